Background: an optimization exercise with open tools, aiming at small area, a short achievable clock period and few clock cycles. Do not read the settings as production practice.
At most, simulation tests tie the RTL to the original design; equivalence was not proved.
Order is by start time. A run may have started before the one above it ended, and the first run may already hold edits.
Not every run is shown, and edits may drop behaviour that the tests do not exercise.
For runs 1 to 4, 9 to 11, 15, 17, 24, 25 and 27, only the layout was checked, not whether the RTL still works.
Power and IR drop assume default switching activity.

## flow/design.v

```verilog
package ml_ops_pkg;
  typedef logic [32-1:0] word_t;
  typedef logic [32-1:0] addr_t;
  typedef logic [32-1:0] len_t;
  typedef logic [$clog2(16):0] batch_cnt_t;
  typedef logic [$clog2(2)-1:0] desc_idx_t;
  typedef enum logic [3:0] {
    IDLE,
    LOAD,
    SET_ADDR,
    RELU_TAKE,
    RELU_WAIT,
    RELU_GIVE,
    DOTP_TAKE,
    DOTP_WAIT,
    DOTP_GIVE,
    DONE
  } seq_state_t;
endpackage
module ml_datapath (
  input  logic [31:0] x_i,
  input  logic [7:0]  one_i,
  input  logic [7:0]  two_i,
  input  logic [7:0]  neg_i,
  input  logic [31:0] s_i,
  input  logic [31:0] c_i,
  input  logic        clr_i,
  output logic [31:0] so,
  output logic [31:0] co
);
  logic [31:0] sa, ca;
  assign sa = s_i & {32{!clr_i}};
  assign ca = c_i & {32{!clr_i}};
  logic [31:0] pp0;
  assign pp0 = ((x_i[31:0] & {32{one_i[0]}}) | ({x_i[30:0], 1'b0} & {32{two_i[0]}})) ^ {32{neg_i[0]}};
  logic [29:0] pp1;
  assign pp1 = ((x_i[29:0] & {30{one_i[1]}}) | ({x_i[28:0], 1'b0} & {30{two_i[1]}})) ^ {30{neg_i[1]}};
  logic [27:0] pp2;
  assign pp2 = ((x_i[27:0] & {28{one_i[2]}}) | ({x_i[26:0], 1'b0} & {28{two_i[2]}})) ^ {28{neg_i[2]}};
  logic [25:0] pp3;
  assign pp3 = ((x_i[25:0] & {26{one_i[3]}}) | ({x_i[24:0], 1'b0} & {26{two_i[3]}})) ^ {26{neg_i[3]}};
  logic [23:0] pp4;
  assign pp4 = ((x_i[23:0] & {24{one_i[4]}}) | ({x_i[22:0], 1'b0} & {24{two_i[4]}})) ^ {24{neg_i[4]}};
  logic [21:0] pp5;
  assign pp5 = ((x_i[21:0] & {22{one_i[5]}}) | ({x_i[20:0], 1'b0} & {22{two_i[5]}})) ^ {22{neg_i[5]}};
  logic [19:0] pp6;
  assign pp6 = ((x_i[19:0] & {20{one_i[6]}}) | ({x_i[18:0], 1'b0} & {20{two_i[6]}})) ^ {20{neg_i[6]}};
  logic [17:0] pp7;
  assign pp7 = ((x_i[17:0] & {18{one_i[7]}}) | ({x_i[16:0], 1'b0} & {18{two_i[7]}})) ^ {18{neg_i[7]}};
  logic s0;
  logic k0;
  logic s1;
  logic k1;
  logic s2;
  logic k2;
  logic s3;
  logic k3;
  logic s4;
  logic k4;
  logic s5;
  logic k5;
  logic s6;
  logic k6;
  logic s7;
  logic k7;
  logic s8;
  logic k8;
  logic s9;
  logic k9;
  logic s10;
  logic k10;
  logic s11;
  logic k11;
  logic s12;
  logic k12;
  logic s13;
  logic k13;
  logic s14;
  logic k14;
  logic s15;
  logic k15;
  logic s16;
  logic k16;
  logic s17;
  logic k17;
  logic s18;
  logic k18;
  logic s19;
  logic k19;
  logic s20;
  logic k20;
  logic s21;
  logic k21;
  logic s22;
  logic k22;
  logic s23;
  logic k23;
  logic s24;
  logic k24;
  logic s25;
  logic k25;
  logic s26;
  logic k26;
  logic s27;
  logic k27;
  logic s28;
  logic k28;
  logic s29;
  logic k29;
  logic s30;
  logic k30;
  logic s31;
  logic k31;
  logic s32;
  logic k32;
  logic s33;
  logic k33;
  logic s34;
  logic k34;
  logic s35;
  logic k35;
  logic s36;
  logic k36;
  logic s37;
  logic k37;
  logic s38;
  logic k38;
  logic s39;
  logic k39;
  logic s40;
  logic k40;
  logic s41;
  logic k41;
  logic s42;
  logic k42;
  logic s43;
  logic k43;
  logic s44;
  logic k44;
  logic s45;
  logic k45;
  logic s46;
  logic k46;
  logic s47;
  logic k47;
  logic s48;
  logic k48;
  logic s49;
  logic k49;
  logic s50;
  logic k50;
  logic s51;
  logic k51;
  logic s52;
  logic k52;
  logic s53;
  logic k53;
  logic s54;
  logic k54;
  logic s55;
  logic k55;
  logic s56;
  logic k56;
  logic s57;
  logic k57;
  logic s58;
  logic k58;
  logic s59;
  logic k59;
  logic s60;
  logic k60;
  logic s61;
  logic k61;
  logic s62;
  logic k62;
  logic s63;
  logic k63;
  logic s64;
  logic k64;
  logic s65;
  logic k65;
  logic s66;
  logic k66;
  logic s67;
  logic k67;
  logic s68;
  logic k68;
  logic s69;
  logic k69;
  logic s70;
  logic k70;
  logic s71;
  logic k71;
  logic s72;
  logic k72;
  logic s73;
  logic k73;
  logic s74;
  logic k74;
  logic s75;
  logic k75;
  logic s76;
  logic k76;
  logic s77;
  logic k77;
  logic s78;
  logic k78;
  logic s79;
  logic k79;
  logic s80;
  logic k80;
  logic s81;
  logic k81;
  logic s82;
  logic k82;
  logic s83;
  logic k83;
  logic s84;
  logic k84;
  logic s85;
  logic k85;
  logic s86;
  logic k86;
  logic s87;
  logic k87;
  logic s88;
  logic k88;
  logic s89;
  logic k89;
  logic s90;
  logic k90;
  logic s91;
  logic k91;
  logic s92;
  logic k92;
  logic s93;
  logic k93;
  logic s94;
  logic k94;
  logic s95;
  logic k95;
  logic s96;
  logic k96;
  logic s97;
  logic k97;
  logic s98;
  logic k98;
  logic s99;
  logic k99;
  logic s100;
  logic k100;
  logic s101;
  logic k101;
  logic s102;
  logic k102;
  logic s103;
  logic k103;
  logic s104;
  logic k104;
  logic s105;
  logic k105;
  logic s106;
  logic k106;
  logic s107;
  logic k107;
  logic s108;
  logic k108;
  logic s109;
  logic k109;
  logic s110;
  logic k110;
  logic s111;
  logic k111;
  logic s112;
  logic k112;
  logic s113;
  logic k113;
  logic s114;
  logic k114;
  logic s115;
  logic k115;
  logic s116;
  logic k116;
  logic s117;
  logic k117;
  logic s118;
  logic k118;
  logic s119;
  logic k119;
  logic s120;
  logic k120;
  logic s121;
  logic k121;
  logic s122;
  logic k122;
  logic s123;
  logic k123;
  logic s124;
  logic k124;
  logic s125;
  logic k125;
  logic s126;
  logic k126;
  logic s127;
  logic k127;
  logic s128;
  logic k128;
  logic s129;
  logic k129;
  logic s130;
  logic k130;
  logic s131;
  logic k131;
  logic s132;
  logic k132;
  logic s133;
  logic k133;
  logic s134;
  logic k134;
  logic s135;
  logic k135;
  logic s136;
  logic k136;
  logic s137;
  logic k137;
  logic s138;
  logic k138;
  logic s139;
  logic k139;
  logic s140;
  logic k140;
  logic s141;
  logic k141;
  logic s142;
  logic k142;
  logic s143;
  logic k143;
  logic s144;
  logic k144;
  logic s145;
  logic k145;
  logic s146;
  logic k146;
  logic s147;
  logic k147;
  logic s148;
  logic k148;
  logic s149;
  logic k149;
  logic s150;
  logic k150;
  logic s151;
  logic k151;
  logic s152;
  logic k152;
  logic s153;
  logic k153;
  logic s154;
  logic k154;
  logic s155;
  logic k155;
  logic s156;
  logic k156;
  logic s157;
  logic k157;
  logic s158;
  logic k158;
  logic s159;
  logic k159;
  logic s160;
  logic k160;
  logic s161;
  logic k161;
  logic s162;
  logic k162;
  logic s163;
  logic k163;
  logic s164;
  logic k164;
  logic s165;
  logic k165;
  logic s166;
  logic k166;
  logic s167;
  logic k167;
  logic s168;
  logic k168;
  logic s169;
  logic k169;
  logic s170;
  logic k170;
  logic s171;
  logic k171;
  logic s172;
  logic k172;
  logic s173;
  logic k173;
  logic s174;
  logic k174;
  logic s175;
  logic k175;
  logic s176;
  logic k176;
  logic s177;
  logic k177;
  logic s178;
  logic k178;
  logic s179;
  logic k179;
  logic s180;
  logic k180;
  logic s181;
  logic k181;
  logic s182;
  logic k182;
  logic s183;
  logic k183;
  logic s184;
  logic k184;
  logic s185;
  logic k185;
  logic s186;
  logic k186;
  logic s187;
  logic k187;
  logic s188;
  logic k188;
  logic s189;
  logic k189;
  logic s190;
  logic k190;
  logic s191;
  logic k191;
  logic s192;
  logic s193;
  logic s194;
  logic s195;
  logic s196;
  logic s197;
  logic s198;
  logic s199;
  assign s0 = neg_i[0] ^ sa[0] ^ ca[0];
  assign k0 = (neg_i[0] & sa[0]) | (neg_i[0] & ca[0]) | (sa[0] & ca[0]);
  assign s1 = sa[1] ^ ca[1] ^ pp0[1];
  assign k1 = (sa[1] & ca[1]) | (sa[1] & pp0[1]) | (ca[1] & pp0[1]);
  assign s2 = neg_i[1] ^ sa[2] ^ ca[2];
  assign k2 = (neg_i[1] & sa[2]) | (neg_i[1] & ca[2]) | (sa[2] & ca[2]);
  assign s3 = pp0[2] ^ pp1[0] ^ s2;
  assign k3 = (pp0[2] & pp1[0]) | (pp0[2] & s2) | (pp1[0] & s2);
  assign s4 = sa[3] ^ ca[3] ^ pp0[3];
  assign k4 = (sa[3] & ca[3]) | (sa[3] & pp0[3]) | (ca[3] & pp0[3]);
  assign s5 = pp1[1] ^ k2 ^ s4;
  assign k5 = (pp1[1] & k2) | (pp1[1] & s4) | (k2 & s4);
  assign s6 = neg_i[2] ^ sa[4] ^ ca[4];
  assign k6 = (neg_i[2] & sa[4]) | (neg_i[2] & ca[4]) | (sa[4] & ca[4]);
  assign s7 = pp0[4] ^ pp1[2] ^ pp2[0];
  assign k7 = (pp0[4] & pp1[2]) | (pp0[4] & pp2[0]) | (pp1[2] & pp2[0]);
  assign s8 = s6 ^ k4 ^ s7;
  assign k8 = (s6 & k4) | (s6 & s7) | (k4 & s7);
  assign s9 = sa[5] ^ ca[5] ^ pp0[5];
  assign k9 = (sa[5] & ca[5]) | (sa[5] & pp0[5]) | (ca[5] & pp0[5]);
  assign s10 = pp1[3] ^ pp2[1] ^ k6;
  assign k10 = (pp1[3] & pp2[1]) | (pp1[3] & k6) | (pp2[1] & k6);
  assign s11 = k7 ^ s9 ^ s10;
  assign k11 = (k7 & s9) | (k7 & s10) | (s9 & s10);
  assign s12 = neg_i[3] ^ sa[6] ^ ca[6];
  assign k12 = (neg_i[3] & sa[6]) | (neg_i[3] & ca[6]) | (sa[6] & ca[6]);
  assign s13 = pp0[6] ^ pp1[4] ^ pp2[2];
  assign k13 = (pp0[6] & pp1[4]) | (pp0[6] & pp2[2]) | (pp1[4] & pp2[2]);
  assign s14 = pp3[0] ^ s12 ^ k9;
  assign k14 = (pp3[0] & s12) | (pp3[0] & k9) | (s12 & k9);
  assign s15 = k10 ^ s13 ^ s14;
  assign k15 = (k10 & s13) | (k10 & s14) | (s13 & s14);
  assign s16 = sa[7] ^ ca[7] ^ pp0[7];
  assign k16 = (sa[7] & ca[7]) | (sa[7] & pp0[7]) | (ca[7] & pp0[7]);
  assign s17 = pp1[5] ^ pp2[3] ^ pp3[1];
  assign k17 = (pp1[5] & pp2[3]) | (pp1[5] & pp3[1]) | (pp2[3] & pp3[1]);
  assign s18 = k12 ^ k13 ^ s16;
  assign k18 = (k12 & k13) | (k12 & s16) | (k13 & s16);
  assign s19 = s17 ^ k14 ^ s18;
  assign k19 = (s17 & k14) | (s17 & s18) | (k14 & s18);
  assign s20 = neg_i[4] ^ sa[8] ^ ca[8];
  assign k20 = (neg_i[4] & sa[8]) | (neg_i[4] & ca[8]) | (sa[8] & ca[8]);
  assign s21 = pp0[8] ^ pp1[6] ^ pp2[4];
  assign k21 = (pp0[8] & pp1[6]) | (pp0[8] & pp2[4]) | (pp1[6] & pp2[4]);
  assign s22 = pp3[2] ^ pp4[0] ^ s20;
  assign k22 = (pp3[2] & pp4[0]) | (pp3[2] & s20) | (pp4[0] & s20);
  assign s23 = k16 ^ k17 ^ s21;
  assign k23 = (k16 & k17) | (k16 & s21) | (k17 & s21);
  assign s24 = s22 ^ k18 ^ s23;
  assign k24 = (s22 & k18) | (s22 & s23) | (k18 & s23);
  assign s25 = sa[9] ^ ca[9] ^ pp0[9];
  assign k25 = (sa[9] & ca[9]) | (sa[9] & pp0[9]) | (ca[9] & pp0[9]);
  assign s26 = pp1[7] ^ pp2[5] ^ pp3[3];
  assign k26 = (pp1[7] & pp2[5]) | (pp1[7] & pp3[3]) | (pp2[5] & pp3[3]);
  assign s27 = pp4[1] ^ k20 ^ k21;
  assign k27 = (pp4[1] & k20) | (pp4[1] & k21) | (k20 & k21);
  assign s28 = s25 ^ s26 ^ k22;
  assign k28 = (s25 & s26) | (s25 & k22) | (s26 & k22);
  assign s29 = k23 ^ s27 ^ s28;
  assign k29 = (k23 & s27) | (k23 & s28) | (s27 & s28);
  assign s30 = neg_i[5] ^ sa[10] ^ ca[10];
  assign k30 = (neg_i[5] & sa[10]) | (neg_i[5] & ca[10]) | (sa[10] & ca[10]);
  assign s31 = pp0[10] ^ pp1[8] ^ pp2[6];
  assign k31 = (pp0[10] & pp1[8]) | (pp0[10] & pp2[6]) | (pp1[8] & pp2[6]);
  assign s32 = pp3[4] ^ pp4[2] ^ pp5[0];
  assign k32 = (pp3[4] & pp4[2]) | (pp3[4] & pp5[0]) | (pp4[2] & pp5[0]);
  assign s33 = s30 ^ k25 ^ k26;
  assign k33 = (s30 & k25) | (s30 & k26) | (k25 & k26);
  assign s34 = s31 ^ s32 ^ k27;
  assign k34 = (s31 & s32) | (s31 & k27) | (s32 & k27);
  assign s35 = s33 ^ k28 ^ s34;
  assign k35 = (s33 & k28) | (s33 & s34) | (k28 & s34);
  assign s36 = sa[11] ^ ca[11] ^ pp0[11];
  assign k36 = (sa[11] & ca[11]) | (sa[11] & pp0[11]) | (ca[11] & pp0[11]);
  assign s37 = pp1[9] ^ pp2[7] ^ pp3[5];
  assign k37 = (pp1[9] & pp2[7]) | (pp1[9] & pp3[5]) | (pp2[7] & pp3[5]);
  assign s38 = pp4[3] ^ pp5[1] ^ k30;
  assign k38 = (pp4[3] & pp5[1]) | (pp4[3] & k30) | (pp5[1] & k30);
  assign s39 = k31 ^ k32 ^ s36;
  assign k39 = (k31 & k32) | (k31 & s36) | (k32 & s36);
  assign s40 = s37 ^ s38 ^ k33;
  assign k40 = (s37 & s38) | (s37 & k33) | (s38 & k33);
  assign s41 = s39 ^ k34 ^ s40;
  assign k41 = (s39 & k34) | (s39 & s40) | (k34 & s40);
  assign s42 = neg_i[6] ^ sa[12] ^ ca[12];
  assign k42 = (neg_i[6] & sa[12]) | (neg_i[6] & ca[12]) | (sa[12] & ca[12]);
  assign s43 = pp0[12] ^ pp1[10] ^ pp2[8];
  assign k43 = (pp0[12] & pp1[10]) | (pp0[12] & pp2[8]) | (pp1[10] & pp2[8]);
  assign s44 = pp3[6] ^ pp4[4] ^ pp5[2];
  assign k44 = (pp3[6] & pp4[4]) | (pp3[6] & pp5[2]) | (pp4[4] & pp5[2]);
  assign s45 = pp6[0] ^ s42 ^ k36;
  assign k45 = (pp6[0] & s42) | (pp6[0] & k36) | (s42 & k36);
  assign s46 = k37 ^ k38 ^ s43;
  assign k46 = (k37 & k38) | (k37 & s43) | (k38 & s43);
  assign s47 = s44 ^ k39 ^ s45;
  assign k47 = (s44 & k39) | (s44 & s45) | (k39 & s45);
  assign s48 = s46 ^ k40 ^ s47;
  assign k48 = (s46 & k40) | (s46 & s47) | (k40 & s47);
  assign s49 = sa[13] ^ ca[13] ^ pp0[13];
  assign k49 = (sa[13] & ca[13]) | (sa[13] & pp0[13]) | (ca[13] & pp0[13]);
  assign s50 = pp1[11] ^ pp2[9] ^ pp3[7];
  assign k50 = (pp1[11] & pp2[9]) | (pp1[11] & pp3[7]) | (pp2[9] & pp3[7]);
  assign s51 = pp4[5] ^ pp5[3] ^ pp6[1];
  assign k51 = (pp4[5] & pp5[3]) | (pp4[5] & pp6[1]) | (pp5[3] & pp6[1]);
  assign s52 = k42 ^ k43 ^ k44;
  assign k52 = (k42 & k43) | (k42 & k44) | (k43 & k44);
  assign s53 = s49 ^ s50 ^ s51;
  assign k53 = (s49 & s50) | (s49 & s51) | (s50 & s51);
  assign s54 = k45 ^ k46 ^ s52;
  assign k54 = (k45 & k46) | (k45 & s52) | (k46 & s52);
  assign s55 = s53 ^ k47 ^ s54;
  assign k55 = (s53 & k47) | (s53 & s54) | (k47 & s54);
  assign s56 = neg_i[7] ^ sa[14] ^ ca[14];
  assign k56 = (neg_i[7] & sa[14]) | (neg_i[7] & ca[14]) | (sa[14] & ca[14]);
  assign s57 = pp0[14] ^ pp1[12] ^ pp2[10];
  assign k57 = (pp0[14] & pp1[12]) | (pp0[14] & pp2[10]) | (pp1[12] & pp2[10]);
  assign s58 = pp3[8] ^ pp4[6] ^ pp5[4];
  assign k58 = (pp3[8] & pp4[6]) | (pp3[8] & pp5[4]) | (pp4[6] & pp5[4]);
  assign s59 = pp6[2] ^ pp7[0] ^ s56;
  assign k59 = (pp6[2] & pp7[0]) | (pp6[2] & s56) | (pp7[0] & s56);
  assign s60 = k49 ^ k50 ^ k51;
  assign k60 = (k49 & k50) | (k49 & k51) | (k50 & k51);
  assign s61 = s57 ^ s58 ^ s59;
  assign k61 = (s57 & s58) | (s57 & s59) | (s58 & s59);
  assign s62 = k52 ^ k53 ^ s60;
  assign k62 = (k52 & k53) | (k52 & s60) | (k53 & s60);
  assign s63 = s61 ^ k54 ^ s62;
  assign k63 = (s61 & k54) | (s61 & s62) | (k54 & s62);
  assign s64 = sa[15] ^ ca[15] ^ pp0[15];
  assign k64 = (sa[15] & ca[15]) | (sa[15] & pp0[15]) | (ca[15] & pp0[15]);
  assign s65 = pp1[13] ^ pp2[11] ^ pp3[9];
  assign k65 = (pp1[13] & pp2[11]) | (pp1[13] & pp3[9]) | (pp2[11] & pp3[9]);
  assign s66 = pp4[7] ^ pp5[5] ^ pp6[3];
  assign k66 = (pp4[7] & pp5[5]) | (pp4[7] & pp6[3]) | (pp5[5] & pp6[3]);
  assign s67 = pp7[1] ^ k56 ^ k57;
  assign k67 = (pp7[1] & k56) | (pp7[1] & k57) | (k56 & k57);
  assign s68 = k58 ^ s64 ^ s65;
  assign k68 = (k58 & s64) | (k58 & s65) | (s64 & s65);
  assign s69 = s66 ^ k59 ^ k60;
  assign k69 = (s66 & k59) | (s66 & k60) | (k59 & k60);
  assign s70 = s67 ^ s68 ^ k61;
  assign k70 = (s67 & s68) | (s67 & k61) | (s68 & k61);
  assign s71 = k62 ^ s69 ^ s70;
  assign k71 = (k62 & s69) | (k62 & s70) | (s69 & s70);
  assign s72 = sa[16] ^ ca[16] ^ pp0[16];
  assign k72 = (sa[16] & ca[16]) | (sa[16] & pp0[16]) | (ca[16] & pp0[16]);
  assign s73 = pp1[14] ^ pp2[12] ^ pp3[10];
  assign k73 = (pp1[14] & pp2[12]) | (pp1[14] & pp3[10]) | (pp2[12] & pp3[10]);
  assign s74 = pp4[8] ^ pp5[6] ^ pp6[4];
  assign k74 = (pp4[8] & pp5[6]) | (pp4[8] & pp6[4]) | (pp5[6] & pp6[4]);
  assign s75 = pp7[2] ^ k64 ^ k65;
  assign k75 = (pp7[2] & k64) | (pp7[2] & k65) | (k64 & k65);
  assign s76 = k66 ^ s72 ^ s73;
  assign k76 = (k66 & s72) | (k66 & s73) | (s72 & s73);
  assign s77 = s74 ^ k67 ^ k68;
  assign k77 = (s74 & k67) | (s74 & k68) | (k67 & k68);
  assign s78 = s75 ^ s76 ^ k69;
  assign k78 = (s75 & s76) | (s75 & k69) | (s76 & k69);
  assign s79 = s77 ^ k70 ^ s78;
  assign k79 = (s77 & k70) | (s77 & s78) | (k70 & s78);
  assign s80 = sa[17] ^ ca[17] ^ pp0[17];
  assign k80 = (sa[17] & ca[17]) | (sa[17] & pp0[17]) | (ca[17] & pp0[17]);
  assign s81 = pp1[15] ^ pp2[13] ^ pp3[11];
  assign k81 = (pp1[15] & pp2[13]) | (pp1[15] & pp3[11]) | (pp2[13] & pp3[11]);
  assign s82 = pp4[9] ^ pp5[7] ^ pp6[5];
  assign k82 = (pp4[9] & pp5[7]) | (pp4[9] & pp6[5]) | (pp5[7] & pp6[5]);
  assign s83 = pp7[3] ^ k72 ^ k73;
  assign k83 = (pp7[3] & k72) | (pp7[3] & k73) | (k72 & k73);
  assign s84 = k74 ^ s80 ^ s81;
  assign k84 = (k74 & s80) | (k74 & s81) | (s80 & s81);
  assign s85 = s82 ^ k75 ^ k76;
  assign k85 = (s82 & k75) | (s82 & k76) | (k75 & k76);
  assign s86 = s83 ^ s84 ^ k77;
  assign k86 = (s83 & s84) | (s83 & k77) | (s84 & k77);
  assign s87 = s85 ^ k78 ^ s86;
  assign k87 = (s85 & k78) | (s85 & s86) | (k78 & s86);
  assign s88 = sa[18] ^ ca[18] ^ pp0[18];
  assign k88 = (sa[18] & ca[18]) | (sa[18] & pp0[18]) | (ca[18] & pp0[18]);
  assign s89 = pp1[16] ^ pp2[14] ^ pp3[12];
  assign k89 = (pp1[16] & pp2[14]) | (pp1[16] & pp3[12]) | (pp2[14] & pp3[12]);
  assign s90 = pp4[10] ^ pp5[8] ^ pp6[6];
  assign k90 = (pp4[10] & pp5[8]) | (pp4[10] & pp6[6]) | (pp5[8] & pp6[6]);
  assign s91 = pp7[4] ^ k80 ^ k81;
  assign k91 = (pp7[4] & k80) | (pp7[4] & k81) | (k80 & k81);
  assign s92 = k82 ^ s88 ^ s89;
  assign k92 = (k82 & s88) | (k82 & s89) | (s88 & s89);
  assign s93 = s90 ^ k83 ^ k84;
  assign k93 = (s90 & k83) | (s90 & k84) | (k83 & k84);
  assign s94 = s91 ^ s92 ^ k85;
  assign k94 = (s91 & s92) | (s91 & k85) | (s92 & k85);
  assign s95 = s93 ^ k86 ^ s94;
  assign k95 = (s93 & k86) | (s93 & s94) | (k86 & s94);
  assign s96 = sa[19] ^ ca[19] ^ pp0[19];
  assign k96 = (sa[19] & ca[19]) | (sa[19] & pp0[19]) | (ca[19] & pp0[19]);
  assign s97 = pp1[17] ^ pp2[15] ^ pp3[13];
  assign k97 = (pp1[17] & pp2[15]) | (pp1[17] & pp3[13]) | (pp2[15] & pp3[13]);
  assign s98 = pp4[11] ^ pp5[9] ^ pp6[7];
  assign k98 = (pp4[11] & pp5[9]) | (pp4[11] & pp6[7]) | (pp5[9] & pp6[7]);
  assign s99 = pp7[5] ^ k88 ^ k89;
  assign k99 = (pp7[5] & k88) | (pp7[5] & k89) | (k88 & k89);
  assign s100 = k90 ^ s96 ^ s97;
  assign k100 = (k90 & s96) | (k90 & s97) | (s96 & s97);
  assign s101 = s98 ^ k91 ^ k92;
  assign k101 = (s98 & k91) | (s98 & k92) | (k91 & k92);
  assign s102 = s99 ^ s100 ^ k93;
  assign k102 = (s99 & s100) | (s99 & k93) | (s100 & k93);
  assign s103 = s101 ^ k94 ^ s102;
  assign k103 = (s101 & k94) | (s101 & s102) | (k94 & s102);
  assign s104 = sa[20] ^ ca[20] ^ pp0[20];
  assign k104 = (sa[20] & ca[20]) | (sa[20] & pp0[20]) | (ca[20] & pp0[20]);
  assign s105 = pp1[18] ^ pp2[16] ^ pp3[14];
  assign k105 = (pp1[18] & pp2[16]) | (pp1[18] & pp3[14]) | (pp2[16] & pp3[14]);
  assign s106 = pp4[12] ^ pp5[10] ^ pp6[8];
  assign k106 = (pp4[12] & pp5[10]) | (pp4[12] & pp6[8]) | (pp5[10] & pp6[8]);
  assign s107 = pp7[6] ^ k96 ^ k97;
  assign k107 = (pp7[6] & k96) | (pp7[6] & k97) | (k96 & k97);
  assign s108 = k98 ^ s104 ^ s105;
  assign k108 = (k98 & s104) | (k98 & s105) | (s104 & s105);
  assign s109 = s106 ^ k99 ^ k100;
  assign k109 = (s106 & k99) | (s106 & k100) | (k99 & k100);
  assign s110 = s107 ^ s108 ^ k101;
  assign k110 = (s107 & s108) | (s107 & k101) | (s108 & k101);
  assign s111 = s109 ^ k102 ^ s110;
  assign k111 = (s109 & k102) | (s109 & s110) | (k102 & s110);
  assign s112 = sa[21] ^ ca[21] ^ pp0[21];
  assign k112 = (sa[21] & ca[21]) | (sa[21] & pp0[21]) | (ca[21] & pp0[21]);
  assign s113 = pp1[19] ^ pp2[17] ^ pp3[15];
  assign k113 = (pp1[19] & pp2[17]) | (pp1[19] & pp3[15]) | (pp2[17] & pp3[15]);
  assign s114 = pp4[13] ^ pp5[11] ^ pp6[9];
  assign k114 = (pp4[13] & pp5[11]) | (pp4[13] & pp6[9]) | (pp5[11] & pp6[9]);
  assign s115 = pp7[7] ^ k104 ^ k105;
  assign k115 = (pp7[7] & k104) | (pp7[7] & k105) | (k104 & k105);
  assign s116 = k106 ^ s112 ^ s113;
  assign k116 = (k106 & s112) | (k106 & s113) | (s112 & s113);
  assign s117 = s114 ^ k107 ^ k108;
  assign k117 = (s114 & k107) | (s114 & k108) | (k107 & k108);
  assign s118 = s115 ^ s116 ^ k109;
  assign k118 = (s115 & s116) | (s115 & k109) | (s116 & k109);
  assign s119 = s117 ^ k110 ^ s118;
  assign k119 = (s117 & k110) | (s117 & s118) | (k110 & s118);
  assign s120 = sa[22] ^ ca[22] ^ pp0[22];
  assign k120 = (sa[22] & ca[22]) | (sa[22] & pp0[22]) | (ca[22] & pp0[22]);
  assign s121 = pp1[20] ^ pp2[18] ^ pp3[16];
  assign k121 = (pp1[20] & pp2[18]) | (pp1[20] & pp3[16]) | (pp2[18] & pp3[16]);
  assign s122 = pp4[14] ^ pp5[12] ^ pp6[10];
  assign k122 = (pp4[14] & pp5[12]) | (pp4[14] & pp6[10]) | (pp5[12] & pp6[10]);
  assign s123 = pp7[8] ^ k112 ^ k113;
  assign k123 = (pp7[8] & k112) | (pp7[8] & k113) | (k112 & k113);
  assign s124 = k114 ^ s120 ^ s121;
  assign k124 = (k114 & s120) | (k114 & s121) | (s120 & s121);
  assign s125 = s122 ^ k115 ^ k116;
  assign k125 = (s122 & k115) | (s122 & k116) | (k115 & k116);
  assign s126 = s123 ^ s124 ^ k117;
  assign k126 = (s123 & s124) | (s123 & k117) | (s124 & k117);
  assign s127 = s125 ^ k118 ^ s126;
  assign k127 = (s125 & k118) | (s125 & s126) | (k118 & s126);
  assign s128 = sa[23] ^ ca[23] ^ pp0[23];
  assign k128 = (sa[23] & ca[23]) | (sa[23] & pp0[23]) | (ca[23] & pp0[23]);
  assign s129 = pp1[21] ^ pp2[19] ^ pp3[17];
  assign k129 = (pp1[21] & pp2[19]) | (pp1[21] & pp3[17]) | (pp2[19] & pp3[17]);
  assign s130 = pp4[15] ^ pp5[13] ^ pp6[11];
  assign k130 = (pp4[15] & pp5[13]) | (pp4[15] & pp6[11]) | (pp5[13] & pp6[11]);
  assign s131 = pp7[9] ^ k120 ^ k121;
  assign k131 = (pp7[9] & k120) | (pp7[9] & k121) | (k120 & k121);
  assign s132 = k122 ^ s128 ^ s129;
  assign k132 = (k122 & s128) | (k122 & s129) | (s128 & s129);
  assign s133 = s130 ^ k123 ^ k124;
  assign k133 = (s130 & k123) | (s130 & k124) | (k123 & k124);
  assign s134 = s131 ^ s132 ^ k125;
  assign k134 = (s131 & s132) | (s131 & k125) | (s132 & k125);
  assign s135 = s133 ^ k126 ^ s134;
  assign k135 = (s133 & k126) | (s133 & s134) | (k126 & s134);
  assign s136 = sa[24] ^ ca[24] ^ pp0[24];
  assign k136 = (sa[24] & ca[24]) | (sa[24] & pp0[24]) | (ca[24] & pp0[24]);
  assign s137 = pp1[22] ^ pp2[20] ^ pp3[18];
  assign k137 = (pp1[22] & pp2[20]) | (pp1[22] & pp3[18]) | (pp2[20] & pp3[18]);
  assign s138 = pp4[16] ^ pp5[14] ^ pp6[12];
  assign k138 = (pp4[16] & pp5[14]) | (pp4[16] & pp6[12]) | (pp5[14] & pp6[12]);
  assign s139 = pp7[10] ^ k128 ^ k129;
  assign k139 = (pp7[10] & k128) | (pp7[10] & k129) | (k128 & k129);
  assign s140 = k130 ^ s136 ^ s137;
  assign k140 = (k130 & s136) | (k130 & s137) | (s136 & s137);
  assign s141 = s138 ^ k131 ^ k132;
  assign k141 = (s138 & k131) | (s138 & k132) | (k131 & k132);
  assign s142 = s139 ^ s140 ^ k133;
  assign k142 = (s139 & s140) | (s139 & k133) | (s140 & k133);
  assign s143 = s141 ^ k134 ^ s142;
  assign k143 = (s141 & k134) | (s141 & s142) | (k134 & s142);
  assign s144 = sa[25] ^ ca[25] ^ pp0[25];
  assign k144 = (sa[25] & ca[25]) | (sa[25] & pp0[25]) | (ca[25] & pp0[25]);
  assign s145 = pp1[23] ^ pp2[21] ^ pp3[19];
  assign k145 = (pp1[23] & pp2[21]) | (pp1[23] & pp3[19]) | (pp2[21] & pp3[19]);
  assign s146 = pp4[17] ^ pp5[15] ^ pp6[13];
  assign k146 = (pp4[17] & pp5[15]) | (pp4[17] & pp6[13]) | (pp5[15] & pp6[13]);
  assign s147 = pp7[11] ^ k136 ^ k137;
  assign k147 = (pp7[11] & k136) | (pp7[11] & k137) | (k136 & k137);
  assign s148 = k138 ^ s144 ^ s145;
  assign k148 = (k138 & s144) | (k138 & s145) | (s144 & s145);
  assign s149 = s146 ^ k139 ^ k140;
  assign k149 = (s146 & k139) | (s146 & k140) | (k139 & k140);
  assign s150 = s147 ^ s148 ^ k141;
  assign k150 = (s147 & s148) | (s147 & k141) | (s148 & k141);
  assign s151 = s149 ^ k142 ^ s150;
  assign k151 = (s149 & k142) | (s149 & s150) | (k142 & s150);
  assign s152 = sa[26] ^ ca[26] ^ pp0[26];
  assign k152 = (sa[26] & ca[26]) | (sa[26] & pp0[26]) | (ca[26] & pp0[26]);
  assign s153 = pp1[24] ^ pp2[22] ^ pp3[20];
  assign k153 = (pp1[24] & pp2[22]) | (pp1[24] & pp3[20]) | (pp2[22] & pp3[20]);
  assign s154 = pp4[18] ^ pp5[16] ^ pp6[14];
  assign k154 = (pp4[18] & pp5[16]) | (pp4[18] & pp6[14]) | (pp5[16] & pp6[14]);
  assign s155 = pp7[12] ^ k144 ^ k145;
  assign k155 = (pp7[12] & k144) | (pp7[12] & k145) | (k144 & k145);
  assign s156 = k146 ^ s152 ^ s153;
  assign k156 = (k146 & s152) | (k146 & s153) | (s152 & s153);
  assign s157 = s154 ^ k147 ^ k148;
  assign k157 = (s154 & k147) | (s154 & k148) | (k147 & k148);
  assign s158 = s155 ^ s156 ^ k149;
  assign k158 = (s155 & s156) | (s155 & k149) | (s156 & k149);
  assign s159 = s157 ^ k150 ^ s158;
  assign k159 = (s157 & k150) | (s157 & s158) | (k150 & s158);
  assign s160 = sa[27] ^ ca[27] ^ pp0[27];
  assign k160 = (sa[27] & ca[27]) | (sa[27] & pp0[27]) | (ca[27] & pp0[27]);
  assign s161 = pp1[25] ^ pp2[23] ^ pp3[21];
  assign k161 = (pp1[25] & pp2[23]) | (pp1[25] & pp3[21]) | (pp2[23] & pp3[21]);
  assign s162 = pp4[19] ^ pp5[17] ^ pp6[15];
  assign k162 = (pp4[19] & pp5[17]) | (pp4[19] & pp6[15]) | (pp5[17] & pp6[15]);
  assign s163 = pp7[13] ^ k152 ^ k153;
  assign k163 = (pp7[13] & k152) | (pp7[13] & k153) | (k152 & k153);
  assign s164 = k154 ^ s160 ^ s161;
  assign k164 = (k154 & s160) | (k154 & s161) | (s160 & s161);
  assign s165 = s162 ^ k155 ^ k156;
  assign k165 = (s162 & k155) | (s162 & k156) | (k155 & k156);
  assign s166 = s163 ^ s164 ^ k157;
  assign k166 = (s163 & s164) | (s163 & k157) | (s164 & k157);
  assign s167 = s165 ^ k158 ^ s166;
  assign k167 = (s165 & k158) | (s165 & s166) | (k158 & s166);
  assign s168 = sa[28] ^ ca[28] ^ pp0[28];
  assign k168 = (sa[28] & ca[28]) | (sa[28] & pp0[28]) | (ca[28] & pp0[28]);
  assign s169 = pp1[26] ^ pp2[24] ^ pp3[22];
  assign k169 = (pp1[26] & pp2[24]) | (pp1[26] & pp3[22]) | (pp2[24] & pp3[22]);
  assign s170 = pp4[20] ^ pp5[18] ^ pp6[16];
  assign k170 = (pp4[20] & pp5[18]) | (pp4[20] & pp6[16]) | (pp5[18] & pp6[16]);
  assign s171 = pp7[14] ^ k160 ^ k161;
  assign k171 = (pp7[14] & k160) | (pp7[14] & k161) | (k160 & k161);
  assign s172 = k162 ^ s168 ^ s169;
  assign k172 = (k162 & s168) | (k162 & s169) | (s168 & s169);
  assign s173 = s170 ^ k163 ^ k164;
  assign k173 = (s170 & k163) | (s170 & k164) | (k163 & k164);
  assign s174 = s171 ^ s172 ^ k165;
  assign k174 = (s171 & s172) | (s171 & k165) | (s172 & k165);
  assign s175 = s173 ^ k166 ^ s174;
  assign k175 = (s173 & k166) | (s173 & s174) | (k166 & s174);
  assign s176 = sa[29] ^ ca[29] ^ pp0[29];
  assign k176 = (sa[29] & ca[29]) | (sa[29] & pp0[29]) | (ca[29] & pp0[29]);
  assign s177 = pp1[27] ^ pp2[25] ^ pp3[23];
  assign k177 = (pp1[27] & pp2[25]) | (pp1[27] & pp3[23]) | (pp2[25] & pp3[23]);
  assign s178 = pp4[21] ^ pp5[19] ^ pp6[17];
  assign k178 = (pp4[21] & pp5[19]) | (pp4[21] & pp6[17]) | (pp5[19] & pp6[17]);
  assign s179 = pp7[15] ^ k168 ^ k169;
  assign k179 = (pp7[15] & k168) | (pp7[15] & k169) | (k168 & k169);
  assign s180 = k170 ^ s176 ^ s177;
  assign k180 = (k170 & s176) | (k170 & s177) | (s176 & s177);
  assign s181 = s178 ^ k171 ^ k172;
  assign k181 = (s178 & k171) | (s178 & k172) | (k171 & k172);
  assign s182 = s179 ^ s180 ^ k173;
  assign k182 = (s179 & s180) | (s179 & k173) | (s180 & k173);
  assign s183 = s181 ^ k174 ^ s182;
  assign k183 = (s181 & k174) | (s181 & s182) | (k174 & s182);
  assign s184 = sa[30] ^ ca[30] ^ pp0[30];
  assign k184 = (sa[30] & ca[30]) | (sa[30] & pp0[30]) | (ca[30] & pp0[30]);
  assign s185 = pp1[28] ^ pp2[26] ^ pp3[24];
  assign k185 = (pp1[28] & pp2[26]) | (pp1[28] & pp3[24]) | (pp2[26] & pp3[24]);
  assign s186 = pp4[22] ^ pp5[20] ^ pp6[18];
  assign k186 = (pp4[22] & pp5[20]) | (pp4[22] & pp6[18]) | (pp5[20] & pp6[18]);
  assign s187 = pp7[16] ^ k176 ^ k177;
  assign k187 = (pp7[16] & k176) | (pp7[16] & k177) | (k176 & k177);
  assign s188 = k178 ^ s184 ^ s185;
  assign k188 = (k178 & s184) | (k178 & s185) | (s184 & s185);
  assign s189 = s186 ^ k179 ^ k180;
  assign k189 = (s186 & k179) | (s186 & k180) | (k179 & k180);
  assign s190 = s187 ^ s188 ^ k181;
  assign k190 = (s187 & s188) | (s187 & k181) | (s188 & k181);
  assign s191 = s189 ^ k182 ^ s190;
  assign k191 = (s189 & k182) | (s189 & s190) | (k182 & s190);
  assign s192 = sa[31] ^ ca[31] ^ pp0[31];
  assign s193 = pp1[29] ^ pp2[27] ^ pp3[25];
  assign s194 = pp4[23] ^ pp5[21] ^ pp6[19];
  assign s195 = pp7[17] ^ k184 ^ k185;
  assign s196 = k186 ^ s192 ^ s193;
  assign s197 = s194 ^ k187 ^ k188;
  assign s198 = s195 ^ s196 ^ k189;
  assign s199 = s197 ^ k190 ^ s198;
  assign so[0] = pp0[0];
  assign co[0] = s0;
  assign so[1] = k0;
  assign co[1] = s1;
  assign so[2] = k1;
  assign co[2] = s3;
  assign so[3] = k3;
  assign co[3] = s5;
  assign so[4] = k5;
  assign co[4] = s8;
  assign so[5] = k8;
  assign co[5] = s11;
  assign so[6] = k11;
  assign co[6] = s15;
  assign so[7] = k15;
  assign co[7] = s19;
  assign so[8] = k19;
  assign co[8] = s24;
  assign so[9] = k24;
  assign co[9] = s29;
  assign so[10] = k29;
  assign co[10] = s35;
  assign so[11] = k35;
  assign co[11] = s41;
  assign so[12] = k41;
  assign co[12] = s48;
  assign so[13] = k48;
  assign co[13] = s55;
  assign so[14] = k55;
  assign co[14] = s63;
  assign so[15] = k63;
  assign co[15] = s71;
  assign so[16] = k71;
  assign co[16] = s79;
  assign so[17] = k79;
  assign co[17] = s87;
  assign so[18] = k87;
  assign co[18] = s95;
  assign so[19] = k95;
  assign co[19] = s103;
  assign so[20] = k103;
  assign co[20] = s111;
  assign so[21] = k111;
  assign co[21] = s119;
  assign so[22] = k119;
  assign co[22] = s127;
  assign so[23] = k127;
  assign co[23] = s135;
  assign so[24] = k135;
  assign co[24] = s143;
  assign so[25] = k143;
  assign co[25] = s151;
  assign so[26] = k151;
  assign co[26] = s159;
  assign so[27] = k159;
  assign co[27] = s167;
  assign so[28] = k167;
  assign co[28] = s175;
  assign so[29] = k175;
  assign co[29] = s183;
  assign so[30] = k183;
  assign co[30] = s191;
  assign so[31] = k191;
  assign co[31] = s199;
endmodule
module ml_ops_top (
  input  logic              clk_i,
  input  logic              rst_i,
  input  logic              ml_ops_enable_i,
  input  logic              loading_data_i,
  input  logic              relu_en_i,
  input  logic              dotp_en_i,
  input  logic              ex_ready_i,
  input  ml_ops_pkg::addr_t operand_a_addr_i,
  input  ml_ops_pkg::len_t  operand_b_size_i,
  input  ml_ops_pkg::word_t mem_rd_data_i,
  output ml_ops_pkg::word_t reg_wr_data_o,
  output ml_ops_pkg::word_t mem_wr_data_o,
  output ml_ops_pkg::addr_t mem_addr_o,
  output logic              mem_rd_en_o,
  output logic              mem_wr_en_o,
  output logic              reg_wr_en_o,
  output logic              ml_op_done_o,
  output logic              ml_ready_o
);
  localparam logic [3:0] IDLE = 4'd0;
  localparam logic [3:0] LD2  = 4'd1;
  localparam logic [3:0] RR1  = 4'd2;
  localparam logic [3:0] RR2  = 4'd3;
  localparam logic [3:0] RBUB = 4'd4;
  localparam logic [3:0] RW1  = 4'd5;
  localparam logic [3:0] RW2  = 4'd6;
  localparam logic [3:0] DA   = 4'd7;
  localparam logic [3:0] DB   = 4'd8;
  localparam logic [3:0] T1   = 4'd9;
  localparam logic [3:0] T2   = 4'd10;
  localparam logic [3:0] T3   = 4'd11;
  localparam logic [3:0] T4   = 4'd12;
  localparam logic [3:0] FIN  = 4'd13;
  logic [3:0]  st_q, st_d;
  logic        rd_d, wr_d, done_d, regwr_d, ready_d;
  logic        relu_q;
  logic        last_q;
  logic [15:0] rem_q;
  logic        rem_dec;
  logic        rem_one;
  logic        inc;
  logic [31:0] cur_q, oth_q, cur_nx;
  logic [31:0] a_q;
  logic [31:0] x_q;
  logic [7:0]  one_q, two_q, neg_q;
  logic [31:0] s_q, c_q, s_nx, c_nx;
  logic        v1_q, v2_q;
  assign rem_one = (rem_q == 16'd1);
  always_comb begin
    st_d    = st_q;
    rd_d    = 1'b0;
    wr_d    = 1'b0;
    done_d  = 1'b0;
    regwr_d = 1'b0;
    rem_dec = 1'b0;
    case (st_q)
      IDLE: if (loading_data_i) st_d = LD2;
      LD2: begin
        st_d = relu_q ? RR1 : DA;
        rd_d = 1'b1;
      end
      RR1: begin
        rem_dec = 1'b1;
        if (rem_one) begin
          st_d = RBUB;
        end else begin
          st_d = RR2;
          rd_d = 1'b1;
        end
      end
      RR2: begin
        rem_dec = 1'b1;
        st_d    = RW1;
        wr_d    = 1'b1;
      end
      RBUB: begin
        st_d   = RW1;
        wr_d   = 1'b1;
        done_d = 1'b1;
      end
      RW1: begin
        st_d   = RW2;
        wr_d   = 1'b1;
        done_d = last_q;
      end
      RW2: begin
        st_d = RR1;
        rd_d = 1'b1;
      end
      DA: begin
        st_d = DB;
        rd_d = 1'b1;
      end
      DB: begin
        rem_dec = 1'b1;
        if (rem_one) begin
          st_d = T1;
        end else begin
          st_d = DA;
          rd_d = 1'b1;
        end
      end
      T1: st_d = T2;
      T2: st_d = T3;
      T3: st_d = T4;
      T4: begin
        st_d    = FIN;
        regwr_d = 1'b1;
        done_d  = 1'b1;
      end
      default: st_d = FIN;
    endcase
    if (ml_op_done_o) begin
      st_d    = ex_ready_i ? IDLE : FIN;
      rd_d    = 1'b0;
      wr_d    = 1'b0;
      regwr_d = 1'b0;
      done_d  = !ex_ready_i;
    end
    if (!ml_ops_enable_i) begin
      st_d    = IDLE;
      rd_d    = 1'b0;
      wr_d    = 1'b0;
      regwr_d = 1'b0;
      done_d  = 1'b0;
    end
    ready_d = (st_d == IDLE) || (st_d == LD2) || done_d;
  end
  always_ff @(posedge clk_i or negedge rst_i) begin
    if (!rst_i) begin
      st_q         <= IDLE;
      mem_rd_en_o  <= 1'b0;
      mem_wr_en_o  <= 1'b0;
      reg_wr_en_o  <= 1'b0;
      ml_op_done_o <= 1'b0;
      ml_ready_o   <= 1'b1;
      v1_q         <= 1'b0;
      v2_q         <= 1'b0;
    end else begin
      st_q         <= st_d;
      mem_rd_en_o  <= rd_d;
      mem_wr_en_o  <= wr_d;
      reg_wr_en_o  <= regwr_d;
      ml_op_done_o <= done_d;
      ml_ready_o   <= ready_d;
      v1_q         <= ml_ops_enable_i && (st_q == DB);
      v2_q         <= ml_ops_enable_i && v1_q;
    end
  end
  always_ff @(posedge clk_i) begin
    if (st_q == IDLE) begin
      relu_q <= relu_en_i;
      rem_q  <= operand_b_size_i[15:0];
    end else if (rem_dec) begin
      rem_q  <= rem_q - 16'd1;
    end
    if (st_q == RR2) begin
      last_q <= rem_one;
    end
  end
  assign inc    = (st_q == RR1) || (st_q == RW1);
  assign cur_nx = {cur_q[31:2] + 30'd1, cur_q[1:0]};
  always_ff @(posedge clk_i) begin
    cur_q <= inc ? cur_nx : oth_q;
    if (st_q == IDLE || st_q == LD2) begin
      oth_q <= operand_a_addr_i;
    end else if (!inc) begin
      oth_q <= cur_nx;
    end
  end
  assign mem_addr_o = cur_q;
  logic [16:0] yraw;
  logic [7:0]  one_d, two_d, neg_d;
  always_comb begin
    yraw = v1_q ? {mem_rd_data_i[15:0], 1'b0} : a_q[31:15];
    for (int r = 0; r < 8; r++) begin
      one_d[r] = (v1_q || v2_q) && (yraw[2*r+1] ^ yraw[2*r]);
      two_d[r] = (v1_q || v2_q) && ((yraw[2*r+2] && !yraw[2*r+1] && !yraw[2*r]) ||
                                    (!yraw[2*r+2] && yraw[2*r+1] && yraw[2*r]));
      neg_d[r] = (v1_q || v2_q) && yraw[2*r+2] && !(yraw[2*r+1] && yraw[2*r]);
    end
  end
  always_ff @(posedge clk_i) begin
    if (st_q == T4) begin
      a_q <= s_q + c_q;
    end else begin
      a_q <= mem_rd_data_i & ~{32{relu_q && mem_rd_data_i[31]}};
    end
    if (v1_q) begin
      x_q <= a_q;
    end else begin
      x_q <= {x_q[15:0], 16'd0};
    end
    one_q <= one_d;
    two_q <= two_d;
    neg_q <= neg_d;
    s_q   <= s_nx;
    c_q   <= c_nx;
  end
  ml_datapath mac_i (
    .x_i   (x_q),
    .one_i (one_q),
    .two_i (two_q),
    .neg_i (neg_q),
    .s_i   (s_q),
    .c_i   (c_q),
    .clr_i (st_q == LD2),
    .so    (s_nx),
    .co    (c_nx)
  );
  assign mem_wr_data_o = a_q;
  assign reg_wr_data_o = a_q;
endmodule
```

## flow/run.sh

```bash
#!/bin/bash
# synth_recipe.tcl (not shown) runs the flow's synth.tcl, then flattens the netlist and writes it again
# the make line also repeats each setting of config.mk as NAME=value (left out here)
make -C /OpenROAD-flow-scripts/flow DESIGN_CONFIG=/design/flow/config.mk WORK_HOME=/design/flow/orfs CLKGATE_MAP_FILE= SYNTH_SCRIPT=/design/flow/synth_recipe.tcl finish
```

## flow/config.mk

```make
export PLATFORM = sky130hd
export DESIGN_NAME = ml_ops_top
export DESIGN_NICKNAME = ml_ops_top
export VERILOG_FILES = /design/flow/design.v
export SDC_FILE = /design/flow/constraint.sdc
export NUM_CORES = 4
export LEC_CHECK = 0
export CAP_MARGIN = 20
export CORE_MARGIN = 2
export CORE_UTILIZATION = 40
export SLEW_MARGIN = 20
```

## flow/constraint.sdc

```tcl
create_clock -name core_clock -period 9.0 [get_ports {clk_i}]
set_input_delay 1.8000 -clock core_clock [delete_from_list [all_inputs] [get_ports {clk_i}]]
set_output_delay 1.8000 -clock core_clock [all_outputs]
set_load 0.01 [all_outputs]
```

==> results of run 1 <==
==> layer usage <==
metal	GRT usage (%)	routed length, um	vias to the layer above
met5	0	0	-
li1	-	-	6679
met2	37.4	26100	555
met1	30.4	23500	7233
met3	4.24	4580	97
met4	7.52	1720	0
==> state kept, by name, summed over array words and instances, names as in the netlist, 4 cells and up <==
signal / count
cur_q: 32
oth_q: 32
one_q: 8
two_q: 8
c_q: 32
x_q: 32
a_q: 32
s_q: 32
st_q: 4
neg_q: 8
rem_q: 16
==> cell usage in the layout, fill, tap and decap left out, types with 51 or more instances in the layout <==
master / synthesis / final
xnor2_1: 200 / 200
a22oi_1: 194 / 194
fa_1: 193 / 193
clkdlybuf4s50_1: 0 / 186
dfxtp_1: 182 / 181
inv_1: 177 / 177
nand2_1: 121 / 120
nor2_1: 108 / 108
a21oi_1: 100 / 99
xor2_1: 84 / 84
edfxtp_1: 52 / 52
nand3_1: 51 / 51
==> layout make-up <==
class	instances	share of cell area, %
inverter	184	3.16
multi-input combinational	1369	54.5
clock buffer	41	3.84
antenna	2	0.0228
clock inverter	15	0.725
sequential	245	25.0
timing repair buffer	209	9.28
tap	607	3.46
==> power by group <==
part | internal, W | leakage, nW | total [W] | switching, W
combinational | 0.000733 | 5.69 | 0.00172 | 0.000987
clock | 0.000714 | 0.494 | 0.00122 | 0.000503
sequential | 0.00151 | 2.17 | 0.00180 | 0.000286
total | 0.00296 | 8.35 | 0.00473 | 0.00178
==> stage by stage <==
stage	cells	hold slack [ns]	cell area [sq um]	power (W)
2_1_floorplan	1978	0.400	18900	0.00286
5_1_grt	2670	0.432	21900	0.00505
3_5_place_dp	2614	0.406	20900	0.00354
3_3_place_gp	2614	0.403	20900	0.00350
4_1_cts	2670	0.420	21900	0.00478
6_report	2672	0.419	21900	0.00473
==> Yosys cell counts (all sizes together), types with 3 or more instances <==
cell type / n / area, sq um
clkbuf: 127 / 497
edfxtp: 52 / 1560
a21boi: 5 / 37.5
a31oi: 6 / 37.5
xnor2: 200 / 1750
dfrtp: 10 / 250
nand3: 51 / 255
nand2b: 4 / 25.0
nor3: 30 / 160
a21oi: 101 / 509
nand3b: 3 / 22.5
nor2b: 12 / 75.1
fa: 193 / 3860
dfxtp: 182 / 3640
nor2: 109 / 412
nand4: 7 / 50.1
and2: 28 / 175
inv: 183 / 687
ha: 42 / 526
mux2: 26 / 293
a22oi: 194 / 1460
o211ai: 4 / 35.0
o21ai: 62 / 310
buf: 52 / 320
a21o: 16 / 123
nor3b: 6 / 45.0
o21a: 8 / 60.1
mux2i: 7 / 70.1
or3: 11 / 68.8
a211oi: 4 / 40.0
nor4: 5 / 31.3
and3: 7 / 43.8
xor2: 84 / 736
nand2: 121 / 454
==> kinds of logic (layout without fill, tap and decap cells) <==
logic type | count (synthesis) | in the layout | share of synthesized area, %
other | 0 | 2 | 0
xor gates and xnor gates | 284 | 284 | 13.1
buffers and inverters | 364 | 449 | 8.03
adders and majority gates | 235 | 235 | 23.2
muxes | 33 | 33 | 1.92
and+or+nand+nor | 402 | 402 | 9.97
DFF | 245 | 245 | 29.0
AOI/OAI and AO/OA | 415 | 415 | 14.8
==> worst max path at each step <==
stage                     cells past startpoint     from  slack, ns  endpoint
after CTS                                    10  st_q[3]       4.37   c_q[15]
final                                        10  st_q[3]       4.33   c_q[15]
after floorplan                              11  st_q[2]       5.04   c_q[15]
after global routing                         16  st_q[3]       4.06   c_q[31]
after detailed placement                     10  st_q[3]       4.36   c_q[15]
after global placement                       10  st_q[3]       4.38   c_q[15]
==> worst max-delay path, cell delays in order, from the launching register on <==
cell	delay [ns]
dfrtp_1	0.57
nor3_1	0.79
nand2_2	0.09
buf_4	0.31
nand2_1	0.20
fa_1	0.46
fa_1	0.53
fa_1	0.47
fa_1	0.54
inv_1	0.06
fa_1	0.46
==> impl_metrics.py, run 1 <==
metrics = {
    "status": {
        "outcome": "complete, no violations",
    },
    "timing": {
        "finClkSkew_ns": 0.0174,
        "max_clock_freq_mhz": 214,
        "timing_worst_slew_pin_value_ns": 1.17,
        "final-max-slew-violation-count": 0,
        "grt_setup_unrepaired": "no",
        "final_min_period_over_clock_period_pct": 51.9,
        "setup_tns_ns": 0,
        "final-hold-violation-count": 0,
        "worst_slew_margin_rel_pct": 21.7,
        "layout_setup_ws_ns": 4.33,
        "finalSetupViolCount": 0,
        "timing.final.crit_period_ns": 4.67,
    },
    "worst_setup_path": {
        "worst_setup_path_end_kind": "register",
        "cp_data_arrival_time_ns": 5.14,
        "cp.required_ns": 9.47,
        "worstRegToRegCells": 10,
        "crit-reg2reg-capture": "c_q[15]",
        "setup.worst_path.start_class": "register",
        "worstReg2RegStart": "st_q[3]",
        "worst-setup-path-type": "reg2reg",
        "worst-path-max-fanout": 62,
        "regToRegSetupSlack_ns": 4.33,
    },
    "clock_tree": {
        "cts_resized": 0,
        "postCtsSetupRepairBufs": 0,
        "cts.sinks": 245,
        "clock_tree_from_tritoncts": "built",
        "cts-root-buf": "clkbuf_16",
        "htreeDepth": 1,
        "hold_buffers": 0,
        "worst_setup_hold_path_clk_slew_ns": 0.06,
        "latest_clock_arrival_within_the_worst_skew_pair_ns": 0.60,
        "cts_max_path_buffers": 3,
        "cts_inserted_buffers": 30,
    },
    "cells_and_area": {
        "regArea_sq_mm": 0.00548,
        "finalCoreUtilization_pct": 47.0,
        "final_nets": 2377,
        "fill_cell_instance_count_of_the_final_layout": 4397,
        "multi_input_area_sq_mm": 0.0119,
        "syn2layout_area_growth_pct": 15.8,
        "share_of_layout_cells_above_drive_strength_1_pct": 6.35,
    },
    "route": {
        "vias": 14600,
        "drt_first_iter_violations": 1027,
        "avgViaCountPerCell": 5.45,
        "drc_errors": 0,
        "drt-pass1-iter-count": 17,
        "route.detailed.wl_per_inst_um": 20.9,
        "detail-route-antenna-nets": 0,
        "totalWireLength_um": 55900,
    },
    "place": {
        "port-buffer-count": 186,
        "detailed_place_hpwl_um": 40600,
        "routabilityCongestion": 0.883,
        "placement.setup.worst_slack_ns": 4.36,
    },
    "logic_synthesis": {
        "mappedNetlistArea_sq_mm": 0.0189,
        "syn-instance-count": 1978,
        "synth_sequential_area_ratio_pct": 29.0,
        "synth_edf_count": 52,
        "synth_area_per_cell_sq_um": 9.57,
        "postSynthRegisterBits": 245,
        "synth_flop_cell": "dfxtp_1",
        "yosys.cell_types.count": 73,
        "synthArstFlopShare_pct": 4.49,
        "syn_nets": 2316,
        "yosysWarningCount": 1,
    },
    "run": {
        "cap_violations": 0,
    },
    "global_routing": {
        "grt_max_degree": 66,
        "gr-total-overflow": 0,
        "first_global_vias": 15200,
        "initial_antenna_violation_count": 2,
        "grt_util_all_layers_pct": 22.8,
        "grt_first_pass_wirelength_um": 87800,
    },
    "die": {
        "floorplan.io_pins": 204,
        "rows": 79,
        "die_h_um": 222,
        "floorplan.initialDensity_pct": 40.6,
        "dieArea_sq_mm": 0.0491,
        "core_area_sq_mm": 0.0467,
        "dieWidth_um": 222,
    },
    "power_and_ir_drop": {
        "peakVddDrop_mv": 0.175,
        "power_density_mw_per_mm2": 216,
        "leakage_power_of_the_design_nw": 8.35,
    },
    "min_path": {
        "hold_path_depth": 0,
        "hold_path.startpoint": "oth_q[1]",
        "min_path_type": "reg2reg",
        "holdPathEnd": "cur_q[1]",
    },
}
==> run 2: changes to the inputs <==
==> flow/design.v (replaced) <==
package ml_ops_pkg;
  typedef logic [32-1:0] word_t;
  typedef logic [32-1:0] addr_t;
  typedef logic [32-1:0] len_t;
  typedef logic [$clog2(16):0] batch_cnt_t;
  typedef logic [$clog2(2)-1:0] desc_idx_t;
  typedef enum logic [3:0] {
    IDLE,
    LOAD,
    SET_ADDR,
    RELU_TAKE,
    RELU_WAIT,
    RELU_GIVE,
    DOTP_TAKE,
    DOTP_WAIT,
    DOTP_GIVE,
    DONE
  } seq_state_t;
endpackage
module ml_datapath (
  input  logic [31:0] x_i,
  input  logic [7:0]  one_i,
  input  logic [7:0]  two_i,
  input  logic [7:0]  neg_i,
  output logic [31:0] so,
  output logic [31:0] co
);
  logic [31:0] pp0;
  assign pp0 = ((x_i[31:0] & {32{one_i[0]}}) | ({x_i[30:0], 1'b0} & {32{two_i[0]}})) ^ {32{neg_i[0]}};
  logic [29:0] pp1;
  assign pp1 = ((x_i[29:0] & {30{one_i[1]}}) | ({x_i[28:0], 1'b0} & {30{two_i[1]}})) ^ {30{neg_i[1]}};
  logic [27:0] pp2;
  assign pp2 = ((x_i[27:0] & {28{one_i[2]}}) | ({x_i[26:0], 1'b0} & {28{two_i[2]}})) ^ {28{neg_i[2]}};
  logic [25:0] pp3;
  assign pp3 = ((x_i[25:0] & {26{one_i[3]}}) | ({x_i[24:0], 1'b0} & {26{two_i[3]}})) ^ {26{neg_i[3]}};
  logic [23:0] pp4;
  assign pp4 = ((x_i[23:0] & {24{one_i[4]}}) | ({x_i[22:0], 1'b0} & {24{two_i[4]}})) ^ {24{neg_i[4]}};
  logic [21:0] pp5;
  assign pp5 = ((x_i[21:0] & {22{one_i[5]}}) | ({x_i[20:0], 1'b0} & {22{two_i[5]}})) ^ {22{neg_i[5]}};
  logic [19:0] pp6;
  assign pp6 = ((x_i[19:0] & {20{one_i[6]}}) | ({x_i[18:0], 1'b0} & {20{two_i[6]}})) ^ {20{neg_i[6]}};
  logic [17:0] pp7;
  assign pp7 = ((x_i[17:0] & {18{one_i[7]}}) | ({x_i[16:0], 1'b0} & {18{two_i[7]}})) ^ {18{neg_i[7]}};
  logic s0;
  logic k0;
  logic s1;
  logic k1;
  logic s2;
  logic k2;
  logic s3;
  logic k3;
  logic s4;
  logic k4;
  logic s5;
  logic k5;
  logic s6;
  logic k6;
  logic s7;
  logic k7;
  logic s8;
  logic k8;
  logic s9;
  logic k9;
  logic s10;
  logic k10;
  logic s11;
  logic k11;
  logic s12;
  logic k12;
  logic s13;
  logic k13;
  logic s14;
  logic k14;
  logic s15;
  logic k15;
  logic s16;
  logic k16;
  logic s17;
  logic k17;
  logic s18;
  logic k18;
  logic s19;
  logic k19;
  logic s20;
  logic k20;
  logic s21;
  logic k21;
  logic s22;
  logic k22;
  logic s23;
  logic k23;
  logic s24;
  logic k24;
  logic s25;
  logic k25;
  logic s26;
  logic k26;
  logic s27;
  logic k27;
  logic s28;
  logic k28;
  logic s29;
  logic k29;
  logic s30;
  logic k30;
  logic s31;
  logic k31;
  logic s32;
  logic k32;
  logic s33;
  logic k33;
  logic s34;
  logic k34;
  logic s35;
  logic k35;
  logic s36;
  logic k36;
  logic s37;
  logic k37;
  logic s38;
  logic k38;
  logic s39;
  logic k39;
  logic s40;
  logic k40;
  logic s41;
  logic k41;
  logic s42;
  logic k42;
  logic s43;
  logic k43;
  logic s44;
  logic k44;
  logic s45;
  logic k45;
  logic s46;
  logic k46;
  logic s47;
  logic k47;
  logic s48;
  logic k48;
  logic s49;
  logic k49;
  logic s50;
  logic k50;
  logic s51;
  logic k51;
  logic s52;
  logic k52;
  logic s53;
  logic k53;
  logic s54;
  logic k54;
  logic s55;
  logic k55;
  logic s56;
  logic k56;
  logic s57;
  logic k57;
  logic s58;
  logic k58;
  logic s59;
  logic k59;
  logic s60;
  logic k60;
  logic s61;
  logic k61;
  logic s62;
  logic k62;
  logic s63;
  logic k63;
  logic s64;
  logic k64;
  logic s65;
  logic k65;
  logic s66;
  logic k66;
  logic s67;
  logic k67;
  logic s68;
  logic k68;
  logic s69;
  logic k69;
  logic s70;
  logic k70;
  logic s71;
  logic k71;
  logic s72;
  logic k72;
  logic s73;
  logic k73;
  logic s74;
  logic k74;
  logic s75;
  logic k75;
  logic s76;
  logic k76;
  logic s77;
  logic k77;
  logic s78;
  logic k78;
  logic s79;
  logic k79;
  logic s80;
  logic k80;
  logic s81;
  logic k81;
  logic s82;
  logic k82;
  logic s83;
  logic k83;
  logic s84;
  logic k84;
  logic s85;
  logic k85;
  logic s86;
  logic k86;
  logic s87;
  logic k87;
  logic s88;
  logic k88;
  logic s89;
  logic k89;
  logic s90;
  logic k90;
  logic s91;
  logic k91;
  logic s92;
  logic k92;
  logic s93;
  logic k93;
  logic s94;
  logic k94;
  logic s95;
  logic k95;
  logic s96;
  logic k96;
  logic s97;
  logic k97;
  logic s98;
  logic k98;
  logic s99;
  logic k99;
  logic s100;
  logic k100;
  logic s101;
  logic k101;
  logic s102;
  logic k102;
  logic s103;
  logic k103;
  logic s104;
  logic k104;
  logic s105;
  logic k105;
  logic s106;
  logic k106;
  logic s107;
  logic k107;
  logic s108;
  logic k108;
  logic s109;
  logic k109;
  logic s110;
  logic k110;
  logic s111;
  logic k111;
  logic s112;
  logic k112;
  logic s113;
  logic k113;
  logic s114;
  logic k114;
  logic s115;
  logic k115;
  logic s116;
  logic k116;
  logic s117;
  logic k117;
  logic s118;
  logic k118;
  logic s119;
  logic k119;
  logic s120;
  logic k120;
  logic s121;
  logic k121;
  logic s122;
  logic k122;
  logic s123;
  logic k123;
  logic s124;
  logic k124;
  logic s125;
  logic k125;
  logic s126;
  logic k126;
  logic s127;
  logic k127;
  logic s128;
  logic k128;
  logic s129;
  logic k129;
  logic s130;
  logic k130;
  logic s131;
  logic k131;
  logic s132;
  logic k132;
  logic s133;
  logic k133;
  logic s134;
  logic k134;
  logic s135;
  logic k135;
  logic s136;
  logic k136;
  logic s137;
  logic k137;
  logic s138;
  logic k138;
  logic s139;
  logic k139;
  logic s140;
  logic k140;
  logic s141;
  logic k141;
  logic s142;
  logic k142;
  logic s143;
  logic k143;
  logic s144;
  logic k144;
  logic s145;
  logic k145;
  logic s146;
  logic k146;
  logic s147;
  logic k147;
  logic s148;
  logic k148;
  logic s149;
  logic k149;
  logic s150;
  logic k150;
  logic s151;
  logic k151;
  logic s152;
  logic k152;
  logic s153;
  logic k153;
  logic s154;
  logic k154;
  logic s155;
  logic k155;
  logic s156;
  logic k156;
  logic s157;
  logic k157;
  logic s158;
  logic k158;
  logic s159;
  logic k159;
  logic s160;
  logic k160;
  logic s161;
  logic s162;
  logic s163;
  logic s164;
  logic s165;
  logic s166;
  logic s167;
  assign s0 = neg_i[1] ^ pp0[2];
  assign k0 = neg_i[1] & pp0[2];
  assign s1 = pp0[3] ^ pp1[1];
  assign k1 = pp0[3] & pp1[1];
  assign s2 = neg_i[2] ^ pp0[4] ^ pp1[2];
  assign k2 = (neg_i[2] & pp0[4]) | (neg_i[2] & pp1[2]) | (pp0[4] & pp1[2]);
  assign s3 = pp2[0] ^ k1;
  assign k3 = pp2[0] & k1;
  assign s4 = pp0[5] ^ pp1[3] ^ pp2[1];
  assign k4 = (pp0[5] & pp1[3]) | (pp0[5] & pp2[1]) | (pp1[3] & pp2[1]);
  assign s5 = k3 ^ k2;
  assign k5 = k3 & k2;
  assign s6 = neg_i[3] ^ pp0[6] ^ pp1[4];
  assign k6 = (neg_i[3] & pp0[6]) | (neg_i[3] & pp1[4]) | (pp0[6] & pp1[4]);
  assign s7 = pp2[2] ^ pp3[0] ^ k4;
  assign k7 = (pp2[2] & pp3[0]) | (pp2[2] & k4) | (pp3[0] & k4);
  assign s8 = s6 ^ k5;
  assign k8 = s6 & k5;
  assign s9 = pp0[7] ^ pp1[5] ^ pp2[3];
  assign k9 = (pp0[7] & pp1[5]) | (pp0[7] & pp2[3]) | (pp1[5] & pp2[3]);
  assign s10 = pp3[1] ^ k6 ^ s9;
  assign k10 = (pp3[1] & k6) | (pp3[1] & s9) | (k6 & s9);
  assign s11 = k8 ^ k7;
  assign k11 = k8 & k7;
  assign s12 = neg_i[4] ^ pp0[8] ^ pp1[6];
  assign k12 = (neg_i[4] & pp0[8]) | (neg_i[4] & pp1[6]) | (pp0[8] & pp1[6]);
  assign s13 = pp2[4] ^ pp3[2] ^ pp4[0];
  assign k13 = (pp2[4] & pp3[2]) | (pp2[4] & pp4[0]) | (pp3[2] & pp4[0]);
  assign s14 = k9 ^ s12 ^ s13;
  assign k14 = (k9 & s12) | (k9 & s13) | (s12 & s13);
  assign s15 = k10 ^ s14;
  assign k15 = k10 & s14;
  assign s16 = pp0[9] ^ pp1[7] ^ pp2[5];
  assign k16 = (pp0[9] & pp1[7]) | (pp0[9] & pp2[5]) | (pp1[7] & pp2[5]);
  assign s17 = pp3[3] ^ pp4[1] ^ k12;
  assign k17 = (pp3[3] & pp4[1]) | (pp3[3] & k12) | (pp4[1] & k12);
  assign s18 = k13 ^ s16 ^ k14;
  assign k18 = (k13 & s16) | (k13 & k14) | (s16 & k14);
  assign s19 = s17 ^ k15;
  assign k19 = s17 & k15;
  assign s20 = neg_i[5] ^ pp0[10] ^ pp1[8];
  assign k20 = (neg_i[5] & pp0[10]) | (neg_i[5] & pp1[8]) | (pp0[10] & pp1[8]);
  assign s21 = pp2[6] ^ pp3[4] ^ pp4[2];
  assign k21 = (pp2[6] & pp3[4]) | (pp2[6] & pp4[2]) | (pp3[4] & pp4[2]);
  assign s22 = pp5[0] ^ k16 ^ s20;
  assign k22 = (pp5[0] & k16) | (pp5[0] & s20) | (k16 & s20);
  assign s23 = s21 ^ k17 ^ s22;
  assign k23 = (s21 & k17) | (s21 & s22) | (k17 & s22);
  assign s24 = k18 ^ k19;
  assign k24 = k18 & k19;
  assign s25 = pp0[11] ^ pp1[9] ^ pp2[7];
  assign k25 = (pp0[11] & pp1[9]) | (pp0[11] & pp2[7]) | (pp1[9] & pp2[7]);
  assign s26 = pp3[5] ^ pp4[3] ^ pp5[1];
  assign k26 = (pp3[5] & pp4[3]) | (pp3[5] & pp5[1]) | (pp4[3] & pp5[1]);
  assign s27 = k20 ^ k21 ^ s25;
  assign k27 = (k20 & k21) | (k20 & s25) | (k21 & s25);
  assign s28 = s26 ^ k22 ^ s27;
  assign k28 = (s26 & k22) | (s26 & s27) | (k22 & s27);
  assign s29 = k23 ^ s28;
  assign k29 = k23 & s28;
  assign s30 = neg_i[6] ^ pp0[12] ^ pp1[10];
  assign k30 = (neg_i[6] & pp0[12]) | (neg_i[6] & pp1[10]) | (pp0[12] & pp1[10]);
  assign s31 = pp2[8] ^ pp3[6] ^ pp4[4];
  assign k31 = (pp2[8] & pp3[6]) | (pp2[8] & pp4[4]) | (pp3[6] & pp4[4]);
  assign s32 = pp5[2] ^ pp6[0] ^ k25;
  assign k32 = (pp5[2] & pp6[0]) | (pp5[2] & k25) | (pp6[0] & k25);
  assign s33 = k26 ^ s30 ^ s31;
  assign k33 = (k26 & s30) | (k26 & s31) | (s30 & s31);
  assign s34 = k27 ^ s32 ^ s33;
  assign k34 = (k27 & s32) | (k27 & s33) | (s32 & s33);
  assign s35 = k28 ^ s34;
  assign k35 = k28 & s34;
  assign s36 = pp0[13] ^ pp1[11] ^ pp2[9];
  assign k36 = (pp0[13] & pp1[11]) | (pp0[13] & pp2[9]) | (pp1[11] & pp2[9]);
  assign s37 = pp3[7] ^ pp4[5] ^ pp5[3];
  assign k37 = (pp3[7] & pp4[5]) | (pp3[7] & pp5[3]) | (pp4[5] & pp5[3]);
  assign s38 = pp6[1] ^ k30 ^ k31;
  assign k38 = (pp6[1] & k30) | (pp6[1] & k31) | (k30 & k31);
  assign s39 = s36 ^ s37 ^ k32;
  assign k39 = (s36 & s37) | (s36 & k32) | (s37 & k32);
  assign s40 = k33 ^ s38 ^ s39;
  assign k40 = (k33 & s38) | (k33 & s39) | (s38 & s39);
  assign s41 = k34 ^ k35;
  assign k41 = k34 & k35;
  assign s42 = neg_i[7] ^ pp0[14] ^ pp1[12];
  assign k42 = (neg_i[7] & pp0[14]) | (neg_i[7] & pp1[12]) | (pp0[14] & pp1[12]);
  assign s43 = pp2[10] ^ pp3[8] ^ pp4[6];
  assign k43 = (pp2[10] & pp3[8]) | (pp2[10] & pp4[6]) | (pp3[8] & pp4[6]);
  assign s44 = pp5[4] ^ pp6[2] ^ pp7[0];
  assign k44 = (pp5[4] & pp6[2]) | (pp5[4] & pp7[0]) | (pp6[2] & pp7[0]);
  assign s45 = k36 ^ k37 ^ s42;
  assign k45 = (k36 & k37) | (k36 & s42) | (k37 & s42);
  assign s46 = s43 ^ s44 ^ k38;
  assign k46 = (s43 & s44) | (s43 & k38) | (s44 & k38);
  assign s47 = s45 ^ k39 ^ s46;
  assign k47 = (s45 & k39) | (s45 & s46) | (k39 & s46);
  assign s48 = k40 ^ s47;
  assign k48 = k40 & s47;
  assign s49 = pp0[15] ^ pp1[13] ^ pp2[11];
  assign k49 = (pp0[15] & pp1[13]) | (pp0[15] & pp2[11]) | (pp1[13] & pp2[11]);
  assign s50 = pp3[9] ^ pp4[7] ^ pp5[5];
  assign k50 = (pp3[9] & pp4[7]) | (pp3[9] & pp5[5]) | (pp4[7] & pp5[5]);
  assign s51 = pp6[3] ^ pp7[1] ^ k42;
  assign k51 = (pp6[3] & pp7[1]) | (pp6[3] & k42) | (pp7[1] & k42);
  assign s52 = k43 ^ k44 ^ s49;
  assign k52 = (k43 & k44) | (k43 & s49) | (k44 & s49);
  assign s53 = s50 ^ k45 ^ s51;
  assign k53 = (s50 & k45) | (s50 & s51) | (k45 & s51);
  assign s54 = s52 ^ k46 ^ s53;
  assign k54 = (s52 & k46) | (s52 & s53) | (k46 & s53);
  assign s55 = k47 ^ s54;
  assign k55 = k47 & s54;
  assign s56 = pp0[16] ^ pp1[14] ^ pp2[12];
  assign k56 = (pp0[16] & pp1[14]) | (pp0[16] & pp2[12]) | (pp1[14] & pp2[12]);
  assign s57 = pp3[10] ^ pp4[8] ^ pp5[6];
  assign k57 = (pp3[10] & pp4[8]) | (pp3[10] & pp5[6]) | (pp4[8] & pp5[6]);
  assign s58 = pp6[4] ^ pp7[2] ^ k49;
  assign k58 = (pp6[4] & pp7[2]) | (pp6[4] & k49) | (pp7[2] & k49);
  assign s59 = k50 ^ s56 ^ s57;
  assign k59 = (k50 & s56) | (k50 & s57) | (s56 & s57);
  assign s60 = k51 ^ k52 ^ s58;
  assign k60 = (k51 & k52) | (k51 & s58) | (k52 & s58);
  assign s61 = s59 ^ k53 ^ s60;
  assign k61 = (s59 & k53) | (s59 & s60) | (k53 & s60);
  assign s62 = k54 ^ s61;
  assign k62 = k54 & s61;
  assign s63 = pp0[17] ^ pp1[15] ^ pp2[13];
  assign k63 = (pp0[17] & pp1[15]) | (pp0[17] & pp2[13]) | (pp1[15] & pp2[13]);
  assign s64 = pp3[11] ^ pp4[9] ^ pp5[7];
  assign k64 = (pp3[11] & pp4[9]) | (pp3[11] & pp5[7]) | (pp4[9] & pp5[7]);
  assign s65 = pp6[5] ^ pp7[3] ^ k56;
  assign k65 = (pp6[5] & pp7[3]) | (pp6[5] & k56) | (pp7[3] & k56);
  assign s66 = k57 ^ s63 ^ s64;
  assign k66 = (k57 & s63) | (k57 & s64) | (s63 & s64);
  assign s67 = k58 ^ k59 ^ s65;
  assign k67 = (k58 & k59) | (k58 & s65) | (k59 & s65);
  assign s68 = s66 ^ k60 ^ s67;
  assign k68 = (s66 & k60) | (s66 & s67) | (k60 & s67);
  assign s69 = k61 ^ s68;
  assign k69 = k61 & s68;
  assign s70 = pp0[18] ^ pp1[16] ^ pp2[14];
  assign k70 = (pp0[18] & pp1[16]) | (pp0[18] & pp2[14]) | (pp1[16] & pp2[14]);
  assign s71 = pp3[12] ^ pp4[10] ^ pp5[8];
  assign k71 = (pp3[12] & pp4[10]) | (pp3[12] & pp5[8]) | (pp4[10] & pp5[8]);
  assign s72 = pp6[6] ^ pp7[4] ^ k63;
  assign k72 = (pp6[6] & pp7[4]) | (pp6[6] & k63) | (pp7[4] & k63);
  assign s73 = k64 ^ s70 ^ s71;
  assign k73 = (k64 & s70) | (k64 & s71) | (s70 & s71);
  assign s74 = k65 ^ k66 ^ s72;
  assign k74 = (k65 & k66) | (k65 & s72) | (k66 & s72);
  assign s75 = s73 ^ k67 ^ s74;
  assign k75 = (s73 & k67) | (s73 & s74) | (k67 & s74);
  assign s76 = k68 ^ s75;
  assign k76 = k68 & s75;
  assign s77 = pp0[19] ^ pp1[17] ^ pp2[15];
  assign k77 = (pp0[19] & pp1[17]) | (pp0[19] & pp2[15]) | (pp1[17] & pp2[15]);
  assign s78 = pp3[13] ^ pp4[11] ^ pp5[9];
  assign k78 = (pp3[13] & pp4[11]) | (pp3[13] & pp5[9]) | (pp4[11] & pp5[9]);
  assign s79 = pp6[7] ^ pp7[5] ^ k70;
  assign k79 = (pp6[7] & pp7[5]) | (pp6[7] & k70) | (pp7[5] & k70);
  assign s80 = k71 ^ s77 ^ s78;
  assign k80 = (k71 & s77) | (k71 & s78) | (s77 & s78);
  assign s81 = k72 ^ k73 ^ s79;
  assign k81 = (k72 & k73) | (k72 & s79) | (k73 & s79);
  assign s82 = s80 ^ k74 ^ s81;
  assign k82 = (s80 & k74) | (s80 & s81) | (k74 & s81);
  assign s83 = k75 ^ s82;
  assign k83 = k75 & s82;
  assign s84 = pp0[20] ^ pp1[18] ^ pp2[16];
  assign k84 = (pp0[20] & pp1[18]) | (pp0[20] & pp2[16]) | (pp1[18] & pp2[16]);
  assign s85 = pp3[14] ^ pp4[12] ^ pp5[10];
  assign k85 = (pp3[14] & pp4[12]) | (pp3[14] & pp5[10]) | (pp4[12] & pp5[10]);
  assign s86 = pp6[8] ^ pp7[6] ^ k77;
  assign k86 = (pp6[8] & pp7[6]) | (pp6[8] & k77) | (pp7[6] & k77);
  assign s87 = k78 ^ s84 ^ s85;
  assign k87 = (k78 & s84) | (k78 & s85) | (s84 & s85);
  assign s88 = k79 ^ k80 ^ s86;
  assign k88 = (k79 & k80) | (k79 & s86) | (k80 & s86);
  assign s89 = s87 ^ k81 ^ s88;
  assign k89 = (s87 & k81) | (s87 & s88) | (k81 & s88);
  assign s90 = k82 ^ s89;
  assign k90 = k82 & s89;
  assign s91 = pp0[21] ^ pp1[19] ^ pp2[17];
  assign k91 = (pp0[21] & pp1[19]) | (pp0[21] & pp2[17]) | (pp1[19] & pp2[17]);
  assign s92 = pp3[15] ^ pp4[13] ^ pp5[11];
  assign k92 = (pp3[15] & pp4[13]) | (pp3[15] & pp5[11]) | (pp4[13] & pp5[11]);
  assign s93 = pp6[9] ^ pp7[7] ^ k84;
  assign k93 = (pp6[9] & pp7[7]) | (pp6[9] & k84) | (pp7[7] & k84);
  assign s94 = k85 ^ s91 ^ s92;
  assign k94 = (k85 & s91) | (k85 & s92) | (s91 & s92);
  assign s95 = k86 ^ k87 ^ s93;
  assign k95 = (k86 & k87) | (k86 & s93) | (k87 & s93);
  assign s96 = s94 ^ k88 ^ s95;
  assign k96 = (s94 & k88) | (s94 & s95) | (k88 & s95);
  assign s97 = k89 ^ s96;
  assign k97 = k89 & s96;
  assign s98 = pp0[22] ^ pp1[20] ^ pp2[18];
  assign k98 = (pp0[22] & pp1[20]) | (pp0[22] & pp2[18]) | (pp1[20] & pp2[18]);
  assign s99 = pp3[16] ^ pp4[14] ^ pp5[12];
  assign k99 = (pp3[16] & pp4[14]) | (pp3[16] & pp5[12]) | (pp4[14] & pp5[12]);
  assign s100 = pp6[10] ^ pp7[8] ^ k91;
  assign k100 = (pp6[10] & pp7[8]) | (pp6[10] & k91) | (pp7[8] & k91);
  assign s101 = k92 ^ s98 ^ s99;
  assign k101 = (k92 & s98) | (k92 & s99) | (s98 & s99);
  assign s102 = k93 ^ k94 ^ s100;
  assign k102 = (k93 & k94) | (k93 & s100) | (k94 & s100);
  assign s103 = s101 ^ k95 ^ s102;
  assign k103 = (s101 & k95) | (s101 & s102) | (k95 & s102);
  assign s104 = k96 ^ s103;
  assign k104 = k96 & s103;
  assign s105 = pp0[23] ^ pp1[21] ^ pp2[19];
  assign k105 = (pp0[23] & pp1[21]) | (pp0[23] & pp2[19]) | (pp1[21] & pp2[19]);
  assign s106 = pp3[17] ^ pp4[15] ^ pp5[13];
  assign k106 = (pp3[17] & pp4[15]) | (pp3[17] & pp5[13]) | (pp4[15] & pp5[13]);
  assign s107 = pp6[11] ^ pp7[9] ^ k98;
  assign k107 = (pp6[11] & pp7[9]) | (pp6[11] & k98) | (pp7[9] & k98);
  assign s108 = k99 ^ s105 ^ s106;
  assign k108 = (k99 & s105) | (k99 & s106) | (s105 & s106);
  assign s109 = k100 ^ k101 ^ s107;
  assign k109 = (k100 & k101) | (k100 & s107) | (k101 & s107);
  assign s110 = s108 ^ k102 ^ s109;
  assign k110 = (s108 & k102) | (s108 & s109) | (k102 & s109);
  assign s111 = k103 ^ s110;
  assign k111 = k103 & s110;
  assign s112 = pp0[24] ^ pp1[22] ^ pp2[20];
  assign k112 = (pp0[24] & pp1[22]) | (pp0[24] & pp2[20]) | (pp1[22] & pp2[20]);
  assign s113 = pp3[18] ^ pp4[16] ^ pp5[14];
  assign k113 = (pp3[18] & pp4[16]) | (pp3[18] & pp5[14]) | (pp4[16] & pp5[14]);
  assign s114 = pp6[12] ^ pp7[10] ^ k105;
  assign k114 = (pp6[12] & pp7[10]) | (pp6[12] & k105) | (pp7[10] & k105);
  assign s115 = k106 ^ s112 ^ s113;
  assign k115 = (k106 & s112) | (k106 & s113) | (s112 & s113);
  assign s116 = k107 ^ k108 ^ s114;
  assign k116 = (k107 & k108) | (k107 & s114) | (k108 & s114);
  assign s117 = s115 ^ k109 ^ s116;
  assign k117 = (s115 & k109) | (s115 & s116) | (k109 & s116);
  assign s118 = k110 ^ s117;
  assign k118 = k110 & s117;
  assign s119 = pp0[25] ^ pp1[23] ^ pp2[21];
  assign k119 = (pp0[25] & pp1[23]) | (pp0[25] & pp2[21]) | (pp1[23] & pp2[21]);
  assign s120 = pp3[19] ^ pp4[17] ^ pp5[15];
  assign k120 = (pp3[19] & pp4[17]) | (pp3[19] & pp5[15]) | (pp4[17] & pp5[15]);
  assign s121 = pp6[13] ^ pp7[11] ^ k112;
  assign k121 = (pp6[13] & pp7[11]) | (pp6[13] & k112) | (pp7[11] & k112);
  assign s122 = k113 ^ s119 ^ s120;
  assign k122 = (k113 & s119) | (k113 & s120) | (s119 & s120);
  assign s123 = k114 ^ k115 ^ s121;
  assign k123 = (k114 & k115) | (k114 & s121) | (k115 & s121);
  assign s124 = s122 ^ k116 ^ s123;
  assign k124 = (s122 & k116) | (s122 & s123) | (k116 & s123);
  assign s125 = k117 ^ s124;
  assign k125 = k117 & s124;
  assign s126 = pp0[26] ^ pp1[24] ^ pp2[22];
  assign k126 = (pp0[26] & pp1[24]) | (pp0[26] & pp2[22]) | (pp1[24] & pp2[22]);
  assign s127 = pp3[20] ^ pp4[18] ^ pp5[16];
  assign k127 = (pp3[20] & pp4[18]) | (pp3[20] & pp5[16]) | (pp4[18] & pp5[16]);
  assign s128 = pp6[14] ^ pp7[12] ^ k119;
  assign k128 = (pp6[14] & pp7[12]) | (pp6[14] & k119) | (pp7[12] & k119);
  assign s129 = k120 ^ s126 ^ s127;
  assign k129 = (k120 & s126) | (k120 & s127) | (s126 & s127);
  assign s130 = k121 ^ k122 ^ s128;
  assign k130 = (k121 & k122) | (k121 & s128) | (k122 & s128);
  assign s131 = s129 ^ k123 ^ s130;
  assign k131 = (s129 & k123) | (s129 & s130) | (k123 & s130);
  assign s132 = k124 ^ s131;
  assign k132 = k124 & s131;
  assign s133 = pp0[27] ^ pp1[25] ^ pp2[23];
  assign k133 = (pp0[27] & pp1[25]) | (pp0[27] & pp2[23]) | (pp1[25] & pp2[23]);
  assign s134 = pp3[21] ^ pp4[19] ^ pp5[17];
  assign k134 = (pp3[21] & pp4[19]) | (pp3[21] & pp5[17]) | (pp4[19] & pp5[17]);
  assign s135 = pp6[15] ^ pp7[13] ^ k126;
  assign k135 = (pp6[15] & pp7[13]) | (pp6[15] & k126) | (pp7[13] & k126);
  assign s136 = k127 ^ s133 ^ s134;
  assign k136 = (k127 & s133) | (k127 & s134) | (s133 & s134);
  assign s137 = k128 ^ k129 ^ s135;
  assign k137 = (k128 & k129) | (k128 & s135) | (k129 & s135);
  assign s138 = s136 ^ k130 ^ s137;
  assign k138 = (s136 & k130) | (s136 & s137) | (k130 & s137);
  assign s139 = k131 ^ s138;
  assign k139 = k131 & s138;
  assign s140 = pp0[28] ^ pp1[26] ^ pp2[24];
  assign k140 = (pp0[28] & pp1[26]) | (pp0[28] & pp2[24]) | (pp1[26] & pp2[24]);
  assign s141 = pp3[22] ^ pp4[20] ^ pp5[18];
  assign k141 = (pp3[22] & pp4[20]) | (pp3[22] & pp5[18]) | (pp4[20] & pp5[18]);
  assign s142 = pp6[16] ^ pp7[14] ^ k133;
  assign k142 = (pp6[16] & pp7[14]) | (pp6[16] & k133) | (pp7[14] & k133);
  assign s143 = k134 ^ s140 ^ s141;
  assign k143 = (k134 & s140) | (k134 & s141) | (s140 & s141);
  assign s144 = k135 ^ k136 ^ s142;
  assign k144 = (k135 & k136) | (k135 & s142) | (k136 & s142);
  assign s145 = s143 ^ k137 ^ s144;
  assign k145 = (s143 & k137) | (s143 & s144) | (k137 & s144);
  assign s146 = k138 ^ s145;
  assign k146 = k138 & s145;
  assign s147 = pp0[29] ^ pp1[27] ^ pp2[25];
  assign k147 = (pp0[29] & pp1[27]) | (pp0[29] & pp2[25]) | (pp1[27] & pp2[25]);
  assign s148 = pp3[23] ^ pp4[21] ^ pp5[19];
  assign k148 = (pp3[23] & pp4[21]) | (pp3[23] & pp5[19]) | (pp4[21] & pp5[19]);
  assign s149 = pp6[17] ^ pp7[15] ^ k140;
  assign k149 = (pp6[17] & pp7[15]) | (pp6[17] & k140) | (pp7[15] & k140);
  assign s150 = k141 ^ s147 ^ s148;
  assign k150 = (k141 & s147) | (k141 & s148) | (s147 & s148);
  assign s151 = k142 ^ k143 ^ s149;
  assign k151 = (k142 & k143) | (k142 & s149) | (k143 & s149);
  assign s152 = s150 ^ k144 ^ s151;
  assign k152 = (s150 & k144) | (s150 & s151) | (k144 & s151);
  assign s153 = k145 ^ s152;
  assign k153 = k145 & s152;
  assign s154 = pp0[30] ^ pp1[28] ^ pp2[26];
  assign k154 = (pp0[30] & pp1[28]) | (pp0[30] & pp2[26]) | (pp1[28] & pp2[26]);
  assign s155 = pp3[24] ^ pp4[22] ^ pp5[20];
  assign k155 = (pp3[24] & pp4[22]) | (pp3[24] & pp5[20]) | (pp4[22] & pp5[20]);
  assign s156 = pp6[18] ^ pp7[16] ^ k147;
  assign k156 = (pp6[18] & pp7[16]) | (pp6[18] & k147) | (pp7[16] & k147);
  assign s157 = k148 ^ s154 ^ s155;
  assign k157 = (k148 & s154) | (k148 & s155) | (s154 & s155);
  assign s158 = k149 ^ k150 ^ s156;
  assign k158 = (k149 & k150) | (k149 & s156) | (k150 & s156);
  assign s159 = s157 ^ k151 ^ s158;
  assign k159 = (s157 & k151) | (s157 & s158) | (k151 & s158);
  assign s160 = k152 ^ s159;
  assign k160 = k152 & s159;
  assign s161 = pp0[31] ^ pp1[29] ^ pp2[27];
  assign s162 = pp3[25] ^ pp4[23] ^ pp5[21];
  assign s163 = pp6[19] ^ pp7[17] ^ k154;
  assign s164 = k155 ^ s161 ^ s162;
  assign s165 = k156 ^ k157 ^ s163;
  assign s166 = s164 ^ k158 ^ s165;
  assign s167 = k159 ^ s166;
  assign so[0] = pp0[0];
  assign co[0] = neg_i[0];
  assign so[1] = pp0[1];
  assign co[1] = 1'b0;
  assign so[2] = pp1[0];
  assign co[2] = s0;
  assign so[3] = k0;
  assign co[3] = s1;
  assign so[4] = s2;
  assign co[4] = s3;
  assign so[5] = s4;
  assign co[5] = s5;
  assign so[6] = s7;
  assign co[6] = s8;
  assign so[7] = s10;
  assign co[7] = s11;
  assign so[8] = k11;
  assign co[8] = s15;
  assign so[9] = s18;
  assign co[9] = s19;
  assign so[10] = s23;
  assign co[10] = s24;
  assign so[11] = k24;
  assign co[11] = s29;
  assign so[12] = k29;
  assign co[12] = s35;
  assign so[13] = s40;
  assign co[13] = s41;
  assign so[14] = k41;
  assign co[14] = s48;
  assign so[15] = k48;
  assign co[15] = s55;
  assign so[16] = k55;
  assign co[16] = s62;
  assign so[17] = k62;
  assign co[17] = s69;
  assign so[18] = k69;
  assign co[18] = s76;
  assign so[19] = k76;
  assign co[19] = s83;
  assign so[20] = k83;
  assign co[20] = s90;
  assign so[21] = k90;
  assign co[21] = s97;
  assign so[22] = k97;
  assign co[22] = s104;
  assign so[23] = k104;
  assign co[23] = s111;
  assign so[24] = k111;
  assign co[24] = s118;
  assign so[25] = k118;
  assign co[25] = s125;
  assign so[26] = k125;
  assign co[26] = s132;
  assign so[27] = k132;
  assign co[27] = s139;
  assign so[28] = k139;
  assign co[28] = s146;
  assign so[29] = k146;
  assign co[29] = s153;
  assign so[30] = k153;
  assign co[30] = s160;
  assign so[31] = k160;
  assign co[31] = s167;
endmodule
module ml_ops_top (
  input  logic              clk_i,
  input  logic              rst_i,
  input  logic              ml_ops_enable_i,
  input  logic              loading_data_i,
  input  logic              relu_en_i,
  input  logic              dotp_en_i,
  input  logic              ex_ready_i,
  input  ml_ops_pkg::addr_t operand_a_addr_i,
  input  ml_ops_pkg::len_t  operand_b_size_i,
  input  ml_ops_pkg::word_t mem_rd_data_i,
  output ml_ops_pkg::word_t reg_wr_data_o,
  output ml_ops_pkg::word_t mem_wr_data_o,
  output ml_ops_pkg::addr_t mem_addr_o,
  output logic              mem_rd_en_o,
  output logic              mem_wr_en_o,
  output logic              reg_wr_en_o,
  output logic              ml_op_done_o,
  output logic              ml_ready_o
);
  localparam logic [3:0] IDLE = 4'd0;
  localparam logic [3:0] LD2  = 4'd1;
  localparam logic [3:0] RR1  = 4'd2;
  localparam logic [3:0] RR2  = 4'd3;
  localparam logic [3:0] RBUB = 4'd4;
  localparam logic [3:0] RW1  = 4'd5;
  localparam logic [3:0] RW2  = 4'd6;
  localparam logic [3:0] DA   = 4'd7;
  localparam logic [3:0] DB   = 4'd8;
  localparam logic [3:0] T1   = 4'd9;
  localparam logic [3:0] T2   = 4'd10;
  localparam logic [3:0] T3   = 4'd11;
  localparam logic [3:0] T4   = 4'd12;
  localparam logic [3:0] FIN  = 4'd13;
  logic [3:0]  st_q, st_d;
  logic        rd_d, wr_d, done_d, regwr_d, ready_d;
  logic        relu_q;
  logic        last_q;
  logic [15:0] rem_q;
  logic        rem_dec;
  logic        rem_one;
  logic        inc;
  logic [31:0] cur_q, oth_q, cur_nx;
  logic [31:0] a_q;
  logic [31:0] x_q;
  logic [7:0]  one_q, two_q, neg_q;
  logic [31:0] p_q, q_q, p_nx, q_nx;
  logic [31:0] s_q, sa, c3s, c3c;
  logic        v1_q, v2_q;
  logic        inc_q, clr_q;
  assign rem_one = (rem_q == 16'd1);
  always_comb begin
    st_d    = st_q;
    rd_d    = 1'b0;
    wr_d    = 1'b0;
    done_d  = 1'b0;
    regwr_d = 1'b0;
    rem_dec = 1'b0;
    case (st_q)
      IDLE: if (loading_data_i) st_d = LD2;
      LD2: begin
        st_d = relu_q ? RR1 : DA;
        rd_d = 1'b1;
      end
      RR1: begin
        rem_dec = 1'b1;
        if (rem_one) begin
          st_d = RBUB;
        end else begin
          st_d = RR2;
          rd_d = 1'b1;
        end
      end
      RR2: begin
        rem_dec = 1'b1;
        st_d    = RW1;
        wr_d    = 1'b1;
      end
      RBUB: begin
        st_d   = RW1;
        wr_d   = 1'b1;
        done_d = 1'b1;
      end
      RW1: begin
        st_d   = RW2;
        wr_d   = 1'b1;
        done_d = last_q;
      end
      RW2: begin
        st_d = RR1;
        rd_d = 1'b1;
      end
      DA: begin
        st_d = DB;
        rd_d = 1'b1;
      end
      DB: begin
        rem_dec = 1'b1;
        if (rem_one) begin
          st_d = T1;
        end else begin
          st_d = DA;
          rd_d = 1'b1;
        end
      end
      T1: st_d = T2;
      T2: st_d = T3;
      T3: st_d = T4;
      T4: begin
        st_d    = FIN;
        regwr_d = 1'b1;
        done_d  = 1'b1;
      end
      default: st_d = FIN;
    endcase
    if (ml_op_done_o) begin
      st_d    = ex_ready_i ? IDLE : FIN;
      rd_d    = 1'b0;
      wr_d    = 1'b0;
      regwr_d = 1'b0;
      done_d  = !ex_ready_i;
    end
    if (!ml_ops_enable_i) begin
      st_d    = IDLE;
      rd_d    = 1'b0;
      wr_d    = 1'b0;
      regwr_d = 1'b0;
      done_d  = 1'b0;
    end
    ready_d = (st_d == IDLE) || (st_d == LD2) || done_d;
  end
  always_ff @(posedge clk_i or negedge rst_i) begin
    if (!rst_i) begin
      st_q         <= IDLE;
      mem_rd_en_o  <= 1'b0;
      mem_wr_en_o  <= 1'b0;
      reg_wr_en_o  <= 1'b0;
      ml_op_done_o <= 1'b0;
      ml_ready_o   <= 1'b1;
      v1_q         <= 1'b0;
      v2_q         <= 1'b0;
      inc_q        <= 1'b0;
      clr_q        <= 1'b0;
    end else begin
      st_q         <= st_d;
      mem_rd_en_o  <= rd_d;
      mem_wr_en_o  <= wr_d;
      reg_wr_en_o  <= regwr_d;
      ml_op_done_o <= done_d;
      ml_ready_o   <= ready_d;
      v1_q         <= ml_ops_enable_i && (st_q == DB);
      v2_q         <= ml_ops_enable_i && v1_q;
      inc_q        <= (st_d == RR1) || (st_d == RW1);
      clr_q        <= (st_d == LD2);
    end
  end
  always_ff @(posedge clk_i) begin
    if (st_q == IDLE) begin
      relu_q <= relu_en_i;
      rem_q  <= operand_b_size_i[15:0];
    end else if (rem_dec) begin
      rem_q  <= rem_q - 16'd1;
    end
    if (st_q == RR2) begin
      last_q <= rem_one;
    end
  end
  assign inc    = inc_q;
  assign cur_nx = {cur_q[31:2] + 30'd1, cur_q[1:0]};
  always_ff @(posedge clk_i) begin
    cur_q <= inc ? cur_nx : oth_q;
    if (st_q == IDLE || st_q == LD2) begin
      oth_q <= operand_a_addr_i;
    end else if (!inc) begin
      oth_q <= cur_nx;
    end
  end
  assign mem_addr_o = cur_q;
  logic [16:0] yraw;
  logic [7:0]  one_d, two_d, neg_d;
  logic        yv;
  assign yv = ml_ops_enable_i && (v1_q || v2_q);
  always_comb begin
    yraw = v1_q ? {mem_rd_data_i[15:0], 1'b0} : a_q[31:15];
    for (int r = 0; r < 8; r++) begin
      one_d[r] = yv && (yraw[2*r+1] ^ yraw[2*r]);
      two_d[r] = yv && ((yraw[2*r+2] && !yraw[2*r+1] && !yraw[2*r]) ||
                        (!yraw[2*r+2] && yraw[2*r+1] && yraw[2*r]));
      neg_d[r] = yv && yraw[2*r+2] && !(yraw[2*r+1] && yraw[2*r]);
    end
  end
  always_ff @(posedge clk_i) begin
    a_q <= mem_rd_data_i & ~{32{relu_q && mem_rd_data_i[31]}};
    if (v1_q) begin
      x_q <= a_q;
    end else begin
      x_q <= {x_q[15:0], 16'd0};
    end
    one_q <= one_d;
    two_q <= two_d;
    neg_q <= neg_d;
    p_q   <= p_nx;
    q_q   <= q_nx;
    s_q   <= c3s + c3c;
  end
  assign sa  = s_q & {32{!clr_q}};
  assign c3s = sa ^ p_q ^ q_q;
  assign c3c = {(sa[30:0] & p_q[30:0]) | (sa[30:0] & q_q[30:0]) | (p_q[30:0] & q_q[30:0]), 1'b0};
  ml_datapath mac_i (
    .x_i   (x_q),
    .one_i (one_q),
    .two_i (two_q),
    .neg_i (neg_q),
    .so    (p_nx),
    .co    (q_nx)
  );
  assign mem_wr_data_o = a_q;
  assign reg_wr_data_o = s_q;
endmodule
==> run 2 against run 1 <==
  * Still clean
  * Critical path depth is 3 higher
  * Clock power is 3% higher
  * Synthesized area is 0.37% higher
  * Final cell count increased by 1.0%
  * Count of clock-buffer cells in the layout is 4 higher
  * Critical path type unchanged
  * Largest cell class unchanged
==> impl_metrics.py, run 2 <==
metrics = {
    "status": {
        "outcome": "complete, no violations",
    },
    "cells_and_area": {
        "layout.cell_area.non_filler_sq_mm": 0.0223,
        "syn2layout_area_growth_pct": 17.6,
        "finalCoreUtilization_pct": 47.8,
        "fill_cell_instance_count_of_the_final_layout": 4393,
        "antennaDiodeCount": 0,
        "final_nets": 2407,
        "most-common-layout-cells": "255 x inv_1, 211 x dfxtp_1, 193 x a22oi_1",
        "regArea_sq_mm": 0.00616,
        "multi_input_area_sq_mm": 0.0114,
        "share_of_layout_cells_above_drive_strength_1_pct": 5.83,
        "leading_cell_type_in_the_layout_fill_and_taps_excluded": "inv_1",
    },
    "logic_synthesis": {
        "synth_sequential_area_ratio_pct": 32.4,
        "yosys.area.top_type_share_pct": 22.4,
        "yosysMostFrequentCell": "inv_1",
        "yosysWarningCount": 1,
        "synthArstFlopShare_pct": 4.68,
        "mappedNetlistArea_sq_mm": 0.0190,
        "synthDominantAreaCellType": "dfxtp_1",
        "syn_nets": 2302,
        "postSynthRegisterBits": 278,
        "synth_area_per_cell_sq_um": 9.67,
        "synth_edf_count": 52,
        "synth_flop_cell": "dfxtp_1",
        "synth.area.top_cells": "dfxtp_1 22%, fa_1 17%, edfxtp_1 8.2%",
        "yosys.cell_types.count": 59,
        "synth_top_cells_by_count": "255 x inv_1, 213 x dfxtp_1, 193 x a22oi_1",
        "syn-instance-count": 1965,
    },
    "worst_setup_path": {
        "path_cells": "a22oi_1 > xnor2_1 > fa_1 > inv_1 > fa_1 > inv_1 > fa_1 > fa_1 > xnor2_1 > xnor2_1 > xnor2_1 > xnor2_1 > xnor2_1",
        "cp.required_ns": 9.46,
        "worst-setup-path-type": "reg2reg",
        "cp_data_arrival_time_ns": 4.83,
        "cp_max_stage_cell": "dfxtp_1",
        "cpPeakStageDelay_ns": 1.03,
        "worst_setup_path_end_kind": "register",
        "setup.worst_path.start_class": "register",
        "endpoint": "q_q[31]",
        "critPathBufInv": 2,
        "timing.critical_path.max_delay_family": "adder cells",
        "crit_start": "two_q[5]",
        "worstReg2RegStart": "two_q[5]",
        "critical_path_depth": 13,
        "regToRegSetupSlack_ns": 4.63,
        "worstRegToRegCells": 13,
        "critPathMostFrequentCell": "xnor2_1",
        "worst-path-max-fanout": 21,
        "crit-reg2reg-capture": "q_q[31]",
    },
    "timing": {
        "worst_slew_margin_rel_pct": 27.6,
        "finClkSkew_ns": 0.0119,
        "max_clock_freq_mhz": 229,
        "setup_tns_ns": 0,
        "timing.final.crit_period_ns": 4.37,
        "layout_setup_ws_ns": 4.63,
        "final-max-slew-violation-count": 0,
        "grt_setup_unrepaired": "no",
        "timing_worst_slew_pin_value_ns": 1.08,
        "finalSetupViolCount": 0,
        "final-hold-violation-count": 0,
        "final_min_period_over_clock_period_pct": 48.5,
    },
    "global_routing": {
        "gr-total-overflow": 0,
        "grt_first_pass_wirelength_um": 78000,
        "grt_max_degree": 63,
        "first_global_vias": 14400,
        "initial_antenna_violation_count": 0,
        "grt_util_all_layers_pct": 19.5,
    },
    "die": {
        "floorplan.io_pins": 204,
        "dieArea_sq_mm": 0.0493,
        "die_h_um": 222,
        "dieWidth_um": 222,
        "rows": 79,
        "core_area_sq_mm": 0.0468,
        "floorplan.initialDensity_pct": 40.6,
    },
    "clock_tree": {
        "htreeDepth": 1,
        "clock_tree_from_tritoncts": "built",
        "cts-root-buf": "clkbuf_16",
        "cts_max_path_buffers": 3,
        "cts_resized": 0,
        "cts.sinks": 278,
        "postCtsSetupRepairBufs": 0,
        "hold_buffers": 0,
        "cts_inserted_buffers": 31,
        "latest_clock_arrival_within_the_worst_skew_pair_ns": 0.59,
        "worst_setup_hold_path_clk_slew_ns": 0.06,
    },
    "power_and_ir_drop": {
        "power_density_mw_per_mm2": 217,
        "leakage_power_of_the_design_nw": 8.75,
        "peakVddDrop_mv": 0.209,
    },
    "route": {
        "drt-pass1-iter-count": 6,
        "drc_errors": 0,
        "route.detailed.wl_per_inst_um": 17.9,
        "detail-route-antenna-nets": 0,
        "drt_first_iter_violations": 1004,
        "vias": 14100,
        "totalWireLength_um": 48300,
        "avgViaCountPerCell": 5.22,
    },
    "place": {
        "placement.cell_area_sq_mm": 0.0213,
        "routabilityCongestion": 0.859,
        "port-buffer-count": 186,
        "detailed_place_hpwl_um": 34200,
        "placement.setup.worst_slack_ns": 4.68,
    },
    "run": {
        "cap_violations": 0,
    },
    "min_path": {
        "min_path_type": "reg2reg",
    },
}
==> run 2: per-stage QoR <==
step                      hold WS (ns)  power [W]  instances
final                            0.418    0.00484       2700
after global placement           0.402    0.00356       2644
after global routing             0.422    0.00515       2700
after detailed placement         0.407    0.00361       2644
after floorplan                  0.329    0.00293       1965
after CTS                        0.420    0.00490       2700
==> run 2: cell families after synthesis <==
kind of cell             count (synthesis)  synth area share [%]
AND/OR/NAND/NOR                        353                  9.36
AO/OA/AOI/OAI                          384                  13.4
multiplexers                            37                  2.14
adder cells (fa/ha/maj)                234                  21.9
buffers and inverters                  398                  7.87
XOR/XNOR                               281                  13.0
flip-flops                             278                  32.4
==> run 2: worst min-delay path by stage <==
stage / startpoint / end / depth (start not counted)
after floorplan: neg_q[0] / q_q[0] / 0
after global placement: oth_q[0] / cur_q[0] / 0
after detailed placement: oth_q[1] / cur_q[1] / 0
after CTS: oth_q[1] / cur_q[1] / 0
after global routing: oth_q[0] / cur_q[0] / 0
final: oth_q[1] / cur_q[1] / 0
==> run 2: worst reg2reg max path, cell delays in order, from the launching register on <==
cell,delay (ns)
dfxtp_1,1.03
a22oi_1,0.26
xnor2_1,0.20
fa_1,0.50
inv_1,0.05
fa_1,0.35
inv_1,0.08
fa_1,0.43
fa_1,0.41
xnor2_1,0.15
xnor2_1,0.21
xnor2_1,0.12
xnor2_1,0.31
xnor2_1,0.14
==> run 2: layout make-up <==
cell class | instances | share of cell area, %
well taps | 607 | 3.40
flip-flops and latches | 278 | 27.6
multi-input cells | 1289 | 50.9
inverters | 256 | 4.30
repair buffers | 214 | 9.28
clock inverters | 11 | 0.443
clock buffers | 45 | 4.16
==> run 2: routing by layer <==
metal / share of wire (%) / global-route usage (%) / wire length, um / vias up
met5: 0 / 0 / 0 / -
met4: 2.4 / 5.56 / 1160 / 0
met3: 7.5 / 4.07 / 3640 / 88
met2: 46 / 31.6 / 22300 / 480
met1: 44 / 26.2 / 21200 / 6867
li1: - / - / - / 6672
==> run 2: report_power, final <==
part           switching [W]  internal, W  total (W)  leakage (nW)
Combinational       0.000897     0.000735    0.00163          5.79
Clock               0.000521     0.000743    0.00126         0.517
Sequential          0.000274      0.00167    0.00194          2.44
==> run 3: changes to the inputs <==
--- a/flow/design.v
+++ b/flow/design.v
@@ -364,11 +364,17 @@
   logic s160;
   logic k160;
-  logic s161;
-  logic s162;
-  logic s163;
-  logic s164;
-  logic s165;
-  logic s166;
-  logic s167;
+  logic x322;
+  logic x323;
+  logic x324;
+  logic x325;
+  logic x326;
+  logic x327;
+  logic x328;
+  logic x329;
+  logic x330;
+  logic x331;
+  logic x332;
+  logic x333;
+  logic x334;
   assign s0 = neg_i[1] ^ pp0[2];
   assign k0 = neg_i[1] & pp0[2];
@@ -693,11 +699,17 @@
   assign s160 = k152 ^ s159;
   assign k160 = k152 & s159;
-  assign s161 = pp0[31] ^ pp1[29] ^ pp2[27];
-  assign s162 = pp3[25] ^ pp4[23] ^ pp5[21];
-  assign s163 = pp6[19] ^ pp7[17] ^ k154;
-  assign s164 = k155 ^ s161 ^ s162;
-  assign s165 = k156 ^ k157 ^ s163;
-  assign s166 = s164 ^ k158 ^ s165;
-  assign s167 = k159 ^ s166;
+  assign x322 = pp0[31] ^ pp1[29];
+  assign x323 = pp2[27] ^ pp3[25];
+  assign x324 = pp4[23] ^ pp5[21];
+  assign x325 = pp6[19] ^ pp7[17];
+  assign x326 = x322 ^ x323;
+  assign x327 = x324 ^ x325;
+  assign x328 = k154 ^ k155;
+  assign x329 = x326 ^ x327;
+  assign x330 = x328 ^ x329;
+  assign x331 = k156 ^ x330;
+  assign x332 = k157 ^ x331;
+  assign x333 = k158 ^ x332;
+  assign x334 = x333 ^ k159;
   assign so[0] = pp0[0];
   assign co[0] = neg_i[0];
@@ -763,5 +775,5 @@
   assign co[30] = s160;
   assign so[31] = k160;
-  assign co[31] = s167;
+  assign co[31] = x334;
 endmodule
 module ml_ops_top (
--- a/flow/config.mk
+++ b/flow/config.mk
@@ -6,6 +6,8 @@
 export NUM_CORES = 4
 export LEC_CHECK = 0
+export ABC_CLOCK_PERIOD_IN_PS = 3000
 export CAP_MARGIN = 20
 export CORE_MARGIN = 2
 export CORE_UTILIZATION = 40
+export SETUP_SLACK_MARGIN = 5
 export SLEW_MARGIN = 20
==> run 3 against run 2 <==
  * Utilization decreased by 0.061 points
  * Sequential cell count unchanged
  * Clock power increased by 13%
  * Fmax is 11% higher
  * Final area rose by 1.4%
  * Via count is the same
  * Sequential power about the same
  * Sequential share of layout area shrank 0.30 points
  * Setup slack better by 0.43 ns
  * First-iteration DRC count fell by 14%
  * Total power is 4.4% higher
  * Highest routed layer unchanged
==> impl_metrics.py, run 3 <==
metrics = {
    "status": {
        "outcome": "complete, no violations",
    },
    "power_and_ir_drop": {
        "post_route_total_power_w": 0.00505,
        "power.internal_w": 0.00332,
        "clock_power_share_pct": 28.1,
        "peakVddDrop_mv": 0.169,
        "power_density_mw_per_mm2": 223,
        "netSwitchingPower_w": 0.00173,
        "leakage_power_of_the_design_nw": 8.95,
        "p_comb_share_pct": 32.9,
        "seq_power_share_pct": 39.0,
        "power.switching_fraction_pct": 34.2,
    },
    "clock_tree": {
        "htreeDepth": 1,
        "cts_inserted_buffers": 31,
        "cts_max_path_buffers": 3,
        "cts-root-buf": "clkbuf_16",
        "latest_clock_arrival_within_the_worst_skew_pair_ns": 0.58,
        "hold_buffers": 0,
        "clock_tree_from_tritoncts": "built",
        "worst_setup_hold_path_clk_slew_ns": 0.06,
        "cts.sinks": 278,
    },
    "global_routing": {
        "gr-total-overflow": 0,
        "grt_first_pass_wirelength_um": 78700,
        "grt_max_degree": 64,
        "first_global_vias": 14600,
        "grt_util_all_layers_pct": 19.7,
        "initial_antenna_violation_count": 0,
    },
    "timing": {
        "setup_tns_ns": 0,
        "timing_worst_slew_pin_value_ns": 1.05,
        "final-max-slew-violation-count": 0,
        "final_min_period_over_clock_period_pct": 43.7,
        "max_clock_freq_mhz": 254,
        "finClkSkew_ns": 0.0175,
        "timing.hold.ws_ns": 0.421,
        "finalSetupViolCount": 0,
        "worst_slew_margin_rel_pct": 30.1,
        "final-hold-violation-count": 0,
        "grt_setup_unrepaired": "yes",
        "timing.final.crit_period_ns": 3.93,
    },
    "logic_synthesis": {
        "synth_edf_count": 52,
        "synth.area.top_cells": "dfxtp_1 22%, fa_1 17%, edfxtp_1 8.2%",
        "synthArstFlopShare_pct": 4.68,
        "synth_sequential_area_ratio_pct": 32.2,
        "synthDominantAreaCellType": "dfxtp_1",
        "yosysMostFrequentCell": "inv_1",
        "syn_nets": 2313,
        "postSynthRegisterBits": 278,
        "syn-instance-count": 1976,
        "mappedNetlistArea_sq_mm": 0.0191,
        "yosys.cell_types.count": 65,
        "yosysWarningCount": 1,
        "yosys.area.top_type_share_pct": 22.3,
        "synth_top_cells_by_count": "261 x inv_1, 213 x dfxtp_1, 192 x a22oi_1",
        "synth_flop_cell": "dfxtp_1",
        "synth_area_per_cell_sq_um": 9.66,
    },
    "cells_and_area": {
        "syn2layout_area_growth_pct": 18.6,
        "share_of_layout_cells_above_drive_strength_1_pct": 6.79,
        "antennaDiodeCount": 0,
        "stdcell_count": 2722,
        "most-common-layout-cells": "261 x inv_1, 204 x dfxtp_1, 192 x a22oi_1",
        "final_nets": 2419,
        "fill_cell_instance_count_of_the_final_layout": 4499,
        "leading_cell_type_in_the_layout_fill_and_taps_excluded": "inv_1",
        "finalCoreUtilization_pct": 47.7,
    },
    "die": {
        "floorplan.io_pins": 204,
        "die_h_um": 222,
        "dieArea_sq_mm": 0.0495,
        "floorplan.initialDensity_pct": 40.2,
        "core_area_sq_mm": 0.0474,
        "dieWidth_um": 222,
        "rows": 80,
    },
    "route": {
        "detail-route-antenna-nets": 0,
        "route.detailed.wl_per_inst_um": 17.9,
        "avgViaCountPerCell": 5.18,
        "totalWireLength_um": 48900,
        "drt-pass1-iter-count": 6,
        "drc_errors": 0,
        "drt_first_iter_violations": 861,
        "vias": 14100,
    },
    "worst_setup_path": {
        "cp.required_ns": 9.47,
        "worst-setup-path-type": "reg2reg",
        "cp_data_arrival_time_ns": 4.40,
        "worst-path-max-fanout": 18,
        "worstReg2RegStart": "one_q[7]",
        "crit_start": "one_q[7]",
        "worst_setup_path_end_kind": "register",
        "worstRegToRegCells": 11,
        "setup.worst_path.start_class": "register",
    },
    "place": {
        "port-buffer-count": 186,
        "detailed_place_hpwl_um": 34200,
        "routabilityCongestion": 0.849,
        "dpl.cell_count": 2663,
    },
    "min_path": {
        "min_path_type": "reg2reg",
        "hold_path_depth": 0,
        "hold_path.startpoint": "oth_q[1]",
    },
    "run": {
        "cap_violations": 0,
    },
}
## run 3: cell count changes in the layout (fill, tap and decap cells not counted), moves of 7 or more
| cell | delta |
|---|---|
| nor2_1 | +9 |
| dfxtp_1 | -7 |
| buf_6 | +7 |
| a21oi_1 | -9 |
| buf_4 | -12 |
## run 3: power groups by stage
stage	Sequential, W	Combinational (W)	Clock (W)
after floorplan	0.00193	0.00105	0
after global placement	0.00199	0.00163	0
after detailed placement	0.00199	0.00166	0
after CTS	0.00197	0.00167	0.00145
after global routing	0.00202	0.00187	0.00150
final	0.00197	0.00166	0.00142
## run 3: logic make-up (layout without fill, tap and decap cells)
group           Yosys count  after routing  synth area share, %
buf+inv                 402            533                 7.98
simple gates            374            374                 9.95
compound gates          369            369                 13.0
xor+xnor                281            281                 12.9
flops                   278            278                 32.2
fa+ha+maj               234            234                 21.7
mux                      38             38                 2.18
## run 3: final cells by class
class | count | area [sq um] | share of cell area, %
clock inverters | 20 | 272 | 1.20
inverters | 263 | 990 | 4.37
multi-input cells | 1296 | 11400 | 50.5
well taps | 615 | 769 | 3.40
clock buffers | 38 | 895 | 3.95
flip-flops and latches | 278 | 6170 | 27.3
repair buffers | 212 | 2110 | 9.30
## run 3: timing repair
action / in CTS / in global routing
resized for setup: 7 / 16
gates cloned: 0 / 0
endpoints found under the setup margin: 9 / 6
pin swaps: 0 / 0
setup buffers: 0 / 1
## run 3: final timing paths
kind | endpoint | slack, ns
min reg2reg | cur_q[1] | 0.42
max in group asynchronous | clr_q | 6.97
max reg2reg | q_q[31] | 5.07
max | q_q[31] | 5.07
min | cur_q[1] | 0.42
min in group asynchronous | mem_wr_en_o | 1.60
## run 3: metrics by stage
step	area, sq um	setup WS, ns
after detailed placement	21400	4.49
after global routing	22600	4.88
after global placement	21400	4.51
after CTS	22600	5.02
after floorplan	19100	5.09
final	22600	5.07
## run 3: worst max-delay path: stages (launching register included)
cell and delay, ns:
dfxtp_1 0.96, a22oi_1 0.24, xnor2_1 0.20, fa_1 0.44
fa_1 0.55, inv_1 0.05, fa_1 0.37, xor2_1 0.16
xnor2_1 0.27, xnor2_1 0.17, xnor2_1 0.10, xnor2_1 0.30
## run 3: metal layers
layer	up-vias	track usage, %	wire length, um
li1	6665	-	-
met1	6827	25.5	21000
met2	545	32.2	22600
met3	70	5.45	4230
met4	0	5.50	942
met5	-	0	0
==> run 4: changes to the inputs <==
==> flow/flow/run.sh (new file) <==
#!/bin/bash
# The standard layout, with stronger port buffers and setup repair aimed
# below the clock period (same clock, same constraints).
export BUFFER_PORTS_ARGS="-buffer_cell sky130_fd_sc_hd__buf_4"
export SETUP_SLACK_MARGIN=5.8
export ABC_CLOCK_PERIOD_IN_PS=3000
bash standard.sh > standard_run.log 2>&1
==> flow/standard.sh (new file) <==
#!/bin/bash
# synth_recipe.tcl (not shown) runs the flow's synth.tcl, then flattens the netlist and writes it again
# the make line also repeats each setting of config.mk as NAME=value (left out here)
make -C /OpenROAD-flow-scripts/flow DESIGN_CONFIG=/design/flow/config.mk WORK_HOME=/design/flow/orfs CLKGATE_MAP_FILE= SYNTH_SCRIPT=/design/flow/synth_recipe.tcl "${@:-finish}"
--- a/flow/config.mk
+++ b/flow/config.mk
@@ -6,8 +6,6 @@
 export NUM_CORES = 4
 export LEC_CHECK = 0
-export ABC_CLOCK_PERIOD_IN_PS = 3000
 export CAP_MARGIN = 20
 export CORE_MARGIN = 2
 export CORE_UTILIZATION = 40
-export SETUP_SLACK_MARGIN = 5
 export SLEW_MARGIN = 20
removed: flow/run.sh
==> run 4 against run 3 <==
  * Final cell count increased by 3.5%
  * Sequential share of layout area is 1.7 points lower
  * Fmax grew 9.6%
  * Clock power is 13% lower
  * Worst hold slack worse by 0.0077 ns
  * Combinational power rose by 9%
  * Die area is the same
  * Critical endpoint unchanged
  * Largest cell class unchanged
  * Largest power group unchanged
==> impl_metrics.py, run 4 <==
metrics = {
    "clock_tree": {
        "worst_setup_hold_path_clk_slew_ns": 0.07,
        "cts.sinks": 278,
        "latest_clock_arrival_within_the_worst_skew_pair_ns": 0.59,
        "hold_buffers": 0,
        "htreeDepth": 1,
        "cts_max_path_buffers": 3,
        "clock_tree_from_tritoncts": "built",
        "cts_inserted_buffers": 30,
        "cts-root-buf": "clkbuf_16",
    },
    "die": {
        "floorplan.io_pins": 204,
        "floorplan.initialDensity_pct": 40.2,
        "dieWidth_um": 222,
        "core_area_sq_mm": 0.0474,
        "dieArea_sq_mm": 0.0495,
        "rows": 80,
        "die_h_um": 222,
    },
    "logic_synthesis": {
        "yosysWarningCount": 1,
        "synth-adder-area-share_pct": 21.7,
        "yosys.cell_types.count": 65,
        "synth_compound_area_share_pct": 13.0,
        "yosys.area.top_type_share_pct": 22.3,
        "synth_top_cells_by_count": "261 x inv_1, 213 x dfxtp_1, 192 x a22oi_1",
        "synth_edf_count": 52,
        "postSynthRegisterBits": 278,
        "synth_comb_area_leader": "adder cells",
        "mappedNetlistArea_sq_mm": 0.0191,
        "synth_area_per_cell_sq_um": 9.66,
        "synth_sequential_area_ratio_pct": 32.2,
        "yosysMostFrequentCell": "inv_1",
        "synth.area.top_cells": "dfxtp_1 22%, fa_1 17%, edfxtp_1 8.2%",
        "post_synth_xor_area_fraction_pct": 12.9,
        "syn_nets": 2313,
        "synth_simple_gate_area_share_pct": 9.95,
        "synthArstFlopShare_pct": 4.68,
        "synth.mux.area_fraction_pct": 2.18,
        "synthDominantAreaCellType": "dfxtp_1",
        "synth_flop_cell": "dfxtp_1",
        "syn-instance-count": 1976,
    },
    "route": {
        "vias": 14900,
        "drc_errors": 0,
        "route.detailed.wl_per_inst_um": 18.9,
        "drt-pass1-iter-count": 6,
        "detail-route-antenna-nets": 0,
        "drt_first_iter_violations": 1007,
        "totalWireLength_um": 53200,
        "avgViaCountPerCell": 5.29,
    },
    "cells_and_area": {
        "finalCoreUtilization_pct": 51.7,
        "regArea_sq_mm": 0.00627,
        "antennaDiodeCount": 0,
        "multi_input_area_sq_mm": 0.0126,
        "share_of_layout_cells_above_drive_strength_1_pct": 31.6,
        "final_nets": 2514,
        "leading_cell_type_in_the_layout_fill_and_taps_excluded": "buf_4",
        "syn2layout_area_growth_pct": 28.3,
        "fill_cell_instance_count_of_the_final_layout": 4266,
        "most-common-layout-cells": "251 x buf_4, 221 x inv_1, 171 x dfxtp_1",
    },
    "timing": {
        "final-hold-violation-count": 0,
        "worst_slew_margin_rel_pct": 32.5,
        "setup_tns_ns": 0,
        "finalSetupViolCount": 0,
        "max_clock_freq_mhz": 279,
        "final_min_period_over_clock_period_pct": 39.9,
        "finClkSkew_ns": 0.0209,
        "timing.final.crit_period_ns": 3.59,
        "grt_setup_unrepaired": "yes",
        "timing_worst_slew_pin_value_ns": 1.01,
        "final-max-slew-violation-count": 0,
    },
    "worst_setup_path": {
        "worst-setup-path-type": "reg2reg",
        "cpPeakStageDelay_ns": 0.62,
        "critPathMostFrequentCell": "xnor2_1",
        "setup.worst_path.start_class": "register",
        "cp.required_ns": 9.47,
        "path_cells": "a22oi_2 > xnor2_1 > fa_1 > fa_1 > inv_1 > fa_1 > inv_1 > fa_2 > xor2_1 > xnor2_1 > xnor2_1 > xnor2_1 > xnor2_1",
        "worst_setup_path_end_kind": "register",
        "critPathBufInv": 2,
        "crit_start": "two_q[5]",
        "worst-path-max-fanout": 12,
        "worstReg2RegStart": "two_q[5]",
        "timing.critical_path.max_delay_family": "adder cells",
        "cp_max_stage_cell": "fa_1",
        "cp_data_arrival_time_ns": 4.06,
    },
    "status": {
        "outcome": "complete, no violations",
    },
    "global_routing": {
        "grt_max_degree": 63,
        "grt_first_pass_wirelength_um": 84100,
        "grt_util_all_layers_pct": 21.2,
        "first_global_vias": 15200,
        "gr-max-usage-layer": "met2",
        "gr-total-overflow": 0,
        "initial_antenna_violation_count": 1,
        "routing_usage_on_met3_pct": 4.84,
        "global_route.usage.met2_pct": 34.5,
        "grtUsageMet1_pct": 27.8,
    },
    "power_and_ir_drop": {
        "power_density_mw_per_mm2": 204,
        "peakVddDrop_mv": 0.197,
        "leakage_power_of_the_design_nw": 9.79,
    },
    "place": {
        "port-buffer-count": 186,
        "detailed_place_hpwl_um": 33700,
        "routabilityCongestion": 0.880,
    },
    "min_path": {
        "hold_path.startpoint": "oth_q[1]",
        "min_path_type": "reg2reg",
    },
    "run": {
        "cap_violations": 0,
    },
}
run 4: worst reg2reg max path, delay by kind of cell, from the launching register on:
family / cells / cell delay (ns)
AO/OA/AOI/OAI: 1 / 0.13
XOR/XNOR: 6 / 1.14
adder cells (fa/ha/maj): 4 / 1.63
buffers and inverters: 2 / 0.10
flip-flops: 1 / 0.48
run 4: logic make-up (layout without fill, tap and decap cells):
group	after synthesis	after routing
compound gates	369	369
xor+xnor	281	281
mux	38	38
fa+ha+maj	234	234
flops	278	278
simple gates	374	374
buf+inv	402	627
run 4: final cells by class:
class	instances	share of cell area, %
repair buffers	308	11.8
well taps	615	3.14
flip-flops and latches	278	25.6
multi-input cells	1296	51.4
clock buffers	42	3.50
clock inverters	14	0.480
inverters	263	4.07
run 4: path summary, 6_finish.rpt:
| kind | end | slack [ns] | cells past startpoint |
|---|---|---|---|
| max reg2reg | q_q[31] | 5.41 | 13 |
| max | q_q[31] | 5.41 | 13 |
| min | cur_q[1] | 0.41 | 0 |
| max in group asynchronous | ml_ready_o | 7.71 | 1 |
| min reg2reg | cur_q[1] | 0.41 | 0 |
| min in group asynchronous | reg_wr_en_o | 1.05 | 1 |
run 4: through the flow:
step           area (sq um)  hold slack [ns]  total power, W  std cells  setup WS, ns
6_report              24500            0.413         0.00499       2816          5.41
5_1_grt               24500            0.415         0.00532       2816          5.35
4_1_cts               23800            0.416         0.00499       2793          5.38
3_5_place_dp          20900            0.424         0.00358       2657          4.43
3_3_place_gp          20900            0.405         0.00354       2657          4.53
2_1_floorplan         19400            0.329         0.00299       1976          5.70
run 4: per-layer routing:
metal	wire length (um)	up-vias
li1	-	6878
met1	22300	7259
met2	24400	632
met3	4650	141
met4	1850	0
met5	0	-
run 4: power breakdown:
group          internal (W)  switching (W)
logic              0.000834       0.000979
clock network      0.000694       0.000533
registers           0.00166       0.000292
run 4: what timing repair did:
item / CTS / global route
gates cloned: 8 / 1
setup buffers: 72 / 22
endpoints found under the setup margin: 68 / 54
pin swaps: 109 / 93
resized for setup: 287 / 121
==> run 5: changes to the inputs <==
==> flow/design.v (replaced) <==
package ml_ops_pkg;
  typedef logic [32-1:0] word_t;
  typedef logic [32-1:0] addr_t;
  typedef logic [32-1:0] len_t;
  typedef logic [$clog2(16):0] batch_cnt_t;
  typedef logic [$clog2(2)-1:0] desc_idx_t;
  typedef enum logic [3:0] {
    IDLE,
    LOAD,
    SET_ADDR,
    RELU_TAKE,
    RELU_WAIT,
    RELU_GIVE,
    DOTP_TAKE,
    DOTP_WAIT,
    DOTP_GIVE,
    DONE
  } seq_state_t;
endpackage
module ml_datapath (
  input  logic [31:0] x_i,
  input  logic [7:0]  one_i,
  input  logic [7:0]  two_i,
  input  logic [7:0]  neg_i,
  input  logic [31:0] s_i,
  input  logic [31:0] c_i,
  input  logic        clr_i,
  output logic [31:0] so,
  output logic [31:0] co
);
  logic [31:0] sa, ca;
  assign sa = s_i & {32{!clr_i}};
  assign ca = c_i & {32{!clr_i}};
  logic [31:0] pp0;
  assign pp0 = ((x_i[31:0] & {32{one_i[0]}}) | ({x_i[30:0], 1'b0} & {32{two_i[0]}})) ^ {32{neg_i[0]}};
  logic [29:0] pp1;
  assign pp1 = ((x_i[29:0] & {30{one_i[1]}}) | ({x_i[28:0], 1'b0} & {30{two_i[1]}})) ^ {30{neg_i[1]}};
  logic [27:0] pp2;
  assign pp2 = ((x_i[27:0] & {28{one_i[2]}}) | ({x_i[26:0], 1'b0} & {28{two_i[2]}})) ^ {28{neg_i[2]}};
  logic [25:0] pp3;
  assign pp3 = ((x_i[25:0] & {26{one_i[3]}}) | ({x_i[24:0], 1'b0} & {26{two_i[3]}})) ^ {26{neg_i[3]}};
  logic [23:0] pp4;
  assign pp4 = ((x_i[23:0] & {24{one_i[4]}}) | ({x_i[22:0], 1'b0} & {24{two_i[4]}})) ^ {24{neg_i[4]}};
  logic [21:0] pp5;
  assign pp5 = ((x_i[21:0] & {22{one_i[5]}}) | ({x_i[20:0], 1'b0} & {22{two_i[5]}})) ^ {22{neg_i[5]}};
  logic [19:0] pp6;
  assign pp6 = ((x_i[19:0] & {20{one_i[6]}}) | ({x_i[18:0], 1'b0} & {20{two_i[6]}})) ^ {20{neg_i[6]}};
  logic [17:0] pp7;
  assign pp7 = ((x_i[17:0] & {18{one_i[7]}}) | ({x_i[16:0], 1'b0} & {18{two_i[7]}})) ^ {18{neg_i[7]}};
  logic s0;
  logic k0;
  logic s1;
  logic k1;
  logic s2;
  logic k2;
  logic s3;
  logic k3;
  logic s4;
  logic k4;
  logic s5;
  logic k5;
  logic s6;
  logic k6;
  logic s7;
  logic k7;
  logic s8;
  logic k8;
  logic s9;
  logic k9;
  logic s10;
  logic k10;
  logic s11;
  logic k11;
  logic s12;
  logic k12;
  logic s13;
  logic k13;
  logic s14;
  logic k14;
  logic s15;
  logic k15;
  logic s16;
  logic k16;
  logic s17;
  logic k17;
  logic s18;
  logic k18;
  logic s19;
  logic k19;
  logic s20;
  logic k20;
  logic s21;
  logic k21;
  logic s22;
  logic k22;
  logic s23;
  logic k23;
  logic s24;
  logic k24;
  logic s25;
  logic k25;
  logic s26;
  logic k26;
  logic s27;
  logic k27;
  logic s28;
  logic k28;
  logic s29;
  logic k29;
  logic s30;
  logic k30;
  logic s31;
  logic k31;
  logic s32;
  logic k32;
  logic s33;
  logic k33;
  logic s34;
  logic k34;
  logic s35;
  logic k35;
  logic s36;
  logic k36;
  logic s37;
  logic k37;
  logic s38;
  logic k38;
  logic s39;
  logic k39;
  logic s40;
  logic k40;
  logic s41;
  logic k41;
  logic s42;
  logic k42;
  logic s43;
  logic k43;
  logic s44;
  logic k44;
  logic s45;
  logic k45;
  logic s46;
  logic k46;
  logic s47;
  logic k47;
  logic s48;
  logic k48;
  logic s49;
  logic k49;
  logic s50;
  logic k50;
  logic s51;
  logic k51;
  logic s52;
  logic k52;
  logic s53;
  logic k53;
  logic s54;
  logic k54;
  logic s55;
  logic k55;
  logic s56;
  logic k56;
  logic s57;
  logic k57;
  logic s58;
  logic k58;
  logic s59;
  logic k59;
  logic s60;
  logic k60;
  logic s61;
  logic k61;
  logic s62;
  logic k62;
  logic s63;
  logic k63;
  logic s64;
  logic k64;
  logic s65;
  logic k65;
  logic s66;
  logic k66;
  logic s67;
  logic k67;
  logic s68;
  logic k68;
  logic s69;
  logic k69;
  logic s70;
  logic k70;
  logic s71;
  logic k71;
  logic s72;
  logic k72;
  logic s73;
  logic k73;
  logic s74;
  logic k74;
  logic s75;
  logic k75;
  logic s76;
  logic k76;
  logic s77;
  logic k77;
  logic s78;
  logic k78;
  logic s79;
  logic k79;
  logic s80;
  logic k80;
  logic s81;
  logic k81;
  logic s82;
  logic k82;
  logic s83;
  logic k83;
  logic s84;
  logic k84;
  logic s85;
  logic k85;
  logic s86;
  logic k86;
  logic s87;
  logic k87;
  logic s88;
  logic k88;
  logic s89;
  logic k89;
  logic s90;
  logic k90;
  logic s91;
  logic k91;
  logic s92;
  logic k92;
  logic s93;
  logic k93;
  logic s94;
  logic k94;
  logic s95;
  logic k95;
  logic s96;
  logic k96;
  logic s97;
  logic k97;
  logic s98;
  logic k98;
  logic s99;
  logic k99;
  logic s100;
  logic k100;
  logic s101;
  logic k101;
  logic s102;
  logic k102;
  logic s103;
  logic k103;
  logic s104;
  logic k104;
  logic s105;
  logic k105;
  logic s106;
  logic k106;
  logic s107;
  logic k107;
  logic s108;
  logic k108;
  logic s109;
  logic k109;
  logic s110;
  logic k110;
  logic s111;
  logic k111;
  logic s112;
  logic k112;
  logic s113;
  logic k113;
  logic s114;
  logic k114;
  logic s115;
  logic k115;
  logic s116;
  logic k116;
  logic s117;
  logic k117;
  logic s118;
  logic k118;
  logic s119;
  logic k119;
  logic s120;
  logic k120;
  logic s121;
  logic k121;
  logic s122;
  logic k122;
  logic s123;
  logic k123;
  logic s124;
  logic k124;
  logic s125;
  logic k125;
  logic s126;
  logic k126;
  logic s127;
  logic k127;
  logic s128;
  logic k128;
  logic s129;
  logic k129;
  logic s130;
  logic k130;
  logic s131;
  logic k131;
  logic s132;
  logic k132;
  logic s133;
  logic k133;
  logic s134;
  logic k134;
  logic s135;
  logic k135;
  logic s136;
  logic k136;
  logic s137;
  logic k137;
  logic s138;
  logic k138;
  logic s139;
  logic k139;
  logic s140;
  logic k140;
  logic s141;
  logic k141;
  logic s142;
  logic k142;
  logic s143;
  logic k143;
  logic s144;
  logic k144;
  logic s145;
  logic k145;
  logic s146;
  logic k146;
  logic s147;
  logic k147;
  logic s148;
  logic k148;
  logic s149;
  logic k149;
  logic s150;
  logic k150;
  logic s151;
  logic k151;
  logic s152;
  logic k152;
  logic s153;
  logic k153;
  logic s154;
  logic k154;
  logic s155;
  logic k155;
  logic s156;
  logic k156;
  logic s157;
  logic k157;
  logic s158;
  logic k158;
  logic s159;
  logic k159;
  logic s160;
  logic k160;
  logic s161;
  logic k161;
  logic s162;
  logic k162;
  logic s163;
  logic k163;
  logic s164;
  logic k164;
  logic s165;
  logic k165;
  logic s166;
  logic k166;
  logic s167;
  logic k167;
  logic s168;
  logic k168;
  logic s169;
  logic k169;
  logic s170;
  logic k170;
  logic s171;
  logic k171;
  logic s172;
  logic k172;
  logic s173;
  logic k173;
  logic s174;
  logic k174;
  logic s175;
  logic k175;
  logic s176;
  logic k176;
  logic s177;
  logic k177;
  logic s178;
  logic k178;
  logic s179;
  logic k179;
  logic s180;
  logic k180;
  logic s181;
  logic k181;
  logic s182;
  logic k182;
  logic s183;
  logic k183;
  logic s184;
  logic k184;
  logic s185;
  logic k185;
  logic s186;
  logic k186;
  logic s187;
  logic k187;
  logic s188;
  logic k188;
  logic s189;
  logic k189;
  logic s190;
  logic k190;
  logic s191;
  logic k191;
  logic s192;
  logic s193;
  logic s194;
  logic s195;
  logic s196;
  logic s197;
  logic s198;
  logic s199;
  assign s0 = neg_i[0] ^ sa[0] ^ ca[0];
  assign k0 = (neg_i[0] & sa[0]) | (neg_i[0] & ca[0]) | (sa[0] & ca[0]);
  assign s1 = sa[1] ^ ca[1] ^ pp0[1];
  assign k1 = (sa[1] & ca[1]) | (sa[1] & pp0[1]) | (ca[1] & pp0[1]);
  assign s2 = neg_i[1] ^ sa[2] ^ ca[2];
  assign k2 = (neg_i[1] & sa[2]) | (neg_i[1] & ca[2]) | (sa[2] & ca[2]);
  assign s3 = pp0[2] ^ pp1[0] ^ s2;
  assign k3 = (pp0[2] & pp1[0]) | (pp0[2] & s2) | (pp1[0] & s2);
  assign s4 = sa[3] ^ ca[3] ^ pp0[3];
  assign k4 = (sa[3] & ca[3]) | (sa[3] & pp0[3]) | (ca[3] & pp0[3]);
  assign s5 = pp1[1] ^ k2 ^ s4;
  assign k5 = (pp1[1] & k2) | (pp1[1] & s4) | (k2 & s4);
  assign s6 = neg_i[2] ^ sa[4] ^ ca[4];
  assign k6 = (neg_i[2] & sa[4]) | (neg_i[2] & ca[4]) | (sa[4] & ca[4]);
  assign s7 = pp0[4] ^ pp1[2] ^ pp2[0];
  assign k7 = (pp0[4] & pp1[2]) | (pp0[4] & pp2[0]) | (pp1[2] & pp2[0]);
  assign s8 = s6 ^ k4 ^ s7;
  assign k8 = (s6 & k4) | (s6 & s7) | (k4 & s7);
  assign s9 = sa[5] ^ ca[5] ^ pp0[5];
  assign k9 = (sa[5] & ca[5]) | (sa[5] & pp0[5]) | (ca[5] & pp0[5]);
  assign s10 = pp1[3] ^ pp2[1] ^ k6;
  assign k10 = (pp1[3] & pp2[1]) | (pp1[3] & k6) | (pp2[1] & k6);
  assign s11 = k7 ^ s9 ^ s10;
  assign k11 = (k7 & s9) | (k7 & s10) | (s9 & s10);
  assign s12 = neg_i[3] ^ sa[6] ^ ca[6];
  assign k12 = (neg_i[3] & sa[6]) | (neg_i[3] & ca[6]) | (sa[6] & ca[6]);
  assign s13 = pp0[6] ^ pp1[4] ^ pp2[2];
  assign k13 = (pp0[6] & pp1[4]) | (pp0[6] & pp2[2]) | (pp1[4] & pp2[2]);
  assign s14 = pp3[0] ^ s12 ^ k9;
  assign k14 = (pp3[0] & s12) | (pp3[0] & k9) | (s12 & k9);
  assign s15 = k10 ^ s13 ^ s14;
  assign k15 = (k10 & s13) | (k10 & s14) | (s13 & s14);
  assign s16 = sa[7] ^ ca[7] ^ pp0[7];
  assign k16 = (sa[7] & ca[7]) | (sa[7] & pp0[7]) | (ca[7] & pp0[7]);
  assign s17 = pp1[5] ^ pp2[3] ^ pp3[1];
  assign k17 = (pp1[5] & pp2[3]) | (pp1[5] & pp3[1]) | (pp2[3] & pp3[1]);
  assign s18 = k12 ^ k13 ^ s16;
  assign k18 = (k12 & k13) | (k12 & s16) | (k13 & s16);
  assign s19 = s17 ^ k14 ^ s18;
  assign k19 = (s17 & k14) | (s17 & s18) | (k14 & s18);
  assign s20 = neg_i[4] ^ sa[8] ^ ca[8];
  assign k20 = (neg_i[4] & sa[8]) | (neg_i[4] & ca[8]) | (sa[8] & ca[8]);
  assign s21 = pp0[8] ^ pp1[6] ^ pp2[4];
  assign k21 = (pp0[8] & pp1[6]) | (pp0[8] & pp2[4]) | (pp1[6] & pp2[4]);
  assign s22 = pp3[2] ^ pp4[0] ^ s20;
  assign k22 = (pp3[2] & pp4[0]) | (pp3[2] & s20) | (pp4[0] & s20);
  assign s23 = k16 ^ k17 ^ s21;
  assign k23 = (k16 & k17) | (k16 & s21) | (k17 & s21);
  assign s24 = s22 ^ k18 ^ s23;
  assign k24 = (s22 & k18) | (s22 & s23) | (k18 & s23);
  assign s25 = sa[9] ^ ca[9] ^ pp0[9];
  assign k25 = (sa[9] & ca[9]) | (sa[9] & pp0[9]) | (ca[9] & pp0[9]);
  assign s26 = pp1[7] ^ pp2[5] ^ pp3[3];
  assign k26 = (pp1[7] & pp2[5]) | (pp1[7] & pp3[3]) | (pp2[5] & pp3[3]);
  assign s27 = pp4[1] ^ k20 ^ k21;
  assign k27 = (pp4[1] & k20) | (pp4[1] & k21) | (k20 & k21);
  assign s28 = s25 ^ s26 ^ k22;
  assign k28 = (s25 & s26) | (s25 & k22) | (s26 & k22);
  assign s29 = k23 ^ s27 ^ s28;
  assign k29 = (k23 & s27) | (k23 & s28) | (s27 & s28);
  assign s30 = neg_i[5] ^ sa[10] ^ ca[10];
  assign k30 = (neg_i[5] & sa[10]) | (neg_i[5] & ca[10]) | (sa[10] & ca[10]);
  assign s31 = pp0[10] ^ pp1[8] ^ pp2[6];
  assign k31 = (pp0[10] & pp1[8]) | (pp0[10] & pp2[6]) | (pp1[8] & pp2[6]);
  assign s32 = pp3[4] ^ pp4[2] ^ pp5[0];
  assign k32 = (pp3[4] & pp4[2]) | (pp3[4] & pp5[0]) | (pp4[2] & pp5[0]);
  assign s33 = s30 ^ k25 ^ k26;
  assign k33 = (s30 & k25) | (s30 & k26) | (k25 & k26);
  assign s34 = s31 ^ s32 ^ k27;
  assign k34 = (s31 & s32) | (s31 & k27) | (s32 & k27);
  assign s35 = s33 ^ k28 ^ s34;
  assign k35 = (s33 & k28) | (s33 & s34) | (k28 & s34);
  assign s36 = sa[11] ^ ca[11] ^ pp0[11];
  assign k36 = (sa[11] & ca[11]) | (sa[11] & pp0[11]) | (ca[11] & pp0[11]);
  assign s37 = pp1[9] ^ pp2[7] ^ pp3[5];
  assign k37 = (pp1[9] & pp2[7]) | (pp1[9] & pp3[5]) | (pp2[7] & pp3[5]);
  assign s38 = pp4[3] ^ pp5[1] ^ k30;
  assign k38 = (pp4[3] & pp5[1]) | (pp4[3] & k30) | (pp5[1] & k30);
  assign s39 = k31 ^ k32 ^ s36;
  assign k39 = (k31 & k32) | (k31 & s36) | (k32 & s36);
  assign s40 = s37 ^ s38 ^ k33;
  assign k40 = (s37 & s38) | (s37 & k33) | (s38 & k33);
  assign s41 = s39 ^ k34 ^ s40;
  assign k41 = (s39 & k34) | (s39 & s40) | (k34 & s40);
  assign s42 = neg_i[6] ^ sa[12] ^ ca[12];
  assign k42 = (neg_i[6] & sa[12]) | (neg_i[6] & ca[12]) | (sa[12] & ca[12]);
  assign s43 = pp0[12] ^ pp1[10] ^ pp2[8];
  assign k43 = (pp0[12] & pp1[10]) | (pp0[12] & pp2[8]) | (pp1[10] & pp2[8]);
  assign s44 = pp3[6] ^ pp4[4] ^ pp5[2];
  assign k44 = (pp3[6] & pp4[4]) | (pp3[6] & pp5[2]) | (pp4[4] & pp5[2]);
  assign s45 = pp6[0] ^ s42 ^ k36;
  assign k45 = (pp6[0] & s42) | (pp6[0] & k36) | (s42 & k36);
  assign s46 = k37 ^ k38 ^ s43;
  assign k46 = (k37 & k38) | (k37 & s43) | (k38 & s43);
  assign s47 = s44 ^ k39 ^ s45;
  assign k47 = (s44 & k39) | (s44 & s45) | (k39 & s45);
  assign s48 = s46 ^ k40 ^ s47;
  assign k48 = (s46 & k40) | (s46 & s47) | (k40 & s47);
  assign s49 = sa[13] ^ ca[13] ^ pp0[13];
  assign k49 = (sa[13] & ca[13]) | (sa[13] & pp0[13]) | (ca[13] & pp0[13]);
  assign s50 = pp1[11] ^ pp2[9] ^ pp3[7];
  assign k50 = (pp1[11] & pp2[9]) | (pp1[11] & pp3[7]) | (pp2[9] & pp3[7]);
  assign s51 = pp4[5] ^ pp5[3] ^ pp6[1];
  assign k51 = (pp4[5] & pp5[3]) | (pp4[5] & pp6[1]) | (pp5[3] & pp6[1]);
  assign s52 = k42 ^ k43 ^ k44;
  assign k52 = (k42 & k43) | (k42 & k44) | (k43 & k44);
  assign s53 = s49 ^ s50 ^ s51;
  assign k53 = (s49 & s50) | (s49 & s51) | (s50 & s51);
  assign s54 = k45 ^ k46 ^ s52;
  assign k54 = (k45 & k46) | (k45 & s52) | (k46 & s52);
  assign s55 = s53 ^ k47 ^ s54;
  assign k55 = (s53 & k47) | (s53 & s54) | (k47 & s54);
  assign s56 = neg_i[7] ^ sa[14] ^ ca[14];
  assign k56 = (neg_i[7] & sa[14]) | (neg_i[7] & ca[14]) | (sa[14] & ca[14]);
  assign s57 = pp0[14] ^ pp1[12] ^ pp2[10];
  assign k57 = (pp0[14] & pp1[12]) | (pp0[14] & pp2[10]) | (pp1[12] & pp2[10]);
  assign s58 = pp3[8] ^ pp4[6] ^ pp5[4];
  assign k58 = (pp3[8] & pp4[6]) | (pp3[8] & pp5[4]) | (pp4[6] & pp5[4]);
  assign s59 = pp6[2] ^ pp7[0] ^ s56;
  assign k59 = (pp6[2] & pp7[0]) | (pp6[2] & s56) | (pp7[0] & s56);
  assign s60 = k49 ^ k50 ^ k51;
  assign k60 = (k49 & k50) | (k49 & k51) | (k50 & k51);
  assign s61 = s57 ^ s58 ^ s59;
  assign k61 = (s57 & s58) | (s57 & s59) | (s58 & s59);
  assign s62 = k52 ^ k53 ^ s60;
  assign k62 = (k52 & k53) | (k52 & s60) | (k53 & s60);
  assign s63 = s61 ^ k54 ^ s62;
  assign k63 = (s61 & k54) | (s61 & s62) | (k54 & s62);
  assign s64 = sa[15] ^ ca[15] ^ pp0[15];
  assign k64 = (sa[15] & ca[15]) | (sa[15] & pp0[15]) | (ca[15] & pp0[15]);
  assign s65 = pp1[13] ^ pp2[11] ^ pp3[9];
  assign k65 = (pp1[13] & pp2[11]) | (pp1[13] & pp3[9]) | (pp2[11] & pp3[9]);
  assign s66 = pp4[7] ^ pp5[5] ^ pp6[3];
  assign k66 = (pp4[7] & pp5[5]) | (pp4[7] & pp6[3]) | (pp5[5] & pp6[3]);
  assign s67 = pp7[1] ^ k56 ^ k57;
  assign k67 = (pp7[1] & k56) | (pp7[1] & k57) | (k56 & k57);
  assign s68 = k58 ^ s64 ^ s65;
  assign k68 = (k58 & s64) | (k58 & s65) | (s64 & s65);
  assign s69 = s66 ^ k59 ^ k60;
  assign k69 = (s66 & k59) | (s66 & k60) | (k59 & k60);
  assign s70 = s67 ^ s68 ^ k61;
  assign k70 = (s67 & s68) | (s67 & k61) | (s68 & k61);
  assign s71 = k62 ^ s69 ^ s70;
  assign k71 = (k62 & s69) | (k62 & s70) | (s69 & s70);
  assign s72 = sa[16] ^ ca[16] ^ pp0[16];
  assign k72 = (sa[16] & ca[16]) | (sa[16] & pp0[16]) | (ca[16] & pp0[16]);
  assign s73 = pp1[14] ^ pp2[12] ^ pp3[10];
  assign k73 = (pp1[14] & pp2[12]) | (pp1[14] & pp3[10]) | (pp2[12] & pp3[10]);
  assign s74 = pp4[8] ^ pp5[6] ^ pp6[4];
  assign k74 = (pp4[8] & pp5[6]) | (pp4[8] & pp6[4]) | (pp5[6] & pp6[4]);
  assign s75 = pp7[2] ^ k64 ^ k65;
  assign k75 = (pp7[2] & k64) | (pp7[2] & k65) | (k64 & k65);
  assign s76 = k66 ^ s72 ^ s73;
  assign k76 = (k66 & s72) | (k66 & s73) | (s72 & s73);
  assign s77 = s74 ^ k67 ^ k68;
  assign k77 = (s74 & k67) | (s74 & k68) | (k67 & k68);
  assign s78 = s75 ^ s76 ^ k69;
  assign k78 = (s75 & s76) | (s75 & k69) | (s76 & k69);
  assign s79 = s77 ^ k70 ^ s78;
  assign k79 = (s77 & k70) | (s77 & s78) | (k70 & s78);
  assign s80 = sa[17] ^ ca[17] ^ pp0[17];
  assign k80 = (sa[17] & ca[17]) | (sa[17] & pp0[17]) | (ca[17] & pp0[17]);
  assign s81 = pp1[15] ^ pp2[13] ^ pp3[11];
  assign k81 = (pp1[15] & pp2[13]) | (pp1[15] & pp3[11]) | (pp2[13] & pp3[11]);
  assign s82 = pp4[9] ^ pp5[7] ^ pp6[5];
  assign k82 = (pp4[9] & pp5[7]) | (pp4[9] & pp6[5]) | (pp5[7] & pp6[5]);
  assign s83 = pp7[3] ^ k72 ^ k73;
  assign k83 = (pp7[3] & k72) | (pp7[3] & k73) | (k72 & k73);
  assign s84 = k74 ^ s80 ^ s81;
  assign k84 = (k74 & s80) | (k74 & s81) | (s80 & s81);
  assign s85 = s82 ^ k75 ^ k76;
  assign k85 = (s82 & k75) | (s82 & k76) | (k75 & k76);
  assign s86 = s83 ^ s84 ^ k77;
  assign k86 = (s83 & s84) | (s83 & k77) | (s84 & k77);
  assign s87 = s85 ^ k78 ^ s86;
  assign k87 = (s85 & k78) | (s85 & s86) | (k78 & s86);
  assign s88 = sa[18] ^ ca[18] ^ pp0[18];
  assign k88 = (sa[18] & ca[18]) | (sa[18] & pp0[18]) | (ca[18] & pp0[18]);
  assign s89 = pp1[16] ^ pp2[14] ^ pp3[12];
  assign k89 = (pp1[16] & pp2[14]) | (pp1[16] & pp3[12]) | (pp2[14] & pp3[12]);
  assign s90 = pp4[10] ^ pp5[8] ^ pp6[6];
  assign k90 = (pp4[10] & pp5[8]) | (pp4[10] & pp6[6]) | (pp5[8] & pp6[6]);
  assign s91 = pp7[4] ^ k80 ^ k81;
  assign k91 = (pp7[4] & k80) | (pp7[4] & k81) | (k80 & k81);
  assign s92 = k82 ^ s88 ^ s89;
  assign k92 = (k82 & s88) | (k82 & s89) | (s88 & s89);
  assign s93 = s90 ^ k83 ^ k84;
  assign k93 = (s90 & k83) | (s90 & k84) | (k83 & k84);
  assign s94 = s91 ^ s92 ^ k85;
  assign k94 = (s91 & s92) | (s91 & k85) | (s92 & k85);
  assign s95 = s93 ^ k86 ^ s94;
  assign k95 = (s93 & k86) | (s93 & s94) | (k86 & s94);
  assign s96 = sa[19] ^ ca[19] ^ pp0[19];
  assign k96 = (sa[19] & ca[19]) | (sa[19] & pp0[19]) | (ca[19] & pp0[19]);
  assign s97 = pp1[17] ^ pp2[15] ^ pp3[13];
  assign k97 = (pp1[17] & pp2[15]) | (pp1[17] & pp3[13]) | (pp2[15] & pp3[13]);
  assign s98 = pp4[11] ^ pp5[9] ^ pp6[7];
  assign k98 = (pp4[11] & pp5[9]) | (pp4[11] & pp6[7]) | (pp5[9] & pp6[7]);
  assign s99 = pp7[5] ^ k88 ^ k89;
  assign k99 = (pp7[5] & k88) | (pp7[5] & k89) | (k88 & k89);
  assign s100 = k90 ^ s96 ^ s97;
  assign k100 = (k90 & s96) | (k90 & s97) | (s96 & s97);
  assign s101 = s98 ^ k91 ^ k92;
  assign k101 = (s98 & k91) | (s98 & k92) | (k91 & k92);
  assign s102 = s99 ^ s100 ^ k93;
  assign k102 = (s99 & s100) | (s99 & k93) | (s100 & k93);
  assign s103 = s101 ^ k94 ^ s102;
  assign k103 = (s101 & k94) | (s101 & s102) | (k94 & s102);
  assign s104 = sa[20] ^ ca[20] ^ pp0[20];
  assign k104 = (sa[20] & ca[20]) | (sa[20] & pp0[20]) | (ca[20] & pp0[20]);
  assign s105 = pp1[18] ^ pp2[16] ^ pp3[14];
  assign k105 = (pp1[18] & pp2[16]) | (pp1[18] & pp3[14]) | (pp2[16] & pp3[14]);
  assign s106 = pp4[12] ^ pp5[10] ^ pp6[8];
  assign k106 = (pp4[12] & pp5[10]) | (pp4[12] & pp6[8]) | (pp5[10] & pp6[8]);
  assign s107 = pp7[6] ^ k96 ^ k97;
  assign k107 = (pp7[6] & k96) | (pp7[6] & k97) | (k96 & k97);
  assign s108 = k98 ^ s104 ^ s105;
  assign k108 = (k98 & s104) | (k98 & s105) | (s104 & s105);
  assign s109 = s106 ^ k99 ^ k100;
  assign k109 = (s106 & k99) | (s106 & k100) | (k99 & k100);
  assign s110 = s107 ^ s108 ^ k101;
  assign k110 = (s107 & s108) | (s107 & k101) | (s108 & k101);
  assign s111 = s109 ^ k102 ^ s110;
  assign k111 = (s109 & k102) | (s109 & s110) | (k102 & s110);
  assign s112 = sa[21] ^ ca[21] ^ pp0[21];
  assign k112 = (sa[21] & ca[21]) | (sa[21] & pp0[21]) | (ca[21] & pp0[21]);
  assign s113 = pp1[19] ^ pp2[17] ^ pp3[15];
  assign k113 = (pp1[19] & pp2[17]) | (pp1[19] & pp3[15]) | (pp2[17] & pp3[15]);
  assign s114 = pp4[13] ^ pp5[11] ^ pp6[9];
  assign k114 = (pp4[13] & pp5[11]) | (pp4[13] & pp6[9]) | (pp5[11] & pp6[9]);
  assign s115 = pp7[7] ^ k104 ^ k105;
  assign k115 = (pp7[7] & k104) | (pp7[7] & k105) | (k104 & k105);
  assign s116 = k106 ^ s112 ^ s113;
  assign k116 = (k106 & s112) | (k106 & s113) | (s112 & s113);
  assign s117 = s114 ^ k107 ^ k108;
  assign k117 = (s114 & k107) | (s114 & k108) | (k107 & k108);
  assign s118 = s115 ^ s116 ^ k109;
  assign k118 = (s115 & s116) | (s115 & k109) | (s116 & k109);
  assign s119 = s117 ^ k110 ^ s118;
  assign k119 = (s117 & k110) | (s117 & s118) | (k110 & s118);
  assign s120 = sa[22] ^ ca[22] ^ pp0[22];
  assign k120 = (sa[22] & ca[22]) | (sa[22] & pp0[22]) | (ca[22] & pp0[22]);
  assign s121 = pp1[20] ^ pp2[18] ^ pp3[16];
  assign k121 = (pp1[20] & pp2[18]) | (pp1[20] & pp3[16]) | (pp2[18] & pp3[16]);
  assign s122 = pp4[14] ^ pp5[12] ^ pp6[10];
  assign k122 = (pp4[14] & pp5[12]) | (pp4[14] & pp6[10]) | (pp5[12] & pp6[10]);
  assign s123 = pp7[8] ^ k112 ^ k113;
  assign k123 = (pp7[8] & k112) | (pp7[8] & k113) | (k112 & k113);
  assign s124 = k114 ^ s120 ^ s121;
  assign k124 = (k114 & s120) | (k114 & s121) | (s120 & s121);
  assign s125 = s122 ^ k115 ^ k116;
  assign k125 = (s122 & k115) | (s122 & k116) | (k115 & k116);
  assign s126 = s123 ^ s124 ^ k117;
  assign k126 = (s123 & s124) | (s123 & k117) | (s124 & k117);
  assign s127 = s125 ^ k118 ^ s126;
  assign k127 = (s125 & k118) | (s125 & s126) | (k118 & s126);
  assign s128 = sa[23] ^ ca[23] ^ pp0[23];
  assign k128 = (sa[23] & ca[23]) | (sa[23] & pp0[23]) | (ca[23] & pp0[23]);
  assign s129 = pp1[21] ^ pp2[19] ^ pp3[17];
  assign k129 = (pp1[21] & pp2[19]) | (pp1[21] & pp3[17]) | (pp2[19] & pp3[17]);
  assign s130 = pp4[15] ^ pp5[13] ^ pp6[11];
  assign k130 = (pp4[15] & pp5[13]) | (pp4[15] & pp6[11]) | (pp5[13] & pp6[11]);
  assign s131 = pp7[9] ^ k120 ^ k121;
  assign k131 = (pp7[9] & k120) | (pp7[9] & k121) | (k120 & k121);
  assign s132 = k122 ^ s128 ^ s129;
  assign k132 = (k122 & s128) | (k122 & s129) | (s128 & s129);
  assign s133 = s130 ^ k123 ^ k124;
  assign k133 = (s130 & k123) | (s130 & k124) | (k123 & k124);
  assign s134 = s131 ^ s132 ^ k125;
  assign k134 = (s131 & s132) | (s131 & k125) | (s132 & k125);
  assign s135 = s133 ^ k126 ^ s134;
  assign k135 = (s133 & k126) | (s133 & s134) | (k126 & s134);
  assign s136 = sa[24] ^ ca[24] ^ pp0[24];
  assign k136 = (sa[24] & ca[24]) | (sa[24] & pp0[24]) | (ca[24] & pp0[24]);
  assign s137 = pp1[22] ^ pp2[20] ^ pp3[18];
  assign k137 = (pp1[22] & pp2[20]) | (pp1[22] & pp3[18]) | (pp2[20] & pp3[18]);
  assign s138 = pp4[16] ^ pp5[14] ^ pp6[12];
  assign k138 = (pp4[16] & pp5[14]) | (pp4[16] & pp6[12]) | (pp5[14] & pp6[12]);
  assign s139 = pp7[10] ^ k128 ^ k129;
  assign k139 = (pp7[10] & k128) | (pp7[10] & k129) | (k128 & k129);
  assign s140 = k130 ^ s136 ^ s137;
  assign k140 = (k130 & s136) | (k130 & s137) | (s136 & s137);
  assign s141 = s138 ^ k131 ^ k132;
  assign k141 = (s138 & k131) | (s138 & k132) | (k131 & k132);
  assign s142 = s139 ^ s140 ^ k133;
  assign k142 = (s139 & s140) | (s139 & k133) | (s140 & k133);
  assign s143 = s141 ^ k134 ^ s142;
  assign k143 = (s141 & k134) | (s141 & s142) | (k134 & s142);
  assign s144 = sa[25] ^ ca[25] ^ pp0[25];
  assign k144 = (sa[25] & ca[25]) | (sa[25] & pp0[25]) | (ca[25] & pp0[25]);
  assign s145 = pp1[23] ^ pp2[21] ^ pp3[19];
  assign k145 = (pp1[23] & pp2[21]) | (pp1[23] & pp3[19]) | (pp2[21] & pp3[19]);
  assign s146 = pp4[17] ^ pp5[15] ^ pp6[13];
  assign k146 = (pp4[17] & pp5[15]) | (pp4[17] & pp6[13]) | (pp5[15] & pp6[13]);
  assign s147 = pp7[11] ^ k136 ^ k137;
  assign k147 = (pp7[11] & k136) | (pp7[11] & k137) | (k136 & k137);
  assign s148 = k138 ^ s144 ^ s145;
  assign k148 = (k138 & s144) | (k138 & s145) | (s144 & s145);
  assign s149 = s146 ^ k139 ^ k140;
  assign k149 = (s146 & k139) | (s146 & k140) | (k139 & k140);
  assign s150 = s147 ^ s148 ^ k141;
  assign k150 = (s147 & s148) | (s147 & k141) | (s148 & k141);
  assign s151 = s149 ^ k142 ^ s150;
  assign k151 = (s149 & k142) | (s149 & s150) | (k142 & s150);
  assign s152 = sa[26] ^ ca[26] ^ pp0[26];
  assign k152 = (sa[26] & ca[26]) | (sa[26] & pp0[26]) | (ca[26] & pp0[26]);
  assign s153 = pp1[24] ^ pp2[22] ^ pp3[20];
  assign k153 = (pp1[24] & pp2[22]) | (pp1[24] & pp3[20]) | (pp2[22] & pp3[20]);
  assign s154 = pp4[18] ^ pp5[16] ^ pp6[14];
  assign k154 = (pp4[18] & pp5[16]) | (pp4[18] & pp6[14]) | (pp5[16] & pp6[14]);
  assign s155 = pp7[12] ^ k144 ^ k145;
  assign k155 = (pp7[12] & k144) | (pp7[12] & k145) | (k144 & k145);
  assign s156 = k146 ^ s152 ^ s153;
  assign k156 = (k146 & s152) | (k146 & s153) | (s152 & s153);
  assign s157 = s154 ^ k147 ^ k148;
  assign k157 = (s154 & k147) | (s154 & k148) | (k147 & k148);
  assign s158 = s155 ^ s156 ^ k149;
  assign k158 = (s155 & s156) | (s155 & k149) | (s156 & k149);
  assign s159 = s157 ^ k150 ^ s158;
  assign k159 = (s157 & k150) | (s157 & s158) | (k150 & s158);
  assign s160 = sa[27] ^ ca[27] ^ pp0[27];
  assign k160 = (sa[27] & ca[27]) | (sa[27] & pp0[27]) | (ca[27] & pp0[27]);
  assign s161 = pp1[25] ^ pp2[23] ^ pp3[21];
  assign k161 = (pp1[25] & pp2[23]) | (pp1[25] & pp3[21]) | (pp2[23] & pp3[21]);
  assign s162 = pp4[19] ^ pp5[17] ^ pp6[15];
  assign k162 = (pp4[19] & pp5[17]) | (pp4[19] & pp6[15]) | (pp5[17] & pp6[15]);
  assign s163 = pp7[13] ^ k152 ^ k153;
  assign k163 = (pp7[13] & k152) | (pp7[13] & k153) | (k152 & k153);
  assign s164 = k154 ^ s160 ^ s161;
  assign k164 = (k154 & s160) | (k154 & s161) | (s160 & s161);
  assign s165 = s162 ^ k155 ^ k156;
  assign k165 = (s162 & k155) | (s162 & k156) | (k155 & k156);
  assign s166 = s163 ^ s164 ^ k157;
  assign k166 = (s163 & s164) | (s163 & k157) | (s164 & k157);
  assign s167 = s165 ^ k158 ^ s166;
  assign k167 = (s165 & k158) | (s165 & s166) | (k158 & s166);
  assign s168 = sa[28] ^ ca[28] ^ pp0[28];
  assign k168 = (sa[28] & ca[28]) | (sa[28] & pp0[28]) | (ca[28] & pp0[28]);
  assign s169 = pp1[26] ^ pp2[24] ^ pp3[22];
  assign k169 = (pp1[26] & pp2[24]) | (pp1[26] & pp3[22]) | (pp2[24] & pp3[22]);
  assign s170 = pp4[20] ^ pp5[18] ^ pp6[16];
  assign k170 = (pp4[20] & pp5[18]) | (pp4[20] & pp6[16]) | (pp5[18] & pp6[16]);
  assign s171 = pp7[14] ^ k160 ^ k161;
  assign k171 = (pp7[14] & k160) | (pp7[14] & k161) | (k160 & k161);
  assign s172 = k162 ^ s168 ^ s169;
  assign k172 = (k162 & s168) | (k162 & s169) | (s168 & s169);
  assign s173 = s170 ^ k163 ^ k164;
  assign k173 = (s170 & k163) | (s170 & k164) | (k163 & k164);
  assign s174 = s171 ^ s172 ^ k165;
  assign k174 = (s171 & s172) | (s171 & k165) | (s172 & k165);
  assign s175 = s173 ^ k166 ^ s174;
  assign k175 = (s173 & k166) | (s173 & s174) | (k166 & s174);
  assign s176 = sa[29] ^ ca[29] ^ pp0[29];
  assign k176 = (sa[29] & ca[29]) | (sa[29] & pp0[29]) | (ca[29] & pp0[29]);
  assign s177 = pp1[27] ^ pp2[25] ^ pp3[23];
  assign k177 = (pp1[27] & pp2[25]) | (pp1[27] & pp3[23]) | (pp2[25] & pp3[23]);
  assign s178 = pp4[21] ^ pp5[19] ^ pp6[17];
  assign k178 = (pp4[21] & pp5[19]) | (pp4[21] & pp6[17]) | (pp5[19] & pp6[17]);
  assign s179 = pp7[15] ^ k168 ^ k169;
  assign k179 = (pp7[15] & k168) | (pp7[15] & k169) | (k168 & k169);
  assign s180 = k170 ^ s176 ^ s177;
  assign k180 = (k170 & s176) | (k170 & s177) | (s176 & s177);
  assign s181 = s178 ^ k171 ^ k172;
  assign k181 = (s178 & k171) | (s178 & k172) | (k171 & k172);
  assign s182 = s179 ^ s180 ^ k173;
  assign k182 = (s179 & s180) | (s179 & k173) | (s180 & k173);
  assign s183 = s181 ^ k174 ^ s182;
  assign k183 = (s181 & k174) | (s181 & s182) | (k174 & s182);
  assign s184 = sa[30] ^ ca[30] ^ pp0[30];
  assign k184 = (sa[30] & ca[30]) | (sa[30] & pp0[30]) | (ca[30] & pp0[30]);
  assign s185 = pp1[28] ^ pp2[26] ^ pp3[24];
  assign k185 = (pp1[28] & pp2[26]) | (pp1[28] & pp3[24]) | (pp2[26] & pp3[24]);
  assign s186 = pp4[22] ^ pp5[20] ^ pp6[18];
  assign k186 = (pp4[22] & pp5[20]) | (pp4[22] & pp6[18]) | (pp5[20] & pp6[18]);
  assign s187 = pp7[16] ^ k176 ^ k177;
  assign k187 = (pp7[16] & k176) | (pp7[16] & k177) | (k176 & k177);
  assign s188 = k178 ^ s184 ^ s185;
  assign k188 = (k178 & s184) | (k178 & s185) | (s184 & s185);
  assign s189 = s186 ^ k179 ^ k180;
  assign k189 = (s186 & k179) | (s186 & k180) | (k179 & k180);
  assign s190 = s187 ^ s188 ^ k181;
  assign k190 = (s187 & s188) | (s187 & k181) | (s188 & k181);
  assign s191 = s189 ^ k182 ^ s190;
  assign k191 = (s189 & k182) | (s189 & s190) | (k182 & s190);
  assign s192 = sa[31] ^ ca[31] ^ pp0[31];
  assign s193 = pp1[29] ^ pp2[27] ^ pp3[25];
  assign s194 = pp4[23] ^ pp5[21] ^ pp6[19];
  assign s195 = pp7[17] ^ k184 ^ k185;
  assign s196 = k186 ^ s192 ^ s193;
  assign s197 = s194 ^ k187 ^ k188;
  assign s198 = s195 ^ s196 ^ k189;
  assign s199 = s197 ^ k190 ^ s198;
  assign so[0] = pp0[0];
  assign co[0] = s0;
  assign so[1] = k0;
  assign co[1] = s1;
  assign so[2] = k1;
  assign co[2] = s3;
  assign so[3] = k3;
  assign co[3] = s5;
  assign so[4] = k5;
  assign co[4] = s8;
  assign so[5] = k8;
  assign co[5] = s11;
  assign so[6] = k11;
  assign co[6] = s15;
  assign so[7] = k15;
  assign co[7] = s19;
  assign so[8] = k19;
  assign co[8] = s24;
  assign so[9] = k24;
  assign co[9] = s29;
  assign so[10] = k29;
  assign co[10] = s35;
  assign so[11] = k35;
  assign co[11] = s41;
  assign so[12] = k41;
  assign co[12] = s48;
  assign so[13] = k48;
  assign co[13] = s55;
  assign so[14] = k55;
  assign co[14] = s63;
  assign so[15] = k63;
  assign co[15] = s71;
  assign so[16] = k71;
  assign co[16] = s79;
  assign so[17] = k79;
  assign co[17] = s87;
  assign so[18] = k87;
  assign co[18] = s95;
  assign so[19] = k95;
  assign co[19] = s103;
  assign so[20] = k103;
  assign co[20] = s111;
  assign so[21] = k111;
  assign co[21] = s119;
  assign so[22] = k119;
  assign co[22] = s127;
  assign so[23] = k127;
  assign co[23] = s135;
  assign so[24] = k135;
  assign co[24] = s143;
  assign so[25] = k143;
  assign co[25] = s151;
  assign so[26] = k151;
  assign co[26] = s159;
  assign so[27] = k159;
  assign co[27] = s167;
  assign so[28] = k167;
  assign co[28] = s175;
  assign so[29] = k175;
  assign co[29] = s183;
  assign so[30] = k183;
  assign co[30] = s191;
  assign so[31] = k191;
  assign co[31] = s199;
endmodule
module ml_ops_top (
  input  logic              clk_i,
  input  logic              rst_i,
  input  logic              ml_ops_enable_i,
  input  logic              loading_data_i,
  input  logic              relu_en_i,
  input  logic              dotp_en_i,
  input  logic              ex_ready_i,
  input  ml_ops_pkg::addr_t operand_a_addr_i,
  input  ml_ops_pkg::len_t  operand_b_size_i,
  input  ml_ops_pkg::word_t mem_rd_data_i,
  output ml_ops_pkg::word_t reg_wr_data_o,
  output ml_ops_pkg::word_t mem_wr_data_o,
  output ml_ops_pkg::addr_t mem_addr_o,
  output logic              mem_rd_en_o,
  output logic              mem_wr_en_o,
  output logic              reg_wr_en_o,
  output logic              ml_op_done_o,
  output logic              ml_ready_o
);
  localparam logic [3:0] IDLE = 4'd0;
  localparam logic [3:0] LD2  = 4'd1;
  localparam logic [3:0] RR1  = 4'd2;
  localparam logic [3:0] RR2  = 4'd3;
  localparam logic [3:0] RBUB = 4'd4;
  localparam logic [3:0] RW1  = 4'd5;
  localparam logic [3:0] RW2  = 4'd6;
  localparam logic [3:0] DA   = 4'd7;
  localparam logic [3:0] DB   = 4'd8;
  localparam logic [3:0] T1   = 4'd9;
  localparam logic [3:0] T2   = 4'd10;
  localparam logic [3:0] T3   = 4'd11;
  localparam logic [3:0] T4   = 4'd12;
  localparam logic [3:0] FIN  = 4'd13;
  logic [3:0]  st_q, st_d;
  logic        rd_d, wr_d, done_d, regwr_d, ready_d;
  logic        relu_q;
  logic        last_q;
  logic [15:0] rem_q;
  logic        rem_dec;
  logic        rem_one;
  logic        inc;
  logic [31:0] cur_q, oth_q, cur_nx;
  logic [31:0] a_q;
  logic [31:0] x_q;
  logic [7:0]  one_q, two_q, neg_q;
  logic [31:0] s_q, c_q, s_nx, c_nx;
  logic        v1_q, v2_q;
  logic        inc_q, clr_q, sum_q;
  assign rem_one = (rem_q == 16'd1);
  always_comb begin
    st_d    = st_q;
    rd_d    = 1'b0;
    wr_d    = 1'b0;
    done_d  = 1'b0;
    regwr_d = 1'b0;
    rem_dec = 1'b0;
    case (st_q)
      IDLE: if (loading_data_i) st_d = LD2;
      LD2: begin
        st_d = relu_q ? RR1 : DA;
        rd_d = 1'b1;
      end
      RR1: begin
        rem_dec = 1'b1;
        if (rem_one) begin
          st_d = RBUB;
        end else begin
          st_d = RR2;
          rd_d = 1'b1;
        end
      end
      RR2: begin
        rem_dec = 1'b1;
        st_d    = RW1;
        wr_d    = 1'b1;
      end
      RBUB: begin
        st_d   = RW1;
        wr_d   = 1'b1;
        done_d = 1'b1;
      end
      RW1: begin
        st_d   = RW2;
        wr_d   = 1'b1;
        done_d = last_q;
      end
      RW2: begin
        st_d = RR1;
        rd_d = 1'b1;
      end
      DA: begin
        st_d = DB;
        rd_d = 1'b1;
      end
      DB: begin
        rem_dec = 1'b1;
        if (rem_one) begin
          st_d = T1;
        end else begin
          st_d = DA;
          rd_d = 1'b1;
        end
      end
      T1: st_d = T2;
      T2: st_d = T3;
      T3: st_d = T4;
      T4: begin
        st_d    = FIN;
        regwr_d = 1'b1;
        done_d  = 1'b1;
      end
      default: st_d = FIN;
    endcase
    if (ml_op_done_o) begin
      st_d    = ex_ready_i ? IDLE : FIN;
      rd_d    = 1'b0;
      wr_d    = 1'b0;
      regwr_d = 1'b0;
      done_d  = !ex_ready_i;
    end
    if (!ml_ops_enable_i) begin
      st_d    = IDLE;
      rd_d    = 1'b0;
      wr_d    = 1'b0;
      regwr_d = 1'b0;
      done_d  = 1'b0;
    end
    ready_d = (st_d == IDLE) || (st_d == LD2) || done_d;
  end
  always_ff @(posedge clk_i or negedge rst_i) begin
    if (!rst_i) begin
      st_q         <= IDLE;
      mem_rd_en_o  <= 1'b0;
      mem_wr_en_o  <= 1'b0;
      reg_wr_en_o  <= 1'b0;
      ml_op_done_o <= 1'b0;
      ml_ready_o   <= 1'b1;
      v1_q         <= 1'b0;
      v2_q         <= 1'b0;
      inc_q        <= 1'b0;
      clr_q        <= 1'b0;
      sum_q        <= 1'b0;
    end else begin
      st_q         <= st_d;
      mem_rd_en_o  <= rd_d;
      mem_wr_en_o  <= wr_d;
      reg_wr_en_o  <= regwr_d;
      ml_op_done_o <= done_d;
      ml_ready_o   <= ready_d;
      v1_q         <= ml_ops_enable_i && (st_q == DB);
      v2_q         <= ml_ops_enable_i && v1_q;
      inc_q        <= (st_d == RR1) || (st_d == RW1);
      clr_q        <= (st_d == LD2);
      sum_q        <= (st_d == T4);
    end
  end
  always_ff @(posedge clk_i) begin
    if (st_q == IDLE) begin
      relu_q <= relu_en_i;
      rem_q  <= operand_b_size_i[15:0];
    end else if (rem_dec) begin
      rem_q  <= rem_q - 16'd1;
    end
    if (st_q == RR2) begin
      last_q <= rem_one;
    end
  end
  assign inc    = inc_q;
  assign cur_nx = {cur_q[31:2] + 30'd1, cur_q[1:0]};
  always_ff @(posedge clk_i) begin
    cur_q <= inc ? cur_nx : oth_q;
    if (st_q == IDLE || st_q == LD2) begin
      oth_q <= operand_a_addr_i;
    end else if (!inc) begin
      oth_q <= cur_nx;
    end
  end
  assign mem_addr_o = cur_q;
  logic [16:0] yraw;
  logic [7:0]  one_d, two_d, neg_d;
  always_comb begin
    yraw = v1_q ? {mem_rd_data_i[15:0], 1'b0} : a_q[31:15];
    for (int r = 0; r < 8; r++) begin
      one_d[r] = (v1_q || v2_q) && (yraw[2*r+1] ^ yraw[2*r]);
      two_d[r] = (v1_q || v2_q) && ((yraw[2*r+2] && !yraw[2*r+1] && !yraw[2*r]) ||
                                    (!yraw[2*r+2] && yraw[2*r+1] && yraw[2*r]));
      neg_d[r] = (v1_q || v2_q) && yraw[2*r+2] && !(yraw[2*r+1] && yraw[2*r]);
    end
  end
  always_ff @(posedge clk_i) begin
    if (sum_q) begin
      a_q <= s_q + c_q;
    end else begin
      a_q <= mem_rd_data_i & ~{32{relu_q && mem_rd_data_i[31]}};
    end
    if (v1_q) begin
      x_q <= a_q;
    end else begin
      x_q <= {x_q[15:0], 16'd0};
    end
    one_q <= one_d;
    two_q <= two_d;
    neg_q <= neg_d;
    s_q   <= s_nx;
    c_q   <= c_nx;
  end
  ml_datapath mac_i (
    .x_i   (x_q),
    .one_i (one_q),
    .two_i (two_q),
    .neg_i (neg_q),
    .s_i   (s_q),
    .c_i   (c_q),
    .clr_i (clr_q),
    .so    (s_nx),
    .co    (c_nx)
  );
  assign mem_wr_data_o = a_q;
  assign reg_wr_data_o = a_q;
endmodule
==> flow/run.sh (new file) <==
#!/bin/bash
# synth_recipe.tcl (not shown) runs the flow's synth.tcl, then flattens the netlist and writes it again
# the make line also repeats each setting of config.mk as NAME=value (left out here)
make -C /OpenROAD-flow-scripts/flow DESIGN_CONFIG=/design/flow/config.mk WORK_HOME=/design/flow/orfs CLKGATE_MAP_FILE= SYNTH_SCRIPT=/design/flow/synth_recipe.tcl finish
--- a/flow/config.mk
+++ b/flow/config.mk
@@ -6,6 +6,8 @@
 export NUM_CORES = 4
 export LEC_CHECK = 0
+export ABC_CLOCK_PERIOD_IN_PS = 3500
 export CAP_MARGIN = 20
 export CORE_MARGIN = 2
 export CORE_UTILIZATION = 40
+export SETUP_SLACK_MARGIN = 5
 export SLEW_MARGIN = 20
removed: flow/flow/run.sh
removed: flow/standard.sh
==> run 5 against run 4 <==
  * Utilization down 4.6 points
  * Sequential power about the same
  * Clock skew grew 0.021 ns
  * Clock power hardly changed
  * Via count grew 2.3%
  * Sequential cell count fell by 30
  * Highest routed layer is now met5
==> impl_metrics.py, run 5 <==
metrics = {
    "status": {
        "outcome": "complete, no violations",
    },
    "global_routing": {
        "grt_first_pass_wirelength_um": 93500,
        "gr-total-overflow": 0,
        "grt_util_all_layers_pct": 24.4,
        "grt_max_degree": 64,
        "first_global_vias": 16000,
        "initial_antenna_violation_count": 6,
    },
    "logic_synthesis": {
        "yosys.cell_types.count": 73,
        "synth_top_cells_by_count": "194 x a22oi_1, 193 x fa_1, 185 x xnor2_1",
        "post_synth_xor_area_fraction_pct": 12.8,
        "postSynthRegisterBits": 248,
        "synth_compound_area_share_pct": 14.5,
        "synth_area_per_cell_sq_um": 9.52,
        "synth.area.top_cells": "fa_1 20%, dfxtp_1 19%, xnor2_1 8.4%",
        "yosysWarningCount": 1,
        "mappedNetlistArea_sq_mm": 0.0193,
        "syn-instance-count": 2028,
        "synth_sequential_area_ratio_pct": 28.8,
        "yosysMostFrequentCell": "a22oi_1",
        "synth-adder-area-share_pct": 22.7,
        "syn_nets": 2366,
        "synth.mux.area_fraction_pct": 2.26,
        "synth_flop_cell": "dfxtp_1",
        "yosys.area.top_type_share_pct": 20.0,
        "synth_edf_count": 52,
        "synthDominantAreaCellType": "fa_1",
        "synthArstFlopShare_pct": 5.65,
        "synth_comb_area_leader": "adder cells",
        "synth_simple_gate_area_share_pct": 10.9,
    },
    "timing": {
        "timing.final.crit_period_ns": 3.79,
        "final_min_period_over_clock_period_pct": 42.1,
        "worst_slew_margin_rel_pct": 30.5,
        "finalSetupViolCount": 0,
        "finClkSkew_ns": 0.0422,
        "grt_setup_unrepaired": "no",
        "final-max-slew-violation-count": 0,
        "timing_worst_slew_pin_value_ns": 1.03,
        "max_clock_freq_mhz": 264,
        "final-hold-violation-count": 0,
        "setup_tns_ns": 0,
    },
    "route": {
        "drt_first_iter_violations": 1311,
        "totalWireLength_um": 60700,
        "detail-route-antenna-nets": 0,
        "drt-pass1-iter-count": 6,
        "drc_errors": 0,
        "avgViaCountPerCell": 5.59,
        "route.detailed.wl_per_inst_um": 22.2,
        "vias": 15300,
    },
    "clock_tree": {
        "cts_max_path_buffers": 3,
        "cts.sinks": 248,
        "postCtsSetupRepairBufs": 0,
        "latest_clock_arrival_within_the_worst_skew_pair_ns": 0.61,
        "htreeDepth": 1,
        "cts_resized": 2,
        "hold_buffers": 0,
        "clock_tree_from_tritoncts": "built",
        "cts_inserted_buffers": 30,
        "cts-root-buf": "clkbuf_16",
        "worst_setup_hold_path_clk_slew_ns": 0.06,
    },
    "worst_setup_path": {
        "worst-path-max-fanout": 15,
        "cp_data_arrival_time_ns": 4.24,
        "worst-setup-path-type": "reg2reg",
        "cp.required_ns": 9.45,
        "worst_setup_path_end_kind": "register",
        "setup.worst_path.start_class": "register",
    },
    "power_and_ir_drop": {
        "leakage_power_of_the_design_nw": 8.48,
        "power_density_mw_per_mm2": 247,
        "post_route_total_power_w": 0.00554,
        "peakVddDrop_mv": 0.308,
    },
    "die": {
        "dieArea_sq_mm": 0.0500,
        "rows": 80,
        "floorplan.io_pins": 204,
        "core_area_sq_mm": 0.0476,
        "die_h_um": 224,
        "floorplan.initialDensity_pct": 40.5,
        "dieWidth_um": 224,
    },
    "cells_and_area": {
        "multi_input_area_sq_mm": 0.0122,
        "final_nets": 2428,
        "fill_cell_instance_count_of_the_final_layout": 4562,
        "syn2layout_area_growth_pct": 16.1,
        "most-common-layout-cells": "194 x a22oi_1, 193 x fa_1, 186 x clkdlybuf4s50_1",
        "share_of_layout_cells_above_drive_strength_1_pct": 6.72,
        "leading_cell_type_in_the_layout_fill_and_taps_excluded": "a22oi_1",
        "regArea_sq_mm": 0.00558,
    },
    "run": {
        "cap_violations": 0,
    },
    "place": {
        "routabilityCongestion": 0.863,
        "detailed_place_hpwl_um": 43600,
        "port-buffer-count": 186,
    },
    "min_path": {
        "min_path_type": "reg2reg",
    },
}
-- run 5: worst paths after layout --
check	slack, ns	start	cells past startpoint	end
min	0.42	oth_q[0]	0	cur_q[0]
max in group asynchronous	6.96	rst_i	1	v1_q
max	5.21	neg_q[0]	11	c_q[17]
min reg2reg	0.42	oth_q[0]	0	cur_q[0]
min in group asynchronous	1.59	rst_i	1	ml_op_done_o
max reg2reg	5.21	neg_q[0]	11	c_q[17]
-- run 5: layout make-up --
type | count | share of cell area [%]
antenna | 3 | 0.0335
clock buffer | 49 | 4.16
clock inverter | 5 | 0.463
inverter | 183 | 3.07
multi-input combinational | 1408 | 54.6
sequential | 248 | 24.9
tap | 615 | 3.43
timing repair buffer | 219 | 9.41
-- run 5: cell families (layout without fill, tap and decap cells) --
group,count (synthesis),after routing
multiplexers,40,40
other,0,3
flip-flops,248,248
AO/OA/AOI/OAI,430,430
buffers and inverters,372,456
AND/OR/NAND/NOR,421,421
XOR/XNOR,282,282
adder cells (fa/ha/maj),235,235
-- run 5: routing by layer --
layer	track usage, %	routed length, um
met3	6.75	6070
met1	31.4	24700
met2	38.6	27100
met5	0	64
met4	10.3	2820
-- run 5: where the power goes --
part	internal (W)	switching, W	total (W)	leakage [nW]
sequential	0.00157	0.000380	0.00195	2.22
clock	0.000760	0.000499	0.00126	0.506
combinational	0.00100	0.00133	0.00233	5.75
-- run 5: through the flow --
step	worst slack, ns	hold WS (ns)	utilization [%]	std cells	area, sq um
finish	5.21	0.421	47.0	2730	22400
global route	5.01	0.440	47.0	2729	22400
CTS	5.03	0.423	47.0	2727	22400
detailed placement	4.99	0.418	44.8	2673	21400
global placement	5.03	0.401	44.8	2673	21400
floorplan	5.36	0.400	-	2028	19300
-- run 5: critical path, stage by stage, from the launching register on --
cell and delay (ns):
dfxtp_2 0.40, inv_2 0.44, buf_4 0.41, xnor2_1 0.16, fa_1 0.51, fa_1 0.40
inv_1 0.10, fa_1 0.17, inv_1 0.05, fa_1 0.47, inv_1 0.05, fa_1 0.45
Testbench counts for the RTL of run 5, summed over its fixed seeds: cycles 45,090.
==> run 6: changes to the inputs <==
==> flow/design.v (replaced) <==
package ml_ops_pkg;
  typedef logic [32-1:0] word_t;
  typedef logic [32-1:0] addr_t;
  typedef logic [32-1:0] len_t;
  typedef logic [$clog2(16):0] batch_cnt_t;
  typedef logic [$clog2(2)-1:0] desc_idx_t;
  typedef enum logic [3:0] {
    IDLE,
    LOAD,
    SET_ADDR,
    RELU_TAKE,
    RELU_WAIT,
    RELU_GIVE,
    DOTP_TAKE,
    DOTP_WAIT,
    DOTP_GIVE,
    DONE
  } seq_state_t;
endpackage
module ml_datapath (
  input  logic [31:0] x_i,
  input  logic [7:0]  one_i,
  input  logic [7:0]  two_i,
  input  logic [7:0]  neg_i,
  output logic [31:0] so,
  output logic [31:0] co,
  output logic [31:0] to
);
  logic [31:0] pp0;
  assign pp0 = ((x_i[31:0] & {32{one_i[0]}}) | ({x_i[30:0], 1'b0} & {32{two_i[0]}})) ^ {32{neg_i[0]}};
  logic [29:0] pp1;
  assign pp1 = ((x_i[29:0] & {30{one_i[1]}}) | ({x_i[28:0], 1'b0} & {30{two_i[1]}})) ^ {30{neg_i[1]}};
  logic [27:0] pp2;
  assign pp2 = ((x_i[27:0] & {28{one_i[2]}}) | ({x_i[26:0], 1'b0} & {28{two_i[2]}})) ^ {28{neg_i[2]}};
  logic [25:0] pp3;
  assign pp3 = ((x_i[25:0] & {26{one_i[3]}}) | ({x_i[24:0], 1'b0} & {26{two_i[3]}})) ^ {26{neg_i[3]}};
  logic [23:0] pp4;
  assign pp4 = ((x_i[23:0] & {24{one_i[4]}}) | ({x_i[22:0], 1'b0} & {24{two_i[4]}})) ^ {24{neg_i[4]}};
  logic [21:0] pp5;
  assign pp5 = ((x_i[21:0] & {22{one_i[5]}}) | ({x_i[20:0], 1'b0} & {22{two_i[5]}})) ^ {22{neg_i[5]}};
  logic [19:0] pp6;
  assign pp6 = ((x_i[19:0] & {20{one_i[6]}}) | ({x_i[18:0], 1'b0} & {20{two_i[6]}})) ^ {20{neg_i[6]}};
  logic [17:0] pp7;
  assign pp7 = ((x_i[17:0] & {18{one_i[7]}}) | ({x_i[16:0], 1'b0} & {18{two_i[7]}})) ^ {18{neg_i[7]}};
  logic s0;
  logic k0;
  logic s1;
  logic k1;
  logic s2;
  logic k2;
  logic s3;
  logic k3;
  logic s4;
  logic k4;
  logic s5;
  logic k5;
  logic s6;
  logic k6;
  logic s7;
  logic k7;
  logic s8;
  logic k8;
  logic s9;
  logic k9;
  logic s10;
  logic k10;
  logic s11;
  logic k11;
  logic s12;
  logic k12;
  logic s13;
  logic k13;
  logic s14;
  logic k14;
  logic s15;
  logic k15;
  logic s16;
  logic k16;
  logic s17;
  logic k17;
  logic s18;
  logic k18;
  logic s19;
  logic k19;
  logic s20;
  logic k20;
  logic s21;
  logic k21;
  logic s22;
  logic k22;
  logic s23;
  logic k23;
  logic s24;
  logic k24;
  logic s25;
  logic k25;
  logic s26;
  logic k26;
  logic s27;
  logic k27;
  logic s28;
  logic k28;
  logic s29;
  logic k29;
  logic s30;
  logic k30;
  logic s31;
  logic k31;
  logic s32;
  logic k32;
  logic s33;
  logic k33;
  logic s34;
  logic k34;
  logic s35;
  logic k35;
  logic s36;
  logic k36;
  logic s37;
  logic k37;
  logic s38;
  logic k38;
  logic s39;
  logic k39;
  logic s40;
  logic k40;
  logic s41;
  logic k41;
  logic s42;
  logic k42;
  logic s43;
  logic k43;
  logic s44;
  logic k44;
  logic s45;
  logic k45;
  logic s46;
  logic k46;
  logic s47;
  logic k47;
  logic s48;
  logic k48;
  logic s49;
  logic k49;
  logic s50;
  logic k50;
  logic s51;
  logic k51;
  logic s52;
  logic k52;
  logic s53;
  logic k53;
  logic s54;
  logic k54;
  logic s55;
  logic k55;
  logic s56;
  logic k56;
  logic s57;
  logic k57;
  logic s58;
  logic k58;
  logic s59;
  logic k59;
  logic s60;
  logic k60;
  logic s61;
  logic k61;
  logic s62;
  logic k62;
  logic s63;
  logic k63;
  logic s64;
  logic k64;
  logic s65;
  logic k65;
  logic s66;
  logic k66;
  logic s67;
  logic k67;
  logic s68;
  logic k68;
  logic s69;
  logic k69;
  logic s70;
  logic k70;
  logic s71;
  logic k71;
  logic s72;
  logic k72;
  logic s73;
  logic k73;
  logic s74;
  logic k74;
  logic s75;
  logic k75;
  logic s76;
  logic k76;
  logic s77;
  logic k77;
  logic s78;
  logic k78;
  logic s79;
  logic k79;
  logic s80;
  logic k80;
  logic s81;
  logic k81;
  logic s82;
  logic k82;
  logic s83;
  logic k83;
  logic s84;
  logic k84;
  logic s85;
  logic k85;
  logic s86;
  logic k86;
  logic s87;
  logic k87;
  logic s88;
  logic k88;
  logic s89;
  logic k89;
  logic s90;
  logic k90;
  logic s91;
  logic k91;
  logic s92;
  logic k92;
  logic s93;
  logic k93;
  logic s94;
  logic k94;
  logic s95;
  logic k95;
  logic s96;
  logic k96;
  logic s97;
  logic k97;
  logic s98;
  logic k98;
  logic s99;
  logic k99;
  logic s100;
  logic k100;
  logic s101;
  logic k101;
  logic s102;
  logic k102;
  logic s103;
  logic k103;
  logic s104;
  logic k104;
  logic s105;
  logic k105;
  logic s106;
  logic k106;
  logic s107;
  logic k107;
  logic s108;
  logic k108;
  logic s109;
  logic k109;
  logic s110;
  logic k110;
  logic s111;
  logic k111;
  logic s112;
  logic k112;
  logic s113;
  logic k113;
  logic s114;
  logic k114;
  logic s115;
  logic k115;
  logic s116;
  logic k116;
  logic s117;
  logic k117;
  logic s118;
  logic k118;
  logic s119;
  logic k119;
  logic s120;
  logic k120;
  logic s121;
  logic k121;
  logic s122;
  logic k122;
  logic s123;
  logic k123;
  logic s124;
  logic k124;
  logic s125;
  logic k125;
  logic s126;
  logic k126;
  logic s127;
  logic k127;
  logic s128;
  logic k128;
  logic s129;
  logic k129;
  logic s130;
  logic k130;
  logic s131;
  logic k131;
  logic x264;
  logic x265;
  logic x266;
  logic x267;
  logic x268;
  logic x269;
  logic x270;
  logic x271;
  logic x272;
  logic x273;
  logic x274;
  assign s0 = neg_i[2] ^ pp0[4];
  assign k0 = neg_i[2] & pp0[4];
  assign s1 = pp0[5] ^ pp1[3];
  assign k1 = pp0[5] & pp1[3];
  assign s2 = neg_i[3] ^ pp0[6] ^ pp1[4];
  assign k2 = (neg_i[3] & pp0[6]) | (neg_i[3] & pp1[4]) | (pp0[6] & pp1[4]);
  assign s3 = pp2[2] ^ pp3[0];
  assign k3 = pp2[2] & pp3[0];
  assign s4 = pp0[7] ^ pp1[5] ^ pp2[3];
  assign k4 = (pp0[7] & pp1[5]) | (pp0[7] & pp2[3]) | (pp1[5] & pp2[3]);
  assign s5 = pp3[1] ^ k3;
  assign k5 = pp3[1] & k3;
  assign s6 = neg_i[4] ^ pp0[8] ^ pp1[6];
  assign k6 = (neg_i[4] & pp0[8]) | (neg_i[4] & pp1[6]) | (pp0[8] & pp1[6]);
  assign s7 = pp2[4] ^ pp3[2] ^ pp4[0];
  assign k7 = (pp2[4] & pp3[2]) | (pp2[4] & pp4[0]) | (pp3[2] & pp4[0]);
  assign s8 = k5 ^ k4;
  assign k8 = k5 & k4;
  assign s9 = pp0[9] ^ pp1[7] ^ pp2[5];
  assign k9 = (pp0[9] & pp1[7]) | (pp0[9] & pp2[5]) | (pp1[7] & pp2[5]);
  assign s10 = pp3[3] ^ pp4[1] ^ k6;
  assign k10 = (pp3[3] & pp4[1]) | (pp3[3] & k6) | (pp4[1] & k6);
  assign s11 = k7 ^ s9;
  assign k11 = k7 & s9;
  assign s12 = neg_i[5] ^ pp0[10] ^ pp1[8];
  assign k12 = (neg_i[5] & pp0[10]) | (neg_i[5] & pp1[8]) | (pp0[10] & pp1[8]);
  assign s13 = pp2[6] ^ pp3[4] ^ pp4[2];
  assign k13 = (pp2[6] & pp3[4]) | (pp2[6] & pp4[2]) | (pp3[4] & pp4[2]);
  assign s14 = pp5[0] ^ k9 ^ s12;
  assign k14 = (pp5[0] & k9) | (pp5[0] & s12) | (k9 & s12);
  assign s15 = s13 ^ k11;
  assign k15 = s13 & k11;
  assign s16 = pp0[11] ^ pp1[9] ^ pp2[7];
  assign k16 = (pp0[11] & pp1[9]) | (pp0[11] & pp2[7]) | (pp1[9] & pp2[7]);
  assign s17 = pp3[5] ^ pp4[3] ^ pp5[1];
  assign k17 = (pp3[5] & pp4[3]) | (pp3[5] & pp5[1]) | (pp4[3] & pp5[1]);
  assign s18 = k12 ^ k13 ^ s16;
  assign k18 = (k12 & k13) | (k12 & s16) | (k13 & s16);
  assign s19 = s17 ^ k15;
  assign k19 = s17 & k15;
  assign s20 = neg_i[6] ^ pp0[12] ^ pp1[10];
  assign k20 = (neg_i[6] & pp0[12]) | (neg_i[6] & pp1[10]) | (pp0[12] & pp1[10]);
  assign s21 = pp2[8] ^ pp3[6] ^ pp4[4];
  assign k21 = (pp2[8] & pp3[6]) | (pp2[8] & pp4[4]) | (pp3[6] & pp4[4]);
  assign s22 = pp5[2] ^ pp6[0] ^ k16;
  assign k22 = (pp5[2] & pp6[0]) | (pp5[2] & k16) | (pp6[0] & k16);
  assign s23 = k17 ^ s20 ^ s21;
  assign k23 = (k17 & s20) | (k17 & s21) | (s20 & s21);
  assign s24 = k18 ^ s22;
  assign k24 = k18 & s22;
  assign s25 = pp0[13] ^ pp1[11] ^ pp2[9];
  assign k25 = (pp0[13] & pp1[11]) | (pp0[13] & pp2[9]) | (pp1[11] & pp2[9]);
  assign s26 = pp3[7] ^ pp4[5] ^ pp5[3];
  assign k26 = (pp3[7] & pp4[5]) | (pp3[7] & pp5[3]) | (pp4[5] & pp5[3]);
  assign s27 = pp6[1] ^ k20 ^ k21;
  assign k27 = (pp6[1] & k20) | (pp6[1] & k21) | (k20 & k21);
  assign s28 = s25 ^ s26 ^ k22;
  assign k28 = (s25 & s26) | (s25 & k22) | (s26 & k22);
  assign s29 = k23 ^ s27;
  assign k29 = k23 & s27;
  assign s30 = neg_i[7] ^ pp0[14] ^ pp1[12];
  assign k30 = (neg_i[7] & pp0[14]) | (neg_i[7] & pp1[12]) | (pp0[14] & pp1[12]);
  assign s31 = pp2[10] ^ pp3[8] ^ pp4[6];
  assign k31 = (pp2[10] & pp3[8]) | (pp2[10] & pp4[6]) | (pp3[8] & pp4[6]);
  assign s32 = pp5[4] ^ pp6[2] ^ pp7[0];
  assign k32 = (pp5[4] & pp6[2]) | (pp5[4] & pp7[0]) | (pp6[2] & pp7[0]);
  assign s33 = k25 ^ k26 ^ s30;
  assign k33 = (k25 & k26) | (k25 & s30) | (k26 & s30);
  assign s34 = s31 ^ s32 ^ k27;
  assign k34 = (s31 & s32) | (s31 & k27) | (s32 & k27);
  assign s35 = s33 ^ k29;
  assign k35 = s33 & k29;
  assign s36 = pp0[15] ^ pp1[13] ^ pp2[11];
  assign k36 = (pp0[15] & pp1[13]) | (pp0[15] & pp2[11]) | (pp1[13] & pp2[11]);
  assign s37 = pp3[9] ^ pp4[7] ^ pp5[5];
  assign k37 = (pp3[9] & pp4[7]) | (pp3[9] & pp5[5]) | (pp4[7] & pp5[5]);
  assign s38 = pp6[3] ^ pp7[1] ^ k30;
  assign k38 = (pp6[3] & pp7[1]) | (pp6[3] & k30) | (pp7[1] & k30);
  assign s39 = k31 ^ k32 ^ s36;
  assign k39 = (k31 & k32) | (k31 & s36) | (k32 & s36);
  assign s40 = s37 ^ k33 ^ s38;
  assign k40 = (s37 & k33) | (s37 & s38) | (k33 & s38);
  assign s41 = s39 ^ k34;
  assign k41 = s39 & k34;
  assign s42 = pp0[16] ^ pp1[14] ^ pp2[12];
  assign k42 = (pp0[16] & pp1[14]) | (pp0[16] & pp2[12]) | (pp1[14] & pp2[12]);
  assign s43 = pp3[10] ^ pp4[8] ^ pp5[6];
  assign k43 = (pp3[10] & pp4[8]) | (pp3[10] & pp5[6]) | (pp4[8] & pp5[6]);
  assign s44 = pp6[4] ^ pp7[2] ^ k36;
  assign k44 = (pp6[4] & pp7[2]) | (pp6[4] & k36) | (pp7[2] & k36);
  assign s45 = k37 ^ s42 ^ s43;
  assign k45 = (k37 & s42) | (k37 & s43) | (s42 & s43);
  assign s46 = k38 ^ k39 ^ s44;
  assign k46 = (k38 & k39) | (k38 & s44) | (k39 & s44);
  assign s47 = s45 ^ k40;
  assign k47 = s45 & k40;
  assign s48 = pp0[17] ^ pp1[15] ^ pp2[13];
  assign k48 = (pp0[17] & pp1[15]) | (pp0[17] & pp2[13]) | (pp1[15] & pp2[13]);
  assign s49 = pp3[11] ^ pp4[9] ^ pp5[7];
  assign k49 = (pp3[11] & pp4[9]) | (pp3[11] & pp5[7]) | (pp4[9] & pp5[7]);
  assign s50 = pp6[5] ^ pp7[3] ^ k42;
  assign k50 = (pp6[5] & pp7[3]) | (pp6[5] & k42) | (pp7[3] & k42);
  assign s51 = k43 ^ s48 ^ s49;
  assign k51 = (k43 & s48) | (k43 & s49) | (s48 & s49);
  assign s52 = k44 ^ k45 ^ s50;
  assign k52 = (k44 & k45) | (k44 & s50) | (k45 & s50);
  assign s53 = s51 ^ k46;
  assign k53 = s51 & k46;
  assign s54 = pp0[18] ^ pp1[16] ^ pp2[14];
  assign k54 = (pp0[18] & pp1[16]) | (pp0[18] & pp2[14]) | (pp1[16] & pp2[14]);
  assign s55 = pp3[12] ^ pp4[10] ^ pp5[8];
  assign k55 = (pp3[12] & pp4[10]) | (pp3[12] & pp5[8]) | (pp4[10] & pp5[8]);
  assign s56 = pp6[6] ^ pp7[4] ^ k48;
  assign k56 = (pp6[6] & pp7[4]) | (pp6[6] & k48) | (pp7[4] & k48);
  assign s57 = k49 ^ s54 ^ s55;
  assign k57 = (k49 & s54) | (k49 & s55) | (s54 & s55);
  assign s58 = k50 ^ k51 ^ s56;
  assign k58 = (k50 & k51) | (k50 & s56) | (k51 & s56);
  assign s59 = s57 ^ k52;
  assign k59 = s57 & k52;
  assign s60 = pp0[19] ^ pp1[17] ^ pp2[15];
  assign k60 = (pp0[19] & pp1[17]) | (pp0[19] & pp2[15]) | (pp1[17] & pp2[15]);
  assign s61 = pp3[13] ^ pp4[11] ^ pp5[9];
  assign k61 = (pp3[13] & pp4[11]) | (pp3[13] & pp5[9]) | (pp4[11] & pp5[9]);
  assign s62 = pp6[7] ^ pp7[5] ^ k54;
  assign k62 = (pp6[7] & pp7[5]) | (pp6[7] & k54) | (pp7[5] & k54);
  assign s63 = k55 ^ s60 ^ s61;
  assign k63 = (k55 & s60) | (k55 & s61) | (s60 & s61);
  assign s64 = k56 ^ k57 ^ s62;
  assign k64 = (k56 & k57) | (k56 & s62) | (k57 & s62);
  assign s65 = s63 ^ k58;
  assign k65 = s63 & k58;
  assign s66 = pp0[20] ^ pp1[18] ^ pp2[16];
  assign k66 = (pp0[20] & pp1[18]) | (pp0[20] & pp2[16]) | (pp1[18] & pp2[16]);
  assign s67 = pp3[14] ^ pp4[12] ^ pp5[10];
  assign k67 = (pp3[14] & pp4[12]) | (pp3[14] & pp5[10]) | (pp4[12] & pp5[10]);
  assign s68 = pp6[8] ^ pp7[6] ^ k60;
  assign k68 = (pp6[8] & pp7[6]) | (pp6[8] & k60) | (pp7[6] & k60);
  assign s69 = k61 ^ s66 ^ s67;
  assign k69 = (k61 & s66) | (k61 & s67) | (s66 & s67);
  assign s70 = k62 ^ k63 ^ s68;
  assign k70 = (k62 & k63) | (k62 & s68) | (k63 & s68);
  assign s71 = s69 ^ k64;
  assign k71 = s69 & k64;
  assign s72 = pp0[21] ^ pp1[19] ^ pp2[17];
  assign k72 = (pp0[21] & pp1[19]) | (pp0[21] & pp2[17]) | (pp1[19] & pp2[17]);
  assign s73 = pp3[15] ^ pp4[13] ^ pp5[11];
  assign k73 = (pp3[15] & pp4[13]) | (pp3[15] & pp5[11]) | (pp4[13] & pp5[11]);
  assign s74 = pp6[9] ^ pp7[7] ^ k66;
  assign k74 = (pp6[9] & pp7[7]) | (pp6[9] & k66) | (pp7[7] & k66);
  assign s75 = k67 ^ s72 ^ s73;
  assign k75 = (k67 & s72) | (k67 & s73) | (s72 & s73);
  assign s76 = k68 ^ k69 ^ s74;
  assign k76 = (k68 & k69) | (k68 & s74) | (k69 & s74);
  assign s77 = s75 ^ k70;
  assign k77 = s75 & k70;
  assign s78 = pp0[22] ^ pp1[20] ^ pp2[18];
  assign k78 = (pp0[22] & pp1[20]) | (pp0[22] & pp2[18]) | (pp1[20] & pp2[18]);
  assign s79 = pp3[16] ^ pp4[14] ^ pp5[12];
  assign k79 = (pp3[16] & pp4[14]) | (pp3[16] & pp5[12]) | (pp4[14] & pp5[12]);
  assign s80 = pp6[10] ^ pp7[8] ^ k72;
  assign k80 = (pp6[10] & pp7[8]) | (pp6[10] & k72) | (pp7[8] & k72);
  assign s81 = k73 ^ s78 ^ s79;
  assign k81 = (k73 & s78) | (k73 & s79) | (s78 & s79);
  assign s82 = k74 ^ k75 ^ s80;
  assign k82 = (k74 & k75) | (k74 & s80) | (k75 & s80);
  assign s83 = s81 ^ k76;
  assign k83 = s81 & k76;
  assign s84 = pp0[23] ^ pp1[21] ^ pp2[19];
  assign k84 = (pp0[23] & pp1[21]) | (pp0[23] & pp2[19]) | (pp1[21] & pp2[19]);
  assign s85 = pp3[17] ^ pp4[15] ^ pp5[13];
  assign k85 = (pp3[17] & pp4[15]) | (pp3[17] & pp5[13]) | (pp4[15] & pp5[13]);
  assign s86 = pp6[11] ^ pp7[9] ^ k78;
  assign k86 = (pp6[11] & pp7[9]) | (pp6[11] & k78) | (pp7[9] & k78);
  assign s87 = k79 ^ s84 ^ s85;
  assign k87 = (k79 & s84) | (k79 & s85) | (s84 & s85);
  assign s88 = k80 ^ k81 ^ s86;
  assign k88 = (k80 & k81) | (k80 & s86) | (k81 & s86);
  assign s89 = s87 ^ k82;
  assign k89 = s87 & k82;
  assign s90 = pp0[24] ^ pp1[22] ^ pp2[20];
  assign k90 = (pp0[24] & pp1[22]) | (pp0[24] & pp2[20]) | (pp1[22] & pp2[20]);
  assign s91 = pp3[18] ^ pp4[16] ^ pp5[14];
  assign k91 = (pp3[18] & pp4[16]) | (pp3[18] & pp5[14]) | (pp4[16] & pp5[14]);
  assign s92 = pp6[12] ^ pp7[10] ^ k84;
  assign k92 = (pp6[12] & pp7[10]) | (pp6[12] & k84) | (pp7[10] & k84);
  assign s93 = k85 ^ s90 ^ s91;
  assign k93 = (k85 & s90) | (k85 & s91) | (s90 & s91);
  assign s94 = k86 ^ k87 ^ s92;
  assign k94 = (k86 & k87) | (k86 & s92) | (k87 & s92);
  assign s95 = s93 ^ k88;
  assign k95 = s93 & k88;
  assign s96 = pp0[25] ^ pp1[23] ^ pp2[21];
  assign k96 = (pp0[25] & pp1[23]) | (pp0[25] & pp2[21]) | (pp1[23] & pp2[21]);
  assign s97 = pp3[19] ^ pp4[17] ^ pp5[15];
  assign k97 = (pp3[19] & pp4[17]) | (pp3[19] & pp5[15]) | (pp4[17] & pp5[15]);
  assign s98 = pp6[13] ^ pp7[11] ^ k90;
  assign k98 = (pp6[13] & pp7[11]) | (pp6[13] & k90) | (pp7[11] & k90);
  assign s99 = k91 ^ s96 ^ s97;
  assign k99 = (k91 & s96) | (k91 & s97) | (s96 & s97);
  assign s100 = k92 ^ k93 ^ s98;
  assign k100 = (k92 & k93) | (k92 & s98) | (k93 & s98);
  assign s101 = s99 ^ k94;
  assign k101 = s99 & k94;
  assign s102 = pp0[26] ^ pp1[24] ^ pp2[22];
  assign k102 = (pp0[26] & pp1[24]) | (pp0[26] & pp2[22]) | (pp1[24] & pp2[22]);
  assign s103 = pp3[20] ^ pp4[18] ^ pp5[16];
  assign k103 = (pp3[20] & pp4[18]) | (pp3[20] & pp5[16]) | (pp4[18] & pp5[16]);
  assign s104 = pp6[14] ^ pp7[12] ^ k96;
  assign k104 = (pp6[14] & pp7[12]) | (pp6[14] & k96) | (pp7[12] & k96);
  assign s105 = k97 ^ s102 ^ s103;
  assign k105 = (k97 & s102) | (k97 & s103) | (s102 & s103);
  assign s106 = k98 ^ k99 ^ s104;
  assign k106 = (k98 & k99) | (k98 & s104) | (k99 & s104);
  assign s107 = s105 ^ k100;
  assign k107 = s105 & k100;
  assign s108 = pp0[27] ^ pp1[25] ^ pp2[23];
  assign k108 = (pp0[27] & pp1[25]) | (pp0[27] & pp2[23]) | (pp1[25] & pp2[23]);
  assign s109 = pp3[21] ^ pp4[19] ^ pp5[17];
  assign k109 = (pp3[21] & pp4[19]) | (pp3[21] & pp5[17]) | (pp4[19] & pp5[17]);
  assign s110 = pp6[15] ^ pp7[13] ^ k102;
  assign k110 = (pp6[15] & pp7[13]) | (pp6[15] & k102) | (pp7[13] & k102);
  assign s111 = k103 ^ s108 ^ s109;
  assign k111 = (k103 & s108) | (k103 & s109) | (s108 & s109);
  assign s112 = k104 ^ k105 ^ s110;
  assign k112 = (k104 & k105) | (k104 & s110) | (k105 & s110);
  assign s113 = s111 ^ k106;
  assign k113 = s111 & k106;
  assign s114 = pp0[28] ^ pp1[26] ^ pp2[24];
  assign k114 = (pp0[28] & pp1[26]) | (pp0[28] & pp2[24]) | (pp1[26] & pp2[24]);
  assign s115 = pp3[22] ^ pp4[20] ^ pp5[18];
  assign k115 = (pp3[22] & pp4[20]) | (pp3[22] & pp5[18]) | (pp4[20] & pp5[18]);
  assign s116 = pp6[16] ^ pp7[14] ^ k108;
  assign k116 = (pp6[16] & pp7[14]) | (pp6[16] & k108) | (pp7[14] & k108);
  assign s117 = k109 ^ s114 ^ s115;
  assign k117 = (k109 & s114) | (k109 & s115) | (s114 & s115);
  assign s118 = k110 ^ k111 ^ s116;
  assign k118 = (k110 & k111) | (k110 & s116) | (k111 & s116);
  assign s119 = s117 ^ k112;
  assign k119 = s117 & k112;
  assign s120 = pp0[29] ^ pp1[27] ^ pp2[25];
  assign k120 = (pp0[29] & pp1[27]) | (pp0[29] & pp2[25]) | (pp1[27] & pp2[25]);
  assign s121 = pp3[23] ^ pp4[21] ^ pp5[19];
  assign k121 = (pp3[23] & pp4[21]) | (pp3[23] & pp5[19]) | (pp4[21] & pp5[19]);
  assign s122 = pp6[17] ^ pp7[15] ^ k114;
  assign k122 = (pp6[17] & pp7[15]) | (pp6[17] & k114) | (pp7[15] & k114);
  assign s123 = k115 ^ s120 ^ s121;
  assign k123 = (k115 & s120) | (k115 & s121) | (s120 & s121);
  assign s124 = k116 ^ k117 ^ s122;
  assign k124 = (k116 & k117) | (k116 & s122) | (k117 & s122);
  assign s125 = s123 ^ k118;
  assign k125 = s123 & k118;
  assign s126 = pp0[30] ^ pp1[28] ^ pp2[26];
  assign k126 = (pp0[30] & pp1[28]) | (pp0[30] & pp2[26]) | (pp1[28] & pp2[26]);
  assign s127 = pp3[24] ^ pp4[22] ^ pp5[20];
  assign k127 = (pp3[24] & pp4[22]) | (pp3[24] & pp5[20]) | (pp4[22] & pp5[20]);
  assign s128 = pp6[18] ^ pp7[16] ^ k120;
  assign k128 = (pp6[18] & pp7[16]) | (pp6[18] & k120) | (pp7[16] & k120);
  assign s129 = k121 ^ s126 ^ s127;
  assign k129 = (k121 & s126) | (k121 & s127) | (s126 & s127);
  assign s130 = k122 ^ k123 ^ s128;
  assign k130 = (k122 & k123) | (k122 & s128) | (k123 & s128);
  assign s131 = s129 ^ k124;
  assign k131 = s129 & k124;
  assign x264 = pp0[31] ^ pp1[29];
  assign x265 = pp2[27] ^ pp3[25];
  assign x266 = pp4[23] ^ pp5[21];
  assign x267 = pp6[19] ^ pp7[17];
  assign x268 = x264 ^ x265;
  assign x269 = x266 ^ x267;
  assign x270 = k126 ^ k127;
  assign x271 = x268 ^ x269;
  assign x272 = x270 ^ x271;
  assign x273 = k128 ^ x272;
  assign x274 = k129 ^ x273;
  assign so[0] = pp0[0];
  assign co[0] = neg_i[0];
  assign to[0] = 1'b0;
  assign so[1] = pp0[1];
  assign co[1] = 1'b0;
  assign to[1] = 1'b0;
  assign so[2] = pp0[2];
  assign co[2] = pp1[0];
  assign to[2] = neg_i[1];
  assign so[3] = pp0[3];
  assign co[3] = pp1[1];
  assign to[3] = 1'b0;
  assign so[4] = pp1[2];
  assign co[4] = pp2[0];
  assign to[4] = s0;
  assign so[5] = pp2[1];
  assign co[5] = k0;
  assign to[5] = s1;
  assign so[6] = k1;
  assign co[6] = s2;
  assign to[6] = s3;
  assign so[7] = k2;
  assign co[7] = s4;
  assign to[7] = s5;
  assign so[8] = s6;
  assign co[8] = s7;
  assign to[8] = s8;
  assign so[9] = k8;
  assign co[9] = s10;
  assign to[9] = s11;
  assign so[10] = k10;
  assign co[10] = s14;
  assign to[10] = s15;
  assign so[11] = k14;
  assign co[11] = s18;
  assign to[11] = s19;
  assign so[12] = s23;
  assign co[12] = k19;
  assign to[12] = s24;
  assign so[13] = k24;
  assign co[13] = s28;
  assign to[13] = s29;
  assign so[14] = k28;
  assign co[14] = s34;
  assign to[14] = s35;
  assign so[15] = k35;
  assign co[15] = s40;
  assign to[15] = s41;
  assign so[16] = s46;
  assign co[16] = k41;
  assign to[16] = s47;
  assign so[17] = s52;
  assign co[17] = k47;
  assign to[17] = s53;
  assign so[18] = s58;
  assign co[18] = k53;
  assign to[18] = s59;
  assign so[19] = s64;
  assign co[19] = k59;
  assign to[19] = s65;
  assign so[20] = s70;
  assign co[20] = k65;
  assign to[20] = s71;
  assign so[21] = s76;
  assign co[21] = k71;
  assign to[21] = s77;
  assign so[22] = s82;
  assign co[22] = k77;
  assign to[22] = s83;
  assign so[23] = s88;
  assign co[23] = k83;
  assign to[23] = s89;
  assign so[24] = s94;
  assign co[24] = k89;
  assign to[24] = s95;
  assign so[25] = s100;
  assign co[25] = k95;
  assign to[25] = s101;
  assign so[26] = s106;
  assign co[26] = k101;
  assign to[26] = s107;
  assign so[27] = s112;
  assign co[27] = k107;
  assign to[27] = s113;
  assign so[28] = s118;
  assign co[28] = k113;
  assign to[28] = s119;
  assign so[29] = s124;
  assign co[29] = k119;
  assign to[29] = s125;
  assign so[30] = s130;
  assign co[30] = k125;
  assign to[30] = s131;
  assign so[31] = k130;
  assign co[31] = k131;
  assign to[31] = x274;
endmodule
module ml_ops_top (
  input  logic              clk_i,
  input  logic              rst_i,
  input  logic              ml_ops_enable_i,
  input  logic              loading_data_i,
  input  logic              relu_en_i,
  input  logic              dotp_en_i,
  input  logic              ex_ready_i,
  input  ml_ops_pkg::addr_t operand_a_addr_i,
  input  ml_ops_pkg::len_t  operand_b_size_i,
  input  ml_ops_pkg::word_t mem_rd_data_i,
  output ml_ops_pkg::word_t reg_wr_data_o,
  output ml_ops_pkg::word_t mem_wr_data_o,
  output ml_ops_pkg::addr_t mem_addr_o,
  output logic              mem_rd_en_o,
  output logic              mem_wr_en_o,
  output logic              reg_wr_en_o,
  output logic              ml_op_done_o,
  output logic              ml_ready_o
);
  localparam logic [3:0] IDLE = 4'd0;
  localparam logic [3:0] LD2  = 4'd1;
  localparam logic [3:0] RR1  = 4'd2;
  localparam logic [3:0] RR2  = 4'd3;
  localparam logic [3:0] RBUB = 4'd4;
  localparam logic [3:0] RW1  = 4'd5;
  localparam logic [3:0] RW2  = 4'd6;
  localparam logic [3:0] DA   = 4'd7;
  localparam logic [3:0] DB   = 4'd8;
  localparam logic [3:0] T1   = 4'd9;
  localparam logic [3:0] T2   = 4'd10;
  localparam logic [3:0] T3   = 4'd11;
  localparam logic [3:0] T4   = 4'd12;
  localparam logic [3:0] T5   = 4'd13;
  localparam logic [3:0] FIN  = 4'd14;
  logic [3:0]  st_q, st_d;
  logic        rd_d, wr_d, done_d, regwr_d, ready_d;
  logic        relu_q;
  logic        last_q;
  logic [15:0] rem_q;
  logic        rem_dec;
  logic        rem_one;
  logic        inc;
  logic [31:0] cur_q, oth_q, cur_nx;
  logic [31:0] a_q;
  logic [31:0] x_q;
  logic [7:0]  one_q, two_q, neg_q;
  logic [31:0] p_q, q_q, r_q, p_nx, q_nx, r_nx;
  logic [31:0] s_q, c_q, sa, ca, c1s, c1c, c2s, c2c, c3s, c3c;
  logic        v1_q, v2_q;
  logic        inc_q, clr_q, sum_q;
  assign rem_one = (rem_q == 16'd1);
  always_comb begin
    st_d    = st_q;
    rd_d    = 1'b0;
    wr_d    = 1'b0;
    done_d  = 1'b0;
    regwr_d = 1'b0;
    rem_dec = 1'b0;
    case (st_q)
      IDLE: if (loading_data_i) st_d = LD2;
      LD2: begin
        st_d = relu_q ? RR1 : DA;
        rd_d = 1'b1;
      end
      RR1: begin
        rem_dec = 1'b1;
        if (rem_one) begin
          st_d = RBUB;
        end else begin
          st_d = RR2;
          rd_d = 1'b1;
        end
      end
      RR2: begin
        rem_dec = 1'b1;
        st_d    = RW1;
        wr_d    = 1'b1;
      end
      RBUB: begin
        st_d   = RW1;
        wr_d   = 1'b1;
        done_d = 1'b1;
      end
      RW1: begin
        st_d   = RW2;
        wr_d   = 1'b1;
        done_d = last_q;
      end
      RW2: begin
        st_d = RR1;
        rd_d = 1'b1;
      end
      DA: begin
        st_d = DB;
        rd_d = 1'b1;
      end
      DB: begin
        rem_dec = 1'b1;
        if (rem_one) begin
          st_d = T1;
        end else begin
          st_d = DA;
          rd_d = 1'b1;
        end
      end
      T1: st_d = T2;
      T2: st_d = T3;
      T3: st_d = T4;
      T4: st_d = T5;
      T5: begin
        st_d    = FIN;
        regwr_d = 1'b1;
        done_d  = 1'b1;
      end
      default: st_d = FIN;
    endcase
    if (ml_op_done_o) begin
      st_d    = ex_ready_i ? IDLE : FIN;
      rd_d    = 1'b0;
      wr_d    = 1'b0;
      regwr_d = 1'b0;
      done_d  = !ex_ready_i;
    end
    if (!ml_ops_enable_i) begin
      st_d    = IDLE;
      rd_d    = 1'b0;
      wr_d    = 1'b0;
      regwr_d = 1'b0;
      done_d  = 1'b0;
    end
    ready_d = (st_d == IDLE) || (st_d == LD2) || done_d;
  end
  always_ff @(posedge clk_i or negedge rst_i) begin
    if (!rst_i) begin
      st_q         <= IDLE;
      mem_rd_en_o  <= 1'b0;
      mem_wr_en_o  <= 1'b0;
      reg_wr_en_o  <= 1'b0;
      ml_op_done_o <= 1'b0;
      ml_ready_o   <= 1'b1;
      v1_q         <= 1'b0;
      v2_q         <= 1'b0;
    end else begin
      st_q         <= st_d;
      mem_rd_en_o  <= rd_d;
      mem_wr_en_o  <= wr_d;
      reg_wr_en_o  <= regwr_d;
      ml_op_done_o <= done_d;
      ml_ready_o   <= ready_d;
      v1_q         <= ml_ops_enable_i && (st_q == DB);
      v2_q         <= ml_ops_enable_i && v1_q;
    end
  end
  always_ff @(posedge clk_i) begin
    inc_q <= (st_d == RR1) || (st_d == RW1);
    clr_q <= (st_d == LD2);
    sum_q <= (st_d == T5);
  end
  always_ff @(posedge clk_i) begin
    if (st_q == IDLE) begin
      relu_q <= relu_en_i;
      rem_q  <= operand_b_size_i[15:0];
    end else if (rem_dec) begin
      rem_q  <= rem_q - 16'd1;
    end
    if (st_q == RR2) begin
      last_q <= rem_one;
    end
  end
  assign inc    = inc_q;
  assign cur_nx = {cur_q[31:2] + 30'd1, cur_q[1:0]};
  always_ff @(posedge clk_i) begin
    cur_q <= inc ? cur_nx : oth_q;
    if (st_q == IDLE || st_q == LD2) begin
      oth_q <= operand_a_addr_i;
    end else if (!inc) begin
      oth_q <= cur_nx;
    end
  end
  assign mem_addr_o = cur_q;
  logic [16:0] yraw;
  logic [7:0]  one_d, two_d, neg_d;
  logic        yv;
  assign yv = ml_ops_enable_i && (v1_q || v2_q);
  always_comb begin
    yraw = v1_q ? {mem_rd_data_i[15:0], 1'b0} : a_q[31:15];
    for (int r = 0; r < 8; r++) begin
      one_d[r] = yv && (yraw[2*r+1] ^ yraw[2*r]);
      two_d[r] = yv && ((yraw[2*r+2] && !yraw[2*r+1] && !yraw[2*r]) ||
                        (!yraw[2*r+2] && yraw[2*r+1] && yraw[2*r]));
      neg_d[r] = yv && yraw[2*r+2] && !(yraw[2*r+1] && yraw[2*r]);
    end
  end
  always_ff @(posedge clk_i) begin
    if (sum_q) begin
      a_q <= s_q + c_q;
    end else begin
      a_q <= mem_rd_data_i & ~{32{relu_q && mem_rd_data_i[31]}};
    end
    if (v1_q) begin
      x_q <= a_q;
    end else begin
      x_q <= {x_q[15:0], 16'd0};
    end
    one_q <= one_d;
    two_q <= two_d;
    neg_q <= neg_d;
    p_q   <= p_nx;
    q_q   <= q_nx;
    r_q   <= r_nx;
    s_q   <= c3s;
    c_q   <= c3c;
  end
  assign sa  = s_q & {32{!clr_q}};
  assign ca  = c_q & {32{!clr_q}};
  assign c1s = p_q ^ q_q ^ r_q;
  assign c1c = {(p_q[30:0] & q_q[30:0]) | (p_q[30:0] & r_q[30:0]) | (q_q[30:0] & r_q[30:0]), 1'b0};
  assign c2s = sa ^ c1s ^ c1c;
  assign c2c = {(sa[30:0] & c1s[30:0]) | (sa[30:0] & c1c[30:0]) | (c1s[30:0] & c1c[30:0]), 1'b0};
  assign c3s = ca ^ c2s ^ c2c;
  assign c3c = {(ca[30:0] & c2s[30:0]) | (ca[30:0] & c2c[30:0]) | (c2s[30:0] & c2c[30:0]), 1'b0};
  ml_datapath mac_i (
    .x_i   (x_q),
    .one_i (one_q),
    .two_i (two_q),
    .neg_i (neg_q),
    .so    (p_nx),
    .co    (q_nx),
    .to    (r_nx)
  );
  assign mem_wr_data_o = a_q;
  assign reg_wr_data_o = a_q;
endmodule
==> flow/flow/run.sh (new file) <==
#!/bin/bash
# The standard layout, with stronger port buffers and setup repair aimed
# below the clock period (same clock, same constraints).
export BUFFER_PORTS_ARGS="-buffer_cell sky130_fd_sc_hd__buf_4"
export SETUP_SLACK_MARGIN=6.0
export ABC_CLOCK_PERIOD_IN_PS=3000
bash standard.sh > standard_run.log 2>&1
==> flow/standard.sh (new file) <==
#!/bin/bash
# synth_recipe.tcl (not shown) runs the flow's synth.tcl, then flattens the netlist and writes it again
# the make line also repeats each setting of config.mk as NAME=value (left out here)
make -C /OpenROAD-flow-scripts/flow DESIGN_CONFIG=/design/flow/config.mk WORK_HOME=/design/flow/orfs CLKGATE_MAP_FILE= SYNTH_SCRIPT=/design/flow/synth_recipe.tcl "${@:-finish}"
--- a/flow/config.mk
+++ b/flow/config.mk
@@ -6,8 +6,8 @@
 export NUM_CORES = 4
 export LEC_CHECK = 0
-export ABC_CLOCK_PERIOD_IN_PS = 3500
 export CAP_MARGIN = 20
 export CORE_MARGIN = 2
 export CORE_UTILIZATION = 40
-export SETUP_SLACK_MARGIN = 5
+export CTS_CLUSTER_DIAMETER = 150
+export CTS_CLUSTER_SIZE = 30
 export SLEW_MARGIN = 20
removed: flow/run.sh
==> run 6 against run 5 <==
  * Synthesized area grew 8.9%
  * Sequential share of layout area grew 6.9 points
  * Global-route usage shrank 2.3 points
  * Fmax grew 27%
  * Critical path depth shrank 1
  * Clock power shrank 34%
  * Critical endpoint is now a_q[24]
==> impl_metrics.py, run 6 <==
metrics = {
    "clock_tree": {
        "clock_tree_from_tritoncts": "built",
        "cts-root-buf": "clkbuf_16",
        "cts_inserted_buffers": 15,
        "htreeDepth": 1,
        "cts_max_path_buffers": 3,
        "hold_buffers": 0,
        "latest_clock_arrival_within_the_worst_skew_pair_ns": 0.54,
        "cts.sinks": 338,
        "worst_setup_hold_path_clk_slew_ns": 0.12,
    },
    "cells_and_area": {
        "regArea_sq_mm": 0.00744,
        "antennaDiodeCount": 0,
        "stdcell_count": 2767,
        "fill_cell_instance_count_of_the_final_layout": 4893,
        "final_nets": 2441,
        "syn2layout_area_growth_pct": 11.5,
        "multi_input_area_sq_mm": 0.0125,
        "share_of_layout_cells_above_drive_strength_1_pct": 16.6,
        "most-common-layout-cells": "232 x dfxtp_1, 212 x buf_4, 193 x a22oi_1",
        "leading_cell_type_in_the_layout_fill_and_taps_excluded": "dfxtp_1",
    },
    "timing": {
        "finClkSkew_ns": 0.0249,
        "layout_setup_ws_ns": 6.01,
        "grt_setup_unrepaired": "yes",
        "timing.final.crit_period_ns": 2.99,
        "worst_slew_margin_rel_pct": 36.3,
        "final_min_period_over_clock_period_pct": 33.2,
        "max_clock_freq_mhz": 335,
        "final-max-slew-violation-count": 0,
        "finalSetupViolCount": 0,
        "final-hold-violation-count": 0,
        "setup_tns_ns": 0,
        "timing_worst_slew_pin_value_ns": 0.955,
    },
    "die": {
        "floorplan.io_pins": 204,
        "dieWidth_um": 233,
        "die_h_um": 233,
        "rows": 84,
        "dieArea_sq_mm": 0.0544,
        "core_area_sq_mm": 0.0522,
        "floorplan.initialDensity_pct": 40.2,
    },
    "place": {
        "placement.setup.worst_slack_ns": 5.52,
        "dpl.cell_count": 2739,
        "routabilityCongestion": 0.866,
        "detailed_place_hpwl_um": 42100,
        "port-buffer-count": 186,
    },
    "power_and_ir_drop": {
        "power_density_mw_per_mm2": 198,
        "peakVddDrop_mv": 0.123,
        "leakage_power_of_the_design_nw": 9.96,
    },
    "min_path": {
        "min_path_type": "reg2reg",
        "hold_path_depth": 0,
    },
    "worst_setup_path": {
        "cp_max_stage_cell": "a2111oi_4",
        "critPathMostFrequentCell": "o211ai_1",
        "worst-setup-path-type": "reg2reg",
        "worstRegToRegCells": 10,
        "worst_setup_path_end_kind": "register",
        "cpPeakStageDelay_ns": 0.42,
        "cp.required_ns": 9.44,
        "path_cells": "ha_4 > fa_2 > a211oi_2 > o21ai_2 > a2111oi_4 > o211ai_1 > o211ai_1 > a21oi_2 > or3_1 > a32o_1",
        "cp_data_arrival_time_ns": 3.43,
        "setup.worst_path.start_class": "register",
        "worst-path-max-fanout": 3,
    },
    "global_routing": {
        "gr-total-overflow": 0,
        "grt_util_all_layers_pct": 22.1,
        "grt_first_pass_wirelength_um": 92300,
        "grt_max_degree": 63,
        "initial_antenna_violation_count": 1,
        "first_global_vias": 15600,
    },
    "logic_synthesis": {
        "synth.area.top_cells": "dfxtp_1 26%, fa_1 18%, edfxtp_1 7.4%",
        "synth_sequential_area_ratio_pct": 34.9,
        "mappedNetlistArea_sq_mm": 0.0210,
        "synth_edf_count": 52,
        "synthArstFlopShare_pct": 3.25,
        "yosysWarningCount": 1,
        "synth_flop_cell": "dfxtp_1",
        "yosys.cell_types.count": 72,
        "yosys.area.top_type_share_pct": 26.2,
        "yosysMostFrequentCell": "dfxtp_1",
        "synth_top_cells_by_count": "275 x dfxtp_1, 193 x a22oi_1, 192 x fa_1",
        "postSynthRegisterBits": 338,
        "synth_area_per_cell_sq_um": 10.5,
        "syn-instance-count": 2010,
        "syn_nets": 2377,
        "synthDominantAreaCellType": "dfxtp_1",
    },
    "route": {
        "drt-pass1-iter-count": 6,
        "vias": 15200,
        "drt_first_iter_violations": 1210,
        "totalWireLength_um": 60000,
        "route.detailed.wl_per_inst_um": 21.7,
        "detail-route-antenna-nets": 0,
        "avgViaCountPerCell": 5.51,
        "drc_errors": 0,
    },
    "run": {
        "cap_violations": 0,
    },
    "status": {
        "outcome": "complete, no violations",
    },
}
-- run 6: cell types whose count changed after synthesis, sizes merged, moves of 23 or more --
cell / change
dfxtp: +93
inv: -54
nand2b: -52
nor2b: +50
nand2: -41
o21ai: -40
ha: +30
a22o: +23
-- run 6: layout make-up --
class                   count  share of cell area [%]
inverters                 129                    2.07
flip-flops and latches    338                    31.7
repair buffers            225                    7.41
clock inverters             2                   0.117
multi-input cells        1365                    53.3
clock buffers              20                    1.68
well taps                 688                    3.67
-- run 6: report_power, final --
part	internal [W]	switching, W
logic	0.000667	0.000861
registers	0.00193	0.000349
clock network	0.000321	0.000509
-- run 6: what timing repair did --
| action | 4_1_cts | 5_1_grt |
|---|---|---|
| cloned | 0 | 0 |
| resized for setup | 57 | 24 |
| endpoints found under the setup margin | 65 | 41 |
| setup buffers | 3 | 3 |
| pin swaps | 8 | 8 |
-- run 6: cell families (layout without fill, tap and decap cells) --
group	after synthesis	count (layout)	share of synthesized area (%)
compound gates	421	421	13.9
xor+xnor	277	277	11.5
fa+ha+maj	264	264	22.6
buf+inv	307	376	6.08
mux	36	36	1.89
flops	338	338	34.9
simple gates	367	367	9.11
-- run 6: metrics by stage --
step	hold slack (ns)	instance area (sq um)	total power, W	util, %
finish	0.436	23400	0.00464	44.9
global route	0.453	23400	0.00492	44.9
CTS	0.440	23300	0.00467	44.7
detailed placement	0.411	22800	0.00382	43.6
global placement	0.403	22800	0.00378	43.6
floorplan	0.329	21000	0.00322	-
-- run 6: critical path, delay by kind of cell, from the launching register on --
kind	cells	cell delay (ns)
fa+ha+maj	2	0.52
flops	1	0.36
compound gates	7	1.71
simple gates	1	0.32
-- run 6: metal layers --
| metal | routed length (um) | vias to the layer above | GRT usage [%] |
|---|---|---|---|
| li1 | - | 6883 | - |
| met1 | 24900 | 7689 | 29.0 |
| met2 | 29300 | 547 | 37.7 |
| met3 | 3650 | 130 | 2.83 |
| met4 | 2180 | 0 | 7.42 |
| met5 | 0 | - | 0 |
-- run 6: worst paths after layout --
kind / to / from / slack (ns)
max: a_q[24] / s_q[2] / 6.01
min: cur_q[0] / oth_q[0] / 0.44
max reg2reg: a_q[24] / s_q[2] / 6.01
min reg2reg: cur_q[0] / oth_q[0] / 0.44
max in group asynchronous: ml_ready_o / rst_i / 7.69
min in group asynchronous: mem_rd_en_o / rst_i / 1.08
Testbench counts for the RTL of run 6, summed over its fixed seeds: cycles 45,209.
==> run 7: changes to the inputs <==
--- a/flow/config.mk
+++ b/flow/config.mk
@@ -9,5 +9,3 @@
 export CORE_MARGIN = 2
 export CORE_UTILIZATION = 40
-export CTS_CLUSTER_DIAMETER = 150
-export CTS_CLUSTER_SIZE = 30
 export SLEW_MARGIN = 20
==> run 7 against run 6 <==
  * Still clean
  * Register-to-register slack about the same
  * Sequential share of layout area shrank 1.3 points
  * Clock skew rose by 0.0072 ns
  * Sequential cell count did not move
  * Routed wire length grew 1.5%
  * First-iteration DRC count down 4.3%
  * Highest routed layer unchanged
  * Synthesized area is the same
  * Count of clock-buffer cells in the layout is 38 higher
  * Worst hold slack got worse by 0.012 ns
  * Global-route usage up 0.49 points
==> impl_metrics.py, run 7 <==
metrics = {
    "timing": {
        "final_min_period_over_clock_period_pct": 33.1,
        "worst_slew_margin_rel_pct": 31.1,
        "finClkSkew_ns": 0.0322,
        "final-hold-violation-count": 0,
        "finalSetupViolCount": 0,
        "timing_worst_slew_pin_value_ns": 1.03,
        "grt_setup_unrepaired": "yes",
        "setup_tns_ns": 0,
        "max_clock_freq_mhz": 335,
        "timing.final.crit_period_ns": 2.98,
        "final-max-slew-violation-count": 0,
        "timing.hold.ws_ns": 0.424,
    },
    "route": {
        "avgViaCountPerCell": 5.49,
        "detail-route-antenna-nets": 0,
        "route.detailed.wl_per_inst_um": 21.6,
        "vias": 15500,
        "totalWireLength_um": 60900,
        "drt_first_iter_violations": 1158,
        "drt-pass1-iter-count": 5,
        "drc_errors": 0,
    },
    "global_routing": {
        "first_global_vias": 15900,
        "gr-max-usage-layer": "met2",
        "grt_max_degree": 63,
        "grt_first_pass_wirelength_um": 93600,
        "initial_antenna_violation_count": 1,
        "grt_util_all_layers_pct": 22.6,
        "global_route.usage.met2_pct": 37.8,
        "grtUsageMet1_pct": 29.0,
        "routing_usage_on_met3_pct": 4.30,
        "gr-total-overflow": 0,
    },
    "worst_setup_path": {
        "worst-path-max-fanout": 3,
        "crit-reg2reg-capture": "a_q[24]",
        "worstRegToRegCells": 10,
        "worst-setup-path-type": "reg2reg",
        "cp.required_ns": 9.47,
        "critPathBufInv": 0,
        "regToRegSetupSlack_ns": 6.02,
        "path_cells": "ha_4 > fa_2 > a211oi_2 > o21ai_2 > a2111oi_4 > o211ai_1 > o211ai_1 > a21oi_2 > or3_1 > a32o_1",
        "timing.critical_path.max_delay_family": "compound AO/OA/AOI/OAI gates",
        "cpPeakStageDelay_ns": 0.42,
        "setup.worst_path.start_class": "register",
        "worst_setup_path_end_kind": "register",
        "cp_data_arrival_time_ns": 3.45,
        "cp_max_stage_cell": "a2111oi_4",
        "critPathMostFrequentCell": "o211ai_1",
        "worstReg2RegStart": "s_q[2]",
    },
    "status": {
        "outcome": "complete, no violations",
    },
    "logic_synthesis": {
        "yosysMostFrequentCell": "dfxtp_1",
        "mappedNetlistArea_sq_mm": 0.0210,
        "syn_nets": 2377,
        "synth_top_cells_by_count": "275 x dfxtp_1, 193 x a22oi_1, 192 x fa_1",
        "synthArstFlopShare_pct": 3.25,
        "synthDominantAreaCellType": "dfxtp_1",
        "postSynthRegisterBits": 338,
        "synth.area.top_cells": "dfxtp_1 26%, fa_1 18%, edfxtp_1 7.4%",
        "synth_flop_cell": "dfxtp_1",
        "synth_area_per_cell_sq_um": 10.5,
        "yosys.area.top_type_share_pct": 26.2,
        "yosys.cell_types.count": 72,
        "synth_sequential_area_ratio_pct": 34.9,
        "syn-instance-count": 2010,
        "synth_edf_count": 52,
        "yosysWarningCount": 1,
    },
    "cells_and_area": {
        "fill_cell_instance_count_of_the_final_layout": 4798,
        "share_of_layout_cells_above_drive_strength_1_pct": 18.6,
        "most-common-layout-cells": "229 x dfxtp_1, 215 x buf_4, 193 x a22oi_1",
        "syn2layout_area_growth_pct": 16.3,
        "leading_cell_type_in_the_layout_fill_and_taps_excluded": "dfxtp_1",
        "layout.cell_area.non_filler_sq_mm": 0.0244,
        "final_nets": 2466,
    },
    "die": {
        "dieArea_sq_mm": 0.0544,
        "rows": 84,
        "dieWidth_um": 233,
        "floorplan.io_pins": 204,
        "floorplan.initialDensity_pct": 40.2,
        "die_h_um": 233,
        "core_area_sq_mm": 0.0522,
    },
    "place": {
        "placement.cell_area_sq_mm": 0.0228,
        "routabilityCongestion": 0.866,
        "detailed_place_hpwl_um": 42100,
        "port-buffer-count": 186,
    },
    "min_path": {
        "holdPathEnd": "cur_q[0]",
        "min_path_type": "reg2reg",
        "hold_path.startpoint": "oth_q[0]",
        "hold_path_depth": 0,
    },
    "clock_tree": {
        "worst_setup_hold_path_clk_slew_ns": 0.06,
        "htreeDepth": 2,
        "hold_buffers": 0,
        "clock_tree_from_tritoncts": "built",
        "cts_max_path_buffers": 3,
        "latest_clock_arrival_within_the_worst_skew_pair_ns": 0.58,
        "cts_inserted_buffers": 40,
        "cts.sinks": 338,
        "cts-root-buf": "clkbuf_16",
    },
    "power_and_ir_drop": {
        "leakage_power_of_the_design_nw": 10.4,
        "peakVddDrop_mv": 0.148,
        "post_route_total_power_w": 0.00556,
        "power_density_mw_per_mm2": 227,
    },
    "run": {
        "cap_violations": 0,
    },
}
[run 7: through the flow]
| step | setup WS, ns | std cells | utilization [%] |
|---|---|---|---|
| 6_report | 6.02 | 2819 | 46.8 |
| 5_1_grt | 5.87 | 2818 | 46.8 |
| 4_1_cts | 5.94 | 2815 | 46.6 |
| 3_5_place_dp | 5.52 | 2739 | 43.6 |
| 3_3_place_gp | 5.59 | 2739 | 43.6 |
| 2_1_floorplan | 6.01 | 2010 | - |
[run 7: layout make-up]
class	instances	area (sq um)	area share, %
flip-flops and latches	338	7450	30.5
repair buffers	225	1730	7.06
multi-input cells	1365	12500	51.1
well taps	688	861	3.52
inverters	129	485	1.99
clock inverters	15	241	0.988
clock buffers	58	1180	4.83
diodes	1	2.50	0.0102
[run 7: where the power goes]
part / leakage [nW] / switching [W] / internal [W]
Clock: 0.688 / 0.000681 / 0.00106
Combinational: 6.83 / 0.000861 / 0.000666
Sequential: 2.92 / 0.000351 / 0.00194
Total: 10.4 / 0.00189 / 0.00367
[run 7: kinds of logic (layout without fill, tap and decap cells)]
| group | count (synthesis) | count (layout) | share of synthesized area, % |
|---|---|---|---|
| mux | 36 | 36 | 1.89 |
| buf+inv | 307 | 427 | 6.08 |
| simple gates | 367 | 367 | 9.11 |
| other cells | 0 | 1 | 0 |
| flops | 338 | 338 | 34.9 |
| xor+xnor | 277 | 277 | 11.5 |
| compound gates | 421 | 421 | 13.9 |
| fa+ha+maj | 264 | 264 | 22.6 |
[run 7: repair_timing]
item	CTS	global route
pin swaps	7	10
resized for setup	69	13
setup buffers	3	3
setup endpoints to repair	67	27
[run 7: worst max-delay path by stage]
stage                               from  endpoint  slack (ns)  cells after the start
after global routing            one_q[4]   r_q[31]        5.87                     10
after global placement            s_q[2]   a_q[28]        5.59                     10
after floorplan           loading_data_i     inc_q        6.01                      5
after detailed placement          s_q[2]   a_q[28]        5.52                     10
after CTS                         s_q[2]   a_q[24]        5.94                     10
final                             s_q[2]   a_q[24]        6.02                     10
[run 7: per-layer routing]
layer / wire length, um / share of wire (%) / vias up
met5: 0 / 0 / -
met4: 2210 / 3.6 / 0
met3: 4230 / 6.9 / 123
met2: 29400 / 48 / 597
met1: 25100 / 41 / 7780
li1: - / - / 6968
==> run 8: changes to the inputs <==
--- a/flow/config.mk
+++ b/flow/config.mk
@@ -8,4 +8,6 @@
 export CAP_MARGIN = 20
 export CORE_MARGIN = 2
-export CORE_UTILIZATION = 40
+export CORE_UTILIZATION = 60
+export CTS_CLUSTER_DIAMETER = 120
+export CTS_CLUSTER_SIZE = 24
 export SLEW_MARGIN = 20
==> run 8 against run 7 <==
  * Final area down 4.9%
  * Clock power decreased by 46%
  * Global-route usage grew 8.1 points
  * Critical path type unchanged
  * Register-to-register slack worse by 0.02 ns
  * Final cell count fell by 10%
  * Setup slack got worse by 0.019 ns
  * Largest power group unchanged
  * Non-clock buffer count decreased by 12
  * Sequential cell count did not move
  * Routed wire length is 10% lower
  * Sequential share of layout area increased by 1.5 points
==> impl_metrics.py, run 8 <==
metrics = {
    "die": {
        "core_area_sq_mm": 0.0345,
        "dieWidth_um": 191,
        "rows": 68,
        "dieArea_sq_mm": 0.0365,
        "floorplan.initialDensity_pct": 60.9,
        "floorplan.io_pins": 204,
        "die_h_um": 191,
    },
    "logic_synthesis": {
        "yosysWarningCount": 1,
        "mappedNetlistArea_sq_mm": 0.0210,
        "synth_area_per_cell_sq_um": 10.5,
        "yosysMostFrequentCell": "dfxtp_1",
        "synth.area.top_cells": "dfxtp_1 26%, fa_1 18%, edfxtp_1 7.4%",
        "yosys.area.top_type_share_pct": 26.2,
        "synth_sequential_area_ratio_pct": 34.9,
        "synth_flop_cell": "dfxtp_1",
        "syn-instance-count": 2010,
        "postSynthRegisterBits": 338,
        "synth_top_cells_by_count": "275 x dfxtp_1, 193 x a22oi_1, 192 x fa_1",
        "yosys.cell_types.count": 72,
        "synthArstFlopShare_pct": 3.25,
        "synth_edf_count": 52,
        "syn_nets": 2377,
        "synthDominantAreaCellType": "dfxtp_1",
    },
    "global_routing": {
        "grt_max_degree": 63,
        "gr-total-overflow": 0,
        "first_global_vias": 15600,
        "initial_antenna_violation_count": 2,
        "grt_util_all_layers_pct": 30.7,
        "grt_first_pass_wirelength_um": 86400,
    },
    "worst_setup_path": {
        "critPathBufInv": 1,
        "endpoint": "a_q[24]",
        "crit_start": "c_q[2]",
        "worst_setup_path_end_kind": "register",
        "path_cells": "ha_4 > fa_2 > a211oi_2 > o21ai_2 > a2111oi_4 > o211ai_1 > o211ai_1 > buf_4 > a21oi_2 > or3_4 > a32o_1",
        "setup.worst_path.start_class": "register",
        "timing.critical_path.max_delay_family": "compound AO/OA/AOI/OAI gates",
        "cp_data_arrival_time_ns": 3.43,
        "critical_path_depth": 11,
        "regToRegSetupSlack_ns": 6.00,
        "critPathMostFrequentCell": "o211ai_1",
        "cp_max_stage_cell": "a2111oi_4",
        "cp.required_ns": 9.43,
        "worst-path-max-fanout": 3,
        "worstReg2RegStart": "c_q[2]",
        "crit-reg2reg-capture": "a_q[24]",
        "cpPeakStageDelay_ns": 0.38,
        "worst-setup-path-type": "reg2reg",
        "worstRegToRegCells": 11,
    },
    "cells_and_area": {
        "most-common-layout-cells": "230 x dfxtp_1, 198 x buf_4, 193 x a22oi_1",
        "share_of_layout_cells_above_drive_strength_1_pct": 16.5,
        "final_nets": 2432,
        "syn2layout_area_growth_pct": 10.5,
        "leading_cell_type_in_the_layout_fill_and_taps_excluded": "dfxtp_1",
    },
    "timing": {
        "timing.final.crit_period_ns": 3.00,
        "finClkSkew_ns": 0.0278,
        "final-max-slew-violation-count": 0,
        "timing_worst_slew_pin_value_ns": 1.07,
        "worst_slew_margin_rel_pct": 28.3,
        "max_clock_freq_mhz": 333,
        "final-hold-violation-count": 0,
        "final_min_period_over_clock_period_pct": 33.3,
        "setup_tns_ns": 0,
        "grt_setup_unrepaired": "yes",
        "finalSetupViolCount": 0,
        "layout_setup_ws_ns": 6.00,
    },
    "route": {
        "avgViaCountPerCell": 5.98,
        "drc_errors": 0,
        "drt-pass1-iter-count": 6,
        "detail-route-antenna-nets": 0,
        "totalWireLength_um": 54600,
        "drt_first_iter_violations": 1149,
        "vias": 15100,
        "route.detailed.wl_per_inst_um": 21.6,
    },
    "clock_tree": {
        "cts-root-buf": "clkbuf_16",
        "cts_inserted_buffers": 18,
        "latest_clock_arrival_within_the_worst_skew_pair_ns": 0.54,
        "cts.sinks": 338,
        "htreeDepth": 1,
        "worst_setup_hold_path_clk_slew_ns": 0.10,
        "cts_max_path_buffers": 3,
        "clock_tree_from_tritoncts": "built",
    },
    "power_and_ir_drop": {
        "leakage_power_of_the_design_nw": 9.96,
        "power_density_mw_per_mm2": 203,
        "peakVddDrop_mv": 0.228,
    },
    "place": {
        "port-buffer-count": 186,
        "detailed_place_hpwl_um": 39000,
        "placement.setup.worst_slack_ns": 5.49,
        "routabilityCongestion": 0.890,
    },
    "run": {
        "cap_violations": 0,
    },
    "status": {
        "outcome": "complete, no violations",
    },
    "min_path": {
        "min_path_type": "reg2reg",
    },
}
## run 8: cell counts after synthesis
Identical to the previous run, type by type.
## run 8: cell type report
type | instances | area [sq um]
sequential | 338 | 7420
tap | 455 | 569
antenna | 2 | 5.00
fill | 2811 | 11300
clock buffer | 25 | 477
timing repair buffer | 213 | 1680
multi-input combinational | 1365 | 12500
clock inverter | 3 | 66.3
inverter | 129 | 485
## run 8: worst min path at each step
stage | startpoint | to | slack, ns | depth (start not counted)
6_report | oth_q[1] | cur_q[1] | 0.43 | 0
2_1_floorplan | neg_q[0] | q_q[0] | 0.33 | 0
3_5_place_dp | oth_q[1] | cur_q[1] | 0.41 | 0
5_1_grt | oth_q[0] | cur_q[0] | 0.44 | 0
4_1_cts | oth_q[1] | cur_q[1] | 0.43 | 0
3_3_place_gp | oth_q[0] | cur_q[0] | 0.40 | 0
## run 8: report_power, final
group	internal, W	leakage, nW	total (W)	switching [W]
clock network	0.000411	0.261	0.000932	0.000521
registers	0.00193	2.92	0.00227	0.000345
logic	0.000667	6.77	0.00150	0.000835
## run 8: per-stage QoR
step           area (sq um)  utilization [%]  total power, W  hold slack, ns  instances
3_5_place_dp          22400             64.8         0.00379           0.410       2495
3_3_place_gp          22400             64.8         0.00373           0.402       2495
6_report              23200             67.3         0.00471           0.432       2530
4_1_cts               23100             66.8         0.00473           0.434       2526
2_1_floorplan         21000                -         0.00322           0.329       2010
5_1_grt               23200             67.3         0.00499           0.441       2530
## run 8: metal layers
layer | up-vias | share of wire [%] | global-route usage, % | wire length [um]
li1 | 6852 | - | - | -
met1 | 7455 | 41 | 41.2 | 22200
met2 | 685 | 47 | 49.7 | 25700
met3 | 126 | 9.1 | 6.02 | 4960
met4 | 0 | 3.2 | 11.5 | 1740
met5 | - | 0 | 0 | 0
## run 8: repair_timing
action / in CTS / in global routing
pin swaps: 7 / 9
setup endpoints to repair: 74 / 37
setup buffers: 3 / 2
gates resized for setup: 44 / 38
hold buffers: 0 / 0
hold endpoints to repair: 0 / 0
gates cloned: 0 / 0
## run 8: cells by family (layout without fill, tap and decap cells)
group | count (synthesis) | after routing | synth area share [%]
AO/OA/AOI/OAI | 421 | 421 | 13.9
XOR/XNOR | 277 | 277 | 11.5
adder cells (fa/ha/maj) | 264 | 264 | 22.6
buffers and inverters | 307 | 370 | 6.08
flip-flops | 338 | 338 | 34.9
multiplexers | 36 | 36 | 1.89
other | 0 | 2 | 0
AND/OR/NAND/NOR | 367 | 367 | 9.11
==> run 9: changes to the inputs <==
--- a/flow/design.v
+++ b/flow/design.v
@@ -725,7 +725,10 @@
   localparam logic [3:0] T5   = 4'd13;
   localparam logic [3:0] FIN  = 4'd14;
+  localparam logic [3:0] DS   = 4'd15;
   logic [3:0]  st_q, st_d;
   logic        rd_d, wr_d, done_d, regwr_d, ready_d;
   logic        relu_q;
+  logic        same;
+  logic        sq_q;
   logic        last_q;
   logic [15:0] rem_q;
@@ -742,4 +745,5 @@
   logic        inc_q, clr_q, sum_q;
   assign rem_one = (rem_q == 16'd1);
+  assign same    = (operand_a_addr_i == oth_q);
   always_comb begin
     st_d    = st_q;
@@ -752,5 +756,5 @@
       IDLE: if (loading_data_i) st_d = LD2;
       LD2: begin
-        st_d = relu_q ? RR1 : DA;
+        st_d = relu_q ? RR1 : same ? DS : DA;
         rd_d = 1'b1;
       end
@@ -796,7 +800,15 @@
         end
       end
+      DS: begin
+        rem_dec = 1'b1;
+        if (rem_one) begin
+          st_d = T1;
+        end else begin
+          rd_d = 1'b1;
+        end
+      end
       T1: st_d = T2;
       T2: st_d = T3;
-      T3: st_d = T4;
+      T3: st_d = sq_q ? T5 : T4;
       T4: st_d = T5;
       T5: begin
@@ -840,10 +852,10 @@
       ml_op_done_o <= done_d;
       ml_ready_o   <= ready_d;
-      v1_q         <= ml_ops_enable_i && (st_q == DB);
+      v1_q         <= ml_ops_enable_i && (st_q == DB || st_q == DS);
       v2_q         <= ml_ops_enable_i && v1_q;
     end
   end
   always_ff @(posedge clk_i) begin
-    inc_q <= (st_d == RR1) || (st_d == RW1);
+    inc_q <= (st_d == RR1) || (st_d == RW1) || (st_d == DS);
     clr_q <= (st_d == LD2);
     sum_q <= (st_d == T5);
@@ -859,4 +871,7 @@
       last_q <= rem_one;
     end
+    if (st_q == LD2) begin
+      sq_q <= same;
+    end
   end
   assign inc    = inc_q;
@@ -874,5 +889,5 @@
   logic [7:0]  one_d, two_d, neg_d;
   logic        yv;
-  assign yv = ml_ops_enable_i && (v1_q || v2_q);
+  assign yv = ml_ops_enable_i && (v1_q || (v2_q && !sq_q));
   always_comb begin
     yraw = v1_q ? {mem_rd_data_i[15:0], 1'b0} : a_q[31:15];
@@ -890,5 +905,7 @@
       a_q <= mem_rd_data_i & ~{32{relu_q && mem_rd_data_i[31]}};
     end
-    if (v1_q) begin
+    if (v1_q && sq_q) begin
+      x_q <= {mem_rd_data_i[30:15], mem_rd_data_i[15:0]};
+    end else if (v1_q) begin
       x_q <= a_q;
     end else begin
--- a/flow/config.mk
+++ b/flow/config.mk
@@ -8,6 +8,4 @@
 export CAP_MARGIN = 20
 export CORE_MARGIN = 2
-export CORE_UTILIZATION = 60
-export CTS_CLUSTER_DIAMETER = 120
-export CTS_CLUSTER_SIZE = 24
+export CORE_UTILIZATION = 40
 export SLEW_MARGIN = 20
==> run 9 against run 8 <==
  * First-iteration DRC count rose by 29%
  * Highest routed layer is now met5
  * Via count up 7.9%
  * Final cell count is 19% higher
  * Sequential power up 3%
  * Total power rose by 21%
  * Worst hold slack better by 0.045 ns
  * Synthesized area up 4.3%
  * Critical path type is now in2reg
  * Combinational power rose by 15%
  * Non-clock buffer count up 21
==> impl_metrics.py, run 9 <==
metrics = {
    "worst_setup_path": {
        "worst-path-max-fanout": 4,
        "worstReg2RegStart": "x_q[14]",
        "worst_setup_path_end_kind": "register",
        "crit_start": "operand_a_addr_i[10]",
        "cp_data_arrival_time_ns": 3.56,
        "cpPeakStageDelay_ns": 0.36,
        "setup.worst_path.start_class": "input port",
        "critPathBufInv": 1,
        "timing.critical_path.max_delay_family": "simple AND/OR/NAND/NOR gates",
        "cp.required_ns": 9.50,
        "worst-setup-path-type": "in2reg",
        "critPathMostFrequentCell": "a21oi_2",
        "cp_max_stage_cell": "o311ai_2",
        "path_cells": "buf_4 > xor2_2 > nor4_2 > nand4_1 > o311ai_2 > a21oi_2 > a21oi_2 > nor2_2 > or2_4",
    },
    "timing": {
        "finalSetupViolCount": 0,
        "setup_tns_ns": 0,
        "final_min_period_over_clock_period_pct": 34.0,
        "timing.final.crit_period_ns": 3.06,
        "worst_slew_margin_rel_pct": 35.4,
        "finClkSkew_ns": 0.0306,
        "grt_setup_unrepaired": "yes",
        "max_clock_freq_mhz": 327,
        "final-hold-violation-count": 0,
        "final-max-slew-violation-count": 0,
        "timing.hold.ws_ns": 0.477,
        "timing_worst_slew_pin_value_ns": 0.968,
    },
    "route": {
        "vias": 16300,
        "route.detailed.wl_per_inst_um": 20.9,
        "drt_first_iter_violations": 1481,
        "detail-route-antenna-nets": 0,
        "drc_errors": 0,
        "drt-pass1-iter-count": 5,
        "totalWireLength_um": 62700,
        "avgViaCountPerCell": 5.44,
    },
    "power_and_ir_drop": {
        "power.internal_w": 0.00365,
        "power_density_mw_per_mm2": 223,
        "leakage_power_of_the_design_nw": 10.9,
        "peakVddDrop_mv": 0.177,
        "post_route_total_power_w": 0.00568,
        "netSwitchingPower_w": 0.00203,
        "seq_power_share_pct": 41.1,
        "p_comb_share_pct": 30.5,
        "clock_power_share_pct": 28.4,
        "power.switching_fraction_pct": 35.8,
    },
    "logic_synthesis": {
        "synth-adder-area-share_pct": 21.6,
        "synth_flop_cell": "dfxtp_1",
        "syn_nets": 2550,
        "synth_compound_area_share_pct": 13.4,
        "syn-instance-count": 2183,
        "synth_sequential_area_ratio_pct": 33.6,
        "synthDominantAreaCellType": "dfxtp_1",
        "synth_top_cells_by_count": "275 x dfxtp_1, 199 x xnor2_1, 193 x a22oi_1",
        "post_synth_xor_area_fraction_pct": 12.3,
        "synth.mux.area_fraction_pct": 2.55,
        "synth_area_per_cell_sq_um": 10.0,
        "yosys.area.top_type_share_pct": 25.1,
        "synth_edf_count": 53,
        "synthArstFlopShare_pct": 3.24,
        "synth_simple_gate_area_share_pct": 9.80,
        "mappedNetlistArea_sq_mm": 0.0219,
        "yosys.cell_types.count": 74,
        "yosysWarningCount": 1,
        "yosysMostFrequentCell": "dfxtp_1",
        "synth_comb_area_leader": "adder cells",
        "postSynthRegisterBits": 339,
        "synth.area.top_cells": "dfxtp_1 25%, fa_1 18%, xnor2_1 7.9%",
    },
    "place": {
        "port-buffer-count": 186,
        "detailed_place_hpwl_um": 44100,
        "placement.cell_area_sq_mm": 0.0236,
        "routabilityCongestion": 0.884,
    },
    "cells_and_area": {
        "fill_cell_instance_count_of_the_final_layout": 5070,
        "share_of_layout_cells_above_drive_strength_1_pct": 18.3,
        "layout.cell_area.non_filler_sq_mm": 0.0255,
        "regArea_sq_mm": 0.00752,
        "final_nets": 2639,
        "most-common-layout-cells": "213 x buf_4, 209 x dfxtp_1, 198 x xnor2_1",
        "syn2layout_area_growth_pct": 16.3,
        "multi_input_area_sq_mm": 0.0133,
        "leading_cell_type_in_the_layout_fill_and_taps_excluded": "buf_4",
    },
    "die": {
        "rows": 85,
        "dieWidth_um": 238,
        "die_h_um": 238,
        "floorplan.initialDensity_pct": 40.6,
        "core_area_sq_mm": 0.0540,
        "dieArea_sq_mm": 0.0567,
        "floorplan.io_pins": 204,
    },
    "global_routing": {
        "first_global_vias": 16800,
        "grt_first_pass_wirelength_um": 96200,
        "grt_max_degree": 70,
        "gr-total-overflow": 0,
        "initial_antenna_violation_count": 4,
        "grt_util_all_layers_pct": 21.8,
    },
    "clock_tree": {
        "worst_setup_hold_path_clk_slew_ns": 0.06,
        "cts-root-buf": "clkbuf_16",
        "clock_tree_from_tritoncts": "built",
        "cts_inserted_buffers": 41,
        "htreeDepth": 2,
        "cts_max_path_buffers": 3,
        "latest_clock_arrival_within_the_worst_skew_pair_ns": 0.59,
        "hold_buffers": 0,
        "cts.sinks": 339,
    },
    "min_path": {
        "hold_path.startpoint": "oth_q[0]",
        "min_path_type": "reg2reg",
    },
    "status": {
        "outcome": "complete, no violations",
    },
    "run": {
        "cap_violations": 0,
    },
}
run 9: cells by family (layout without fill, tap and decap cells):
logic type               Yosys count  count (layout)
AO/OA/AOI/OAI                    438             438
XOR/XNOR                         309             309
adder cells (fa/ha/maj)          264             264
buffers and inverters            352             469
flip-flops                       339             339
multiplexers                      54              54
other                              0               3
AND/OR/NAND/NOR                  427             427
run 9: timing repair:
item,in CTS,in global routing
setup buffers,5,15
resized for setup,90,54
endpoints found under the setup margin,106,43
cloned,0,1
pin swaps,7,18
run 9: layout make-up:
type                            instances  share of cell area, %
Multi-Input combinational cell       1492                   52.1
Sequential cell                       339                   29.5
Timing Repair Buffer                  234                   7.40
Clock buffer                           62                   4.61
Tap cell                              696                   3.42
Inverter                              164                   2.44
Clock inverter                          9                  0.491
Antenna cell                            3                 0.0294
run 9: worst register-to-register path, cell delays in order, from the launching register on:
cell and delay (ns):
dfxtp_2 0.65, a22oi_1 0.21, xnor2_1 0.18, fa_1 0.47, fa_1 0.55, inv_1 0.06, fa_1 0.45, inv_1 0.08
ha_1 0.22
run 9: stage by stage:
stage,util [%],cells,setup slack [ns]
floorplan,-,2183,5.80
global placement,43.6,2902,5.28
detailed placement,43.6,2902,5.29
CTS,46.5,2978,5.89
global route,47.2,2996,5.88
finish,47.2,2999,5.94
run 9: final timing paths:
check / to / cells past startpoint / slack [ns]
max in group asynchronous: ml_ready_o / 1 / 7.70
worst max-delay path: ml_ready_o / 9 / 5.94
worst min register to register: cur_q[0] / 0 / 0.48
worst min-delay path: cur_q[0] / 0 / 0.48
worst max register to register: r_q[20] / 8 / 6.04
min in group asynchronous: mem_rd_en_o / 1 / 1.05
run 9: metal layers:
layer	global-route usage [%]	share of wire (%)	vias to the layer above
met5	0	0.021	-
met4	8.31	3.9	2
met3	5.25	8.2	179
met2	35.2	46	634
met1	28.2	42	8027
li1	-	-	7471
run 9: power by group through the flow:
stage | Sequential (W) | Clock, W | Combinational, W
6_report | 0.00234 | 0.00161 | 0.00173
5_1_grt | 0.00238 | 0.00171 | 0.00194
4_1_cts | 0.00233 | 0.00165 | 0.00171
3_5_place_dp | 0.00235 | 0 | 0.00168
3_3_place_gp | 0.00234 | 0 | 0.00163
2_1_floorplan | 0.00223 | 0 | 0.00117
==> run 10: changes to the inputs <==
==> flow/design.v (replaced) <==
package ml_ops_pkg;
  typedef logic [32-1:0] word_t;
  typedef logic [32-1:0] addr_t;
  typedef logic [32-1:0] len_t;
  typedef logic [$clog2(16):0] batch_cnt_t;
  typedef logic [$clog2(2)-1:0] desc_idx_t;
  typedef enum logic [3:0] {
    IDLE,
    LOAD,
    SET_ADDR,
    RELU_TAKE,
    RELU_WAIT,
    RELU_GIVE,
    DOTP_TAKE,
    DOTP_WAIT,
    DOTP_GIVE,
    DONE
  } seq_state_t;
endpackage
module ml_datapath (
  input  logic [31:0] x_i,
  input  logic [7:0]  one_i,
  input  logic [7:0]  two_i,
  input  logic [7:0]  neg_i,
  output logic [31:0] so,
  output logic [31:0] co,
  output logic [31:0] to
);
  logic [31:0] pp0;
  assign pp0 = ((x_i[31:0] & {32{one_i[0]}}) | ({x_i[30:0], 1'b0} & {32{two_i[0]}})) ^ {32{neg_i[0]}};
  logic [29:0] pp1;
  assign pp1 = ((x_i[29:0] & {30{one_i[1]}}) | ({x_i[28:0], 1'b0} & {30{two_i[1]}})) ^ {30{neg_i[1]}};
  logic [27:0] pp2;
  assign pp2 = ((x_i[27:0] & {28{one_i[2]}}) | ({x_i[26:0], 1'b0} & {28{two_i[2]}})) ^ {28{neg_i[2]}};
  logic [25:0] pp3;
  assign pp3 = ((x_i[25:0] & {26{one_i[3]}}) | ({x_i[24:0], 1'b0} & {26{two_i[3]}})) ^ {26{neg_i[3]}};
  logic [23:0] pp4;
  assign pp4 = ((x_i[23:0] & {24{one_i[4]}}) | ({x_i[22:0], 1'b0} & {24{two_i[4]}})) ^ {24{neg_i[4]}};
  logic [21:0] pp5;
  assign pp5 = ((x_i[21:0] & {22{one_i[5]}}) | ({x_i[20:0], 1'b0} & {22{two_i[5]}})) ^ {22{neg_i[5]}};
  logic [19:0] pp6;
  assign pp6 = ((x_i[19:0] & {20{one_i[6]}}) | ({x_i[18:0], 1'b0} & {20{two_i[6]}})) ^ {20{neg_i[6]}};
  logic [17:0] pp7;
  assign pp7 = ((x_i[17:0] & {18{one_i[7]}}) | ({x_i[16:0], 1'b0} & {18{two_i[7]}})) ^ {18{neg_i[7]}};
  logic s0;
  logic k0;
  logic s1;
  logic k1;
  logic s2;
  logic k2;
  logic s3;
  logic k3;
  logic s4;
  logic k4;
  logic s5;
  logic k5;
  logic s6;
  logic k6;
  logic s7;
  logic k7;
  logic s8;
  logic k8;
  logic s9;
  logic k9;
  logic s10;
  logic k10;
  logic s11;
  logic k11;
  logic s12;
  logic k12;
  logic s13;
  logic k13;
  logic s14;
  logic k14;
  logic s15;
  logic k15;
  logic s16;
  logic k16;
  logic s17;
  logic k17;
  logic s18;
  logic k18;
  logic s19;
  logic k19;
  logic s20;
  logic k20;
  logic s21;
  logic k21;
  logic s22;
  logic k22;
  logic s23;
  logic k23;
  logic s24;
  logic k24;
  logic s25;
  logic k25;
  logic s26;
  logic k26;
  logic s27;
  logic k27;
  logic s28;
  logic k28;
  logic s29;
  logic k29;
  logic s30;
  logic k30;
  logic s31;
  logic k31;
  logic s32;
  logic k32;
  logic s33;
  logic k33;
  logic s34;
  logic k34;
  logic s35;
  logic k35;
  logic s36;
  logic k36;
  logic s37;
  logic k37;
  logic s38;
  logic k38;
  logic s39;
  logic k39;
  logic s40;
  logic k40;
  logic s41;
  logic k41;
  logic s42;
  logic k42;
  logic s43;
  logic k43;
  logic s44;
  logic k44;
  logic s45;
  logic k45;
  logic s46;
  logic k46;
  logic s47;
  logic k47;
  logic s48;
  logic k48;
  logic s49;
  logic k49;
  logic s50;
  logic k50;
  logic s51;
  logic k51;
  logic s52;
  logic k52;
  logic s53;
  logic k53;
  logic s54;
  logic k54;
  logic s55;
  logic k55;
  logic s56;
  logic k56;
  logic s57;
  logic k57;
  logic s58;
  logic k58;
  logic s59;
  logic k59;
  logic s60;
  logic k60;
  logic s61;
  logic k61;
  logic s62;
  logic k62;
  logic s63;
  logic k63;
  logic s64;
  logic k64;
  logic s65;
  logic k65;
  logic s66;
  logic k66;
  logic s67;
  logic k67;
  logic s68;
  logic k68;
  logic s69;
  logic k69;
  logic s70;
  logic k70;
  logic s71;
  logic k71;
  logic s72;
  logic k72;
  logic s73;
  logic k73;
  logic s74;
  logic k74;
  logic s75;
  logic k75;
  logic s76;
  logic k76;
  logic s77;
  logic k77;
  logic s78;
  logic k78;
  logic s79;
  logic k79;
  logic s80;
  logic k80;
  logic s81;
  logic k81;
  logic s82;
  logic k82;
  logic s83;
  logic k83;
  logic s84;
  logic k84;
  logic s85;
  logic k85;
  logic s86;
  logic k86;
  logic s87;
  logic k87;
  logic s88;
  logic k88;
  logic s89;
  logic k89;
  logic s90;
  logic k90;
  logic s91;
  logic k91;
  logic s92;
  logic k92;
  logic s93;
  logic k93;
  logic s94;
  logic k94;
  logic s95;
  logic k95;
  logic s96;
  logic k96;
  logic s97;
  logic k97;
  logic s98;
  logic k98;
  logic s99;
  logic k99;
  logic s100;
  logic k100;
  logic s101;
  logic k101;
  logic s102;
  logic k102;
  logic s103;
  logic k103;
  logic s104;
  logic k104;
  logic s105;
  logic k105;
  logic s106;
  logic k106;
  logic s107;
  logic k107;
  logic s108;
  logic k108;
  logic s109;
  logic k109;
  logic s110;
  logic k110;
  logic s111;
  logic k111;
  logic s112;
  logic k112;
  logic s113;
  logic k113;
  logic s114;
  logic k114;
  logic s115;
  logic k115;
  logic s116;
  logic k116;
  logic s117;
  logic k117;
  logic s118;
  logic k118;
  logic s119;
  logic k119;
  logic s120;
  logic k120;
  logic s121;
  logic k121;
  logic s122;
  logic k122;
  logic s123;
  logic k123;
  logic s124;
  logic k124;
  logic s125;
  logic k125;
  logic s126;
  logic k126;
  logic s127;
  logic k127;
  logic s128;
  logic k128;
  logic s129;
  logic k129;
  logic s130;
  logic k130;
  logic s131;
  logic k131;
  logic s132;
  logic k132;
  logic s133;
  logic k133;
  logic s134;
  logic k134;
  logic s135;
  logic k135;
  logic s136;
  logic k136;
  logic s137;
  logic k137;
  logic s138;
  logic k138;
  logic s139;
  logic k139;
  logic x280;
  logic x281;
  logic x282;
  logic x283;
  logic x284;
  logic x285;
  logic x286;
  logic x287;
  logic x288;
  logic x289;
  logic x290;
  assign s0 = neg_i[1] ^ pp0[2];
  assign k0 = neg_i[1] & pp0[2];
  assign s1 = pp0[3] ^ pp1[1];
  assign k1 = pp0[3] & pp1[1];
  assign s2 = neg_i[2] ^ pp0[4] ^ pp1[2];
  assign k2 = (neg_i[2] & pp0[4]) | (neg_i[2] & pp1[2]) | (pp0[4] & pp1[2]);
  assign s3 = pp2[0] ^ k1;
  assign k3 = pp2[0] & k1;
  assign s4 = pp0[5] ^ pp1[3] ^ pp2[1];
  assign k4 = (pp0[5] & pp1[3]) | (pp0[5] & pp2[1]) | (pp1[3] & pp2[1]);
  assign s5 = k3 ^ k2;
  assign k5 = k3 & k2;
  assign s6 = neg_i[3] ^ pp0[6] ^ pp1[4];
  assign k6 = (neg_i[3] & pp0[6]) | (neg_i[3] & pp1[4]) | (pp0[6] & pp1[4]);
  assign s7 = pp2[2] ^ pp3[0] ^ k4;
  assign k7 = (pp2[2] & pp3[0]) | (pp2[2] & k4) | (pp3[0] & k4);
  assign s8 = s6 ^ k5;
  assign k8 = s6 & k5;
  assign s9 = pp0[7] ^ pp1[5] ^ pp2[3];
  assign k9 = (pp0[7] & pp1[5]) | (pp0[7] & pp2[3]) | (pp1[5] & pp2[3]);
  assign s10 = pp3[1] ^ k6 ^ s9;
  assign k10 = (pp3[1] & k6) | (pp3[1] & s9) | (k6 & s9);
  assign s11 = k8 ^ k7;
  assign k11 = k8 & k7;
  assign s12 = neg_i[4] ^ pp0[8] ^ pp1[6];
  assign k12 = (neg_i[4] & pp0[8]) | (neg_i[4] & pp1[6]) | (pp0[8] & pp1[6]);
  assign s13 = pp2[4] ^ pp3[2] ^ pp4[0];
  assign k13 = (pp2[4] & pp3[2]) | (pp2[4] & pp4[0]) | (pp3[2] & pp4[0]);
  assign s14 = k9 ^ s12 ^ s13;
  assign k14 = (k9 & s12) | (k9 & s13) | (s12 & s13);
  assign s15 = k10 ^ s14;
  assign k15 = k10 & s14;
  assign s16 = pp0[9] ^ pp1[7] ^ pp2[5];
  assign k16 = (pp0[9] & pp1[7]) | (pp0[9] & pp2[5]) | (pp1[7] & pp2[5]);
  assign s17 = pp3[3] ^ pp4[1] ^ k12;
  assign k17 = (pp3[3] & pp4[1]) | (pp3[3] & k12) | (pp4[1] & k12);
  assign s18 = k13 ^ s16 ^ k14;
  assign k18 = (k13 & s16) | (k13 & k14) | (s16 & k14);
  assign s19 = s17 ^ k15;
  assign k19 = s17 & k15;
  assign s20 = neg_i[5] ^ pp0[10] ^ pp1[8];
  assign k20 = (neg_i[5] & pp0[10]) | (neg_i[5] & pp1[8]) | (pp0[10] & pp1[8]);
  assign s21 = pp2[6] ^ pp3[4] ^ pp4[2];
  assign k21 = (pp2[6] & pp3[4]) | (pp2[6] & pp4[2]) | (pp3[4] & pp4[2]);
  assign s22 = pp5[0] ^ k16 ^ s20;
  assign k22 = (pp5[0] & k16) | (pp5[0] & s20) | (k16 & s20);
  assign s23 = s21 ^ k17 ^ s22;
  assign k23 = (s21 & k17) | (s21 & s22) | (k17 & s22);
  assign s24 = pp0[11] ^ pp1[9] ^ pp2[7];
  assign k24 = (pp0[11] & pp1[9]) | (pp0[11] & pp2[7]) | (pp1[9] & pp2[7]);
  assign s25 = pp3[5] ^ pp4[3] ^ pp5[1];
  assign k25 = (pp3[5] & pp4[3]) | (pp3[5] & pp5[1]) | (pp4[3] & pp5[1]);
  assign s26 = k20 ^ k21 ^ s24;
  assign k26 = (k20 & k21) | (k20 & s24) | (k21 & s24);
  assign s27 = s25 ^ k22;
  assign k27 = s25 & k22;
  assign s28 = neg_i[6] ^ pp0[12] ^ pp1[10];
  assign k28 = (neg_i[6] & pp0[12]) | (neg_i[6] & pp1[10]) | (pp0[12] & pp1[10]);
  assign s29 = pp2[8] ^ pp3[6] ^ pp4[4];
  assign k29 = (pp2[8] & pp3[6]) | (pp2[8] & pp4[4]) | (pp3[6] & pp4[4]);
  assign s30 = pp5[2] ^ pp6[0] ^ k24;
  assign k30 = (pp5[2] & pp6[0]) | (pp5[2] & k24) | (pp6[0] & k24);
  assign s31 = k25 ^ s28 ^ s29;
  assign k31 = (k25 & s28) | (k25 & s29) | (s28 & s29);
  assign s32 = k26 ^ s30;
  assign k32 = k26 & s30;
  assign s33 = pp0[13] ^ pp1[11] ^ pp2[9];
  assign k33 = (pp0[13] & pp1[11]) | (pp0[13] & pp2[9]) | (pp1[11] & pp2[9]);
  assign s34 = pp3[7] ^ pp4[5] ^ pp5[3];
  assign k34 = (pp3[7] & pp4[5]) | (pp3[7] & pp5[3]) | (pp4[5] & pp5[3]);
  assign s35 = pp6[1] ^ k28 ^ k29;
  assign k35 = (pp6[1] & k28) | (pp6[1] & k29) | (k28 & k29);
  assign s36 = s33 ^ s34 ^ k30;
  assign k36 = (s33 & s34) | (s33 & k30) | (s34 & k30);
  assign s37 = k31 ^ s35;
  assign k37 = k31 & s35;
  assign s38 = neg_i[7] ^ pp0[14] ^ pp1[12];
  assign k38 = (neg_i[7] & pp0[14]) | (neg_i[7] & pp1[12]) | (pp0[14] & pp1[12]);
  assign s39 = pp2[10] ^ pp3[8] ^ pp4[6];
  assign k39 = (pp2[10] & pp3[8]) | (pp2[10] & pp4[6]) | (pp3[8] & pp4[6]);
  assign s40 = pp5[4] ^ pp6[2] ^ pp7[0];
  assign k40 = (pp5[4] & pp6[2]) | (pp5[4] & pp7[0]) | (pp6[2] & pp7[0]);
  assign s41 = k33 ^ k34 ^ s38;
  assign k41 = (k33 & k34) | (k33 & s38) | (k34 & s38);
  assign s42 = s39 ^ s40 ^ k35;
  assign k42 = (s39 & s40) | (s39 & k35) | (s40 & k35);
  assign s43 = s41 ^ k37;
  assign k43 = s41 & k37;
  assign s44 = pp0[15] ^ pp1[13] ^ pp2[11];
  assign k44 = (pp0[15] & pp1[13]) | (pp0[15] & pp2[11]) | (pp1[13] & pp2[11]);
  assign s45 = pp3[9] ^ pp4[7] ^ pp5[5];
  assign k45 = (pp3[9] & pp4[7]) | (pp3[9] & pp5[5]) | (pp4[7] & pp5[5]);
  assign s46 = pp6[3] ^ pp7[1] ^ k38;
  assign k46 = (pp6[3] & pp7[1]) | (pp6[3] & k38) | (pp7[1] & k38);
  assign s47 = k39 ^ k40 ^ s44;
  assign k47 = (k39 & k40) | (k39 & s44) | (k40 & s44);
  assign s48 = s45 ^ k41 ^ s46;
  assign k48 = (s45 & k41) | (s45 & s46) | (k41 & s46);
  assign s49 = s47 ^ k42;
  assign k49 = s47 & k42;
  assign s50 = pp0[16] ^ pp1[14] ^ pp2[12];
  assign k50 = (pp0[16] & pp1[14]) | (pp0[16] & pp2[12]) | (pp1[14] & pp2[12]);
  assign s51 = pp3[10] ^ pp4[8] ^ pp5[6];
  assign k51 = (pp3[10] & pp4[8]) | (pp3[10] & pp5[6]) | (pp4[8] & pp5[6]);
  assign s52 = pp6[4] ^ pp7[2] ^ k44;
  assign k52 = (pp6[4] & pp7[2]) | (pp6[4] & k44) | (pp7[2] & k44);
  assign s53 = k45 ^ s50 ^ s51;
  assign k53 = (k45 & s50) | (k45 & s51) | (s50 & s51);
  assign s54 = k46 ^ k47 ^ s52;
  assign k54 = (k46 & k47) | (k46 & s52) | (k47 & s52);
  assign s55 = s53 ^ k48;
  assign k55 = s53 & k48;
  assign s56 = pp0[17] ^ pp1[15] ^ pp2[13];
  assign k56 = (pp0[17] & pp1[15]) | (pp0[17] & pp2[13]) | (pp1[15] & pp2[13]);
  assign s57 = pp3[11] ^ pp4[9] ^ pp5[7];
  assign k57 = (pp3[11] & pp4[9]) | (pp3[11] & pp5[7]) | (pp4[9] & pp5[7]);
  assign s58 = pp6[5] ^ pp7[3] ^ k50;
  assign k58 = (pp6[5] & pp7[3]) | (pp6[5] & k50) | (pp7[3] & k50);
  assign s59 = k51 ^ s56 ^ s57;
  assign k59 = (k51 & s56) | (k51 & s57) | (s56 & s57);
  assign s60 = k52 ^ k53 ^ s58;
  assign k60 = (k52 & k53) | (k52 & s58) | (k53 & s58);
  assign s61 = s59 ^ k54;
  assign k61 = s59 & k54;
  assign s62 = pp0[18] ^ pp1[16] ^ pp2[14];
  assign k62 = (pp0[18] & pp1[16]) | (pp0[18] & pp2[14]) | (pp1[16] & pp2[14]);
  assign s63 = pp3[12] ^ pp4[10] ^ pp5[8];
  assign k63 = (pp3[12] & pp4[10]) | (pp3[12] & pp5[8]) | (pp4[10] & pp5[8]);
  assign s64 = pp6[6] ^ pp7[4] ^ k56;
  assign k64 = (pp6[6] & pp7[4]) | (pp6[6] & k56) | (pp7[4] & k56);
  assign s65 = k57 ^ s62 ^ s63;
  assign k65 = (k57 & s62) | (k57 & s63) | (s62 & s63);
  assign s66 = k58 ^ k59 ^ s64;
  assign k66 = (k58 & k59) | (k58 & s64) | (k59 & s64);
  assign s67 = s65 ^ k60;
  assign k67 = s65 & k60;
  assign s68 = pp0[19] ^ pp1[17] ^ pp2[15];
  assign k68 = (pp0[19] & pp1[17]) | (pp0[19] & pp2[15]) | (pp1[17] & pp2[15]);
  assign s69 = pp3[13] ^ pp4[11] ^ pp5[9];
  assign k69 = (pp3[13] & pp4[11]) | (pp3[13] & pp5[9]) | (pp4[11] & pp5[9]);
  assign s70 = pp6[7] ^ pp7[5] ^ k62;
  assign k70 = (pp6[7] & pp7[5]) | (pp6[7] & k62) | (pp7[5] & k62);
  assign s71 = k63 ^ s68 ^ s69;
  assign k71 = (k63 & s68) | (k63 & s69) | (s68 & s69);
  assign s72 = k64 ^ k65 ^ s70;
  assign k72 = (k64 & k65) | (k64 & s70) | (k65 & s70);
  assign s73 = s71 ^ k66;
  assign k73 = s71 & k66;
  assign s74 = pp0[20] ^ pp1[18] ^ pp2[16];
  assign k74 = (pp0[20] & pp1[18]) | (pp0[20] & pp2[16]) | (pp1[18] & pp2[16]);
  assign s75 = pp3[14] ^ pp4[12] ^ pp5[10];
  assign k75 = (pp3[14] & pp4[12]) | (pp3[14] & pp5[10]) | (pp4[12] & pp5[10]);
  assign s76 = pp6[8] ^ pp7[6] ^ k68;
  assign k76 = (pp6[8] & pp7[6]) | (pp6[8] & k68) | (pp7[6] & k68);
  assign s77 = k69 ^ s74 ^ s75;
  assign k77 = (k69 & s74) | (k69 & s75) | (s74 & s75);
  assign s78 = k70 ^ k71 ^ s76;
  assign k78 = (k70 & k71) | (k70 & s76) | (k71 & s76);
  assign s79 = s77 ^ k72;
  assign k79 = s77 & k72;
  assign s80 = pp0[21] ^ pp1[19] ^ pp2[17];
  assign k80 = (pp0[21] & pp1[19]) | (pp0[21] & pp2[17]) | (pp1[19] & pp2[17]);
  assign s81 = pp3[15] ^ pp4[13] ^ pp5[11];
  assign k81 = (pp3[15] & pp4[13]) | (pp3[15] & pp5[11]) | (pp4[13] & pp5[11]);
  assign s82 = pp6[9] ^ pp7[7] ^ k74;
  assign k82 = (pp6[9] & pp7[7]) | (pp6[9] & k74) | (pp7[7] & k74);
  assign s83 = k75 ^ s80 ^ s81;
  assign k83 = (k75 & s80) | (k75 & s81) | (s80 & s81);
  assign s84 = k76 ^ k77 ^ s82;
  assign k84 = (k76 & k77) | (k76 & s82) | (k77 & s82);
  assign s85 = s83 ^ k78;
  assign k85 = s83 & k78;
  assign s86 = pp0[22] ^ pp1[20] ^ pp2[18];
  assign k86 = (pp0[22] & pp1[20]) | (pp0[22] & pp2[18]) | (pp1[20] & pp2[18]);
  assign s87 = pp3[16] ^ pp4[14] ^ pp5[12];
  assign k87 = (pp3[16] & pp4[14]) | (pp3[16] & pp5[12]) | (pp4[14] & pp5[12]);
  assign s88 = pp6[10] ^ pp7[8] ^ k80;
  assign k88 = (pp6[10] & pp7[8]) | (pp6[10] & k80) | (pp7[8] & k80);
  assign s89 = k81 ^ s86 ^ s87;
  assign k89 = (k81 & s86) | (k81 & s87) | (s86 & s87);
  assign s90 = k82 ^ k83 ^ s88;
  assign k90 = (k82 & k83) | (k82 & s88) | (k83 & s88);
  assign s91 = s89 ^ k84;
  assign k91 = s89 & k84;
  assign s92 = pp0[23] ^ pp1[21] ^ pp2[19];
  assign k92 = (pp0[23] & pp1[21]) | (pp0[23] & pp2[19]) | (pp1[21] & pp2[19]);
  assign s93 = pp3[17] ^ pp4[15] ^ pp5[13];
  assign k93 = (pp3[17] & pp4[15]) | (pp3[17] & pp5[13]) | (pp4[15] & pp5[13]);
  assign s94 = pp6[11] ^ pp7[9] ^ k86;
  assign k94 = (pp6[11] & pp7[9]) | (pp6[11] & k86) | (pp7[9] & k86);
  assign s95 = k87 ^ s92 ^ s93;
  assign k95 = (k87 & s92) | (k87 & s93) | (s92 & s93);
  assign s96 = k88 ^ k89 ^ s94;
  assign k96 = (k88 & k89) | (k88 & s94) | (k89 & s94);
  assign s97 = s95 ^ k90;
  assign k97 = s95 & k90;
  assign s98 = pp0[24] ^ pp1[22] ^ pp2[20];
  assign k98 = (pp0[24] & pp1[22]) | (pp0[24] & pp2[20]) | (pp1[22] & pp2[20]);
  assign s99 = pp3[18] ^ pp4[16] ^ pp5[14];
  assign k99 = (pp3[18] & pp4[16]) | (pp3[18] & pp5[14]) | (pp4[16] & pp5[14]);
  assign s100 = pp6[12] ^ pp7[10] ^ k92;
  assign k100 = (pp6[12] & pp7[10]) | (pp6[12] & k92) | (pp7[10] & k92);
  assign s101 = k93 ^ s98 ^ s99;
  assign k101 = (k93 & s98) | (k93 & s99) | (s98 & s99);
  assign s102 = k94 ^ k95 ^ s100;
  assign k102 = (k94 & k95) | (k94 & s100) | (k95 & s100);
  assign s103 = s101 ^ k96;
  assign k103 = s101 & k96;
  assign s104 = pp0[25] ^ pp1[23] ^ pp2[21];
  assign k104 = (pp0[25] & pp1[23]) | (pp0[25] & pp2[21]) | (pp1[23] & pp2[21]);
  assign s105 = pp3[19] ^ pp4[17] ^ pp5[15];
  assign k105 = (pp3[19] & pp4[17]) | (pp3[19] & pp5[15]) | (pp4[17] & pp5[15]);
  assign s106 = pp6[13] ^ pp7[11] ^ k98;
  assign k106 = (pp6[13] & pp7[11]) | (pp6[13] & k98) | (pp7[11] & k98);
  assign s107 = k99 ^ s104 ^ s105;
  assign k107 = (k99 & s104) | (k99 & s105) | (s104 & s105);
  assign s108 = k100 ^ k101 ^ s106;
  assign k108 = (k100 & k101) | (k100 & s106) | (k101 & s106);
  assign s109 = s107 ^ k102;
  assign k109 = s107 & k102;
  assign s110 = pp0[26] ^ pp1[24] ^ pp2[22];
  assign k110 = (pp0[26] & pp1[24]) | (pp0[26] & pp2[22]) | (pp1[24] & pp2[22]);
  assign s111 = pp3[20] ^ pp4[18] ^ pp5[16];
  assign k111 = (pp3[20] & pp4[18]) | (pp3[20] & pp5[16]) | (pp4[18] & pp5[16]);
  assign s112 = pp6[14] ^ pp7[12] ^ k104;
  assign k112 = (pp6[14] & pp7[12]) | (pp6[14] & k104) | (pp7[12] & k104);
  assign s113 = k105 ^ s110 ^ s111;
  assign k113 = (k105 & s110) | (k105 & s111) | (s110 & s111);
  assign s114 = k106 ^ k107 ^ s112;
  assign k114 = (k106 & k107) | (k106 & s112) | (k107 & s112);
  assign s115 = s113 ^ k108;
  assign k115 = s113 & k108;
  assign s116 = pp0[27] ^ pp1[25] ^ pp2[23];
  assign k116 = (pp0[27] & pp1[25]) | (pp0[27] & pp2[23]) | (pp1[25] & pp2[23]);
  assign s117 = pp3[21] ^ pp4[19] ^ pp5[17];
  assign k117 = (pp3[21] & pp4[19]) | (pp3[21] & pp5[17]) | (pp4[19] & pp5[17]);
  assign s118 = pp6[15] ^ pp7[13] ^ k110;
  assign k118 = (pp6[15] & pp7[13]) | (pp6[15] & k110) | (pp7[13] & k110);
  assign s119 = k111 ^ s116 ^ s117;
  assign k119 = (k111 & s116) | (k111 & s117) | (s116 & s117);
  assign s120 = k112 ^ k113 ^ s118;
  assign k120 = (k112 & k113) | (k112 & s118) | (k113 & s118);
  assign s121 = s119 ^ k114;
  assign k121 = s119 & k114;
  assign s122 = pp0[28] ^ pp1[26] ^ pp2[24];
  assign k122 = (pp0[28] & pp1[26]) | (pp0[28] & pp2[24]) | (pp1[26] & pp2[24]);
  assign s123 = pp3[22] ^ pp4[20] ^ pp5[18];
  assign k123 = (pp3[22] & pp4[20]) | (pp3[22] & pp5[18]) | (pp4[20] & pp5[18]);
  assign s124 = pp6[16] ^ pp7[14] ^ k116;
  assign k124 = (pp6[16] & pp7[14]) | (pp6[16] & k116) | (pp7[14] & k116);
  assign s125 = k117 ^ s122 ^ s123;
  assign k125 = (k117 & s122) | (k117 & s123) | (s122 & s123);
  assign s126 = k118 ^ k119 ^ s124;
  assign k126 = (k118 & k119) | (k118 & s124) | (k119 & s124);
  assign s127 = s125 ^ k120;
  assign k127 = s125 & k120;
  assign s128 = pp0[29] ^ pp1[27] ^ pp2[25];
  assign k128 = (pp0[29] & pp1[27]) | (pp0[29] & pp2[25]) | (pp1[27] & pp2[25]);
  assign s129 = pp3[23] ^ pp4[21] ^ pp5[19];
  assign k129 = (pp3[23] & pp4[21]) | (pp3[23] & pp5[19]) | (pp4[21] & pp5[19]);
  assign s130 = pp6[17] ^ pp7[15] ^ k122;
  assign k130 = (pp6[17] & pp7[15]) | (pp6[17] & k122) | (pp7[15] & k122);
  assign s131 = k123 ^ s128 ^ s129;
  assign k131 = (k123 & s128) | (k123 & s129) | (s128 & s129);
  assign s132 = k124 ^ k125 ^ s130;
  assign k132 = (k124 & k125) | (k124 & s130) | (k125 & s130);
  assign s133 = s131 ^ k126;
  assign k133 = s131 & k126;
  assign s134 = pp0[30] ^ pp1[28] ^ pp2[26];
  assign k134 = (pp0[30] & pp1[28]) | (pp0[30] & pp2[26]) | (pp1[28] & pp2[26]);
  assign s135 = pp3[24] ^ pp4[22] ^ pp5[20];
  assign k135 = (pp3[24] & pp4[22]) | (pp3[24] & pp5[20]) | (pp4[22] & pp5[20]);
  assign s136 = pp6[18] ^ pp7[16] ^ k128;
  assign k136 = (pp6[18] & pp7[16]) | (pp6[18] & k128) | (pp7[16] & k128);
  assign s137 = k129 ^ s134 ^ s135;
  assign k137 = (k129 & s134) | (k129 & s135) | (s134 & s135);
  assign s138 = k130 ^ k131 ^ s136;
  assign k138 = (k130 & k131) | (k130 & s136) | (k131 & s136);
  assign s139 = s137 ^ k132;
  assign k139 = s137 & k132;
  assign x280 = pp0[31] ^ pp1[29];
  assign x281 = pp2[27] ^ pp3[25];
  assign x282 = pp4[23] ^ pp5[21];
  assign x283 = pp6[19] ^ pp7[17];
  assign x284 = x280 ^ x281;
  assign x285 = x282 ^ x283;
  assign x286 = k134 ^ k135;
  assign x287 = x284 ^ x285;
  assign x288 = x286 ^ x287;
  assign x289 = k136 ^ x288;
  assign x290 = k137 ^ x289;
  assign so[0] = pp0[0];
  assign co[0] = neg_i[0];
  assign to[0] = 1'b0;
  assign so[1] = pp0[1];
  assign co[1] = 1'b0;
  assign to[1] = 1'b0;
  assign so[2] = pp1[0];
  assign co[2] = s0;
  assign to[2] = 1'b0;
  assign so[3] = k0;
  assign co[3] = s1;
  assign to[3] = 1'b0;
  assign so[4] = s2;
  assign co[4] = s3;
  assign to[4] = 1'b0;
  assign so[5] = s4;
  assign co[5] = s5;
  assign to[5] = 1'b0;
  assign so[6] = s7;
  assign co[6] = s8;
  assign to[6] = 1'b0;
  assign so[7] = s10;
  assign co[7] = s11;
  assign to[7] = 1'b0;
  assign so[8] = k11;
  assign co[8] = s15;
  assign to[8] = 1'b0;
  assign so[9] = s18;
  assign co[9] = s19;
  assign to[9] = 1'b0;
  assign so[10] = k18;
  assign co[10] = k19;
  assign to[10] = s23;
  assign so[11] = s26;
  assign co[11] = k23;
  assign to[11] = s27;
  assign so[12] = s31;
  assign co[12] = k27;
  assign to[12] = s32;
  assign so[13] = k32;
  assign co[13] = s36;
  assign to[13] = s37;
  assign so[14] = k36;
  assign co[14] = s42;
  assign to[14] = s43;
  assign so[15] = k43;
  assign co[15] = s48;
  assign to[15] = s49;
  assign so[16] = s54;
  assign co[16] = k49;
  assign to[16] = s55;
  assign so[17] = s60;
  assign co[17] = k55;
  assign to[17] = s61;
  assign so[18] = s66;
  assign co[18] = k61;
  assign to[18] = s67;
  assign so[19] = s72;
  assign co[19] = k67;
  assign to[19] = s73;
  assign so[20] = s78;
  assign co[20] = k73;
  assign to[20] = s79;
  assign so[21] = s84;
  assign co[21] = k79;
  assign to[21] = s85;
  assign so[22] = s90;
  assign co[22] = k85;
  assign to[22] = s91;
  assign so[23] = s96;
  assign co[23] = k91;
  assign to[23] = s97;
  assign so[24] = s102;
  assign co[24] = k97;
  assign to[24] = s103;
  assign so[25] = s108;
  assign co[25] = k103;
  assign to[25] = s109;
  assign so[26] = s114;
  assign co[26] = k109;
  assign to[26] = s115;
  assign so[27] = s120;
  assign co[27] = k115;
  assign to[27] = s121;
  assign so[28] = s126;
  assign co[28] = k121;
  assign to[28] = s127;
  assign so[29] = s132;
  assign co[29] = k127;
  assign to[29] = s133;
  assign so[30] = s138;
  assign co[30] = k133;
  assign to[30] = s139;
  assign so[31] = k138;
  assign co[31] = k139;
  assign to[31] = x290;
endmodule
module ml_ops_top (
  input  logic              clk_i,
  input  logic              rst_i,
  input  logic              ml_ops_enable_i,
  input  logic              loading_data_i,
  input  logic              relu_en_i,
  input  logic              dotp_en_i,
  input  logic              ex_ready_i,
  input  ml_ops_pkg::addr_t operand_a_addr_i,
  input  ml_ops_pkg::len_t  operand_b_size_i,
  input  ml_ops_pkg::word_t mem_rd_data_i,
  output ml_ops_pkg::word_t reg_wr_data_o,
  output ml_ops_pkg::word_t mem_wr_data_o,
  output ml_ops_pkg::addr_t mem_addr_o,
  output logic              mem_rd_en_o,
  output logic              mem_wr_en_o,
  output logic              reg_wr_en_o,
  output logic              ml_op_done_o,
  output logic              ml_ready_o
);
  localparam logic [3:0] IDLE = 4'd0;
  localparam logic [3:0] LD2  = 4'd1;
  localparam logic [3:0] RR1  = 4'd2;
  localparam logic [3:0] RR2  = 4'd3;
  localparam logic [3:0] RBUB = 4'd4;
  localparam logic [3:0] RW1  = 4'd5;
  localparam logic [3:0] RW2  = 4'd6;
  localparam logic [3:0] DA   = 4'd7;
  localparam logic [3:0] DB   = 4'd8;
  localparam logic [3:0] T1   = 4'd9;
  localparam logic [3:0] T2   = 4'd10;
  localparam logic [3:0] T3   = 4'd11;
  localparam logic [3:0] T4   = 4'd12;
  localparam logic [3:0] T5   = 4'd13;
  localparam logic [3:0] FIN  = 4'd14;
  localparam logic [3:0] DS   = 4'd15;
  logic [3:0]  st_q, st_d;
  logic        rd_d, wr_d, done_d, regwr_d, ready_d;
  logic        relu_q;
  logic        same;
  logic        sq_q;
  logic        last_q;
  logic [15:0] rem_q;
  logic        rem_dec;
  logic        rem_one;
  logic        inc;
  logic [31:0] cur_q, oth_q, cur_nx;
  logic [31:0] a_q;
  logic [31:0] x_q;
  logic [7:0]  one_q, two_q, neg_q;
  logic [31:0] p_q, q_q, r_q, p_nx, q_nx, r_nx;
  logic [31:0] s_q, c_q, sa, ca, c1s, c1c, c2s, c2c, c3s, c3c;
  logic        v1_q, v2_q;
  logic        inc_q, clr_q, sum_q;
  assign rem_one = (rem_q == 16'd1);
  assign same    = (operand_a_addr_i == oth_q);
  always_comb begin
    st_d    = st_q;
    rd_d    = 1'b0;
    wr_d    = 1'b0;
    done_d  = 1'b0;
    regwr_d = 1'b0;
    rem_dec = 1'b0;
    case (st_q)
      IDLE: if (loading_data_i) st_d = LD2;
      LD2: begin
        st_d = relu_q ? RR1 : same ? DS : DA;
        rd_d = 1'b1;
      end
      RR1: begin
        rem_dec = 1'b1;
        if (rem_one) begin
          st_d = RBUB;
        end else begin
          st_d = RR2;
          rd_d = 1'b1;
        end
      end
      RR2: begin
        rem_dec = 1'b1;
        st_d    = RW1;
        wr_d    = 1'b1;
      end
      RBUB: begin
        st_d   = RW1;
        wr_d   = 1'b1;
        done_d = 1'b1;
      end
      RW1: begin
        st_d   = RW2;
        wr_d   = 1'b1;
        done_d = last_q;
      end
      RW2: begin
        st_d = RR1;
        rd_d = 1'b1;
      end
      DA: begin
        st_d = DB;
        rd_d = 1'b1;
      end
      DB: begin
        rem_dec = 1'b1;
        if (rem_one) begin
          st_d = T1;
        end else begin
          st_d = DA;
          rd_d = 1'b1;
        end
      end
      DS: begin
        rem_dec = 1'b1;
        if (rem_one) begin
          st_d = T1;
        end else begin
          rd_d = 1'b1;
        end
      end
      T1: st_d = T2;
      T2: st_d = T3;
      T3: st_d = sq_q ? T5 : T4;
      T4: st_d = T5;
      T5: begin
        st_d    = FIN;
        regwr_d = 1'b1;
        done_d  = 1'b1;
      end
      default: st_d = FIN;
    endcase
    if (ml_op_done_o) begin
      st_d    = ex_ready_i ? IDLE : FIN;
      rd_d    = 1'b0;
      wr_d    = 1'b0;
      regwr_d = 1'b0;
      done_d  = !ex_ready_i;
    end
    if (!ml_ops_enable_i) begin
      st_d    = IDLE;
      rd_d    = 1'b0;
      wr_d    = 1'b0;
      regwr_d = 1'b0;
      done_d  = 1'b0;
    end
    ready_d = (st_d == IDLE) || (st_d == LD2) || done_d;
  end
  always_ff @(posedge clk_i or negedge rst_i) begin
    if (!rst_i) begin
      st_q         <= IDLE;
      mem_rd_en_o  <= 1'b0;
      mem_wr_en_o  <= 1'b0;
      reg_wr_en_o  <= 1'b0;
      ml_op_done_o <= 1'b0;
      ml_ready_o   <= 1'b1;
      v1_q         <= 1'b0;
      v2_q         <= 1'b0;
    end else begin
      st_q         <= st_d;
      mem_rd_en_o  <= rd_d;
      mem_wr_en_o  <= wr_d;
      reg_wr_en_o  <= regwr_d;
      ml_op_done_o <= done_d;
      ml_ready_o   <= ready_d;
      v1_q         <= ml_ops_enable_i && (st_q == DB || st_q == DS);
      v2_q         <= ml_ops_enable_i && v1_q;
    end
  end
  always_ff @(posedge clk_i) begin
    inc_q <= (st_d == RR1) || (st_d == RW1) || (st_d == DS);
    clr_q <= (st_d == LD2);
    sum_q <= (st_d == T5);
  end
  always_ff @(posedge clk_i) begin
    if (st_q == IDLE) begin
      relu_q <= relu_en_i;
      rem_q  <= operand_b_size_i[15:0];
    end else if (rem_dec) begin
      rem_q  <= rem_q - 16'd1;
    end
    if (st_q == RR2) begin
      last_q <= rem_one;
    end
    if (st_q == LD2) begin
      sq_q <= same;
    end
  end
  assign inc    = inc_q;
  assign cur_nx = {cur_q[31:2] + 30'd1, cur_q[1:0]};
  always_ff @(posedge clk_i) begin
    cur_q <= inc ? cur_nx : oth_q;
    if (st_q == IDLE || st_q == LD2) begin
      oth_q <= operand_a_addr_i;
    end else if (!inc) begin
      oth_q <= cur_nx;
    end
  end
  assign mem_addr_o = cur_q;
  logic [16:0] yraw;
  logic [7:0]  one_d, two_d, neg_d;
  logic        yv;
  assign yv = ml_ops_enable_i && (v1_q || (v2_q && !sq_q));
  always_comb begin
    yraw = v1_q ? {mem_rd_data_i[15:0], 1'b0} : a_q[31:15];
    for (int r = 0; r < 8; r++) begin
      one_d[r] = yv && (yraw[2*r+1] ^ yraw[2*r]);
      two_d[r] = yv && ((yraw[2*r+2] && !yraw[2*r+1] && !yraw[2*r]) ||
                        (!yraw[2*r+2] && yraw[2*r+1] && yraw[2*r]));
      neg_d[r] = yv && yraw[2*r+2] && !(yraw[2*r+1] && yraw[2*r]);
    end
  end
  always_ff @(posedge clk_i) begin
    if (sum_q) begin
      a_q <= s_q + c_q;
    end else begin
      a_q <= mem_rd_data_i & ~{32{relu_q && mem_rd_data_i[31]}};
    end
    if (v1_q && sq_q) begin
      x_q <= {mem_rd_data_i[30:15], mem_rd_data_i[15:0]};
    end else if (v1_q) begin
      x_q <= a_q;
    end else begin
      x_q <= {x_q[15:0], 16'd0};
    end
    one_q <= one_d;
    two_q <= two_d;
    neg_q <= neg_d;
    p_q   <= p_nx;
    q_q   <= q_nx;
    r_q   <= r_nx;
    s_q   <= c3s;
    c_q   <= c3c;
  end
  assign sa  = s_q & {32{!clr_q}};
  assign ca  = c_q & {32{!clr_q}};
  assign c1s = p_q ^ q_q ^ r_q;
  assign c1c = {(p_q[30:0] & q_q[30:0]) | (p_q[30:0] & r_q[30:0]) | (q_q[30:0] & r_q[30:0]), 1'b0};
  assign c2s = sa ^ c1s ^ c1c;
  assign c2c = {(sa[30:0] & c1s[30:0]) | (sa[30:0] & c1c[30:0]) | (c1s[30:0] & c1c[30:0]), 1'b0};
  assign c3s = ca ^ c2s ^ c2c;
  assign c3c = {(ca[30:0] & c2s[30:0]) | (ca[30:0] & c2c[30:0]) | (c2s[30:0] & c2c[30:0]), 1'b0};
  ml_datapath mac_i (
    .x_i   (x_q),
    .one_i (one_q),
    .two_i (two_q),
    .neg_i (neg_q),
    .so    (p_nx),
    .co    (q_nx),
    .to    (r_nx)
  );
  assign mem_wr_data_o = a_q;
  assign reg_wr_data_o = a_q;
endmodule
--- a/flow/config.mk
+++ b/flow/config.mk
@@ -8,4 +8,6 @@
 export CAP_MARGIN = 20
 export CORE_MARGIN = 2
-export CORE_UTILIZATION = 40
+export CORE_UTILIZATION = 60
+export CTS_CLUSTER_DIAMETER = 120
+export CTS_CLUSTER_SIZE = 24
 export SLEW_MARGIN = 20
==> run 10 against run 9 <==
  * Synthesized area grew 0.76%
  * Count of clock-buffer cells in the layout decreased by 38
  * Utilization increased by 19 points
  * Total power is 13% lower
  * Clock power decreased by 48%
  * Critical path type is now reg2out
  * Highest routed layer is now met4
==> impl_metrics.py, run 10 <==
metrics = {
    "logic_synthesis": {
        "synth_flop_cell": "dfxtp_1",
        "syn_nets": 2612,
        "mappedNetlistArea_sq_mm": 0.0221,
        "synth.area.top_cells": "dfxtp_1 24%, fa_1 17%, xnor2_1 7.3%",
        "syn-instance-count": 2237,
        "synthDominantAreaCellType": "dfxtp_1",
        "yosys.area.top_type_share_pct": 24.3,
        "synthArstFlopShare_pct": 3.31,
        "synth_top_cells_by_count": "268 x dfxtp_1, 200 x inv_1, 193 x a22oi_1",
        "yosysWarningCount": 1,
        "synth_area_per_cell_sq_um": 9.88,
        "yosys.cell_types.count": 70,
        "postSynthRegisterBits": 332,
        "synth_edf_count": 53,
        "synth_sequential_area_ratio_pct": 32.7,
        "yosysMostFrequentCell": "dfxtp_1",
    },
    "worst_setup_path": {
        "cp.required_ns": 7.20,
        "worstReg2RegStart": "two_q[4]",
        "worst-setup-path-type": "reg2out",
        "cp_data_arrival_time_ns": 1.19,
        "cpPeakStageDelay_ns": 0.49,
        "worst_setup_path_end_kind": "output pin",
        "worst-path-max-fanout": 4,
        "regToRegSetupSlack_ns": 6.02,
        "cp_max_stage_cell": "dfxtp_2",
        "setup.worst_path.start_class": "register",
        "critPathBufInv": 1,
        "timing.critical_path.max_delay_family": "flip-flops",
        "crit-reg2reg-capture": "r_q[31]",
        "path_cells": "buf_4",
        "worstRegToRegCells": 10,
    },
    "clock_tree": {
        "cts_max_path_buffers": 3,
        "latest_clock_arrival_within_the_worst_skew_pair_ns": 0.53,
        "htreeDepth": 1,
        "cts.sinks": 332,
        "cts-root-buf": "clkbuf_16",
        "hold_buffers": 0,
        "worst_setup_hold_path_clk_slew_ns": 0.10,
        "cts_inserted_buffers": 17,
        "clock_tree_from_tritoncts": "built",
    },
    "global_routing": {
        "gr-total-overflow": 0,
        "initial_antenna_violation_count": 1,
        "grt_max_degree": 70,
        "grt_util_all_layers_pct": 31.3,
        "grt_first_pass_wirelength_um": 93400,
        "first_global_vias": 16900,
    },
    "route": {
        "route.detailed.wl_per_inst_um": 21.5,
        "drc_errors": 0,
        "avgViaCountPerCell": 5.88,
        "totalWireLength_um": 59400,
        "detail-route-antenna-nets": 0,
        "drt-pass1-iter-count": 6,
        "vias": 16200,
        "drt_first_iter_violations": 1283,
    },
    "timing": {
        "final-hold-violation-count": 0,
        "final-max-slew-violation-count": 0,
        "final_min_period_over_clock_period_pct": 33.2,
        "finalSetupViolCount": 0,
        "finClkSkew_ns": 0.0197,
        "timing_worst_slew_pin_value_ns": 1.18,
        "max_clock_freq_mhz": 335,
        "setup_tns_ns": 0,
        "timing.final.crit_period_ns": 2.99,
        "worst_slew_margin_rel_pct": 20.9,
        "grt_setup_unrepaired": "yes",
    },
    "cells_and_area": {
        "final_nets": 2660,
        "stdcell_count": 2761,
        "leading_cell_type_in_the_layout_fill_and_taps_excluded": "dfxtp_1",
        "most-common-layout-cells": "227 x dfxtp_1, 204 x buf_4, 200 x inv_1",
        "syn2layout_area_growth_pct": 9.76,
        "share_of_layout_cells_above_drive_strength_1_pct": 14.1,
        "finalCoreUtilization_pct": 66.5,
    },
    "run": {
        "cap_violations": 0,
    },
    "min_path": {
        "min_path_type": "reg2reg",
        "hold_path_depth": 0,
        "hold_path.startpoint": "oth_q[0]",
        "holdPathEnd": "cur_q[0]",
    },
    "die": {
        "floorplan.io_pins": 204,
        "dieWidth_um": 196,
        "core_area_sq_mm": 0.0364,
        "rows": 70,
        "die_h_um": 196,
        "dieArea_sq_mm": 0.0384,
        "floorplan.initialDensity_pct": 60.6,
    },
    "power_and_ir_drop": {
        "peakVddDrop_mv": 0.211,
        "leakage_power_of_the_design_nw": 10.6,
        "power_density_mw_per_mm2": 203,
    },
    "place": {
        "dpl.cell_count": 2730,
        "routabilityCongestion": 0.916,
        "port-buffer-count": 186,
        "detailed_place_hpwl_um": 42000,
    },
    "status": {
        "outcome": "complete, no violations",
    },
}
[run 10: changes by cell type after synthesis, moves of 6 or more]
cell / before / now
inv_1: 161 / 200
xor2_1: 110 / 126
xnor2_1: 199 / 183
nand3_1: 26 / 32
a21oi_1: 117 / 123
ha_1: 72 / 80
dfxtp_1: 275 / 268
a211oi_1: 2 / 8
a21o_1: 11 / 17
buf_1: 19 / 25
nor2b_1: 80 / 74
[run 10: routing by layer]
layer / part of all wire (%) / global-route usage, % / vias to the layer above
met3: 9.2 / 7.13 / 136
met2: 47 / 51.3 / 647
li1: - / - / 7531
met1: 40 / 40.6 / 7930
met5: 0 / 0 / -
met4: 3.8 / 12.2 / 0
[run 10: area by class of cell]
| class | count | area, sq um |
|---|---|---|
| fill | 3016 | 12200 |
| inverter | 202 | 761 |
| sequential | 332 | 7300 |
| timing repair buffer | 218 | 1700 |
| clock buffer | 24 | 452 |
| clock inverter | 2 | 13.8 |
| multi-input combinational | 1514 | 13400 |
| antenna | 1 | 2.50 |
| tap | 468 | 586 |
[run 10: worst register-to-register path: stages (launching register included)]
cell and delay, ns:
dfxtp_1 0.32, buf_4 0.33, a22oi_1 0.18, xor2_1 0.19, fa_1 0.53, fa_1 0.45
xnor2_1 0.15, xnor2_1 0.20, xnor2_1 0.16, xnor2_1 0.11, xnor2_1 0.26
[run 10: worst max-delay path by stage]
stage                    startpoint           endpoint  slack (ns)  cells after the start
4_1_cts                    neg_q[5]            r_q[31]        5.87                      9
2_1_floorplan  operand_a_addr_i[11]         ml_ready_o        5.93                      7
3_5_place_dp   operand_a_addr_i[21]              clr_q        5.19                      8
5_1_grt                    two_q[3]            r_q[31]        5.87                     10
6_report                    a_q[22]  reg_wr_data_o[22]        6.01                      1
3_3_place_gp   operand_a_addr_i[14]              clr_q        5.19                      8
[run 10: cell families (layout without fill, tap and decap cells)]
| logic type | Yosys count | in the layout | synth area share, % |
|---|---|---|---|
| xor gates and xnor gates | 309 | 309 | 12.3 |
| AOI/OAI and AO/OA | 460 | 460 | 13.9 |
| DFF | 332 | 332 | 32.7 |
| other | 0 | 1 | 0 |
| buffers and inverters | 391 | 446 | 7.22 |
| and+or+nand+nor | 422 | 422 | 9.63 |
| adders and majority gates | 272 | 272 | 21.9 |
| muxes | 51 | 51 | 2.37 |
[run 10: repair_timing]
action,in CTS,in global routing
gates resized for setup,37,48
pin swaps,8,9
setup buffers,1,3
setup endpoints to repair,94,37
[run 10: power by group]
group	switching, W	leakage, nW	internal [W]
logic	0.00105	7.47	0.000744
registers	0.000362	2.88	0.00193
clock network	0.000489	0.226	0.000356
total	0.00190	10.6	0.00303
[run 10: stage by stage]
stage / setup WS, ns / cell area (sq um) / power [W] / hold slack, ns
final: 6.01 / 24200 / 0.00493 / 0.486
after global routing: 5.87 / 24200 / 0.00526 / 0.511
after CTS: 5.87 / 24000 / 0.00492 / 0.490
after detailed placement: 5.19 / 23500 / 0.00405 / 0.467
after global placement: 5.19 / 23500 / 0.00400 / 0.453
after floorplan: 5.93 / 22100 / 0.00341 / 0.329
==> run 11: changes to the inputs <==
--- a/flow/design.v
+++ b/flow/design.v
@@ -757,5 +757,4 @@
   localparam logic [3:0] T5   = 4'd13;
   localparam logic [3:0] FIN  = 4'd14;
-  localparam logic [3:0] DS   = 4'd15;
   logic [3:0]  st_q, st_d;
   logic        rd_d, wr_d, done_d, regwr_d, ready_d;
@@ -788,5 +787,5 @@
       IDLE: if (loading_data_i) st_d = LD2;
       LD2: begin
-        st_d = relu_q ? RR1 : same ? DS : DA;
+        st_d = relu_q ? RR1 : DA;
         rd_d = 1'b1;
       end
@@ -820,21 +819,22 @@
       end
       DA: begin
-        st_d = DB;
-        rd_d = 1'b1;
-      end
-      DB: begin
-        rem_dec = 1'b1;
-        if (rem_one) begin
-          st_d = T1;
-        end else begin
-          st_d = DA;
+        if (!sq_q) begin
+          st_d = DB;
           rd_d = 1'b1;
+        end else begin
+          rem_dec = 1'b1;
+          if (rem_one) begin
+            st_d = T1;
+          end else begin
+            rd_d = 1'b1;
+          end
         end
       end
-      DS: begin
+      DB: begin
         rem_dec = 1'b1;
         if (rem_one) begin
           st_d = T1;
         end else begin
+          st_d = DA;
           rd_d = 1'b1;
         end
@@ -884,10 +884,10 @@
       ml_op_done_o <= done_d;
       ml_ready_o   <= ready_d;
-      v1_q         <= ml_ops_enable_i && (st_q == DB || st_q == DS);
+      v1_q         <= ml_ops_enable_i && (st_q == DB || (st_q == DA && sq_q));
       v2_q         <= ml_ops_enable_i && v1_q;
     end
   end
   always_ff @(posedge clk_i) begin
-    inc_q <= (st_d == RR1) || (st_d == RW1) || (st_d == DS);
+    inc_q <= (st_d == RR1) || (st_d == RW1);
     clr_q <= (st_d == LD2);
     sum_q <= (st_d == T5);
@@ -905,7 +905,9 @@
     if (st_q == LD2) begin
       sq_q <= same;
+    end else if (st_q == IDLE) begin
+      sq_q <= 1'b0;
     end
   end
-  assign inc    = inc_q;
+  assign inc    = inc_q || sq_q;
   assign cur_nx = {cur_q[31:2] + 30'd1, cur_q[1:0]};
   always_ff @(posedge clk_i) begin
==> run 11 against run 10 <==
  * Still clean on timing, DRC and antenna
  * Global-route usage up 0.86 points
  * Synthesized area down 0.91%
  * Count of clock-buffer cells in the layout unchanged
  * Sequential power grew 4%
  * Via count grew 1.4%
  * Synthesized cell count is 1.7% lower
  * Critical path type unchanged
==> impl_metrics.py, run 11 <==
metrics = {
    "status": {
        "outcome": "complete, no violations",
    },
    "worst_setup_path": {
        "regToRegSetupSlack_ns": 6.03,
        "cp.required_ns": 7.20,
        "crit-reg2reg-capture": "a_q[22]",
        "endpoint": "ml_ready_o",
        "cp_max_stage_cell": "dfstp_2",
        "critical_path_depth": 1,
        "cp_data_arrival_time_ns": 1.18,
        "setup.worst_path.start_class": "register",
        "worstRegToRegCells": 10,
        "cpPeakStageDelay_ns": 0.54,
        "worst-path-max-fanout": 1,
        "critPathBufInv": 1,
        "worstReg2RegStart": "s_q[2]",
        "timing.critical_path.max_delay_family": "flip-flops",
        "crit_start": "ml_ready_o",
        "worst_setup_path_end_kind": "output pin",
        "worst-setup-path-type": "reg2out",
        "path_cells": "buf_6",
    },
    "timing": {
        "max_clock_freq_mhz": 335,
        "timing.final.crit_period_ns": 2.98,
        "timing_worst_slew_pin_value_ns": 0.934,
        "final_min_period_over_clock_period_pct": 33.1,
        "finClkSkew_ns": 0.0386,
        "grt_setup_unrepaired": "yes",
        "setup_tns_ns": 0,
        "worst_slew_margin_rel_pct": 37.6,
        "finalSetupViolCount": 0,
        "final-max-slew-violation-count": 0,
        "final-hold-violation-count": 0,
    },
    "power_and_ir_drop": {
        "post_route_total_power_w": 0.00533,
        "peakVddDrop_mv": 0.195,
        "leakage_power_of_the_design_nw": 10.2,
        "power_density_mw_per_mm2": 222,
    },
    "die": {
        "dieWidth_um": 195,
        "floorplan.initialDensity_pct": 61.2,
        "dieArea_sq_mm": 0.0380,
        "rows": 69,
        "core_area_sq_mm": 0.0357,
        "die_h_um": 195,
        "floorplan.io_pins": 204,
    },
    "route": {
        "avgViaCountPerCell": 6.06,
        "route.detailed.wl_per_inst_um": 22.3,
        "vias": 16500,
        "drt-pass1-iter-count": 6,
        "detail-route-antenna-nets": 0,
        "drt_first_iter_violations": 1531,
        "drc_errors": 0,
        "totalWireLength_um": 60600,
    },
    "global_routing": {
        "gr-max-usage-layer": "met2",
        "routing_usage_on_met3_pct": 6.51,
        "grt_max_degree": 70,
        "grt_util_all_layers_pct": 32.2,
        "initial_antenna_violation_count": 5,
        "global_route.usage.met2_pct": 51.0,
        "grt_first_pass_wirelength_um": 94400,
        "first_global_vias": 16200,
        "gr-total-overflow": 0,
        "grtUsageMet1_pct": 44.6,
    },
    "place": {
        "routabilityCongestion": 0.948,
        "port-buffer-count": 186,
        "detailed_place_hpwl_um": 44100,
    },
    "cells_and_area": {
        "syn2layout_area_growth_pct": 9.55,
        "multi_input_area_sq_mm": 0.0133,
        "finalCoreUtilization_pct": 67.1,
        "leading_cell_type_in_the_layout_fill_and_taps_excluded": "dfxtp_1",
        "most-common-layout-cells": "217 x dfxtp_1, 205 x buf_4, 195 x a22oi_1",
        "fill_cell_instance_count_of_the_final_layout": 2850,
        "share_of_layout_cells_above_drive_strength_1_pct": 14.4,
        "regArea_sq_mm": 0.00735,
        "final_nets": 2622,
    },
    "min_path": {
        "min_path_type": "reg2reg",
    },
    "run": {
        "cap_violations": 0,
    },
    "logic_synthesis": {
        "synth.area.top_cells": "dfxtp_1 25%, fa_1 18%, xnor2_1 7.5%",
        "syn-instance-count": 2200,
        "synth_flop_cell": "dfxtp_1",
        "synth_area_per_cell_sq_um": 9.95,
        "syn_nets": 2575,
        "synthDominantAreaCellType": "dfxtp_1",
        "synth_sequential_area_ratio_pct": 33.0,
        "yosys.cell_types.count": 66,
        "synthArstFlopShare_pct": 3.31,
        "postSynthRegisterBits": 332,
        "synth_edf_count": 53,
        "yosys.area.top_type_share_pct": 24.5,
        "yosysWarningCount": 1,
        "synth_top_cells_by_count": "268 x dfxtp_1, 195 x a22oi_1, 192 x fa_1",
        "mappedNetlistArea_sq_mm": 0.0219,
        "yosysMostFrequentCell": "dfxtp_1",
    },
    "clock_tree": {
        "cts_inserted_buffers": 17,
        "cts.sinks": 332,
        "htreeDepth": 1,
        "cts_max_path_buffers": 3,
        "worst_setup_hold_path_clk_slew_ns": 0.10,
        "latest_clock_arrival_within_the_worst_skew_pair_ns": 0.55,
        "cts-root-buf": "clkbuf_16",
        "clock_tree_from_tritoncts": "built",
    },
}
==> run 11: changes by cell type after synthesis, sizes merged, moves of 5 or more <==
cell / delta
nand2: +9
xnor2: +5
inv: -56
nand2b: +5
nor2: +13
or2: +6
nand3: -9
o21ai: +7
nor4: -5
a211o: -5
==> run 11: logic make-up after synthesis <==
| group | count (synthesis) | share of synthesized area [%] |
|---|---|---|
| flip-flops | 332 | 33.0 |
| XOR/XNOR | 311 | 12.4 |
| multiplexers | 51 | 2.39 |
| AND/OR/NAND/NOR | 447 | 10.2 |
| AO/OA/AOI/OAI | 452 | 13.5 |
| buffers and inverters | 335 | 6.30 |
| adder cells (fa/ha/maj) | 272 | 22.1 |
==> run 11: cell type report <==
cell class	count	share of cell area [%]
multi-input cells	1533	55.6
flip-flops and latches	332	30.6
repair buffers	216	7.00
well taps	461	2.41
inverters	147	2.32
clock buffers	24	1.97
diodes	6	0.0626
clock inverters	1	0.0365
==> run 11: power by group <==
group	internal (W)	total [W]	switching (W)	leakage, nW
Clock	0.000371	0.000862	0.000491	0.233
Combinational	0.000855	0.00208	0.00123	7.05
Sequential	0.00197	0.00238	0.000409	2.89
==> run 11: repair_timing <==
action | 4_1_cts | 5_1_grt
pin swaps | 1 | 1
endpoints found under the setup margin | 96 | 57
gates resized for setup | 48 | 44
hold buffers | 0 | 0
setup buffers | 1 | 5
cloned | 0 | 0
==> run 11: worst min-delay path by stage <==
stage / startpoint / endpoint / slack (ns) / cells after the start
after floorplan: neg_q[0] / q_q[0] / 0.33 / 0
after global placement: oth_q[0] / cur_q[0] / 0.46 / 0
after detailed placement: oth_q[1] / cur_q[1] / 0.48 / 0
after CTS: oth_q[0] / cur_q[0] / 0.51 / 0
after global routing: s_q[0] / a_q[0] / 0.53 / 1
final: oth_q[1] / cur_q[1] / 0.51 / 0
==> run 11: per-stage QoR <==
stage / std cells / instance area [sq um] / setup WS (ns) / hold slack, ns
6_report: 2720 / 24000 / 6.02 / 0.506
5_1_grt: 2718 / 24000 / 5.91 / 0.528
4_1_cts: 2709 / 23800 / 6.01 / 0.507
3_5_place_dp: 2683 / 23200 / 5.21 / 0.477
3_3_place_gp: 2683 / 23200 / 5.25 / 0.460
2_1_floorplan: 2200 / 21900 / 6.00 / 0.329
==> run 11: metal layers <==
metal  share of wire [%]  wire length, um
met1                  41            25100
met2                  46            27800
met3                 9.5             5740
met4                 3.2             1940
met5                   0                0
==> run 12: changes to the inputs <==
==> flow/design.v (replaced) <==
package ml_ops_pkg;
  typedef logic [32-1:0] word_t;
  typedef logic [32-1:0] addr_t;
  typedef logic [32-1:0] len_t;
  typedef logic [$clog2(16):0] batch_cnt_t;
  typedef logic [$clog2(2)-1:0] desc_idx_t;
  typedef enum logic [3:0] {
    IDLE,
    LOAD,
    SET_ADDR,
    RELU_TAKE,
    RELU_WAIT,
    RELU_GIVE,
    DOTP_TAKE,
    DOTP_WAIT,
    DOTP_GIVE,
    DONE
  } seq_state_t;
endpackage
module ml_datapath (
  input  logic [31:0] x_i,
  input  logic [7:0]  one_i,
  input  logic [7:0]  two_i,
  input  logic [7:0]  neg_i,
  output logic [31:0] so,
  output logic [31:0] co,
  output logic [31:0] to
);
  logic [31:0] pp0;
  assign pp0 = ((x_i[31:0] & {32{one_i[0]}}) | ({x_i[30:0], 1'b0} & {32{two_i[0]}})) ^ {32{neg_i[0]}};
  logic [29:0] pp1;
  assign pp1 = ((x_i[29:0] & {30{one_i[1]}}) | ({x_i[28:0], 1'b0} & {30{two_i[1]}})) ^ {30{neg_i[1]}};
  logic [27:0] pp2;
  assign pp2 = ((x_i[27:0] & {28{one_i[2]}}) | ({x_i[26:0], 1'b0} & {28{two_i[2]}})) ^ {28{neg_i[2]}};
  logic [25:0] pp3;
  assign pp3 = ((x_i[25:0] & {26{one_i[3]}}) | ({x_i[24:0], 1'b0} & {26{two_i[3]}})) ^ {26{neg_i[3]}};
  logic [23:0] pp4;
  assign pp4 = ((x_i[23:0] & {24{one_i[4]}}) | ({x_i[22:0], 1'b0} & {24{two_i[4]}})) ^ {24{neg_i[4]}};
  logic [21:0] pp5;
  assign pp5 = ((x_i[21:0] & {22{one_i[5]}}) | ({x_i[20:0], 1'b0} & {22{two_i[5]}})) ^ {22{neg_i[5]}};
  logic [19:0] pp6;
  assign pp6 = ((x_i[19:0] & {20{one_i[6]}}) | ({x_i[18:0], 1'b0} & {20{two_i[6]}})) ^ {20{neg_i[6]}};
  logic [17:0] pp7;
  assign pp7 = ((x_i[17:0] & {18{one_i[7]}}) | ({x_i[16:0], 1'b0} & {18{two_i[7]}})) ^ {18{neg_i[7]}};
  logic s0;
  logic k0;
  logic s1;
  logic k1;
  logic s2;
  logic k2;
  logic s3;
  logic k3;
  logic s4;
  logic k4;
  logic s5;
  logic k5;
  logic s6;
  logic k6;
  logic s7;
  logic k7;
  logic s8;
  logic k8;
  logic s9;
  logic k9;
  logic s10;
  logic k10;
  logic s11;
  logic k11;
  logic s12;
  logic k12;
  logic s13;
  logic k13;
  logic s14;
  logic k14;
  logic s15;
  logic k15;
  logic s16;
  logic k16;
  logic s17;
  logic k17;
  logic s18;
  logic k18;
  logic s19;
  logic k19;
  logic s20;
  logic k20;
  logic s21;
  logic k21;
  logic s22;
  logic k22;
  logic s23;
  logic k23;
  logic s24;
  logic k24;
  logic s25;
  logic k25;
  logic s26;
  logic k26;
  logic s27;
  logic k27;
  logic s28;
  logic k28;
  logic s29;
  logic k29;
  logic s30;
  logic k30;
  logic s31;
  logic k31;
  logic s32;
  logic k32;
  logic s33;
  logic k33;
  logic s34;
  logic k34;
  logic s35;
  logic k35;
  logic s36;
  logic k36;
  logic s37;
  logic k37;
  logic s38;
  logic k38;
  logic s39;
  logic k39;
  logic s40;
  logic k40;
  logic s41;
  logic k41;
  logic s42;
  logic k42;
  logic s43;
  logic k43;
  logic s44;
  logic k44;
  logic s45;
  logic k45;
  logic s46;
  logic k46;
  logic s47;
  logic k47;
  logic s48;
  logic k48;
  logic s49;
  logic k49;
  logic s50;
  logic k50;
  logic s51;
  logic k51;
  logic s52;
  logic k52;
  logic s53;
  logic k53;
  logic s54;
  logic k54;
  logic s55;
  logic k55;
  logic s56;
  logic k56;
  logic s57;
  logic k57;
  logic s58;
  logic k58;
  logic s59;
  logic k59;
  logic s60;
  logic k60;
  logic s61;
  logic k61;
  logic s62;
  logic k62;
  logic s63;
  logic k63;
  logic s64;
  logic k64;
  logic s65;
  logic k65;
  logic s66;
  logic k66;
  logic s67;
  logic k67;
  logic s68;
  logic k68;
  logic s69;
  logic k69;
  logic s70;
  logic k70;
  logic s71;
  logic k71;
  logic s72;
  logic k72;
  logic s73;
  logic k73;
  logic s74;
  logic k74;
  logic s75;
  logic k75;
  logic s76;
  logic k76;
  logic s77;
  logic k77;
  logic s78;
  logic k78;
  logic s79;
  logic k79;
  logic s80;
  logic k80;
  logic s81;
  logic k81;
  logic s82;
  logic k82;
  logic s83;
  logic k83;
  logic s84;
  logic k84;
  logic s85;
  logic k85;
  logic s86;
  logic k86;
  logic s87;
  logic k87;
  logic s88;
  logic k88;
  logic s89;
  logic k89;
  logic s90;
  logic k90;
  logic s91;
  logic k91;
  logic s92;
  logic k92;
  logic s93;
  logic k93;
  logic s94;
  logic k94;
  logic s95;
  logic k95;
  logic s96;
  logic k96;
  logic s97;
  logic k97;
  logic s98;
  logic k98;
  logic s99;
  logic k99;
  logic s100;
  logic k100;
  logic s101;
  logic k101;
  logic s102;
  logic k102;
  logic s103;
  logic k103;
  logic s104;
  logic k104;
  logic s105;
  logic k105;
  logic s106;
  logic k106;
  logic s107;
  logic k107;
  logic s108;
  logic k108;
  logic s109;
  logic k109;
  logic s110;
  logic k110;
  logic s111;
  logic k111;
  logic s112;
  logic k112;
  logic s113;
  logic k113;
  logic s114;
  logic k114;
  logic s115;
  logic k115;
  logic s116;
  logic k116;
  logic s117;
  logic k117;
  logic s118;
  logic k118;
  logic s119;
  logic k119;
  logic s120;
  logic k120;
  logic s121;
  logic k121;
  logic s122;
  logic k122;
  logic s123;
  logic k123;
  logic s124;
  logic k124;
  logic s125;
  logic k125;
  logic s126;
  logic k126;
  logic s127;
  logic k127;
  logic s128;
  logic k128;
  logic s129;
  logic k129;
  logic s130;
  logic k130;
  logic s131;
  logic k131;
  logic x264;
  logic x265;
  logic x266;
  logic x267;
  logic x268;
  logic x269;
  logic x270;
  logic x271;
  logic x272;
  logic x273;
  logic x274;
  assign s0 = neg_i[2] ^ pp0[4];
  assign k0 = neg_i[2] & pp0[4];
  assign s1 = pp0[5] ^ pp1[3];
  assign k1 = pp0[5] & pp1[3];
  assign s2 = neg_i[3] ^ pp0[6] ^ pp1[4];
  assign k2 = (neg_i[3] & pp0[6]) | (neg_i[3] & pp1[4]) | (pp0[6] & pp1[4]);
  assign s3 = pp2[2] ^ pp3[0];
  assign k3 = pp2[2] & pp3[0];
  assign s4 = pp0[7] ^ pp1[5] ^ pp2[3];
  assign k4 = (pp0[7] & pp1[5]) | (pp0[7] & pp2[3]) | (pp1[5] & pp2[3]);
  assign s5 = pp3[1] ^ k3;
  assign k5 = pp3[1] & k3;
  assign s6 = neg_i[4] ^ pp0[8] ^ pp1[6];
  assign k6 = (neg_i[4] & pp0[8]) | (neg_i[4] & pp1[6]) | (pp0[8] & pp1[6]);
  assign s7 = pp2[4] ^ pp3[2] ^ pp4[0];
  assign k7 = (pp2[4] & pp3[2]) | (pp2[4] & pp4[0]) | (pp3[2] & pp4[0]);
  assign s8 = k5 ^ k4;
  assign k8 = k5 & k4;
  assign s9 = pp0[9] ^ pp1[7] ^ pp2[5];
  assign k9 = (pp0[9] & pp1[7]) | (pp0[9] & pp2[5]) | (pp1[7] & pp2[5]);
  assign s10 = pp3[3] ^ pp4[1] ^ k6;
  assign k10 = (pp3[3] & pp4[1]) | (pp3[3] & k6) | (pp4[1] & k6);
  assign s11 = k7 ^ s9;
  assign k11 = k7 & s9;
  assign s12 = neg_i[5] ^ pp0[10] ^ pp1[8];
  assign k12 = (neg_i[5] & pp0[10]) | (neg_i[5] & pp1[8]) | (pp0[10] & pp1[8]);
  assign s13 = pp2[6] ^ pp3[4] ^ pp4[2];
  assign k13 = (pp2[6] & pp3[4]) | (pp2[6] & pp4[2]) | (pp3[4] & pp4[2]);
  assign s14 = pp5[0] ^ k9 ^ s12;
  assign k14 = (pp5[0] & k9) | (pp5[0] & s12) | (k9 & s12);
  assign s15 = s13 ^ k11;
  assign k15 = s13 & k11;
  assign s16 = pp0[11] ^ pp1[9] ^ pp2[7];
  assign k16 = (pp0[11] & pp1[9]) | (pp0[11] & pp2[7]) | (pp1[9] & pp2[7]);
  assign s17 = pp3[5] ^ pp4[3] ^ pp5[1];
  assign k17 = (pp3[5] & pp4[3]) | (pp3[5] & pp5[1]) | (pp4[3] & pp5[1]);
  assign s18 = k12 ^ k13 ^ s16;
  assign k18 = (k12 & k13) | (k12 & s16) | (k13 & s16);
  assign s19 = s17 ^ k15;
  assign k19 = s17 & k15;
  assign s20 = neg_i[6] ^ pp0[12] ^ pp1[10];
  assign k20 = (neg_i[6] & pp0[12]) | (neg_i[6] & pp1[10]) | (pp0[12] & pp1[10]);
  assign s21 = pp2[8] ^ pp3[6] ^ pp4[4];
  assign k21 = (pp2[8] & pp3[6]) | (pp2[8] & pp4[4]) | (pp3[6] & pp4[4]);
  assign s22 = pp5[2] ^ pp6[0] ^ k16;
  assign k22 = (pp5[2] & pp6[0]) | (pp5[2] & k16) | (pp6[0] & k16);
  assign s23 = k17 ^ s20 ^ s21;
  assign k23 = (k17 & s20) | (k17 & s21) | (s20 & s21);
  assign s24 = k18 ^ s22;
  assign k24 = k18 & s22;
  assign s25 = pp0[13] ^ pp1[11] ^ pp2[9];
  assign k25 = (pp0[13] & pp1[11]) | (pp0[13] & pp2[9]) | (pp1[11] & pp2[9]);
  assign s26 = pp3[7] ^ pp4[5] ^ pp5[3];
  assign k26 = (pp3[7] & pp4[5]) | (pp3[7] & pp5[3]) | (pp4[5] & pp5[3]);
  assign s27 = pp6[1] ^ k20 ^ k21;
  assign k27 = (pp6[1] & k20) | (pp6[1] & k21) | (k20 & k21);
  assign s28 = s25 ^ s26 ^ k22;
  assign k28 = (s25 & s26) | (s25 & k22) | (s26 & k22);
  assign s29 = k23 ^ s27;
  assign k29 = k23 & s27;
  assign s30 = neg_i[7] ^ pp0[14] ^ pp1[12];
  assign k30 = (neg_i[7] & pp0[14]) | (neg_i[7] & pp1[12]) | (pp0[14] & pp1[12]);
  assign s31 = pp2[10] ^ pp3[8] ^ pp4[6];
  assign k31 = (pp2[10] & pp3[8]) | (pp2[10] & pp4[6]) | (pp3[8] & pp4[6]);
  assign s32 = pp5[4] ^ pp6[2] ^ pp7[0];
  assign k32 = (pp5[4] & pp6[2]) | (pp5[4] & pp7[0]) | (pp6[2] & pp7[0]);
  assign s33 = k25 ^ k26 ^ s30;
  assign k33 = (k25 & k26) | (k25 & s30) | (k26 & s30);
  assign s34 = s31 ^ s32 ^ k27;
  assign k34 = (s31 & s32) | (s31 & k27) | (s32 & k27);
  assign s35 = s33 ^ k29;
  assign k35 = s33 & k29;
  assign s36 = pp0[15] ^ pp1[13] ^ pp2[11];
  assign k36 = (pp0[15] & pp1[13]) | (pp0[15] & pp2[11]) | (pp1[13] & pp2[11]);
  assign s37 = pp3[9] ^ pp4[7] ^ pp5[5];
  assign k37 = (pp3[9] & pp4[7]) | (pp3[9] & pp5[5]) | (pp4[7] & pp5[5]);
  assign s38 = pp6[3] ^ pp7[1] ^ k30;
  assign k38 = (pp6[3] & pp7[1]) | (pp6[3] & k30) | (pp7[1] & k30);
  assign s39 = k31 ^ k32 ^ s36;
  assign k39 = (k31 & k32) | (k31 & s36) | (k32 & s36);
  assign s40 = s37 ^ k33 ^ s38;
  assign k40 = (s37 & k33) | (s37 & s38) | (k33 & s38);
  assign s41 = s39 ^ k34;
  assign k41 = s39 & k34;
  assign s42 = pp0[16] ^ pp1[14] ^ pp2[12];
  assign k42 = (pp0[16] & pp1[14]) | (pp0[16] & pp2[12]) | (pp1[14] & pp2[12]);
  assign s43 = pp3[10] ^ pp4[8] ^ pp5[6];
  assign k43 = (pp3[10] & pp4[8]) | (pp3[10] & pp5[6]) | (pp4[8] & pp5[6]);
  assign s44 = pp6[4] ^ pp7[2] ^ k36;
  assign k44 = (pp6[4] & pp7[2]) | (pp6[4] & k36) | (pp7[2] & k36);
  assign s45 = k37 ^ s42 ^ s43;
  assign k45 = (k37 & s42) | (k37 & s43) | (s42 & s43);
  assign s46 = k38 ^ k39 ^ s44;
  assign k46 = (k38 & k39) | (k38 & s44) | (k39 & s44);
  assign s47 = s45 ^ k40;
  assign k47 = s45 & k40;
  assign s48 = pp0[17] ^ pp1[15] ^ pp2[13];
  assign k48 = (pp0[17] & pp1[15]) | (pp0[17] & pp2[13]) | (pp1[15] & pp2[13]);
  assign s49 = pp3[11] ^ pp4[9] ^ pp5[7];
  assign k49 = (pp3[11] & pp4[9]) | (pp3[11] & pp5[7]) | (pp4[9] & pp5[7]);
  assign s50 = pp6[5] ^ pp7[3] ^ k42;
  assign k50 = (pp6[5] & pp7[3]) | (pp6[5] & k42) | (pp7[3] & k42);
  assign s51 = k43 ^ s48 ^ s49;
  assign k51 = (k43 & s48) | (k43 & s49) | (s48 & s49);
  assign s52 = k44 ^ k45 ^ s50;
  assign k52 = (k44 & k45) | (k44 & s50) | (k45 & s50);
  assign s53 = s51 ^ k46;
  assign k53 = s51 & k46;
  assign s54 = pp0[18] ^ pp1[16] ^ pp2[14];
  assign k54 = (pp0[18] & pp1[16]) | (pp0[18] & pp2[14]) | (pp1[16] & pp2[14]);
  assign s55 = pp3[12] ^ pp4[10] ^ pp5[8];
  assign k55 = (pp3[12] & pp4[10]) | (pp3[12] & pp5[8]) | (pp4[10] & pp5[8]);
  assign s56 = pp6[6] ^ pp7[4] ^ k48;
  assign k56 = (pp6[6] & pp7[4]) | (pp6[6] & k48) | (pp7[4] & k48);
  assign s57 = k49 ^ s54 ^ s55;
  assign k57 = (k49 & s54) | (k49 & s55) | (s54 & s55);
  assign s58 = k50 ^ k51 ^ s56;
  assign k58 = (k50 & k51) | (k50 & s56) | (k51 & s56);
  assign s59 = s57 ^ k52;
  assign k59 = s57 & k52;
  assign s60 = pp0[19] ^ pp1[17] ^ pp2[15];
  assign k60 = (pp0[19] & pp1[17]) | (pp0[19] & pp2[15]) | (pp1[17] & pp2[15]);
  assign s61 = pp3[13] ^ pp4[11] ^ pp5[9];
  assign k61 = (pp3[13] & pp4[11]) | (pp3[13] & pp5[9]) | (pp4[11] & pp5[9]);
  assign s62 = pp6[7] ^ pp7[5] ^ k54;
  assign k62 = (pp6[7] & pp7[5]) | (pp6[7] & k54) | (pp7[5] & k54);
  assign s63 = k55 ^ s60 ^ s61;
  assign k63 = (k55 & s60) | (k55 & s61) | (s60 & s61);
  assign s64 = k56 ^ k57 ^ s62;
  assign k64 = (k56 & k57) | (k56 & s62) | (k57 & s62);
  assign s65 = s63 ^ k58;
  assign k65 = s63 & k58;
  assign s66 = pp0[20] ^ pp1[18] ^ pp2[16];
  assign k66 = (pp0[20] & pp1[18]) | (pp0[20] & pp2[16]) | (pp1[18] & pp2[16]);
  assign s67 = pp3[14] ^ pp4[12] ^ pp5[10];
  assign k67 = (pp3[14] & pp4[12]) | (pp3[14] & pp5[10]) | (pp4[12] & pp5[10]);
  assign s68 = pp6[8] ^ pp7[6] ^ k60;
  assign k68 = (pp6[8] & pp7[6]) | (pp6[8] & k60) | (pp7[6] & k60);
  assign s69 = k61 ^ s66 ^ s67;
  assign k69 = (k61 & s66) | (k61 & s67) | (s66 & s67);
  assign s70 = k62 ^ k63 ^ s68;
  assign k70 = (k62 & k63) | (k62 & s68) | (k63 & s68);
  assign s71 = s69 ^ k64;
  assign k71 = s69 & k64;
  assign s72 = pp0[21] ^ pp1[19] ^ pp2[17];
  assign k72 = (pp0[21] & pp1[19]) | (pp0[21] & pp2[17]) | (pp1[19] & pp2[17]);
  assign s73 = pp3[15] ^ pp4[13] ^ pp5[11];
  assign k73 = (pp3[15] & pp4[13]) | (pp3[15] & pp5[11]) | (pp4[13] & pp5[11]);
  assign s74 = pp6[9] ^ pp7[7] ^ k66;
  assign k74 = (pp6[9] & pp7[7]) | (pp6[9] & k66) | (pp7[7] & k66);
  assign s75 = k67 ^ s72 ^ s73;
  assign k75 = (k67 & s72) | (k67 & s73) | (s72 & s73);
  assign s76 = k68 ^ k69 ^ s74;
  assign k76 = (k68 & k69) | (k68 & s74) | (k69 & s74);
  assign s77 = s75 ^ k70;
  assign k77 = s75 & k70;
  assign s78 = pp0[22] ^ pp1[20] ^ pp2[18];
  assign k78 = (pp0[22] & pp1[20]) | (pp0[22] & pp2[18]) | (pp1[20] & pp2[18]);
  assign s79 = pp3[16] ^ pp4[14] ^ pp5[12];
  assign k79 = (pp3[16] & pp4[14]) | (pp3[16] & pp5[12]) | (pp4[14] & pp5[12]);
  assign s80 = pp6[10] ^ pp7[8] ^ k72;
  assign k80 = (pp6[10] & pp7[8]) | (pp6[10] & k72) | (pp7[8] & k72);
  assign s81 = k73 ^ s78 ^ s79;
  assign k81 = (k73 & s78) | (k73 & s79) | (s78 & s79);
  assign s82 = k74 ^ k75 ^ s80;
  assign k82 = (k74 & k75) | (k74 & s80) | (k75 & s80);
  assign s83 = s81 ^ k76;
  assign k83 = s81 & k76;
  assign s84 = pp0[23] ^ pp1[21] ^ pp2[19];
  assign k84 = (pp0[23] & pp1[21]) | (pp0[23] & pp2[19]) | (pp1[21] & pp2[19]);
  assign s85 = pp3[17] ^ pp4[15] ^ pp5[13];
  assign k85 = (pp3[17] & pp4[15]) | (pp3[17] & pp5[13]) | (pp4[15] & pp5[13]);
  assign s86 = pp6[11] ^ pp7[9] ^ k78;
  assign k86 = (pp6[11] & pp7[9]) | (pp6[11] & k78) | (pp7[9] & k78);
  assign s87 = k79 ^ s84 ^ s85;
  assign k87 = (k79 & s84) | (k79 & s85) | (s84 & s85);
  assign s88 = k80 ^ k81 ^ s86;
  assign k88 = (k80 & k81) | (k80 & s86) | (k81 & s86);
  assign s89 = s87 ^ k82;
  assign k89 = s87 & k82;
  assign s90 = pp0[24] ^ pp1[22] ^ pp2[20];
  assign k90 = (pp0[24] & pp1[22]) | (pp0[24] & pp2[20]) | (pp1[22] & pp2[20]);
  assign s91 = pp3[18] ^ pp4[16] ^ pp5[14];
  assign k91 = (pp3[18] & pp4[16]) | (pp3[18] & pp5[14]) | (pp4[16] & pp5[14]);
  assign s92 = pp6[12] ^ pp7[10] ^ k84;
  assign k92 = (pp6[12] & pp7[10]) | (pp6[12] & k84) | (pp7[10] & k84);
  assign s93 = k85 ^ s90 ^ s91;
  assign k93 = (k85 & s90) | (k85 & s91) | (s90 & s91);
  assign s94 = k86 ^ k87 ^ s92;
  assign k94 = (k86 & k87) | (k86 & s92) | (k87 & s92);
  assign s95 = s93 ^ k88;
  assign k95 = s93 & k88;
  assign s96 = pp0[25] ^ pp1[23] ^ pp2[21];
  assign k96 = (pp0[25] & pp1[23]) | (pp0[25] & pp2[21]) | (pp1[23] & pp2[21]);
  assign s97 = pp3[19] ^ pp4[17] ^ pp5[15];
  assign k97 = (pp3[19] & pp4[17]) | (pp3[19] & pp5[15]) | (pp4[17] & pp5[15]);
  assign s98 = pp6[13] ^ pp7[11] ^ k90;
  assign k98 = (pp6[13] & pp7[11]) | (pp6[13] & k90) | (pp7[11] & k90);
  assign s99 = k91 ^ s96 ^ s97;
  assign k99 = (k91 & s96) | (k91 & s97) | (s96 & s97);
  assign s100 = k92 ^ k93 ^ s98;
  assign k100 = (k92 & k93) | (k92 & s98) | (k93 & s98);
  assign s101 = s99 ^ k94;
  assign k101 = s99 & k94;
  assign s102 = pp0[26] ^ pp1[24] ^ pp2[22];
  assign k102 = (pp0[26] & pp1[24]) | (pp0[26] & pp2[22]) | (pp1[24] & pp2[22]);
  assign s103 = pp3[20] ^ pp4[18] ^ pp5[16];
  assign k103 = (pp3[20] & pp4[18]) | (pp3[20] & pp5[16]) | (pp4[18] & pp5[16]);
  assign s104 = pp6[14] ^ pp7[12] ^ k96;
  assign k104 = (pp6[14] & pp7[12]) | (pp6[14] & k96) | (pp7[12] & k96);
  assign s105 = k97 ^ s102 ^ s103;
  assign k105 = (k97 & s102) | (k97 & s103) | (s102 & s103);
  assign s106 = k98 ^ k99 ^ s104;
  assign k106 = (k98 & k99) | (k98 & s104) | (k99 & s104);
  assign s107 = s105 ^ k100;
  assign k107 = s105 & k100;
  assign s108 = pp0[27] ^ pp1[25] ^ pp2[23];
  assign k108 = (pp0[27] & pp1[25]) | (pp0[27] & pp2[23]) | (pp1[25] & pp2[23]);
  assign s109 = pp3[21] ^ pp4[19] ^ pp5[17];
  assign k109 = (pp3[21] & pp4[19]) | (pp3[21] & pp5[17]) | (pp4[19] & pp5[17]);
  assign s110 = pp6[15] ^ pp7[13] ^ k102;
  assign k110 = (pp6[15] & pp7[13]) | (pp6[15] & k102) | (pp7[13] & k102);
  assign s111 = k103 ^ s108 ^ s109;
  assign k111 = (k103 & s108) | (k103 & s109) | (s108 & s109);
  assign s112 = k104 ^ k105 ^ s110;
  assign k112 = (k104 & k105) | (k104 & s110) | (k105 & s110);
  assign s113 = s111 ^ k106;
  assign k113 = s111 & k106;
  assign s114 = pp0[28] ^ pp1[26] ^ pp2[24];
  assign k114 = (pp0[28] & pp1[26]) | (pp0[28] & pp2[24]) | (pp1[26] & pp2[24]);
  assign s115 = pp3[22] ^ pp4[20] ^ pp5[18];
  assign k115 = (pp3[22] & pp4[20]) | (pp3[22] & pp5[18]) | (pp4[20] & pp5[18]);
  assign s116 = pp6[16] ^ pp7[14] ^ k108;
  assign k116 = (pp6[16] & pp7[14]) | (pp6[16] & k108) | (pp7[14] & k108);
  assign s117 = k109 ^ s114 ^ s115;
  assign k117 = (k109 & s114) | (k109 & s115) | (s114 & s115);
  assign s118 = k110 ^ k111 ^ s116;
  assign k118 = (k110 & k111) | (k110 & s116) | (k111 & s116);
  assign s119 = s117 ^ k112;
  assign k119 = s117 & k112;
  assign s120 = pp0[29] ^ pp1[27] ^ pp2[25];
  assign k120 = (pp0[29] & pp1[27]) | (pp0[29] & pp2[25]) | (pp1[27] & pp2[25]);
  assign s121 = pp3[23] ^ pp4[21] ^ pp5[19];
  assign k121 = (pp3[23] & pp4[21]) | (pp3[23] & pp5[19]) | (pp4[21] & pp5[19]);
  assign s122 = pp6[17] ^ pp7[15] ^ k114;
  assign k122 = (pp6[17] & pp7[15]) | (pp6[17] & k114) | (pp7[15] & k114);
  assign s123 = k115 ^ s120 ^ s121;
  assign k123 = (k115 & s120) | (k115 & s121) | (s120 & s121);
  assign s124 = k116 ^ k117 ^ s122;
  assign k124 = (k116 & k117) | (k116 & s122) | (k117 & s122);
  assign s125 = s123 ^ k118;
  assign k125 = s123 & k118;
  assign s126 = pp0[30] ^ pp1[28] ^ pp2[26];
  assign k126 = (pp0[30] & pp1[28]) | (pp0[30] & pp2[26]) | (pp1[28] & pp2[26]);
  assign s127 = pp3[24] ^ pp4[22] ^ pp5[20];
  assign k127 = (pp3[24] & pp4[22]) | (pp3[24] & pp5[20]) | (pp4[22] & pp5[20]);
  assign s128 = pp6[18] ^ pp7[16] ^ k120;
  assign k128 = (pp6[18] & pp7[16]) | (pp6[18] & k120) | (pp7[16] & k120);
  assign s129 = k121 ^ s126 ^ s127;
  assign k129 = (k121 & s126) | (k121 & s127) | (s126 & s127);
  assign s130 = k122 ^ k123 ^ s128;
  assign k130 = (k122 & k123) | (k122 & s128) | (k123 & s128);
  assign s131 = s129 ^ k124;
  assign k131 = s129 & k124;
  assign x264 = pp0[31] ^ pp1[29];
  assign x265 = pp2[27] ^ pp3[25];
  assign x266 = pp4[23] ^ pp5[21];
  assign x267 = pp6[19] ^ pp7[17];
  assign x268 = x264 ^ x265;
  assign x269 = x266 ^ x267;
  assign x270 = k126 ^ k127;
  assign x271 = x268 ^ x269;
  assign x272 = x270 ^ x271;
  assign x273 = k128 ^ x272;
  assign x274 = k129 ^ x273;
  assign so[0] = pp0[0];
  assign co[0] = neg_i[0];
  assign to[0] = 1'b0;
  assign so[1] = pp0[1];
  assign co[1] = 1'b0;
  assign to[1] = 1'b0;
  assign so[2] = pp0[2];
  assign co[2] = pp1[0];
  assign to[2] = neg_i[1];
  assign so[3] = pp0[3];
  assign co[3] = pp1[1];
  assign to[3] = 1'b0;
  assign so[4] = pp1[2];
  assign co[4] = pp2[0];
  assign to[4] = s0;
  assign so[5] = pp2[1];
  assign co[5] = k0;
  assign to[5] = s1;
  assign so[6] = k1;
  assign co[6] = s2;
  assign to[6] = s3;
  assign so[7] = k2;
  assign co[7] = s4;
  assign to[7] = s5;
  assign so[8] = s6;
  assign co[8] = s7;
  assign to[8] = s8;
  assign so[9] = k8;
  assign co[9] = s10;
  assign to[9] = s11;
  assign so[10] = k10;
  assign co[10] = s14;
  assign to[10] = s15;
  assign so[11] = k14;
  assign co[11] = s18;
  assign to[11] = s19;
  assign so[12] = s23;
  assign co[12] = k19;
  assign to[12] = s24;
  assign so[13] = k24;
  assign co[13] = s28;
  assign to[13] = s29;
  assign so[14] = k28;
  assign co[14] = s34;
  assign to[14] = s35;
  assign so[15] = k35;
  assign co[15] = s40;
  assign to[15] = s41;
  assign so[16] = s46;
  assign co[16] = k41;
  assign to[16] = s47;
  assign so[17] = s52;
  assign co[17] = k47;
  assign to[17] = s53;
  assign so[18] = s58;
  assign co[18] = k53;
  assign to[18] = s59;
  assign so[19] = s64;
  assign co[19] = k59;
  assign to[19] = s65;
  assign so[20] = s70;
  assign co[20] = k65;
  assign to[20] = s71;
  assign so[21] = s76;
  assign co[21] = k71;
  assign to[21] = s77;
  assign so[22] = s82;
  assign co[22] = k77;
  assign to[22] = s83;
  assign so[23] = s88;
  assign co[23] = k83;
  assign to[23] = s89;
  assign so[24] = s94;
  assign co[24] = k89;
  assign to[24] = s95;
  assign so[25] = s100;
  assign co[25] = k95;
  assign to[25] = s101;
  assign so[26] = s106;
  assign co[26] = k101;
  assign to[26] = s107;
  assign so[27] = s112;
  assign co[27] = k107;
  assign to[27] = s113;
  assign so[28] = s118;
  assign co[28] = k113;
  assign to[28] = s119;
  assign so[29] = s124;
  assign co[29] = k119;
  assign to[29] = s125;
  assign so[30] = s130;
  assign co[30] = k125;
  assign to[30] = s131;
  assign so[31] = k130;
  assign co[31] = k131;
  assign to[31] = x274;
endmodule
module ml_ops_top (
  input  logic              clk_i,
  input  logic              rst_i,
  input  logic              ml_ops_enable_i,
  input  logic              loading_data_i,
  input  logic              relu_en_i,
  input  logic              dotp_en_i,
  input  logic              ex_ready_i,
  input  ml_ops_pkg::addr_t operand_a_addr_i,
  input  ml_ops_pkg::len_t  operand_b_size_i,
  input  ml_ops_pkg::word_t mem_rd_data_i,
  output ml_ops_pkg::word_t reg_wr_data_o,
  output ml_ops_pkg::word_t mem_wr_data_o,
  output ml_ops_pkg::addr_t mem_addr_o,
  output logic              mem_rd_en_o,
  output logic              mem_wr_en_o,
  output logic              reg_wr_en_o,
  output logic              ml_op_done_o,
  output logic              ml_ready_o
);
  localparam logic [3:0] IDLE = 4'd0;
  localparam logic [3:0] LD2  = 4'd1;
  localparam logic [3:0] RR1  = 4'd2;
  localparam logic [3:0] RR2  = 4'd3;
  localparam logic [3:0] RBUB = 4'd4;
  localparam logic [3:0] RW1  = 4'd5;
  localparam logic [3:0] RW2  = 4'd6;
  localparam logic [3:0] DA   = 4'd7;
  localparam logic [3:0] DB   = 4'd8;
  localparam logic [3:0] T1   = 4'd9;
  localparam logic [3:0] T2   = 4'd10;
  localparam logic [3:0] T3   = 4'd11;
  localparam logic [3:0] T4   = 4'd12;
  localparam logic [3:0] T5   = 4'd13;
  localparam logic [3:0] FIN  = 4'd14;
  logic [3:0]  st_q, st_d;
  logic        rd_d, wr_d, done_d, regwr_d, ready_d;
  logic        relu_q;
  logic        same;
  logic        sq_q;
  logic        last_q;
  logic [15:0] rem_q;
  logic        rem_dec;
  logic        rem_one;
  logic        inc;
  logic [31:0] cur_q, oth_q, cur_nx;
  logic [31:0] a_q;
  logic [31:0] x_q;
  logic [7:0]  one_q, two_q, neg_q;
  logic [31:0] p_q, q_q, r_q, p_nx, q_nx, r_nx;
  logic [31:0] s_q, c_q, sa, ca, c1s, c1c, c2s, c2c, c3s, c3c;
  logic        v1_q, v2_q;
  logic        inc_q, clr_q, sum_q;
  assign rem_one = (rem_q == 16'd1);
  assign same    = (operand_a_addr_i == oth_q);
  always_comb begin
    st_d    = st_q;
    rd_d    = 1'b0;
    wr_d    = 1'b0;
    done_d  = 1'b0;
    regwr_d = 1'b0;
    rem_dec = 1'b0;
    case (st_q)
      IDLE: if (loading_data_i) st_d = LD2;
      LD2: begin
        st_d = relu_q ? RR1 : DA;
        rd_d = 1'b1;
      end
      RR1: begin
        rem_dec = 1'b1;
        if (rem_one) begin
          st_d = RBUB;
        end else begin
          st_d = RR2;
          rd_d = 1'b1;
        end
      end
      RR2: begin
        rem_dec = 1'b1;
        st_d    = RW1;
        wr_d    = 1'b1;
      end
      RBUB: begin
        st_d   = RW1;
        wr_d   = 1'b1;
        done_d = 1'b1;
      end
      RW1: begin
        st_d   = RW2;
        wr_d   = 1'b1;
        done_d = last_q;
      end
      RW2: begin
        st_d = RR1;
        rd_d = 1'b1;
      end
      DA: begin
        if (!sq_q) begin
          st_d = DB;
          rd_d = 1'b1;
        end else begin
          rem_dec = 1'b1;
          if (rem_one) begin
            st_d = T1;
          end else begin
            rd_d = 1'b1;
          end
        end
      end
      DB: begin
        rem_dec = 1'b1;
        if (rem_one) begin
          st_d = T1;
        end else begin
          st_d = DA;
          rd_d = 1'b1;
        end
      end
      T1: st_d = T2;
      T2: st_d = T3;
      T3: st_d = sq_q ? T5 : T4;
      T4: st_d = T5;
      T5: begin
        st_d    = FIN;
        regwr_d = 1'b1;
        done_d  = 1'b1;
      end
      default: st_d = FIN;
    endcase
    if (ml_op_done_o) begin
      st_d    = ex_ready_i ? IDLE : FIN;
      rd_d    = 1'b0;
      wr_d    = 1'b0;
      regwr_d = 1'b0;
      done_d  = !ex_ready_i;
    end
    if (!ml_ops_enable_i) begin
      st_d    = IDLE;
      rd_d    = 1'b0;
      wr_d    = 1'b0;
      regwr_d = 1'b0;
      done_d  = 1'b0;
    end
    ready_d = (st_d == IDLE) || (st_d == LD2) || done_d;
  end
  always_ff @(posedge clk_i or negedge rst_i) begin
    if (!rst_i) begin
      st_q         <= IDLE;
      mem_rd_en_o  <= 1'b0;
      mem_wr_en_o  <= 1'b0;
      reg_wr_en_o  <= 1'b0;
      ml_op_done_o <= 1'b0;
      ml_ready_o   <= 1'b1;
      v1_q         <= 1'b0;
      v2_q         <= 1'b0;
    end else begin
      st_q         <= st_d;
      mem_rd_en_o  <= rd_d;
      mem_wr_en_o  <= wr_d;
      reg_wr_en_o  <= regwr_d;
      ml_op_done_o <= done_d;
      ml_ready_o   <= ready_d;
      v1_q         <= ml_ops_enable_i && (st_q == DB || (st_q == DA && sq_q));
      v2_q         <= ml_ops_enable_i && v1_q;
    end
  end
  always_ff @(posedge clk_i) begin
    inc_q <= (st_d == RR1) || (st_d == RW1);
    clr_q <= (st_d == LD2);
    sum_q <= (st_d == T5);
  end
  always_ff @(posedge clk_i) begin
    if (st_q == IDLE) begin
      relu_q <= relu_en_i;
      rem_q  <= operand_b_size_i[15:0];
    end else if (rem_dec) begin
      rem_q  <= rem_q - 16'd1;
    end
    if (st_q == RR2) begin
      last_q <= rem_one;
    end
    if (st_q == LD2) begin
      sq_q <= same;
    end else if (st_q == IDLE) begin
      sq_q <= 1'b0;
    end
  end
  assign inc    = inc_q || sq_q;
  assign cur_nx = {cur_q[31:2] + 30'd1, cur_q[1:0]};
  always_ff @(posedge clk_i) begin
    cur_q <= inc ? cur_nx : oth_q;
    if (st_q == IDLE || st_q == LD2) begin
      oth_q <= operand_a_addr_i;
    end else if (!inc) begin
      oth_q <= cur_nx;
    end
  end
  assign mem_addr_o = cur_q;
  logic [16:0] yraw;
  logic [7:0]  one_d, two_d, neg_d;
  logic        yv;
  assign yv = ml_ops_enable_i && (v1_q || (v2_q && !sq_q));
  always_comb begin
    yraw = v1_q ? {mem_rd_data_i[15:0], 1'b0} : a_q[31:15];
    for (int r = 0; r < 8; r++) begin
      one_d[r] = yv && (yraw[2*r+1] ^ yraw[2*r]);
      two_d[r] = yv && ((yraw[2*r+2] && !yraw[2*r+1] && !yraw[2*r]) ||
                        (!yraw[2*r+2] && yraw[2*r+1] && yraw[2*r]));
      neg_d[r] = yv && yraw[2*r+2] && !(yraw[2*r+1] && yraw[2*r]);
    end
  end
  always_ff @(posedge clk_i) begin
    if (sum_q) begin
      a_q <= s_q + c_q;
    end else begin
      a_q <= mem_rd_data_i & ~{32{relu_q && mem_rd_data_i[31]}};
    end
    if (v1_q && sq_q) begin
      x_q <= {mem_rd_data_i[30:15], mem_rd_data_i[15:0]};
    end else if (v1_q) begin
      x_q <= a_q;
    end else begin
      x_q <= {x_q[15:0], 16'd0};
    end
    one_q <= one_d;
    two_q <= two_d;
    neg_q <= neg_d;
    p_q   <= p_nx;
    q_q   <= q_nx;
    r_q   <= r_nx;
    s_q   <= c3s;
    c_q   <= c3c;
  end
  assign sa  = s_q & {32{!clr_q}};
  assign ca  = c_q & {32{!clr_q}};
  assign c1s = p_q ^ q_q ^ r_q;
  assign c1c = {(p_q[30:0] & q_q[30:0]) | (p_q[30:0] & r_q[30:0]) | (q_q[30:0] & r_q[30:0]), 1'b0};
  assign c2s = sa ^ c1s ^ c1c;
  assign c2c = {(sa[30:0] & c1s[30:0]) | (sa[30:0] & c1c[30:0]) | (c1s[30:0] & c1c[30:0]), 1'b0};
  assign c3s = ca ^ c2s ^ c2c;
  assign c3c = {(ca[30:0] & c2s[30:0]) | (ca[30:0] & c2c[30:0]) | (c2s[30:0] & c2c[30:0]), 1'b0};
  ml_datapath mac_i (
    .x_i   (x_q),
    .one_i (one_q),
    .two_i (two_q),
    .neg_i (neg_q),
    .so    (p_nx),
    .co    (q_nx),
    .to    (r_nx)
  );
  assign mem_wr_data_o = a_q;
  assign reg_wr_data_o = a_q;
endmodule
==> flow/flow/run.sh (replaced) <==
#!/bin/bash
# The standard layout, with stronger port buffers and setup repair aimed
# below the clock period (same clock, same constraints).
export BUFFER_PORTS_ARGS="-buffer_cell sky130_fd_sc_hd__buf_4"
export SETUP_SLACK_MARGIN=6.15
export ABC_CLOCK_PERIOD_IN_PS=3000
bash standard.sh > standard_run.log 2>&1
==> run 12 against run 11 <==
  * Highest routed layer unchanged
  * Via count rose by 1.1%
  * Sequential cell count grew 7
  * First-iteration DRC count is 0.98% higher
  * Critical path depth unchanged
  * Routed wire length grew 4.3%
  * Synthesized area down 0.15%
  * Utilization up 3.8 points
  * Final area is 5.6% higher
  * Fmax shrank 0.25%
  * Critical endpoint unchanged
  * Synthesized cell count down 2.0%
  * Worst hold slack worse by 0.019 ns
  * Sequential power down 7%
==> impl_metrics.py, run 12 <==
metrics = {
    "timing": {
        "finalSetupViolCount": 0,
        "finClkSkew_ns": 0.0281,
        "worst_slew_margin_rel_pct": 38.8,
        "timing.hold.ws_ns": 0.487,
        "setup_tns_ns": 0,
        "timing_worst_slew_pin_value_ns": 0.915,
        "final_min_period_over_clock_period_pct": 33.2,
        "final-max-slew-violation-count": 0,
        "grt_setup_unrepaired": "yes",
        "timing.final.crit_period_ns": 2.99,
        "final-hold-violation-count": 0,
        "max_clock_freq_mhz": 335,
    },
    "worst_setup_path": {
        "crit_start": "ml_ready_o",
        "worstRegToRegCells": 9,
        "worst-setup-path-type": "reg2out",
        "setup.worst_path.start_class": "register",
        "critPathBufInv": 1,
        "regToRegSetupSlack_ns": 6.06,
        "cp_data_arrival_time_ns": 1.19,
        "crit-reg2reg-capture": "r_q[31]",
        "worstReg2RegStart": "neg_q[0]",
        "path_cells": "buf_6",
        "worst-path-max-fanout": 1,
        "worst_setup_path_end_kind": "output pin",
        "cp.required_ns": 7.20,
        "cpPeakStageDelay_ns": 0.54,
        "timing.critical_path.max_delay_family": "flip-flops",
        "cp_max_stage_cell": "dfstp_2",
    },
    "place": {
        "port-buffer-count": 186,
        "detailed_place_hpwl_um": 43000,
        "routabilityCongestion": 0.975,
        "dpl.cell_count": 2648,
    },
    "cells_and_area": {
        "syn2layout_area_growth_pct": 15.9,
        "most-common-layout-cells": "182 x a22oi_1, 177 x dfxtp_1, 176 x fa_1",
        "leading_cell_type_in_the_layout_fill_and_taps_excluded": "a22oi_1",
        "stdcell_count": 2743,
        "final_nets": 2640,
        "share_of_layout_cells_above_drive_strength_1_pct": 20.7,
        "fill_cell_instance_count_of_the_final_layout": 2726,
    },
    "logic_synthesis": {
        "synth_area_per_cell_sq_um": 10.1,
        "yosys.area.top_type_share_pct": 25.2,
        "synth_sequential_area_ratio_pct": 33.7,
        "synth_flop_cell": "dfxtp_1",
        "synth_top_cells_by_count": "275 x dfxtp_1, 192 x a22oi_1, 192 x fa_1",
        "synth.area.top_cells": "dfxtp_1 25%, fa_1 18%, edfxtp_1 7.3%",
        "syn-instance-count": 2157,
        "synthArstFlopShare_pct": 3.24,
        "yosysMostFrequentCell": "dfxtp_1",
        "mappedNetlistArea_sq_mm": 0.0219,
        "syn_nets": 2524,
        "yosysWarningCount": 1,
        "yosys.cell_types.count": 71,
        "synthDominantAreaCellType": "dfxtp_1",
        "synth_edf_count": 53,
        "postSynthRegisterBits": 339,
    },
    "global_routing": {
        "gr-total-overflow": 0,
        "initial_antenna_violation_count": 1,
        "first_global_vias": 17000,
        "grt_max_degree": 70,
        "grt_util_all_layers_pct": 33.2,
        "grt_first_pass_wirelength_um": 97300,
    },
    "min_path": {
        "hold_path_depth": 1,
        "hold_path.startpoint": "s_q[1]",
        "min_path_type": "reg2reg",
        "holdPathEnd": "a_q[1]",
    },
    "status": {
        "outcome": "complete, no violations",
    },
    "route": {
        "avgViaCountPerCell": 6.07,
        "route.detailed.wl_per_inst_um": 23.0,
        "drt_first_iter_violations": 1546,
        "drt-pass1-iter-count": 6,
        "vias": 16700,
        "totalWireLength_um": 63200,
        "drc_errors": 0,
        "detail-route-antenna-nets": 0,
    },
    "power_and_ir_drop": {
        "peakVddDrop_mv": 0.199,
        "post_route_total_power_w": 0.00481,
        "power_density_mw_per_mm2": 190,
        "leakage_power_of_the_design_nw": 10.7,
    },
    "clock_tree": {
        "cts_max_path_buffers": 3,
        "htreeDepth": 1,
        "hold_buffers": 0,
        "cts_inserted_buffers": 18,
        "cts-root-buf": "clkbuf_16",
        "clock_tree_from_tritoncts": "built",
        "latest_clock_arrival_within_the_worst_skew_pair_ns": 0.56,
        "cts.sinks": 339,
        "worst_setup_hold_path_clk_slew_ns": 0.10,
    },
    "die": {
        "rows": 69,
        "dieArea_sq_mm": 0.0380,
        "floorplan.initialDensity_pct": 61.2,
        "dieWidth_um": 195,
        "core_area_sq_mm": 0.0357,
        "floorplan.io_pins": 204,
        "die_h_um": 195,
    },
    "run": {
        "cap_violations": 0,
    },
}
==> run 12: cell count changes after synthesis, sizes merged, moves of 6 or more <==
cell and change:
nand2 +6, inv -31, xor2 +31, nor2 -12, nand2b -7, xnor2 -34
ha -8, nor3 +7, nor4 +6, dfxtp +7, a21oi -8
==> run 12: layout make-up <==
cell class | instances | area (sq um) | share of cell area [%]
multi-input cells | 1516 | 13400 | 52.8
flip-flops and latches | 339 | 7610 | 30.1
diodes | 1 | 2.50 | 0.00988
clock inverters | 3 | 41.3 | 0.163
repair buffers | 283 | 2810 | 11.1
inverters | 115 | 437 | 1.72
well taps | 461 | 577 | 2.28
clock buffers | 25 | 477 | 1.88
==> run 12: per-layer routing <==
layer,track usage (%),up-vias,share of wire (%)
met5,0,-,0
met3,5.78,193,9.0
met4,15.5,0,5.4
li1,-,7489,-
met2,52.6,799,46
met1,44.5,8172,40
==> run 12: logic make-up (layout without fill, tap and decap cells) <==
kind of cell	count (synthesis)	count (layout)	share of synthesized area, %
mux	49	49	2.30
compound gates	444	444	13.6
fa+ha+maj	264	264	21.7
simple gates	451	451	10.5
buf+inv	302	426	5.83
other cells	0	1	0
xor+xnor	308	308	12.3
flops	339	339	33.7
==> run 12: worst max path at each step <==
stage | endpoint | cells past startpoint | slack (ns)
final | ml_ready_o | 1 | 6.01
after global routing | ml_ready_o | 1 | 5.98
after CTS | ml_ready_o | 1 | 5.99
after detailed placement | r_q[31] | 9 | 5.61
after global placement | r_q[31] | 9 | 5.67
after floorplan | inc_q | 7 | 6.15
==> run 12: where the power goes <==
group | leakage [nW] | internal [W] | switching, W
sequential | 2.95 | 0.00192 | 0.000291
clock | 0.248 | 0.000382 | 0.000526
combinational | 7.48 | 0.000770 | 0.000921
total | 10.7 | 0.00307 | 0.00174
==> run 12: repair_timing <==
item                                    CTS  global route
pin swaps                                 5            13
gates cloned                              1             5
resized for setup                       223            95
setup buffers                            44            16
hold endpoints to repair                  0             0
endpoints found under the setup margin  160           118
==> run 12: per-stage QoR <==
step                      util, %  cell area [sq um]  setup slack, ns
final                        70.9              25300             6.01
after global routing         70.9              25300             5.98
after CTS                    69.2              24700             5.99
after detailed placement     65.0              23200             5.61
after global placement       65.0              23200             5.67
after floorplan                 -              21900             6.15
Testbench counts for the RTL of run 12, summed over its fixed seeds: cycles 42,935.
==> run 13: changes to the inputs <==
==> flow/flow/run.sh (replaced) <==
#!/bin/bash
# The standard layout, with stronger port buffers and setup repair aimed
# below the clock period (same clock, same constraints).
export BUFFER_PORTS_ARGS="-buffer_cell sky130_fd_sc_hd__buf_2"
export SETUP_SLACK_MARGIN=6.0
export ABC_CLOCK_PERIOD_IN_PS=3000
bash standard.sh > standard_run.log 2>&1
--- a/flow/config.mk
+++ b/flow/config.mk
@@ -8,5 +8,5 @@
 export CAP_MARGIN = 20
 export CORE_MARGIN = 2
-export CORE_UTILIZATION = 60
+export CORE_UTILIZATION = 70
 export CTS_CLUSTER_DIAMETER = 120
 export CTS_CLUSTER_SIZE = 24
==> run 13 against run 12 <==
  * Global-route usage increased by 3.8 points
  * Synthesized area unchanged
  * Register-to-register slack lost 0.09 ns
  * Final cell count down 4.7%
  * Setup slack lost 0.036 ns
  * Clock power hardly changed
  * Die area down 14%
  * Critical path type is now reg2reg
==> impl_metrics.py, run 13 <==
metrics = {
    "worst_setup_path": {
        "cp.required_ns": 9.40,
        "crit_start": "s_q[2]",
        "crit-reg2reg-capture": "a_q[30]",
        "endpoint": "a_q[30]",
        "cpPeakStageDelay_ns": 0.54,
        "cp_data_arrival_time_ns": 3.43,
        "worst-path-max-fanout": 4,
        "worst_setup_path_end_kind": "register",
        "regToRegSetupSlack_ns": 5.97,
        "worstRegToRegCells": 10,
        "setup.worst_path.start_class": "register",
        "critical_path_depth": 10,
        "cp_max_stage_cell": "a311oi_2",
        "path_cells": "ha_4 > inv_2 > fa_2 > nand2b_4 > a21o_4 > a2111oi_4 > o211ai_1 > a311oi_2 > o21a_1 > o31ai_1",
        "critPathBufInv": 1,
        "worstReg2RegStart": "s_q[2]",
        "timing.critical_path.max_delay_family": "compound AO/OA/AOI/OAI gates",
        "worst-setup-path-type": "reg2reg",
    },
    "route": {
        "detail-route-antenna-nets": 0,
        "route.detailed.wl_per_inst_um": 23.1,
        "avgViaCountPerCell": 6.43,
        "drc_errors": 0,
        "totalWireLength_um": 60400,
        "drt_first_iter_violations": 1828,
        "drt-pass1-iter-count": 7,
        "vias": 16800,
    },
    "global_routing": {
        "grt_first_pass_wirelength_um": 94800,
        "grt_util_all_layers_pct": 37.0,
        "gr-total-overflow": 0,
        "first_global_vias": 17200,
        "initial_antenna_violation_count": 3,
        "grt_max_degree": 70,
    },
    "clock_tree": {
        "cts_max_path_buffers": 3,
        "cts.sinks": 339,
        "hold_buffers": 0,
        "worst_setup_hold_path_clk_slew_ns": 0.10,
        "cts-root-buf": "clkbuf_16",
        "cts_inserted_buffers": 18,
        "htreeDepth": 1,
        "latest_clock_arrival_within_the_worst_skew_pair_ns": 0.54,
        "clock_tree_from_tritoncts": "built",
    },
    "logic_synthesis": {
        "yosysMostFrequentCell": "dfxtp_1",
        "synth_flop_cell": "dfxtp_1",
        "synthArstFlopShare_pct": 3.24,
        "syn-instance-count": 2157,
        "synthDominantAreaCellType": "dfxtp_1",
        "yosysWarningCount": 1,
        "synth_edf_count": 53,
        "synth_top_cells_by_count": "275 x dfxtp_1, 192 x a22oi_1, 192 x fa_1",
        "synth_sequential_area_ratio_pct": 33.7,
        "mappedNetlistArea_sq_mm": 0.0219,
        "yosys.cell_types.count": 71,
        "yosys.area.top_type_share_pct": 25.2,
        "postSynthRegisterBits": 339,
        "synth_area_per_cell_sq_um": 10.1,
        "syn_nets": 2524,
        "synth.area.top_cells": "dfxtp_1 25%, fa_1 18%, edfxtp_1 7.3%",
    },
    "die": {
        "floorplan.io_pins": 204,
        "rows": 64,
        "core_area_sq_mm": 0.0307,
        "dieArea_sq_mm": 0.0327,
        "dieWidth_um": 181,
        "die_h_um": 181,
        "floorplan.initialDensity_pct": 71.3,
    },
    "timing": {
        "layout_setup_ws_ns": 5.97,
        "finClkSkew_ns": 0.0297,
        "timing.hold.ws_ns": 0.494,
        "timing_worst_slew_pin_value_ns": 1.03,
        "grt_setup_unrepaired": "yes",
        "finalSetupViolCount": 0,
        "timing.final.crit_period_ns": 3.03,
        "worst_slew_margin_rel_pct": 31.4,
        "max_clock_freq_mhz": 331,
        "final-hold-violation-count": 0,
        "final_min_period_over_clock_period_pct": 33.6,
        "setup_tns_ns": 0,
        "final-max-slew-violation-count": 0,
    },
    "run": {
        "cap_violations": 0,
    },
    "power_and_ir_drop": {
        "post_route_total_power_w": 0.00448,
        "leakage_power_of_the_design_nw": 10.0,
        "peakVddDrop_mv": 0.267,
        "power_density_mw_per_mm2": 191,
    },
    "cells_and_area": {
        "finalCoreUtilization_pct": 76.5,
        "most-common-layout-cells": "238 x dfxtp_1, 192 x a22oi_1, 190 x fa_1",
        "share_of_layout_cells_above_drive_strength_1_pct": 14.4,
        "syn2layout_area_growth_pct": 7.36,
        "final_nets": 2575,
        "leading_cell_type_in_the_layout_fill_and_taps_excluded": "dfxtp_1",
    },
    "status": {
        "outcome": "complete, no violations",
    },
    "place": {
        "port-buffer-count": 186,
        "routabilityCongestion": 0.965,
        "detailed_place_hpwl_um": 42300,
        "placement.setup.worst_slack_ns": 5.63,
    },
    "min_path": {
        "min_path_type": "reg2reg",
    },
}
## run 13: final cells by class
cell class              count  area, sq um
inverters                 115          437
flip-flops and latches    339         7450
fillers                  2158         7200
clock inverters             1         20.0
well taps                 396          495
clock buffers              25          498
repair buffers            218         1280
diodes                      3         7.51
multi-input cells        1516        13300
## run 13: kinds of logic after synthesis
kind of cell,share of synthesized area [%]
simple gates,10.5
compound gates,13.6
flops,33.7
xor+xnor,12.3
buf+inv,5.83
fa+ha+maj,21.7
mux,2.30
## run 13: through the flow
stage                     std cells  instance area [sq um]
final                          2613                  23500
after global routing           2613                  23500
after CTS                      2608                  23300
after detailed placement       2582                  22700
after global placement         2582                  22700
after floorplan                2157                  21900
## run 13: layer usage
metal  global-route usage, %  share of wire (%)
met4                    17.2                5.7
met5                       0                  0
met1                    49.5                 38
met3                    8.02                 11
met2                    58.0                 45
## run 13: timing repair
item                       4_1_cts  5_1_grt
pin swaps                        0        6
setup endpoints to repair       66       31
gates resized for setup         33       49
setup buffers                    0        2
cloned                           0        0
## run 13: how the worst min path moves through the flow
stage                  start  endpoint  slack [ns]  cells after the start
finish              oth_q[0]  cur_q[0]        0.49                      0
detailed placement  oth_q[0]  cur_q[0]        0.46                      0
global route        oth_q[0]  cur_q[0]        0.51                      0
CTS                 oth_q[0]  cur_q[0]        0.49                      0
global placement    oth_q[1]  cur_q[1]        0.46                      0
floorplan           neg_q[0]    q_q[0]        0.33                      0
## run 13: worst reg2reg max path, delay by kind of cell, from the launching register on
kind	cells	cell delay, ns
buffers and inverters	1	0.04
AND/OR/NAND/NOR	1	0.17
AO/OA/AOI/OAI	6	1.82
adder cells (fa/ha/maj)	2	0.50
flip-flops	1	0.37
## run 13: power breakdown
part           leakage (nW)  total (W)  switching [W]  internal (W)
Combinational          6.84    0.00139       0.000843      0.000544
Clock                 0.251   0.000905       0.000510      0.000395
Sequential             2.94    0.00219       0.000303       0.00189
Total                  10.0    0.00448        0.00166       0.00283
==> run 14: changes to the inputs <==
==> flow/flow/run.sh (replaced) <==
#!/bin/bash
# The standard layout, with stronger port buffers and setup repair aimed
# below the clock period (same clock, same constraints).
export BUFFER_PORTS_ARGS="-buffer_cell sky130_fd_sc_hd__buf_4"
export SETUP_SLACK_MARGIN=6.0
export ABC_CLOCK_PERIOD_IN_PS=3000
bash standard.sh > standard_run.log 2>&1
--- a/flow/config.mk
+++ b/flow/config.mk
@@ -8,5 +8,5 @@
 export CAP_MARGIN = 20
 export CORE_MARGIN = 2
-export CORE_UTILIZATION = 70
+export CORE_UTILIZATION = 60
 export CTS_CLUSTER_DIAMETER = 120
 export CTS_CLUSTER_SIZE = 24
==> run 14 against run 13 <==
  * Fmax rose by 1.5%
  * Combinational power rose by 5%
  * Total power rose by 1.8%
  * Still clean on timing, DRC and antenna
  * First-iteration DRC count fell by 3.6%
  * Largest power group unchanged
  * Sequential cell count did not move
  * Sequential share of layout area fell by 0.71 points
  * Global-route usage fell by 4.8 points
  * Count of clock-buffer cells in the layout fell by 1
==> impl_metrics.py, run 14 <==
metrics = {
    "status": {
        "outcome": "complete, no violations",
    },
    "logic_synthesis": {
        "mappedNetlistArea_sq_mm": 0.0219,
        "synthArstFlopShare_pct": 3.24,
        "postSynthRegisterBits": 339,
        "syn-instance-count": 2157,
        "yosysMostFrequentCell": "dfxtp_1",
        "synth_sequential_area_ratio_pct": 33.7,
        "synth.area.top_cells": "dfxtp_1 25%, fa_1 18%, edfxtp_1 7.3%",
        "synth_top_cells_by_count": "275 x dfxtp_1, 192 x a22oi_1, 192 x fa_1",
        "yosysWarningCount": 1,
        "synth_area_per_cell_sq_um": 10.1,
        "yosys.area.top_type_share_pct": 25.2,
        "syn_nets": 2524,
        "synth_flop_cell": "dfxtp_1",
        "yosys.cell_types.count": 71,
        "synthDominantAreaCellType": "dfxtp_1",
        "synth_edf_count": 53,
    },
    "clock_tree": {
        "hold_buffers": 0,
        "worst_setup_hold_path_clk_slew_ns": 0.10,
        "cts_inserted_buffers": 18,
        "clock_tree_from_tritoncts": "built",
        "latest_clock_arrival_within_the_worst_skew_pair_ns": 0.55,
        "cts.sinks": 339,
        "htreeDepth": 1,
        "cts_max_path_buffers": 3,
        "cts-root-buf": "clkbuf_16",
    },
    "timing": {
        "finalSetupViolCount": 0,
        "timing.final.crit_period_ns": 2.98,
        "final-hold-violation-count": 0,
        "setup_tns_ns": 0,
        "grt_setup_unrepaired": "yes",
        "max_clock_freq_mhz": 335,
        "timing_worst_slew_pin_value_ns": 1.06,
        "worst_slew_margin_rel_pct": 29.5,
        "final-max-slew-violation-count": 0,
        "finClkSkew_ns": 0.0326,
        "final_min_period_over_clock_period_pct": 33.1,
    },
    "worst_setup_path": {
        "cp_data_arrival_time_ns": 1.18,
        "worst_setup_path_end_kind": "output pin",
        "worst-path-max-fanout": 4,
        "cpPeakStageDelay_ns": 0.45,
        "worst-setup-path-type": "reg2out",
        "cp.required_ns": 7.20,
        "timing.critical_path.max_delay_family": "flip-flops",
        "critPathBufInv": 1,
        "cp_max_stage_cell": "dfxtp_2",
        "worstRegToRegCells": 8,
        "regToRegSetupSlack_ns": 6.03,
        "setup.worst_path.start_class": "register",
        "worstReg2RegStart": "one_q[7]",
        "path_cells": "buf_4",
        "crit-reg2reg-capture": "r_q[31]",
    },
    "cells_and_area": {
        "fill_cell_instance_count_of_the_final_layout": 2919,
        "final_nets": 2578,
        "finalCoreUtilization_pct": 67.1,
        "share_of_layout_cells_above_drive_strength_1_pct": 14.6,
        "most-common-layout-cells": "236 x dfxtp_1, 207 x buf_4, 192 x a22oi_1",
        "stdcell_count": 2682,
        "leading_cell_type_in_the_layout_fill_and_taps_excluded": "dfxtp_1",
        "multi_input_area_sq_mm": 0.0133,
        "regArea_sq_mm": 0.00744,
        "syn2layout_area_growth_pct": 9.70,
    },
    "global_routing": {
        "grt_util_all_layers_pct": 32.2,
        "grt_first_pass_wirelength_um": 94200,
        "initial_antenna_violation_count": 2,
        "first_global_vias": 16600,
        "grt_max_degree": 70,
        "gr-total-overflow": 0,
    },
    "route": {
        "detail-route-antenna-nets": 0,
        "vias": 16400,
        "drt-pass1-iter-count": 8,
        "drt_first_iter_violations": 1763,
        "totalWireLength_um": 60500,
        "avgViaCountPerCell": 6.11,
        "drc_errors": 0,
        "route.detailed.wl_per_inst_um": 22.6,
    },
    "place": {
        "dpl.cell_count": 2651,
        "detailed_place_hpwl_um": 42800,
        "port-buffer-count": 186,
        "routabilityCongestion": 0.962,
    },
    "min_path": {
        "hold_path_depth": 1,
        "hold_path.startpoint": "s_q[1]",
        "min_path_type": "reg2reg",
        "holdPathEnd": "a_q[1]",
    },
    "die": {
        "core_area_sq_mm": 0.0357,
        "die_h_um": 195,
        "dieWidth_um": 195,
        "floorplan.initialDensity_pct": 61.2,
        "dieArea_sq_mm": 0.0380,
        "rows": 69,
        "floorplan.io_pins": 204,
    },
    "power_and_ir_drop": {
        "leakage_power_of_the_design_nw": 10.2,
        "power_density_mw_per_mm2": 190,
        "peakVddDrop_mv": 0.170,
    },
    "run": {
        "cap_violations": 0,
    },
}
-- run 14: changes by cell type in the layout (fill, tap and decap cells not counted), sizes merged --
cell      change
clkinv        +2
clkbuf        -1
buf           +3
diode         -1
clkinvlp      +1
-- run 14: through the flow --
stage	worst slack, ns	total power [W]	cell area [sq um]	hold slack (ns)
global route	5.94	0.00482	24000	0.506
detailed placement	5.64	0.00367	23300	0.461
global placement	5.66	0.00363	23300	0.458
finish	6.02	0.00456	24000	0.482
CTS	6.00	0.00457	23800	0.487
floorplan	6.00	0.00313	21900	0.329
-- run 14: where the power goes --
| part | internal, W | leakage, nW | switching [W] | total, W |
|---|---|---|---|---|
| Clock | 0.000380 | 0.246 | 0.000518 | 0.000898 |
| Sequential | 0.00189 | 2.93 | 0.000310 | 0.00220 |
| Combinational | 0.000618 | 7.00 | 0.000842 | 0.00146 |
| Total | 0.00289 | 10.2 | 0.00167 | 0.00456 |
-- run 14: repair_timing --
action,CTS,global route
pin swaps,0,6
cloned,0,0
setup endpoints to repair,76,38
hold endpoints to repair,0,0
setup buffers,0,1
gates resized for setup,27,47
-- run 14: cell type report --
type	count	share of cell area (%)
Clock buffer	24	1.97
Clock inverter	4	0.183
Tap cell	461	2.41
Antenna cell	2	0.0209
Sequential cell	339	31.0
Multi-Input combinational cell	1516	55.3
Timing Repair Buffer	221	7.29
Inverter	115	1.80
-- run 14: cells by family (layout without fill, tap and decap cells) --
kind of cell	count (synthesis)	in the layout	share of synthesized area, %
AOI/OAI and AO/OA	444	444	13.6
and+or+nand+nor	451	451	10.5
adders and majority gates	264	264	21.7
buffers and inverters	302	364	5.83
muxes	49	49	2.30
other	0	2	0
DFF	339	339	33.7
xor gates and xnor gates	308	308	12.3
-- run 14: worst max-delay path by stage --
stage,to,start,slack [ns],depth (start not counted)
global route,a_q[30],c_q[2],5.94,10
detailed placement,r_q[19],x_q[13],5.64,7
finish,mem_wr_data_o[25],a_q[25],6.02,1
CTS,ml_ready_o,ml_ready_o,6.00,1
floorplan,r_q[26],neg_q[2],6.00,8
global placement,r_q[19],x_q[13],5.66,7
-- run 14: per-layer routing --
metal	share of wire, %	wire [um]	GRT usage (%)
met1	42	25400	44.4
met2	46	27800	51.0
met3	7.9	4790	5.41
met4	4.3	2580	12.8
met5	0	0	0
==> run 15: changes to the inputs <==
--- a/flow/design.v
+++ b/flow/design.v
@@ -723,5 +723,4 @@
   localparam logic [3:0] T3   = 4'd11;
   localparam logic [3:0] T4   = 4'd12;
-  localparam logic [3:0] T5   = 4'd13;
   localparam logic [3:0] FIN  = 4'd14;
   logic [3:0]  st_q, st_d;
@@ -740,7 +739,7 @@
   logic [7:0]  one_q, two_q, neg_q;
   logic [31:0] p_q, q_q, r_q, p_nx, q_nx, r_nx;
-  logic [31:0] s_q, c_q, sa, ca, c1s, c1c, c2s, c2c, c3s, c3c;
+  logic [31:0] s_q, sa, c1s, c1c, c2s, c2c;
   logic        v1_q, v2_q;
-  logic        inc_q, clr_q, sum_q;
+  logic        inc_q, clr_q;
   assign rem_one = (rem_q == 16'd1);
   assign same    = (operand_a_addr_i == oth_q);
@@ -810,7 +809,14 @@
       T1: st_d = T2;
       T2: st_d = T3;
-      T3: st_d = sq_q ? T5 : T4;
-      T4: st_d = T5;
-      T5: begin
+      T3: begin
+        if (sq_q) begin
+          st_d    = FIN;
+          regwr_d = 1'b1;
+          done_d  = 1'b1;
+        end else begin
+          st_d = T4;
+        end
+      end
+      T4: begin
         st_d    = FIN;
         regwr_d = 1'b1;
@@ -859,5 +865,4 @@
     inc_q <= (st_d == RR1) || (st_d == RW1);
     clr_q <= (st_d == LD2);
-    sum_q <= (st_d == T5);
   end
   always_ff @(posedge clk_i) begin
@@ -902,9 +907,5 @@
   end
   always_ff @(posedge clk_i) begin
-    if (sum_q) begin
-      a_q <= s_q + c_q;
-    end else begin
-      a_q <= mem_rd_data_i & ~{32{relu_q && mem_rd_data_i[31]}};
-    end
+    a_q <= mem_rd_data_i & ~{32{relu_q && mem_rd_data_i[31]}};
     if (v1_q && sq_q) begin
       x_q <= {mem_rd_data_i[30:15], mem_rd_data_i[15:0]};
@@ -920,15 +921,11 @@
     q_q   <= q_nx;
     r_q   <= r_nx;
-    s_q   <= c3s;
-    c_q   <= c3c;
+    s_q   <= c2s + c2c;
   end
   assign sa  = s_q & {32{!clr_q}};
-  assign ca  = c_q & {32{!clr_q}};
   assign c1s = p_q ^ q_q ^ r_q;
   assign c1c = {(p_q[30:0] & q_q[30:0]) | (p_q[30:0] & r_q[30:0]) | (q_q[30:0] & r_q[30:0]), 1'b0};
   assign c2s = sa ^ c1s ^ c1c;
   assign c2c = {(sa[30:0] & c1s[30:0]) | (sa[30:0] & c1c[30:0]) | (c1s[30:0] & c1c[30:0]), 1'b0};
-  assign c3s = ca ^ c2s ^ c2c;
-  assign c3c = {(ca[30:0] & c2s[30:0]) | (ca[30:0] & c2c[30:0]) | (c2s[30:0] & c2c[30:0]), 1'b0};
   ml_datapath mac_i (
     .x_i   (x_q),
@@ -941,4 +938,4 @@
   );
   assign mem_wr_data_o = a_q;
-  assign reg_wr_data_o = a_q;
+  assign reg_wr_data_o = s_q;
 endmodule
==> run 15 against run 14 <==
  * Still clean on timing, DRC and antenna
  * Sequential cell count fell by 31
  * Synthesized area fell by 7.1%
  * Fmax fell by 13%
  * Largest power group is now combinational cells
==> impl_metrics.py, run 15 <==
metrics = {
    "logic_synthesis": {
        "yosysWarningCount": 1,
        "synth_compound_area_share_pct": 13.5,
        "synth.area.top_cells": "dfxtp_1 24%, fa_1 16%, edfxtp_1 7.8%",
        "yosys.cell_types.count": 63,
        "synth_edf_count": 53,
        "synth-adder-area-share_pct": 20.5,
        "postSynthRegisterBits": 308,
        "yosys.area.top_type_share_pct": 24.1,
        "mappedNetlistArea_sq_mm": 0.0203,
        "synth_area_per_cell_sq_um": 9.75,
        "synth.mux.area_fraction_pct": 2.47,
        "yosysMostFrequentCell": "dfxtp_1",
        "synthDominantAreaCellType": "dfxtp_1",
        "synthArstFlopShare_pct": 3.57,
        "synth_sequential_area_ratio_pct": 33.2,
        "synth_simple_gate_area_share_pct": 10.1,
        "syn-instance-count": 2083,
        "post_synth_xor_area_fraction_pct": 13.6,
        "syn_nets": 2421,
        "synth_flop_cell": "dfxtp_1",
        "synth_top_cells_by_count": "244 x dfxtp_1, 208 x inv_1, 192 x a22oi_1",
        "synth_comb_area_leader": "adder cells",
    },
    "power_and_ir_drop": {
        "leakage_power_of_the_design_nw": 9.59,
        "power.internal_w": 0.00315,
        "netSwitchingPower_w": 0.00200,
        "p_comb_share_pct": 42.5,
        "peakVddDrop_mv": 0.219,
        "power.switching_fraction_pct": 38.9,
        "clock_power_share_pct": 15.7,
        "power_density_mw_per_mm2": 222,
        "seq_power_share_pct": 41.8,
    },
    "timing": {
        "timing.hold.ws_ns": 0.482,
        "worst_slew_margin_rel_pct": 43.4,
        "finalSetupViolCount": 0,
        "final-max-slew-violation-count": 0,
        "timing_worst_slew_pin_value_ns": 0.848,
        "final-hold-violation-count": 0,
        "max_clock_freq_mhz": 293,
        "grt_setup_unrepaired": "yes",
        "timing.final.crit_period_ns": 3.42,
        "finClkSkew_ns": 0.0210,
        "final_min_period_over_clock_period_pct": 38.0,
        "setup_tns_ns": 0,
    },
    "worst_setup_path": {
        "worstReg2RegStart": "p_q[14]",
        "worst_setup_path_end_kind": "register",
        "cp.required_ns": 9.41,
        "worst-path-max-fanout": 3,
        "crit-reg2reg-capture": "s_q[25]",
        "worst-setup-path-type": "reg2reg",
        "setup.worst_path.start_class": "register",
        "cp_data_arrival_time_ns": 3.82,
        "worstRegToRegCells": 14,
        "regToRegSetupSlack_ns": 5.58,
    },
    "clock_tree": {
        "hold_buffers": 0,
        "cts_max_path_buffers": 3,
        "cts.sinks": 308,
        "htreeDepth": 1,
        "clock_tree_from_tritoncts": "built",
        "latest_clock_arrival_within_the_worst_skew_pair_ns": 0.53,
        "cts-root-buf": "clkbuf_16",
        "cts_inserted_buffers": 16,
        "worst_setup_hold_path_clk_slew_ns": 0.10,
    },
    "cells_and_area": {
        "final_nets": 2526,
        "leading_cell_type_in_the_layout_fill_and_taps_excluded": "buf_4",
        "antennaDiodeCount": 0,
        "share_of_layout_cells_above_drive_strength_1_pct": 18.0,
        "syn2layout_area_growth_pct": 14.4,
        "fill_cell_instance_count_of_the_final_layout": 2620,
        "most-common-layout-cells": "215 x buf_4, 209 x dfxtp_1, 194 x inv_1",
    },
    "die": {
        "floorplan.io_pins": 204,
        "rows": 67,
        "die_h_um": 188,
        "dieWidth_um": 188,
        "floorplan.initialDensity_pct": 60.7,
        "core_area_sq_mm": 0.0334,
        "dieArea_sq_mm": 0.0353,
    },
    "global_routing": {
        "grt_first_pass_wirelength_um": 81000,
        "grt_max_degree": 70,
        "first_global_vias": 15400,
        "gr-total-overflow": 0,
        "initial_antenna_violation_count": 0,
        "grt_util_all_layers_pct": 28.3,
    },
    "route": {
        "vias": 15100,
        "drc_errors": 0,
        "route.detailed.wl_per_inst_um": 18.8,
        "totalWireLength_um": 49800,
        "drt-pass1-iter-count": 7,
        "avgViaCountPerCell": 5.72,
        "drt_first_iter_violations": 1202,
        "detail-route-antenna-nets": 0,
    },
    "min_path": {
        "hold_path.startpoint": "oth_q[0]",
        "hold_path_depth": 0,
        "min_path_type": "reg2reg",
        "holdPathEnd": "cur_q[0]",
    },
    "place": {
        "detailed_place_hpwl_um": 34600,
        "port-buffer-count": 186,
        "routabilityCongestion": 0.905,
    },
    "run": {
        "cap_violations": 0,
    },
    "status": {
        "outcome": "complete, no violations",
    },
}
[run 15: worst max path at each step]
stage / startpoint / endpoint / slack, ns
after floorplan: r_q[12] / s_q[31] / 5.94
after global placement: clr_q / s_q[29] / 4.90
after detailed placement: clr_q / s_q[29] / 4.92
after CTS: p_q[2] / s_q[31] / 5.63
after global routing: r_q[12] / s_q[27] / 5.47
final: p_q[14] / s_q[25] / 5.58
[run 15: area by class of cell]
cell class	count	area, sq um	area share [%]
clock inverter	1	16.3	0.0700
tap	448	561	2.41
multi-input combinational	1415	12700	54.6
inverter	210	788	3.39
clock buffer	23	448	1.93
sequential	308	6820	29.4
timing repair buffer	237	1910	8.21
[run 15: through the flow]
| stage | total power [W] | util (%) | worst slack (ns) | cells | cell area [sq um] |
|---|---|---|---|---|---|
| 6_report | 0.00515 | 69.5 | 5.58 | 2642 | 23200 |
| 5_1_grt | 0.00551 | 69.5 | 5.47 | 2642 | 23200 |
| 4_1_cts | 0.00513 | 68.5 | 5.63 | 2632 | 22900 |
| 3_5_place_dp | 0.00424 | 66.1 | 4.92 | 2595 | 22100 |
| 3_3_place_gp | 0.00419 | 66.1 | 4.90 | 2595 | 22100 |
| 2_1_floorplan | 0.00353 | - | 5.94 | 2083 | 20500 |
[run 15: critical path, stage by stage (launching register included)]
cell and delay, ns:
dfxtp_2 0.33, inv_1 0.06, fa_1 0.49, fa_1 0.53
inv_2 0.05, ha_4 0.27, nand4_1 0.11, a211o_1 0.32
a21oi_4 0.26, buf_4 0.18, nor4_4 0.04, buf_4 0.16
o21ai_4 0.22, a31oi_1 0.13, xnor2_1 0.15
[run 15: cell families (layout without fill, tap and decap cells)]
kind of cell	after synthesis	after routing
xor+xnor	315	315
buf+inv	360	471
compound gates	415	415
fa+ha+maj	235	235
simple gates	401	401
mux	49	49
flops	308	308
[run 15: repair_timing]
action | 4_1_cts | 5_1_grt
setup buffers | 12 | 10
pin swaps | 29 | 24
resized for setup | 68 | 78
endpoints found under the setup margin | 69 | 41
cloned | 1 | 0
[run 15: metal layers]
layer	up-vias	wire length [um]	global-route usage (%)
met5	-	0	0
met4	0	1390	7.42
met3	89	3470	5.13
met2	502	24500	48.7
met1	7421	20400	36.8
li1	7112	-	-
[run 15: power groups by stage]
stage / logic [W] / registers [W] / clock network [W]
2_1_floorplan: 0.00140 / 0.00213 / 0
3_3_place_gp: 0.00203 / 0.00216 / 0
3_5_place_dp: 0.00208 / 0.00216 / 0
4_1_cts: 0.00216 / 0.00214 / 0.000824
5_1_grt: 0.00243 / 0.00220 / 0.000874
6_report: 0.00219 / 0.00215 / 0.000809
==> run 16: changes to the inputs <==
--- a/flow/design.v
+++ b/flow/design.v
@@ -723,4 +723,5 @@
   localparam logic [3:0] T3   = 4'd11;
   localparam logic [3:0] T4   = 4'd12;
+  localparam logic [3:0] T5   = 4'd13;
   localparam logic [3:0] FIN  = 4'd14;
   logic [3:0]  st_q, st_d;
@@ -739,7 +740,7 @@
   logic [7:0]  one_q, two_q, neg_q;
   logic [31:0] p_q, q_q, r_q, p_nx, q_nx, r_nx;
-  logic [31:0] s_q, sa, c1s, c1c, c2s, c2c;
+  logic [31:0] s_q, c_q, sa, ca, c1s, c1c, c2s, c2c, c3s, c3c;
   logic        v1_q, v2_q;
-  logic        inc_q, clr_q;
+  logic        inc_q, clr_q, sum_q;
   assign rem_one = (rem_q == 16'd1);
   assign same    = (operand_a_addr_i == oth_q);
@@ -809,14 +810,7 @@
       T1: st_d = T2;
       T2: st_d = T3;
-      T3: begin
-        if (sq_q) begin
-          st_d    = FIN;
-          regwr_d = 1'b1;
-          done_d  = 1'b1;
-        end else begin
-          st_d = T4;
-        end
-      end
-      T4: begin
+      T3: st_d = sq_q ? T5 : T4;
+      T4: st_d = T5;
+      T5: begin
         st_d    = FIN;
         regwr_d = 1'b1;
@@ -865,4 +859,5 @@
     inc_q <= (st_d == RR1) || (st_d == RW1);
     clr_q <= (st_d == LD2);
+    sum_q <= (st_d == T5);
   end
   always_ff @(posedge clk_i) begin
@@ -907,5 +902,9 @@
   end
   always_ff @(posedge clk_i) begin
-    a_q <= mem_rd_data_i & ~{32{relu_q && mem_rd_data_i[31]}};
+    if (sum_q) begin
+      a_q <= s_q + c_q;
+    end else begin
+      a_q <= mem_rd_data_i & ~{32{relu_q && mem_rd_data_i[31]}};
+    end
     if (v1_q && sq_q) begin
       x_q <= {mem_rd_data_i[30:15], mem_rd_data_i[15:0]};
@@ -921,11 +920,15 @@
     q_q   <= q_nx;
     r_q   <= r_nx;
-    s_q   <= c2s + c2c;
+    s_q   <= c3s;
+    c_q   <= c3c;
   end
   assign sa  = s_q & {32{!clr_q}};
+  assign ca  = c_q & {32{!clr_q}};
   assign c1s = p_q ^ q_q ^ r_q;
   assign c1c = {(p_q[30:0] & q_q[30:0]) | (p_q[30:0] & r_q[30:0]) | (q_q[30:0] & r_q[30:0]), 1'b0};
   assign c2s = sa ^ c1s ^ c1c;
   assign c2c = {(sa[30:0] & c1s[30:0]) | (sa[30:0] & c1c[30:0]) | (c1s[30:0] & c1c[30:0]), 1'b0};
+  assign c3s = ca ^ c2s ^ c2c;
+  assign c3c = {(ca[30:0] & c2s[30:0]) | (ca[30:0] & c2c[30:0]) | (c2s[30:0] & c2c[30:0]), 1'b0};
   ml_datapath mac_i (
     .x_i   (x_q),
@@ -938,4 +941,4 @@
   );
   assign mem_wr_data_o = a_q;
-  assign reg_wr_data_o = s_q;
+  assign reg_wr_data_o = a_q;
 endmodule
==> flow/flow/run.sh (replaced) <==
#!/bin/bash
# The standard layout, with stronger port buffers and setup repair aimed
# below the clock period (same clock, same constraints).
export BUFFER_PORTS_ARGS="-buffer_cell sky130_fd_sc_hd__buf_1"
export SETUP_SLACK_MARGIN=6.0
export ABC_CLOCK_PERIOD_IN_PS=3000
bash standard.sh > standard_run.log 2>&1
==> run 16 against run 15 <==
  * Still clean on timing, DRC and antenna
  * Total power is 13% lower
  * Final area is 0.39% higher
  * First-iteration DRC count is 33% higher
  * Routed wire length is 22% higher
  * Synthesized cell count is 3.6% higher
  * Utilization is 4.2 points lower
  * Clock power is 13% higher
  * Sequential cell count is 31 higher
  * Register-to-register slack better by 0.36 ns
  * Die area is 7.5% higher
  * Critical path depth is 6 lower
  * Synthesized area is 7.6% higher
  * Critical path type unchanged
  * Largest cell class unchanged
  * Highest routed layer unchanged
==> impl_metrics.py, run 16 <==
metrics = {
    "cells_and_area": {
        "final_nets": 2582,
        "most-common-layout-cells": "233 x dfxtp_1, 192 x a22oi_1, 192 x fa_1",
        "share_of_layout_cells_above_drive_strength_1_pct": 6.75,
        "syn2layout_area_growth_pct": 6.74,
        "leading_cell_type_in_the_layout_fill_and_taps_excluded": "dfxtp_1",
        "finalCoreUtilization_pct": 65.3,
    },
    "logic_synthesis": {
        "yosys.area.top_type_share_pct": 25.2,
        "synth_top_cells_by_count": "275 x dfxtp_1, 192 x a22oi_1, 192 x fa_1",
        "synth_area_per_cell_sq_um": 10.1,
        "synth_sequential_area_ratio_pct": 33.7,
        "syn_nets": 2524,
        "synth_flop_cell": "dfxtp_1",
        "yosysMostFrequentCell": "dfxtp_1",
        "mappedNetlistArea_sq_mm": 0.0219,
        "synthArstFlopShare_pct": 3.24,
        "synthDominantAreaCellType": "dfxtp_1",
        "synth.area.top_cells": "dfxtp_1 25%, fa_1 18%, edfxtp_1 7.3%",
        "yosysWarningCount": 1,
        "postSynthRegisterBits": 339,
        "syn-instance-count": 2157,
        "yosys.cell_types.count": 71,
        "synth_edf_count": 53,
    },
    "clock_tree": {
        "clock_tree_from_tritoncts": "built",
        "htreeDepth": 1,
        "cts.sinks": 339,
        "worst_setup_hold_path_clk_slew_ns": 0.10,
        "cts_max_path_buffers": 3,
        "latest_clock_arrival_within_the_worst_skew_pair_ns": 0.54,
        "cts-root-buf": "clkbuf_16",
        "cts_inserted_buffers": 18,
        "hold_buffers": 0,
    },
    "route": {
        "avgViaCountPerCell": 6.11,
        "route.detailed.wl_per_inst_um": 22.6,
        "drc_errors": 0,
        "drt_first_iter_violations": 1593,
        "totalWireLength_um": 60700,
        "drt-pass1-iter-count": 6,
        "detail-route-antenna-nets": 0,
        "vias": 16400,
    },
    "worst_setup_path": {
        "worst-setup-path-type": "reg2reg",
        "regToRegSetupSlack_ns": 5.95,
        "worst-path-max-fanout": 18,
        "cp_data_arrival_time_ns": 3.49,
        "critPathMostFrequentCell": "xnor2_1",
        "crit-reg2reg-capture": "r_q[31]",
        "path_cells": "a22oi_1 > xnor2_1 > fa_1 > xnor2_1 > xnor2_1 > xnor2_1 > xnor2_1 > xnor2_1",
        "worstRegToRegCells": 8,
        "cp_max_stage_cell": "dfxtp_1",
        "setup.worst_path.start_class": "register",
        "worstReg2RegStart": "one_q[7]",
        "endpoint": "r_q[31]",
        "cpPeakStageDelay_ns": 1.02,
        "cp.required_ns": 9.44,
        "worst_setup_path_end_kind": "register",
        "crit_start": "one_q[7]",
    },
    "min_path": {
        "min_path_type": "reg2reg",
    },
    "timing": {
        "grt_setup_unrepaired": "yes",
        "timing_worst_slew_pin_value_ns": 1.05,
        "timing.hold.ws_ns": 0.500,
        "final-max-slew-violation-count": 0,
        "timing.final.crit_period_ns": 3.05,
        "finalSetupViolCount": 0,
        "finClkSkew_ns": 0.0280,
        "worst_slew_margin_rel_pct": 30.2,
        "setup_tns_ns": 0,
        "final-hold-violation-count": 0,
        "max_clock_freq_mhz": 328,
        "final_min_period_over_clock_period_pct": 33.9,
    },
    "die": {
        "rows": 69,
        "core_area_sq_mm": 0.0357,
        "dieWidth_um": 195,
        "floorplan.io_pins": 204,
        "floorplan.initialDensity_pct": 61.2,
        "die_h_um": 195,
        "dieArea_sq_mm": 0.0380,
    },
    "global_routing": {
        "first_global_vias": 16400,
        "grt_max_degree": 70,
        "grt_first_pass_wirelength_um": 95100,
        "initial_antenna_violation_count": 2,
        "gr-total-overflow": 0,
        "grt_util_all_layers_pct": 32.6,
    },
    "power_and_ir_drop": {
        "peakVddDrop_mv": 0.202,
        "power_density_mw_per_mm2": 191,
        "leakage_power_of_the_design_nw": 9.55,
        "post_route_total_power_w": 0.00446,
    },
    "place": {
        "routabilityCongestion": 0.933,
        "port-buffer-count": 186,
        "detailed_place_hpwl_um": 43100,
    },
    "run": {
        "cap_violations": 0,
    },
    "status": {
        "outcome": "complete, no violations",
    },
}
[run 16: cell types whose count changed after synthesis, sizes merged, moves of 9 or more]
cell / change
o21ai: +17
dfxtp: +31
nand2b: -22
nand2: +35
a21o: -10
xor2: -9
nor2b: +41
fa: +29
nor2: +13
and2: -26
buf: +34
inv: -95
[run 16: cell families after synthesis]
| family | Yosys count | synth area share (%) |
|---|---|---|
| and+or+nand+nor | 451 | 10.5 |
| DFF | 339 | 33.7 |
| AOI/OAI and AO/OA | 444 | 13.6 |
| adders and majority gates | 264 | 21.7 |
| muxes | 49 | 2.30 |
| xor gates and xnor gates | 308 | 12.3 |
| buffers and inverters | 302 | 5.83 |
[run 16: through the flow]
| step | worst slack (ns) | cell area [sq um] | instances |
|---|---|---|---|
| 2_1_floorplan | 6.00 | 21900 | 2157 |
| 3_3_place_gp | 5.72 | 22600 | 2652 |
| 3_5_place_dp | 5.65 | 22600 | 2653 |
| 4_1_cts | 5.94 | 23200 | 2681 |
| 5_1_grt | 5.94 | 23300 | 2685 |
| 6_report | 5.95 | 23300 | 2687 |
[run 16: per-layer routing]
layer | track usage [%] | up-vias | share of wire, %
li1 | - | 7377 | -
met1 | 45.0 | 8149 | 41
met2 | 51.8 | 730 | 46
met3 | 5.45 | 152 | 8.2
met4 | 12.5 | 0 | 4.1
met5 | 0 | - | 0
[run 16: area by class of cell]
class                   instances  area [sq um]
inverters                     115           432
well taps                     461           577
diodes                          3          7.51
multi-input cells            1516         13200
fillers                      3010         12400
clock buffers                  26           512
repair buffers                225          1090
flip-flops and latches        339          7450
clock inverters                 2          21.3
[run 16: power by group]
| part | switching [W] | total (W) | internal, W | leakage [nW] |
|---|---|---|---|---|
| Sequential | 0.000305 | 0.00219 | 0.00189 | 2.94 |
| Combinational | 0.000844 | 0.00135 | 0.000509 | 6.35 |
| Clock | 0.000513 | 0.000917 | 0.000404 | 0.260 |
| Total | 0.00166 | 0.00446 | 0.00280 | 9.55 |
[run 16: worst max-delay path, delay by kind of cell, from the launching register on]
kind	cells	cell delay, ns
AO/OA/AOI/OAI	1	0.24
flip-flops	1	1.02
adder cells (fa/ha/maj)	1	0.42
XOR/XNOR	6	1.28
[run 16: worst min path at each step]
| stage | from | endpoint | slack [ns] | depth (start not counted) |
|---|---|---|---|---|
| 2_1_floorplan | neg_q[0] | q_q[0] | 0.33 | 0 |
| 3_3_place_gp | s_q[1] | a_q[1] | 0.46 | 1 |
| 3_5_place_dp | s_q[1] | a_q[1] | 0.47 | 1 |
| 4_1_cts | s_q[1] | a_q[1] | 0.50 | 1 |
| 5_1_grt | s_q[1] | a_q[1] | 0.53 | 1 |
| 6_report | oth_q[1] | cur_q[1] | 0.50 | 0 |
[run 16: timing repair]
item	4_1_cts	5_1_grt
resized for setup	32	52
setup endpoints to repair	70	48
pin swaps	0	5
setup buffers	0	3
Testbench counts for the RTL of run 16, summed over its fixed seeds: cycles 42,935.
==> run 17: changes to the inputs <==
--- a/flow/design.v
+++ b/flow/design.v
@@ -740,7 +740,9 @@
   logic [7:0]  one_q, two_q, neg_q;
   logic [31:0] p_q, q_q, r_q, p_nx, q_nx, r_nx;
-  logic [31:0] s_q, c_q, sa, ca, c1s, c1c, c2s, c2c, c3s, c3c;
+  logic [31:0] s_q, sa, c1s, c1c, c2s, c2c;
+  logic        cy_q, cya;
+  logic [16:0] lo_sum, hi_sum;
   logic        v1_q, v2_q;
-  logic        inc_q, clr_q, sum_q;
+  logic        inc_q, clr_q;
   assign rem_one = (rem_q == 16'd1);
   assign same    = (operand_a_addr_i == oth_q);
@@ -859,5 +861,4 @@
     inc_q <= (st_d == RR1) || (st_d == RW1);
     clr_q <= (st_d == LD2);
-    sum_q <= (st_d == T5);
   end
   always_ff @(posedge clk_i) begin
@@ -902,9 +903,5 @@
   end
   always_ff @(posedge clk_i) begin
-    if (sum_q) begin
-      a_q <= s_q + c_q;
-    end else begin
-      a_q <= mem_rd_data_i & ~{32{relu_q && mem_rd_data_i[31]}};
-    end
+    a_q <= mem_rd_data_i & ~{32{relu_q && mem_rd_data_i[31]}};
     if (v1_q && sq_q) begin
       x_q <= {mem_rd_data_i[30:15], mem_rd_data_i[15:0]};
@@ -920,15 +917,15 @@
     q_q   <= q_nx;
     r_q   <= r_nx;
-    s_q   <= c3s;
-    c_q   <= c3c;
+    s_q   <= {hi_sum[16:1], lo_sum[15:0]};
+    cy_q  <= lo_sum[16];
   end
-  assign sa  = s_q & {32{!clr_q}};
-  assign ca  = c_q & {32{!clr_q}};
-  assign c1s = p_q ^ q_q ^ r_q;
-  assign c1c = {(p_q[30:0] & q_q[30:0]) | (p_q[30:0] & r_q[30:0]) | (q_q[30:0] & r_q[30:0]), 1'b0};
-  assign c2s = sa ^ c1s ^ c1c;
-  assign c2c = {(sa[30:0] & c1s[30:0]) | (sa[30:0] & c1c[30:0]) | (c1s[30:0] & c1c[30:0]), 1'b0};
-  assign c3s = ca ^ c2s ^ c2c;
-  assign c3c = {(ca[30:0] & c2s[30:0]) | (ca[30:0] & c2c[30:0]) | (c2s[30:0] & c2c[30:0]), 1'b0};
+  assign sa     = s_q & {32{!clr_q}};
+  assign cya    = cy_q && !clr_q;
+  assign c1s    = p_q ^ q_q ^ r_q;
+  assign c1c    = {(p_q[30:0] & q_q[30:0]) | (p_q[30:0] & r_q[30:0]) | (q_q[30:0] & r_q[30:0]), 1'b0};
+  assign c2s    = sa ^ c1s ^ c1c;
+  assign c2c    = {(sa[30:0] & c1s[30:0]) | (sa[30:0] & c1c[30:0]) | (c1s[30:0] & c1c[30:0]), 1'b0};
+  assign lo_sum = {1'b0, c2s[15:0]} + {1'b0, c2c[15:0]};
+  assign hi_sum = {c2s[31:16], cya} + {c2c[31:16], cya};
   ml_datapath mac_i (
     .x_i   (x_q),
@@ -941,4 +938,4 @@
   );
   assign mem_wr_data_o = a_q;
-  assign reg_wr_data_o = a_q;
+  assign reg_wr_data_o = s_q;
 endmodule
==> flow/flow/run.sh (replaced) <==
#!/bin/bash
# The standard layout, with stronger port buffers and setup repair aimed
# below the clock period (same clock, same constraints).
export BUFFER_PORTS_ARGS="-buffer_cell sky130_fd_sc_hd__buf_4"
export SETUP_SLACK_MARGIN=6.0
export ABC_CLOCK_PERIOD_IN_PS=3000
bash standard.sh > standard_run.log 2>&1
==> run 17 against run 16 <==
  * Still clean on timing, DRC and antenna
  * Sequential cell count is 30 lower
  * Final cell count is 5.9% lower
  * Combinational power is 15% higher
  * Routed wire length is 20% lower
  * Sequential share of layout area is 1.9 points lower
  * Clock power is 13% lower
  * Count of clock-buffer cells in the layout is 2 lower
  * Highest routed layer unchanged
==> impl_metrics.py, run 17 <==
metrics = {
    "worst_setup_path": {
        "cpPeakStageDelay_ns": 0.55,
        "setup.worst_path.start_class": "register",
        "path_cells": "fa_1 > fa_1 > ha_4 > o211ai_1 > o21a_1 > a21bo_4 > a31oi_4 > buf_6 > nor4_2 > a211o_1",
        "cp_data_arrival_time_ns": 3.50,
        "regToRegSetupSlack_ns": 5.93,
        "worst-path-max-fanout": 4,
        "worstRegToRegCells": 10,
        "crit-reg2reg-capture": "s_q[29]",
        "worst-setup-path-type": "reg2reg",
        "cp_max_stage_cell": "fa_1",
        "worstReg2RegStart": "r_q[18]",
        "critPathMostFrequentCell": "fa_1",
        "worst_setup_path_end_kind": "register",
        "cp.required_ns": 9.43,
    },
    "cells_and_area": {
        "leading_cell_type_in_the_layout_fill_and_taps_excluded": "dfxtp_1",
        "antennaDiodeCount": 0,
        "finalCoreUtilization_pct": 69.8,
        "syn2layout_area_growth_pct": 14.0,
        "share_of_layout_cells_above_drive_strength_1_pct": 17.6,
        "most-common-layout-cells": "214 x dfxtp_1, 212 x buf_4, 190 x a22oi_1",
        "final_nets": 2419,
    },
    "logic_synthesis": {
        "synth_sequential_area_ratio_pct": 33.9,
        "mappedNetlistArea_sq_mm": 0.0200,
        "yosysWarningCount": 1,
        "synth_edf_count": 53,
        "syn-instance-count": 1978,
        "yosys.cell_types.count": 71,
        "synth.area.top_cells": "dfxtp_1 25%, fa_1 16%, edfxtp_1 8.0%",
        "yosysMostFrequentCell": "dfxtp_1",
        "synthDominantAreaCellType": "dfxtp_1",
        "synth_area_per_cell_sq_um": 10.1,
        "synth_top_cells_by_count": "245 x dfxtp_1, 193 x a22oi_1, 164 x fa_1",
        "synthArstFlopShare_pct": 3.56,
        "syn_nets": 2317,
        "synth_flop_cell": "dfxtp_1",
        "postSynthRegisterBits": 309,
        "yosys.area.top_type_share_pct": 24.6,
    },
    "route": {
        "drc_errors": 0,
        "route.detailed.wl_per_inst_um": 19.2,
        "vias": 14700,
        "avgViaCountPerCell": 5.80,
        "detail-route-antenna-nets": 0,
        "drt_first_iter_violations": 1122,
        "drt-pass1-iter-count": 6,
        "totalWireLength_um": 48600,
    },
    "die": {
        "floorplan.initialDensity_pct": 61.2,
        "dieWidth_um": 186,
        "dieArea_sq_mm": 0.0347,
        "die_h_um": 186,
        "core_area_sq_mm": 0.0326,
        "floorplan.io_pins": 204,
        "rows": 66,
    },
    "power_and_ir_drop": {
        "peakVddDrop_mv": 0.180,
        "leakage_power_of_the_design_nw": 9.60,
        "p_comb_share_pct": 35.3,
        "power.internal_w": 0.00281,
        "clock_power_share_pct": 18.1,
        "seq_power_share_pct": 46.6,
        "netSwitchingPower_w": 0.00158,
        "power.switching_fraction_pct": 36.0,
        "power_density_mw_per_mm2": 193,
    },
    "status": {
        "outcome": "complete, no violations",
    },
    "timing": {
        "setup_tns_ns": 0,
        "finClkSkew_ns": 0.0190,
        "final-max-slew-violation-count": 0,
        "worst_slew_margin_rel_pct": 39.1,
        "finalSetupViolCount": 0,
        "timing.final.crit_period_ns": 3.07,
        "final-hold-violation-count": 0,
        "final_min_period_over_clock_period_pct": 34.1,
        "max_clock_freq_mhz": 326,
        "grt_setup_unrepaired": "yes",
        "timing.hold.ws_ns": 0.489,
        "timing_worst_slew_pin_value_ns": 0.911,
    },
    "min_path": {
        "min_path_type": "reg2reg",
        "hold_path_depth": 0,
        "hold_path.startpoint": "oth_q[0]",
        "holdPathEnd": "cur_q[0]",
    },
    "clock_tree": {
        "clock_tree_from_tritoncts": "built",
        "cts-root-buf": "clkbuf_16",
        "latest_clock_arrival_within_the_worst_skew_pair_ns": 0.53,
        "cts_max_path_buffers": 3,
        "worst_setup_hold_path_clk_slew_ns": 0.10,
        "cts_inserted_buffers": 16,
        "htreeDepth": 1,
        "hold_buffers": 0,
        "cts.sinks": 309,
    },
    "place": {
        "routabilityCongestion": 0.849,
        "port-buffer-count": 186,
        "detailed_place_hpwl_um": 33100,
    },
    "global_routing": {
        "first_global_vias": 15100,
        "grt_util_all_layers_pct": 28.0,
        "grt_first_pass_wirelength_um": 79500,
        "initial_antenna_violation_count": 0,
        "gr-total-overflow": 0,
        "grt_max_degree": 70,
    },
    "run": {
        "cap_violations": 0,
    },
}
## run 17: cell types whose count changed after synthesis, sizes merged, moves of 6 or more
cell / change
fa: -28
and2: +25
xor2: +6
nor3: -10
nor2b: -25
nand3: +7
nand4: -7
o21ai: -27
dfxtp: -30
buf: -37
nand2: -40
nand2b: +6
## run 17: how the worst max path moves through the flow
| stage | from | to | cells past startpoint |
|---|---|---|---|
| 6_report | r_q[18] | s_q[29] | 10 |
| 5_1_grt | p_q[16] | s_q[30] | 11 |
| 4_1_cts | r_q[16] | s_q[31] | 9 |
| 3_5_place_dp | p_q[4] | cy_q | 11 |
| 3_3_place_gp | p_q[4] | cy_q | 11 |
| 2_1_floorplan | neg_q[2] | r_q[20] | 8 |
## run 17: through the flow
stage | power (W) | instances | setup slack (ns) | instance area [sq um]
floorplan | 0.00301 | 1978 | 6.00 | 20000
global placement | 0.00351 | 2484 | 5.54 | 21600
detailed placement | 0.00355 | 2484 | 5.39 | 21600
CTS | 0.00441 | 2522 | 5.86 | 22400
global route | 0.00467 | 2529 | 5.82 | 22800
finish | 0.00439 | 2529 | 5.93 | 22800
## run 17: power by group through the flow
stage                     Clock [W]  Combinational (W)  Sequential, W
after CTS                  0.000822            0.00155        0.00204
after global placement            0            0.00146        0.00206
after detailed placement          0            0.00149        0.00207
final                      0.000796            0.00155        0.00205
after floorplan                   0           0.000961        0.00205
after global routing       0.000859            0.00172        0.00209
## run 17: metal layers
metal	wire, um	track usage, %	vias to the layer above
met3	3300	4.78	97
met5	0	0	-
met2	24100	49.1	529
met4	1250	7.60	0
met1	19900	35.7	7160
li1	-	-	6877
## run 17: layout make-up
cell class,count,area (sq um)
clock buffer,24,440
clock inverter,1,16.3
fill,2567,9870
inverter,117,439
multi-input combinational,1401,12500
sequential,309,6840
tap,442,553
timing repair buffer,235,1920
## run 17: kinds of logic (layout without fill, tap and decap cells)
| logic type | count (synthesis) | count (layout) | synth area share (%) |
|---|---|---|---|
| fa+ha+maj | 236 | 236 | 21.0 |
| simple gates | 405 | 405 | 10.4 |
| compound gates | 399 | 399 | 13.4 |
| buf+inv | 268 | 377 | 5.05 |
| flops | 309 | 309 | 33.9 |
| xor+xnor | 311 | 311 | 13.7 |
| mux | 50 | 50 | 2.56 |
## run 17: critical path: cells and delay by family, from the launching register on
family,cells,cell delay [ns]
simple gates,1,0.03
fa+ha+maj,3,1.38
buf+inv,1,0.14
compound gates,5,1.11
flops,1,0.33
## run 17: what timing repair did
action                     CTS  global route
pin swaps                   20            34
cloned                       2             0
setup endpoints to repair   55            49
setup buffers               11             7
resized for setup           52            79
==> run 18: changes to the inputs <==
--- a/flow/design.v
+++ b/flow/design.v
@@ -725,4 +725,5 @@
   localparam logic [3:0] T5   = 4'd13;
   localparam logic [3:0] FIN  = 4'd14;
+  localparam logic [3:0] T6   = 4'd15;
   logic [3:0]  st_q, st_d;
   logic        rd_d, wr_d, done_d, regwr_d, ready_d;
@@ -741,6 +742,8 @@
   logic [31:0] p_q, q_q, r_q, p_nx, q_nx, r_nx;
   logic [31:0] s_q, sa, c1s, c1c, c2s, c2c;
-  logic        cy_q, cya;
-  logic [16:0] lo_sum, hi_sum;
+  logic        cy0_q, cy1_q, cy0a, cy1a;
+  logic [11:0] lo_sum;
+  logic [12:0] mid_sum;
+  logic [10:0] hi_sum;
   logic        v1_q, v2_q;
   logic        inc_q, clr_q;
@@ -814,5 +817,6 @@
       T3: st_d = sq_q ? T5 : T4;
       T4: st_d = T5;
-      T5: begin
+      T5: st_d = T6;
+      T6: begin
         st_d    = FIN;
         regwr_d = 1'b1;
@@ -917,15 +921,18 @@
     q_q   <= q_nx;
     r_q   <= r_nx;
-    s_q   <= {hi_sum[16:1], lo_sum[15:0]};
-    cy_q  <= lo_sum[16];
+    s_q   <= {hi_sum[10:1], mid_sum[11:1], lo_sum[10:0]};
+    cy0_q <= lo_sum[11];
+    cy1_q <= mid_sum[12];
   end
   assign sa     = s_q & {32{!clr_q}};
-  assign cya    = cy_q && !clr_q;
+  assign cy0a   = cy0_q && !clr_q;
+  assign cy1a   = cy1_q && !clr_q;
   assign c1s    = p_q ^ q_q ^ r_q;
   assign c1c    = {(p_q[30:0] & q_q[30:0]) | (p_q[30:0] & r_q[30:0]) | (q_q[30:0] & r_q[30:0]), 1'b0};
   assign c2s    = sa ^ c1s ^ c1c;
   assign c2c    = {(sa[30:0] & c1s[30:0]) | (sa[30:0] & c1c[30:0]) | (c1s[30:0] & c1c[30:0]), 1'b0};
-  assign lo_sum = {1'b0, c2s[15:0]} + {1'b0, c2c[15:0]};
-  assign hi_sum = {c2s[31:16], cya} + {c2c[31:16], cya};
+  assign lo_sum  = {1'b0, c2s[10:0]} + {1'b0, c2c[10:0]};
+  assign mid_sum = {1'b0, c2s[21:11], cy0a} + {1'b0, c2c[21:11], cy0a};
+  assign hi_sum  = {c2s[31:22], cy1a} + {c2c[31:22], cy1a};
   ml_datapath mac_i (
     .x_i   (x_q),
==> run 18 against run 17 <==
  * Synthesized area fell by 0.89%
  * Die area fell by 0.87%
  * Non-clock buffer count is 17 lower
  * Final cell count shrank 1.5%
  * Critical endpoint is now s_q[10]
  * Largest power group unchanged
  * Highest routed layer unchanged
==> impl_metrics.py, run 18 <==
metrics = {
    "power_and_ir_drop": {
        "power_density_mw_per_mm2": 213,
        "leakage_power_of_the_design_nw": 9.39,
        "peakVddDrop_mv": 0.205,
    },
    "status": {
        "outcome": "complete, no violations",
    },
    "worst_setup_path": {
        "cp_data_arrival_time_ns": 3.43,
        "crit-reg2reg-capture": "s_q[10]",
        "cp.required_ns": 9.40,
        "critPathBufInv": 2,
        "cp_max_stage_cell": "fa_1",
        "path_cells": "fa_1 > inv_2 > fa_1 > inv_2 > ha_4 > o21a_1 > o31a_1 > or4_4 > nand4_1 > or3b_1",
        "timing.critical_path.max_delay_family": "adder cells",
        "crit_start": "p_q[4]",
        "cpPeakStageDelay_ns": 0.55,
        "worst_setup_path_end_kind": "register",
        "setup.worst_path.start_class": "register",
        "critical_path_depth": 10,
        "worstReg2RegStart": "p_q[4]",
        "regToRegSetupSlack_ns": 5.97,
        "worstRegToRegCells": 10,
        "endpoint": "s_q[10]",
        "worst-setup-path-type": "reg2reg",
        "worst-path-max-fanout": 3,
    },
    "cells_and_area": {
        "most-common-layout-cells": "218 x dfxtp_1, 204 x buf_4, 192 x a22oi_1",
        "final_nets": 2383,
        "antennaDiodeCount": 0,
        "syn2layout_area_growth_pct": 12.0,
        "finalCoreUtilization_pct": 68.1,
        "stdcell_count": 2491,
        "leading_cell_type_in_the_layout_fill_and_taps_excluded": "dfxtp_1",
        "share_of_layout_cells_above_drive_strength_1_pct": 15.1,
    },
    "place": {
        "dpl.cell_count": 2459,
        "detailed_place_hpwl_um": 33400,
        "placement.setup.worst_slack_ns": 5.44,
        "routabilityCongestion": 0.886,
        "port-buffer-count": 186,
    },
    "global_routing": {
        "grt_max_degree": 65,
        "gr-total-overflow": 0,
        "grt_util_all_layers_pct": 28.1,
        "first_global_vias": 14600,
        "initial_antenna_violation_count": 0,
        "grt_first_pass_wirelength_um": 76800,
    },
    "logic_synthesis": {
        "synthArstFlopShare_pct": 3.55,
        "syn_nets": 2294,
        "synth_top_cells_by_count": "246 x dfxtp_1, 194 x a22oi_1, 165 x fa_1",
        "yosysWarningCount": 1,
        "synthDominantAreaCellType": "dfxtp_1",
        "synth.area.top_cells": "dfxtp_1 25%, fa_1 17%, edfxtp_1 8.0%",
        "yosys.area.top_type_share_pct": 24.9,
        "synth_sequential_area_ratio_pct": 34.3,
        "postSynthRegisterBits": 310,
        "yosys.cell_types.count": 61,
        "syn-instance-count": 1954,
        "synth_flop_cell": "dfxtp_1",
        "synth_edf_count": 53,
        "mappedNetlistArea_sq_mm": 0.0198,
        "synth_area_per_cell_sq_um": 10.1,
        "yosysMostFrequentCell": "dfxtp_1",
    },
    "route": {
        "avgViaCountPerCell": 5.77,
        "vias": 14400,
        "drt_first_iter_violations": 1155,
        "totalWireLength_um": 48000,
        "route.detailed.wl_per_inst_um": 19.2,
        "drc_errors": 0,
        "drt-pass1-iter-count": 9,
        "detail-route-antenna-nets": 0,
    },
    "clock_tree": {
        "cts_max_path_buffers": 3,
        "cts_inserted_buffers": 16,
        "worst_setup_hold_path_clk_slew_ns": 0.10,
        "clock_tree_from_tritoncts": "built",
        "hold_buffers": 0,
        "cts-root-buf": "clkbuf_16",
        "cts.sinks": 310,
        "latest_clock_arrival_within_the_worst_skew_pair_ns": 0.52,
        "htreeDepth": 1,
    },
    "timing": {
        "setup_tns_ns": 0,
        "timing.final.crit_period_ns": 3.03,
        "finClkSkew_ns": 0.0182,
        "finalSetupViolCount": 0,
        "layout_setup_ws_ns": 5.97,
        "timing_worst_slew_pin_value_ns": 0.861,
        "final_min_period_over_clock_period_pct": 33.7,
        "worst_slew_margin_rel_pct": 42.4,
        "final-max-slew-violation-count": 0,
        "grt_setup_unrepaired": "yes",
        "max_clock_freq_mhz": 330,
        "final-hold-violation-count": 0,
        "timing.hold.ws_ns": 0.481,
    },
    "die": {
        "rows": 66,
        "floorplan.io_pins": 204,
        "die_h_um": 186,
        "dieWidth_um": 186,
        "core_area_sq_mm": 0.0325,
        "floorplan.initialDensity_pct": 60.8,
        "dieArea_sq_mm": 0.0344,
    },
    "run": {
        "cap_violations": 0,
    },
    "min_path": {
        "min_path_type": "reg2reg",
        "hold_path.startpoint": "oth_q[1]",
    },
}
-- run 18: changes by cell type after synthesis, sizes merged, moves of 4 or more --
cell,before,now
clkbuf,127,118
or3,17,13
a211oi,5,0
nand2,67,74
buf,24,29
xnor2,151,156
o21a,7,3
o211ai,6,0
nand2b,15,10
-- run 18: report_power, final --
group,internal (W),switching [W]
logic,0.000771,0.000993
registers,0.00183,0.000314
clock network,0.000358,0.000449
-- run 18: logic make-up after synthesis --
family                     after synthesis  synth area share [%]
and+or+nand+nor                        407                  10.5
AOI/OAI and AO/OA                      371                  12.3
xor gates and xnor gates               314                  13.9
DFF                                    310                  34.3
buffers and inverters                  265                  5.03
adders and majority gates              237                  21.3
muxes                                   50                  2.59
-- run 18: layout make-up --
type	instances	area, sq um
clock buffers	24	462
fillers	2626	10400
inverters	118	445
multi-input cells	1379	12100
flip-flops and latches	310	6870
well taps	442	553
repair buffers	218	1740
-- run 18: per-stage QoR --
| stage | instance area [sq um] | total power, W |
|---|---|---|
| floorplan | 19800 | 0.00327 |
| global placement | 21400 | 0.00385 |
| detailed placement | 21400 | 0.00389 |
| CTS | 21900 | 0.00472 |
| global route | 22100 | 0.00505 |
| finish | 22100 | 0.00471 |
-- run 18: how the worst min path moves through the flow --
| stage | end | slack [ns] | depth (start not counted) |
|---|---|---|---|
| 6_report | cur_q[1] | 0.48 | 0 |
| 5_1_grt | cur_q[1] | 0.50 | 0 |
| 4_1_cts | cur_q[1] | 0.49 | 0 |
| 3_5_place_dp | cur_q[1] | 0.47 | 0 |
| 3_3_place_gp | cur_q[1] | 0.47 | 0 |
| 2_1_floorplan | q_q[0] | 0.33 | 0 |
-- run 18: what timing repair did --
action | CTS | global route
gates resized for setup | 37 | 46
endpoints found under the setup margin | 65 | 26
pin swaps | 2 | 5
setup buffers | 1 | 6
cloned | 0 | 1
-- run 18: layer usage --
| layer | track usage (%) | vias to the layer above | part of all wire [%] |
|---|---|---|---|
| met5 | 0 | - | 0 |
| met2 | 46.5 | 556 | 47 |
| li1 | - | 6717 | - |
| met3 | 7.16 | 76 | 9.0 |
| met4 | 6.71 | 0 | 2.1 |
| met1 | 37.3 | 7017 | 41 |
Testbench counts for the RTL of run 18, summed over its fixed seeds: cycles 43,054.
==> run 19: changes to the inputs <==
--- a/flow/config.mk
+++ b/flow/config.mk
@@ -8,5 +8,5 @@
 export CAP_MARGIN = 20
 export CORE_MARGIN = 2
-export CORE_UTILIZATION = 60
+export CORE_UTILIZATION = 70
 export CTS_CLUSTER_DIAMETER = 120
 export CTS_CLUSTER_SIZE = 24
==> run 19 against run 18 <==
  * Routed wire length rose by 1.7%
  * Critical endpoint unchanged
  * Largest power group unchanged
  * Synthesized cell count did not move
  * Sequential share of layout area fell by 0.11 points
  * Worst hold slack got worse by 0.0051 ns
  * Clock skew rose by 0.0013 ns
  * Combinational power rose by 3%
  * Final area rose by 0.37%
  * Total power rose by 0.93%
  * Fmax rose by 1.0%
==> impl_metrics.py, run 19 <==
metrics = {
    "status": {
        "outcome": "complete, no violations",
    },
    "global_routing": {
        "grt_first_pass_wirelength_um": 76900,
        "gr-total-overflow": 0,
        "grt_util_all_layers_pct": 32.9,
        "first_global_vias": 14900,
        "grt_max_degree": 65,
        "initial_antenna_violation_count": 1,
    },
    "logic_synthesis": {
        "yosys.cell_types.count": 61,
        "synth_simple_gate_area_share_pct": 10.5,
        "synth.mux.area_fraction_pct": 2.59,
        "synth_flop_cell": "dfxtp_1",
        "postSynthRegisterBits": 310,
        "synthDominantAreaCellType": "dfxtp_1",
        "synth_comb_area_leader": "adder cells",
        "synth_edf_count": 53,
        "synth_area_per_cell_sq_um": 10.1,
        "syn-instance-count": 1954,
        "syn_nets": 2294,
        "synth.area.top_cells": "dfxtp_1 25%, fa_1 17%, edfxtp_1 8.0%",
        "yosysMostFrequentCell": "dfxtp_1",
        "synth_compound_area_share_pct": 12.3,
        "yosys.area.top_type_share_pct": 24.9,
        "synth-adder-area-share_pct": 21.3,
        "synthArstFlopShare_pct": 3.55,
        "post_synth_xor_area_fraction_pct": 13.9,
        "mappedNetlistArea_sq_mm": 0.0198,
        "synth_sequential_area_ratio_pct": 34.3,
        "synth_top_cells_by_count": "246 x dfxtp_1, 194 x a22oi_1, 165 x fa_1",
        "yosysWarningCount": 1,
    },
    "place": {
        "port-buffer-count": 186,
        "detailed_place_hpwl_um": 33600,
        "routabilityCongestion": 0.898,
    },
    "route": {
        "totalWireLength_um": 48700,
        "vias": 14700,
        "drt-pass1-iter-count": 6,
        "route.detailed.wl_per_inst_um": 20.1,
        "drc_errors": 0,
        "avgViaCountPerCell": 6.06,
        "detail-route-antenna-nets": 0,
        "drt_first_iter_violations": 1129,
    },
    "min_path": {
        "hold_path_depth": 1,
        "holdPathEnd": "a_q[31]",
        "hold_path.startpoint": "relu_q",
        "min_path_type": "reg2reg",
    },
    "timing": {
        "setup_tns_ns": 0,
        "timing.hold.ws_ns": 0.476,
        "grt_setup_unrepaired": "yes",
        "timing_worst_slew_pin_value_ns": 0.846,
        "finClkSkew_ns": 0.0195,
        "final-hold-violation-count": 0,
        "finalSetupViolCount": 0,
        "timing.final.crit_period_ns": 3.00,
        "worst_slew_margin_rel_pct": 43.4,
        "max_clock_freq_mhz": 333,
        "final-max-slew-violation-count": 0,
        "final_min_period_over_clock_period_pct": 33.4,
    },
    "power_and_ir_drop": {
        "netSwitchingPower_w": 0.00179,
        "power.switching_fraction_pct": 37.7,
        "power_density_mw_per_mm2": 214,
        "power.internal_w": 0.00296,
        "leakage_power_of_the_design_nw": 9.42,
        "p_comb_share_pct": 38.2,
        "post_route_total_power_w": 0.00476,
        "clock_power_share_pct": 16.5,
        "peakVddDrop_mv": 0.212,
        "seq_power_share_pct": 45.3,
    },
    "run": {
        "cap_violations": 0,
    },
    "die": {
        "dieArea_sq_mm": 0.0296,
        "core_area_sq_mm": 0.0278,
        "rows": 61,
        "die_h_um": 172,
        "floorplan.io_pins": 204,
        "dieWidth_um": 172,
        "floorplan.initialDensity_pct": 71.2,
    },
    "clock_tree": {
        "htreeDepth": 1,
        "cts-root-buf": "clkbuf_16",
        "cts.sinks": 310,
        "cts_inserted_buffers": 16,
        "worst_setup_hold_path_clk_slew_ns": 0.10,
        "hold_buffers": 0,
        "latest_clock_arrival_within_the_worst_skew_pair_ns": 0.52,
        "clock_tree_from_tritoncts": "built",
        "cts_max_path_buffers": 3,
    },
    "worst_setup_path": {
        "worstRegToRegCells": 8,
        "worst-setup-path-type": "reg2reg",
        "cp.required_ns": 9.39,
        "worstReg2RegStart": "p_q[2]",
        "cp_data_arrival_time_ns": 3.39,
        "cpPeakStageDelay_ns": 0.56,
        "worst-path-max-fanout": 3,
        "setup.worst_path.start_class": "register",
        "regToRegSetupSlack_ns": 6.00,
        "path_cells": "fa_2 > fa_1 > ha_4 > nor2b_4 > o31a_1 > or4_4 > nand4_1 > or3b_1",
        "cp_max_stage_cell": "fa_1",
        "crit-reg2reg-capture": "s_q[10]",
        "worst_setup_path_end_kind": "register",
    },
    "cells_and_area": {
        "share_of_layout_cells_above_drive_strength_1_pct": 16.2,
        "antennaDiodeCount": 0,
        "syn2layout_area_growth_pct": 12.4,
        "final_nets": 2383,
        "most-common-layout-cells": "214 x dfxtp_1, 202 x buf_4, 192 x a22oi_1",
        "leading_cell_type_in_the_layout_fill_and_taps_excluded": "dfxtp_1",
    },
}
run 19: cell counts after synthesis:
No cell type changed its count.
run 19: cell families after synthesis:
logic type,after synthesis
multiplexers,50
buffers and inverters,265
XOR/XNOR,314
flip-flops,310
AND/OR/NAND/NOR,407
AO/OA/AOI/OAI,371
adder cells (fa/ha/maj),237
run 19: layer usage:
metal	routed length (um)	share of wire [%]	track usage, %	vias to the layer above
met3	4470	9.2	8.03	115
met5	0	0	0	-
met4	1410	2.9	10.8	0
met1	19100	39	41.9	7195
li1	-	-	-	6729
met2	23800	49	55.5	665
run 19: worst max-delay path by stage:
stage	from	cells after the start	to	slack (ns)
after floorplan	neg_q[2]	8	r_q[18]	6.00
after global placement	two_q[1]	7	r_q[21]	5.52
after detailed placement	two_q[1]	7	r_q[22]	5.47
after CTS	r_q[2]	8	s_q[10]	5.90
after global routing	clr_q	12	s_q[7]	5.93
final	p_q[2]	8	s_q[10]	6.00
run 19: what timing repair did:
action / 4_1_cts / 5_1_grt
setup buffers: 4 / 6
cloned: 1 / 0
pin swaps: 14 / 14
gates resized for setup: 52 / 52
endpoints found under the setup margin: 64 / 25
run 19: cell type report:
class,count,area (sq um)
clock buffer,23,437
clock inverter,1,16.3
fill,1835,5560
inverter,118,443
multi-input combinational,1379,12200
sequential,310,6870
tap,378,473
timing repair buffer,218,1780
run 19: stage by stage:
stage,utilization (%),setup WS [ns],cells,instance area (sq um)
3_3_place_gp,76.5,5.52,2392,21300
6_report,80.0,6.00,2427,22200
5_1_grt,80.0,5.93,2427,22200
4_1_cts,78.9,5.90,2421,21900
3_5_place_dp,76.5,5.47,2392,21300
2_1_floorplan,-,6.00,1954,19800
run 19: critical path, delay by kind of cell, from the launching register on:
kind	cells	cell delay, ns
AND/OR/NAND/NOR	4	1.07
AO/OA/AOI/OAI	1	0.30
adder cells (fa/ha/maj)	3	1.18
flip-flops	1	0.33
run 19: power groups by stage:
| stage | sequential (W) | clock, W | combinational (W) |
|---|---|---|---|
| 2_1_floorplan | 0.00212 | 0 | 0.00115 |
| 3_3_place_gp | 0.00215 | 0 | 0.00167 |
| 3_5_place_dp | 0.00217 | 0 | 0.00174 |
| 4_1_cts | 0.00215 | 0.000801 | 0.00179 |
| 5_1_grt | 0.00220 | 0.000846 | 0.00201 |
| 6_report | 0.00215 | 0.000783 | 0.00182 |
==> run 20: changes to the inputs <==
--- a/flow/config.mk
+++ b/flow/config.mk
@@ -8,6 +8,4 @@
 export CAP_MARGIN = 20
 export CORE_MARGIN = 2
-export CORE_UTILIZATION = 70
-export CTS_CLUSTER_DIAMETER = 120
-export CTS_CLUSTER_SIZE = 24
+export CORE_UTILIZATION = 60
 export SLEW_MARGIN = 20
==> run 20 against run 19 <==
  * Setup slack got worse by 0.043 ns
  * Highest routed layer unchanged
  * Combinational power fell by 2%
  * Register-to-register slack got worse by 0.04 ns
  * First-iteration DRC count rose by 6.1%
  * Synthesized area did not move
  * Sequential cell count did not move
  * Sequential power barely moved
  * Final cell count rose by 4.4%
  * Still clean on timing, DRC and antenna
==> impl_metrics.py, run 20 <==
metrics = {
    "route": {
        "totalWireLength_um": 49000,
        "detail-route-antenna-nets": 0,
        "avgViaCountPerCell": 5.72,
        "drt_first_iter_violations": 1198,
        "route.detailed.wl_per_inst_um": 19.3,
        "drt-pass1-iter-count": 6,
        "drc_errors": 0,
        "vias": 14500,
    },
    "worst_setup_path": {
        "cp.required_ns": 9.40,
        "worst_setup_path_end_kind": "register",
        "endpoint": "s_q[10]",
        "worst-setup-path-type": "reg2reg",
        "regToRegSetupSlack_ns": 5.95,
        "crit_start": "p_q[4]",
        "worst-path-max-fanout": 3,
        "crit-reg2reg-capture": "s_q[10]",
        "worstRegToRegCells": 10,
        "cp_data_arrival_time_ns": 3.44,
        "worstReg2RegStart": "p_q[4]",
        "setup.worst_path.start_class": "register",
    },
    "power_and_ir_drop": {
        "peakVddDrop_mv": 0.259,
        "leakage_power_of_the_design_nw": 9.75,
        "post_route_total_power_w": 0.00536,
        "power_density_mw_per_mm2": 234,
    },
    "cells_and_area": {
        "syn2layout_area_growth_pct": 15.6,
        "share_of_layout_cells_above_drive_strength_1_pct": 16.5,
        "final_nets": 2404,
        "layout.cell_area.non_filler_sq_mm": 0.0229,
        "fill_cell_instance_count_of_the_final_layout": 2545,
        "leading_cell_type_in_the_layout_fill_and_taps_excluded": "dfxtp_1",
        "stdcell_count": 2533,
        "most-common-layout-cells": "219 x dfxtp_1, 204 x buf_4, 193 x a22oi_1",
        "antennaDiodeCount": 0,
    },
    "logic_synthesis": {
        "mappedNetlistArea_sq_mm": 0.0198,
        "yosysMostFrequentCell": "dfxtp_1",
        "synth.area.top_cells": "dfxtp_1 25%, fa_1 17%, edfxtp_1 8.0%",
        "synth_flop_cell": "dfxtp_1",
        "synth_area_per_cell_sq_um": 10.1,
        "yosys.cell_types.count": 61,
        "synth_edf_count": 53,
        "yosysWarningCount": 1,
        "synthArstFlopShare_pct": 3.55,
        "syn_nets": 2294,
        "yosys.area.top_type_share_pct": 24.9,
        "synth_top_cells_by_count": "246 x dfxtp_1, 194 x a22oi_1, 165 x fa_1",
        "synth_sequential_area_ratio_pct": 34.3,
        "syn-instance-count": 1954,
        "postSynthRegisterBits": 310,
        "synthDominantAreaCellType": "dfxtp_1",
    },
    "place": {
        "placement.cell_area_sq_mm": 0.0214,
        "placement.setup.worst_slack_ns": 5.44,
        "port-buffer-count": 186,
        "dpl.cell_count": 2459,
        "routabilityCongestion": 0.886,
        "detailed_place_hpwl_um": 33400,
    },
    "clock_tree": {
        "clock_tree_from_tritoncts": "built",
        "htreeDepth": 2,
        "cts.sinks": 310,
        "latest_clock_arrival_within_the_worst_skew_pair_ns": 0.53,
        "cts-root-buf": "clkbuf_16",
        "worst_setup_hold_path_clk_slew_ns": 0.06,
        "cts_max_path_buffers": 3,
        "cts_inserted_buffers": 36,
    },
    "die": {
        "floorplan.io_pins": 204,
        "core_area_sq_mm": 0.0325,
        "rows": 66,
        "dieArea_sq_mm": 0.0344,
        "dieWidth_um": 186,
        "die_h_um": 186,
        "floorplan.initialDensity_pct": 60.8,
    },
    "status": {
        "outcome": "complete, no violations",
    },
    "timing": {
        "finalSetupViolCount": 0,
        "finClkSkew_ns": 0.0167,
        "timing_worst_slew_pin_value_ns": 0.858,
        "max_clock_freq_mhz": 328,
        "worst_slew_margin_rel_pct": 42.6,
        "final-hold-violation-count": 0,
        "final_min_period_over_clock_period_pct": 33.8,
        "setup_tns_ns": 0,
        "final-max-slew-violation-count": 0,
        "layout_setup_ws_ns": 5.95,
        "timing.final.crit_period_ns": 3.05,
        "grt_setup_unrepaired": "yes",
    },
    "global_routing": {
        "grt_util_all_layers_pct": 28.7,
        "grt_max_degree": 65,
        "gr-total-overflow": 0,
        "initial_antenna_violation_count": 0,
        "first_global_vias": 14800,
        "grt_first_pass_wirelength_um": 77600,
    },
    "run": {
        "cap_violations": 0,
    },
    "min_path": {
        "min_path_type": "reg2reg",
    },
}
[run 20: cell counts after synthesis]
Identical to the previous run, type by type.
[run 20: final cells by class]
class                      count  area, sq um  share of cell area (%)
clock buffer                  50         1040                    4.57
tap                          442          553                    2.42
timing repair buffer         219         1770                    7.75
clock inverter                15          123                   0.536
inverter                     118          443                    1.94
sequential                   310         6870                    30.0
multi-input combinational   1379        12100                    52.8
[run 20: worst min-delay path by stage]
stage / from / to / depth (start not counted)
after global routing: oth_q[1] / cur_q[1] / 0
after detailed placement: oth_q[1] / cur_q[1] / 0
after CTS: oth_q[1] / cur_q[1] / 0
after global placement: oth_q[1] / cur_q[1] / 0
final: oth_q[1] / cur_q[1] / 0
after floorplan: neg_q[0] / q_q[0] / 0
[run 20: repair_timing]
| action | 4_1_cts | 5_1_grt |
|---|---|---|
| hold buffers | 0 | 0 |
| gates resized for setup | 39 | 41 |
| cloned | 0 | 2 |
| endpoints found under the setup margin | 65 | 21 |
| pin swaps | 1 | 5 |
| setup buffers | 1 | 6 |
[run 20: per-stage QoR]
| stage | hold slack (ns) | util [%] |
|---|---|---|
| 2_1_floorplan | 0.329 | - |
| 3_3_place_gp | 0.465 | 65.7 |
| 3_5_place_dp | 0.474 | 65.7 |
| 4_1_cts | 0.482 | 69.6 |
| 5_1_grt | 0.494 | 70.3 |
| 6_report | 0.477 | 70.3 |
[run 20: metal layers]
metal	track usage [%]	wire, um	up-vias
li1	-	-	6792
met5	0	0	-
met3	7.73	4490	95
met1	37.6	20200	7047
met4	8.76	1380	0
met2	46.5	22900	559
[run 20: cells by family (layout without fill, tap and decap cells)]
family | Yosys count | after routing | share of synthesized area [%]
multiplexers | 50 | 50 | 2.59
AO/OA/AOI/OAI | 371 | 371 | 12.3
adder cells (fa/ha/maj) | 237 | 237 | 21.3
flip-flops | 310 | 310 | 34.3
buffers and inverters | 265 | 402 | 5.03
AND/OR/NAND/NOR | 407 | 407 | 10.5
XOR/XNOR | 314 | 314 | 13.9
[run 20: power breakdown]
part / leakage, nW / internal, W / switching [W]
Combinational: 6.48 / 0.000778 / 0.00100
Sequential: 2.70 / 0.00183 / 0.000315
Clock: 0.570 / 0.000844 / 0.000588
[run 20: critical path, stage by stage (launching register included)]
cell and delay (ns):
dfxtp_2 0.32, fa_1 0.55, inv_2 0.04, fa_1 0.52, inv_2 0.05, ha_4 0.23, o21a_1 0.18, o31a_1 0.13
or4_4 0.46, nand4_1 0.10, or3b_1 0.33
==> run 21: changes to the inputs <==
==> flow/flow/run.sh (replaced) <==
#!/bin/bash
# The standard layout, with chosen port buffers and setup repair aimed
# below the clock period (same clock, same constraints).
export BUFFER_PORTS_ARGS="-buffer_cell sky130_fd_sc_hd__buf_1"
export PRE_RESIZE_TCL="$PWD/flow/pre_resize.tcl"
export SETUP_SLACK_MARGIN=6.0
export ABC_CLOCK_PERIOD_IN_PS=3000
bash standard.sh > standard_run.log 2>&1
==> flow/flow/pre_resize.tcl (new file) <==
# Ports were buffered with the smallest buffer; the output ports, which drive
# the outside load, get a stronger one. The input ports keep the small one.
set n 0
foreach inst [get_cells output*] {
  if { [get_property [get_lib_cells -of_objects $inst] name] == "sky130_fd_sc_hd__buf_1" } {
    replace_cell $inst sky130_fd_sc_hd__buf_4
    incr n
  }
}
puts "pre_resize: $n output port buffers set to sky130_fd_sc_hd__buf_4"
--- a/flow/config.mk
+++ b/flow/config.mk
@@ -9,3 +9,5 @@
 export CORE_MARGIN = 2
 export CORE_UTILIZATION = 60
+export CTS_CLUSTER_DIAMETER = 120
+export CTS_CLUSTER_SIZE = 24
 export SLEW_MARGIN = 20
==> run 21 against run 20 <==
  * Global-route usage shrank 0.73 points
  * Fmax fell by 2.3%
  * Clock skew grew 0.0033 ns
  * Non-clock buffer count fell by 3
  * Die area unchanged
  * Largest cell class unchanged
==> impl_metrics.py, run 21 <==
metrics = {
    "status": {
        "outcome": "complete, no violations",
    },
    "timing": {
        "final-hold-violation-count": 0,
        "timing_worst_slew_pin_value_ns": 1.04,
        "finClkSkew_ns": 0.0200,
        "finalSetupViolCount": 0,
        "final_min_period_over_clock_period_pct": 34.6,
        "final-max-slew-violation-count": 0,
        "max_clock_freq_mhz": 321,
        "timing.final.crit_period_ns": 3.12,
        "grt_setup_unrepaired": "yes",
        "worst_slew_margin_rel_pct": 30.4,
        "setup_tns_ns": 0,
    },
    "worst_setup_path": {
        "worst-setup-path-type": "reg2reg",
        "worst-path-max-fanout": 3,
        "worstReg2RegStart": "p_q[2]",
        "setup.worst_path.start_class": "register",
        "cp_data_arrival_time_ns": 3.52,
        "worst_setup_path_end_kind": "register",
        "cp.required_ns": 9.40,
        "crit_start": "p_q[2]",
    },
    "place": {
        "dpl.cell_count": 2457,
        "detailed_place_hpwl_um": 33200,
        "port-buffer-count": 186,
        "routabilityCongestion": 0.871,
        "placement.cell_area_sq_mm": 0.0210,
    },
    "die": {
        "rows": 66,
        "core_area_sq_mm": 0.0325,
        "floorplan.io_pins": 204,
        "dieArea_sq_mm": 0.0344,
        "floorplan.initialDensity_pct": 60.8,
        "die_h_um": 186,
        "dieWidth_um": 186,
    },
    "logic_synthesis": {
        "synth_edf_count": 53,
        "yosys.cell_types.count": 61,
        "yosys.area.top_type_share_pct": 24.9,
        "mappedNetlistArea_sq_mm": 0.0198,
        "synth_sequential_area_ratio_pct": 34.3,
        "synth.area.top_cells": "dfxtp_1 25%, fa_1 17%, edfxtp_1 8.0%",
        "yosysWarningCount": 1,
        "synth_top_cells_by_count": "246 x dfxtp_1, 194 x a22oi_1, 165 x fa_1",
        "synth_area_per_cell_sq_um": 10.1,
        "yosysMostFrequentCell": "dfxtp_1",
        "syn-instance-count": 1954,
        "synth_flop_cell": "dfxtp_1",
        "synthArstFlopShare_pct": 3.55,
        "syn_nets": 2294,
        "postSynthRegisterBits": 310,
        "synthDominantAreaCellType": "dfxtp_1",
    },
    "route": {
        "avgViaCountPerCell": 5.71,
        "drt-pass1-iter-count": 6,
        "totalWireLength_um": 47700,
        "route.detailed.wl_per_inst_um": 19.2,
        "vias": 14200,
        "drt_first_iter_violations": 1010,
        "detail-route-antenna-nets": 0,
        "drc_errors": 0,
    },
    "global_routing": {
        "initial_antenna_violation_count": 2,
        "grt_first_pass_wirelength_um": 75800,
        "first_global_vias": 14200,
        "grtUsageMet1_pct": 38.3,
        "grt_util_all_layers_pct": 27.9,
        "routing_usage_on_met3_pct": 5.26,
        "grt_max_degree": 65,
        "gr-total-overflow": 0,
        "global_route.usage.met2_pct": 46.5,
        "gr-max-usage-layer": "met2",
    },
    "clock_tree": {
        "cts_inserted_buffers": 16,
        "clock_tree_from_tritoncts": "built",
        "latest_clock_arrival_within_the_worst_skew_pair_ns": 0.53,
        "htreeDepth": 1,
        "worst_setup_hold_path_clk_slew_ns": 0.10,
        "hold_buffers": 0,
        "cts.sinks": 310,
        "cts_max_path_buffers": 3,
        "cts-root-buf": "clkbuf_16",
    },
    "cells_and_area": {
        "most-common-layout-cells": "214 x dfxtp_1, 193 x a22oi_1, 164 x fa_1",
        "final_nets": 2381,
        "leading_cell_type_in_the_layout_fill_and_taps_excluded": "dfxtp_1",
        "syn2layout_area_growth_pct": 10.4,
        "stdcell_count": 2490,
        "layout.cell_area.non_filler_sq_mm": 0.0218,
        "share_of_layout_cells_above_drive_strength_1_pct": 11.2,
    },
    "min_path": {
        "hold_path.startpoint": "relu_q",
        "min_path_type": "reg2reg",
    },
    "power_and_ir_drop": {
        "peakVddDrop_mv": 0.219,
        "power_density_mw_per_mm2": 215,
        "post_route_total_power_w": 0.00470,
        "leakage_power_of_the_design_nw": 9.07,
    },
    "run": {
        "cap_violations": 0,
    },
}
-- run 21: timing repair --
item,4_1_cts,5_1_grt
gates cloned,1,0
setup buffers,2,5
pin swaps,2,16
gates resized for setup,45,43
endpoints found under the setup margin,65,32
-- run 21: layout make-up --
class / instances / area (sq um)
Multi-Input combinational cell: 1379 / 12100
Fill cell: 2736 / 10700
Sequential cell: 310 / 6880
Timing Repair Buffer: 216 / 1390
Tap cell: 442 / 553
Inverter: 118 / 443
Clock buffer: 23 / 437
Clock inverter: 1 / 16.3
Antenna cell: 1 / 2.50
-- run 21: power breakdown --
group	internal, W	total [W]	leakage (nW)	switching [W]
logic	0.000769	0.00176	6.15	0.000987
clock network	0.000343	0.000794	0.218	0.000451
registers	0.00183	0.00215	2.70	0.000320
-- run 21: worst paths after layout --
path	endpoint	cells after the start	slack (ns)
max	s_q[10]	9	5.88
min	a_q[31]	1	0.49
max reg2reg	s_q[10]	9	5.88
min reg2reg	a_q[31]	1	0.49
max in group asynchronous	v1_q	1	7.33
min in group asynchronous	reg_wr_en_o	1	1.23
-- run 21: critical path: stages, from the launching register on --
cell and delay (ns):
dfxtp_1 0.34, fa_2 0.58, ha_1 0.25, ha_1 0.30
a21oi_1 0.15, nor2b_1 0.08, o31a_1 0.28, or4_4 0.57
nand4_1 0.09, or3b_1 0.35
-- run 21: cell families after synthesis --
| logic type | count (synthesis) | synth area share, % |
|---|---|---|
| AOI/OAI and AO/OA | 371 | 12.3 |
| adders and majority gates | 237 | 21.3 |
| and+or+nand+nor | 407 | 10.5 |
| DFF | 310 | 34.3 |
| muxes | 50 | 2.59 |
| xor gates and xnor gates | 314 | 13.9 |
| buffers and inverters | 265 | 5.03 |
-- run 21: metal layers --
| metal | wire length, um | up-vias |
|---|---|---|
| met4 | 857 | 2 |
| met2 | 23000 | 441 |
| li1 | - | 6725 |
| met5 | 13 | - |
| met1 | 20500 | 6985 |
| met3 | 3260 | 63 |
-- run 21: stage by stage --
step | util (%) | hold WS (ns) | worst slack [ns]
final | 67.1 | 0.491 | 5.88
after global routing | 67.1 | 0.515 | 5.80
after CTS | 66.5 | 0.501 | 5.93
after detailed placement | 64.6 | 0.478 | 5.42
after global placement | 63.5 | 0.467 | 5.48
after floorplan | - | 0.329 | 6.00
==> run 22: changes to the inputs <==
--- a/flow/design.v
+++ b/flow/design.v
@@ -710,21 +710,22 @@
   output logic              ml_ready_o
 );
-  localparam logic [3:0] IDLE = 4'd0;
-  localparam logic [3:0] LD2  = 4'd1;
-  localparam logic [3:0] RR1  = 4'd2;
-  localparam logic [3:0] RR2  = 4'd3;
-  localparam logic [3:0] RBUB = 4'd4;
-  localparam logic [3:0] RW1  = 4'd5;
-  localparam logic [3:0] RW2  = 4'd6;
-  localparam logic [3:0] DA   = 4'd7;
-  localparam logic [3:0] DB   = 4'd8;
-  localparam logic [3:0] T1   = 4'd9;
-  localparam logic [3:0] T2   = 4'd10;
-  localparam logic [3:0] T3   = 4'd11;
-  localparam logic [3:0] T4   = 4'd12;
-  localparam logic [3:0] T5   = 4'd13;
-  localparam logic [3:0] FIN  = 4'd14;
-  localparam logic [3:0] T6   = 4'd15;
-  logic [3:0]  st_q, st_d;
+  localparam logic [4:0] IDLE = 5'd0;
+  localparam logic [4:0] LD2  = 5'd1;
+  localparam logic [4:0] RR1  = 5'd2;
+  localparam logic [4:0] RR2  = 5'd3;
+  localparam logic [4:0] RBUB = 5'd4;
+  localparam logic [4:0] RW1  = 5'd5;
+  localparam logic [4:0] RW2  = 5'd6;
+  localparam logic [4:0] DA   = 5'd7;
+  localparam logic [4:0] DB   = 5'd8;
+  localparam logic [4:0] T1   = 5'd9;
+  localparam logic [4:0] T2   = 5'd10;
+  localparam logic [4:0] T3   = 5'd11;
+  localparam logic [4:0] T4   = 5'd12;
+  localparam logic [4:0] T5   = 5'd13;
+  localparam logic [4:0] T6   = 5'd14;
+  localparam logic [4:0] T7   = 5'd15;
+  localparam logic [4:0] FIN  = 5'd16;
+  logic [4:0]  st_q, st_d;
   logic        rd_d, wr_d, done_d, regwr_d, ready_d;
   logic        relu_q;
@@ -742,8 +743,8 @@
   logic [31:0] p_q, q_q, r_q, p_nx, q_nx, r_nx;
   logic [31:0] s_q, sa, c1s, c1c, c2s, c2c;
-  logic        cy0_q, cy1_q, cy0a, cy1a;
-  logic [11:0] lo_sum;
-  logic [12:0] mid_sum;
-  logic [10:0] hi_sum;
+  logic [2:0]  cy_q, cya;
+  logic [8:0]  b0_sum;
+  logic [9:0]  b1_sum, b2_sum;
+  logic [8:0]  b3_sum;
   logic        v1_q, v2_q;
   logic        inc_q, clr_q;
@@ -818,5 +819,6 @@
       T4: st_d = T5;
       T5: st_d = T6;
-      T6: begin
+      T6: st_d = T7;
+      T7: begin
         st_d    = FIN;
         regwr_d = 1'b1;
@@ -921,18 +923,17 @@
     q_q   <= q_nx;
     r_q   <= r_nx;
-    s_q   <= {hi_sum[10:1], mid_sum[11:1], lo_sum[10:0]};
-    cy0_q <= lo_sum[11];
-    cy1_q <= mid_sum[12];
+    s_q   <= {b3_sum[8:1], b2_sum[8:1], b1_sum[8:1], b0_sum[7:0]};
+    cy_q  <= {b2_sum[9], b1_sum[9], b0_sum[8]};
   end
   assign sa     = s_q & {32{!clr_q}};
-  assign cy0a   = cy0_q && !clr_q;
-  assign cy1a   = cy1_q && !clr_q;
+  assign cya    = cy_q & {3{!clr_q}};
   assign c1s    = p_q ^ q_q ^ r_q;
   assign c1c    = {(p_q[30:0] & q_q[30:0]) | (p_q[30:0] & r_q[30:0]) | (q_q[30:0] & r_q[30:0]), 1'b0};
   assign c2s    = sa ^ c1s ^ c1c;
   assign c2c    = {(sa[30:0] & c1s[30:0]) | (sa[30:0] & c1c[30:0]) | (c1s[30:0] & c1c[30:0]), 1'b0};
-  assign lo_sum  = {1'b0, c2s[10:0]} + {1'b0, c2c[10:0]};
-  assign mid_sum = {1'b0, c2s[21:11], cy0a} + {1'b0, c2c[21:11], cy0a};
-  assign hi_sum  = {c2s[31:22], cy1a} + {c2c[31:22], cy1a};
+  assign b0_sum = {1'b0, c2s[7:0]} + {1'b0, c2c[7:0]};
+  assign b1_sum = {1'b0, c2s[15:8], cya[0]} + {1'b0, c2c[15:8], cya[0]};
+  assign b2_sum = {1'b0, c2s[23:16], cya[1]} + {1'b0, c2c[23:16], cya[1]};
+  assign b3_sum = {c2s[31:24], cya[2]} + {c2c[31:24], cya[2]};
   ml_datapath mac_i (
     .x_i   (x_q),
==> flow/flow/run.sh (replaced) <==
#!/bin/bash
# The standard layout, with stronger port buffers and setup repair aimed
# below the clock period (same clock, same constraints).
export BUFFER_PORTS_ARGS="-buffer_cell sky130_fd_sc_hd__buf_4"
export SETUP_SLACK_MARGIN=6.0
export ABC_CLOCK_PERIOD_IN_PS=3000
bash standard.sh > standard_run.log 2>&1
removed: flow/flow/pre_resize.tcl
==> run 22 against run 21 <==
  * Die area increased by 0.29%
  * Sequential cell count is 2 higher
  * Non-clock buffer count is 2 higher
  * Global-route usage is 0.16 points higher
  * Setup slack better by 0.16 ns
  * Via count grew 0.14%
  * Synthesized cell count did not move
  * Fmax rose by 5.3%
==> impl_metrics.py, run 22 <==
metrics = {
    "die": {
        "die_h_um": 186,
        "floorplan.io_pins": 204,
        "rows": 66,
        "dieArea_sq_mm": 0.0345,
        "core_area_sq_mm": 0.0325,
        "dieWidth_um": 186,
        "floorplan.initialDensity_pct": 61.0,
    },
    "timing": {
        "timing.final.crit_period_ns": 2.96,
        "max_clock_freq_mhz": 338,
        "final-hold-violation-count": 0,
        "timing_worst_slew_pin_value_ns": 0.925,
        "final_min_period_over_clock_period_pct": 32.9,
        "finalSetupViolCount": 0,
        "final-max-slew-violation-count": 0,
        "finClkSkew_ns": 0.0153,
        "worst_slew_margin_rel_pct": 38.2,
        "timing.hold.ws_ns": 0.468,
        "grt_setup_unrepaired": "yes",
        "setup_tns_ns": 0,
    },
    "logic_synthesis": {
        "synth_edf_count": 53,
        "post_synth_xor_area_fraction_pct": 14.0,
        "synth_area_per_cell_sq_um": 10.2,
        "synth-adder-area-share_pct": 21.3,
        "mappedNetlistArea_sq_mm": 0.0198,
        "synth_sequential_area_ratio_pct": 34.5,
        "yosys.area.top_type_share_pct": 24.9,
        "synthArstFlopShare_pct": 3.85,
        "synth_simple_gate_area_share_pct": 10.6,
        "synth_flop_cell": "dfxtp_1",
        "yosysMostFrequentCell": "dfxtp_1",
        "synth.mux.area_fraction_pct": 2.53,
        "synthDominantAreaCellType": "dfxtp_1",
        "synth_comb_area_leader": "adder cells",
        "synth_top_cells_by_count": "247 x dfxtp_1, 193 x a22oi_1, 166 x fa_1, 166 x xnor2_1, 150 x xor2_1",
        "syn_nets": 2295,
        "synth.area.top_cells": "dfxtp_1 25%, fa_1 17%, edfxtp_1 8.0%",
        "yosys.cell_types.count": 63,
        "yosysWarningCount": 1,
        "postSynthRegisterBits": 312,
        "syn-instance-count": 1954,
        "synth_compound_area_share_pct": 12.0,
    },
    "clock_tree": {
        "cts-root-buf": "clkbuf_16",
        "cts.sinks": 312,
        "clock_tree_from_tritoncts": "built",
        "cts_max_path_buffers": 3,
        "latest_clock_arrival_within_the_worst_skew_pair_ns": 0.52,
        "hold_buffers": 0,
        "htreeDepth": 1,
        "worst_setup_hold_path_clk_slew_ns": 0.10,
        "cts_inserted_buffers": 16,
    },
    "route": {
        "drt_first_iter_violations": 1009,
        "avgViaCountPerCell": 5.72,
        "totalWireLength_um": 47500,
        "detail-route-antenna-nets": 0,
        "drt-pass1-iter-count": 6,
        "vias": 14200,
        "drc_errors": 0,
        "route.detailed.wl_per_inst_um": 19.1,
    },
    "global_routing": {
        "initial_antenna_violation_count": 1,
        "grt_util_all_layers_pct": 28.1,
        "first_global_vias": 15000,
        "grt_max_degree": 67,
        "grt_first_pass_wirelength_um": 77200,
        "gr-max-usage-layer": "met2",
        "grtUsageMet1_pct": 36.3,
        "global_route.usage.met2_pct": 48.1,
        "gr-total-overflow": 0,
        "routing_usage_on_met3_pct": 5.03,
    },
    "place": {
        "detailed_place_hpwl_um": 32700,
        "port-buffer-count": 186,
        "dpl.cell_count": 2462,
        "routabilityCongestion": 0.840,
    },
    "cells_and_area": {
        "leading_cell_type_in_the_layout_fill_and_taps_excluded": "dfxtp_1",
        "fill_cell_instance_count_of_the_final_layout": 2655,
        "syn2layout_area_growth_pct": 11.5,
        "share_of_layout_cells_above_drive_strength_1_pct": 14.1,
        "regArea_sq_mm": 0.00688,
        "antennaDiodeCount": 0,
        "stdcell_count": 2488,
        "multi_input_area_sq_mm": 0.0120,
        "final_nets": 2381,
        "most-common-layout-cells": "226 x dfxtp_1, 202 x buf_4, 193 x a22oi_1",
    },
    "worst_setup_path": {
        "cp_data_arrival_time_ns": 1.16,
        "cp_max_stage_cell": "dfstp_2",
        "regToRegSetupSlack_ns": 6.08,
        "cp.required_ns": 7.20,
        "worst_setup_path_end_kind": "output pin",
        "worst-setup-path-type": "reg2out",
        "timing.critical_path.max_delay_family": "flip-flops",
        "cpPeakStageDelay_ns": 0.54,
        "setup.worst_path.start_class": "register",
        "path_cells": "buf_4",
        "worst-path-max-fanout": 1,
        "critPathBufInv": 1,
    },
    "run": {
        "cap_violations": 0,
    },
    "power_and_ir_drop": {
        "peakVddDrop_mv": 0.211,
        "power_density_mw_per_mm2": 189,
        "leakage_power_of_the_design_nw": 9.43,
    },
    "min_path": {
        "min_path_type": "reg2reg",
    },
    "status": {
        "outcome": "complete, no violations",
    },
}
## run 22: timing repair
action	CTS	global route
cloned	0	1
gates resized for setup	20	37
pin swaps	0	4
setup endpoints to repair	31	65
setup buffers	0	1
## run 22: cell families after synthesis
| family | after synthesis |
|---|---|
| AOI/OAI and AO/OA | 356 |
| xor gates and xnor gates | 316 |
| adders and majority gates | 238 |
| buffers and inverters | 275 |
| DFF | 312 |
| muxes | 49 |
| and+or+nand+nor | 408 |
## run 22: through the flow
step           util (%)  power (W)  setup WS [ns]  cell area [sq um]
2_1_floorplan         -    0.00289           6.00              19800
3_3_place_gp       65.9    0.00334           5.69              21400
3_5_place_dp       65.9    0.00338           5.65              21400
4_1_cts            67.5    0.00419           6.01              21900
5_1_grt            67.9    0.00445           5.99              22100
6_report           67.9    0.00418           6.04              22100
## run 22: metal layers
layer / routed length (um) / share of wire (%) / vias to the layer above
met5: 16 / 0.034 / -
met2: 23200 / 49 / 492
met3: 3310 / 7.0 / 86
met1: 19600 / 41 / 6963
li1: - / - / 6693
met4: 1250 / 2.6 / 2
## run 22: cell type report
cell class,count,share of cell area (%)
Timing Repair Buffer,218,7.92
Tap cell,442,2.50
Sequential cell,312,31.1
Clock buffer,24,2.04
Inverter,125,2.14
Multi-Input combinational cell,1367,54.3
## run 22: worst paths after layout
path                       startpoint          to  cells after the start
hold reg to reg              oth_q[0]    cur_q[0]                      0
hold / removal               oth_q[0]    cur_q[0]                      0
setup reg to reg               x_q[3]     r_q[14]                      7
max in group asynchronous       rst_i  ml_ready_o                      1
setup / recovery           ml_ready_o  ml_ready_o                      1
min in group asynchronous       rst_i        v2_q                      1
## run 22: power by group
part / switching, W / leakage, nW / internal (W)
clock network: 0.000449 / 0.218 / 0.000351
logic: 0.000775 / 6.48 / 0.000574
registers: 0.000263 / 2.73 / 0.00176
Testbench counts for the RTL of run 22, summed over its fixed seeds: cycles 43,173.
==> run 23: changes to the inputs <==
==> flow/flow/run.sh (replaced) <==
#!/bin/bash
# The standard layout, with chosen port buffers and setup repair aimed
# below the clock period (same clock, same constraints).
export BUFFER_PORTS_ARGS="-buffer_cell sky130_fd_sc_hd__buf_2"
export PRE_RESIZE_TCL="$PWD/flow/pre_resize.tcl"
export SETUP_SLACK_MARGIN=6.0
export ABC_CLOCK_PERIOD_IN_PS=3000
bash standard.sh > standard_run.log 2>&1
==> flow/flow/pre_resize.tcl (new file) <==
# Ports were buffered with a small buffer; the output ports, which drive
# the outside load, get a stronger one. The input ports keep the small one.
set n 0
foreach inst [get_cells output*] {
  if { [get_property [get_lib_cells -of_objects $inst] name] == "sky130_fd_sc_hd__buf_2" } {
    replace_cell $inst sky130_fd_sc_hd__buf_4
    incr n
  }
}
puts "pre_resize: $n output port buffers set to sky130_fd_sc_hd__buf_4"
==> run 23 against run 22 <==
  * Count of clock-buffer cells in the layout is 2 lower
  * Fmax is 0.79% lower
  * Final area is 1.3% lower
  * Worst hold slack better by 0.016 ns
  * First-iteration DRC count is 11% higher
  * Via count is 0.39% lower
  * Clock skew is 0.015 ns higher
  * Synthesized area stayed put
  * Sequential share of layout area is 0.38 points higher
  * Setup slack worse by 0.024 ns
==> impl_metrics.py, run 23 <==
metrics = {
    "status": {
        "outcome": "complete, no violations",
    },
    "global_routing": {
        "initial_antenna_violation_count": 6,
        "grt_first_pass_wirelength_um": 74500,
        "grt_util_all_layers_pct": 27.2,
        "first_global_vias": 14500,
        "grt_max_degree": 70,
        "gr-total-overflow": 0,
    },
    "logic_synthesis": {
        "yosys.cell_types.count": 63,
        "yosysWarningCount": 1,
        "synth_edf_count": 53,
        "postSynthRegisterBits": 312,
        "yosys.area.top_type_share_pct": 24.9,
        "yosysMostFrequentCell": "dfxtp_1",
        "syn-instance-count": 1954,
        "synth_flop_cell": "dfxtp_1",
        "synthArstFlopShare_pct": 3.85,
        "synth_top_cells_by_count": "247 x dfxtp_1, 193 x a22oi_1, 166 x fa_1, 166 x xnor2_1, 150 x xor2_1",
        "syn_nets": 2295,
        "synth.area.top_cells": "dfxtp_1 25%, fa_1 17%, edfxtp_1 8.0%",
        "mappedNetlistArea_sq_mm": 0.0198,
        "synth_sequential_area_ratio_pct": 34.5,
        "synthDominantAreaCellType": "dfxtp_1",
        "synth_area_per_cell_sq_um": 10.2,
    },
    "route": {
        "drc_errors": 0,
        "drt-pass1-iter-count": 7,
        "route.detailed.wl_per_inst_um": 18.6,
        "totalWireLength_um": 46200,
        "drt_first_iter_violations": 1117,
        "vias": 14200,
        "avgViaCountPerCell": 5.70,
        "detail-route-antenna-nets": 0,
    },
    "die": {
        "die_h_um": 186,
        "floorplan.io_pins": 204,
        "rows": 66,
        "dieWidth_um": 186,
        "core_area_sq_mm": 0.0325,
        "dieArea_sq_mm": 0.0345,
        "floorplan.initialDensity_pct": 61.0,
    },
    "timing": {
        "timing.final.crit_period_ns": 2.98,
        "final-hold-violation-count": 0,
        "final-max-slew-violation-count": 0,
        "grt_setup_unrepaired": "yes",
        "timing_worst_slew_pin_value_ns": 0.928,
        "finClkSkew_ns": 0.0304,
        "max_clock_freq_mhz": 335,
        "finalSetupViolCount": 0,
        "worst_slew_margin_rel_pct": 38.0,
        "layout_setup_ws_ns": 6.02,
        "final_min_period_over_clock_period_pct": 33.2,
        "setup_tns_ns": 0,
    },
    "worst_setup_path": {
        "timing.critical_path.max_delay_family": "XOR/XNOR gates",
        "worst-setup-path-type": "reg2reg",
        "path_cells": "buf_4 > a22oi_1 > xor2_1 > fa_1 > fa_1 > xnor2_1 > xnor2_1 > xnor2_1 > xnor2_1 > xnor2_2",
        "critPathMostFrequentCell": "xnor2_1",
        "regToRegSetupSlack_ns": 6.02,
        "worstReg2RegStart": "one_q[3]",
        "cp.required_ns": 9.43,
        "cp_max_stage_cell": "fa_1",
        "critPathBufInv": 1,
        "worst-path-max-fanout": 26,
        "crit-reg2reg-capture": "r_q[31]",
        "worstRegToRegCells": 10,
        "setup.worst_path.start_class": "register",
        "cp_data_arrival_time_ns": 3.42,
        "cpPeakStageDelay_ns": 0.47,
        "worst_setup_path_end_kind": "register",
    },
    "clock_tree": {
        "cts.sinks": 312,
        "cts_max_path_buffers": 3,
        "hold_buffers": 0,
        "cts_inserted_buffers": 16,
        "cts-root-buf": "clkbuf_16",
        "clock_tree_from_tritoncts": "built",
        "htreeDepth": 1,
        "worst_setup_hold_path_clk_slew_ns": 0.09,
        "latest_clock_arrival_within_the_worst_skew_pair_ns": 0.53,
    },
    "cells_and_area": {
        "syn2layout_area_growth_pct": 9.97,
        "finalCoreUtilization_pct": 67.0,
        "final_nets": 2379,
        "most-common-layout-cells": "226 x dfxtp_1, 193 x a22oi_1, 166 x fa_1",
        "leading_cell_type_in_the_layout_fill_and_taps_excluded": "dfxtp_1",
        "share_of_layout_cells_above_drive_strength_1_pct": 14.1,
        "fill_cell_instance_count_of_the_final_layout": 2743,
    },
    "min_path": {
        "min_path_type": "reg2reg",
        "hold_path.startpoint": "oth_q[0]",
        "hold_path_depth": 0,
        "holdPathEnd": "cur_q[0]",
    },
    "place": {
        "routabilityCongestion": 0.851,
        "port-buffer-count": 186,
        "detailed_place_hpwl_um": 32100,
        "placement.setup.worst_slack_ns": 5.65,
    },
    "power_and_ir_drop": {
        "peakVddDrop_mv": 0.255,
        "power_density_mw_per_mm2": 189,
        "leakage_power_of_the_design_nw": 9.31,
        "post_route_total_power_w": 0.00412,
    },
    "run": {
        "cap_violations": 0,
    },
}
-- run 23: cell counts after synthesis --
No cell type changed its count.
-- run 23: per-stage QoR --
stage                     hold slack (ns)  instance area [sq um]  cells
after detailed placement            0.464                  21200   2461
after floorplan                     0.329                  19800   1954
final                               0.483                  21800   2486
after global placement              0.450                  21000   2461
after global routing                0.508                  21800   2486
after CTS                           0.486                  21700   2484
-- run 23: worst max path at each step --
stage | from | end | slack [ns] | cells past startpoint
after floorplan | neg_q[2] | r_q[18] | 6.00 | 8
after global placement | operand_a_addr_i[10] | sq_q | 5.69 | 6
after detailed placement | two_q[5] | r_q[31] | 5.65 | 9
after CTS | neg_q[4] | r_q[31] | 5.85 | 10
after global routing | one_q[3] | r_q[31] | 5.86 | 10
final | one_q[3] | r_q[31] | 6.02 | 10
-- run 23: cell families (layout without fill, tap and decap cells) --
logic type	after synthesis	in the layout	synth area share, %
other cells	0	1	0
xor+xnor	316	316	14.0
simple gates	408	408	10.6
mux	49	49	2.53
flops	312	312	34.5
compound gates	356	356	12.0
fa+ha+maj	238	238	21.3
buf+inv	275	364	5.22
-- run 23: metal layers --
metal | GRT usage (%) | vias up | wire length (um)
met4 | 8.57 | 8 | 1290
met5 | 0 | - | 55
li1 | - | 6688 | -
met1 | 34.4 | 6886 | 18900
met3 | 4.75 | 91 | 3180
met2 | 47.6 | 507 | 22800
-- run 23: area by class of cell --
cell class / count / area (sq um) / area share [%]
clock inverter: 1 / 16.3 / 0.0746
sequential: 312 / 6870 / 31.5
antenna: 1 / 2.50 / 0.0115
tap: 442 / 553 / 2.54
clock buffer: 22 / 423 / 1.94
timing repair buffer: 216 / 1470 / 6.72
inverter: 125 / 469 / 2.15
multi-input combinational: 1367 / 12000 / 55.1
-- run 23: repair_timing --
| action | CTS | global route |
|---|---|---|
| pin swaps | 0 | 1 |
| resized for setup | 13 | 34 |
| setup endpoints to repair | 78 | 28 |
| setup buffers | 0 | 1 |
-- run 23: power breakdown --
group / switching [W] / internal, W
combinational: 0.000766 / 0.000555
sequential: 0.000255 / 0.00176
clock: 0.000443 / 0.000334
total: 0.00147 / 0.00265
-- run 23: worst register-to-register path, cell delays in order (launching register included) --
cell and delay [ns]:
dfxtp_1 0.32, buf_4 0.34, a22oi_1 0.15, xor2_1 0.19, fa_1 0.47, fa_1 0.45, xnor2_1 0.15, xnor2_1 0.22
xnor2_1 0.17, xnor2_1 0.14, xnor2_2 0.28
==> run 24: changes to the inputs <==
--- a/flow/design.v
+++ b/flow/design.v
@@ -710,22 +710,20 @@
   output logic              ml_ready_o
 );
-  localparam logic [4:0] IDLE = 5'd0;
-  localparam logic [4:0] LD2  = 5'd1;
-  localparam logic [4:0] RR1  = 5'd2;
-  localparam logic [4:0] RR2  = 5'd3;
-  localparam logic [4:0] RBUB = 5'd4;
-  localparam logic [4:0] RW1  = 5'd5;
-  localparam logic [4:0] RW2  = 5'd6;
-  localparam logic [4:0] DA   = 5'd7;
-  localparam logic [4:0] DB   = 5'd8;
-  localparam logic [4:0] T1   = 5'd9;
-  localparam logic [4:0] T2   = 5'd10;
-  localparam logic [4:0] T3   = 5'd11;
-  localparam logic [4:0] T4   = 5'd12;
-  localparam logic [4:0] T5   = 5'd13;
-  localparam logic [4:0] T6   = 5'd14;
-  localparam logic [4:0] T7   = 5'd15;
-  localparam logic [4:0] FIN  = 5'd16;
-  logic [4:0]  st_q, st_d;
+  localparam logic [3:0] IDLE = 4'd0;
+  localparam logic [3:0] LD2  = 4'd1;
+  localparam logic [3:0] RR1  = 4'd2;
+  localparam logic [3:0] RR2  = 4'd3;
+  localparam logic [3:0] RBUB = 4'd4;
+  localparam logic [3:0] RW1  = 4'd5;
+  localparam logic [3:0] RW2  = 4'd6;
+  localparam logic [3:0] DA   = 4'd7;
+  localparam logic [3:0] DB   = 4'd8;
+  localparam logic [3:0] T1   = 4'd9;
+  localparam logic [3:0] T2   = 4'd10;
+  localparam logic [3:0] T3   = 4'd11;
+  localparam logic [3:0] T4   = 4'd12;
+  localparam logic [3:0] T5   = 4'd13;
+  localparam logic [3:0] FIN  = 4'd14;
+  logic [3:0]  st_q, st_d;
   logic        rd_d, wr_d, done_d, regwr_d, ready_d;
   logic        relu_q;
@@ -744,4 +742,5 @@
   logic [31:0] s_q, sa, c1s, c1c, c2s, c2c;
   logic [2:0]  cy_q, cya;
+  logic        ripple;
   logic [8:0]  b0_sum;
   logic [9:0]  b1_sum, b2_sum;
@@ -818,10 +817,10 @@
       T3: st_d = sq_q ? T5 : T4;
       T4: st_d = T5;
-      T5: st_d = T6;
-      T6: st_d = T7;
-      T7: begin
-        st_d    = FIN;
-        regwr_d = 1'b1;
-        done_d  = 1'b1;
+      T5: begin
+        if (!ripple) begin
+          st_d    = FIN;
+          regwr_d = 1'b1;
+          done_d  = 1'b1;
+        end
       end
       default: st_d = FIN;
@@ -928,4 +927,5 @@
   assign sa     = s_q & {32{!clr_q}};
   assign cya    = cy_q & {3{!clr_q}};
+  assign ripple = (cy_q[0] && (&s_q[15:8])) || (cy_q[1] && (&s_q[23:16]));
   assign c1s    = p_q ^ q_q ^ r_q;
   assign c1c    = {(p_q[30:0] & q_q[30:0]) | (p_q[30:0] & r_q[30:0]) | (q_q[30:0] & r_q[30:0]), 1'b0};
==> flow/flow/run.sh (replaced) <==
#!/bin/bash
# The standard layout, with stronger port buffers and setup repair aimed
# below the clock period (same clock, same constraints).
export BUFFER_PORTS_ARGS="-buffer_cell sky130_fd_sc_hd__buf_4"
export SETUP_SLACK_MARGIN=6.0
export ABC_CLOCK_PERIOD_IN_PS=3000
bash standard.sh > standard_run.log 2>&1
removed: flow/flow/pre_resize.tcl
==> run 24 against run 23 <==
  * Synthesized cell count up 0.51%
  * Final cell count grew 0.40%
  * Setup slack gained 0.027 ns
  * Worst hold slack gained 0.020 ns
  * Clock skew is 0.016 ns lower
  * Final area is 1.5% higher
  * Clock power rose by 1%
  * Die area about the same
  * Sequential power rose by 7%
  * Count of clock-buffer cells in the layout rose by 1
  * Total power up 14%
  * Routed wire length rose by 2.6%
  * Highest routed layer is now met4
==> impl_metrics.py, run 24 <==
metrics = {
    "timing": {
        "layout_setup_ws_ns": 6.04,
        "setup_tns_ns": 0,
        "timing.hold.ws_ns": 0.504,
        "finalSetupViolCount": 0,
        "grt_setup_unrepaired": "no",
        "timing.final.crit_period_ns": 2.96,
        "final_min_period_over_clock_period_pct": 32.9,
        "worst_slew_margin_rel_pct": 38.1,
        "finClkSkew_ns": 0.0140,
        "max_clock_freq_mhz": 338,
        "timing_worst_slew_pin_value_ns": 0.928,
        "final-max-slew-violation-count": 0,
        "final-hold-violation-count": 0,
    },
    "route": {
        "drt_first_iter_violations": 1119,
        "route.detailed.wl_per_inst_um": 19.0,
        "avgViaCountPerCell": 5.75,
        "detail-route-antenna-nets": 0,
        "drt-pass1-iter-count": 6,
        "totalWireLength_um": 47400,
        "vias": 14400,
        "drc_errors": 0,
    },
    "logic_synthesis": {
        "synth_top_cells_by_count": "247 x dfxtp_1, 192 x a22oi_1, 166 x fa_1",
        "synth.area.top_cells": "dfxtp_1 25%, fa_1 17%, edfxtp_1 8.0%",
        "yosysWarningCount": 1,
        "synth_edf_count": 53,
        "yosysMostFrequentCell": "dfxtp_1",
        "synth_flop_cell": "dfxtp_1",
        "yosys.area.top_type_share_pct": 24.9,
        "mappedNetlistArea_sq_mm": 0.0198,
        "postSynthRegisterBits": 311,
        "synthArstFlopShare_pct": 3.54,
        "synth_sequential_area_ratio_pct": 34.4,
        "syn_nets": 2305,
        "yosys.cell_types.count": 59,
        "syn-instance-count": 1964,
        "synth_area_per_cell_sq_um": 10.1,
        "synthDominantAreaCellType": "dfxtp_1",
    },
    "status": {
        "outcome": "complete, no violations",
    },
    "power_and_ir_drop": {
        "peakVddDrop_mv": 0.257,
        "leakage_power_of_the_design_nw": 9.37,
        "post_route_total_power_w": 0.00470,
        "power_density_mw_per_mm2": 212,
    },
    "die": {
        "dieArea_sq_mm": 0.0345,
        "rows": 66,
        "floorplan.initialDensity_pct": 60.9,
        "core_area_sq_mm": 0.0325,
        "dieWidth_um": 186,
        "floorplan.io_pins": 204,
        "die_h_um": 186,
    },
    "clock_tree": {
        "cts_inserted_buffers": 16,
        "cts_max_path_buffers": 3,
        "latest_clock_arrival_within_the_worst_skew_pair_ns": 0.51,
        "cts-root-buf": "clkbuf_16",
        "clock_tree_from_tritoncts": "built",
        "cts.sinks": 311,
        "htreeDepth": 1,
        "worst_setup_hold_path_clk_slew_ns": 0.10,
    },
    "global_routing": {
        "initial_antenna_violation_count": 0,
        "gr-max-usage-layer": "met2",
        "grtUsageMet1_pct": 40.7,
        "grt_first_pass_wirelength_um": 75500,
        "grt_max_degree": 70,
        "gr-total-overflow": 0,
        "routing_usage_on_met3_pct": 5.48,
        "global_route.usage.met2_pct": 42.1,
        "grt_util_all_layers_pct": 27.7,
        "first_global_vias": 14200,
    },
    "place": {
        "detailed_place_hpwl_um": 33500,
        "routabilityCongestion": 0.860,
        "placement.setup.worst_slack_ns": 5.52,
        "port-buffer-count": 186,
    },
    "worst_setup_path": {
        "worst-setup-path-type": "in2reg",
        "crit-reg2reg-capture": "r_q[17]",
        "worst-path-max-fanout": 2,
        "worstReg2RegStart": "x_q[11]",
        "regToRegSetupSlack_ns": 6.06,
        "setup.worst_path.start_class": "input port",
        "cp_data_arrival_time_ns": 3.19,
        "worst_setup_path_end_kind": "register",
        "worstRegToRegCells": 7,
        "cp.required_ns": 9.24,
    },
    "cells_and_area": {
        "syn2layout_area_growth_pct": 11.7,
        "antennaDiodeCount": 0,
        "final_nets": 2390,
        "share_of_layout_cells_above_drive_strength_1_pct": 14.4,
        "leading_cell_type_in_the_layout_fill_and_taps_excluded": "dfxtp_1",
        "most-common-layout-cells": "219 x dfxtp_1, 199 x buf_4, 189 x a22oi_1",
    },
    "run": {
        "cap_violations": 0,
    },
    "min_path": {
        "holdPathEnd": "cur_q[0]",
        "min_path_type": "reg2reg",
        "hold_path_depth": 0,
        "hold_path.startpoint": "oth_q[0]",
    },
}
[run 24: worst max-delay path: stages]
cell and delay (ns):
buf_4 0.12, xor2_1 0.19, nor4_1 0.39, nand4_1 0.15, nor4_1 0.54
[run 24: metal layers]
layer	routed length, um	up-vias
li1	-	6753
met1	21400	6926
met2	21100	614
met3	4130	64
met4	840	0
met5	0	-
[run 24: area by class of cell]
type	count	area [sq um]
fillers	2653	10400
multi-input cells	1381	12100
flip-flops and latches	311	6880
well taps	442	553
clock buffers	23	449
repair buffers	215	1740
inverters	124	465
[run 24: logic make-up (layout without fill, tap and decap cells)]
family | after synthesis | count (layout) | share of synthesized area (%)
and+or+nand+nor | 411 | 411 | 10.6
AOI/OAI and AO/OA | 376 | 376 | 12.4
DFF | 311 | 311 | 34.4
xor gates and xnor gates | 307 | 307 | 13.6
buffers and inverters | 272 | 362 | 5.21
adders and majority gates | 238 | 238 | 21.3
muxes | 49 | 49 | 2.53
[run 24: through the flow]
| step | instances | utilization [%] | area, sq um |
|---|---|---|---|
| floorplan | 1964 | - | 19800 |
| global placement | 2469 | 65.8 | 21400 |
| detailed placement | 2469 | 65.8 | 21400 |
| global route | 2496 | 68.1 | 22100 |
| CTS | 2492 | 67.4 | 21900 |
| finish | 2496 | 68.1 | 22100 |
[run 24: power breakdown]
group	leakage, nW	internal [W]	switching (W)	total [W]
Sequential	2.71	0.00183	0.000344	0.00217
Clock	0.220	0.000350	0.000435	0.000786
Combinational	6.44	0.000768	0.000979	0.00175
[run 24: how the worst max path moves through the flow]
stage,start,endpoint,slack [ns],cells after the start
after CTS,one_q[4],r_q[31],5.92,9
final,operand_a_addr_i[3],sq_q,6.04,5
after floorplan,neg_q[2],r_q[18],6.00,8
after global routing,one_q[7],r_q[31],5.97,8
after global placement,two_q[3],r_q[31],5.55,9
after detailed placement,two_q[3],r_q[31],5.52,9
[run 24: timing repair]
action,CTS,global route
hold buffers,0,0
resized for setup,31,50
endpoints found under the setup margin,54,56
pin swaps,0,6
setup buffers,0,4
==> run 25: changes to the inputs <==
--- a/flow/design.v
+++ b/flow/design.v
@@ -729,5 +729,6 @@
   logic        relu_q;
   logic        same;
-  logic        sq_q;
+  logic        first_q;
+  logic        sq, sq_q;
   logic        last_q;
   logic [15:0] rem_q;
@@ -749,5 +750,6 @@
   logic        inc_q, clr_q;
   assign rem_one = (rem_q == 16'd1);
-  assign same    = (operand_a_addr_i == oth_q);
+  assign same    = (cur_q == oth_q);
+  assign sq      = sq_q || (first_q && !relu_q && same);
   always_comb begin
     st_d    = st_q;
@@ -792,5 +794,5 @@
       end
       DA: begin
-        if (!sq_q) begin
+        if (!sq) begin
           st_d = DB;
           rd_d = 1'b1;
@@ -859,11 +861,12 @@
       ml_op_done_o <= done_d;
       ml_ready_o   <= ready_d;
-      v1_q         <= ml_ops_enable_i && (st_q == DB || (st_q == DA && sq_q));
+      v1_q         <= ml_ops_enable_i && (st_q == DB || (st_q == DA && sq));
       v2_q         <= ml_ops_enable_i && v1_q;
     end
   end
   always_ff @(posedge clk_i) begin
-    inc_q <= (st_d == RR1) || (st_d == RW1);
-    clr_q <= (st_d == LD2);
+    inc_q   <= (st_d == RR1) || (st_d == RW1);
+    clr_q   <= (st_d == LD2);
+    first_q <= (st_q == LD2);
   end
   always_ff @(posedge clk_i) begin
@@ -877,11 +880,7 @@
       last_q <= rem_one;
     end
-    if (st_q == LD2) begin
-      sq_q <= same;
-    end else if (st_q == IDLE) begin
-      sq_q <= 1'b0;
-    end
+    sq_q <= sq && (st_q != IDLE);
   end
-  assign inc    = inc_q || sq_q;
+  assign inc    = inc_q || sq;
   assign cur_nx = {cur_q[31:2] + 30'd1, cur_q[1:0]};
   always_ff @(posedge clk_i) begin
==> run 25 against run 24 <==
  * Sequential share of layout area is 0.42 points lower
  * Still clean on timing, DRC and antenna
  * Register-to-register slack improved by 0.04 ns
  * Clock power grew 1%
==> impl_metrics.py, run 25 <==
metrics = {
    "run": {
        "cap_violations": 0,
    },
    "worst_setup_path": {
        "cp_data_arrival_time_ns": 1.16,
        "worst-path-max-fanout": 6,
        "timing.critical_path.max_delay_family": "flip-flops",
        "critical_path_depth": 1,
        "cpPeakStageDelay_ns": 0.48,
        "crit-reg2reg-capture": "r_q[23]",
        "setup.worst_path.start_class": "register",
        "worst-setup-path-type": "reg2out",
        "worst_setup_path_end_kind": "output pin",
        "crit_start": "cur_q[3]",
        "cp.required_ns": 7.20,
        "critPathBufInv": 1,
        "path_cells": "buf_4",
        "endpoint": "mem_addr_o[3]",
        "worstReg2RegStart": "x_q[16]",
        "cp_max_stage_cell": "dfxtp_1",
        "worstRegToRegCells": 7,
        "regToRegSetupSlack_ns": 6.10,
    },
    "logic_synthesis": {
        "synth_area_per_cell_sq_um": 10.3,
        "synthArstFlopShare_pct": 3.53,
        "synth_top_cells_by_count": "249 x dfxtp_1, 193 x a22oi_1, 166 x fa_1",
        "synthDominantAreaCellType": "dfxtp_1",
        "postSynthRegisterBits": 312,
        "yosysMostFrequentCell": "dfxtp_1",
        "synth.area.top_cells": "dfxtp_1 25%, fa_1 17%, edfxtp_1 7.8%",
        "synth_edf_count": 52,
        "mappedNetlistArea_sq_mm": 0.0201,
        "syn-instance-count": 1957,
        "yosys.cell_types.count": 64,
        "yosysWarningCount": 1,
        "synth_sequential_area_ratio_pct": 33.9,
        "syn_nets": 2298,
        "yosys.area.top_type_share_pct": 24.8,
        "synth_flop_cell": "dfxtp_1",
    },
    "clock_tree": {
        "cts-root-buf": "clkbuf_16",
        "cts_inserted_buffers": 16,
        "htreeDepth": 1,
        "clock_tree_from_tritoncts": "built",
        "worst_setup_hold_path_clk_slew_ns": 0.10,
        "cts.sinks": 312,
        "hold_buffers": 0,
        "cts_max_path_buffers": 3,
        "latest_clock_arrival_within_the_worst_skew_pair_ns": 0.51,
    },
    "min_path": {
        "hold_path_depth": 0,
        "min_path_type": "reg2reg",
    },
    "global_routing": {
        "gr-total-overflow": 0,
        "grt_util_all_layers_pct": 27.5,
        "grtUsageMet1_pct": 40.6,
        "gr-max-usage-layer": "met2",
        "grt_max_degree": 70,
        "routing_usage_on_met3_pct": 4.24,
        "grt_first_pass_wirelength_um": 78000,
        "first_global_vias": 14600,
        "global_route.usage.met2_pct": 42.8,
        "initial_antenna_violation_count": 0,
    },
    "place": {
        "routabilityCongestion": 0.875,
        "dpl.cell_count": 2475,
        "port-buffer-count": 186,
        "detailed_place_hpwl_um": 34000,
    },
    "die": {
        "dieWidth_um": 187,
        "rows": 67,
        "dieArea_sq_mm": 0.0350,
        "die_h_um": 187,
        "floorplan.io_pins": 204,
        "core_area_sq_mm": 0.0333,
        "floorplan.initialDensity_pct": 60.5,
    },
    "timing": {
        "setup_tns_ns": 0,
        "grt_setup_unrepaired": "yes",
        "timing.final.crit_period_ns": 2.96,
        "timing_worst_slew_pin_value_ns": 0.972,
        "final-max-slew-violation-count": 0,
        "worst_slew_margin_rel_pct": 34.3,
        "timing.hold.ws_ns": 0.497,
        "final_min_period_over_clock_period_pct": 32.9,
        "finClkSkew_ns": 0.0136,
        "max_clock_freq_mhz": 337,
        "final-hold-violation-count": 0,
        "finalSetupViolCount": 0,
    },
    "cells_and_area": {
        "final_nets": 2389,
        "most-common-layout-cells": "217 x dfxtp_1, 199 x buf_4, 192 x a22oi_1",
        "share_of_layout_cells_above_drive_strength_1_pct": 15.2,
        "syn2layout_area_growth_pct": 11.8,
        "stdcell_count": 2502,
        "leading_cell_type_in_the_layout_fill_and_taps_excluded": "dfxtp_1",
        "antennaDiodeCount": 0,
        "fill_cell_instance_count_of_the_final_layout": 2708,
    },
    "power_and_ir_drop": {
        "power.switching_fraction_pct": 37.4,
        "power.internal_w": 0.00295,
        "post_route_total_power_w": 0.00471,
        "p_comb_share_pct": 37.2,
        "peakVddDrop_mv": 0.219,
        "seq_power_share_pct": 45.9,
        "power_density_mw_per_mm2": 209,
        "leakage_power_of_the_design_nw": 9.71,
        "netSwitchingPower_w": 0.00176,
        "clock_power_share_pct": 16.9,
    },
    "route": {
        "drc_errors": 0,
        "route.detailed.wl_per_inst_um": 19.1,
        "avgViaCountPerCell": 5.68,
        "detail-route-antenna-nets": 0,
        "vias": 14200,
        "totalWireLength_um": 47700,
        "drt_first_iter_violations": 1109,
        "drt-pass1-iter-count": 6,
    },
    "status": {
        "outcome": "complete, no violations",
    },
}
[run 25: cell count changes after synthesis, sizes merged, moves of 5 or more]
cell | previous run | this run
a21oi | 105 | 72
buf | 29 | 21
inv | 124 | 152
mux2i | 40 | 69
nand2b | 10 | 16
nor2 | 113 | 85
nor3 | 31 | 26
o21ai | 43 | 31
or3 | 16 | 7
or4 | 2 | 7
xnor2 | 152 | 164
xor2 | 155 | 145
[run 25: layout make-up]
class / instances / area [sq um] / area share [%]
Clock buffer: 24 / 452 / 2.01
Inverter: 152 / 571 / 2.54
Multi-Input combinational cell: 1353 / 12400 / 54.9
Sequential cell: 312 / 6900 / 30.7
Tap cell: 448 / 561 / 2.49
Timing Repair Buffer: 213 / 1660 / 7.39
[run 25: worst register-to-register path, delay by kind of cell (launching register included)]
family / cells / cell delay [ns]
adders and majority gates: 4 / 1.79
DFF: 1 / 0.58
xor gates and xnor gates: 1 / 0.19
AOI/OAI and AO/OA: 1 / 0.17
buffers and inverters: 1 / 0.07
[run 25: timing repair]
action | in CTS | in global routing
setup endpoints to repair | 89 | 60
pin swaps | 0 | 7
resized for setup | 34 | 58
setup buffers | 1 | 0
cloned | 1 | 1
[run 25: metal layers]
metal,up-vias,routed length [um]
met5,-,0
met1,6867,21900
met3,85,3460
li1,6730,-
met4,0,1130
met2,540,21200
[run 25: through the flow]
step / setup slack [ns] / cell area, sq um / utilization, %
floorplan: 6.00 / 20100 / -
global placement: 5.53 / 21800 / 65.4
detailed placement: 5.53 / 21800 / 65.4
CTS: 5.93 / 22300 / 67.1
global route: 5.95 / 22500 / 67.6
finish: 6.04 / 22500 / 67.6
[run 25: kinds of logic (layout without fill, tap and decap cells)]
kind of cell	count (synthesis)	after routing	share of synthesized area, %
xor+xnor	309	309	13.4
buf+inv	294	389	5.48
mux	82	82	4.16
compound gates	336	338	11.4
fa+ha+maj	238	238	21.0
simple gates	386	386	10.6
flops	312	312	33.9
[run 25: worst min path at each step]
stage | from | endpoint | slack, ns
finish | oth_q[1] | cur_q[1] | 0.50
global route | oth_q[0] | cur_q[0] | 0.52
CTS | oth_q[0] | cur_q[0] | 0.50
detailed placement | oth_q[1] | cur_q[1] | 0.47
global placement | oth_q[1] | cur_q[1] | 0.45
floorplan | neg_q[0] | q_q[0] | 0.33
[run 25: power groups by stage]
| stage | Combinational [W] | Clock (W) | Sequential, W |
|---|---|---|---|
| global placement | 0.00167 | 0 | 0.00218 |
| global route | 0.00196 | 0.000863 | 0.00221 |
| detailed placement | 0.00172 | 0 | 0.00219 |
| finish | 0.00175 | 0.000794 | 0.00216 |
| floorplan | 0.00111 | 0 | 0.00214 |
| CTS | 0.00175 | 0.000821 | 0.00216 |
==> run 26: changes to the inputs <==
==> flow/design.v: back to that of run 22 <==
--- a/flow/config.mk
+++ b/flow/config.mk
@@ -8,5 +8,5 @@
 export CAP_MARGIN = 20
 export CORE_MARGIN = 2
-export CORE_UTILIZATION = 60
+export CORE_UTILIZATION = 70
 export CTS_CLUSTER_DIAMETER = 120
 export CTS_CLUSTER_SIZE = 24
==> run 26 against run 25 <==
  * Sequential cell count did not move
  * Final cell count fell by 3.5%
  * Fmax shrank 0.32%
  * Final area decreased by 2.7%
  * Routed wire length decreased by 3.3%
  * Combinational power is 25% lower
  * Via count increased by 2.2%
  * Critical endpoint is now ml_ready_o
==> impl_metrics.py, run 26 <==
metrics = {
    "route": {
        "route.detailed.wl_per_inst_um": 19.1,
        "vias": 14500,
        "avgViaCountPerCell": 6.02,
        "drt_first_iter_violations": 1214,
        "detail-route-antenna-nets": 0,
        "totalWireLength_um": 46100,
        "drt-pass1-iter-count": 7,
        "drc_errors": 0,
    },
    "timing": {
        "finalSetupViolCount": 0,
        "max_clock_freq_mhz": 336,
        "final-max-slew-violation-count": 0,
        "final-hold-violation-count": 0,
        "setup_tns_ns": 0,
        "grt_setup_unrepaired": "yes",
        "timing.final.crit_period_ns": 2.97,
        "finClkSkew_ns": 0.0214,
        "final_min_period_over_clock_period_pct": 33.0,
        "worst_slew_margin_rel_pct": 38.9,
        "timing_worst_slew_pin_value_ns": 0.916,
    },
    "worst_setup_path": {
        "cp_data_arrival_time_ns": 1.17,
        "crit-reg2reg-capture": "r_q[31]",
        "critical_path_depth": 1,
        "setup.worst_path.start_class": "register",
        "critPathBufInv": 1,
        "cp.required_ns": 7.20,
        "endpoint": "ml_ready_o",
        "worst_setup_path_end_kind": "output pin",
        "worstReg2RegStart": "two_q[5]",
        "worstRegToRegCells": 9,
        "worst-setup-path-type": "reg2out",
        "worst-path-max-fanout": 1,
        "timing.critical_path.max_delay_family": "flip-flops",
        "path_cells": "buf_6",
        "cp_max_stage_cell": "dfstp_2",
        "cpPeakStageDelay_ns": 0.55,
        "crit_start": "ml_ready_o",
        "regToRegSetupSlack_ns": 6.03,
    },
    "die": {
        "floorplan.initialDensity_pct": 71.2,
        "dieArea_sq_mm": 0.0297,
        "floorplan.io_pins": 204,
        "core_area_sq_mm": 0.0279,
        "dieWidth_um": 172,
        "die_h_um": 172,
        "rows": 61,
    },
    "global_routing": {
        "gr-total-overflow": 0,
        "grt_first_pass_wirelength_um": 75000,
        "grt_max_degree": 70,
        "gr-max-usage-layer": "met2",
        "global_route.usage.met2_pct": 55.7,
        "grt_util_all_layers_pct": 31.8,
        "grtUsageMet1_pct": 39.9,
        "routing_usage_on_met3_pct": 6.39,
        "initial_antenna_violation_count": 0,
        "first_global_vias": 14900,
    },
    "place": {
        "port-buffer-count": 186,
        "detailed_place_hpwl_um": 32100,
        "routabilityCongestion": 0.891,
    },
    "power_and_ir_drop": {
        "power_density_mw_per_mm2": 188,
        "leakage_power_of_the_design_nw": 9.34,
        "peakVddDrop_mv": 0.222,
    },
    "logic_synthesis": {
        "synth_top_cells_by_count": "247 x dfxtp_1, 193 x a22oi_1, 166 x fa_1, 166 x xnor2_1, 150 x xor2_1",
        "synth_flop_cell": "dfxtp_1",
        "syn_nets": 2295,
        "yosysMostFrequentCell": "dfxtp_1",
        "syn-instance-count": 1954,
        "synth.area.top_cells": "dfxtp_1 25%, fa_1 17%, edfxtp_1 8.0%",
        "mappedNetlistArea_sq_mm": 0.0198,
        "synth_edf_count": 53,
        "postSynthRegisterBits": 312,
        "synthDominantAreaCellType": "dfxtp_1",
        "synthArstFlopShare_pct": 3.85,
        "yosys.cell_types.count": 63,
        "synth_area_per_cell_sq_um": 10.2,
        "yosys.area.top_type_share_pct": 24.9,
        "yosysWarningCount": 1,
        "synth_sequential_area_ratio_pct": 34.5,
    },
    "clock_tree": {
        "clock_tree_from_tritoncts": "built",
        "worst_setup_hold_path_clk_slew_ns": 0.10,
        "cts_inserted_buffers": 16,
        "cts-root-buf": "clkbuf_16",
        "hold_buffers": 0,
        "latest_clock_arrival_within_the_worst_skew_pair_ns": 0.53,
        "postCtsSetupRepairBufs": 0,
        "cts.sinks": 312,
        "cts_max_path_buffers": 3,
        "htreeDepth": 1,
    },
    "cells_and_area": {
        "most-common-layout-cells": "226 x dfxtp_1, 196 x buf_4, 193 x a22oi_1",
        "antennaDiodeCount": 0,
        "finalCoreUtilization_pct": 78.5,
        "final_nets": 2371,
        "share_of_layout_cells_above_drive_strength_1_pct": 13.7,
        "leading_cell_type_in_the_layout_fill_and_taps_excluded": "dfxtp_1",
        "fill_cell_instance_count_of_the_final_layout": 1891,
        "syn2layout_area_growth_pct": 10.3,
    },
    "run": {
        "cap_violations": 0,
    },
    "min_path": {
        "min_path_type": "reg2reg",
    },
    "status": {
        "outcome": "complete, no violations",
    },
}
[run 26: cell count changes in the layout (fill, tap and decap cells not counted), sizes merged, moves of 5 or more]
cell	delta
xor2	+5
or3	+7
nor2	+35
a21boi	-5
inv	-27
nor2b	-7
a21oi	+32
mux2i	-29
or4	-5
buf	-5
[run 26: routing by layer]
metal | share of wire [%] | routed length (um)
met1 | 39 | 18200
met2 | 50 | 23000
met3 | 8.3 | 3810
met4 | 2.5 | 1170
met5 | 0 | 0
[run 26: report_power, final]
part / total [W] / switching (W) / leakage [nW] / internal (W)
Combinational: 0.00132 / 0.000758 / 6.40 / 0.000565
Clock: 0.000776 / 0.000440 / 0.212 / 0.000336
Sequential: 0.00202 / 0.000262 / 2.73 / 0.00176
Total: 0.00412 / 0.00146 / 9.34 / 0.00266
[run 26: final cells by class]
class / count / area (sq um) / share of cell area [%]
clock inverter: 1 / 16.3 / 0.0743
tap: 378 / 473 / 2.16
clock buffer: 23 / 427 / 1.95
timing repair buffer: 208 / 1610 / 7.38
inverter: 125 / 469 / 2.14
sequential: 312 / 6890 / 31.5
multi-input combinational: 1367 / 12000 / 54.8
[run 26: through the flow]
step                      std cells  setup WS, ns  hold WS [ns]  total power (W)  cell area [sq um]
after global placement         2390          5.64         0.450          0.00332              21300
after CTS                      2414          5.88         0.476          0.00414              21800
after global routing           2414          5.94         0.490          0.00437              21900
final                          2414          6.03         0.482          0.00412              21900
after floorplan                1954          6.00         0.329          0.00289              19800
after detailed placement       2390          5.58         0.454          0.00336              21300
[run 26: worst min-delay path by stage]
stage / cells after the start / slack (ns) / endpoint / start
3_3_place_gp: 0 / 0.45 / cur_q[0] / oth_q[0]
4_1_cts: 0 / 0.48 / cur_q[0] / oth_q[0]
6_report: 0 / 0.48 / cur_q[0] / oth_q[0]
2_1_floorplan: 0 / 0.33 / q_q[0] / neg_q[0]
3_5_place_dp: 0 / 0.45 / cur_q[0] / oth_q[0]
5_1_grt: 0 / 0.49 / cur_q[0] / oth_q[0]
[run 26: logic make-up after synthesis]
logic type                 after synthesis  share of synthesized area (%)
AOI/OAI and AO/OA                      356                           12.0
xor gates and xnor gates               316                           14.0
adders and majority gates              238                           21.3
buffers and inverters                  275                           5.22
DFF                                    312                           34.5
muxes                                   49                           2.53
and+or+nand+nor                        408                           10.6
[run 26: what timing repair did]
action                     CTS  global route
hold endpoints to repair     0             0
gates resized for setup     18            32
pin swaps                    0             2
setup endpoints to repair   64            23
Testbench counts for the RTL of run 26, summed over its fixed seeds: cycles 43,173.
==> run 27: changes to the inputs <==
--- a/flow/design.v
+++ b/flow/design.v
@@ -710,26 +710,25 @@
   output logic              ml_ready_o
 );
-  localparam logic [4:0] IDLE = 5'd0;
-  localparam logic [4:0] LD2  = 5'd1;
-  localparam logic [4:0] RR1  = 5'd2;
-  localparam logic [4:0] RR2  = 5'd3;
-  localparam logic [4:0] RBUB = 5'd4;
-  localparam logic [4:0] RW1  = 5'd5;
-  localparam logic [4:0] RW2  = 5'd6;
-  localparam logic [4:0] DA   = 5'd7;
-  localparam logic [4:0] DB   = 5'd8;
-  localparam logic [4:0] T1   = 5'd9;
-  localparam logic [4:0] T2   = 5'd10;
-  localparam logic [4:0] T3   = 5'd11;
-  localparam logic [4:0] T4   = 5'd12;
-  localparam logic [4:0] T5   = 5'd13;
-  localparam logic [4:0] T6   = 5'd14;
-  localparam logic [4:0] T7   = 5'd15;
-  localparam logic [4:0] FIN  = 5'd16;
-  logic [4:0]  st_q, st_d;
+  localparam logic [3:0] IDLE = 4'd0;
+  localparam logic [3:0] LD2  = 4'd1;
+  localparam logic [3:0] RR1  = 4'd2;
+  localparam logic [3:0] RR2  = 4'd3;
+  localparam logic [3:0] RBUB = 4'd4;
+  localparam logic [3:0] RW1  = 4'd5;
+  localparam logic [3:0] RW2  = 4'd6;
+  localparam logic [3:0] DA   = 4'd7;
+  localparam logic [3:0] DB   = 4'd8;
+  localparam logic [3:0] T1   = 4'd9;
+  localparam logic [3:0] T2   = 4'd10;
+  localparam logic [3:0] T3   = 4'd11;
+  localparam logic [3:0] T4   = 4'd12;
+  localparam logic [3:0] T5   = 4'd13;
+  localparam logic [3:0] FIN  = 4'd14;
+  logic [3:0]  st_q, st_d;
   logic        rd_d, wr_d, done_d, regwr_d, ready_d;
   logic        relu_q;
-  logic        same;
-  logic        sq_q;
+  logic        same, same_q;
+  logic        first_q;
+  logic        sq, sq_q;
   logic        last_q;
   logic [15:0] rem_q;
@@ -744,4 +743,5 @@
   logic [31:0] s_q, sa, c1s, c1c, c2s, c2c;
   logic [2:0]  cy_q, cya;
+  logic        ripple;
   logic [8:0]  b0_sum;
   logic [9:0]  b1_sum, b2_sum;
@@ -751,4 +751,5 @@
   assign rem_one = (rem_q == 16'd1);
   assign same    = (operand_a_addr_i == oth_q);
+  assign sq      = sq_q || (first_q && !relu_q && same_q);
   always_comb begin
     st_d    = st_q;
@@ -793,5 +794,5 @@
       end
       DA: begin
-        if (!sq_q) begin
+        if (!sq) begin
           st_d = DB;
           rd_d = 1'b1;
@@ -818,10 +819,10 @@
       T3: st_d = sq_q ? T5 : T4;
       T4: st_d = T5;
-      T5: st_d = T6;
-      T6: st_d = T7;
-      T7: begin
-        st_d    = FIN;
-        regwr_d = 1'b1;
-        done_d  = 1'b1;
+      T5: begin
+        if (!ripple) begin
+          st_d    = FIN;
+          regwr_d = 1'b1;
+          done_d  = 1'b1;
+        end
       end
       default: st_d = FIN;
@@ -860,11 +861,13 @@
       ml_op_done_o <= done_d;
       ml_ready_o   <= ready_d;
-      v1_q         <= ml_ops_enable_i && (st_q == DB || (st_q == DA && sq_q));
+      v1_q         <= ml_ops_enable_i && (st_q == DB || (st_q == DA && sq));
       v2_q         <= ml_ops_enable_i && v1_q;
     end
   end
   always_ff @(posedge clk_i) begin
-    inc_q <= (st_d == RR1) || (st_d == RW1);
-    clr_q <= (st_d == LD2);
+    inc_q   <= (st_d == RR1) || (st_d == RW1);
+    clr_q   <= (st_d == LD2);
+    first_q <= (st_q == LD2);
+    same_q  <= same;
   end
   always_ff @(posedge clk_i) begin
@@ -878,11 +881,7 @@
       last_q <= rem_one;
     end
-    if (st_q == LD2) begin
-      sq_q <= same;
-    end else if (st_q == IDLE) begin
-      sq_q <= 1'b0;
-    end
+    sq_q <= sq && (st_q != IDLE);
   end
-  assign inc    = inc_q || sq_q;
+  assign inc    = inc_q || sq;
   assign cur_nx = {cur_q[31:2] + 30'd1, cur_q[1:0]};
   always_ff @(posedge clk_i) begin
@@ -928,4 +927,5 @@
   assign sa     = s_q & {32{!clr_q}};
   assign cya    = cy_q & {3{!clr_q}};
+  assign ripple = (cy_q[0] && (&s_q[15:8])) || (cy_q[1] && (&s_q[23:16]));
   assign c1s    = p_q ^ q_q ^ r_q;
   assign c1c    = {(p_q[30:0] & q_q[30:0]) | (p_q[30:0] & r_q[30:0]) | (q_q[30:0] & r_q[30:0]), 1'b0};
--- a/flow/config.mk
+++ b/flow/config.mk
@@ -8,5 +8,5 @@
 export CAP_MARGIN = 20
 export CORE_MARGIN = 2
-export CORE_UTILIZATION = 70
+export CORE_UTILIZATION = 60
 export CTS_CLUSTER_DIAMETER = 120
 export CTS_CLUSTER_SIZE = 24
==> run 27 against run 26 <==
  * Total power increased by 16%
  * Count of clock-buffer cells in the layout unchanged
  * Worst hold slack improved by 0.022 ns
  * Sequential cell count increased by 1
  * Synthesized cell count increased by 0.46%
  * Combinational power increased by 32%
  * Clock power increased by 8.2%
  * Register-to-register slack improved by 0.04 ns
  * Critical path depth unchanged
  * Non-clock buffer count increased by 7
  * Via count decreased by 0.56%
  * Critical endpoint unchanged
==> impl_metrics.py, run 27 <==
metrics = {
    "logic_synthesis": {
        "postSynthRegisterBits": 313,
        "synth_area_per_cell_sq_um": 10.2,
        "syn_nets": 2304,
        "synthDominantAreaCellType": "dfxtp_1",
        "synth_edf_count": 52,
        "yosysMostFrequentCell": "dfxtp_1",
        "synth_top_cells_by_count": "250 x dfxtp_1, 192 x a22oi_1, 166 x fa_1",
        "yosys.cell_types.count": 67,
        "mappedNetlistArea_sq_mm": 0.0200,
        "synth_flop_cell": "dfxtp_1",
        "synthArstFlopShare_pct": 3.51,
        "syn-instance-count": 1963,
        "yosys.area.top_type_share_pct": 25.0,
        "yosysWarningCount": 1,
        "synth.area.top_cells": "dfxtp_1 25%, fa_1 17%, edfxtp_1 7.8%",
        "synth_sequential_area_ratio_pct": 34.2,
    },
    "route": {
        "route.detailed.wl_per_inst_um": 19.0,
        "vias": 14400,
        "avgViaCountPerCell": 5.78,
        "detail-route-antenna-nets": 0,
        "drt-pass1-iter-count": 5,
        "totalWireLength_um": 47500,
        "drt_first_iter_violations": 1117,
        "drc_errors": 0,
    },
    "cells_and_area": {
        "multi_input_area_sq_mm": 0.0122,
        "antennaDiodeCount": 0,
        "share_of_layout_cells_above_drive_strength_1_pct": 15.3,
        "fill_cell_instance_count_of_the_final_layout": 2633,
        "syn2layout_area_growth_pct": 11.6,
        "leading_cell_type_in_the_layout_fill_and_taps_excluded": "dfxtp_1",
        "finalCoreUtilization_pct": 68.3,
        "most-common-layout-cells": "224 x dfxtp_1, 199 x buf_4, 191 x a22oi_1",
        "stdcell_count": 2499,
        "regArea_sq_mm": 0.00690,
        "final_nets": 2391,
    },
    "timing": {
        "setup_tns_ns": 0,
        "layout_setup_ws_ns": 6.04,
        "timing.final.crit_period_ns": 2.96,
        "max_clock_freq_mhz": 338,
        "finalSetupViolCount": 0,
        "final_min_period_over_clock_period_pct": 32.8,
        "grt_setup_unrepaired": "no",
        "worst_slew_margin_rel_pct": 39.6,
        "final-hold-violation-count": 0,
        "finClkSkew_ns": 0.0294,
        "timing_worst_slew_pin_value_ns": 0.904,
        "final-max-slew-violation-count": 0,
    },
    "global_routing": {
        "grtUsageMet1_pct": 40.3,
        "first_global_vias": 14800,
        "grt_first_pass_wirelength_um": 78200,
        "gr-max-usage-layer": "met2",
        "grt_max_degree": 70,
        "routing_usage_on_met3_pct": 4.46,
        "initial_antenna_violation_count": 0,
        "grt_util_all_layers_pct": 27.5,
        "gr-total-overflow": 0,
        "global_route.usage.met2_pct": 43.5,
    },
    "clock_tree": {
        "htreeDepth": 1,
        "cts-root-buf": "clkbuf_16",
        "clock_tree_from_tritoncts": "built",
        "cts_inserted_buffers": 17,
        "latest_clock_arrival_within_the_worst_skew_pair_ns": 0.53,
        "worst_setup_hold_path_clk_slew_ns": 0.09,
        "cts_max_path_buffers": 3,
        "cts.sinks": 313,
        "hold_buffers": 0,
    },
    "worst_setup_path": {
        "worstReg2RegStart": "x_q[3]",
        "setup.worst_path.start_class": "register",
        "path_cells": "buf_4",
        "critPathBufInv": 1,
        "worst-path-max-fanout": 1,
        "cp.required_ns": 7.20,
        "timing.critical_path.max_delay_family": "flip-flops",
        "cpPeakStageDelay_ns": 0.53,
        "worst_setup_path_end_kind": "output pin",
        "cp_max_stage_cell": "dfstp_2",
        "worst-setup-path-type": "reg2out",
        "crit_start": "ml_ready_o",
        "cp_data_arrival_time_ns": 1.16,
    },
    "place": {
        "routabilityCongestion": 0.855,
        "placement.setup.worst_slack_ns": 5.42,
        "dpl.cell_count": 2471,
        "detailed_place_hpwl_um": 34000,
        "port-buffer-count": 186,
    },
    "die": {
        "floorplan.io_pins": 204,
        "rows": 66,
        "floorplan.initialDensity_pct": 61.1,
        "dieWidth_um": 187,
        "core_area_sq_mm": 0.0327,
        "dieArea_sq_mm": 0.0348,
        "die_h_um": 187,
    },
    "run": {
        "cap_violations": 0,
    },
    "power_and_ir_drop": {
        "peakVddDrop_mv": 0.166,
        "power_density_mw_per_mm2": 214,
        "post_route_total_power_w": 0.00477,
        "leakage_power_of_the_design_nw": 9.32,
    },
    "min_path": {
        "hold_path.startpoint": "oth_q[1]",
        "min_path_type": "reg2reg",
    },
    "status": {
        "outcome": "complete, no violations",
    },
}
run 27: cell count changes after synthesis, moves of 5 or more:
| cell | change |
|---|---|
| o21a_1 | +5 |
| nand2_1 | -8 |
| nand2b_1 | -8 |
| xnor2_1 | -16 |
| o21ai_0 | +12 |
| buf_2 | +10 |
| nor2b_1 | +6 |
| xor2_1 | +8 |
| clkbuf_1 | -14 |
| nor3_1 | +5 |
run 27: logic make-up (layout without fill, tap and decap cells):
logic type	count (synthesis)	in the layout	synth area share, %
adder cells (fa/ha/maj)	238	238	21.1
flip-flops	313	313	34.2
multiplexers	55	55	2.83
buffers and inverters	267	361	5.11
AO/OA/AOI/OAI	371	371	12.4
AND/OR/NAND/NOR	411	411	10.8
XOR/XNOR	308	308	13.5
run 27: area by class of cell:
cell class | count | share of cell area, %
Multi-Input combinational cell | 1383 | 54.7
Sequential cell | 313 | 30.9
Timing Repair Buffer | 215 | 7.61
Tap cell | 442 | 2.48
Inverter | 120 | 2.02
Clock buffer | 23 | 2.01
Clock inverter | 3 | 0.252
run 27: through the flow:
stage                     hold slack [ns]  area, sq um
after floorplan                     0.329        20000
after global placement              0.472        21600
after detailed placement            0.475        21600
after CTS                           0.498        22200
after global routing                0.523        22300
final                               0.504        22300
run 27: path summary, 6_finish.rpt:
kind | endpoint | slack (ns) | depth (start not counted)
min in group asynchronous | v2_q | 1.09 | 1
hold / removal | cur_q[1] | 0.50 | 0
setup reg to reg | r_q[14] | 6.07 | 7
hold reg to reg | cur_q[1] | 0.50 | 0
setup / recovery | ml_ready_o | 6.04 | 1
max in group asynchronous | ml_ready_o | 7.68 | 1
run 27: timing repair:
action	CTS	global route
pin swaps	0	5
hold endpoints to repair	0	0
setup endpoints to repair	101	25
setup buffers	1	1
resized for setup	28	52
run 27: metal layers:
metal	up-vias	wire [um]
li1	6765	-
met1	7064	22100
met2	543	21200
met3	77	3280
met4	0	897
met5	-	0
run 27: power by group:
group | switching [W] | total, W | internal [W]
Clock | 0.000466 | 0.000840 | 0.000374
Sequential | 0.000346 | 0.00219 | 0.00184
Combinational | 0.000955 | 0.00174 | 0.000787
Total | 0.00177 | 0.00477 | 0.00300

port drivers added, routing unchanged:
The results above use ideal ports. As a check the final layouts listed here were re-extracted and re-timed, cells and wires unchanged.
Step 1 (the two cells are an assumption about what drives the block):
set clk [get_ports {clk_i}]
set_driving_cell -lib_cell sky130_fd_sc_hd__clkbuf_16 $clk
set_driving_cell -lib_cell sky130_fd_sc_hd__buf_2 [delete_from_list [all_inputs] $clk]
Step 2 moves the port delays by t, midway between the first and last clock arrival at a register: inputs arrive t later, outputs are due t later. That takes back most of the time a late clock gives input paths.
a / b / c = ideal ports / drivers / drivers and shift; a / b = the first two.
run	t (ns)	setup WS [ns]	worst data-port slew with drivers (ns)
run 1	0.633	4.327 / 4.327 / 4.327	0.07
run 2	0.643	4.635 / 4.635 / 4.635	0.06
run 3	0.626	5.066 / 5.066 / 5.053	0.07
run 4	0.631	5.412 / 5.412 / 5.412	0.07
run 5	0.649	5.212 / 5.212 / 5.212	0.10
run 6	0.584	6.013 / 5.964 / 5.786	0.07
run 7	0.622	6.017 / 5.966 / 5.752	0.07
run 8	0.585	5.999 / 5.969 / 5.773	0.08
run 9	0.635	5.944 / 5.946 / 5.334	0.10
run 10	0.577	6.014 / 5.961 / 5.484	0.08
run 11	0.585	6.018 / 5.962 / 5.612	0.09
run 12	0.603	6.011 / 5.956 / 5.717	0.09
run 13	0.575	5.974 / 5.960 / 5.738	0.07
run 14	0.589	6.018 / 5.963 / 5.583	0.09
run 15	0.575	5.584 / 5.584 / 5.576	0.08
run 16	0.578	5.949 / 5.949 / 5.684	0.09
run 17	0.573	5.929 / 5.929 / 5.790	0.07
run 18	0.561	5.965 / 5.965 / 5.792	0.07
run 19	0.564	5.997 / 5.981 / 5.799	0.08
run 20	0.573	5.954 / 5.954 / 5.793	0.08
run 21	0.574	5.882 / 5.882 / 5.803	0.07
run 22	0.569	6.039 / 5.985 / 5.655	0.09
run 23	0.575	6.015 / 5.987 / 5.602	0.06
run 24	0.556	6.043 / 6.000 / 5.518	0.04
run 25	0.561	6.036 / 5.982 / 5.634	0.04
run 26	0.570	6.027 / 5.973 / 5.752	0.08
run 27	0.568	6.044 / 5.989 / 5.858	0.06
After both steps every run listed still meets setup and hold. For run 9, which loses most, drivers alone change the setup slack by +0.002 ns; drivers and shift together by -0.610 ns.
